Background: an optimization exercise with open tools, aiming at small area and a short achievable clock period. Do not read the settings as production practice. Where RTL was checked, it was by simulation tests only, not by an equivalence proof against the original. Order is by start time. A run may have started before the one above it ended, and the first run may already hold edits. Not every run is shown, and edits may drop behaviour that the tests do not exercise. For runs 7 to 10, 24 to 26, 31 and 35, only the layout was checked, not whether the RTL still works. Power is estimated from default activity; no workload was simulated.

`flow/config.mk`:
```
export PLATFORM = sky130hd
export DESIGN_NAME = ctrl_unit
export DESIGN_NICKNAME = ctrl_unit
export VERILOG_FILES = /design/flow/design.v
export SDC_FILE = /design/flow/constraint.sdc
export NUM_CORES = 4
export LEC_CHECK = 0
export CAP_MARGIN = 20
export CORE_MARGIN = 2
export CORE_UTILIZATION = 40
export SLEW_MARGIN = 20
```
`flow/constraint.sdc`:
```
create_clock -name core_clock -period 5.0 [get_ports {clk}]
set_input_delay 1.0000 -clock core_clock [delete_from_list [all_inputs] [get_ports {clk}]]
set_output_delay 1.0000 -clock core_clock [all_outputs]
set_load 0.01 [all_outputs]
```
`flow/design.v`:
```
`timescale 1ns/1ps
module inst_decoder (
    input  logic [31:0]         inst,
    output logic [1:0]          fu,
    output logic [4:0]          op,
    output logic [5-1:0]  dst,
    output logic [5-1:0]  src1,
    output logic [5-1:0]  src2,
    output logic [2:0]          imm_sel
);
    logic [6:0] opcode;
    logic [2:0] funct3;
    logic [6:0] funct7;
    logic       f7_zero, f7_alt, r_ok, i_ok, alt;
    logic       use_rd, use_rs1, use_rs2;
    logic [3:0] alu_code;
    assign opcode  = inst[6:0];
    assign funct3  = inst[14:12];
    assign funct7  = inst[31:25];
    assign f7_zero = funct7 == 7'h00;
    assign f7_alt  = funct7 == 7'h20;
    assign r_ok    = f7_zero | (f7_alt & (funct3 == 3'd0 | funct3 == 3'd5));
    assign i_ok    = (funct3 == 3'd1) ? f7_zero :
                     (funct3 == 3'd5) ? (f7_zero | f7_alt) : 1'b1;
    assign alt     = opcode[5] ? f7_alt : (f7_alt & (funct3 == 3'd5));
    always_comb begin
        case (funct3)
            3'd0:    alu_code = alt ? 4'd2 : 4'd1;
            3'd1:    alu_code = 4'd6;
            3'd2:    alu_code = 4'd9;
            3'd3:    alu_code = 4'd10;
            3'd4:    alu_code = 4'd5;
            3'd5:    alu_code = alt ? 4'd8 : 4'd7;
            3'd6:    alu_code = 4'd4;
            default: alu_code = 4'd3;
        endcase
    end
    always_comb begin
        fu      = 2'd0;
        op      = 5'd0;
        imm_sel = 3'd0;
        use_rd  = 1'b0;
        use_rs1 = 1'b0;
        use_rs2 = 1'b0;
        case (opcode)
            7'b0110011: if (r_ok) begin
                fu = 2'd1;
                op[3:0] = alu_code;
                {use_rd, use_rs1, use_rs2} = 3'b111;
            end
            7'b0010011: if (i_ok) begin
                fu = 2'd1;
                op[4] = 1'b1;
                op[3:0] = alu_code;
                {use_rd, use_rs1} = 2'b11;
                imm_sel = 3'd1;
            end
            7'b0000011: if (funct3 != 3'd3 && funct3 < 3'd6) begin
                fu = 2'd2;
                op[3:1] = funct3;
                {use_rd, use_rs1} = 2'b11;
                imm_sel = 3'd1;
            end
            7'b0100011: if (funct3 < 3'd3) begin
                fu = 2'd2;
                op[3:1] = funct3;
                op[0] = 1'b1;
                {use_rs1, use_rs2} = 2'b11;
                imm_sel = 3'd2;
            end
            7'b1100011: if (funct3 != 3'd2 && funct3 != 3'd3) begin
                fu = 2'd3;
                op = {2'b00, funct3};
                {use_rs1, use_rs2} = 2'b11;
                imm_sel = 3'd3;
            end
            7'b1101111: begin
                fu = 2'd3;
                op = 5'h10;
                use_rd = 1'b1;
                imm_sel = 3'd5;
            end
            7'b1100111: if (funct3 == 3'd0) begin
                fu = 2'd3;
                op = 5'h11;
                {use_rd, use_rs1} = 2'b11;
                imm_sel = 3'd1;
            end
            7'b0110111, 7'b0010111: begin    
                fu = 2'd1;
                op[4] = 1'b1;
                op[3:0] = opcode[5] ? 4'd11 : 4'd12;
                use_rd = 1'b1;
                imm_sel = 3'd4;
            end
            default: ;
        endcase
    end
    assign dst  = use_rd  ? inst[11:7]  : '0;
    assign src1 = use_rs1 ? inst[19:15] : '0;
    assign src2 = use_rs2 ? inst[24:20] : '0;
endmodule
`timescale 1ns/1ps
module issue_ctrl (
    input  logic             clk,
    input  logic             rst,
    input  logic [1:0]       fu,
    input  logic             target_busy,
    input  logic             dst_pending,
    input  logic             jump_done,
    input  logic             is_jump,
    output logic             is_en,
    output logic             ro_en
);
    logic ctrl_stall;
    logic flush;
    logic hazard;
    assign hazard = target_busy | dst_pending;    
    assign is_en = flush | (~hazard & ~ctrl_stall);
    assign ro_en = ~flush & ~hazard & ~ctrl_stall & (fu != 2'd0);
    always_ff @(posedge clk or posedge rst) begin
        if (rst) begin
            ctrl_stall <= 1'b0;
        end else if (ro_en && fu == 2'd3) begin
            ctrl_stall <= 1'b1;    
        end else if (jump_done) begin
            ctrl_stall <= 1'b0;
        end
    end
    always_ff @(posedge clk or posedge rst) begin
        if (rst) begin
            flush <= 1'b0;
        end else begin
            flush <= jump_done & is_jump;
        end
    end
endmodule
`timescale 1ns/1ps
module scoreboard_table (
    input  logic                           clk,
    input  logic                           rst,
    input  logic                           ro_en,
    input  logic [1:0]                     fu,
    input  logic [4:0]                     op,
    input  logic [5-1:0]             dst,
    input  logic [5-1:0]             src1,
    input  logic [5-1:0]             src2,
    input  logic [31:0]                    pc,
    input  logic [31:0]                    imm,
    input  logic [3:1]               fu_done,
    input  logic [3:1]               rd_grant,
    input  logic [3:1]               wb_grant,
    output logic [3:1]               e_busy,
    output logic [3:1][4:0]          e_op,
    output logic [3:1][5-1:0]  e_dst,
    output logic [3:1][5-1:0]  e_src1,
    output logic [3:1][5-1:0]  e_src2,
    output logic [3:1]               e_rdy1,
    output logic [3:1]               e_rdy2,
    output logic [3:1]               e_done,
    output logic [3:1][31:0]         pc_regs,
    output logic [3:1][31:0]         imm_regs,
    output logic                           target_busy,
    output logic                           dst_pending
);
    logic [3:1][1:0]             e_fu1, e_fu2;
    logic [(1 << 5)-1:0][1:0]    rrs;    
    logic [1:0] wb_fu;
    logic [1:0] src1_fu, src2_fu;
    logic       src1_rdy, src2_rdy;
    always_comb begin
        wb_fu = 2'd0;
        for (int u = 1; u <= 3; u++) begin
            if (wb_grant[u])
                wb_fu = 2'(u);
        end
    end
    assign src1_fu  = rrs[src1];
    assign src2_fu  = rrs[src2];
    assign src1_rdy = src1_fu == 2'd0 || src1_fu == wb_fu;
    assign src2_rdy = src2_fu == 2'd0 || src2_fu == wb_fu;
    always_comb begin
        target_busy = 1'b0;
        for (int u = 1; u <= 3; u++)
            if (fu == 2'(u) && e_busy[u])
                target_busy = 1'b1;
    end
    assign dst_pending = rrs[dst] != 2'd0;
    always_ff @(posedge clk or posedge rst) begin
        if (rst) begin
            e_busy <= '0;
            e_op   <= '0;
            e_dst  <= '0;
            e_src1 <= '0;
            e_src2 <= '0;
            e_fu1  <= '0;
            e_fu2  <= '0;
            e_rdy1 <= '0;
            e_rdy2 <= '0;
            e_done <= '0;
            rrs    <= '0;
        end else begin
            for (int u = 1; u <= 3; u++) begin
                if (wb_grant[u]) begin
                    e_busy[u] <= 1'b0;
                    e_op[u]   <= '0;
                    e_dst[u]  <= '0;
                    e_src1[u] <= '0;
                    e_src2[u] <= '0;
                    e_fu1[u]  <= 2'd0;
                    e_fu2[u]  <= 2'd0;
                    e_rdy1[u] <= 1'b0;
                    e_rdy2[u] <= 1'b0;
                    e_done[u] <= 1'b0;
                end else if (e_busy[u]) begin
                    if (fu_done[u])
                        e_done[u] <= 1'b1;    
                    if (rd_grant[u]) begin
                        e_rdy1[u] <= 1'b0;
                        e_rdy2[u] <= 1'b0;
                    end
                    if (wb_fu != 2'd0 && e_fu1[u] == wb_fu) begin
                        e_rdy1[u] <= 1'b1;
                        e_fu1[u]  <= 2'd0;
                    end
                    if (wb_fu != 2'd0 && e_fu2[u] == wb_fu) begin
                        e_rdy2[u] <= 1'b1;
                        e_fu2[u]  <= 2'd0;
                    end
                end
            end
            for (int r = 0; r < (1 << 5); r++) begin
                for (int u = 1; u <= 3; u++)
                    if (wb_grant[u] && e_dst[u] == 5'(r))
                        rrs[r] <= 2'd0;
            end
            for (int u = 1; u <= 3; u++) begin
                if (ro_en && fu == 2'(u)) begin
                    e_busy[u] <= 1'b1;
                    e_op[u]   <= op;
                    e_dst[u]  <= dst;
                    e_src1[u] <= src1;
                    e_src2[u] <= src2;
                    e_fu1[u]  <= src1_rdy ? 2'd0 : src1_fu;
                    e_fu2[u]  <= src2_rdy ? 2'd0 : src2_fu;
                    e_rdy1[u] <= src1_rdy;
                    e_rdy2[u] <= src2_rdy;
                    e_done[u] <= 1'b0;
                end
            end
            for (int r = 1; r < (1 << 5); r++) begin
                if (ro_en && dst == 5'(r))
                    rrs[r] <= fu;    
            end
        end
    end
    always_ff @(posedge clk) begin
        for (int u = 1; u <= 3; u++) begin
            if (ro_en && fu == 2'(u)) begin
                pc_regs[u]  <= pc;
                imm_regs[u] <= imm;
            end
        end
    end
endmodule
`timescale 1ns/1ps
module operand_dispatch (
    input  logic [3:1]               e_rdy1,
    input  logic [3:1]               e_rdy2,
    input  logic [3:1][4:0]          e_op,
    input  logic [3:1][5-1:0]  e_src1,
    input  logic [3:1][5-1:0]  e_src2,
    input  logic [3:1][31:0]         pc_regs,
    input  logic [3:1][31:0]         imm_regs,
    output logic [3:1]               rd_grant,
    output logic                           alu_en,
    output logic                           mem_en,
    output logic                           jump_en,
    output logic [31:0]                    pc_ctrl,
    output logic [31:0]                    imm_ctrl,
    output logic [5-1:0]             rs1_ctrl,
    output logic [5-1:0]             rs2_ctrl,
    output logic [4:0]                     jump_op,
    output logic [3:0]                     alu_op,
    output logic                           alu_use_pc,
    output logic                           alu_use_imm,
    output logic                           mem_we,
    output logic [2:0]                     mem_bhw
);
    logic [3:1]    ready;
    logic [1:0]          sel;
    logic [4:0]          e_opw;
    logic [5-1:0]  e_s1, e_s2;
    logic                is_auipc;
    assign ready = e_rdy1 & e_rdy2;
    always_comb begin
        if (ready[2'd3])
            sel = 2'd3;
        else if (ready[2'd1])
            sel = 2'd1;
        else if (ready[2'd2])
            sel = 2'd2;
        else
            sel = 2'd0;
    end
    always_comb begin
        for (int u = 1; u <= 3; u++)
            rd_grant[u] = sel == 2'(u);
    end
    always_comb begin
        e_opw    = '0;
        e_s1     = '0;
        e_s2     = '0;
        pc_ctrl  = '0;
        imm_ctrl = '0;
        for (int u = 1; u <= 3; u++) begin
            if (sel == 2'(u)) begin
                e_opw    = e_op[u];
                e_s1     = e_src1[u];
                e_s2     = e_src2[u];
                pc_ctrl  = pc_regs[u];
                imm_ctrl = imm_regs[u];
            end
        end
    end
    assign alu_en   = sel == 2'd1;
    assign mem_en   = sel == 2'd2;
    assign jump_en  = sel == 2'd3;
    assign rs1_ctrl = e_s1;
    assign rs2_ctrl = e_s2;    
    assign is_auipc    = alu_en && e_opw[3:0] == 4'd12;
    assign alu_use_pc  = is_auipc;
    assign alu_use_imm = alu_en & e_opw[4];
    assign alu_op      = !alu_en ? 4'd0 : is_auipc ? 4'd1 : e_opw[3:0];
    assign mem_we      = mem_en & e_opw[0];
    assign mem_bhw     = mem_en ? e_opw[3:1] : 3'd0;
    assign jump_op     = jump_en ? e_opw : 5'd0;
endmodule
`timescale 1ns/1ps
module writeback_arbiter (
    input  logic [3:1]               e_busy,
    input  logic [3:1][5-1:0]  e_dst,
    input  logic [3:1][5-1:0]  e_src1,
    input  logic [3:1][5-1:0]  e_src2,
    input  logic [3:1]               e_rdy1,
    input  logic [3:1]               e_rdy2,
    input  logic [3:1]               e_done,
    output logic [3:1]               wb_grant,
    output logic [2:0]                     write_sel,
    output logic                           reg_write,
    output logic [5-1:0]             rd_ctrl
);
    logic [3:1] war_ok;
    logic [3:1] eligible;
    logic [1:0]       win;
    always_comb begin
        for (int u = 1; u <= 3; u++) begin
            war_ok[u] = 1'b1;
            for (int v = 1; v <= 3; v++) begin
                if (v != u && e_busy[v] && e_dst[u] != '0) begin
                    if (e_rdy1[v] && e_src1[v] == e_dst[u])
                        war_ok[u] = 1'b0;
                    if (e_rdy2[v] && e_src2[v] == e_dst[u])
                        war_ok[u] = 1'b0;
                end
            end
            eligible[u] = e_done[u] & war_ok[u];
        end
    end
    always_comb begin
        if (eligible[2'd3])
            win = 2'd3;
        else if (eligible[2'd1])
            win = 2'd1;
        else if (eligible[2'd2])
            win = 2'd2;
        else
            win = 2'd0;
    end
    assign reg_write = win != 2'd0;
    always_comb begin
        for (int u = 1; u <= 3; u++)
            wb_grant[u] = win == 2'(u);
        write_sel = 3'd0;
        rd_ctrl   = '0;
        case (win)
            2'd1: rd_ctrl = e_dst[2'd1];
            2'd2: begin
                write_sel = 3'd1;
                rd_ctrl   = e_dst[2'd2];
            end
            2'd3: begin
                write_sel = 3'd4;    
                rd_ctrl   = e_dst[2'd3];
            end
            default: ;
        endcase
    end
endmodule
`timescale 1ns/1ps
module ctrl_unit (
    input  logic               clk,
    input  logic               rst,
    input  logic [31:0]        pc,
    input  logic [31:0]        inst,
    input  logic [31:0]        imm,
    input  logic               alu_done,
    input  logic               mem_done,
    input  logic               jump_done,
    input  logic               is_jump,
    output logic               is_en,
    output logic [2:0]         imm_sel,
    output logic               alu_en,
    output logic               mem_en,
    output logic               jump_en,
    output logic [31:0]        pc_ctrl,
    output logic [31:0]        imm_ctrl,
    output logic [5-1:0] rs1_ctrl,
    output logic [5-1:0] rs2_ctrl,
    output logic [4:0]         jump_op,
    output logic [3:0]         alu_op,
    output logic               alu_use_pc,
    output logic               alu_use_imm,
    output logic               mem_we,
    output logic [2:0]         mem_bhw,
    output logic [2:0]         write_sel,
    output logic               reg_write,
    output logic [5-1:0] rd_ctrl
);
    logic [1:0]                          dec_fu;
    logic [4:0]                          dec_op;
    logic [5-1:0]                  dec_dst, dec_src1, dec_src2;
    logic                                target_busy, dst_pending, ro_en;
    logic [3:1]                    e_busy, e_rdy1, e_rdy2, e_done;
    logic [3:1][4:0]               e_op;
    logic [3:1][5-1:0]       e_dst, e_src1, e_src2;
    logic [3:1][31:0]              pc_regs, imm_regs;
    logic [3:1]                    rd_grant, wb_grant;
    inst_decoder u_dec (
        .inst(inst), .fu(dec_fu), .op(dec_op), .dst(dec_dst),
        .src1(dec_src1), .src2(dec_src2), .imm_sel(imm_sel)
    );
    issue_ctrl u_issue (
        .clk(clk), .rst(rst), .fu(dec_fu),
        .target_busy(target_busy), .dst_pending(dst_pending),
        .jump_done(jump_done), .is_jump(is_jump),
        .is_en(is_en), .ro_en(ro_en)
    );
    scoreboard_table u_table (
        .clk(clk), .rst(rst), .ro_en(ro_en),
        .fu(dec_fu), .op(dec_op), .dst(dec_dst), .src1(dec_src1), .src2(dec_src2),
        .pc(pc), .imm(imm),
        .fu_done({jump_done, mem_done, alu_done}),    
        .rd_grant(rd_grant), .wb_grant(wb_grant),
        .e_busy(e_busy), .e_op(e_op), .e_dst(e_dst), .e_src1(e_src1), .e_src2(e_src2),
        .e_rdy1(e_rdy1), .e_rdy2(e_rdy2), .e_done(e_done),
        .pc_regs(pc_regs), .imm_regs(imm_regs),
        .target_busy(target_busy), .dst_pending(dst_pending)
    );
    operand_dispatch u_dispatch (
        .e_rdy1(e_rdy1), .e_rdy2(e_rdy2), .e_op(e_op), .e_src1(e_src1), .e_src2(e_src2),
        .pc_regs(pc_regs), .imm_regs(imm_regs),
        .rd_grant(rd_grant),
        .alu_en(alu_en), .mem_en(mem_en), .jump_en(jump_en),
        .pc_ctrl(pc_ctrl), .imm_ctrl(imm_ctrl),
        .rs1_ctrl(rs1_ctrl), .rs2_ctrl(rs2_ctrl),
        .jump_op(jump_op), .alu_op(alu_op),
        .alu_use_pc(alu_use_pc), .alu_use_imm(alu_use_imm),
        .mem_we(mem_we), .mem_bhw(mem_bhw)
    );
    writeback_arbiter u_wb (
        .e_busy(e_busy), .e_dst(e_dst), .e_src1(e_src1), .e_src2(e_src2),
        .e_rdy1(e_rdy1), .e_rdy2(e_rdy2), .e_done(e_done), .wb_grant(wb_grant),
        .write_sel(write_sel), .reg_write(reg_write), .rd_ctrl(rd_ctrl)
    );
endmodule
```
`flow/run.sh`:
```
#!/bin/bash
# synth_recipe.tcl (not shown) runs the flow's synth.tcl, then flattens the netlist and writes it again
# the make line also repeats each setting of config.mk as NAME=value (left out here)
make -C /OpenROAD-flow-scripts/flow DESIGN_CONFIG=/design/flow/config.mk WORK_HOME=/design/flow/orfs CLKGATE_MAP_FILE= SYNTH_SCRIPT=/design/flow/synth_recipe.tcl finish
```
==> results of run 1 <==
[registers in the layout, indices dropped and copies added, names as in the netlist]
| name | cells |
|---|---|
| u_table.pc_regs | 96 |
| u_table.e_dst | 15 |
| u_table.e_busy | 3 |
| u_table.rrs | 62 |
| u_table.e_src1 | 15 |
| u_table.e_rdy1 | 3 |
| u_issue.flush | 1 |
| u_table.e_fu2 | 6 |
| u_issue.ctrl_stall | 1 |
| u_table.e_op | 14 |
| u_table.e_src2 | 15 |
| u_table.e_fu1 | 6 |
| u_table.imm_regs | 96 |
| u_table.e_done | 3 |
| u_table.e_rdy2 | 3 |
[path summary, 6_finish.rpt]
path / start / end / slack, ns / cells after the start
worst max-delay path: inst[26] / is_en / 0.09 / 10
worst min-delay path: u_table.e_op[2]$_DFFE_PP0N_ / u_table.e_op[2]$_DFFE_PP0N_ / 0.50 / 2
worst max register to register: u_table.e_dst[0]$_DFFE_PP0N_ / u_table.e_fu1[5]$_DFFE_PP0P_ / 1.28 / 10
worst min register to register: u_table.e_op[2]$_DFFE_PP0N_ / u_table.e_op[2]$_DFFE_PP0N_ / 0.50 / 2
max in group asynchronous: rst / u_table.rrs[45]$_DFFE_PP0P_ / 3.08 / 3
min in group asynchronous: rst / u_table.rrs[6]$_DFFE_PP0P_ / 0.95 / 2
[stage by stage]
step / total power, W / hold WS [ns] / instance area [µm²] / TNS [ns]
after floorplan: 0.003570 / 0.4603 / 17250 / -32.62
after global placement: 0.004009 / 0.4841 / 20430 / -0.4450
after detailed placement: 0.004017 / 0.4869 / 20430 / -0.4575
after CTS: 0.006896 / 0.5020 / 21750 / 0
after global routing: 0.007096 / 0.5323 / 21780 / 0
final: 0.006850 / 0.5049 / 21780 / 0
[area by class of cell]
type,count,area share
clock buffers,47,0.04752
repair buffers,322,0.1416
inverters,33,0.005918
clock inverters,18,0.01189
well taps,546,0.03137
multi-input cells,1146,0.3280
flip-flops and latches,339,0.4337
[cell families (layout without fill, tap and decap cells)]
kind of cell,count (synthesis),after routing,synth area share
AND/OR/NAND/NOR,641,641,0.1831
buffers and inverters,165,420,0.04027
flip-flops,339,339,0.5477
XOR/XNOR,61,61,0.03098
other,1,1,0.0002175
AO/OA/AOI/OAI,398,398,0.1565
multiplexers,45,45,0.04122
[per-layer routing]
layer  vias up  global-route usage
met5         -                   0
met4         0             0.09058
met3       102             0.05370
met2       617              0.4093
met1      7212              0.3397
li1       6613                   -
[power groups by stage]
stage	Clock, W	Combinational [W]	Sequential [W]
finish	0.00287	0.000907	0.00307
global route	0.00304	0.000977	0.00308
CTS	0.00293	0.000895	0.00307
detailed placement	0	0.000890	0.00313
global placement	0	0.000881	0.00313
floorplan	0	0.000470	0.00310
[repair_timing]
| action | CTS | global route |
|---|---|---|
| setup buffers | 2 | 0 |
| gates resized for setup | 8 | 3 |
| pin swaps | 4 | 6 |
| setup endpoints to repair | 1 | 1 |
[worst max-delay path, delay by kind of cell]
family                 cells  cell delay (ns)
AOI/OAI and AO/OA          3             0.98
and+or+nand+nor            5             1.42
buffers and inverters      2             0.52
[layout by cell type (no fill, tap or decap), types with 17 or more instances in the layout]
cell type and count:
sky130_fd_sc_hd__a22oi_1 70, sky130_fd_sc_hd__edfxtp_1 192, sky130_fd_sc_hd__nand4_1 41, sky130_fd_sc_hd__clkdlybuf4s50_1 201
sky130_fd_sc_hd__dfrtp_1 147, sky130_fd_sc_hd__clkbuf_16 38, sky130_fd_sc_hd__nor2_1 72, sky130_fd_sc_hd__o32a_1 17
sky130_fd_sc_hd__mux4_2 20, sky130_fd_sc_hd__nand2_1 251, sky130_fd_sc_hd__xnor2_1 60, sky130_fd_sc_hd__o21ai_1 50
sky130_fd_sc_hd__nor3_1 39, sky130_fd_sc_hd__a21oi_1 33, sky130_fd_sc_hd__mux2i_1 20, sky130_fd_sc_hd__o21ai_0 107
sky130_fd_sc_hd__inv_1 30, sky130_fd_sc_hd__buf_4 105, sky130_fd_sc_hd__nand3_1 117
==> impl_metrics.tcl, run 1 <==
set metrics [dict create \
    status "finished clean" \
    hold_violations 0 \
    ctsLongestPathBuffers 3 \
    clkSlewWorstSetupHoldPaths_ns 0.06 \
    rsz_0062_raised_after_global_routing "no" \
    critical_path_arrival_ns 3.91 \
    avgRoutedWirePerCell_um 23.12 \
    areaGrowthSynthToFinish_pct 26.30 \
    initial_utilization 0.4030 \
    worst_hold_class "reg2reg" \
    fin_skew_ns 0.02634 \
    worst_path_max_delay_cell "sky130_fd_sc_hd__or4_4" \
    synthMostInstantiatedCell "sky130_fd_sc_hd__nand2_1" \
    synth_top_area_share 0.3344 \
    cts.hold.buffers_added 0 \
    worstSkewPairLatency_ns 0.58 \
    final-instance-count-excl-fill 2451 \
    end_kind "primary output" \
    multiInputGateArea_um2 7143 \
    p_leak_nw 8.209 \
    cp_common_cell "sky130_fd_sc_hd__or4_4" \
    drcViolationCount 0 \
    synth_commonest_cells "sky130_fd_sc_hd__nand2_1 (251), sky130_fd_sc_hd__edfxtp_1 (192), sky130_fd_sc_hd__dfrtp_1 (147), sky130_fd_sc_hd__nand3_1 (117), sky130_fd_sc_hd__o21ai_0 (107)" \
    global_route_wire_length_before_repair_um 86220 \
    layout.filler_cells 3834 \
    rows 76 \
    proportion_of_power_drawn_by_combinational_gates 0.132 \
    ios 207 \
    antennaDiodeCount 0 \
    clock-sinks 339 \
    first_global_vias 14091 \
    met1Wirelength_um 23320 \
    fp.dieW_um 211.6 \
    pre_cts_ws_ns -0.4575 \
    tritoncts.num_buffers 38 \
    crit_share_post_route 0.9827 \
    final_layout_size_suffix_gt1_frac 0.1244 \
    layout_setup_ws_ns 0.08653 \
    final.min_clock_period_ns 4.913 \
    grt_remaining_overflow 0 \
    finalSetupViolations 0 \
    cts-root-buf "sky130_fd_sc_hd__clkbuf_16" \
    finalMaxSlewViolations 0 \
    synth_top_area_cell "sky130_fd_sc_hd__edfxtp_1" \
    power.switching_fraction 0.2619 \
    floorplan.core_area_um2 42790 \
    cts_htree_levels 2 \
    number_of_buffer_cells_added_on_primary_ports 205 \
    die_footprint_um2 44780 \
    timing.critical_path.slowest_cell_delay_ns 0.52 \
    p_seq_frac 0.449 \
    avgSynthCellArea_um2 10.45 \
    flip_flop_and_latch_count_after_synthesis 339 \
    route.met3.wl_um 4579 \
    floorplan.die.height_um 211.6 \
    cts_tree "done" \
    critPathMaxFanout 2 \
    dr.pass1.iters 8 \
    route.top_layer_used "met4" \
    netlist_area_um2 17240 \
    hpwl_um 40320 \
    route.final.wire_length_um 56660 \
    drt-initial-drc-count 1330 \
    synthesis.instances 1650 \
    timing_worst_slew_pin_value_ns 1.083 \
    synth_enable_flop_cells 192 \
    final-seq-area_um2 9444 \
    vdd_ir_drop_max_uv 274.4 \
    critical_path_required_ns 4.00 \
    antenna_found_initial 0 \
    async_reset_ff_frac 0.4336 \
    maximum_clock_frequency_ghz 0.2035 \
    maxSlewHeadroom 0.2724 \
    dr_vias 14544 \
    synth-warning-count 5 \
    numPlacedInstances 2383 \
    synth_area_leaders "sky130_fd_sc_hd__edfxtp_1 (33%), sky130_fd_sc_hd__dfrtp_1 (21%), sky130_fd_sc_hd__nand2_1 (5.5%)" \
    clkPwrFrac 0.419 \
    finish.utilization 0.5089 \
    reported_net_switching_power_w 0.001794 \
    worst-setup-path-type "in2out" \
    detailroute.wirelength.met2_um 27010 \
    synthDistinctLibCells 84 \
    timing.max_cap.violations 0 \
    internal_power_w 0.005056 \
    grt_max_degree 97 \
    place.gp.congestion 1.009 \
    nNetsFinal 1982 \
    critPathLaunchType "primary input" \
    power_density_nw_per_um2 314.5 \
    synth_ff_type "sky130_fd_sc_hd__edfxtp_1" \
    grt_usage 0.2540 \
    path_cells "clkdlybuf4s50_1, or4_4, o41a_1, or4_4, a41oi_4, nand2_1, a211o_4, and2_4, or2_4, buf_6" \
    avgViaCountPerCell 5.934 \
    postRouteAntennaNets 0 \
    synth-seq-area-share 0.5477 \
]
==> inputs of run 2 (changes only) <==
==> flow/design.v (replaced) <==
`timescale 1ns/1ps
module inst_decoder (
    input  logic [31:0]         inst,
    output logic [1:0]          fu,
    output logic [4:0]          op,
    output logic [5-1:0]  dst,
    output logic [5-1:0]  src1,
    output logic [5-1:0]  src2,
    output logic [2:0]          imm_sel
);
    logic [6:0] opcode;
    logic [2:0] funct3;
    logic [6:0] funct7;
    logic       f7_zero, f7_alt, r_ok, i_ok, alt;
    logic       use_rd, use_rs1, use_rs2;
    logic [3:0] alu_code;
    assign opcode  = inst[6:0];
    assign funct3  = inst[14:12];
    assign funct7  = inst[31:25];
    assign f7_zero = funct7 == 7'h00;
    assign f7_alt  = funct7 == 7'h20;
    assign r_ok    = f7_zero | (f7_alt & (funct3 == 3'd0 | funct3 == 3'd5));
    assign i_ok    = (funct3 == 3'd1) ? f7_zero :
                     (funct3 == 3'd5) ? (f7_zero | f7_alt) : 1'b1;
    assign alt     = opcode[5] ? f7_alt : (f7_alt & (funct3 == 3'd5));
    always_comb begin
        case (funct3)
            3'd0:    alu_code = alt ? 4'd2 : 4'd1;
            3'd1:    alu_code = 4'd6;
            3'd2:    alu_code = 4'd9;
            3'd3:    alu_code = 4'd10;
            3'd4:    alu_code = 4'd5;
            3'd5:    alu_code = alt ? 4'd8 : 4'd7;
            3'd6:    alu_code = 4'd4;
            default: alu_code = 4'd3;
        endcase
    end
    always_comb begin
        fu      = 2'd0;
        op      = 5'd0;
        imm_sel = 3'd0;
        use_rd  = 1'b0;
        use_rs1 = 1'b0;
        use_rs2 = 1'b0;
        case (opcode)
            7'b0110011: if (r_ok) begin
                fu = 2'd1;
                op[3:0] = alu_code;
                {use_rd, use_rs1, use_rs2} = 3'b111;
            end
            7'b0010011: if (i_ok) begin
                fu = 2'd1;
                op[4] = 1'b1;
                op[3:0] = alu_code;
                {use_rd, use_rs1} = 2'b11;
                imm_sel = 3'd1;
            end
            7'b0000011: if (funct3 != 3'd3 && funct3 < 3'd6) begin
                fu = 2'd2;
                op[3:1] = funct3;
                {use_rd, use_rs1} = 2'b11;
                imm_sel = 3'd1;
            end
            7'b0100011: if (funct3 < 3'd3) begin
                fu = 2'd2;
                op[3:1] = funct3;
                op[0] = 1'b1;
                {use_rs1, use_rs2} = 2'b11;
                imm_sel = 3'd2;
            end
            7'b1100011: if (funct3 != 3'd2 && funct3 != 3'd3) begin
                fu = 2'd3;
                op = {2'b00, funct3};
                {use_rs1, use_rs2} = 2'b11;
                imm_sel = 3'd3;
            end
            7'b1101111: begin
                fu = 2'd3;
                op = 5'h10;
                use_rd = 1'b1;
                imm_sel = 3'd5;
            end
            7'b1100111: if (funct3 == 3'd0) begin
                fu = 2'd3;
                op = 5'h11;
                {use_rd, use_rs1} = 2'b11;
                imm_sel = 3'd1;
            end
            7'b0110111, 7'b0010111: begin    
                fu = 2'd1;
                op[4] = 1'b1;
                op[3:0] = opcode[5] ? 4'd11 : 4'd12;
                use_rd = 1'b1;
                imm_sel = 3'd4;
            end
            default: ;
        endcase
    end
    assign dst  = use_rd  ? inst[11:7]  : '0;
    assign src1 = use_rs1 ? inst[19:15] : '0;
    assign src2 = use_rs2 ? inst[24:20] : '0;
endmodule
`timescale 1ns/1ps
module ctrl_unit (
    input  logic               clk,
    input  logic               rst,
    input  logic [31:0]        pc,
    input  logic [31:0]        inst,
    input  logic [31:0]        imm,
    input  logic               alu_done,
    input  logic               mem_done,
    input  logic               jump_done,
    input  logic               is_jump,
    output logic               is_en,
    output logic [2:0]         imm_sel,
    output logic               alu_en,
    output logic               mem_en,
    output logic               jump_en,
    output logic [31:0]        pc_ctrl,
    output logic [31:0]        imm_ctrl,
    output logic [5-1:0] rs1_ctrl,
    output logic [5-1:0] rs2_ctrl,
    output logic [4:0]         jump_op,
    output logic [3:0]         alu_op,
    output logic               alu_use_pc,
    output logic               alu_use_imm,
    output logic               mem_we,
    output logic [2:0]         mem_bhw,
    output logic [2:0]         write_sel,
    output logic               reg_write,
    output logic [5-1:0] rd_ctrl
);
    logic [1:0]         dec_fu;
    logic [4:0]         dec_op;
    logic [4:0]         dec_dst, dec_src1, dec_src2;
    inst_decoder u_dec (
        .inst(inst), .fu(dec_fu), .op(dec_op), .dst(dec_dst),
        .src1(dec_src1), .src2(dec_src2), .imm_sel(imm_sel)
    );
    logic       b_a, b_m, b_j;       
    logic       d_a, d_m, d_j;       
    logic       p_a, p_m, p_j;       
    logic [4:0] dst_a, dst_m, dst_j;
    logic [1:0] t_a1, t_a2;          
    logic [1:0] t_m1, t_m2;          
    logic [1:0] t_j1, t_j2;          
    logic       jp;                  
    logic       stall, flush;
    logic [31:0] pc0, imm0, pc1, imm1;
    logic [4:0]  s1_0, s2_0, s1_1, s2_1;
    logic [4:0]  op0;
    logic [3:0]  op1;                
    logic ra1, ra2, rm1, rm2, rdy_a, rdy_m, rdy_j;
    logic use0, use1;
    assign ra1   = p_a & ~(|t_a1);
    assign ra2   = p_a & ~(|t_a2);
    assign rm1   = p_m & ~(|t_m1);
    assign rm2   = p_m & ~(|t_m2);
    assign rdy_a = ra1 & ra2;
    assign rdy_m = rm1 & rm2;
    assign rdy_j = p_j & ~(|t_j1) & ~(|t_j2);
    assign jump_en = rdy_j;
    assign alu_en  = rdy_a & ~rdy_j;
    assign mem_en  = rdy_m & ~rdy_j & ~rdy_a;
    assign use0 = alu_en | (jump_en & ~jp);
    assign use1 = mem_en | (jump_en & jp);
    assign pc_ctrl  = ({32{use0}} & pc0)  | ({32{use1}} & pc1);
    assign imm_ctrl = ({32{use0}} & imm0) | ({32{use1}} & imm1);
    assign rs1_ctrl = ({5{use0}} & s1_0)  | ({5{use1}} & s1_1);
    assign rs2_ctrl = ({5{use0}} & s2_0)  | ({5{use1}} & s2_1);
    logic is_auipc;
    assign is_auipc    = alu_en & (op0[3:0] == 4'd12);
    assign alu_use_pc  = is_auipc;
    assign alu_use_imm = alu_en & op0[4];
    assign alu_op      = is_auipc ? 4'd1 : ({4{alu_en}} & op0[3:0]);
    assign mem_we      = mem_en & op1[0];
    assign mem_bhw     = {3{mem_en}} & op1[3:1];
    assign jump_op[4]   = (jump_en & ~jp & op0[4]) | (jump_en & jp & op1[3]);
    assign jump_op[3]   = 1'b0;
    assign jump_op[2:0] = ({3{jump_en & ~jp}} & op0[2:0]) | ({3{jump_en & jp}} & op1[2:0]);
    logic war_a, war_m, war_j, el_a, el_m, el_j, g_a, g_m, g_j;
    assign war_a = (dst_a != 5'd0) &
                   ((rm1 & (s1_1 == dst_a)) | (rm2 & (s2_1 == dst_a)));
    assign war_m = (dst_m != 5'd0) &
                   ((ra1 & (s1_0 == dst_m)) | (ra2 & (s2_0 == dst_m)));
    assign war_j = (dst_j != 5'd0) &
                   ((ra1 & (s1_0 == dst_j)) | (ra2 & (s2_0 == dst_j)) |
                    (rm1 & (s1_1 == dst_j)) | (rm2 & (s2_1 == dst_j)));
    assign el_a = d_a & ~war_a;
    assign el_m = d_m & ~war_m;
    assign el_j = d_j & ~war_j;
    assign g_j = el_j;
    assign g_a = el_a & ~el_j;
    assign g_m = el_m & ~el_j & ~el_a;
    assign reg_write = el_j | el_a | el_m;
    assign write_sel = {g_j, 1'b0, g_m};
    assign rd_ctrl   = ({5{g_a}} & dst_a) | ({5{g_m}} & dst_m) | ({5{g_j}} & dst_j);
    logic src1_nz, src2_nz, dst_nz;
    logic h1_a, h1_m, h1_j, h2_a, h2_m, h2_j, hd;
    logic target_busy, hazard, ro_en, is_a, is_m, is_j, a_wait;
    assign src1_nz = |dec_src1;
    assign src2_nz = |dec_src2;
    assign dst_nz  = |dec_dst;
    assign h1_a = src1_nz & b_a & (dst_a == dec_src1);
    assign h1_m = src1_nz & b_m & (dst_m == dec_src1);
    assign h1_j = src1_nz & b_j & (dst_j == dec_src1);
    assign h2_a = src2_nz & b_a & (dst_a == dec_src2);
    assign h2_m = src2_nz & b_m & (dst_m == dec_src2);
    assign h2_j = src2_nz & b_j & (dst_j == dec_src2);
    assign hd   = dst_nz & ((b_a & (dst_a == dec_dst)) |
                            (b_m & (dst_m == dec_dst)) |
                            (b_j & (dst_j == dec_dst)));
    assign target_busy = (dec_fu == 2'd1  & b_a) |
                         (dec_fu == 2'd2  & b_m) |
                         (dec_fu == 2'd3 & b_j);
    assign hazard = target_busy | hd;
    assign is_en  = flush | (~hazard & ~stall);
    assign ro_en  = ~flush & ~hazard & ~stall;
    assign is_a   = ro_en & (dec_fu == 2'd1);
    assign is_m   = ro_en & (dec_fu == 2'd2);
    assign is_j   = ro_en & (dec_fu == 2'd3);
    assign a_wait = p_a & ~rdy_a;
    always_ff @(posedge clk or posedge rst) begin
        if (rst) begin
            b_a <= 1'b0; b_m <= 1'b0; b_j <= 1'b0;
            d_a <= 1'b0; d_m <= 1'b0; d_j <= 1'b0;
            p_a <= 1'b0; p_m <= 1'b0; p_j <= 1'b0;
            stall <= 1'b0;
            flush <= 1'b0;
        end else begin
            b_a <= is_a | (b_a & ~g_a);
            b_m <= is_m | (b_m & ~g_m);
            b_j <= is_j | (b_j & ~g_j);
            d_a <= ~g_a & (d_a | (b_a & alu_done));
            d_m <= ~g_m & (d_m | (b_m & mem_done));
            d_j <= ~g_j & (d_j | (b_j & jump_done));
            p_a <= is_a | (p_a & ~alu_en & ~g_a);
            p_m <= is_m | (p_m & ~mem_en & ~g_m);
            p_j <= is_j | (p_j & ~jump_en & ~g_j);
            if (is_j)
                stall <= 1'b1;
            else if (jump_done)
                stall <= 1'b0;
            flush <= jump_done & is_jump;
        end
    end
    always_ff @(posedge clk) begin
        if (is_a) begin
            dst_a <= dec_dst;
            t_a1  <= {h1_j & ~g_j, h1_m & ~g_m};
            t_a2  <= {h2_j & ~g_j, h2_m & ~g_m};
        end else begin
            t_a1  <= t_a1 & ~{g_j, g_m};
            t_a2  <= t_a2 & ~{g_j, g_m};
        end
        if (is_m) begin
            dst_m <= dec_dst;
            t_m1  <= {h1_j & ~g_j, h1_a & ~g_a};
            t_m2  <= {h2_j & ~g_j, h2_a & ~g_a};
        end else begin
            t_m1  <= t_m1 & ~{g_j, g_a};
            t_m2  <= t_m2 & ~{g_j, g_a};
        end
        if (is_j) begin
            dst_j <= dec_dst;
            t_j1  <= {h1_m & ~g_m, h1_a & ~g_a};
            t_j2  <= {h2_m & ~g_m, h2_a & ~g_a};
            jp    <= a_wait;
        end else begin
            t_j1  <= t_j1 & ~{g_m, g_a};
            t_j2  <= t_j2 & ~{g_m, g_a};
        end
        if (is_a | (is_j & ~a_wait)) begin
            pc0  <= pc;
            imm0 <= imm;
            s1_0 <= dec_src1;
            s2_0 <= dec_src2;
            op0  <= dec_op;
        end
        if (is_m | (is_j & a_wait)) begin
            pc1  <= pc;
            imm1 <= imm;
            s1_1 <= dec_src1;
            s2_1 <= dec_src2;
            op1  <= {dec_op[4] | dec_op[3], dec_op[2:0]};
        end
    end
endmodule
==> run 2 against run 1 <==
  * Still clean
  * Fmax rose by 3.6%
  * Synthesized cell count fell by 57%
  * Sequential power fell by 39%
  * Total power fell by 33%
==> impl_metrics.tcl, run 2 <==
set metrics [dict create \
    status "finished clean" \
    critical_path_required_ns 4.00 \
    worstSkewPairLatency_ns 0.43 \
    cts_setup_buffers 0 \
    worst_setup_path_startpoint "inst[6]" \
    timing.max_cap.violations 0 \
    synthMostInstantiatedCell "sky130_fd_sc_hd__edfxtp_1" \
    hpwl_um 18350 \
    maxSlewHeadroom 0.4259 \
    fp.dieW_um 157.0 \
    final.setup.tns_ns 0 \
    end_kind "primary output" \
    final_cell_mix "sky130_fd_sc_hd__clkdlybuf4s50_1 (204), sky130_fd_sc_hd__edfxtp_1 (173), sky130_fd_sc_hd__a22o_1 (75)" \
    antenna_found_initial 0 \
    synth_ff_type "sky130_fd_sc_hd__edfxtp_1" \
    p_leak_nw 4.277 \
    detailroute.wirelength.met2_um 12790 \
    route.met3.wl_um 1612 \
    timing_worst_slew_pin_value_ns 0.8611 \
    crit_share_post_route 0.9488 \
    final_common_cell "sky130_fd_sc_hd__clkdlybuf4s50_1" \
    synth-seq-area-share 0.6100 \
    floorplan.die.height_um 157.0 \
    timing.critical_path.slowest_cell_delay_ns 0.53 \
    clkSlewWorstSetupHoldPaths_ns 0.08 \
    worst-setup-path-type "in2out" \
    flip_flop_and_latch_count_after_synthesis 196 \
    first_global_vias 7069 \
    synth_top_area_cell "sky130_fd_sc_hd__edfxtp_1" \
    synthesis.instances 716 \
    critPathMaxFanout 6 \
    critical_path_arrival_ns 3.74 \
    floorplan.core_area_um2 22780 \
    cp.buffers_inverters 2 \
    postRouteAntennaNets 0 \
    critPathLaunchType "primary input" \
    synth_top_area_share 0.5549 \
    rows 55 \
    final_layout_size_suffix_gt1_frac 0.09297 \
    cts_repair_resize_count 0 \
    cts.hold.buffers_added 0 \
    synth_area_leaders "sky130_fd_sc_hd__edfxtp_1 (55%), sky130_fd_sc_hd__a22o_1 (7.0%), sky130_fd_sc_hd__xnor2_1 (4.3%)" \
    drt-initial-drc-count 648 \
    synthDistinctLibCells 78 \
    initial_utilization 0.4110 \
    cts-root-buf "sky130_fd_sc_hd__clkbuf_16" \
    worst_hold_class "reg2reg" \
    dr.pass1.iters 8 \
    synth_enable_flop_cells 173 \
    drcViolationCount 0 \
    avgViaCountPerCell 5.517 \
    grt_max_degree 75 \
    netlist_area_um2 9361 \
    ctsLongestPathBuffers 2 \
    worst_hold_slack_ns 0.4822 \
    maximum_clock_frequency_ghz 0.2108 \
    grt_usage 0.2127 \
    cts_htree_levels 4 \
    vdd_ir_drop_max_uv 217.4 \
    number_of_buffer_cells_added_on_primary_ports 204 \
    grt_remaining_overflow 0 \
    die_footprint_um2 24640 \
    crit_family "buffers and inverters" \
    antennaDiodeCount 0 \
    route.top_layer_used "met4" \
    path_cells "clkdlybuf4s50_1, nor2b_1, nand3_1, o21a_1, and4_1, mux2_2, a221o_1, nand2_1, clkdlybuf4s50_1" \
    timing.rr.start "dst_j[2]$_DFFE_PP_" \
    nNetsFinal 1014 \
    avgRoutedWirePerCell_um 20.87 \
    synth-warning-count 2 \
    ios 207 \
    place.gp.congestion 0.8627 \
    cts_tree "done" \
    cp_common_cell "sky130_fd_sc_hd__clkdlybuf4s50_1" \
    hold_start "t_a1[1]$_DFF_P_" \
    global_route_wire_length_before_repair_um 39880 \
    avgSynthCellArea_um2 13.07 \
    final.min_clock_period_ns 4.744 \
    met1Wirelength_um 10830 \
    finalMaxSlewViolations 0 \
    synth_commonest_cells "sky130_fd_sc_hd__edfxtp_1 (173), sky130_fd_sc_hd__a22o_1 (75), sky130_fd_sc_hd__xnor2_1 (46), sky130_fd_sc_hd__nor2_1 (37), sky130_fd_sc_hd__xor2_1 (34)" \
    finalSetupViolations 0 \
    dr_vias 6830 \
    rsz_0062_raised_after_global_routing "no" \
    fin_skew_ns 0.01456 \
    areaGrowthSynthToFinish_pct 32.79 \
    clock-sinks 196 \
    power_density_nw_per_um2 367.1 \
    worst_path_max_delay_cell "sky130_fd_sc_hd__clkdlybuf4s50_1" \
    async_reset_ff_frac 0.05612 \
    route.final.wire_length_um 25840 \
    hold_violations 0 \
    tritoncts.num_buffers 17 \
]
run 2: worst reg2reg max path, delay by kind of cell (launching register included):
kind            cells  cell delay, ns
compound gates      3            1.04
xor+xnor            1            0.21
buf+inv             2            0.54
flops               1            0.74
simple gates        2            0.26
run 2: worst paths after layout:
path	end	slack [ns]	cells after the start
setup / recovery	is_en	0.26	9
hold / removal	t_a1[1]$_DFF_P_	0.48	2
setup reg to reg	imm0[3]$_DFFE_PP_	1.92	8
hold reg to reg	t_a1[1]$_DFF_P_	0.48	2
max in group asynchronous	p_m$_DFF_PP0_	3.77	2
min in group asynchronous	d_a$_DFF_PP0_	0.89	2
run 2: final cells by class:
cell class | count | area (µm²)
fill | 1884 | 10350
sequential | 196 | 5710
multi-input combinational | 452 | 3379
timing repair buffer | 229 | 2280
clock buffer | 17 | 425.4
tap | 313 | 391.6
clock inverter | 15 | 183.9
inverter | 16 | 60.06
run 2: cell families (layout without fill, tap and decap cells):
| family | Yosys count | count (layout) | synth area share |
|---|---|---|---|
| xor+xnor | 80 | 80 | 0.07485 |
| mux | 13 | 13 | 0.01457 |
| flops | 196 | 196 | 0.6100 |
| simple gates | 188 | 188 | 0.1212 |
| compound gates | 169 | 169 | 0.1462 |
| other cells | 1 | 2 | 0.0004006 |
| buf+inv | 69 | 277 | 0.03274 |
run 2: power by group:
group          total, W  switching, W  internal, W
logic           0.00133      0.000638     0.000692
registers       0.00187     0.0000505      0.00182
clock network   0.00136      0.000682     0.000680
total           0.00456       0.00137      0.00319
run 2: routing by layer:
metal	vias to the layer above	GRT usage
met5	-	0
met2	294	0.3584
met4	0	0.07339
li1	3126	-
met1	3361	0.2775
met3	49	0.03744
run 2: through the flow:
step / util / total power [W] / setup WS [ns] / std cells / cell area, µm²
2_1_floorplan: - / 0.002498 / 0.2485 / 717 / 9369
3_3_place_gp: 0.5190 / 0.003231 / 0.3437 / 1206 / 11820
3_5_place_dp: 0.5190 / 0.003237 / 0.3053 / 1206 / 11820
4_1_cts: 0.5457 / 0.004610 / 0.2930 / 1238 / 12430
5_1_grt: 0.5457 / 0.004765 / 0.1090 / 1238 / 12430
6_report: 0.5457 / 0.004563 / 0.2562 / 1238 / 12430
==> inputs of run 3 (changes only) <==
--- a/flow/config.mk
+++ b/flow/config.mk
@@ -8,4 +8,5 @@
 export CAP_MARGIN = 20
 export CORE_MARGIN = 2
 export CORE_UTILIZATION = 40
+export SETUP_SLACK_MARGIN = 1.5
 export SLEW_MARGIN = 20
==> run 3 against run 2 <==
  * Synthesized cell count did not move
  * Highest routed layer unchanged
  * Synthesized area did not move
  * Critical path depth did not move
  * Core utilization rose by 5.7 points
  * Cell area rose by 10%
  * Non-clock buffer count rose by 100
  * Register-to-register slack improved by 0.10 ns
  * Still clean on timing, DRC and antenna
  * First-iteration DRC count fell by 24%
  * Critical path type unchanged
  * Cell count rose by 8.3%
==> impl_metrics.tcl, run 3 <==
set metrics [dict create \
    synthMostInstantiatedCell "sky130_fd_sc_hd__edfxtp_1" \
    netlist_area_um2 9361 \
    async_reset_ff_frac 0.05612 \
    ctsLongestPathBuffers 2 \
    antenna_found_initial 1 \
    internal_power_w 0.003538 \
    maxSlewHeadroom 0.4027 \
    proportion_of_power_drawn_by_combinational_gates 0.373 \
    synth_commonest_cells "sky130_fd_sc_hd__edfxtp_1 (173), sky130_fd_sc_hd__a22o_1 (75), sky130_fd_sc_hd__xnor2_1 (46), sky130_fd_sc_hd__nor2_1 (37), sky130_fd_sc_hd__xor2_1 (34)" \
    grt_remaining_overflow 0 \
    synth_top_area_cell "sky130_fd_sc_hd__edfxtp_1" \
    place.gp.congestion 0.8765 \
    first_global_vias 7395 \
    ios 207 \
    reported_net_switching_power_w 0.001627 \
    detailroute.wirelength.met2_um 14750 \
    worst-setup-path-type "in2out" \
    met1Wirelength_um 12660 \
    finalMaxSlewViolations 0 \
    grt_max_degree 57 \
    power.switching_fraction 0.3150 \
    dr_vias 7419 \
    fin_skew_ns 0.01503 \
    floorplan.core_area_um2 22780 \
    avgSynthCellArea_um2 13.07 \
    initial_utilization 0.4110 \
    maximum_clock_frequency_ghz 0.2620 \
    path_cells "clkdlybuf4s15_1, nor2b_4, nand3_2, or2_1, and4_4, mux2_4, a221o_1, nand2_2, buf_6" \
    synth_area_leaders "sky130_fd_sc_hd__edfxtp_1 (55%), sky130_fd_sc_hd__a22o_1 (7.0%), sky130_fd_sc_hd__xnor2_1 (4.3%)" \
    crit_share_post_route 0.7633 \
    critPathMaxFanout 4 \
    synthesis.instances 716 \
    timing_worst_slew_pin_value_ns 0.8937 \
    synth-seq-area-share 0.6100 \
    final_common_cell "sky130_fd_sc_hd__edfxtp_1" \
    synthDistinctLibCells 78 \
    floorplan.die.height_um 157.0 \
    vdd_ir_drop_max_uv 258.8 \
    rows 55 \
    finalPower_w 0.005165 \
    worst-r2r-setup-slack_ns 2.02 \
    cts_tree "done" \
    power_density_nw_per_um2 376.3 \
    finalSetupViolations 0 \
    nNetsFinal 1116 \
    hold_violations 0 \
    number_of_buffer_cells_added_on_primary_ports 204 \
    drcViolationCount 0 \
    postRouteAntennaNets 0 \
    clkPwrFrac 0.264 \
    clock-sinks 196 \
    status "finished clean" \
    synth-warning-count 2 \
    hpwl_um 18290 \
    final.min_clock_period_ns 3.817 \
    route.final.wire_length_um 30130 \
    timing.max_cap.violations 0 \
    fp.dieW_um 157.0 \
    worst_hold_class "reg2reg" \
    dr.pass1.iters 4 \
    global_route_wire_length_before_repair_um 43170 \
    cts-root-buf "sky130_fd_sc_hd__clkbuf_16" \
    synth_ff_type "sky130_fd_sc_hd__edfxtp_1" \
    end_kind "primary output" \
    p_leak_nw 5.281 \
    route.met3.wl_um 1957 \
    synth_top_area_share 0.5549 \
    drt-initial-drc-count 490 \
    final_cell_mix "sky130_fd_sc_hd__edfxtp_1 (173), sky130_fd_sc_hd__clkdlybuf4s50_1 (94), sky130_fd_sc_hd__buf_4 (76)" \
    final.setup.tns_ns 0 \
    avgRoutedWirePerCell_um 22.47 \
    rsz_0062_raised_after_global_routing "yes" \
    timing.critical_path.slowest_cell_delay_ns 0.31 \
    synth_enable_flop_cells 173 \
    cts_htree_levels 4 \
    flip_flop_and_latch_count_after_synthesis 196 \
    areaGrowthSynthToFinish_pct 46.63 \
    avgViaCountPerCell 5.532 \
    tritoncts.num_buffers 17 \
    die_footprint_um2 24640 \
    critical_path_required_ns 4.00 \
    worstSkewPairLatency_ns 0.45 \
    clkSlewWorstSetupHoldPaths_ns 0.07 \
    critical_path_arrival_ns 2.82 \
    route.top_layer_used "met4" \
    p_seq_frac 0.362 \
    critPathLaunchType "primary input" \
    finish.utilization 0.6026 \
    grt_usage 0.2346 \
    worst_path_max_delay_cell "sky130_fd_sc_hd__a221o_1" \
    final_layout_size_suffix_gt1_frac 0.3116 \
]
-- run 3: power by group through the flow --
stage                     logic [W]  registers [W]  clock network [W]
after floorplan            0.000620        0.00188                  0
after global placement      0.00133        0.00190                  0
after detailed placement    0.00134        0.00190                  0
after CTS                   0.00161        0.00187            0.00138
after global routing        0.00202        0.00188            0.00144
final                       0.00193        0.00187            0.00137
-- run 3: layout make-up --
type                    instances  area, µm²
fillers                      1800       9051
clock inverters                15      183.9
flip-flops and latches        196       5712
clock buffers                  17      425.4
repair buffers                329       3246
diodes                          1      2.502
multi-input cells             454       3700
inverters                      16      66.31
well taps                     313      391.6
-- run 3: worst max-delay path, delay by kind of cell --
family          cells  cell delay, ns
simple gates        5            0.82
buf+inv             2            0.39
compound gates      1            0.31
mux                 1            0.29
-- run 3: path summary, 6_finish.rpt --
check / startpoint / to / cells past startpoint
worst max-delay path: inst[4] / is_en / 9
worst min-delay path: t_a2[0]$_DFF_P_ / t_a2[0]$_DFF_P_ / 2
worst max register to register: dst_j[0]$_DFFE_PP_ / s1_1[2]$_DFFE_PP_ / 12
worst min register to register: t_a2[0]$_DFF_P_ / t_a2[0]$_DFF_P_ / 2
max in group asynchronous: rst / p_a$_DFF_PP0_ / 2
min in group asynchronous: rst / d_m$_DFF_PP0_ / 2
-- run 3: logic make-up after synthesis --
kind of cell | after synthesis | share of synthesized area
compound gates | 169 | 0.1462
xor+xnor | 80 | 0.07485
buf+inv | 69 | 0.03274
flops | 196 | 0.6100
mux | 13 | 0.01457
other cells | 1 | 0.0004006
simple gates | 188 | 0.1212
-- run 3: repair_timing --
item,CTS,global route
setup buffers,60,21
resized for setup,432,88
gates cloned,13,8
setup endpoints to repair,160,104
pin swaps,25,22
hold buffers,0,0
-- run 3: metrics by stage --
stage	hold slack [ns]	std cells	worst slack, ns	cell area (µm²)
after floorplan	0.4351	717	1.250	9422
after global placement	0.4453	1206	0.3699	11870
after detailed placement	0.4623	1206	0.3374	11870
after CTS	0.4822	1311	1.145	13200
after global routing	0.4953	1341	1.099	13730
final	0.4842	1341	1.183	13730
-- run 3: metal layers --
metal	GRT usage	vias to the layer above
met5	0	-
met4	0.07907	0
li1	-	3361
met2	0.3929	323
met1	0.3054	3683
met3	0.04681	52
==> inputs of run 4 (changes only) <==
==> flow/flow/run.sh (new file) <==
#!/bin/bash
# Standard layout, with plain buf_1 cells as the port buffers (the default pick is a slow delay buffer).
set -euo pipefail
export BUFFER_PORTS_ARGS="-buffer_cell sky130_fd_sc_hd__buf_1"
bash standard.sh "BUFFER_PORTS_ARGS=$BUFFER_PORTS_ARGS" finish > standard_flow.log 2>&1
==> flow/standard.sh (new file) <==
#!/bin/bash
# synth_recipe.tcl (not shown) runs the flow's synth.tcl, then flattens the netlist and writes it again
# the make line also repeats each setting of config.mk as NAME=value (left out here)
make -C /OpenROAD-flow-scripts/flow DESIGN_CONFIG=/design/flow/config.mk WORK_HOME=/design/flow/orfs CLKGATE_MAP_FILE= SYNTH_SCRIPT=/design/flow/synth_recipe.tcl "${@:-finish}"
--- a/flow/config.mk
+++ b/flow/config.mk
@@ -8,5 +8,4 @@
 export CAP_MARGIN = 20
 export CORE_MARGIN = 2
 export CORE_UTILIZATION = 40
-export SETUP_SLACK_MARGIN = 1.5
 export SLEW_MARGIN = 20
removed: flow/run.sh
==> run 4 against run 3 <==
  * Clock skew hardly changed
  * Flip-flop and latch count did not move
  * Fmax fell by 7.5%
  * Synthesized area did not move
  * Non-clock buffer count down 113
  * Core utilization shrank 12 points
  * Routed wire length is 20% lower
  * Count of clock-buffer cells in the layout stayed put
  * Register-to-register slack lost 0.06 ns
  * Largest cell class unchanged
  * Largest power group is now registers
==> impl_metrics.tcl, run 4 <==
set metrics [dict create \
    worst_hold_path.endpoint "t_a1[1]$_DFF_P_" \
    avgRoutedWirePerCell_um 19.63 \
    areaGrowthSynthToFinish_pct 18.11 \
    route.met3.wl_um 1207 \
    synthesis.instances 716 \
    avgViaCountPerCell 5.413 \
    met1Wirelength_um 10810 \
    antennaDiodeCount 0 \
    timing.rr.start "dst_j[2]$_DFFE_PP_" \
    critical_path_arrival_ns 3.13 \
    ctsLongestPathBuffers 2 \
    final.min_clock_period_ns 4.126 \
    hold_start "t_a1[1]$_DFF_P_" \
    number_of_buffer_cells_added_on_primary_ports 204 \
    nNetsFinal 1001 \
    critPathLaunchType "primary input" \
    synth_top_area_cell "sky130_fd_sc_hd__edfxtp_1" \
    detailroute.wirelength.met2_um 11540 \
    dr.pass1.iters 4 \
    final_layout_size_suffix_gt1_frac 0.08004 \
    dr_vias 6631 \
    vdd_ir_drop_max_uv 219.9 \
    final_common_cell "sky130_fd_sc_hd__buf_1" \
    grt_max_degree 80 \
    clkSlewWorstSetupHoldPaths_ns 0.07 \
    synth_ff_type "sky130_fd_sc_hd__edfxtp_1" \
    synth-seq-area-share 0.6100 \
    synthMostInstantiatedCell "sky130_fd_sc_hd__edfxtp_1" \
    final.setup.tns_ns 0 \
    grt_usage 0.1954 \
    rsz_0062_raised_after_global_routing "no" \
    status "finished clean" \
    hpwl_um 16850 \
    critical_path_required_ns 4.00 \
    flip_flop_and_latch_count_after_synthesis 196 \
    numPlacedInstances 1193 \
    fin_skew_ns 0.01478 \
    drcViolationCount 0 \
    worst_hold_class "reg2reg" \
    fp.dieW_um 157.0 \
    final_cell_mix "sky130_fd_sc_hd__buf_1 (204), sky130_fd_sc_hd__edfxtp_1 (173), sky130_fd_sc_hd__a22o_1 (75)" \
    timing.max_cap.violations 0 \
    final-instance-count-excl-fill 1225 \
    place.gp.congestion 0.8788 \
    antenna_found_initial 0 \
    finalMaxSlewViolations 0 \
    drt-initial-drc-count 510 \
    clock-sinks 196 \
    synth-warning-count 2 \
    layout_setup_ws_ns 0.8735 \
    hold_violations 0 \
    reg2reg_to "s2_0[3]$_DFFE_PP_" \
    worst_hold_slack_ns 0.4635 \
    synth_area_leaders "sky130_fd_sc_hd__edfxtp_1 (55%), sky130_fd_sc_hd__a22o_1 (7.0%), sky130_fd_sc_hd__xnor2_1 (4.3%)" \
    route.final.wire_length_um 24040 \
    grt_remaining_overflow 0 \
    die_footprint_um2 24640 \
    p_leak_nw 3.700 \
    netlist_area_um2 9361 \
    hold_depth 2 \
    worstSkewPairLatency_ns 0.43 \
    end_kind "primary output" \
    layout.filler_cells 2046 \
    ios 207 \
    crit_share_post_route 0.8253 \
    rows 55 \
    floorplan.die.height_um 157.0 \
    synth_enable_flop_cells 173 \
    maxSlewHeadroom 0.3038 \
    floorplan.core_area_um2 22780 \
    cts_tree "done" \
    pre_cts_ws_ns 0.8864 \
    synthDistinctLibCells 78 \
    timing_worst_slew_pin_value_ns 1.018 \
    postRouteAntennaNets 0 \
    cts-root-buf "sky130_fd_sc_hd__clkbuf_16" \
    worst-r2r-setup-slack_ns 1.96 \
    route.top_layer_used "met4" \
    cts.hold.buffers_added 0 \
    cts_setup_buffers 0 \
    critPathMaxFanout 11 \
    length_in_cells_of_the_worst_reg_to_reg_path 9 \
    tritoncts.num_buffers 17 \
    cts_htree_levels 4 \
    global_route_wire_length_before_repair_um 36320 \
    worst-setup-path-type "in2out" \
    avgSynthCellArea_um2 13.07 \
    synth_top_area_share 0.5549 \
    async_reset_ff_frac 0.05612 \
    power_density_nw_per_um2 379.6 \
    finalSetupViolations 0 \
    initial_utilization 0.4110 \
    cts_repair_resize_count 0 \
    synth_commonest_cells "sky130_fd_sc_hd__edfxtp_1 (173), sky130_fd_sc_hd__a22o_1 (75), sky130_fd_sc_hd__xnor2_1 (46), sky130_fd_sc_hd__nor2_1 (37), sky130_fd_sc_hd__xor2_1 (34)" \
    first_global_vias 6376 \
    maximum_clock_frequency_ghz 0.2423 \
]
-- run 4: report_power, final --
part	switching (W)	leakage [nW]	internal [W]	total (W)
Combinational	0.000622	1.56	0.000355	0.000976
Clock	0.000676	0.294	0.000679	0.00135
Sequential	0.0000461	1.85	0.00182	0.00187
-- run 4: cell families (layout without fill, tap and decap cells) --
family          after synthesis  after routing  synth area share
flops                       196            196            0.6100
simple gates                188            188            0.1212
compound gates              169            169            0.1462
xor+xnor                     80             80           0.07485
buf+inv                      69            264           0.03274
mux                          13             13           0.01457
other cells                   1              2         0.0004006
-- run 4: through the flow --
step	area [µm²]	power, W	utilization
2_1_floorplan	9369	0.002498	-
3_3_place_gp	10450	0.002892	0.4587
3_5_place_dp	10450	0.002886	0.4587
4_1_cts	11060	0.004238	0.4854
5_1_grt	11060	0.004386	0.4854
6_report	11060	0.004198	0.4854
-- run 4: layer usage --
metal | up-vias | global-route usage
met5 | - | 0
met4 | 0 | 0.06509
met3 | 31 | 0.03359
met2 | 216 | 0.3166
met1 | 3287 | 0.2673
li1 | 3097 | -
-- run 4: how the worst max path moves through the flow --
stage	startpoint	end	slack (ns)	cells after the start
floorplan	inst[12]	imm1[0]$_DFFE_PP_	0.25	8
global placement	inst[5]	is_en	0.87	9
detailed placement	inst[5]	is_en	0.89	9
CTS	p_m$_DFF_PP0_	pc_ctrl[4]	0.87	6
global route	inst[5]	is_en	0.70	9
finish	inst[12]	is_en	0.87	9
-- run 4: cell type report --
class	count	area (µm²)	share of cell area
multi-input combinational	452	3379	0.3056
tap	313	391.6	0.03542
timing repair buffer	216	905.9	0.08193
clock inverter	15	183.9	0.01663
sequential	196	5710	0.5165
clock buffer	17	425.4	0.03847
inverter	16	60.06	0.005432
-- run 4: critical path, cell delays in order --
cell                       delay, ns
sky130_fd_sc_hd__buf_1          0.39
sky130_fd_sc_hd__inv_2          0.11
sky130_fd_sc_hd__a311oi_2       0.31
sky130_fd_sc_hd__or2_1          0.19
sky130_fd_sc_hd__and4_1         0.26
sky130_fd_sc_hd__mux2_2         0.35
sky130_fd_sc_hd__a221o_1        0.29
sky130_fd_sc_hd__nand2_1        0.08
sky130_fd_sc_hd__buf_1          0.15
==> inputs of run 5 (changes only) <==
--- a/flow/config.mk
+++ b/flow/config.mk
@@ -8,4 +8,5 @@
 export CAP_MARGIN = 20
 export CORE_MARGIN = 2
 export CORE_UTILIZATION = 40
+export SETUP_SLACK_MARGIN = 2.0
 export SLEW_MARGIN = 20
==> run 5 against run 4 <==
  * Still clean
  * Clock power hardly changed
  * Register-to-register slack better by 0.17 ns
  * Cell count is 11% higher
  * Critical path depth stayed put
  * Synthesized cell count stayed put
  * Cell area is 22% higher
  * Flip-flop and latch count stayed put
  * Synthesized area stayed put
  * Via count is 12% higher
  * Critical endpoint unchanged
  * Largest power group unchanged
  * Highest routed layer unchanged
==> impl_metrics.tcl, run 5 <==
set metrics [dict create \
    grt_usage 0.2312 \
    synth_compound_area_frac 0.1462 \
    cp_common_cell "sky130_fd_sc_hd__and4_4" \
    final.min_clock_period_ns 3.795 \
    worst-setup-path-type "in2out" \
    global_route_wire_length_before_repair_um 42190 \
    final_common_cell "sky130_fd_sc_hd__edfxtp_1" \
    synth_comb_area_leader "compound AO/OA/AOI/OAI gates" \
    pre_cts_ws_ns 0.8617 \
    path_cells "buf_2, and4bb_1, and4_4, nand2_1, and4_4, mux2_2, a221o_1, nand2_2, buf_6" \
    netlist_area_um2 9361 \
    p_leak_nw 5.096 \
    worst_hold_class "reg2reg" \
    final_cell_mix "sky130_fd_sc_hd__edfxtp_1 (173), sky130_fd_sc_hd__buf_1 (101), sky130_fd_sc_hd__a22o_1 (73)" \
    critical_path_required_ns 4.00 \
    antenna_found_initial 0 \
    nNetsFinal 1137 \
    maximum_clock_frequency_ghz 0.2635 \
    async_reset_ff_frac 0.05612 \
    hold_violations 0 \
    synth_enable_flop_cells 173 \
    postRouteAntennaNets 0 \
    place.gp.congestion 0.8760 \
    reported_net_switching_power_w 0.001587 \
    crit_share_post_route 0.7589 \
    grt_remaining_overflow 0 \
    final_layout_size_suffix_gt1_frac 0.3473 \
    dr.pass1.iters 6 \
    initial_utilization 0.4110 \
    layout_setup_ws_ns 1.205 \
    post-route-cell-area_um2 13470 \
    final.setup.tns_ns 0 \
    synth_ff_type "sky130_fd_sc_hd__edfxtp_1" \
    cts_tree "done" \
    worst_path_max_delay_cell "sky130_fd_sc_hd__a221o_1" \
    clkPwrFrac 0.274 \
    timing.critical_path.slowest_cell_delay_ns 0.31 \
    floorplan.core_area_um2 22780 \
    critPathLaunchType "primary input" \
    cts-root-buf "sky130_fd_sc_hd__clkbuf_16" \
    clock-sinks 196 \
    worstSkewPairLatency_ns 0.44 \
    die_footprint_um2 24640 \
    areaGrowthSynthToFinish_pct 43.88 \
    finalMaxSlewViolations 0 \
    fin_skew_ns 0.01320 \
    synthDistinctLibCells 78 \
    critical_path_arrival_ns 2.79 \
    drcViolationCount 0 \
    power_density_nw_per_um2 373.4 \
    timing_worst_slew_pin_value_ns 0.7771 \
    synth-warning-count 2 \
    avgRoutedWirePerCell_um 21.78 \
    synth_area_leaders "sky130_fd_sc_hd__edfxtp_1 (55%), sky130_fd_sc_hd__a22o_1 (7.0%), sky130_fd_sc_hd__xnor2_1 (4.3%)" \
    fp.dieW_um 157.0 \
    grt_max_degree 24 \
    post_synthesis_simple_gate_area_fraction 0.1212 \
    tritoncts.num_buffers 17 \
    drt-initial-drc-count 509 \
    maxSlewHeadroom 0.4819 \
    internal_power_w 0.003443 \
    synth-seq-area-share 0.6100 \
    power.switching_fraction 0.3155 \
    proportion_of_power_drawn_by_combinational_gates 0.355 \
    first_global_vias 7103 \
    avgSynthCellArea_um2 13.07 \
    ios 207 \
    synth-adder-area-share 0 \
    synthesis.instances 716 \
    synthMuxAreaShare 0.01457 \
    placement.cell_area_um2 10510 \
    vdd_ir_drop_max_uv 230.3 \
    avgViaCountPerCell 5.446 \
    ctsLongestPathBuffers 2 \
    synthMostInstantiatedCell "sky130_fd_sc_hd__edfxtp_1" \
    floorplan.die.height_um 157.0 \
    finalSetupViolations 0 \
    dr_vias 7412 \
    synthXorXnorAreaFrac 0.07485 \
    synth_top_area_cell "sky130_fd_sc_hd__edfxtp_1" \
    timing.max_cap.violations 0 \
    rsz_0062_raised_after_global_routing "yes" \
    hpwl_um 16780 \
    route.final.wire_length_um 29640 \
    synth_commonest_cells "sky130_fd_sc_hd__edfxtp_1 (173), sky130_fd_sc_hd__a22o_1 (75), sky130_fd_sc_hd__xnor2_1 (46), sky130_fd_sc_hd__nor2_1 (37), sky130_fd_sc_hd__xor2_1 (34)" \
    antennaDiodeCount 0 \
    flip_flop_and_latch_count_after_synthesis 196 \
    synth_top_area_share 0.5549 \
    end_kind "primary output" \
    p_seq_frac 0.371 \
    status "finished clean" \
    clkSlewWorstSetupHoldPaths_ns 0.07 \
    rows 55 \
    cts_htree_levels 4 \
    critPathMaxFanout 16 \
    number_of_buffer_cells_added_on_primary_ports 204 \
]
## run 5: cell counts after synthesis
Identical to the previous run, type by type.
## run 5: metrics by stage
stage	std cells	util	total power, W	hold WS [ns]
4_1_cts	1328	0.5605	0.004787	0.4670
6_report	1361	0.5913	0.005029	0.4673
2_1_floorplan	717	-	0.002535	0.4351
3_3_place_gp	1195	0.4601	0.002864	0.4523
5_1_grt	1361	0.5913	0.005211	0.4898
3_5_place_dp	1196	0.4614	0.002881	0.4570
## run 5: layer usage
layer  track usage  up-vias  routed length (µm)  share of wire
met5             0        -                   0              0
met4       0.07514        0                 560          0.019
met3       0.03249       41                1791          0.060
met2        0.4029      332               15130           0.51
met1        0.2973     3626               12160           0.41
li1              -     3413                   -              -
## run 5: kinds of logic (layout without fill, tap and decap cells)
logic type      Yosys count  after routing
mux                      13             13
compound gates          169            174
flops                   196            196
buf+inv                  69            395
xor+xnor                 80             80
other cells               1              2
simple gates            188            188
## run 5: power groups by stage
stage	clock, W	sequential, W	combinational (W)
detailed placement	0	0.00190	0.000978
CTS	0.00139	0.00187	0.00153
floorplan	0	0.00188	0.000654
global route	0.00146	0.00187	0.00188
finish	0.00138	0.00187	0.00178
global placement	0	0.00190	0.000962
## run 5: final timing paths
kind                                           to  depth (start not counted)  slack [ns]          startpoint
worst max-delay path                        is_en                          9        1.21             inst[5]
worst min-delay path              t_a1[1]$_DFF_P_                          2        0.47     t_a1[1]$_DFF_P_
worst max register to register  s2_0[3]$_DFFE_PP_                         12        2.13  dst_j[1]$_DFFE_PP_
worst min register to register    t_a1[1]$_DFF_P_                          2        0.47     t_a1[1]$_DFF_P_
max in group asynchronous           p_j$_DFF_PP0_                          2        4.11                 rst
min in group asynchronous           d_a$_DFF_PP0_                          2        0.55                 rst
## run 5: critical path: cells and delay by family
kind	cells	cell delay, ns
and+or+nand+nor	5	0.83
buffers and inverters	2	0.39
AOI/OAI and AO/OA	1	0.31
muxes	1	0.26
## run 5: area by class of cell
| class | instances | area (µm²) |
|---|---|---|
| clock buffers | 17 | 425.4 |
| well taps | 313 | 391.6 |
| inverters | 16 | 67.56 |
| repair buffers | 347 | 2904 |
| multi-input cells | 457 | 3785 |
| clock inverters | 15 | 183.9 |
| flip-flops and latches | 196 | 5712 |
| fillers | 1786 | 9309 |
## run 5: what timing repair did
item | 4_1_cts | 5_1_grt
gates resized for setup | 160 | 131
gates cloned | 23 | 7
pin swaps | 29 | 39
setup buffers | 77 | 26
hold buffers | 0 | 0
setup endpoints to repair | 255 | 261
==> inputs of run 6 (changes only) <==
--- a/flow/config.mk
+++ b/flow/config.mk
@@ -8,5 +8,5 @@
 export CAP_MARGIN = 20
 export CORE_MARGIN = 2
 export CORE_UTILIZATION = 40
-export SETUP_SLACK_MARGIN = 2.0
+export SETUP_SLACK_MARGIN = 1.0
 export SLEW_MARGIN = 20
==> run 6 against run 5 <==
  * Critical endpoint unchanged
  * Highest routed layer unchanged
  * Count of clock-buffer cells in the layout stayed put
  * Sequential power hardly changed
  * Critical path depth stayed put
  * Cell count is 8.3% lower
==> impl_metrics.tcl, run 6 <==
set metrics [dict create \
    status "finished clean" \
    fp.dieW_um 157.0 \
    ios 207 \
    internal_power_w 0.002867 \
    timing.rr.start "dst_j[1]$_DFFE_PP_" \
    synth_top_area_share 0.5549 \
    worst_path_max_delay_cell "sky130_fd_sc_hd__mux2_2" \
    flip_flop_and_latch_count_after_synthesis 196 \
    timing.max_cap.violations 0 \
    finalPower_w 0.004230 \
    worst-r2r-setup-slack_ns 1.79 \
    length_in_cells_of_the_worst_reg_to_reg_path 7 \
    synth-seq-area-share 0.6100 \
    avgRoutedWirePerCell_um 19.89 \
    worst-setup-path-type "in2out" \
    tritoncts.num_buffers 17 \
    maxSlewHeadroom 0.2053 \
    p_leak_nw 3.825 \
    power_density_nw_per_um2 376.6 \
    areaGrowthSynthToFinish_pct 19.97 \
    dr_vias 6698 \
    netlist_area_um2 9361 \
    rows 55 \
    nNetsFinal 1024 \
    finalMaxSlewViolations 0 \
    synth_top_area_cell "sky130_fd_sc_hd__edfxtp_1" \
    number_of_buffer_cells_added_on_primary_ports 204 \
    synth_commonest_cells "sky130_fd_sc_hd__edfxtp_1 (173), sky130_fd_sc_hd__a22o_1 (75), sky130_fd_sc_hd__xnor2_1 (46), sky130_fd_sc_hd__nor2_1 (37), sky130_fd_sc_hd__xor2_1 (34)" \
    antenna_found_initial 0 \
    antennaDiodeCount 0 \
    synth_ff_type "sky130_fd_sc_hd__edfxtp_1" \
    worst_hold_class "reg2reg" \
    place.gp.congestion 0.8792 \
    ctsLongestPathBuffers 2 \
    avgSynthCellArea_um2 13.07 \
    clock-sinks 196 \
    timing_worst_slew_pin_value_ns 1.162 \
    hpwl_um 17340 \
    final_common_cell "sky130_fd_sc_hd__buf_1" \
    synth_area_leaders "sky130_fd_sc_hd__edfxtp_1 (55%), sky130_fd_sc_hd__a22o_1 (7.0%), sky130_fd_sc_hd__xnor2_1 (4.3%)" \
    finalSetupViolations 0 \
    avgViaCountPerCell 5.367 \
    cts-root-buf "sky130_fd_sc_hd__clkbuf_16" \
    drt-initial-drc-count 511 \
    crit_path_end "is_en" \
    postRouteAntennaNets 0 \
    rsz_0062_raised_after_global_routing "yes" \
    critPathMaxFanout 13 \
    final_layout_size_suffix_gt1_frac 0.1102 \
    reg2reg_to "pc0[0]$_DFFE_PP_" \
    initial_utilization 0.4110 \
    end_kind "primary output" \
    crit_share_post_route 0.7892 \
    grt_max_degree 54 \
    cts_tree "done" \
    clkSlewWorstSetupHoldPaths_ns 0.07 \
    fin_skew_ns 0.01133 \
    maximum_clock_frequency_ghz 0.2534 \
    critical_path_required_ns 4.00 \
    route.final.wire_length_um 24830 \
    worst_setup_path_startpoint "inst[14]" \
    synthesis.instances 716 \
    worstSkewPairLatency_ns 0.43 \
    critical_path_arrival_ns 2.95 \
    floorplan.die.height_um 157.0 \
    power.switching_fraction 0.3223 \
    critPathLaunchType "primary input" \
    final.min_clock_period_ns 3.946 \
    first_global_vias 6332 \
    grt_usage 0.2003 \
    proportion_of_power_drawn_by_combinational_gates 0.237 \
    vdd_ir_drop_max_uv 246.1 \
    dr.pass1.iters 5 \
    clkPwrFrac 0.322 \
    synthMostInstantiatedCell "sky130_fd_sc_hd__edfxtp_1" \
    synthDistinctLibCells 78 \
    die_footprint_um2 24640 \
    p_seq_frac 0.441 \
    floorplan.core_area_um2 22780 \
    grt_remaining_overflow 0 \
    final_cell_mix "sky130_fd_sc_hd__buf_1 (201), sky130_fd_sc_hd__edfxtp_1 (173), sky130_fd_sc_hd__a22o_1 (75)" \
    async_reset_ff_frac 0.05612 \
    synth-warning-count 2 \
    cts_htree_levels 4 \
    path_cells "buf_2, nand2b_1, a311oi_2, or2_1, and4_2, mux2_2, a221o_1, nand2_1, buf_1" \
    drcViolationCount 0 \
    final.setup.tns_ns 0 \
    timing.critical_path.slowest_cell_delay_ns 0.34 \
    reported_net_switching_power_w 0.001363 \
    global_route_wire_length_before_repair_um 36980 \
    synth_enable_flop_cells 173 \
    hold_violations 0 \
]
## run 6: cell counts after synthesis
No cell type changed its count.
## run 6: critical path: cells and delay by family
kind | cells | cell delay (ns)
simple gates | 4 | 0.69
mux | 1 | 0.34
buf+inv | 2 | 0.33
compound gates | 2 | 0.58
## run 6: cells by family after synthesis
| family | share of synthesized area |
|---|---|
| xor+xnor | 0.07485 |
| buf+inv | 0.03274 |
| compound gates | 0.1462 |
| simple gates | 0.1212 |
| flops | 0.6100 |
| other cells | 0.0004006 |
| mux | 0.01457 |
## run 6: worst min-delay path by stage
stage                         start         endpoint  cells past startpoint
finish              t_a1[1]$_DFF_P_  t_a1[1]$_DFF_P_                      2
global route        t_a1[1]$_DFF_P_  t_a1[1]$_DFF_P_                      2
CTS                 t_a1[1]$_DFF_P_  t_a1[1]$_DFF_P_                      2
detailed placement  t_a1[1]$_DFF_P_  t_a1[1]$_DFF_P_                      2
global placement    t_a1[1]$_DFF_P_  t_a1[1]$_DFF_P_                      2
floorplan           t_a1[1]$_DFF_P_  t_a1[1]$_DFF_P_                      2
## run 6: power by group through the flow
| stage | clock (W) | combinational (W) | sequential, W |
|---|---|---|---|
| floorplan | 0 | 0.000619 | 0.00188 |
| global placement | 0 | 0.000992 | 0.00190 |
| detailed placement | 0 | 0.000989 | 0.00190 |
| CTS | 0.00139 | 0.00101 | 0.00186 |
| global route | 0.00147 | 0.00109 | 0.00187 |
| finish | 0.00136 | 0.00100 | 0.00186 |
## run 6: metal layers
metal  vias up  track usage  share of wire
met5         -            0              0
met4         0      0.05155          0.012
met3        20      0.03882          0.058
met2       265       0.3177           0.48
met1      3266       0.2836           0.45
li1       3147            -              -
## run 6: metrics by stage
stage          hold slack [ns]  worst slack (ns)  cell area, µm²    util  std cells
2_1_floorplan           0.4351             1.133            9384       -        717
3_3_place_gp            0.4463            0.8590           10500  0.4611       1202
3_5_place_dp            0.4568            0.8240           10500  0.4611       1202
4_1_cts                 0.4666             1.020           11150  0.4894       1238
5_1_grt                 0.4989            0.9300           11230  0.4931       1248
6_report                0.4688             1.054           11230  0.4931       1248
## run 6: what timing repair did
item,4_1_cts,5_1_grt
hold buffers,0,0
endpoints found under the setup margin,35,3
setup buffers,3,10
gates cloned,1,0
gates resized for setup,5,3
pin swaps,1,2
## run 6: cell type report
cell class                      count  area (µm²)
Sequential cell                   196        5710
Inverter                           16       63.81
Timing Repair Buffer              238        1062
Clock inverter                     15       178.9
Tap cell                          313       391.6
Multi-Input combinational cell    453        3398
Clock buffer                       17       425.4
Fill cell                        2056       11550
==> inputs of run 7 (changes only) <==
--- a/flow/design.v
+++ b/flow/design.v
@@ -144,6 +144,7 @@
     logic [1:0] t_a1, t_a2;          
     logic [1:0] t_m1, t_m2;          
     logic [1:0] t_j1, t_j2;          
+    logic [1:0] w_am, w_ma, w_ja, w_jm;
     logic       jp;                  
     logic       stall, flush;
     logic [31:0] pc0, imm0, pc1, imm1;
@@ -178,14 +179,13 @@
     assign jump_op[4]   = (jump_en & ~jp & op0[4]) | (jump_en & jp & op1[3]);
     assign jump_op[3]   = 1'b0;
     assign jump_op[2:0] = ({3{jump_en & ~jp}} & op0[2:0]) | ({3{jump_en & jp}} & op1[2:0]);
+    logic keep0, keep1;
+    assign keep0 = (p_a & ~alu_en) | (p_j & ~jp & ~jump_en);
+    assign keep1 = (p_m & ~mem_en) | (p_j & jp & ~jump_en);
     logic war_a, war_m, war_j, el_a, el_m, el_j, g_a, g_m, g_j;
-    assign war_a = (dst_a != 5'd0) &
-                   ((rm1 & (s1_1 == dst_a)) | (rm2 & (s2_1 == dst_a)));
-    assign war_m = (dst_m != 5'd0) &
-                   ((ra1 & (s1_0 == dst_m)) | (ra2 & (s2_0 == dst_m)));
-    assign war_j = (dst_j != 5'd0) &
-                   ((ra1 & (s1_0 == dst_j)) | (ra2 & (s2_0 == dst_j)) |
-                    (rm1 & (s1_1 == dst_j)) | (rm2 & (s2_1 == dst_j)));
+    assign war_a = (w_am[0] & rm1) | (w_am[1] & rm2);
+    assign war_m = (w_ma[0] & ra1) | (w_ma[1] & ra2);
+    assign war_j = (w_ja[0] & ra1) | (w_ja[1] & ra2) | (w_jm[0] & rm1) | (w_jm[1] & rm2);
     assign el_a = d_a & ~war_a;
     assign el_m = d_m & ~war_m;
     assign el_j = d_j & ~war_j;
@@ -195,9 +195,36 @@
     assign reg_write = el_j | el_a | el_m;
     assign write_sel = {g_j, 1'b0, g_m};
     assign rd_ctrl   = ({5{g_a}} & dst_a) | ({5{g_m}} & dst_m) | ({5{g_j}} & dst_j);
+    logic [6:0] opc;
+    logic [2:0] f3;
+    logic [6:0] f7;
+    logic [4:0] rd;
+    logic       f7z, f7a;
+    logic       c_alu, c_ld, c_st, c_br, c_jmp;
+    logic       rdhit, hazard, go, is_a, is_m, is_j;
+    assign opc = inst[6:0];
+    assign f3  = inst[14:12];
+    assign f7  = inst[31:25];
+    assign rd  = inst[11:7];
+    assign f7z = f7 == 7'h00;
+    assign f7a = f7 == 7'h20;
+    assign c_alu = (opc == 7'b0110011 & (f7z | (f7a & (f3 == 3'd0 | f3 == 3'd5)))) |
+                   (opc == 7'b0010011 & (f3 == 3'd1 ? f7z : f3 == 3'd5 ? (f7z | f7a) : 1'b1)) |
+                   (opc == 7'b0110111) | (opc == 7'b0010111);
+    assign c_ld  = opc == 7'b0000011 & f3 != 3'd3 & f3 != 3'd6 & f3 != 3'd7;
+    assign c_st  = opc == 7'b0100011 & f3 != 3'd3 & ~f3[2];
+    assign c_br  = opc == 7'b1100011 & f3 != 3'd2 & f3 != 3'd3;
+    assign c_jmp = (opc == 7'b1101111) | (opc == 7'b1100111 & f3 == 3'd0);
+    assign rdhit = (|rd) & ((b_a & (dst_a == rd)) | (b_m & (dst_m == rd)) | (b_j & (dst_j == rd)));
+    assign hazard = (c_alu & (b_a | rdhit)) | (c_ld & (b_m | rdhit)) | (c_st & b_m) |
+                    (c_br & b_j) | (c_jmp & (b_j | rdhit));
+    assign is_en  = flush | (~stall & ~hazard);
+    assign go     = ~flush & ~stall & ~hazard;
+    assign is_a   = go & c_alu;
+    assign is_m   = go & (c_ld | c_st);
+    assign is_j   = go & (c_br | c_jmp);
     logic src1_nz, src2_nz, dst_nz;
-    logic h1_a, h1_m, h1_j, h2_a, h2_m, h2_j, hd;
-    logic target_busy, hazard, ro_en, is_a, is_m, is_j, a_wait;
+    logic h1_a, h1_m, h1_j, h2_a, h2_m, h2_j;
     assign src1_nz = |dec_src1;
     assign src2_nz = |dec_src2;
     assign dst_nz  = |dec_dst;
@@ -207,19 +234,9 @@
     assign h2_a = src2_nz & b_a & (dst_a == dec_src2);
     assign h2_m = src2_nz & b_m & (dst_m == dec_src2);
     assign h2_j = src2_nz & b_j & (dst_j == dec_src2);
-    assign hd   = dst_nz & ((b_a & (dst_a == dec_dst)) |
-                            (b_m & (dst_m == dec_dst)) |
-                            (b_j & (dst_j == dec_dst)));
-    assign target_busy = (dec_fu == 2'd1  & b_a) |
-                         (dec_fu == 2'd2  & b_m) |
-                         (dec_fu == 2'd3 & b_j);
-    assign hazard = target_busy | hd;
-    assign is_en  = flush | (~hazard & ~stall);
-    assign ro_en  = ~flush & ~hazard & ~stall;
-    assign is_a   = ro_en & (dec_fu == 2'd1);
-    assign is_m   = ro_en & (dec_fu == 2'd2);
-    assign is_j   = ro_en & (dec_fu == 2'd3);
-    assign a_wait = p_a & ~rdy_a;
+    logic [1:0] x0, x1;
+    assign x0 = {2{dst_nz}} & {dec_dst == s2_0, dec_dst == s1_0};
+    assign x1 = {2{dst_nz}} & {dec_dst == s2_1, dec_dst == s1_1};
     always_ff @(posedge clk or posedge rst) begin
         if (rst) begin
             b_a <= 1'b0; b_m <= 1'b0; b_j <= 1'b0;
@@ -245,39 +262,56 @@
         end
     end
     always_ff @(posedge clk) begin
-        if (is_a) begin
+        if (!b_a) begin
             dst_a <= dec_dst;
+            w_am  <= {2{p_m}} & x1;
+        end else begin
+            w_am  <= w_am & ~{2{g_m}};
+        end
+        if (!b_m) begin
+            dst_m <= dec_dst;
+            w_ma  <= {2{p_a}} & x0;
+        end else begin
+            w_ma  <= w_ma & ~{2{g_a}};
+        end
+        if (!b_j) begin
+            dst_j <= dec_dst;
+            w_ja  <= {2{p_a}} & x0;
+            w_jm  <= {2{p_m}} & x1;
+        end else begin
+            w_ja  <= w_ja & ~{2{g_a}};
+            w_jm  <= w_jm & ~{2{g_m}};
+        end
+        if (!p_a) begin
             t_a1  <= {h1_j & ~g_j, h1_m & ~g_m};
             t_a2  <= {h2_j & ~g_j, h2_m & ~g_m};
         end else begin
             t_a1  <= t_a1 & ~{g_j, g_m};
             t_a2  <= t_a2 & ~{g_j, g_m};
         end
-        if (is_m) begin
-            dst_m <= dec_dst;
+        if (!p_m) begin
             t_m1  <= {h1_j & ~g_j, h1_a & ~g_a};
             t_m2  <= {h2_j & ~g_j, h2_a & ~g_a};
         end else begin
             t_m1  <= t_m1 & ~{g_j, g_a};
             t_m2  <= t_m2 & ~{g_j, g_a};
         end
-        if (is_j) begin
-            dst_j <= dec_dst;
+        if (!p_j) begin
             t_j1  <= {h1_m & ~g_m, h1_a & ~g_a};
             t_j2  <= {h2_m & ~g_m, h2_a & ~g_a};
-            jp    <= a_wait;
+            jp    <= keep0;
         end else begin
             t_j1  <= t_j1 & ~{g_m, g_a};
             t_j2  <= t_j2 & ~{g_m, g_a};
         end
-        if (is_a | (is_j & ~a_wait)) begin
+        if (!keep0) begin
             pc0  <= pc;
             imm0 <= imm;
             s1_0 <= dec_src1;
             s2_0 <= dec_src2;
             op0  <= dec_op;
         end
-        if (is_m | (is_j & a_wait)) begin
+        if (!keep1) begin
             pc1  <= pc;
             imm1 <= imm;
             s1_1 <= dec_src1;
--- a/flow/config.mk
+++ b/flow/config.mk
@@ -8,5 +8,4 @@
 export CAP_MARGIN = 20
 export CORE_MARGIN = 2
 export CORE_UTILIZATION = 40
-export SETUP_SLACK_MARGIN = 1.0
 export SLEW_MARGIN = 20
==> run 7 against run 6 <==
  * Still clean
  * Clock skew is essentially flat
  * Cell area is 4.2% lower
  * Critical path depth shrank 1
  * Sequential share of layout area grew 3.7 points
  * Routed wire length down 13%
  * Register-to-register slack improved by 0.16 ns
  * Die area shrank 4.0%
  * Non-clock buffer count fell by 24
  * Synthesized cell count decreased by 4.1%
  * Flip-flop and latch count rose by 8
  * Cell count is 5.6% lower
  * Count of clock-buffer cells in the layout rose by 15
  * Critical path type unchanged
==> impl_metrics.tcl, run 7 <==
set metrics [dict create \
    status "finished clean" \
    global_route_wire_length_before_repair_um 33660 \
    initial_utilization 0.4089 \
    die_footprint_um2 23660 \
    met1Wirelength_um 9421 \
    cts.hold.buffers_added 0 \
    worst-setup-path-type "in2out" \
    grt_usage 0.1773 \
    critPathMaxFanout 13 \
    floorplan.die.height_um 153.8 \
    synth_top_area_cell "sky130_fd_sc_hd__edfxtp_1" \
    fp.dieW_um 153.8 \
    cts_tree "done" \
    finalMaxSlewViolations 0 \
    worst_hold_class "in2async" \
    synth-warning-count 2 \
    worst_path_max_delay_cell "sky130_fd_sc_hd__nor4_2" \
    synth_ff_type "sky130_fd_sc_hd__edfxtp_1" \
    layout_setup_ws_ns 0.5622 \
    nNetsFinal 985 \
    first_global_vias 6138 \
    power.switching_fraction 0.3066 \
    internal_power_w 0.003581 \
    route.final.wire_length_um 21710 \
    grt_max_degree 79 \
    critical_path_arrival_ns 3.44 \
    timing.max_cap.violations 0 \
    cts_setup_buffers 0 \
    synthesis.instances 687 \
    path_cells "buf_1, nor2b_1, o41a_1, nor4_4, nor4_2, a21oi_2, o21bai_1, buf_1" \
    dr_vias 6305 \
    clkSlewWorstSetupHoldPaths_ns 0.06 \
    number_of_buffer_cells_added_on_primary_ports 204 \
    route.top_layer_used "met4" \
    synthMostInstantiatedCell "sky130_fd_sc_hd__edfxtp_1" \
    p_seq_frac 0.473 \
    ctsLongestPathBuffers 3 \
    fin_skew_ns 0.01085 \
    cts-root-buf "sky130_fd_sc_hd__clkbuf_16" \
    dr.pass1.iters 5 \
    final.min_clock_period_ns 4.438 \
    critical_path_required_ns 4.00 \
    rsz_0062_raised_after_global_routing "no" \
    synth_enable_flop_cells 173 \
    critPathLaunchType "primary input" \
    crit_share_post_route 0.8876 \
    maximum_clock_frequency_ghz 0.2253 \
    p_leak_nw 3.841 \
    maxSlewHeadroom 0.2710 \
    cts_repair_resize_count 0 \
    async_reset_ff_frac 0.05392 \
    hold_violations 0 \
    avgRoutedWirePerCell_um 18.43 \
    route.met3.wl_um 1519 \
    avgViaCountPerCell 5.352 \
    antenna_found_initial 0 \
    grt_remaining_overflow 0 \
    cp_common_cell "sky130_fd_sc_hd__buf_1" \
    place.gp.congestion 0.8843 \
    netlist_area_um2 8980 \
    reported_net_switching_power_w 0.001583 \
    vdd_ir_drop_max_uv 326.5 \
    synth_top_area_share 0.5785 \
    synth-seq-area-share 0.6538 \
    final_cell_mix "sky130_fd_sc_hd__buf_1 (204), sky130_fd_sc_hd__edfxtp_1 (173), sky130_fd_sc_hd__a22o_1 (74)" \
    power_density_nw_per_um2 480.1 \
    clock-sinks 204 \
    final_common_cell "sky130_fd_sc_hd__buf_1" \
    cts_htree_levels 1 \
    ios 207 \
    synth_area_leaders "sky130_fd_sc_hd__edfxtp_1 (58%), sky130_fd_sc_hd__a22o_1 (7.2%), sky130_fd_sc_hd__dfxtp_1 (4.5%)" \
    synth_commonest_cells "sky130_fd_sc_hd__edfxtp_1 (173), sky130_fd_sc_hd__a22o_1 (74), sky130_fd_sc_hd__xnor2_1 (37), sky130_fd_sc_hd__clkbuf_1 (35), sky130_fd_sc_hd__nor2_1 (32)" \
    flip_flop_and_latch_count_after_synthesis 204 \
    avgSynthCellArea_um2 13.07 \
    end_kind "primary output" \
    hpwl_um 14810 \
    synthDistinctLibCells 62 \
    floorplan.core_area_um2 21960 \
    drt-initial-drc-count 410 \
    final.setup.tns_ns 0 \
    timing.critical_path.slowest_cell_delay_ns 0.93 \
    clkPwrFrac 0.305 \
    detailroute.wirelength.met2_um 10290 \
    postRouteAntennaNets 0 \
    tritoncts.num_buffers 23 \
    timing_worst_slew_pin_value_ns 1.094 \
    areaGrowthSynthToFinish_pct 19.80 \
    rows 54 \
    proportion_of_power_drawn_by_combinational_gates 0.222 \
    drcViolationCount 0 \
    final_layout_size_suffix_gt1_frac 0.06236 \
    finalSetupViolations 0 \
    pre_cts_ws_ns 0.5640 \
    antennaDiodeCount 0 \
    worstSkewPairLatency_ns 0.51 \
]
==> run 7: power by group through the flow <==
| stage | combinational, W | sequential (W) | clock [W] |
|---|---|---|---|
| after detailed placement | 0.00116 | 0.00248 | 0 |
| after global routing | 0.00126 | 0.00248 | 0.00168 |
| after floorplan | 0.000782 | 0.00241 | 0 |
| after CTS | 0.00116 | 0.00244 | 0.00160 |
| after global placement | 0.00116 | 0.00247 | 0 |
| final | 0.00115 | 0.00244 | 0.00157 |
==> run 7: metal layers <==
layer	vias to the layer above	GRT usage
li1	3016	-
met2	256	0.2928
met3	37	0.03749
met5	-	0
met4	0	0.04183
met1	2996	0.2418
==> run 7: critical path, delay by kind of cell <==
kind | cells | cell delay, ns
buf+inv | 2 | 0.54
compound gates | 3 | 0.61
simple gates | 3 | 1.27
==> run 7: cell families (layout without fill, tap and decap cells) <==
group / after synthesis / after routing / synth area share
AOI/OAI and AO/OA: 167 / 167 / 0.1370
xor gates and xnor gates: 62 / 62 / 0.06047
buffers and inverters: 64 / 274 / 0.02856
DFF: 204 / 204 / 0.6538
muxes: 4 / 4 / 0.004459
other: 1 / 2 / 0.0004176
and+or+nand+nor: 185 / 185 / 0.1154
==> run 7: cell type report <==
cell class                 instances  area (µm²)
fill                            2017       11200
sequential                       204        5871
multi-input combinational        420        2892
timing repair buffer             214       865.8
clock buffer                      32       626.9
tap                              280       350.3
clock inverter                     8       77.57
inverter                          20       75.07
==> run 7: path summary, 6_finish.rpt <==
path	from	end	slack [ns]	depth (start not counted)
max in group asynchronous	rst	b_a$_DFF_PP0_	4.25	2
min in group core_clock	w_ma[0]$_DFF_P_	w_ma[0]$_DFF_P_	0.46	2
worst max register to register	p_m$_DFF_PP0_	pc1[19]$_DFFE_PN_	1.95	7
worst max-delay path	inst[12]	is_en	0.56	8
worst min register to register	w_ma[0]$_DFF_P_	w_ma[0]$_DFF_P_	0.46	2
worst min-delay path	rst	b_j$_DFF_PP0_	0.45	2
==> run 7: stage by stage <==
stage / std cells / utilization / hold slack, ns / area (µm²) / power [W]
floorplan: 688 / - / 0.4329 / 8990 / 0.003190
global placement: 1138 / 0.4578 / 0.4446 / 10050 / 0.003626
detailed placement: 1138 / 0.4578 / 0.4488 / 10050 / 0.003638
CTS: 1178 / 0.4899 / 0.4480 / 10760 / 0.005212
global route: 1178 / 0.4899 / 0.4673 / 10760 / 0.005424
finish: 1178 / 0.4899 / 0.4479 / 10760 / 0.005165
==> inputs of run 8 (changes only) <==
--- a/flow/config.mk
+++ b/flow/config.mk
@@ -8,4 +8,5 @@
 export CAP_MARGIN = 20
 export CORE_MARGIN = 2
 export CORE_UTILIZATION = 40
+export SETUP_SLACK_MARGIN = 1.0
 export SLEW_MARGIN = 20
==> run 8 against run 7 <==
  * Critical path type is now reg2out
  * Register-to-register slack improved by 0.21 ns
  * Core utilization is 1.0 points higher
  * Via count up 1.2%
  * Total power grew 2.8%
  * Worst setup slack better by 0.56 ns
  * Highest routed layer unchanged
  * Cell area up 2.1%
  * Critical endpoint is now rs2_ctrl[0]
  * Still clean
  * Clock power increased by 6%
  * First-iteration DRC count up 6.1%
==> impl_metrics.tcl, run 8 <==
set metrics [dict create \
    final_common_cell "sky130_fd_sc_hd__buf_1" \
    ctsLongestPathBuffers 3 \
    power.switching_fraction 0.3038 \
    antenna_found_initial 0 \
    global_route_wire_length_before_repair_um 33470 \
    place.gp.congestion 0.8808 \
    nNetsFinal 996 \
    worst_hold_slack_ns 0.4513 \
    p_leak_nw 3.957 \
    finish.utilization 0.5003 \
    rsz_0062_raised_after_global_routing "no" \
    timing_worst_slew_pin_value_ns 0.7566 \
    first_global_vias 6173 \
    route.final.wire_length_um 22040 \
    synth_ff_type "sky130_fd_sc_hd__edfxtp_1" \
    rows 54 \
    synth-seq-area-share 0.6538 \
    synthDistinctLibCells 62 \
    grt_usage 0.1773 \
    postRouteAntennaNets 0 \
    cts-root-buf "sky130_fd_sc_hd__clkbuf_16" \
    avgViaCountPerCell 5.357 \
    final-seq-area_um2 5872 \
    clkSlewWorstSetupHoldPaths_ns 0.06 \
    ios 207 \
    multiInputGateArea_um2 2950 \
    clock-sinks 204 \
    vdd_ir_drop_max_uv 277.5 \
    p_seq_frac 0.461 \
    reported_net_switching_power_w 0.001614 \
    netlist_area_um2 8980 \
    synth_area_leaders "sky130_fd_sc_hd__edfxtp_1 (58%), sky130_fd_sc_hd__a22o_1 (7.2%), sky130_fd_sc_hd__dfxtp_1 (4.5%)" \
    cts.hold.buffers_added 0 \
    worstSkewPairLatency_ns 0.52 \
    internal_power_w 0.003698 \
    crit_path_end "rs2_ctrl[0]" \
    maxSlewHeadroom 0.4911 \
    antennaDiodeCount 0 \
    initial_utilization 0.4089 \
    avgSynthCellArea_um2 13.07 \
    synthMostInstantiatedCell "sky130_fd_sc_hd__edfxtp_1" \
    cts_htree_levels 1 \
    hpwl_um 15020 \
    end_kind "primary output" \
    reg2reg_to "imm1[22]$_DFFE_PN_" \
    final_layout_size_suffix_gt1_frac 0.08342 \
    worst_hold_class "in2async" \
    floorplan.core_area_um2 21960 \
    final.setup.tns_ns 0 \
    maximum_clock_frequency_ghz 0.2577 \
    synth_top_area_cell "sky130_fd_sc_hd__edfxtp_1" \
    critical_path_arrival_ns 2.88 \
    fin_skew_ns 0.01230 \
    worst_setup_path_startpoint "p_a$_DFF_PP0_" \
    finalSetupViolations 0 \
    dr.pass1.iters 5 \
    crit_share_post_route 0.7759 \
    power_density_nw_per_um2 483.5 \
    length_in_cells_of_the_worst_reg_to_reg_path 8 \
    avgRoutedWirePerCell_um 18.51 \
    clkPwrFrac 0.312 \
    synth-warning-count 2 \
    final_cell_mix "sky130_fd_sc_hd__buf_1 (204), sky130_fd_sc_hd__edfxtp_1 (173), sky130_fd_sc_hd__a22o_1 (74)" \
    status "finished clean" \
    layout.filler_cells 1938 \
    finalMaxSlewViolations 0 \
    critPathLaunchType "flip-flop" \
    synth_top_area_share 0.5785 \
    final.min_clock_period_ns 3.880 \
    synth_commonest_cells "sky130_fd_sc_hd__edfxtp_1 (173), sky130_fd_sc_hd__a22o_1 (74), sky130_fd_sc_hd__xnor2_1 (37), sky130_fd_sc_hd__clkbuf_1 (35), sky130_fd_sc_hd__nor2_1 (32)" \
    timing.rr.start "p_j$_DFF_PP0_" \
    worst-setup-path-type "reg2out" \
    tritoncts.num_buffers 23 \
    cts_tree "done" \
    flip_flop_and_latch_count_after_synthesis 204 \
    async_reset_ff_frac 0.05392 \
    worst-r2r-setup-slack_ns 2.16 \
    die_footprint_um2 23660 \
    hold_violations 0 \
    number_of_buffer_cells_added_on_primary_ports 204 \
    critical_path_required_ns 4.00 \
    synth_enable_flop_cells 173 \
    grt_remaining_overflow 0 \
    drt-initial-drc-count 435 \
    floorplan.die.height_um 153.8 \
    areaGrowthSynthToFinish_pct 22.33 \
    fp.dieW_um 153.8 \
    proportion_of_power_drawn_by_combinational_gates 0.228 \
    timing.max_cap.violations 0 \
    drcViolationCount 0 \
    grt_max_degree 79 \
    dr_vias 6380 \
    critPathMaxFanout 20 \
    synthesis.instances 687 \
]
run 8: area by class of cell:
| cell class | count | share of cell area |
|---|---|---|
| Inverter | 20 | 0.006834 |
| Multi-Input combinational cell | 421 | 0.2686 |
| Clock buffer | 27 | 0.05376 |
| Clock inverter | 15 | 0.01481 |
| Sequential cell | 204 | 0.5345 |
| Tap cell | 280 | 0.03189 |
| Timing Repair Buffer | 224 | 0.08964 |
run 8: logic make-up (layout without fill, tap and decap cells):
logic type	after synthesis	after routing	synth area share
xor gates and xnor gates	62	62	0.06047
DFF	204	204	0.6538
muxes	4	4	0.004459
and+or+nand+nor	185	185	0.1154
AOI/OAI and AO/OA	167	168	0.1370
other	1	2	0.0004176
buffers and inverters	64	286	0.02856
run 8: worst max-delay path, cell delays in order, from the launching register on:
cell and delay (ns):
sky130_fd_sc_hd__dfrtp_1 0.32, sky130_fd_sc_hd__buf_4 0.18, sky130_fd_sc_hd__or3b_2 0.53, sky130_fd_sc_hd__nor3_4 0.21
sky130_fd_sc_hd__buf_4 0.15, sky130_fd_sc_hd__nor3_4 0.05, sky130_fd_sc_hd__a21o_4 0.27, sky130_fd_sc_hd__buf_4 0.24
sky130_fd_sc_hd__a22o_1 0.28, sky130_fd_sc_hd__buf_1 0.13
run 8: repair_timing:
| action | CTS | global route |
|---|---|---|
| cloned | 0 | 1 |
| setup buffers | 1 | 4 |
| resized for setup | 5 | 6 |
| setup endpoints to repair | 56 | 56 |
| pin swaps | 1 | 3 |
run 8: power by group through the flow:
stage / Combinational, W / Sequential (W) / Clock [W]
2_1_floorplan: 0.000785 / 0.00240 / 0
3_3_place_gp: 0.00117 / 0.00247 / 0
3_5_place_dp: 0.00119 / 0.00248 / 0
4_1_cts: 0.00120 / 0.00245 / 0.00170
5_1_grt: 0.00132 / 0.00248 / 0.00176
6_report: 0.00121 / 0.00245 / 0.00166
run 8: per-layer routing:
layer	up-vias	part of all wire	GRT usage
li1	3042	-	-
met1	3083	0.43	0.2344
met2	220	0.49	0.3018
met3	35	0.059	0.03382
met4	0	0.021	0.04673
met5	-	0	0
run 8: per-stage QoR:
| step | total power, W | cell area, µm² | setup WS, ns | cells |
|---|---|---|---|---|
| final | 0.005312 | 10990 | 1.120 | 1191 |
| after global routing | 0.005562 | 10990 | 0.9950 | 1191 |
| after CTS | 0.005346 | 10900 | 1.001 | 1185 |
| after detailed placement | 0.003670 | 10110 | 0.5973 | 1142 |
| after global placement | 0.003633 | 10070 | 0.7039 | 1140 |
| after floorplan | 0.003189 | 8999 | 1.190 | 688 |
run 8: worst min path at each step:
stage / end / slack, ns / cells past startpoint
2_1_floorplan: w_ma[0]$_DFF_P_ / 0.43 / 2
3_3_place_gp: w_ma[0]$_DFF_P_ / 0.45 / 2
3_5_place_dp: w_ma[0]$_DFF_P_ / 0.45 / 2
4_1_cts: b_m$_DFF_PP0_ / 0.44 / 2
5_1_grt: d_a$_DFF_PP0_ / 0.49 / 2
6_report: b_m$_DFF_PP0_ / 0.45 / 2
==> inputs of run 9 (changes only) <==
--- a/flow/design.v
+++ b/flow/design.v
@@ -147,48 +147,33 @@
     logic [1:0] w_am, w_ma, w_ja, w_jm;
     logic       jp;                  
     logic       stall, flush;
+    logic       en_a, en_m, en_j, use0, use1;
+    logic       el_a, el_m, el_j;
     logic [31:0] pc0, imm0, pc1, imm1;
     logic [4:0]  s1_0, s2_0, s1_1, s2_1;
     logic [4:0]  op0;
     logic [3:0]  op1;                
-    logic ra1, ra2, rm1, rm2, rdy_a, rdy_m, rdy_j;
-    logic use0, use1;
-    assign ra1   = p_a & ~(|t_a1);
-    assign ra2   = p_a & ~(|t_a2);
-    assign rm1   = p_m & ~(|t_m1);
-    assign rm2   = p_m & ~(|t_m2);
-    assign rdy_a = ra1 & ra2;
-    assign rdy_m = rm1 & rm2;
-    assign rdy_j = p_j & ~(|t_j1) & ~(|t_j2);
-    assign jump_en = rdy_j;
-    assign alu_en  = rdy_a & ~rdy_j;
-    assign mem_en  = rdy_m & ~rdy_j & ~rdy_a;
-    assign use0 = alu_en | (jump_en & ~jp);
-    assign use1 = mem_en | (jump_en & jp);
+    assign jump_en = en_j;
+    assign alu_en  = en_a;
+    assign mem_en  = en_m;
     assign pc_ctrl  = ({32{use0}} & pc0)  | ({32{use1}} & pc1);
     assign imm_ctrl = ({32{use0}} & imm0) | ({32{use1}} & imm1);
     assign rs1_ctrl = ({5{use0}} & s1_0)  | ({5{use1}} & s1_1);
     assign rs2_ctrl = ({5{use0}} & s2_0)  | ({5{use1}} & s2_1);
     logic is_auipc;
-    assign is_auipc    = alu_en & (op0[3:0] == 4'd12);
+    assign is_auipc    = en_a & (op0[3:0] == 4'd12);
     assign alu_use_pc  = is_auipc;
-    assign alu_use_imm = alu_en & op0[4];
-    assign alu_op      = is_auipc ? 4'd1 : ({4{alu_en}} & op0[3:0]);
-    assign mem_we      = mem_en & op1[0];
-    assign mem_bhw     = {3{mem_en}} & op1[3:1];
-    assign jump_op[4]   = (jump_en & ~jp & op0[4]) | (jump_en & jp & op1[3]);
+    assign alu_use_imm = en_a & op0[4];
+    assign alu_op      = is_auipc ? 4'd1 : ({4{en_a}} & op0[3:0]);
+    assign mem_we      = en_m & op1[0];
+    assign mem_bhw     = {3{en_m}} & op1[3:1];
+    assign jump_op[4]   = (en_j & ~jp & op0[4]) | (en_j & jp & op1[3]);
     assign jump_op[3]   = 1'b0;
-    assign jump_op[2:0] = ({3{jump_en & ~jp}} & op0[2:0]) | ({3{jump_en & jp}} & op1[2:0]);
+    assign jump_op[2:0] = ({3{en_j & ~jp}} & op0[2:0]) | ({3{en_j & jp}} & op1[2:0]);
     logic keep0, keep1;
-    assign keep0 = (p_a & ~alu_en) | (p_j & ~jp & ~jump_en);
-    assign keep1 = (p_m & ~mem_en) | (p_j & jp & ~jump_en);
-    logic war_a, war_m, war_j, el_a, el_m, el_j, g_a, g_m, g_j;
-    assign war_a = (w_am[0] & rm1) | (w_am[1] & rm2);
-    assign war_m = (w_ma[0] & ra1) | (w_ma[1] & ra2);
-    assign war_j = (w_ja[0] & ra1) | (w_ja[1] & ra2) | (w_jm[0] & rm1) | (w_jm[1] & rm2);
-    assign el_a = d_a & ~war_a;
-    assign el_m = d_m & ~war_m;
-    assign el_j = d_j & ~war_j;
+    assign keep0 = (p_a & ~en_a) | (p_j & ~jp & ~en_j);
+    assign keep1 = (p_m & ~en_m) | (p_j & jp & ~en_j);
+    logic g_a, g_m, g_j;
     assign g_j = el_j;
     assign g_a = el_a & ~el_j;
     assign g_m = el_m & ~el_j & ~el_a;
@@ -237,23 +222,66 @@
     logic [1:0] x0, x1;
     assign x0 = {2{dst_nz}} & {dec_dst == s2_0, dec_dst == s1_0};
     assign x1 = {2{dst_nz}} & {dec_dst == s2_1, dec_dst == s1_1};
+    logic       p_a_n, p_m_n, p_j_n, d_a_n, d_m_n, d_j_n, jp_n;
+    logic [1:0] t_a1_n, t_a2_n, t_m1_n, t_m2_n, t_j1_n, t_j2_n;
+    logic       rdy_a_n, rdy_m_n, rdy_j_n, en_a_n, en_m_n, en_j_n;
+    logic       ra1_h, ra2_h, rm1_h, rm2_h;
+    logic       war_a_n, war_m_n, war_j_n;
+    assign p_a_n = is_a | (p_a & ~en_a & ~g_a);
+    assign p_m_n = is_m | (p_m & ~en_m & ~g_m);
+    assign p_j_n = is_j | (p_j & ~en_j & ~g_j);
+    assign d_a_n = ~g_a & (d_a | (b_a & alu_done));
+    assign d_m_n = ~g_m & (d_m | (b_m & mem_done));
+    assign d_j_n = ~g_j & (d_j | (b_j & jump_done));
+    assign t_a1_n = p_a ? t_a1 & ~{g_j, g_m} : {h1_j & ~g_j, h1_m & ~g_m};
+    assign t_a2_n = p_a ? t_a2 & ~{g_j, g_m} : {h2_j & ~g_j, h2_m & ~g_m};
+    assign t_m1_n = p_m ? t_m1 & ~{g_j, g_a} : {h1_j & ~g_j, h1_a & ~g_a};
+    assign t_m2_n = p_m ? t_m2 & ~{g_j, g_a} : {h2_j & ~g_j, h2_a & ~g_a};
+    assign t_j1_n = p_j ? t_j1 & ~{g_m, g_a} : {h1_m & ~g_m, h1_a & ~g_a};
+    assign t_j2_n = p_j ? t_j2 & ~{g_m, g_a} : {h2_m & ~g_m, h2_a & ~g_a};
+    assign jp_n   = p_j ? jp : keep0;
+    assign rdy_a_n = p_a_n & ~(|t_a1_n) & ~(|t_a2_n);
+    assign rdy_m_n = p_m_n & ~(|t_m1_n) & ~(|t_m2_n);
+    assign rdy_j_n = p_j_n & ~(|t_j1_n) & ~(|t_j2_n);
+    assign en_j_n  = rdy_j_n;
+    assign en_a_n  = rdy_a_n & ~rdy_j_n;
+    assign en_m_n  = rdy_m_n & ~rdy_j_n & ~rdy_a_n;
+    assign ra1_h = p_a & ~en_a & ~g_a & ~(|(t_a1 & ~{g_j, g_m}));
+    assign ra2_h = p_a & ~en_a & ~g_a & ~(|(t_a2 & ~{g_j, g_m}));
+    assign rm1_h = p_m & ~en_m & ~g_m & ~(|(t_m1 & ~{g_j, g_a}));
+    assign rm2_h = p_m & ~en_m & ~g_m & ~(|(t_m2 & ~{g_j, g_a}));
+    assign war_a_n = ~g_m & ((w_am[0] & rm1_h) | (w_am[1] & rm2_h));
+    assign war_m_n = ~g_a & ((w_ma[0] & ra1_h) | (w_ma[1] & ra2_h));
+    assign war_j_n = (~g_a & ((w_ja[0] & ra1_h) | (w_ja[1] & ra2_h))) |
+                     (~g_m & ((w_jm[0] & rm1_h) | (w_jm[1] & rm2_h)));
     always_ff @(posedge clk or posedge rst) begin
         if (rst) begin
             b_a <= 1'b0; b_m <= 1'b0; b_j <= 1'b0;
             d_a <= 1'b0; d_m <= 1'b0; d_j <= 1'b0;
             p_a <= 1'b0; p_m <= 1'b0; p_j <= 1'b0;
+            en_a <= 1'b0; en_m <= 1'b0; en_j <= 1'b0;
+            use0 <= 1'b0; use1 <= 1'b0;
+            el_a <= 1'b0; el_m <= 1'b0; el_j <= 1'b0;
             stall <= 1'b0;
             flush <= 1'b0;
         end else begin
             b_a <= is_a | (b_a & ~g_a);
             b_m <= is_m | (b_m & ~g_m);
             b_j <= is_j | (b_j & ~g_j);
-            d_a <= ~g_a & (d_a | (b_a & alu_done));
-            d_m <= ~g_m & (d_m | (b_m & mem_done));
-            d_j <= ~g_j & (d_j | (b_j & jump_done));
-            p_a <= is_a | (p_a & ~alu_en & ~g_a);
-            p_m <= is_m | (p_m & ~mem_en & ~g_m);
-            p_j <= is_j | (p_j & ~jump_en & ~g_j);
+            d_a <= d_a_n;
+            d_m <= d_m_n;
+            d_j <= d_j_n;
+            p_a <= p_a_n;
+            p_m <= p_m_n;
+            p_j <= p_j_n;
+            en_a <= en_a_n;
+            en_m <= en_m_n;
+            en_j <= en_j_n;
+            use0 <= en_a_n | (en_j_n & ~jp_n);
+            use1 <= en_m_n | (en_j_n & jp_n);
+            el_a <= d_a_n & ~war_a_n;
+            el_m <= d_m_n & ~war_m_n;
+            el_j <= d_j_n & ~war_j_n;
             if (is_j)
                 stall <= 1'b1;
             else if (jump_done)
@@ -282,28 +310,13 @@
             w_ja  <= w_ja & ~{2{g_a}};
             w_jm  <= w_jm & ~{2{g_m}};
         end
-        if (!p_a) begin
-            t_a1  <= {h1_j & ~g_j, h1_m & ~g_m};
-            t_a2  <= {h2_j & ~g_j, h2_m & ~g_m};
-        end else begin
-            t_a1  <= t_a1 & ~{g_j, g_m};
-            t_a2  <= t_a2 & ~{g_j, g_m};
-        end
-        if (!p_m) begin
-            t_m1  <= {h1_j & ~g_j, h1_a & ~g_a};
-            t_m2  <= {h2_j & ~g_j, h2_a & ~g_a};
-        end else begin
-            t_m1  <= t_m1 & ~{g_j, g_a};
-            t_m2  <= t_m2 & ~{g_j, g_a};
-        end
-        if (!p_j) begin
-            t_j1  <= {h1_m & ~g_m, h1_a & ~g_a};
-            t_j2  <= {h2_m & ~g_m, h2_a & ~g_a};
-            jp    <= keep0;
-        end else begin
-            t_j1  <= t_j1 & ~{g_m, g_a};
-            t_j2  <= t_j2 & ~{g_m, g_a};
-        end
+        t_a1 <= t_a1_n;
+        t_a2 <= t_a2_n;
+        t_m1 <= t_m1_n;
+        t_m2 <= t_m2_n;
+        t_j1 <= t_j1_n;
+        t_j2 <= t_j2_n;
+        jp   <= jp_n;
         if (!keep0) begin
             pc0  <= pc;
             imm0 <= imm;
==> run 9 against run 8 <==
  * Sequential share of layout area is 0.53 points higher
  * Cell area is 2.2% higher
  * Flip-flop and latch count is 8 higher
  * Die area increased by 4.9%
  * Routed wire length increased by 8.5%
  * Non-clock buffer count down 12
  * Synthesized area increased by 5.1%
  * Global-route usage up 1.3 points
  * Worst setup slack worse by 0.030 ns
  * Combinational power down 11%
  * Highest routed layer unchanged
==> impl_metrics.tcl, run 9 <==
set metrics [dict create \
    global_route_wire_length_before_repair_um 36360 \
    worstSkewPairLatency_ns 0.52 \
    synth-seq-area-share 0.6424 \
    worst_hold_class "reg2reg" \
    flip_flop_and_latch_count_after_synthesis 212 \
    timing.max_cap.violations 0 \
    critical_path_required_ns 4.00 \
    avgRoutedWirePerCell_um 19.24 \
    timing.critical_path.slowest_cell_delay_ns 0.52 \
    hpwl_um 16980 \
    synthMostInstantiatedCell "sky130_fd_sc_hd__edfxtp_1" \
    rsz_0062_raised_after_global_routing "no" \
    antennaDiodeCount 0 \
    initial_utilization 0.4043 \
    grt_busiest_layer "met2" \
    finalSetupViolations 0 \
    cts_htree_levels 1 \
    finalMaxSlewViolations 0 \
    vdd_ir_drop_max_uv 354.2 \
    synthDistinctLibCells 75 \
    synthesis.instances 711 \
    final_common_cell "sky130_fd_sc_hd__buf_1" \
    layout_setup_ws_ns 1.090 \
    floorplan.die.height_um 157.6 \
    worst_path_max_delay_cell "sky130_fd_sc_hd__or4b_1" \
    fp.dieW_um 157.6 \
    synth_comb_area_leader "compound AO/OA/AOI/OAI gates" \
    first_global_vias 6464 \
    drt-initial-drc-count 479 \
    synth_ff_type "sky130_fd_sc_hd__edfxtp_1" \
    layout.filler_cells 2156 \
    path_cells "buf_2, or4b_1, or4_4, and4bb_4, nand3_4, and3_4, o31ai_2, buf_1" \
    final.min_clock_period_ns 3.910 \
    fin_skew_ns 0.01581 \
    maxSlewHeadroom 0.3963 \
    hold_violations 0 \
    numPlacedInstances 1201 \
    worst-r2r-setup-slack_ns 1.74 \
    crit_share_post_route 0.7820 \
    synth_commonest_cells "sky130_fd_sc_hd__edfxtp_1 (172), sky130_fd_sc_hd__a22o_1 (74), sky130_fd_sc_hd__xnor2_1 (41), sky130_fd_sc_hd__nand2_1 (39), sky130_fd_sc_hd__nor2_1 (29)" \
    reg2reg_to "use0$_DFF_PP0_" \
    grt_max_degree 50 \
    synth_top_area_share 0.5475 \
    crit_family "simple AND/OR/NAND/NOR gates" \
    worst-setup-path-type "in2out" \
    postRouteAntennaNets 0 \
    p_leak_nw 4.086 \
    synth-adder-area-share 0 \
    final_layout_size_suffix_gt1_frac 0.08766 \
    avgViaCountPerCell 5.311 \
    worst_setup_path_startpoint "inst[14]" \
    synth-warning-count 2 \
    cts_setup_buffers 0 \
    dr.pass1.iters 5 \
    netlist_area_um2 9434 \
    nNetsFinal 1009 \
    cp.buffers_inverters 2 \
    grt_usage 0.1903 \
    grt_use_met2 0.3127 \
    async_reset_ff_frac 0.08962 \
    areaGrowthSynthToFinish_pct 19.06 \
    synthXorXnorAreaFrac 0.05942 \
    cts.hold.buffers_added 0 \
    global_route.usage.met3 0.06789 \
    tritoncts.num_buffers 23 \
    grt_remaining_overflow 0 \
    floorplan.core_area_um2 23330 \
    dr_vias 6601 \
    timing_worst_slew_pin_value_ns 0.9056 \
    rows 56 \
    synth_enable_flop_cells 172 \
    drcViolationCount 0 \
    power_density_nw_per_um2 475.4 \
    synth_top_area_cell "sky130_fd_sc_hd__edfxtp_1" \
    clock-sinks 212 \
    antenna_found_initial 0 \
    cts-root-buf "sky130_fd_sc_hd__clkbuf_16" \
    maximum_clock_frequency_ghz 0.2557 \
    synth_area_leaders "sky130_fd_sc_hd__edfxtp_1 (55%), sky130_fd_sc_hd__a22o_1 (6.9%), sky130_fd_sc_hd__dfrtp_1 (5.0%)" \
    finalPower_w 0.005339 \
    cell_count_along_the_critical_path 8 \
    finish.utilization 0.4814 \
    length_in_cells_of_the_worst_reg_to_reg_path 8 \
    status "finished clean" \
    route.final.wire_length_um 23920 \
    final.setup.tns_ns 0 \
    critPathMaxFanout 7 \
    avgSynthCellArea_um2 13.27 \
    end_kind "primary output" \
    ctsLongestPathBuffers 3 \
    timing.rr.start "el_j$_DFF_PP0_" \
    synthMuxAreaShare 0.009019 \
    synth_compound_area_frac 0.1414 \
    post_synthesis_simple_gate_area_fraction 0.1167 \
    groute.layer.met1.usage 0.2437 \
    cts_tree "done" \
    final_cell_mix "sky130_fd_sc_hd__buf_1 (199), sky130_fd_sc_hd__edfxtp_1 (172), sky130_fd_sc_hd__a22o_1 (74)" \
    ios 207 \
    pre_cts_ws_ns 0.9230 \
    critPathLaunchType "primary input" \
    clkSlewWorstSetupHoldPaths_ns 0.06 \
    final-instance-count-excl-fill 1243 \
    critical_path_arrival_ns 2.91 \
    place.gp.congestion 0.9017 \
    number_of_buffer_cells_added_on_primary_ports 204 \
    crit_path_end "is_en" \
    die_footprint_um2 24830 \
]
==> run 9: cell types whose count changed after synthesis, moves of 5 or more <==
cell and change:
sky130_fd_sc_hd__a211oi_1 +5, sky130_fd_sc_hd__and2_1 +7, sky130_fd_sc_hd__clkbuf_1 -7, sky130_fd_sc_hd__a21oi_1 -10
sky130_fd_sc_hd__nand2_1 +13, sky130_fd_sc_hd__o22ai_1 -5, sky130_fd_sc_hd__nand4b_1 -5, sky130_fd_sc_hd__or4_1 +5
sky130_fd_sc_hd__dfrtp_1 +8, sky130_fd_sc_hd__nor3_1 -11, sky130_fd_sc_hd__o21ai_1 +6
==> run 9: cells by family (layout without fill, tap and decap cells) <==
family          Yosys count  after routing
simple gates            195            195
buf+inv                  62            274
xor+xnor                 64             64
mux                       8              8
compound gates          169            169
flops                   212            212
other cells               1              2
==> run 9: area by class of cell <==
cell class              count  area (µm²)  share of cell area
clock inverters            14       133.9             0.01192
flip-flops and latches    212        6063              0.5398
well taps                 319       399.1             0.03554
repair buffers            212       832.0             0.07408
multi-input cells         438        3134              0.2790
clock buffers              28       594.3             0.05291
inverters                  20       75.07            0.006684
==> run 9: worst min-delay path by stage <==
stage	from	end	depth (start not counted)
2_1_floorplan	w_ma[1]$_DFF_P_	el_m$_DFF_PP0_	1
3_3_place_gp	w_ma[1]$_DFF_P_	el_m$_DFF_PP0_	1
3_5_place_dp	w_ma[1]$_DFF_P_	el_m$_DFF_PP0_	1
4_1_cts	w_ma[1]$_DFF_P_	el_m$_DFF_PP0_	1
5_1_grt	w_am[1]$_DFF_P_	el_a$_DFF_PP0_	1
6_report	w_ma[1]$_DFF_P_	el_m$_DFF_PP0_	1
==> run 9: worst reg2reg max path, stage by stage (launching register included) <==
cell and delay, ns:
sky130_fd_sc_hd__dfrtp_1 0.69, sky130_fd_sc_hd__or3b_2 0.77, sky130_fd_sc_hd__nand2_1 0.24, sky130_fd_sc_hd__nor4_1 0.09, sky130_fd_sc_hd__o21ai_0 0.19, sky130_fd_sc_hd__o21ai_0 0.16
sky130_fd_sc_hd__a211o_2 0.35, sky130_fd_sc_hd__a211oi_4 0.33, sky130_fd_sc_hd__mux2_4 0.33
==> run 9: where the power goes <==
part	total (W)	switching, W	internal, W
Sequential	0.00264	0.000300	0.00234
Clock	0.00162	0.000666	0.000955
Combinational	0.00108	0.000673	0.000403
Total	0.00534	0.00164	0.00370
==> run 9: through the flow <==
| stage | cell area [µm²] | hold WS, ns |
|---|---|---|
| finish | 11230 | 0.4217 |
| global route | 11230 | 0.4389 |
| detailed placement | 10470 | 0.4119 |
| CTS | 11200 | 0.4210 |
| floorplan | 9444 | 0.3981 |
| global placement | 10470 | 0.4105 |
==> run 9: repair_timing <==
action | CTS | global route
gates resized for setup | 3 | 8
setup endpoints to repair | 1 | 1
pin swaps | 0 | 1
==> run 9: routing by layer <==
metal,vias up,part of all wire
li1,3103,-
met1,3221,0.41
met2,245,0.48
met3,32,0.097
met4,0,0.018
met5,-,0
==> inputs of run 10 (changes only) <==
--- a/flow/config.mk
+++ b/flow/config.mk
@@ -8,5 +8,5 @@
 export CAP_MARGIN = 20
 export CORE_MARGIN = 2
 export CORE_UTILIZATION = 40
-export SETUP_SLACK_MARGIN = 1.0
+export SETUP_SLACK_MARGIN = 1.5
 export SLEW_MARGIN = 20
==> run 10 against run 9 <==
  * Die area unchanged
  * Routed wire length up 1.4%
  * Fmax up 3.2%
  * Flip-flop and latch count unchanged
  * Register-to-register slack better by 0.08 ns
  * Sequential share of layout area down 1.1 points
  * Largest cell class unchanged
  * Global-route usage about the same
  * Via count up 0.30%
  * Cell count up 0.80%
  * First-iteration DRC count down 28%
==> impl_metrics.tcl, run 10 <==
set metrics [dict create \
    layout_setup_ws_ns 1.211 \
    cell_count_along_the_critical_path 9 \
    clock-sinks 212 \
    finalPower_w 0.005436 \
    clkSlewWorstSetupHoldPaths_ns 0.06 \
    hold_violations 0 \
    rows 56 \
    synthMostInstantiatedCell "sky130_fd_sc_hd__edfxtp_1" \
    worst_hold_class "reg2reg" \
    synth_enable_flop_cells 172 \
    avgViaCountPerCell 5.284 \
    number_of_buffer_cells_added_on_primary_ports 204 \
    timing.rr.start "el_j$_DFF_PP0_" \
    floorplan.die.height_um 157.6 \
    grt_remaining_overflow 0 \
    synth_commonest_cells "sky130_fd_sc_hd__edfxtp_1 (172), sky130_fd_sc_hd__a22o_1 (74), sky130_fd_sc_hd__xnor2_1 (41), sky130_fd_sc_hd__nand2_1 (39), sky130_fd_sc_hd__nor2_1 (29)" \
    final-instance-count-excl-fill 1253 \
    flip_flop_and_latch_count_after_synthesis 212 \
    critPathLaunchType "primary input" \
    fp.dieW_um 157.6 \
    postRouteAntennaNets 0 \
    nNetsFinal 1018 \
    power_density_nw_per_um2 473.8 \
    floorplan.core_area_um2 23330 \
    cp.buffers_inverters 3 \
    synth-warning-count 2 \
    numPlacedInstances 1199 \
    final.min_clock_period_ns 3.789 \
    avgSynthCellArea_um2 13.27 \
    maximum_clock_frequency_ghz 0.2639 \
    netlist_area_um2 9434 \
    layout.filler_cells 2134 \
    synth_comb_area_leader "compound AO/OA/AOI/OAI gates" \
    worst_setup_path_startpoint "inst[27]" \
    critical_path_arrival_ns 2.79 \
    timing.max_cap.violations 0 \
    maxSlewHeadroom 0.4725 \
    synth_top_area_cell "sky130_fd_sc_hd__edfxtp_1" \
    die_footprint_um2 24830 \
    synth_top_area_share 0.5475 \
    place.gp.congestion 0.8883 \
    ios 207 \
    worst_path_max_delay_cell "sky130_fd_sc_hd__or4_4" \
    synth-seq-area-share 0.6424 \
    avgRoutedWirePerCell_um 19.36 \
    status "finished clean" \
    grt_usage 0.1902 \
    fin_skew_ns 0.02048 \
    synthesis.instances 711 \
    vdd_ir_drop_max_uv 368.2 \
    initial_utilization 0.4043 \
    pre_cts_ws_ns 0.8349 \
    crit_share_post_route 0.7577 \
    cts-root-buf "sky130_fd_sc_hd__clkbuf_16" \
    drcViolationCount 0 \
    end_kind "primary output" \
    critPathMaxFanout 5 \
    global_route_wire_length_before_repair_um 36440 \
    ctsLongestPathBuffers 3 \
    finalMaxSlewViolations 0 \
    route.final.wire_length_um 24260 \
    synth_area_leaders "sky130_fd_sc_hd__edfxtp_1 (55%), sky130_fd_sc_hd__a22o_1 (6.9%), sky130_fd_sc_hd__dfrtp_1 (5.0%)" \
    post_synthesis_simple_gate_area_fraction 0.1167 \
    hpwl_um 16820 \
    drt-initial-drc-count 346 \
    timing_worst_slew_pin_value_ns 0.7913 \
    first_global_vias 6555 \
    final_layout_size_suffix_gt1_frac 0.1039 \
    antennaDiodeCount 0 \
    rsz_0062_raised_after_global_routing "yes" \
    tritoncts.num_buffers 24 \
    reg2reg_to "use0$_DFF_PP0_" \
    path_cells "buf_1, or4_4, a2111oi_4, o211ai_4, buf_12, nand3_4, and3_4, o31ai_4, buf_2" \
    synth_ff_type "sky130_fd_sc_hd__edfxtp_1" \
    cts_htree_levels 1 \
    grt_max_degree 42 \
    worst-r2r-setup-slack_ns 1.82 \
    final_common_cell "sky130_fd_sc_hd__buf_1" \
    synthDistinctLibCells 75 \
    worst-setup-path-type "in2out" \
    synthMuxAreaShare 0.009019 \
    synth_compound_area_frac 0.1414 \
    crit_family "simple AND/OR/NAND/NOR gates" \
    worstSkewPairLatency_ns 0.52 \
    synth-adder-area-share 0 \
    dr.pass1.iters 5 \
    antenna_found_initial 0 \
    finalSetupViolations 0 \
    critical_path_required_ns 4.00 \
    areaGrowthSynthToFinish_pct 21.61 \
    length_in_cells_of_the_worst_reg_to_reg_path 9 \
    timing.critical_path.slowest_cell_delay_ns 0.57 \
    async_reset_ff_frac 0.08962 \
    crit_path_end "is_en" \
    cts_tree "done" \
    final.setup.tns_ns 0 \
    synthXorXnorAreaFrac 0.05942 \
    worst_hold_slack_ns 0.4550 \
    dr_vias 6621 \
    final_cell_mix "sky130_fd_sc_hd__buf_1 (195), sky130_fd_sc_hd__edfxtp_1 (172), sky130_fd_sc_hd__a22o_1 (74)" \
    p_leak_nw 4.188 \
]
## run 10: changes by cell type in the layout (fill, tap and decap cells not counted), sizes merged
cell    before  now
bufinv       2    1
buf        209  219
clkbuf      31   35
clkinv      10    7
## run 10: how the worst min path moves through the flow
stage                                from  slack, ns  cells past startpoint              to
final                     w_am[1]$_DFF_P_       0.45                      1  el_a$_DFF_PP0_
after global placement    w_ma[1]$_DFF_P_       0.44                      1  el_m$_DFF_PP0_
after global routing      w_am[1]$_DFF_P_       0.46                      1  el_a$_DFF_PP0_
after floorplan           w_ma[1]$_DFF_P_       0.40                      1  el_m$_DFF_PP0_
after detailed placement  w_am[1]$_DFF_P_       0.44                      1  el_a$_DFF_PP0_
after CTS                 w_ma[1]$_DFF_P_       0.45                      1  el_m$_DFF_PP0_
## run 10: area by class of cell
cell class / count / area [µm²] / share of cell area
Tap cell: 319 / 399.1 / 0.03479
Timing Repair Buffer: 220 / 955.9 / 0.08332
Multi-Input combinational cell: 438 / 3183 / 0.2775
Clock inverter: 10 / 101.3 / 0.008834
Sequential cell: 212 / 6068 / 0.5290
Clock buffer: 34 / 689.4 / 0.06009
Inverter: 20 / 75.07 / 0.006544
## run 10: kinds of logic (layout without fill, tap and decap cells)
group           after synthesis  after routing
compound gates              169            169
xor+xnor                     64             64
buf+inv                      62            284
flops                       212            212
mux                           8              8
other cells                   1              2
simple gates                195            195
## run 10: timing repair
action                                  in CTS  in global routing
resized for setup                           24                  7
endpoints found under the setup margin       5                 40
pin swaps                                    5                  7
setup buffers                                6                  4
hold buffers                                 0                  0
## run 10: routing by layer
| metal | share of wire | global-route usage | vias to the layer above |
|---|---|---|---|
| li1 | - | - | 3119 |
| met1 | 0.41 | 0.2418 | 3220 |
| met2 | 0.48 | 0.3134 | 238 |
| met3 | 0.084 | 0.06105 | 44 |
| met4 | 0.024 | 0.05325 | 0 |
| met5 | 0 | 0 | - |
## run 10: metrics by stage
step                utilization  cell area [µm²]
floorplan                     -             9462
global placement         0.4493            10480
detailed placement       0.4493            10480
CTS                      0.4884            11400
global route             0.4917            11470
finish                   0.4917            11470
## run 10: power breakdown
part / internal, W / switching, W / total [W] / leakage [nW]
Combinational: 0.000415 / 0.000671 / 0.00109 / 1.52
Clock: 0.00102 / 0.000682 / 0.00170 / 0.381
Sequential: 0.00234 / 0.000306 / 0.00265 / 2.29
Total: 0.00378 / 0.00166 / 0.00544 / 4.19
==> inputs of run 11 (changes only) <==
--- a/flow/design.v
+++ b/flow/design.v
@@ -138,6 +138,7 @@
         .src1(dec_src1), .src2(dec_src2), .imm_sel(imm_sel)
     );
     logic       b_a, b_m, b_j;       
+    logic       v_a, v_m, v_j;       
     logic       d_a, d_m, d_j;       
     logic       p_a, p_m, p_j;       
     logic [4:0] dst_a, dst_m, dst_j;
@@ -184,25 +185,24 @@
     logic [2:0] f3;
     logic [6:0] f7;
     logic [4:0] rd;
-    logic       f7z, f7a;
     logic       c_alu, c_ld, c_st, c_br, c_jmp;
     logic       rdhit, hazard, go, is_a, is_m, is_j;
     assign opc = inst[6:0];
     assign f3  = inst[14:12];
     assign f7  = inst[31:25];
     assign rd  = inst[11:7];
-    assign f7z = f7 == 7'h00;
-    assign f7a = f7 == 7'h20;
-    assign c_alu = (opc == 7'b0110011 & (f7z | (f7a & (f3 == 3'd0 | f3 == 3'd5)))) |
-                   (opc == 7'b0010011 & (f3 == 3'd1 ? f7z : f3 == 3'd5 ? (f7z | f7a) : 1'b1)) |
+    logic o6;
+    assign o6 = ~f7[6] & ~(|f7[4:0]);
+    assign c_alu = (opc == 7'b0110011 & o6 & (~f7[5] | f3 == 3'd0 | f3 == 3'd5)) |
+                   (opc == 7'b0010011 & (f3 == 3'd1 ? o6 & ~f7[5] : f3 == 3'd5 ? o6 : 1'b1)) |
                    (opc == 7'b0110111) | (opc == 7'b0010111);
     assign c_ld  = opc == 7'b0000011 & f3 != 3'd3 & f3 != 3'd6 & f3 != 3'd7;
     assign c_st  = opc == 7'b0100011 & f3 != 3'd3 & ~f3[2];
     assign c_br  = opc == 7'b1100011 & f3 != 3'd2 & f3 != 3'd3;
     assign c_jmp = (opc == 7'b1101111) | (opc == 7'b1100111 & f3 == 3'd0);
-    assign rdhit = (|rd) & ((b_a & (dst_a == rd)) | (b_m & (dst_m == rd)) | (b_j & (dst_j == rd)));
-    assign hazard = (c_alu & (b_a | rdhit)) | (c_ld & (b_m | rdhit)) | (c_st & b_m) |
-                    (c_br & b_j) | (c_jmp & (b_j | rdhit));
+    assign rdhit = (v_a & (dst_a == rd)) | (v_m & (dst_m == rd)) | (v_j & (dst_j == rd));
+    assign hazard = (b_a & c_alu) | (b_m & (c_ld | c_st)) | (b_j & (c_br | c_jmp)) |
+                    ((c_alu | c_ld | c_jmp) & rdhit);
     assign is_en  = flush | (~stall & ~hazard);
     assign go     = ~flush & ~stall & ~hazard;
     assign is_a   = go & c_alu;
@@ -257,6 +257,7 @@
     always_ff @(posedge clk or posedge rst) begin
         if (rst) begin
             b_a <= 1'b0; b_m <= 1'b0; b_j <= 1'b0;
+            v_a <= 1'b0; v_m <= 1'b0; v_j <= 1'b0;
             d_a <= 1'b0; d_m <= 1'b0; d_j <= 1'b0;
             p_a <= 1'b0; p_m <= 1'b0; p_j <= 1'b0;
             en_a <= 1'b0; en_m <= 1'b0; en_j <= 1'b0;
@@ -268,6 +269,9 @@
             b_a <= is_a | (b_a & ~g_a);
             b_m <= is_m | (b_m & ~g_m);
             b_j <= is_j | (b_j & ~g_j);
+            v_a <= (is_a & dst_nz) | (v_a & ~g_a);
+            v_m <= (is_m & dst_nz) | (v_m & ~g_m);
+            v_j <= (is_j & dst_nz) | (v_j & ~g_j);
             d_a <= d_a_n;
             d_m <= d_m_n;
             d_j <= d_j_n;
--- a/flow/config.mk
+++ b/flow/config.mk
@@ -7,6 +7,8 @@
 export LEC_CHECK = 0
 export CAP_MARGIN = 20
 export CORE_MARGIN = 2
-export CORE_UTILIZATION = 40
+export CORE_UTILIZATION = 65
+export CTS_BUF_LIST = sky130_fd_sc_hd__clkbuf_8 sky130_fd_sc_hd__clkbuf_16
+export CTS_CLUSTER_SIZE = 30
 export SETUP_SLACK_MARGIN = 1.5
 export SLEW_MARGIN = 20
==> run 11 against run 10 <==
  * Fmax up 7.0%
  * Die area down 36%
  * Register-to-register slack worse by 0.10 ns
  * Via count up 8.1%
  * Combinational power about the same
  * Non-clock buffer count up 10
  * Worst setup slack better by 0.25 ns
  * Clock power down 12%
  * First-iteration DRC count up 130%
  * Critical path type unchanged
  * Largest cell class unchanged
==> impl_metrics.tcl, run 11 <==
set metrics [dict create \
    critical_path_arrival_ns 2.54 \
    postRouteAntennaNets 0 \
    global_route_wire_length_before_repair_um 37360 \
    drcViolationCount 0 \
    first_global_vias 7128 \
    synth_enable_flop_cells 172 \
    avgSynthCellArea_um2 13.01 \
    critical_path_required_ns 4.00 \
    floorplan.core_area_um2 14530 \
    grt_max_degree 80 \
    maxSlewHeadroom 0.2986 \
    dr.pass1.iters 5 \
    finalSetupViolations 0 \
    synth-warning-count 2 \
    hold_depth 1 \
    worst-setup-path-type "in2out" \
    critPathMaxFanout 8 \
    final.min_clock_period_ns 3.542 \
    synth_area_leaders "sky130_fd_sc_hd__edfxtp_1 (54%), sky130_fd_sc_hd__a22o_1 (6.7%), sky130_fd_sc_hd__dfrtp_1 (5.7%)" \
    layout.filler_cells 895 \
    ios 207 \
    synth_commonest_cells "sky130_fd_sc_hd__edfxtp_1 (172), sky130_fd_sc_hd__a22o_1 (74), sky130_fd_sc_hd__nand2_1 (45), sky130_fd_sc_hd__nor2_1 (36), sky130_fd_sc_hd__o21ai_0 (34)" \
    cts_tree "done" \
    hold_start "w_am[1]$_DFF_P_" \
    final_cell_mix "sky130_fd_sc_hd__buf_1 (194), sky130_fd_sc_hd__edfxtp_1 (172), sky130_fd_sc_hd__a22o_1 (74)" \
    antenna_found_initial 0 \
    flip_flop_and_latch_count_after_synthesis 215 \
    power_density_nw_per_um2 463.1 \
    fin_skew_ns 0.01059 \
    nNetsFinal 1054 \
    p_leak_nw 4.270 \
    synth_ff_type "sky130_fd_sc_hd__edfxtp_1" \
    synthDistinctLibCells 75 \
    ctsLongestPathBuffers 3 \
    end_kind "primary output" \
    synthMostInstantiatedCell "sky130_fd_sc_hd__edfxtp_1" \
    length_in_cells_of_the_worst_reg_to_reg_path 8 \
    met1Wirelength_um 9340 \
    crit_share_post_route 0.7083 \
    grt_usage 0.2962 \
    finalMaxSlewViolations 0 \
    clock-sinks 215 \
    dr_vias 7154 \
    areaGrowthSynthToFinish_pct 19.03 \
    die_footprint_um2 15820 \
    detailroute.wirelength.met2_um 12400 \
    final_common_cell "sky130_fd_sc_hd__buf_1" \
    grt_remaining_overflow 0 \
    reg2reg_to "use1$_DFF_PP0_" \
    hpwl_um 16450 \
    timing.rr.start "el_j$_DFF_PP0_" \
    hold_violations 0 \
    status "finished clean" \
    cts_htree_levels 1 \
    route.final.wire_length_um 24160 \
    maximum_clock_frequency_ghz 0.2824 \
    antennaDiodeCount 0 \
    vdd_ir_drop_max_uv 356.9 \
    synth-seq-area-share 0.6366 \
    initial_utilization 0.6632 \
    worst_hold_class "reg2reg" \
    route.met3.wl_um 1807 \
    rows 44 \
    route.top_layer_used "met4" \
    drt-initial-drc-count 798 \
    critPathLaunchType "primary input" \
    worstSkewPairLatency_ns 0.51 \
    synth_top_area_share 0.5358 \
    worst-r2r-setup-slack_ns 1.72 \
    floorplan.die.height_um 125.8 \
    async_reset_ff_frac 0.1023 \
    fp.dieW_um 125.8 \
    timing_worst_slew_pin_value_ns 1.052 \
    worst_hold_path.endpoint "el_a$_DFF_PP0_" \
    avgRoutedWirePerCell_um 20.97 \
    rsz_0062_raised_after_global_routing "yes" \
    synthesis.instances 741 \
    synth_top_area_cell "sky130_fd_sc_hd__edfxtp_1" \
    final.setup.tns_ns 0 \
    place.gp.congestion 0.9378 \
    timing.max_cap.violations 0 \
    worst_hold_slack_ns 0.4205 \
    number_of_buffer_cells_added_on_primary_ports 204 \
    cts-root-buf "sky130_fd_sc_hd__clkbuf_16" \
    netlist_area_um2 9639 \
    avgViaCountPerCell 6.210 \
    tritoncts.num_buffers 22 \
    final_layout_size_suffix_gt1_frac 0.1126 \
    clkSlewWorstSetupHoldPaths_ns 0.06 \
]
run 11: layout make-up:
type                       instances  area, µm²  area share
sequential                       215       6142      0.5353
timing repair buffer             230       1021     0.08899
clock inverter                    15      75.07    0.006543
multi-input combinational        464       3342      0.2913
inverter                          19      71.32    0.006216
clock buffer                      25      591.8     0.05158
tap                              184      230.2     0.02007
run 11: cells by family after synthesis:
logic type             Yosys count  synth area share
AND/OR/NAND/NOR                215            0.1294
XOR/XNOR                        60           0.05452
other                            1         0.0003890
buffers and inverters           63           0.02830
flip-flops                     215            0.6366
multiplexers                     6          0.006749
AO/OA/AOI/OAI                  181            0.1441
run 11: metrics by stage:
step                power [W]  worst slack [ns]  utilization  cells  instance area, µm²
floorplan            0.003375             1.564            -    742                9649
global placement     0.003729            0.9882       0.7245   1095               10530
detailed placement   0.003790            0.9276       0.7245   1095               10530
CTS                  0.005294             1.470       0.7866   1151               11430
global route         0.005515             1.375       0.7894   1152               11470
finish               0.005313             1.458       0.7894   1152               11470
run 11: worst max path at each step:
| stage | startpoint | to | slack, ns | cells after the start |
|---|---|---|---|---|
| 6_report | inst[3] | is_en | 1.46 | 9 |
| 5_1_grt | inst[25] | is_en | 1.37 | 9 |
| 4_1_cts | inst[27] | is_en | 1.47 | 9 |
| 3_5_place_dp | inst[12] | is_en | 0.93 | 9 |
| 3_3_place_gp | inst[12] | is_en | 0.99 | 9 |
| 2_1_floorplan | inst[26] | is_en | 1.56 | 7 |
run 11: timing repair:
item,in CTS,in global routing
setup buffers,16,0
hold buffers,0,0
endpoints found under the hold margin,0,0
setup endpoints to repair,2,13
gates resized for setup,31,4
pin swaps,9,2
run 11: power breakdown:
group | switching [W] | internal, W | leakage [nW] | total, W
clock network | 0.000655 | 0.000845 | 0.348 | 0.00150
logic | 0.000673 | 0.000429 | 1.59 | 0.00110
registers | 0.000341 | 0.00237 | 2.33 | 0.00271
total | 0.00167 | 0.00364 | 4.27 | 0.00531
run 11: routing by layer:
metal / global-route usage / up-vias
met3: 0.04715 / 48
met4: 0.08662 / 0
met1: 0.3842 / 3479
li1: - / 3243
met2: 0.5215 / 384
met5: 0 / -
run 11: critical path: stages:
cell                        delay (ns)
sky130_fd_sc_hd__buf_2            0.14
sky130_fd_sc_hd__nand4bb_4        0.24
sky130_fd_sc_hd__buf_6            0.14
sky130_fd_sc_hd__nor4b_4          0.32
sky130_fd_sc_hd__buf_4            0.18
sky130_fd_sc_hd__or3_4            0.12
sky130_fd_sc_hd__a21oi_2          0.04
sky130_fd_sc_hd__a31o_2           0.25
sky130_fd_sc_hd__buf_6            0.12
==> inputs of run 12 (changes only) <==
--- a/flow/config.mk
+++ b/flow/config.mk
@@ -7,8 +7,6 @@
 export LEC_CHECK = 0
 export CAP_MARGIN = 20
 export CORE_MARGIN = 2
-export CORE_UTILIZATION = 65
-export CTS_BUF_LIST = sky130_fd_sc_hd__clkbuf_8 sky130_fd_sc_hd__clkbuf_16
-export CTS_CLUSTER_SIZE = 30
+export CORE_UTILIZATION = 40
 export SETUP_SLACK_MARGIN = 1.5
 export SLEW_MARGIN = 20
==> run 12 against run 11 <==
  * Sequential power hardly changed
  * Fmax is 0.32% higher
  * Sequential share of layout area is 0.97 points lower
  * Cell area is 1.8% higher
  * Critical endpoint unchanged
==> impl_metrics.tcl, run 12 <==
set metrics [dict create \
    postRouteAntennaNets 0 \
    final_layout_size_suffix_gt1_frac 0.1109 \
    final_cell_mix "sky130_fd_sc_hd__buf_1 (191), sky130_fd_sc_hd__edfxtp_1 (172), sky130_fd_sc_hd__a22o_1 (74)" \
    avgRoutedWirePerCell_um 18.83 \
    worst-r2r-setup-slack_ns 1.85 \
    avgViaCountPerCell 5.289 \
    rows 56 \
    cts.hold.buffers_added 0 \
    worst_path_max_delay_cell "sky130_fd_sc_hd__or3_4" \
    worst_hold_path.endpoint "el_a$_DFF_PP0_" \
    critical_path_required_ns 4.00 \
    rsz_0062_raised_after_global_routing "yes" \
    critical_path_arrival_ns 2.53 \
    netlist_area_um2 9639 \
    number_of_buffer_cells_added_on_primary_ports 204 \
    antennaDiodeCount 0 \
    global_route_wire_length_before_repair_um 37720 \
    critPathLaunchType "primary input" \
    worst_hold_class "reg2reg" \
    vdd_ir_drop_max_uv 243.5 \
    grt_max_degree 54 \
    dr.pass1.iters 5 \
    ios 207 \
    synthDistinctLibCells 75 \
    dr_vias 6791 \
    cp.buffers_inverters 2 \
    synth_top_area_cell "sky130_fd_sc_hd__edfxtp_1" \
    p_leak_nw 4.252 \
    critPathMaxFanout 11 \
    clkSlewWorstSetupHoldPaths_ns 0.06 \
    timing.max_cap.violations 0 \
    clock-sinks 215 \
    final.setup.tns_ns 0 \
    fin_skew_ns 0.01347 \
    fp.dieW_um 159.2 \
    end_kind "primary output" \
    crit_family "simple AND/OR/NAND/NOR gates" \
    synth_commonest_cells "sky130_fd_sc_hd__edfxtp_1 (172), sky130_fd_sc_hd__a22o_1 (74), sky130_fd_sc_hd__nand2_1 (45), sky130_fd_sc_hd__nor2_1 (36), sky130_fd_sc_hd__o21ai_0 (34)" \
    tritoncts.num_buffers 24 \
    timing.critical_path.slowest_cell_delay_ns 0.41 \
    synthesis.instances 741 \
    initial_utilization 0.4094 \
    finalMaxSlewViolations 0 \
    avgSynthCellArea_um2 13.01 \
    route.final.wire_length_um 24180 \
    hold_violations 0 \
    areaGrowthSynthToFinish_pct 21.22 \
    reg2reg_to "use1$_DFF_PP0_" \
    synthMostInstantiatedCell "sky130_fd_sc_hd__edfxtp_1" \
    worst_hold_slack_ns 0.4273 \
    final_common_cell "sky130_fd_sc_hd__buf_1" \
    crit_share_post_route 0.7060 \
    nNetsFinal 1052 \
    final.min_clock_period_ns 3.530 \
    die_footprint_um2 25360 \
    synth_enable_flop_cells 172 \
    cts_htree_levels 1 \
    place.gp.congestion 0.8550 \
    antenna_found_initial 0 \
    synth_top_area_share 0.5358 \
    synth-seq-area-share 0.6366 \
    cell_count_along_the_critical_path 9 \
    maxSlewHeadroom 0.4368 \
    cts_tree "done" \
    synth_area_leaders "sky130_fd_sc_hd__edfxtp_1 (54%), sky130_fd_sc_hd__a22o_1 (6.7%), sky130_fd_sc_hd__dfrtp_1 (5.7%)" \
    async_reset_ff_frac 0.1023 \
    hpwl_um 16870 \
    timing.rr.start "el_j$_DFF_PP0_" \
    first_global_vias 6770 \
    layout.filler_cells 2168 \
    drcViolationCount 0 \
    floorplan.die.height_um 159.2 \
    status "finished clean" \
    cts-root-buf "sky130_fd_sc_hd__clkbuf_16" \
    power_density_nw_per_um2 459.8 \
    synth_ff_type "sky130_fd_sc_hd__edfxtp_1" \
    path_cells "buf_2, nand2b_1, or3_4, nor2_4, nor2_2, nand2_1, nand2_1, a31o_2, buf_6" \
    finalSetupViolations 0 \
    timing_worst_slew_pin_value_ns 0.8449 \
    hold_start "w_am[1]$_DFF_P_" \
    worstSkewPairLatency_ns 0.51 \
    maximum_clock_frequency_ghz 0.2833 \
    drt-initial-drc-count 461 \
    length_in_cells_of_the_worst_reg_to_reg_path 8 \
    hold_depth 1 \
    final-instance-count-excl-fill 1284 \
    numPlacedInstances 1229 \
    grt_remaining_overflow 0 \
    synth-warning-count 2 \
    grt_usage 0.1864 \
    ctsLongestPathBuffers 3 \
    worst-setup-path-type "in2out" \
    flip_flop_and_latch_count_after_synthesis 215 \
    cp_common_cell "sky130_fd_sc_hd__nand2_1" \
    floorplan.core_area_um2 23540 \
]
run 12: cell counts after synthesis:
No cell type changed its count.
run 12: stage by stage:
step / utilization / power (W) / setup slack [ns] / cell area [µm²]
2_1_floorplan: - / 0.003375 / 1.564 / 9649
3_3_place_gp: 0.4547 / 0.003804 / 0.9087 / 10700
3_5_place_dp: 0.4547 / 0.003818 / 0.8245 / 10700
4_1_cts: 0.4919 / 0.005414 / 1.451 / 11580
5_1_grt: 0.4963 / 0.005643 / 1.386 / 11690
6_report: 0.4963 / 0.005373 / 1.470 / 11690
run 12: cells by family after synthesis:
kind of cell,after synthesis,share of synthesized area
xor gates and xnor gates,60,0.05452
muxes,6,0.006749
other,1,0.0003890
DFF,215,0.6366
and+or+nand+nor,215,0.1294
AOI/OAI and AO/OA,181,0.1441
buffers and inverters,63,0.02830
run 12: layout make-up:
cell class / count / area (µm²) / area share
Tap cell: 319 / 399.1 / 0.03416
Inverter: 19 / 71.32 / 0.006103
Clock buffer: 28 / 636.9 / 0.05450
Multi-Input combinational cell: 464 / 3324 / 0.2845
Timing Repair Buffer: 226 / 1040 / 0.08898
Sequential cell: 215 / 6142 / 0.5256
Clock inverter: 13 / 71.32 / 0.006103
run 12: routing by layer:
metal	up-vias	track usage	wire, µm
li1	3246	-	-
met1	3261	0.2612	10960
met2	248	0.3036	11280
met3	36	0.03308	1444
met4	0	0.04421	491
met5	-	0	0
run 12: worst max path at each step:
stage             start     to  slack, ns
4_1_cts        inst[27]  is_en       1.45
3_3_place_gp   inst[12]  is_en       0.91
6_report        inst[6]  is_en       1.47
2_1_floorplan  inst[26]  is_en       1.56
5_1_grt         inst[3]  is_en       1.39
3_5_place_dp   inst[12]  is_en       0.82
run 12: power by group:
part | leakage, nW | internal [W] | switching, W
clock | 0.332 | 0.000905 | 0.000676
sequential | 2.33 | 0.00237 | 0.000306
combinational | 1.59 | 0.000428 | 0.000688
total | 4.25 | 0.00370 | 0.00167
run 12: repair_timing:
action,in CTS,in global routing
setup buffers,9,3
endpoints found under the setup margin,2,30
pin swaps,11,5
resized for setup,30,5
==> inputs of run 13 (changes only) <==
--- a/flow/config.mk
+++ b/flow/config.mk
@@ -7,6 +7,8 @@
 export LEC_CHECK = 0
 export CAP_MARGIN = 20
 export CORE_MARGIN = 2
-export CORE_UTILIZATION = 40
+export CORE_UTILIZATION = 65
+export CTS_CLUSTER_DIAMETER = 200
+export CTS_CLUSTER_SIZE = 25
 export SETUP_SLACK_MARGIN = 1.5
 export SLEW_MARGIN = 20
==> run 13 against run 12 <==
  * Clock skew is 0.0090 ns higher
  * Synthesized cell count stayed put
  * Global-route usage is 10 points higher
  * Routed wire length is 2.5% lower
==> impl_metrics.tcl, run 13 <==
set metrics [dict create \
    end_kind "primary output" \
    route.final.wire_length_um 23570 \
    netlist_area_um2 9639 \
    synth_area_leaders "sky130_fd_sc_hd__edfxtp_1 (54%), sky130_fd_sc_hd__a22o_1 (6.7%), sky130_fd_sc_hd__dfrtp_1 (5.7%)" \
    rsz_0062_raised_after_global_routing "yes" \
    place.gp.congestion 0.9378 \
    final.min_clock_period_ns 3.552 \
    hpwl_um 16450 \
    cts_tree "done" \
    clock-sinks 215 \
    critical_path_required_ns 4.00 \
    worst_hold_class "reg2reg" \
    synth-adder-area-share 0 \
    cts_htree_levels 1 \
    dr_vias 7068 \
    final_common_cell "sky130_fd_sc_hd__buf_1" \
    power_density_nw_per_um2 431.7 \
    timing.max_cap.violations 0 \
    synth_enable_flop_cells 172 \
    synth_commonest_cells "sky130_fd_sc_hd__edfxtp_1 (172), sky130_fd_sc_hd__a22o_1 (74), sky130_fd_sc_hd__nand2_1 (45), sky130_fd_sc_hd__nor2_1 (36), sky130_fd_sc_hd__o21ai_0 (34)" \
    synth-warning-count 2 \
    p_leak_nw 4.097 \
    avgSynthCellArea_um2 13.01 \
    clkSlewWorstSetupHoldPaths_ns 0.10 \
    maxSlewHeadroom 0.3200 \
    worst-setup-path-type "in2out" \
    grt_usage 0.2873 \
    synthDistinctLibCells 75 \
    ios 207 \
    post_synthesis_simple_gate_area_fraction 0.1294 \
    async_reset_ff_frac 0.1023 \
    drt-initial-drc-count 651 \
    synth_top_area_cell "sky130_fd_sc_hd__edfxtp_1" \
    first_global_vias 6954 \
    drcViolationCount 0 \
    crit_share_post_route 0.7104 \
    areaGrowthSynthToFinish_pct 15.90 \
    hold_violations 0 \
    global_route_wire_length_before_repair_um 36410 \
    number_of_buffer_cells_added_on_primary_ports 204 \
    final.setup.tns_ns 0 \
    finalMaxSlewViolations 0 \
    final_cell_mix "sky130_fd_sc_hd__buf_1 (194), sky130_fd_sc_hd__edfxtp_1 (172), sky130_fd_sc_hd__a22o_1 (74)" \
    cts.hold.buffers_added 0 \
    flip_flop_and_latch_count_after_synthesis 215 \
    fin_skew_ns 0.02247 \
    synth-seq-area-share 0.6366 \
    synth_compound_area_frac 0.1441 \
    synthMuxAreaShare 0.006750 \
    grt_max_degree 80 \
    dr.pass1.iters 6 \
    synth_top_area_share 0.5358 \
    antenna_found_initial 0 \
    fp.dieW_um 125.8 \
    critical_path_arrival_ns 2.55 \
    final_layout_size_suffix_gt1_frac 0.09916 \
    die_footprint_um2 15820 \
    synthesis.instances 741 \
    maximum_clock_frequency_ghz 0.2815 \
    grt_remaining_overflow 0 \
    initial_utilization 0.6632 \
    rows 44 \
    synth_ff_type "sky130_fd_sc_hd__edfxtp_1" \
    critPathLaunchType "primary input" \
    vdd_ir_drop_max_uv 259.3 \
    cts-root-buf "sky130_fd_sc_hd__clkbuf_16" \
    synth_comb_area_leader "compound AO/OA/AOI/OAI gates" \
    synthMostInstantiatedCell "sky130_fd_sc_hd__edfxtp_1" \
    ctsLongestPathBuffers 3 \
    postRouteAntennaNets 0 \
    tritoncts.num_buffers 12 \
    floorplan.die.height_um 125.8 \
    status "finished clean" \
    antennaDiodeCount 0 \
    worstSkewPairLatency_ns 0.47 \
    nNetsFinal 1044 \
    finalSetupViolations 0 \
    timing_worst_slew_pin_value_ns 1.020 \
    avgRoutedWirePerCell_um 20.82 \
    avgViaCountPerCell 6.244 \
    critPathMaxFanout 8 \
    worst_hold_slack_ns 0.4290 \
    synthXorXnorAreaFrac 0.05452 \
    floorplan.core_area_um2 14530 \
]
run 13: worst paths after layout:
check | startpoint | endpoint | slack (ns) | cells past startpoint
min in group asynchronous | rst | el_a$_DFF_PP0_ | 0.68 | 2
min | w_am[1]$_DFF_P_ | el_a$_DFF_PP0_ | 0.43 | 1
max in group asynchronous | rst | use0$_DFF_PP0_ | 3.70 | 2
max reg2reg | el_a$_DFF_PP0_ | use1$_DFF_PP0_ | 1.70 | 8
min reg2reg | w_am[1]$_DFF_P_ | el_a$_DFF_PP0_ | 0.43 | 1
max | inst[3] | is_en | 1.45 | 9
run 13: power breakdown:
group          internal, W  switching, W  leakage, nW  total (W)
registers          0.00236      0.000337         2.33    0.00270
logic             0.000430      0.000673         1.59    0.00110
clock network     0.000489      0.000531        0.173    0.00102
run 13: critical path, stage by stage:
cell and delay [ns]:
sky130_fd_sc_hd__buf_2 0.15, sky130_fd_sc_hd__nand4bb_4 0.24, sky130_fd_sc_hd__or3_4 0.38, sky130_fd_sc_hd__nor2_4 0.14, sky130_fd_sc_hd__nor2_2 0.09, sky130_fd_sc_hd__nand2_1 0.11, sky130_fd_sc_hd__nand2_1 0.08, sky130_fd_sc_hd__a31o_2 0.26
sky130_fd_sc_hd__buf_6 0.12
run 13: cell type report:
cell class | count | area (µm²)
multi-input cells | 464 | 3351
repair buffers | 230 | 1021
well taps | 184 | 230.2
clock inverters | 1 | 11.26
flip-flops and latches | 215 | 6140
fillers | 906 | 3362
inverters | 19 | 71.32
clock buffers | 19 | 347.8
run 13: cell families (layout without fill, tap and decap cells):
family,count (synthesis),after routing
buf+inv,63,269
other cells,1,2
xor+xnor,60,60
compound gates,181,181
simple gates,215,215
mux,6,6
flops,215,215
run 13: layer usage:
metal,GRT usage,part of all wire,wire length [µm],vias to the layer above
li1,-,-,-,3212
met2,0.5122,0.52,12210,397
met4,0.07240,0.020,482,0
met1,0.3771,0.38,8945,3406
met3,0.03823,0.082,1929,53
met5,0,0,0,-
run 13: timing repair:
action	CTS	global route
endpoints found under the hold margin	0	0
setup buffers	16	0
resized for setup	31	5
pin swaps	9	3
setup endpoints to repair	2	12
run 13: stage by stage:
step                      instances  instance area, µm²  power (W)    util  setup WS (ns)
after detailed placement       1095               10530   0.003790  0.7245         0.9276
after CTS                      1131               11120   0.004812  0.7654          1.470
after floorplan                 742                9649   0.003375       -          1.564
after global placement         1095               10530   0.003729  0.7245         0.9882
after global routing           1132               11170   0.005029  0.7687          1.377
final                          1132               11170   0.004823  0.7687          1.448
==> inputs of run 14 (changes only) <==
--- a/flow/config.mk
+++ b/flow/config.mk
@@ -9,6 +9,6 @@
 export CORE_MARGIN = 2
 export CORE_UTILIZATION = 65
 export CTS_CLUSTER_DIAMETER = 200
-export CTS_CLUSTER_SIZE = 25
+export CTS_CLUSTER_SIZE = 20
 export SETUP_SLACK_MARGIN = 1.5
 export SLEW_MARGIN = 20
==> run 14 against run 13 <==
  * Die area did not move
  * Via count increased by 0.57%
  * Register-to-register slack worse by 0.03 ns
  * Count of clock-buffer cells in the layout rose by 4
  * Core utilization increased by 0.30 points
  * Clock skew fell by 0.00064 ns
  * Clock power up 8%
  * Critical endpoint unchanged
  * Largest cell class unchanged
  * Largest power group unchanged
==> impl_metrics.tcl, run 14 <==
set metrics [dict create \
    avgViaCountPerCell 6.257 \
    dr_vias 7108 \
    worst-setup-path-type "in2out" \
    postRouteAntennaNets 0 \
    first_global_vias 6937 \
    worstSkewPairLatency_ns 0.47 \
    nNetsFinal 1046 \
    crit_share_post_route 0.7093 \
    antennaDiodeCount 0 \
    cp_common_cell "sky130_fd_sc_hd__buf_6" \
    timing.max_cap.violations 0 \
    timing.critical_path.slowest_cell_delay_ns 0.32 \
    global_route_wire_length_before_repair_um 36580 \
    synth_top_area_share 0.5358 \
    finalSetupViolations 0 \
    critPathMaxFanout 8 \
    critical_path_required_ns 4.00 \
    final.setup.tns_ns 0 \
    critPathLaunchType "primary input" \
    cts_htree_levels 1 \
    synth_enable_flop_cells 172 \
    grt_usage 0.2897 \
    synth-seq-area-share 0.6366 \
    cts.hold.buffers_added 0 \
    ctsLongestPathBuffers 3 \
    worst-r2r-setup-slack_ns 1.67 \
    path_cells "buf_2, nand4bb_4, buf_6, nor4b_4, buf_4, or3_4, a21oi_2, a31o_2, buf_6" \
    final_cell_mix "sky130_fd_sc_hd__buf_1 (194), sky130_fd_sc_hd__edfxtp_1 (172), sky130_fd_sc_hd__a22o_1 (74)" \
    placement.cell_area_um2 10530 \
    drcViolationCount 0 \
    antenna_found_initial 0 \
    post-route-cell-area_um2 11220 \
    finish.utilization 0.7717 \
    synth-warning-count 2 \
    rows 44 \
    cts_tree "done" \
    dr.pass1.iters 5 \
    synth_commonest_cells "sky130_fd_sc_hd__edfxtp_1 (172), sky130_fd_sc_hd__a22o_1 (74), sky130_fd_sc_hd__nand2_1 (45), sky130_fd_sc_hd__nor2_1 (36), sky130_fd_sc_hd__o21ai_0 (34)" \
    tritoncts.num_buffers 14 \
    initial_utilization 0.6632 \
    hpwl_um 16450 \
    number_of_buffer_cells_added_on_primary_ports 204 \
    netlist_area_um2 9639 \
    worst_path_max_delay_cell "sky130_fd_sc_hd__nor4b_4" \
    end_kind "primary output" \
    avgSynthCellArea_um2 13.01 \
    synth_top_area_cell "sky130_fd_sc_hd__edfxtp_1" \
    cp.buffers_inverters 4 \
    avgRoutedWirePerCell_um 20.62 \
    synth_ff_type "sky130_fd_sc_hd__edfxtp_1" \
    cts-root-buf "sky130_fd_sc_hd__clkbuf_16" \
    clock-sinks 215 \
    crit_family "simple AND/OR/NAND/NOR gates" \
    die_footprint_um2 15820 \
    rsz_0062_raised_after_global_routing "yes" \
    final.min_clock_period_ns 3.547 \
    grt_remaining_overflow 0 \
    grt_max_degree 80 \
    floorplan.core_area_um2 14530 \
    timing_worst_slew_pin_value_ns 1.032 \
    synthMostInstantiatedCell "sky130_fd_sc_hd__edfxtp_1" \
    ios 207 \
    fp.dieW_um 125.8 \
    vdd_ir_drop_max_uv 240.5 \
    hold_violations 0 \
    maximum_clock_frequency_ghz 0.2820 \
    place.gp.congestion 0.9378 \
    synthDistinctLibCells 75 \
    final_common_cell "sky130_fd_sc_hd__buf_1" \
    final_layout_size_suffix_gt1_frac 0.09874 \
    critical_path_arrival_ns 2.55 \
    finalMaxSlewViolations 0 \
    worst_hold_class "reg2reg" \
    clkSlewWorstSetupHoldPaths_ns 0.09 \
    synth_area_leaders "sky130_fd_sc_hd__edfxtp_1 (54%), sky130_fd_sc_hd__a22o_1 (6.7%), sky130_fd_sc_hd__dfrtp_1 (5.7%)" \
    status "finished clean" \
    async_reset_ff_frac 0.1023 \
    drt-initial-drc-count 674 \
    areaGrowthSynthToFinish_pct 16.36 \
    synthesis.instances 741 \
    p_leak_nw 4.121 \
    fin_skew_ns 0.02183 \
    flip_flop_and_latch_count_after_synthesis 215 \
    power_density_nw_per_um2 437.3 \
    worst_hold_slack_ns 0.4287 \
    route.final.wire_length_um 23420 \
    floorplan.die.height_um 125.8 \
    maxSlewHeadroom 0.3117 \
]
run 14: cell type report:
| type | count | area [µm²] |
|---|---|---|
| sequential | 215 | 6140 |
| fill | 906 | 3318 |
| clock inverter | 1 | 6.256 |
| clock buffer | 23 | 405.4 |
| timing repair buffer | 230 | 1021 |
| tap | 184 | 230.2 |
| multi-input combinational | 464 | 3342 |
| inverter | 19 | 71.32 |
run 14: stage by stage:
step	total power, W	setup WS [ns]	cells
6_report	0.004905	1.453	1136
5_1_grt	0.005116	1.375	1136
4_1_cts	0.004891	1.470	1135
3_5_place_dp	0.003790	0.9276	1095
3_3_place_gp	0.003729	0.9882	1095
2_1_floorplan	0.003375	1.564	742
run 14: layer usage:
layer,vias to the layer above,wire length (µm),GRT usage
met5,-,0,0
met3,52,1784,0.03356
li1,3222,-,-
met2,397,12110,0.5062
met4,0,554,0.07951
met1,3437,8971,0.3904
run 14: final timing paths:
| kind | startpoint | to | cells after the start |
|---|---|---|---|
| worst max-delay path | inst[3] | is_en | 9 |
| worst min-delay path | w_am[1]$_DFF_P_ | el_a$_DFF_PP0_ | 1 |
| worst max register to register | el_a$_DFF_PP0_ | use1$_DFF_PP0_ | 8 |
| worst min register to register | w_am[1]$_DFF_P_ | el_a$_DFF_PP0_ | 1 |
| max in group asynchronous | rst | el_j$_DFF_PP0_ | 2 |
| min in group asynchronous | rst | el_a$_DFF_PP0_ | 2 |
run 14: power by group:
| part | internal (W) | switching (W) |
|---|---|---|
| Clock | 0.000561 | 0.000542 |
| Combinational | 0.000430 | 0.000673 |
| Sequential | 0.00236 | 0.000335 |
run 14: cell families (layout without fill, tap and decap cells):
logic type	after synthesis	in the layout	synth area share
buffers and inverters	63	273	0.02830
AND/OR/NAND/NOR	215	215	0.1294
flip-flops	215	215	0.6366
XOR/XNOR	60	60	0.05452
other	1	2	0.0003890
multiplexers	6	6	0.006749
AO/OA/AOI/OAI	181	181	0.1441
run 14: repair_timing:
| item | 4_1_cts | 5_1_grt |
|---|---|---|
| gates resized for setup | 31 | 3 |
| pin swaps | 9 | 2 |
| gates cloned | 0 | 0 |
| setup buffers | 16 | 0 |
| endpoints found under the setup margin | 2 | 12 |
==> inputs of run 15 (changes only) <==
--- a/flow/config.mk
+++ b/flow/config.mk
@@ -8,7 +8,7 @@
 export CAP_MARGIN = 20
 export CORE_MARGIN = 2
 export CORE_UTILIZATION = 65
-export CTS_CLUSTER_DIAMETER = 200
-export CTS_CLUSTER_SIZE = 20
+export CTS_CLUSTER_DIAMETER = 60
+export CTS_CLUSTER_SIZE = 25
 export SETUP_SLACK_MARGIN = 1.5
 export SLEW_MARGIN = 20
==> run 15 against run 14 <==
  * Still clean on timing, DRC and antenna
  * Clock skew fell by 0.0042 ns
  * Worst setup slack got worse by 0.016 ns
  * Critical path depth fell by 1
  * Total power rose by 2.8%
  * Clock power rose by 13%
  * Fmax fell by 0.46%
  * Largest power group unchanged
==> impl_metrics.tcl, run 15 <==
set metrics [dict create \
    drt-initial-drc-count 675 \
    floorplan.die.height_um 125.8 \
    floorplan.core_area_um2 14530 \
    hpwl_um 16450 \
    synthXorXnorAreaFrac 0.05452 \
    final.setup.tns_ns 0 \
    first_global_vias 6929 \
    die_footprint_um2 15820 \
    synth_comb_area_leader "compound AO/OA/AOI/OAI gates" \
    async_reset_ff_frac 0.1023 \
    synth_area_leaders "sky130_fd_sc_hd__edfxtp_1 (54%), sky130_fd_sc_hd__a22o_1 (6.7%), sky130_fd_sc_hd__dfrtp_1 (5.7%)" \
    ios 207 \
    synth_top_area_cell "sky130_fd_sc_hd__edfxtp_1" \
    synth_top_area_share 0.5358 \
    cts.hold.buffers_added 0 \
    worstSkewPairLatency_ns 0.48 \
    cp.buffers_inverters 2 \
    critical_path_required_ns 4.00 \
    finish.utilization 0.7735 \
    nNetsFinal 1040 \
    cts_tree "done" \
    final.min_clock_period_ns 3.563 \
    critPathLaunchType "primary input" \
    crit_share_post_route 0.7126 \
    final_layout_size_suffix_gt1_frac 0.09831 \
    worst-r2r-setup-slack_ns 1.73 \
    cts-root-buf "sky130_fd_sc_hd__clkbuf_16" \
    synth_commonest_cells "sky130_fd_sc_hd__edfxtp_1 (172), sky130_fd_sc_hd__a22o_1 (74), sky130_fd_sc_hd__nand2_1 (45), sky130_fd_sc_hd__nor2_1 (36), sky130_fd_sc_hd__o21ai_0 (34)" \
    worst_hold_class "reg2reg" \
    grt_usage 0.2896 \
    global_route_wire_length_before_repair_um 36540 \
    initial_utilization 0.6632 \
    synth_compound_area_frac 0.1441 \
    end_kind "primary output" \
    synth-seq-area-share 0.6366 \
    synthesis.instances 741 \
    synthDistinctLibCells 75 \
    grt_max_degree 80 \
    synth-warning-count 2 \
    cts_htree_levels 1 \
    antennaDiodeCount 0 \
    synthMostInstantiatedCell "sky130_fd_sc_hd__edfxtp_1" \
    number_of_buffer_cells_added_on_primary_ports 204 \
    clkSlewWorstSetupHoldPaths_ns 0.09 \
    critical_path_arrival_ns 2.56 \
    ctsLongestPathBuffers 3 \
    rsz_0062_raised_after_global_routing "yes" \
    avgRoutedWirePerCell_um 20.86 \
    grt_busiest_layer "met2" \
    synth-adder-area-share 0 \
    areaGrowthSynthToFinish_pct 16.63 \
    maxSlewHeadroom 0.3148 \
    crit_family "simple AND/OR/NAND/NOR gates" \
    vdd_ir_drop_max_uv 423.1 \
    route.final.wire_length_um 23570 \
    antenna_found_initial 0 \
    fin_skew_ns 0.01763 \
    maximum_clock_frequency_ghz 0.2807 \
    finalMaxSlewViolations 0 \
    hold_violations 0 \
    place.gp.congestion 0.9378 \
    final_cell_mix "sky130_fd_sc_hd__buf_1 (194), sky130_fd_sc_hd__edfxtp_1 (172), sky130_fd_sc_hd__a22o_1 (74)" \
    p_leak_nw 4.121 \
    timing.max_cap.violations 0 \
    grt_remaining_overflow 0 \
    clock-sinks 215 \
    timing.critical_path.slowest_cell_delay_ns 0.42 \
    avgViaCountPerCell 6.248 \
    worst_path_max_delay_cell "sky130_fd_sc_hd__or3_4" \
    synth_ff_type "sky130_fd_sc_hd__edfxtp_1" \
    timing_worst_slew_pin_value_ns 1.028 \
    path_cells "buf_2, nand2b_1, or3_4, o22ai_4, or3_4, a21oi_2, a31o_2, buf_6" \
    final_common_cell "sky130_fd_sc_hd__buf_1" \
    synthMuxAreaShare 0.006750 \
    postRouteAntennaNets 0 \
    flip_flop_and_latch_count_after_synthesis 215 \
    worst-setup-path-type "in2out" \
    groute.layer.met1.usage 0.3815 \
    dr.pass1.iters 7 \
    power_density_nw_per_um2 448.3 \
    netlist_area_um2 9639 \
    dr_vias 7060 \
    finalSetupViolations 0 \
    fp.dieW_um 125.8 \
    global_route.usage.met3 0.04036 \
    post_synthesis_simple_gate_area_fraction 0.1294 \
    status "finished clean" \
    synth_enable_flop_cells 172 \
    avgSynthCellArea_um2 13.01 \
    critPathMaxFanout 11 \
    drcViolationCount 0 \
    rows 44 \
    cp_common_cell "sky130_fd_sc_hd__or3_4" \
    grt_use_met2 0.5107 \
    tritoncts.num_buffers 14 \
]
==> run 15: worst reg2reg max path: stages, from the launching register on <==
cell and delay, ns:
sky130_fd_sc_hd__dfrtp_2 0.65, sky130_fd_sc_hd__or3b_1 0.56, sky130_fd_sc_hd__nand2_1 0.20, sky130_fd_sc_hd__nor4_1 0.32, sky130_fd_sc_hd__nand3_1 0.23, sky130_fd_sc_hd__a2111o_1 0.41
sky130_fd_sc_hd__o211a_1 0.15, sky130_fd_sc_hd__or4b_1 0.51, sky130_fd_sc_hd__mux2i_1 0.16
==> run 15: what timing repair did <==
| action | 4_1_cts | 5_1_grt |
|---|---|---|
| gates resized for setup | 28 | 5 |
| setup endpoints to repair | 2 | 4 |
| pin swaps | 9 | 5 |
| setup buffers | 10 | 0 |
==> run 15: routing by layer <==
metal | share of wire | vias to the layer above
met5 | 0 | -
li1 | - | 3206
met3 | 0.069 | 49
met4 | 0.022 | 0
met1 | 0.39 | 3459
met2 | 0.52 | 346
==> run 15: layout make-up <==
cell class | instances | area, µm²
clock buffers | 17 | 392.9
well taps | 184 | 230.2
flip-flops and latches | 215 | 6140
multi-input cells | 464 | 3341
repair buffers | 224 | 972.2
inverters | 19 | 71.32
clock inverters | 7 | 95.09
fillers | 912 | 3292
==> run 15: worst paths after layout <==
| kind | start | end | cells past startpoint |
|---|---|---|---|
| max in group asynchronous | rst | use1$_DFF_PP0_ | 2 |
| min | w_ma[1]$_DFF_P_ | el_m$_DFF_PP0_ | 1 |
| min reg2reg | w_ma[1]$_DFF_P_ | el_m$_DFF_PP0_ | 1 |
| max reg2reg | el_j$_DFF_PP0_ | use1$_DFF_PP0_ | 8 |
| max | inst[6] | is_en | 8 |
| min in group asynchronous | rst | d_m$_DFF_PP0_ | 2 |
==> run 15: cells by family (layout without fill, tap and decap cells) <==
kind of cell,Yosys count,after routing
buf+inv,63,267
simple gates,215,215
flops,215,215
mux,6,6
compound gates,181,181
xor+xnor,60,60
other cells,1,2
==> run 15: metrics by stage <==
| stage | setup slack, ns | power (W) | cell area, µm² | cells | hold slack [ns] |
|---|---|---|---|---|---|
| 6_report | 1.437 | 0.005040 | 11240 | 1130 | 0.4445 |
| 5_1_grt | 1.375 | 0.005242 | 11240 | 1130 | 0.4690 |
| 4_1_cts | 1.449 | 0.005020 | 11200 | 1129 | 0.4308 |
| 3_5_place_dp | 0.9276 | 0.003790 | 10530 | 1095 | 0.4114 |
| 3_3_place_gp | 0.9882 | 0.003729 | 10530 | 1095 | 0.4086 |
| 2_1_floorplan | 1.564 | 0.003375 | 9649 | 742 | 0.3981 |
==> run 15: power breakdown <==
group	total, W	switching, W	internal [W]	leakage [nW]
sequential	0.00270	0.000335	0.00236	2.33
combinational	0.00110	0.000672	0.000428	1.56
clock	0.00124	0.000604	0.000637	0.236
==> inputs of run 16 (changes only) <==
--- a/flow/design.v
+++ b/flow/design.v
@@ -101,6 +101,41 @@
     assign src2 = use_rs2 ? inst[24:20] : '0;
 endmodule
 `timescale 1ns/1ps
+module issue_ctrl (
+    input  logic [31:0]        inst,
+    input  logic               b_a,
+    input  logic               b_m,
+    input  logic               b_j,
+    input  logic [4:0]         dst_a,
+    input  logic [4:0]         dst_m,
+    input  logic [4:0]         dst_j,
+    input  logic               stall,
+    input  logic               flush,
+    output logic               is_en
+);
+    logic [6:0] opc;
+    logic [2:0] f3;
+    logic [6:0] f7;
+    logic [4:0] rd;
+    logic       o6, c_alu, c_ld, c_st, c_br, c_jmp, rdhit, hazard;
+    assign opc = inst[6:0];
+    assign f3  = inst[14:12];
+    assign f7  = inst[31:25];
+    assign rd  = inst[11:7];
+    assign o6  = ~f7[6] & ~(|f7[4:0]);
+    assign c_alu = (opc == 7'b0110011 & o6 & (~f7[5] | f3 == 3'd0 | f3 == 3'd5)) |
+                   (opc == 7'b0010011 & (f3 == 3'd1 ? o6 & ~f7[5] : f3 == 3'd5 ? o6 : 1'b1)) |
+                   (opc == 7'b0110111) | (opc == 7'b0010111);
+    assign c_ld  = opc == 7'b0000011 & f3 != 3'd3 & f3 != 3'd6 & f3 != 3'd7;
+    assign c_st  = opc == 7'b0100011 & f3 != 3'd3 & ~f3[2];
+    assign c_br  = opc == 7'b1100011 & f3 != 3'd2 & f3 != 3'd3;
+    assign c_jmp = (opc == 7'b1101111) | (opc == 7'b1100111 & f3 == 3'd0);
+    assign rdhit = (|rd) & ((b_a & (dst_a == rd)) | (b_m & (dst_m == rd)) | (b_j & (dst_j == rd)));
+    assign hazard = (b_a & c_alu) | (b_m & (c_ld | c_st)) | (b_j & (c_br | c_jmp)) |
+                    ((c_alu | c_ld | c_jmp) & rdhit);
+    assign is_en  = flush | (~stall & ~hazard);
+endmodule
+`timescale 1ns/1ps
 module ctrl_unit (
     input  logic               clk,
     input  logic               rst,
@@ -138,7 +173,6 @@
         .src1(dec_src1), .src2(dec_src2), .imm_sel(imm_sel)
     );
     logic       b_a, b_m, b_j;       
-    logic       v_a, v_m, v_j;       
     logic       d_a, d_m, d_j;       
     logic       p_a, p_m, p_j;       
     logic [4:0] dst_a, dst_m, dst_j;
@@ -200,10 +234,14 @@
     assign c_st  = opc == 7'b0100011 & f3 != 3'd3 & ~f3[2];
     assign c_br  = opc == 7'b1100011 & f3 != 3'd2 & f3 != 3'd3;
     assign c_jmp = (opc == 7'b1101111) | (opc == 7'b1100111 & f3 == 3'd0);
-    assign rdhit = (v_a & (dst_a == rd)) | (v_m & (dst_m == rd)) | (v_j & (dst_j == rd));
+    assign rdhit = (|rd) & ((b_a & (dst_a == rd)) | (b_m & (dst_m == rd)) | (b_j & (dst_j == rd)));
     assign hazard = (b_a & c_alu) | (b_m & (c_ld | c_st)) | (b_j & (c_br | c_jmp)) |
                     ((c_alu | c_ld | c_jmp) & rdhit);
-    assign is_en  = flush | (~stall & ~hazard);
+    issue_ctrl u_issue (
+        .inst(inst), .b_a(b_a), .b_m(b_m), .b_j(b_j),
+        .dst_a(dst_a), .dst_m(dst_m), .dst_j(dst_j),
+        .stall(stall), .flush(flush), .is_en(is_en)
+    );
     assign go     = ~flush & ~stall & ~hazard;
     assign is_a   = go & c_alu;
     assign is_m   = go & (c_ld | c_st);
@@ -257,7 +295,6 @@
     always_ff @(posedge clk or posedge rst) begin
         if (rst) begin
             b_a <= 1'b0; b_m <= 1'b0; b_j <= 1'b0;
-            v_a <= 1'b0; v_m <= 1'b0; v_j <= 1'b0;
             d_a <= 1'b0; d_m <= 1'b0; d_j <= 1'b0;
             p_a <= 1'b0; p_m <= 1'b0; p_j <= 1'b0;
             en_a <= 1'b0; en_m <= 1'b0; en_j <= 1'b0;
@@ -269,9 +306,6 @@
             b_a <= is_a | (b_a & ~g_a);
             b_m <= is_m | (b_m & ~g_m);
             b_j <= is_j | (b_j & ~g_j);
-            v_a <= (is_a & dst_nz) | (v_a & ~g_a);
-            v_m <= (is_m & dst_nz) | (v_m & ~g_m);
-            v_j <= (is_j & dst_nz) | (v_j & ~g_j);
             d_a <= d_a_n;
             d_m <= d_m_n;
             d_j <= d_j_n;
--- a/flow/config.mk
+++ b/flow/config.mk
@@ -8,7 +8,7 @@
 export CAP_MARGIN = 20
 export CORE_MARGIN = 2
 export CORE_UTILIZATION = 65
-export CTS_CLUSTER_DIAMETER = 60
+export CTS_CLUSTER_DIAMETER = 200
 export CTS_CLUSTER_SIZE = 25
 export SETUP_SLACK_MARGIN = 1.5
 export SLEW_MARGIN = 20
==> run 16 against run 15 <==
  * Non-clock buffer count shrank 9
  * Cell area decreased by 4.8%
  * Routed wire length decreased by 1.7%
  * Die area shrank 3.3%
  * Synthesized cell count down 5.4%
  * Count of clock-buffer cells in the layout up 2
  * Largest cell class unchanged
  * Highest routed layer unchanged
==> impl_metrics.tcl, run 16 <==
set metrics [dict create \
    synth_area_leaders "sky130_fd_sc_hd__edfxtp_1 (55%), sky130_fd_sc_hd__a22o_1 (7.0%), sky130_fd_sc_hd__dfrtp_1 (5.1%)" \
    status "finished clean" \
    finalMaxSlewViolations 0 \
    route.final.wire_length_um 23170 \
    number_of_buffer_cells_added_on_primary_ports 204 \
    cts_tree "done" \
    synth-seq-area-share 0.6513 \
    p_leak_nw 3.971 \
    worst-setup-path-type "in2out" \
    fp.dieW_um 123.7 \
    flip_flop_and_latch_count_after_synthesis 212 \
    synth_enable_flop_cells 172 \
    final_layout_size_suffix_gt1_frac 0.07374 \
    critical_path_required_ns 4.00 \
    proportion_of_power_drawn_by_combinational_gates 0.226 \
    synth_top_area_cell "sky130_fd_sc_hd__edfxtp_1" \
    finalSetupViolations 0 \
    cts_htree_levels 1 \
    maximum_clock_frequency_ghz 0.2763 \
    power.switching_fraction 0.3175 \
    avgSynthCellArea_um2 13.28 \
    crit_share_post_route 0.7239 \
    worstSkewPairLatency_ns 0.47 \
    multiInputGateArea_um2 3099 \
    drcViolationCount 0 \
    areaGrowthSynthToFinish_pct 15.00 \
    nNetsFinal 991 \
    final_common_cell "sky130_fd_sc_hd__buf_1" \
    layout.filler_cells 903 \
    internal_power_w 0.003215 \
    synthMostInstantiatedCell "sky130_fd_sc_hd__edfxtp_1" \
    timing_worst_slew_pin_value_ns 0.8702 \
    critical_path_arrival_ns 2.62 \
    ctsLongestPathBuffers 3 \
    critPathLaunchType "primary input" \
    drt-initial-drc-count 829 \
    synth_ff_type "sky130_fd_sc_hd__edfxtp_1" \
    grt_usage 0.2922 \
    tritoncts.num_buffers 12 \
    die_footprint_um2 15290 \
    synth-warning-count 2 \
    maxSlewHeadroom 0.4199 \
    end_kind "primary output" \
    cts.hold.buffers_added 0 \
    avgRoutedWirePerCell_um 21.55 \
    fin_skew_ns 0.02866 \
    async_reset_ff_frac 0.08962 \
    clkSlewWorstSetupHoldPaths_ns 0.10 \
    clock-sinks 212 \
    synthDistinctLibCells 71 \
    avgViaCountPerCell 6.380 \
    dr_vias 6858 \
    synth_top_area_share 0.5550 \
    first_global_vias 6414 \
    netlist_area_um2 9306 \
    final_cell_mix "sky130_fd_sc_hd__buf_1 (197), sky130_fd_sc_hd__edfxtp_1 (172), sky130_fd_sc_hd__a22o_1 (74)" \
    antenna_found_initial 0 \
    hpwl_um 15850 \
    worst_hold_class "reg2reg" \
    final.setup.tns_ns 0 \
    grt_remaining_overflow 0 \
    synth_commonest_cells "sky130_fd_sc_hd__edfxtp_1 (172), sky130_fd_sc_hd__a22o_1 (74), sky130_fd_sc_hd__nand2_1 (38), sky130_fd_sc_hd__xor2_1 (34), sky130_fd_sc_hd__o21ai_0 (33)" \
    vdd_ir_drop_max_uv 446.2 \
    critPathMaxFanout 4 \
    final-seq-area_um2 6063 \
    p_seq_frac 0.556 \
    rsz_0062_raised_after_global_routing "yes" \
    global_route_wire_length_before_repair_um 33830 \
    grt_max_degree 80 \
    layout_setup_ws_ns 1.380 \
    reported_net_switching_power_w 0.001496 \
    place.gp.congestion 0.8927 \
    dr.pass1.iters 5 \
    rows 43 \
    pre_cts_ws_ns 0.9495 \
    cts-root-buf "sky130_fd_sc_hd__clkbuf_16" \
    initial_utilization 0.6679 \
    timing.max_cap.violations 0 \
    final.min_clock_period_ns 3.620 \
    postRouteAntennaNets 0 \
    hold_violations 0 \
    floorplan.core_area_um2 13930 \
    synthesis.instances 701 \
    floorplan.die.height_um 123.7 \
    power_density_nw_per_um2 440.1 \
    clkPwrFrac 0.218 \
    antennaDiodeCount 0 \
    ios 207 \
]
run 16: cell count changes after synthesis, sizes merged, moves of 4 or more:
cell / change
nor4bb: -4
nand3: -8
nor2b: -6
or4: +4
a21oi: -5
inv: -7
nand2: -8
and2b: +7
nor4: -4
xor2: +6
nand4: +5
a31oi: -5
or3: -4
nor2: -6
run 16: area by class of cell:
type                       count  area share
clock inverter                 1    0.001520
tap                          180     0.02104
multi-input combinational    436      0.2896
clock buffer                  19     0.03250
inverter                      12    0.004209
sequential                   212      0.5665
timing repair buffer         215     0.08464
run 16: worst paths after layout:
path                                  from              to  slack (ns)  cells after the start
min                        w_ma[1]$_DFF_P_  el_m$_DFF_PP0_        0.43                      1
max reg2reg                 el_j$_DFF_PP0_  use1$_DFF_PP0_        1.74                      8
max                                inst[4]           is_en        1.38                      8
min reg2reg                w_ma[1]$_DFF_P_  el_m$_DFF_PP0_        0.43                      1
min in group asynchronous              rst   b_j$_DFF_PP0_        0.68                      2
max in group asynchronous              rst  use1$_DFF_PP0_        3.74                      2
run 16: per-layer routing:
| layer | track usage | up-vias | routed length (µm) |
|---|---|---|---|
| met5 | 0 | - | 0 |
| met4 | 0.07457 | 0 | 544 |
| met3 | 0.06364 | 43 | 2297 |
| met2 | 0.4928 | 430 | 11440 |
| li1 | - | 3039 | - |
| met1 | 0.3894 | 3346 | 8882 |
run 16: power by group through the flow:
| stage | clock network (W) | logic (W) | registers, W |
|---|---|---|---|
| after floorplan | 0 | 0.000762 | 0.00251 |
| after global placement | 0 | 0.000999 | 0.00262 |
| after detailed placement | 0 | 0.00103 | 0.00265 |
| after CTS | 0.00103 | 0.00105 | 0.00262 |
| after global routing | 0.00109 | 0.00115 | 0.00266 |
| final | 0.00103 | 0.00107 | 0.00262 |
run 16: logic make-up after synthesis:
kind of cell / after synthesis / share of synthesized area
flip-flops: 212 / 0.6513
other: 1 / 0.0004029
buffers and inverters: 54 / 0.02433
XOR/XNOR: 66 / 0.06211
multiplexers: 5 / 0.005378
AND/OR/NAND/NOR: 193 / 0.1154
AO/OA/AOI/OAI: 170 / 0.1412
run 16: critical path, stage by stage:
cell and delay, ns:
sky130_fd_sc_hd__buf_1 0.09, sky130_fd_sc_hd__nand3b_1 0.25, sky130_fd_sc_hd__a2111o_1 0.45, sky130_fd_sc_hd__and3b_2 0.25, sky130_fd_sc_hd__a21oi_4 0.15, sky130_fd_sc_hd__a21boi_4 0.21
sky130_fd_sc_hd__o21bai_2 0.08, sky130_fd_sc_hd__buf_2 0.14
run 16: what timing repair did:
action,4_1_cts,5_1_grt
setup buffers,7,0
pin swaps,7,0
resized for setup,23,0
setup endpoints to repair,2,1
hold endpoints to repair,0,0
run 16: stage by stage:
stage | power, W | hold WS [ns] | instances | util | instance area [µm²]
final | 0.004711 | 0.4265 | 1075 | 0.7681 | 10700
after global routing | 0.004903 | 0.4727 | 1075 | 0.7681 | 10700
after CTS | 0.004690 | 0.4310 | 1074 | 0.7661 | 10680
after detailed placement | 0.003676 | 0.4182 | 1047 | 0.7307 | 10180
after global placement | 0.003624 | 0.4067 | 1047 | 0.7307 | 10180
after floorplan | 0.003273 | 0.3981 | 702 | - | 9331
==> inputs of run 17 (changes only) <==
--- a/flow/config.mk
+++ b/flow/config.mk
@@ -12,3 +12,5 @@
 export CTS_CLUSTER_SIZE = 25
 export SETUP_SLACK_MARGIN = 1.5
 export SLEW_MARGIN = 20
+export SYNTH_HIERARCHICAL = 1
+export SYNTH_MINIMUM_KEEP_SIZE = 0
==> run 17 against run 16 <==
  * Largest cell class unchanged
  * Sequential power about the same
  * Cell count up 11%
  * Highest routed layer unchanged
  * Via count up 7.5%
  * Still clean on timing, DRC and antenna
==> impl_metrics.tcl, run 17 <==
set metrics [dict create \
    status "finished clean" \
    number_of_buffer_cells_added_on_primary_ports 204 \
    reported_net_switching_power_w 0.001534 \
    synthesis.instances 784 \
    antennaDiodeCount 0 \
    critical_path_arrival_ns 4.22 \
    floorplan.core_area_um2 15030 \
    postRouteAntennaNets 0 \
    cts_htree_levels 1 \
    multiInputGateArea_um2 3700 \
    layout.filler_cells 983 \
    netlist_area_um2 9858 \
    grt_remaining_overflow 0 \
    dr_vias 7374 \
    drcViolationCount 0 \
    timing.max_cap.violations 0 \
    tritoncts.num_buffers 12 \
    grt_usage 0.2886 \
    rows 45 \
    layout_setup_ws_ns 1.176 \
    hold_depth 1 \
    final_cell_mix "sky130_fd_sc_hd__buf_1 (184), sky130_fd_sc_hd__edfxtp_1 (172), sky130_fd_sc_hd__a22o_1 (74)" \
    critPathMaxFanout 5 \
    clkPwrFrac 0.214 \
    proportion_of_power_drawn_by_combinational_gates 0.236 \
    avgViaCountPerCell 6.207 \
    nNetsFinal 1096 \
    avgRoutedWirePerCell_um 20.45 \
    dr.pass1.iters 5 \
    worst-setup-path-type "in2reg" \
    avgSynthCellArea_um2 12.57 \
    synth-warning-count 8 \
    ctsLongestPathBuffers 3 \
    cts-root-buf "sky130_fd_sc_hd__clkbuf_16" \
    final_layout_size_suffix_gt1_frac 0.1260 \
    finalSetupViolations 0 \
    ios 207 \
    power_density_nw_per_um2 412.9 \
    areaGrowthSynthToFinish_pct 17.27 \
    pre_cts_ws_ns 0.2292 \
    drt-initial-drc-count 808 \
    p_seq_frac 0.550 \
    crit_share_post_route 0.7649 \
    internal_power_w 0.003239 \
    clkSlewWorstSetupHoldPaths_ns 0.10 \
    fp.dieW_um 127.2 \
    final_common_cell "sky130_fd_sc_hd__buf_1" \
    route.final.wire_length_um 24290 \
    cts_tree "done" \
    critical_path_required_ns 5.39 \
    place.gp.congestion 0.9621 \
    rsz_0062_raised_after_global_routing "yes" \
    end_kind "flip-flop" \
    timing_worst_slew_pin_value_ns 0.9139 \
    critPathLaunchType "primary input" \
    final.setup.tns_ns 0 \
    final-seq-area_um2 6063 \
    length_in_cells_of_the_worst_reg_to_reg_path 7 \
    initial_utilization 0.6558 \
    grt_max_degree 80 \
    maximum_clock_frequency_ghz 0.2615 \
    die_footprint_um2 16170 \
    p_leak_nw 4.354 \
    worst_hold_class "reg2reg" \
    hpwl_um 16840 \
    final.min_clock_period_ns 3.824 \
    hold_violations 0 \
    maxSlewHeadroom 0.3908 \
    power.switching_fraction 0.3214 \
    fin_skew_ns 0.02176 \
    vdd_ir_drop_max_uv 295.3 \
    global_route_wire_length_before_repair_um 36940 \
    floorplan.die.height_um 127.2 \
    finalMaxSlewViolations 0 \
    worstSkewPairLatency_ns 0.48 \
    clock-sinks 212 \
    antenna_found_initial 0 \
    first_global_vias 7124 \
]
run 17: layout make-up:
| type | instances | area share |
|---|---|---|
| Sequential cell | 212 | 0.5245 |
| Multi-Input combinational cell | 509 | 0.3200 |
| Timing Repair Buffer | 237 | 0.09632 |
| Clock buffer | 19 | 0.03009 |
| Tap cell | 188 | 0.02035 |
| Inverter | 22 | 0.007359 |
| Clock inverter | 1 | 0.001407 |
run 17: power groups by stage:
stage                     registers [W]  clock network (W)  logic (W)
final                           0.00262            0.00102    0.00113
after global placement          0.00263                  0    0.00105
after detailed placement        0.00266                  0    0.00108
after global routing            0.00266            0.00110    0.00123
after CTS                       0.00262            0.00104    0.00110
after floorplan                 0.00250                  0   0.000815
run 17: metrics by stage:
step / std cells / utilization / total power [W] / hold slack (ns) / instance area [µm²]
CTS: 1179 / 0.7556 / 0.004755 / 0.4400 / 11360
global placement: 1150 / 0.7213 / 0.003688 / 0.4069 / 10840
detailed placement: 1150 / 0.7213 / 0.003743 / 0.4199 / 10840
global route: 1188 / 0.7690 / 0.004991 / 0.4763 / 11560
finish: 1188 / 0.7690 / 0.004774 / 0.4384 / 11560
floorplan: 785 / - / 0.003317 / 0.3981 / 9921
run 17: worst paths after layout:
| kind | to | startpoint | slack, ns |
|---|---|---|---|
| min in group asynchronous | en_m$_DFF_PP0_ | rst | 0.62 |
| setup / recovery | use0$_DFF_PP0_ | inst[14] | 1.18 |
| hold reg to reg | el_m$_DFF_PP0_ | w_ma[1]$_DFF_P_ | 0.44 |
| setup reg to reg | use1$_DFF_PP0_ | el_j$_DFF_PP0_ | 1.85 |
| max in group asynchronous | use1$_DFF_PP0_ | rst | 3.84 |
| hold / removal | el_m$_DFF_PP0_ | w_ma[1]$_DFF_P_ | 0.44 |
run 17: layer usage:
layer	GRT usage	wire length, µm
met4	0.1034	809
met3	0.03685	1756
met5	0	0
met2	0.4994	12160
met1	0.3799	9569
run 17: timing repair:
action                                  4_1_cts  5_1_grt
endpoints found under the setup margin       23       16
pin swaps                                    10       12
gates cloned                                  0        1
hold endpoints to repair                      0        0
setup buffers                                 9        7
hold buffers                                  0        0
resized for setup                            35       43
run 17: worst max-delay path: stages:
cell and delay, ns:
sky130_fd_sc_hd__buf_12 0.11, sky130_fd_sc_hd__nand2b_4 0.14, sky130_fd_sc_hd__a311oi_4 0.31, sky130_fd_sc_hd__a2bb2oi_2 0.16, sky130_fd_sc_hd__or4b_4 0.52, sky130_fd_sc_hd__and2_4 0.17
sky130_fd_sc_hd__or4_4 0.54, sky130_fd_sc_hd__nor2_4 0.14, sky130_fd_sc_hd__or3_4 0.13, sky130_fd_sc_hd__o31ai_2 0.06, sky130_fd_sc_hd__or4_4 0.55, sky130_fd_sc_hd__or2_1 0.26
sky130_fd_sc_hd__mux2i_1 0.14
==> inputs of run 18 (changes only) <==
--- a/flow/config.mk
+++ b/flow/config.mk
@@ -10,7 +10,5 @@
 export CORE_UTILIZATION = 65
 export CTS_CLUSTER_DIAMETER = 200
 export CTS_CLUSTER_SIZE = 25
-export SETUP_SLACK_MARGIN = 1.5
+export SETUP_SLACK_MARGIN = 1.3
 export SLEW_MARGIN = 20
-export SYNTH_HIERARCHICAL = 1
-export SYNTH_MINIMUM_KEEP_SIZE = 0
==> run 18 against run 17 <==
  * Worst setup slack improved by 0.12 ns
  * Fmax increased by 3.3%
  * Flip-flop and latch count unchanged
  * Non-clock buffer count decreased by 22
  * Count of clock-buffer cells in the layout unchanged
  * Synthesized cell count decreased by 11%
  * Core utilization decreased by 0.20 points
  * Critical path type is now in2out
  * Largest cell class unchanged
  * Highest routed layer unchanged
==> impl_metrics.tcl, run 18 <==
set metrics [dict create \
    vdd_ir_drop_max_uv 367.2 \
    fin_skew_ns 0.01645 \
    antennaDiodeCount 0 \
    timing.max_cap.violations 0 \
    clock-sinks 212 \
    synth_ff_type "sky130_fd_sc_hd__edfxtp_1" \
    hold_depth 1 \
    dr_vias 6636 \
    avgViaCountPerCell 6.173 \
    crit_share_post_route 0.7402 \
    areaGrowthSynthToFinish_pct 14.84 \
    rsz_0062_raised_after_global_routing "yes" \
    dr.pass1.iters 5 \
    avgRoutedWirePerCell_um 21.00 \
    critical_path_required_ns 4.00 \
    timing.critical_path.slowest_cell_delay_ns 0.38 \
    timing_worst_slew_pin_value_ns 0.9018 \
    cp.buffers_inverters 2 \
    length_in_cells_of_the_worst_reg_to_reg_path 9 \
    critPathMaxFanout 5 \
    final_common_cell "sky130_fd_sc_hd__buf_1" \
    nNetsFinal 991 \
    floorplan.die.height_um 123.7 \
    worst-setup-path-type "in2out" \
    hold_violations 0 \
    detailroute.wirelength.met2_um 11480 \
    clkSlewWorstSetupHoldPaths_ns 0.10 \
    end_kind "primary output" \
    route.final.wire_length_um 22570 \
    worst_hold_class "reg2reg" \
    finalSetupViolations 0 \
    cts-root-buf "sky130_fd_sc_hd__clkbuf_16" \
    postRouteAntennaNets 0 \
    multiInputGateArea_um2 3095 \
    final_cell_mix "sky130_fd_sc_hd__buf_1 (196), sky130_fd_sc_hd__edfxtp_1 (172), sky130_fd_sc_hd__a22o_1 (74)" \
    hpwl_um 15970 \
    drcViolationCount 0 \
    worst_path_max_delay_cell "sky130_fd_sc_hd__a2111o_1" \
    initial_utilization 0.6679 \
    avgSynthCellArea_um2 13.28 \
    final-seq-area_um2 6063 \
    tritoncts.num_buffers 12 \
    number_of_buffer_cells_added_on_primary_ports 204 \
    p_leak_nw 3.974 \
    layout.filler_cells 910 \
    synthDistinctLibCells 71 \
    route.top_layer_used "met4" \
    synth_top_area_share 0.5550 \
    netlist_area_um2 9306 \
    critical_path_arrival_ns 2.70 \
    antenna_found_initial 0 \
    synth_area_leaders "sky130_fd_sc_hd__edfxtp_1 (55%), sky130_fd_sc_hd__a22o_1 (7.0%), sky130_fd_sc_hd__dfrtp_1 (5.1%)" \
    async_reset_ff_frac 0.08962 \
    grt_max_degree 58 \
    path_cells "buf_12, or3_4, a2111o_1, and3b_2, a21oi_4, a21boi_4, o21bai_1, buf_2" \
    cts.hold.buffers_added 0 \
    final.setup.tns_ns 0 \
    worstSkewPairLatency_ns 0.46 \
    final.min_clock_period_ns 3.701 \
    rows 43 \
    synth_enable_flop_cells 172 \
    die_footprint_um2 15290 \
    synthMostInstantiatedCell "sky130_fd_sc_hd__edfxtp_1" \
    route.met3.wl_um 1684 \
    worst_hold_slack_ns 0.4349 \
    critPathLaunchType "primary input" \
    ctsLongestPathBuffers 3 \
    synthesis.instances 701 \
    cell_count_along_the_critical_path 8 \
    finalMaxSlewViolations 0 \
    final_layout_size_suffix_gt1_frac 0.07374 \
    power_density_nw_per_um2 438.3 \
    fp.dieW_um 123.7 \
    place.gp.congestion 0.9297 \
    drt-initial-drc-count 631 \
    grt_remaining_overflow 0 \
    synth_top_area_cell "sky130_fd_sc_hd__edfxtp_1" \
    flip_flop_and_latch_count_after_synthesis 212 \
    synth-seq-area-share 0.6513 \
    finalPower_w 0.004684 \
    met1Wirelength_um 8884 \
    floorplan.core_area_um2 13930 \
    maxSlewHeadroom 0.3988 \
    synth-warning-count 2 \
    global_route_wire_length_before_repair_um 33290 \
    ios 207 \
    maximum_clock_frequency_ghz 0.2702 \
    grt_usage 0.2879 \
    cts_tree "done" \
    first_global_vias 6295 \
    status "finished clean" \
    cts_htree_levels 1 \
    synth_commonest_cells "sky130_fd_sc_hd__edfxtp_1 (172), sky130_fd_sc_hd__a22o_1 (74), sky130_fd_sc_hd__nand2_1 (38), sky130_fd_sc_hd__xor2_1 (34), sky130_fd_sc_hd__o21ai_0 (33)" \
    crit_family "compound AO/OA/AOI/OAI gates" \
]
==> run 18: path summary, 6_finish.rpt <==
check | startpoint | end | slack, ns
min in group asynchronous | rst | d_a$_DFF_PP0_ | 0.64
setup reg to reg | el_j$_DFF_PP0_ | use0$_DFF_PP0_ | 1.82
hold / removal | w_am[1]$_DFF_P_ | el_a$_DFF_PP0_ | 0.43
max in group asynchronous | rst | use0$_DFF_PP0_ | 3.84
setup / recovery | inst[6] | is_en | 1.30
hold reg to reg | w_am[1]$_DFF_P_ | el_a$_DFF_PP0_ | 0.43
==> run 18: where the power goes <==
part	switching, W	internal, W
logic	0.000632	0.000388
registers	0.000310	0.00233
clock network	0.000534	0.000492
total	0.00148	0.00321
==> run 18: routing by layer <==
layer,global-route usage,up-vias
met5,0,-
met4,0.07457,0
met3,0.04716,42
met2,0.5021,312
met1,0.3782,3248
li1,-,3034
==> run 18: cell type report <==
cell class / count / share of cell area
clock buffer: 19 / 0.03254
inverter: 12 / 0.004214
tap: 180 / 0.02107
sequential: 212 / 0.5673
clock inverter: 1 / 0.001522
multi-input combinational: 436 / 0.2896
timing repair buffer: 215 / 0.08370
==> run 18: cell families after synthesis <==
logic type	after synthesis	share of synthesized area
XOR/XNOR	66	0.06211
flip-flops	212	0.6513
other	1	0.0004029
AO/OA/AOI/OAI	170	0.1412
buffers and inverters	54	0.02433
AND/OR/NAND/NOR	193	0.1154
multiplexers	5	0.005378
==> run 18: per-stage QoR <==
step / std cells / util / setup WS (ns) / area, µm²
after floorplan: 702 / - / 1.376 / 9316
after global placement: 1048 / 0.7311 / 0.8298 / 10190
after detailed placement: 1048 / 0.7311 / 0.7351 / 10190
after CTS: 1070 / 0.7613 / 1.302 / 10610
after global routing: 1075 / 0.7670 / 1.251 / 10690
final: 1075 / 0.7670 / 1.299 / 10690
==> run 18: repair_timing <==
action / in CTS / in global routing
cloned: 0 / 0
resized for setup: 11 / 16
setup endpoints to repair: 1 / 1
setup buffers: 2 / 5
pin swaps: 1 / 4
==> run 18: worst reg2reg max path: cells and delay by family, from the launching register on <==
family | cells | cell delay [ns]
AND/OR/NAND/NOR | 5 | 1.66
flip-flops | 1 | 0.66
AO/OA/AOI/OAI | 4 | 0.77
==> inputs of run 19 (changes only) <==
--- a/flow/config.mk
+++ b/flow/config.mk
@@ -10,5 +10,5 @@
 export CORE_UTILIZATION = 65
 export CTS_CLUSTER_DIAMETER = 200
 export CTS_CLUSTER_SIZE = 25
-export SETUP_SLACK_MARGIN = 1.3
+export SETUP_SLACK_MARGIN = 1.2
 export SLEW_MARGIN = 20
==> run 19 against run 18 <==
  * Via count decreased by 0.18%
  * Clock skew about the same
  * Critical path depth unchanged
  * Combinational power about the same
  * Total power about the same
  * Non-clock buffer count decreased by 4
  * Routed wire length decreased by 0.28%
  * Cell area decreased by 0.71%
  * Highest routed layer unchanged
==> impl_metrics.tcl, run 19 <==
set metrics [dict create \
    status "finished clean" \
    rows 43 \
    route.final.wire_length_um 22510 \
    p_leak_nw 3.934 \
    avgSynthCellArea_um2 13.28 \
    clkSlewWorstSetupHoldPaths_ns 0.10 \
    hold_violations 0 \
    timing_worst_slew_pin_value_ns 0.9028 \
    dr_vias 6624 \
    hpwl_um 15970 \
    initial_utilization 0.6679 \
    synthDistinctLibCells 71 \
    critPathMaxFanout 8 \
    drt-initial-drc-count 616 \
    avgViaCountPerCell 6.185 \
    dr.pass1.iters 5 \
    final-seq-area_um2 6063 \
    crit_share_post_route 0.7402 \
    maximum_clock_frequency_ghz 0.2702 \
    final_common_cell "sky130_fd_sc_hd__buf_1" \
    power_density_nw_per_um2 441.1 \
    final_layout_size_suffix_gt1_frac 0.06397 \
    finalMaxSlewViolations 0 \
    ctsLongestPathBuffers 3 \
    first_global_vias 6280 \
    async_reset_ff_frac 0.08962 \
    cts_htree_levels 1 \
    synth_commonest_cells "sky130_fd_sc_hd__edfxtp_1 (172), sky130_fd_sc_hd__a22o_1 (74), sky130_fd_sc_hd__nand2_1 (38), sky130_fd_sc_hd__xor2_1 (34), sky130_fd_sc_hd__o21ai_0 (33)" \
    floorplan.core_area_um2 13930 \
    worst-setup-path-type "in2out" \
    finalSetupViolations 0 \
    global_route_wire_length_before_repair_um 33240 \
    worst_hold_class "reg2reg" \
    multiInputGateArea_um2 3074 \
    cts-root-buf "sky130_fd_sc_hd__clkbuf_16" \
    areaGrowthSynthToFinish_pct 14.02 \
    number_of_buffer_cells_added_on_primary_ports 204 \
    drcViolationCount 0 \
    fp.dieW_um 123.7 \
    die_footprint_um2 15290 \
    fin_skew_ns 0.01621 \
    rsz_0062_raised_after_global_routing "no" \
    hold_start "w_am[1]$_DFF_P_" \
    synthMostInstantiatedCell "sky130_fd_sc_hd__edfxtp_1" \
    finalPower_w 0.004681 \
    place.gp.congestion 0.9297 \
    timing.rr.start "el_j$_DFF_PP0_" \
    synth-warning-count 2 \
    worst_hold_slack_ns 0.4355 \
    synth_ff_type "sky130_fd_sc_hd__edfxtp_1" \
    synth_top_area_share 0.5550 \
    synth-seq-area-share 0.6513 \
    synth_area_leaders "sky130_fd_sc_hd__edfxtp_1 (55%), sky130_fd_sc_hd__a22o_1 (7.0%), sky130_fd_sc_hd__dfrtp_1 (5.1%)" \
    grt_remaining_overflow 0 \
    final.setup.tns_ns 0 \
    postRouteAntennaNets 0 \
    end_kind "primary output" \
    final.min_clock_period_ns 3.701 \
    avgRoutedWirePerCell_um 21.02 \
    ios 207 \
    worstSkewPairLatency_ns 0.46 \
    netlist_area_um2 9306 \
    timing.max_cap.violations 0 \
    critical_path_required_ns 4.00 \
    antennaDiodeCount 0 \
    final_cell_mix "sky130_fd_sc_hd__buf_1 (199), sky130_fd_sc_hd__edfxtp_1 (172), sky130_fd_sc_hd__a22o_1 (74)" \
    grt_max_degree 58 \
    synth_top_area_cell "sky130_fd_sc_hd__edfxtp_1" \
    floorplan.die.height_um 123.7 \
    clock-sinks 212 \
    synth_enable_flop_cells 172 \
    maxSlewHeadroom 0.3981 \
    cts.hold.buffers_added 0 \
    layout.filler_cells 916 \
    tritoncts.num_buffers 12 \
    grt_usage 0.2875 \
    worst_setup_path_startpoint "inst[26]" \
    critPathLaunchType "primary input" \
    cts_tree "done" \
    critical_path_arrival_ns 2.70 \
    nNetsFinal 987 \
    flip_flop_and_latch_count_after_synthesis 212 \
    vdd_ir_drop_max_uv 366.6 \
    antenna_found_initial 0 \
    synthesis.instances 701 \
]
-- run 19: area by class of cell --
cell class,count,share of cell area
timing repair buffer,211,0.07912
clock inverter,1,0.001533
sequential,212,0.5714
multi-input combinational,436,0.2897
clock buffer,19,0.03278
tap,180,0.02122
inverter,12,0.004245
-- run 19: worst paths after layout --
path | slack [ns] | end | cells past startpoint
worst max-delay path | 1.30 | is_en | 8
worst min-delay path | 0.44 | el_a$_DFF_PP0_ | 1
worst max register to register | 1.80 | use0$_DFF_PP0_ | 9
worst min register to register | 0.44 | el_a$_DFF_PP0_ | 1
max in group asynchronous | 3.84 | use0$_DFF_PP0_ | 2
min in group asynchronous | 0.63 | en_a$_DFF_PP0_ | 2
-- run 19: per-stage QoR --
stage	utilization	setup WS (ns)	instances	instance area [µm²]
after floorplan	-	1.376	702	9316
after global placement	0.7311	0.8298	1048	10190
after detailed placement	0.7311	0.7351	1048	10190
after CTS	0.7606	1.266	1070	10600
after global routing	0.7615	1.201	1071	10610
final	0.7615	1.299	1071	10610
-- run 19: critical path, stage by stage --
cell and delay, ns:
sky130_fd_sc_hd__buf_1 0.07, sky130_fd_sc_hd__or4_4 0.54, sky130_fd_sc_hd__nor3_2 0.30, sky130_fd_sc_hd__o211ai_4 0.19, sky130_fd_sc_hd__a21oi_4 0.19, sky130_fd_sc_hd__a21boi_4 0.19
sky130_fd_sc_hd__o21bai_1 0.09, sky130_fd_sc_hd__buf_1 0.13
-- run 19: logic make-up after synthesis --
kind of cell | synth area share
other cells | 0.0004029
buf+inv | 0.02433
simple gates | 0.1154
flops | 0.6513
mux | 0.005378
compound gates | 0.1412
xor+xnor | 0.06211
-- run 19: layer usage --
metal	track usage	vias to the layer above	wire [µm]
li1	-	3029	-
met3	0.04716	37	1777
met2	0.5027	317	11600
met1	0.3779	3241	8709
met5	0	-	0
met4	0.07102	0	420
-- run 19: timing repair --
item,CTS,global route
gates resized for setup,8,3
endpoints found under the setup margin,1,1
setup buffers,2,1
pin swaps,1,1
-- run 19: power by group --
part	total, W	switching [W]	internal, W
registers	0.00264	0.000312	0.00233
logic	0.00102	0.000631	0.000384
clock network	0.00103	0.000534	0.000492
==> inputs of run 20 (changes only) <==
--- a/flow/config.mk
+++ b/flow/config.mk
@@ -10,5 +10,5 @@
 export CORE_UTILIZATION = 65
 export CTS_CLUSTER_DIAMETER = 200
 export CTS_CLUSTER_SIZE = 25
-export SETUP_SLACK_MARGIN = 1.2
+export SETUP_SLACK_MARGIN = 1.7
 export SLEW_MARGIN = 20
==> run 20 against run 19 <==
  * Still clean
  * Fmax grew 1.8%
  * Global-route usage is 0.73 points lower
  * Routed wire length is 3.2% lower
  * Combinational power barely moved
  * Sequential share of layout area fell by 0.60 points
  * Cell area is 1.1% higher
  * Register-to-register slack improved by 0.09 ns
  * Sequential power barely moved
  * Cell count is 0.47% higher
  * Synthesized area did not move
  * First-iteration DRC count grew 38%
  * Largest cell class unchanged
  * Largest power group unchanged
==> impl_metrics.tcl, run 20 <==
set metrics [dict create \
    avgSynthCellArea_um2 13.28 \
    fin_skew_ns 0.03047 \
    nNetsFinal 992 \
    layout.filler_cells 883 \
    synth_area_leaders "sky130_fd_sc_hd__edfxtp_1 (55%), sky130_fd_sc_hd__a22o_1 (7.0%), sky130_fd_sc_hd__dfrtp_1 (5.1%)" \
    clkSlewWorstSetupHoldPaths_ns 0.10 \
    hold_violations 0 \
    synth_commonest_cells "sky130_fd_sc_hd__edfxtp_1 (172), sky130_fd_sc_hd__a22o_1 (74), sky130_fd_sc_hd__nand2_1 (38), sky130_fd_sc_hd__xor2_1 (34), sky130_fd_sc_hd__o21ai_0 (33)" \
    power_density_nw_per_um2 435.9 \
    final_layout_size_suffix_gt1_frac 0.08147 \
    status "finished clean" \
    synth_top_area_share 0.5550 \
    antenna_found_initial 0 \
    final.setup.tns_ns 0 \
    netlist_area_um2 9306 \
    maxSlewHeadroom 0.4325 \
    final.min_clock_period_ns 3.636 \
    synthDistinctLibCells 71 \
    fp.dieW_um 123.7 \
    dr.pass1.iters 5 \
    worstSkewPairLatency_ns 0.47 \
    grt_remaining_overflow 0 \
    length_in_cells_of_the_worst_reg_to_reg_path 9 \
    flip_flop_and_latch_count_after_synthesis 212 \
    ctsLongestPathBuffers 3 \
    tritoncts.num_buffers 12 \
    die_footprint_um2 15290 \
    synthMostInstantiatedCell "sky130_fd_sc_hd__edfxtp_1" \
    hold_depth 1 \
    route.final.wire_length_um 21790 \
    critPathMaxFanout 4 \
    timing.max_cap.violations 0 \
    worst-setup-path-type "in2out" \
    global_route_wire_length_before_repair_um 32950 \
    cts_tree "done" \
    rows 43 \
    hpwl_um 15330 \
    async_reset_ff_frac 0.08962 \
    number_of_buffer_cells_added_on_primary_ports 204 \
    dr_vias 6719 \
    initial_utilization 0.6679 \
    cts-root-buf "sky130_fd_sc_hd__clkbuf_16" \
    grt_max_degree 80 \
    synth-warning-count 2 \
    critPathLaunchType "primary input" \
    antennaDiodeCount 0 \
    synth_ff_type "sky130_fd_sc_hd__edfxtp_1" \
    avgRoutedWirePerCell_um 20.25 \
    avgViaCountPerCell 6.244 \
    synth-seq-area-share 0.6513 \
    layout_setup_ws_ns 1.364 \
    clock-sinks 212 \
    vdd_ir_drop_max_uv 399.9 \
    synthesis.instances 701 \
    synth_enable_flop_cells 172 \
    critical_path_required_ns 4.00 \
    drcViolationCount 0 \
    final_cell_mix "sky130_fd_sc_hd__buf_1 (195), sky130_fd_sc_hd__edfxtp_1 (172), sky130_fd_sc_hd__a22o_1 (74)" \
    floorplan.core_area_um2 13930 \
    pre_cts_ws_ns 0.9150 \
    floorplan.die.height_um 123.7 \
    postRouteAntennaNets 0 \
    cts_htree_levels 1 \
    timing_worst_slew_pin_value_ns 0.8513 \
    synth_top_area_cell "sky130_fd_sc_hd__edfxtp_1" \
    drt-initial-drc-count 848 \
    final_common_cell "sky130_fd_sc_hd__buf_1" \
    rsz_0062_raised_after_global_routing "yes" \
    worst_hold_class "reg2reg" \
    place.gp.congestion 0.9137 \
    end_kind "primary output" \
    crit_share_post_route 0.7272 \
    p_leak_nw 3.981 \
    ios 207 \
    finish.utilization 0.7702 \
    grt_usage 0.2801 \
    areaGrowthSynthToFinish_pct 15.33 \
    finalMaxSlewViolations 0 \
    finalSetupViolations 0 \
    maximum_clock_frequency_ghz 0.2750 \
    first_global_vias 6351 \
    critical_path_arrival_ns 2.64 \
]
[run 20: cell counts after synthesis]
Identical to the previous run, type by type.
[run 20: critical path, stage by stage]
cell,delay [ns]
sky130_fd_sc_hd__buf_1,0.09
sky130_fd_sc_hd__nand3b_1,0.25
sky130_fd_sc_hd__a2111o_1,0.45
sky130_fd_sc_hd__and3b_2,0.26
sky130_fd_sc_hd__a21oi_4,0.16
sky130_fd_sc_hd__a21boi_4,0.21
sky130_fd_sc_hd__o21bai_2,0.07
sky130_fd_sc_hd__buf_2,0.14
[run 20: report_power, final]
group	switching (W)	total, W	internal [W]
Combinational	0.000639	0.00104	0.000397
Sequential	0.000291	0.00262	0.00233
Clock	0.000532	0.00102	0.000490
Total	0.00146	0.00468	0.00322
[run 20: logic make-up after synthesis]
family	synth area share
other	0.0004029
AO/OA/AOI/OAI	0.1412
AND/OR/NAND/NOR	0.1154
multiplexers	0.005378
buffers and inverters	0.02433
flip-flops	0.6513
XOR/XNOR	0.06211
[run 20: worst paths after layout]
path                                  from              to  slack (ns)
max                                inst[4]           is_en        1.36
min                        w_ma[1]$_DFF_P_  el_m$_DFF_PP0_        0.44
max reg2reg                 el_j$_DFF_PP0_  use0$_DFF_PP0_        1.89
min reg2reg                w_ma[1]$_DFF_P_  el_m$_DFF_PP0_        0.44
max in group asynchronous              rst  use0$_DFF_PP0_        3.81
min in group asynchronous              rst  el_a$_DFF_PP0_        0.62
[run 20: routing by layer]
layer | up-vias | track usage | share of wire
li1 | 3029 | - | -
met1 | 3293 | 0.3933 | 0.40
met2 | 360 | 0.4670 | 0.49
met3 | 37 | 0.04579 | 0.089
met4 | 0 | 0.06179 | 0.023
met5 | - | 0 | 0
[run 20: final cells by class]
class                   count  area, µm²  area share
repair buffers            216      914.6     0.08522
multi-input cells         436       3115      0.2903
well taps                 180      225.2     0.02098
clock buffers              19      347.8     0.03241
clock inverters             1      16.27    0.001516
inverters                  12      45.04    0.004197
flip-flops and latches    212       6068      0.5654
[run 20: stage by stage]
| stage | std cells | hold WS [ns] | power, W | area (µm²) |
|---|---|---|---|---|
| floorplan | 702 | 0.3981 | 0.003273 | 9371 |
| global placement | 1047 | 0.4060 | 0.003618 | 10210 |
| detailed placement | 1047 | 0.4258 | 0.003658 | 10210 |
| CTS | 1073 | 0.4401 | 0.004669 | 10670 |
| global route | 1076 | 0.4530 | 0.004893 | 10730 |
| finish | 1076 | 0.4419 | 0.004679 | 10730 |
[run 20: repair_timing]
item / in CTS / in global routing
hold buffers: 0 / 0
resized for setup: 20 / 7
setup buffers: 6 / 2
pin swaps: 6 / 3
endpoints found under the setup margin: 8 / 33
==> inputs of run 21 (changes only) <==
--- a/flow/config.mk
+++ b/flow/config.mk
@@ -10,5 +10,5 @@
 export CORE_UTILIZATION = 65
 export CTS_CLUSTER_DIAMETER = 200
 export CTS_CLUSTER_SIZE = 25
-export SETUP_SLACK_MARGIN = 1.7
+export SETUP_SLACK_MARGIN = 2.0
 export SLEW_MARGIN = 20
==> run 21 against run 20 <==
  * Via count is 1.9% higher
  * Combinational power increased by 5%
  * Critical path depth unchanged
  * Core utilization increased by 1.3 points
  * Cell area grew 1.6%
  * Clock power about the same
  * Sequential share of layout area decreased by 0.90 points
  * Largest power group unchanged
  * Highest routed layer unchanged
==> impl_metrics.tcl, run 21 <==
set metrics [dict create \
    worstSkewPairLatency_ns 0.48 \
    synth-warning-count 2 \
    multiInputGateArea_um2 3138 \
    final.min_clock_period_ns 3.645 \
    timing.max_cap.violations 0 \
    critPathMaxFanout 15 \
    cts_tree "done" \
    final_cell_mix "sky130_fd_sc_hd__buf_1 (195), sky130_fd_sc_hd__edfxtp_1 (172), sky130_fd_sc_hd__a22o_1 (74)" \
    nNetsFinal 1008 \
    numPlacedInstances 1047 \
    final_layout_size_suffix_gt1_frac 0.1064 \
    final_common_cell "sky130_fd_sc_hd__buf_1" \
    synth_area_leaders "sky130_fd_sc_hd__edfxtp_1 (55%), sky130_fd_sc_hd__a22o_1 (7.0%), sky130_fd_sc_hd__dfrtp_1 (5.1%)" \
    fp.dieW_um 123.7 \
    hold_start "w_ma[1]$_DFF_P_" \
    worst_setup_path_startpoint "inst[5]" \
    power_density_nw_per_um2 433.6 \
    avgRoutedWirePerCell_um 20.60 \
    drt-initial-drc-count 691 \
    maxSlewHeadroom 0.4562 \
    layout.filler_cells 881 \
    die_footprint_um2 15290 \
    synth_top_area_cell "sky130_fd_sc_hd__edfxtp_1" \
    finalPower_w 0.004730 \
    post-route-cell-area_um2 10910 \
    clkSlewWorstSetupHoldPaths_ns 0.11 \
    initial_utilization 0.6679 \
    async_reset_ff_frac 0.08962 \
    synthDistinctLibCells 71 \
    final-instance-count-excl-fill 1092 \
    synth_ff_type "sky130_fd_sc_hd__edfxtp_1" \
    final-seq-area_um2 6070 \
    areaGrowthSynthToFinish_pct 17.21 \
    avgSynthCellArea_um2 13.28 \
    grt_usage 0.2826 \
    timing_worst_slew_pin_value_ns 0.8082 \
    final.setup.tns_ns 0 \
    rsz_0062_raised_after_global_routing "yes" \
    flip_flop_and_latch_count_after_synthesis 212 \
    number_of_buffer_cells_added_on_primary_ports 204 \
    critPathLaunchType "primary input" \
    netlist_area_um2 9306 \
    dr.pass1.iters 5 \
    cts_htree_levels 1 \
    critical_path_arrival_ns 2.64 \
    place.gp.congestion 0.8998 \
    worst_hold_class "reg2reg" \
    ctsLongestPathBuffers 3 \
    cts-root-buf "sky130_fd_sc_hd__clkbuf_16" \
    timing.rr.start "el_j$_DFF_PP0_" \
    maximum_clock_frequency_ghz 0.2744 \
    synth-seq-area-share 0.6513 \
    dr_vias 6845 \
    postRouteAntennaNets 0 \
    antennaDiodeCount 0 \
    tritoncts.num_buffers 12 \
    grt_busiest_layer "met2" \
    grt_remaining_overflow 0 \
    grt_use_met2 0.4694 \
    length_in_cells_of_the_worst_reg_to_reg_path 9 \
    synthesis.instances 701 \
    synthMostInstantiatedCell "sky130_fd_sc_hd__edfxtp_1" \
    hpwl_um 15200 \
    hold_depth 1 \
    grt_max_degree 80 \
    global_route_wire_length_before_repair_um 32870 \
    fin_skew_ns 0.03644 \
    ios 207 \
    groute.layer.met1.usage 0.3833 \
    synth_enable_flop_cells 172 \
    clock-sinks 212 \
    finalSetupViolations 0 \
    floorplan.die.height_um 123.7 \
    worst_hold_slack_ns 0.4554 \
    placement.cell_area_um2 10210 \
    route.final.wire_length_um 22490 \
    cts.hold.buffers_added 0 \
    avgViaCountPerCell 6.268 \
    critical_path_required_ns 4.00 \
    drcViolationCount 0 \
    first_global_vias 6369 \
    floorplan.core_area_um2 13930 \
    synth_top_area_share 0.5550 \
    worst-setup-path-type "in2out" \
    p_leak_nw 4.076 \
    end_kind "primary output" \
    crit_share_post_route 0.7290 \
    vdd_ir_drop_max_uv 405.8 \
    synth_commonest_cells "sky130_fd_sc_hd__edfxtp_1 (172), sky130_fd_sc_hd__a22o_1 (74), sky130_fd_sc_hd__nand2_1 (38), sky130_fd_sc_hd__xor2_1 (34), sky130_fd_sc_hd__o21ai_0 (33)" \
    global_route.usage.met3 0.05403 \
    hold_violations 0 \
    antenna_found_initial 0 \
    rows 43 \
    status "finished clean" \
    finalMaxSlewViolations 0 \
]
==> run 21: kinds of logic (layout without fill, tap and decap cells) <==
| kind of cell | count (synthesis) | count (layout) | share of synthesized area |
|---|---|---|---|
| AOI/OAI and AO/OA | 170 | 170 | 0.1412 |
| buffers and inverters | 54 | 264 | 0.02433 |
| and+or+nand+nor | 193 | 193 | 0.1154 |
| muxes | 5 | 5 | 0.005378 |
| xor gates and xnor gates | 66 | 66 | 0.06211 |
| other | 1 | 2 | 0.0004029 |
| DFF | 212 | 212 | 0.6513 |
==> run 21: where the power goes <==
| group | total, W | switching [W] | internal [W] |
|---|---|---|---|
| Combinational | 0.00109 | 0.000678 | 0.000414 |
| Sequential | 0.00260 | 0.000272 | 0.00233 |
| Clock | 0.00103 | 0.000544 | 0.000491 |
==> run 21: through the flow <==
| stage | setup WS (ns) | util |
|---|---|---|
| global placement | 1.068 | 0.7328 |
| finish | 1.355 | 0.7828 |
| global route | 1.306 | 0.7828 |
| floorplan | 1.574 | - |
| detailed placement | 0.9483 | 0.7328 |
| CTS | 1.400 | 0.7731 |
==> run 21: critical path: stages <==
cell	delay, ns
sky130_fd_sc_hd__buf_2	0.25
sky130_fd_sc_hd__nand2_1	0.17
sky130_fd_sc_hd__o32ai_2	0.35
sky130_fd_sc_hd__and3b_2	0.28
sky130_fd_sc_hd__a21oi_4	0.17
sky130_fd_sc_hd__a21boi_4	0.21
sky130_fd_sc_hd__o21bai_2	0.07
sky130_fd_sc_hd__buf_2	0.14
==> run 21: worst paths after layout <==
path | endpoint | slack, ns
hold / removal | el_m$_DFF_PP0_ | 0.46
setup reg to reg | use0$_DFF_PP0_ | 2.09
max in group asynchronous | use0$_DFF_PP0_ | 3.84
min in group asynchronous | d_m$_DFF_PP0_ | 0.61
hold reg to reg | el_m$_DFF_PP0_ | 0.46
setup / recovery | is_en | 1.36
==> run 21: final cells by class <==
| type | instances | area share |
|---|---|---|
| repair buffers | 232 | 0.09773 |
| well taps | 180 | 0.02065 |
| flip-flops and latches | 212 | 0.5564 |
| clock inverters | 1 | 0.001491 |
| multi-input cells | 436 | 0.2877 |
| clock buffers | 19 | 0.03189 |
| inverters | 12 | 0.004129 |
==> run 21: repair_timing <==
item | in CTS | in global routing
gates resized for setup | 35 | 12
setup buffers | 14 | 10
pin swaps | 13 | 8
setup endpoints to repair | 52 | 35
==> run 21: layer usage <==
| metal | wire, µm | vias up | part of all wire |
|---|---|---|---|
| li1 | - | 3064 | - |
| met1 | 8774 | 3297 | 0.39 |
| met2 | 11000 | 440 | 0.49 |
| met3 | 2144 | 44 | 0.095 |
| met4 | 575 | 0 | 0.026 |
| met5 | 0 | - | 0 |
==> inputs of run 22 (changes only) <==
==> flow/flow/run.sh (replaced) <==
#!/bin/bash
# Standard layout (standard.sh, all steps) with two changes:
# * plain buf_1 cells as the port buffers (the default pick is a slow delay buffer);
# * the platform's don't-use list extended with slow wide OR / AOI-style cells,
#   so that mapping and repair build the decode logic from faster gates.
# Registers come out of the standard synthesis unchanged.
set -euo pipefail
export BUFFER_PORTS_ARGS="-buffer_cell sky130_fd_sc_hd__buf_1"
PLATFORM_DONT_USE="sky130_fd_sc_hd__probe_p_8 sky130_fd_sc_hd__probec_p_8 sky130_fd_sc_hd__lpflow_bleeder_1 sky130_fd_sc_hd__lpflow_clkbufkapwr_1 sky130_fd_sc_hd__lpflow_clkbufkapwr_16 sky130_fd_sc_hd__lpflow_clkbufkapwr_2 sky130_fd_sc_hd__lpflow_clkbufkapwr_4 sky130_fd_sc_hd__lpflow_clkbufkapwr_8 sky130_fd_sc_hd__lpflow_clkinvkapwr_1 sky130_fd_sc_hd__lpflow_clkinvkapwr_16 sky130_fd_sc_hd__lpflow_clkinvkapwr_2 sky130_fd_sc_hd__lpflow_clkinvkapwr_4 sky130_fd_sc_hd__lpflow_clkinvkapwr_8 sky130_fd_sc_hd__lpflow_decapkapwr_12 sky130_fd_sc_hd__lpflow_decapkapwr_3 sky130_fd_sc_hd__lpflow_decapkapwr_4 sky130_fd_sc_hd__lpflow_decapkapwr_6 sky130_fd_sc_hd__lpflow_decapkapwr_8 sky130_fd_sc_hd__lpflow_inputiso0n_1 sky130_fd_sc_hd__lpflow_inputiso0p_1 sky130_fd_sc_hd__lpflow_inputiso1n_1 sky130_fd_sc_hd__lpflow_inputiso1p_1 sky130_fd_sc_hd__lpflow_inputisolatch_1 sky130_fd_sc_hd__lpflow_isobufsrc_1 sky130_fd_sc_hd__lpflow_isobufsrc_16 sky130_fd_sc_hd__lpflow_isobufsrc_2 sky130_fd_sc_hd__lpflow_isobufsrc_4 sky130_fd_sc_hd__lpflow_isobufsrc_8 sky130_fd_sc_hd__lpflow_isobufsrckapwr_16 sky130_fd_sc_hd__lpflow_lsbuf_lh_hl_isowell_tap_1 sky130_fd_sc_hd__lpflow_lsbuf_lh_hl_isowell_tap_2 sky130_fd_sc_hd__lpflow_lsbuf_lh_hl_isowell_tap_4 sky130_fd_sc_hd__lpflow_lsbuf_lh_isowell_4 sky130_fd_sc_hd__lpflow_lsbuf_lh_isowell_tap_1 sky130_fd_sc_hd__lpflow_lsbuf_lh_isowell_tap_2 sky130_fd_sc_hd__lpflow_lsbuf_lh_isowell_tap_4"
P=sky130_fd_sc_hd__
SLOW="${P}or3_* ${P}or3b_* ${P}or4_* ${P}or4b_* ${P}or4bb_* ${P}a2111o_* ${P}o41a_* ${P}a311o_* ${P}o311a_* ${P}o2111a_* ${P}a41o_* ${P}nor4_* ${P}nor4b_* ${P}nor4bb_* ${P}a2111oi_* ${P}o41ai_* ${P}and4bb_* ${P}and4b_*"
bash standard.sh "BUFFER_PORTS_ARGS=$BUFFER_PORTS_ARGS" "DONT_USE_CELLS=$PLATFORM_DONT_USE $SLOW" finish > standard_flow.log 2>&1
--- a/flow/config.mk
+++ b/flow/config.mk
@@ -10,5 +10,5 @@
 export CORE_UTILIZATION = 65
 export CTS_CLUSTER_DIAMETER = 200
 export CTS_CLUSTER_SIZE = 25
-export SETUP_SLACK_MARGIN = 2.0
+export SETUP_SLACK_MARGIN = 1.5
 export SLEW_MARGIN = 20
==> run 22 against run 21 <==
  * Still clean
  * Sequential power about the same
  * Count of clock-buffer cells in the layout unchanged
  * Synthesized area increased by 1.0%
  * Critical path depth unchanged
  * Global-route usage increased by 0.48 points
  * Hold slack improved by 0.013 ns
  * First-iteration DRC count decreased by 20%
  * Total power decreased by 1.5%
  * Cell area decreased by 1.7%
  * Synthesized cell count increased by 3.3%
  * Die area increased by 0.97%
  * Routed wire length increased by 1.6%
  * Critical endpoint unchanged
==> impl_metrics.tcl, run 22 <==
set metrics [dict create \
    maxSlewHeadroom 0.3991 \
    fin_skew_ns 0.02568 \
    antennaDiodeCount 0 \
    cts_tree "done" \
    postRouteAntennaNets 0 \
    status "finished clean" \
    final_common_cell "sky130_fd_sc_hd__buf_1" \
    drcViolationCount 0 \
    worst_hold_slack_ns 0.4688 \
    rsz_0062_raised_after_global_routing "no" \
    timing_worst_slew_pin_value_ns 0.9014 \
    critPathMaxFanout 12 \
    synth_area_leaders "sky130_fd_sc_hd__edfxtp_1 (55%), sky130_fd_sc_hd__a22o_1 (6.9%), sky130_fd_sc_hd__dfrtp_1 (5.1%)" \
    grt_max_degree 80 \
    synth_top_area_share 0.5494 \
    global_route_wire_length_before_repair_um 35650 \
    path_cells "clkbuf_4, nand4b_1, buf_4, nor2_1, o21ai_2, nand2_1, o21bai_1, buf_1" \
    finalSetupViolations 0 \
    areaGrowthSynthToFinish_pct 14.04 \
    place.gp.congestion 0.9049 \
    final_layout_size_suffix_gt1_frac 0.06893 \
    critical_path_arrival_ns 2.41 \
    grt_remaining_overflow 0 \
    async_reset_ff_frac 0.08962 \
    rows 43 \
    avgViaCountPerCell 6.225 \
    finalMaxSlewViolations 0 \
    synth_top_area_cell "sky130_fd_sc_hd__edfxtp_1" \
    power_density_nw_per_um2 434.5 \
    avgRoutedWirePerCell_um 20.90 \
    crit_share_post_route 0.6818 \
    cts_htree_levels 1 \
    route.final.wire_length_um 22860 \
    critPathLaunchType "primary input" \
    tritoncts.num_buffers 12 \
    netlist_area_um2 9400 \
    initial_utilization 0.6720 \
    final.min_clock_period_ns 3.409 \
    p_leak_nw 3.977 \
    cts-root-buf "sky130_fd_sc_hd__clkbuf_16" \
    worst-r2r-setup-slack_ns 2.04 \
    number_of_buffer_cells_added_on_primary_ports 204 \
    timing.critical_path.slowest_cell_delay_ns 0.31 \
    synth_ff_type "sky130_fd_sc_hd__edfxtp_1" \
    maximum_clock_frequency_ghz 0.2933 \
    cts.hold.buffers_added 0 \
    grt_usage 0.2874 \
    flip_flop_and_latch_count_after_synthesis 212 \
    critical_path_required_ns 4.00 \
    synth-warning-count 2 \
    synth_enable_flop_cells 172 \
    avgSynthCellArea_um2 12.98 \
    final_cell_mix "sky130_fd_sc_hd__buf_1 (196), sky130_fd_sc_hd__edfxtp_1 (172), sky130_fd_sc_hd__a22o_1 (74)" \
    worst_hold_class "reg2reg" \
    worstSkewPairLatency_ns 0.48 \
    synthesis.instances 724 \
    first_global_vias 6643 \
    dr_vias 6810 \
    fp.dieW_um 124.3 \
    worst_path_max_delay_cell "sky130_fd_sc_hd__nand4b_1" \
    finish.utilization 0.7664 \
    vdd_ir_drop_max_uv 308.0 \
    synth-seq-area-share 0.6447 \
    ios 207 \
    dr.pass1.iters 5 \
    nNetsFinal 1010 \
    clock-sinks 212 \
    synthMostInstantiatedCell "sky130_fd_sc_hd__edfxtp_1" \
    worst-setup-path-type "in2out" \
    hold_violations 0 \
    end_kind "primary output" \
    antenna_found_initial 0 \
    timing.max_cap.violations 0 \
    clkSlewWorstSetupHoldPaths_ns 0.10 \
    ctsLongestPathBuffers 3 \
    synthDistinctLibCells 67 \
    floorplan.core_area_um2 13990 \
    die_footprint_um2 15440 \
    synth_commonest_cells "sky130_fd_sc_hd__edfxtp_1 (172), sky130_fd_sc_hd__a22o_1 (74), sky130_fd_sc_hd__xnor2_1 (45), sky130_fd_sc_hd__nand2_1 (43), sky130_fd_sc_hd__nor2_1 (40)" \
    hpwl_um 15910 \
    floorplan.die.height_um 124.3 \
    drt-initial-drc-count 553 \
    final.setup.tns_ns 0 \
]
==> run 22: worst paths after layout <==
kind,start,to,cells past startpoint
setup / recovery,inst[6],is_en,8
hold / removal,w_am[1]$_DFF_P_,el_a$_DFF_PP0_,1
setup reg to reg,el_j$_DFF_PP0_,use0$_DFF_PP0_,8
hold reg to reg,w_am[1]$_DFF_P_,el_a$_DFF_PP0_,1
max in group asynchronous,rst,use1$_DFF_PP0_,2
min in group asynchronous,rst,b_m$_DFF_PP0_,2
==> run 22: critical path: cells and delay by family <==
family | cells | cell delay, ns
AND/OR/NAND/NOR | 3 | 0.68
buffers and inverters | 3 | 0.52
AO/OA/AOI/OAI | 2 | 0.20
==> run 22: cells by family after synthesis <==
| logic type | share of synthesized area |
|---|---|
| flops | 0.6447 |
| simple gates | 0.1177 |
| compound gates | 0.1390 |
| xor+xnor | 0.06149 |
| buf+inv | 0.03035 |
| mux | 0.006389 |
| other cells | 0.0003989 |
==> run 22: final cells by class <==
class | count | area, µm²
clock buffers | 19 | 347.8
clock inverters | 1 | 16.27
fillers | 881 | 3268
inverters | 17 | 63.81
multi-input cells | 452 | 3110
flip-flops and latches | 212 | 6063
well taps | 180 | 225.2
repair buffers | 213 | 893.4
==> run 22: repair_timing <==
action | CTS | global route
setup endpoints to repair | 2 | 1
resized for setup | 9 | 9
setup buffers | 0 | 3
pin swaps | 0 | 1
==> run 22: power by group <==
| group | switching, W | leakage, nW | internal (W) |
|---|---|---|---|
| Clock | 0.000539 | 0.175 | 0.000493 |
| Sequential | 0.000290 | 2.29 | 0.00231 |
| Combinational | 0.000627 | 1.51 | 0.000398 |
| Total | 0.00146 | 3.98 | 0.00320 |
==> run 22: per-stage QoR <==
step / total power, W / cells / setup WS [ns] / area, µm²
after floorplan: 0.003246 / 725 / 1.576 / 9410
after global placement: 0.003569 / 1069 / 1.228 / 10230
after detailed placement: 0.003622 / 1069 / 1.141 / 10230
after CTS: 0.004629 / 1089 / 1.515 / 10610
after global routing: 0.004852 / 1094 / 1.507 / 10720
final: 0.004658 / 1094 / 1.591 / 10720
==> run 22: layer usage <==
layer,global-route usage,vias up,part of all wire
met2,0.4863,374,0.50
met4,0.09055,0,0.031
met5,0,-,0
met1,0.3882,3309,0.39
met3,0.04338,57,0.078
li1,-,3070,-
==> inputs of run 23 (changes only) <==
--- a/flow/config.mk
+++ b/flow/config.mk
@@ -10,5 +10,5 @@
 export CORE_UTILIZATION = 65
 export CTS_CLUSTER_DIAMETER = 200
 export CTS_CLUSTER_SIZE = 25
-export SETUP_SLACK_MARGIN = 1.5
+export SETUP_SLACK_MARGIN = 1.7
 export SLEW_MARGIN = 20
==> run 23 against run 22 <==
  * Still clean on timing, DRC and antenna
  * Count of clock-buffer cells in the layout did not move
  * First-iteration DRC count increased by 33%
  * Register-to-register slack better by 0.06 ns
  * Sequential power hardly changed
  * Flip-flop and latch count is the same
  * Global-route usage down 0.23 points
  * Clock skew fell by 0.0089 ns
  * Critical path type unchanged
  * Largest cell class unchanged
==> impl_metrics.tcl, run 23 <==
set metrics [dict create \
    status "finished clean" \
    p_leak_nw 4.000 \
    antennaDiodeCount 0 \
    worstSkewPairLatency_ns 0.46 \
    finalPower_w 0.004634 \
    timing.critical_path.slowest_cell_delay_ns 0.34 \
    final_layout_size_suffix_gt1_frac 0.08306 \
    final.min_clock_period_ns 3.307 \
    worst-setup-path-type "in2out" \
    final_cell_mix "sky130_fd_sc_hd__buf_1 (190), sky130_fd_sc_hd__edfxtp_1 (172), sky130_fd_sc_hd__a22o_1 (74)" \
    length_in_cells_of_the_worst_reg_to_reg_path 8 \
    grt_max_degree 80 \
    global_route_wire_length_before_repair_um 35370 \
    synth_enable_flop_cells 172 \
    synth_top_area_cell "sky130_fd_sc_hd__edfxtp_1" \
    layout.filler_cells 874 \
    end_kind "primary output" \
    p_seq_frac 0.565 \
    crit_path_end "is_en" \
    reported_net_switching_power_w 0.001438 \
    hold_violations 0 \
    ctsLongestPathBuffers 3 \
    floorplan.core_area_um2 13990 \
    nNetsFinal 1011 \
    finalMaxSlewViolations 0 \
    first_global_vias 6567 \
    ios 207 \
    async_reset_ff_frac 0.08962 \
    drcViolationCount 0 \
    clkPwrFrac 0.220 \
    clkSlewWorstSetupHoldPaths_ns 0.08 \
    pre_cts_ws_ns 1.155 \
    synthesis.instances 724 \
    areaGrowthSynthToFinish_pct 14.43 \
    drt-initial-drc-count 734 \
    synthMostInstantiatedCell "sky130_fd_sc_hd__edfxtp_1" \
    timing.rr.start "el_j$_DFF_PP0_" \
    avgRoutedWirePerCell_um 20.87 \
    proportion_of_power_drawn_by_combinational_gates 0.216 \
    dr.pass1.iters 5 \
    dr_vias 6775 \
    avgViaCountPerCell 6.187 \
    avgSynthCellArea_um2 12.98 \
    fin_skew_ns 0.01681 \
    critPathMaxFanout 18 \
    clock-sinks 212 \
    final.setup.tns_ns 0 \
    crit_family "compound AO/OA/AOI/OAI gates" \
    worst_hold_class "reg2reg" \
    cp.buffers_inverters 2 \
    postRouteAntennaNets 0 \
    timing.max_cap.violations 0 \
    initial_utilization 0.6720 \
    cts-root-buf "sky130_fd_sc_hd__clkbuf_16" \
    final_common_cell "sky130_fd_sc_hd__buf_1" \
    finalSetupViolations 0 \
    netlist_area_um2 9400 \
    rows 43 \
    placement.cell_area_um2 10220 \
    cp_common_cell "sky130_fd_sc_hd__nand2_1" \
    maximum_clock_frequency_ghz 0.3024 \
    timing_worst_slew_pin_value_ns 1.059 \
    flip_flop_and_latch_count_after_synthesis 212 \
    critical_path_required_ns 4.00 \
    number_of_buffer_cells_added_on_primary_ports 204 \
    internal_power_w 0.003196 \
    critPathLaunchType "primary input" \
    layout_setup_ws_ns 1.693 \
    place.gp.congestion 0.9175 \
    die_footprint_um2 15440 \
    maxSlewHeadroom 0.2938 \
    power_density_nw_per_um2 430.8 \
    vdd_ir_drop_max_uv 230.5 \
    reg2reg_to "use0$_DFF_PP0_" \
    synth_top_area_share 0.5494 \
    power.switching_fraction 0.3104 \
    floorplan.die.height_um 124.3 \
    antenna_found_initial 0 \
    path_cells "buf_6, nand2b_1, nand2_1, a21oi_1, a221oi_2, nand2_1, o21bai_1, buf_2" \
    synth-seq-area-share 0.6447 \
    worst-r2r-setup-slack_ns 2.10 \
    synth_commonest_cells "sky130_fd_sc_hd__edfxtp_1 (172), sky130_fd_sc_hd__a22o_1 (74), sky130_fd_sc_hd__xnor2_1 (45), sky130_fd_sc_hd__nand2_1 (43), sky130_fd_sc_hd__nor2_1 (40)" \
    cts.hold.buffers_added 0 \
    cell_count_along_the_critical_path 8 \
    synth_ff_type "sky130_fd_sc_hd__edfxtp_1" \
    synthDistinctLibCells 67 \
    hold_depth 1 \
    crit_share_post_route 0.6614 \
    cts_htree_levels 1 \
    tritoncts.num_buffers 12 \
    cts_tree "done" \
    hpwl_um 15970 \
    post-route-cell-area_um2 10760 \
    worst_setup_path_startpoint "inst[14]" \
    route.final.wire_length_um 22850 \
    grt_usage 0.2851 \
    critical_path_arrival_ns 2.31 \
    fp.dieW_um 124.3 \
    grt_remaining_overflow 0 \
    synth_area_leaders "sky130_fd_sc_hd__edfxtp_1 (55%), sky130_fd_sc_hd__a22o_1 (6.9%), sky130_fd_sc_hd__dfrtp_1 (5.1%)" \
    synth-warning-count 2 \
    worst_path_max_delay_cell "sky130_fd_sc_hd__a221oi_2" \
    rsz_0062_raised_after_global_routing "yes" \
]
[run 23: cell types whose count changed in the layout (fill, tap and decap cells not counted), sizes merged]
cell    before  now
inv         18   17
clkbuf      23   22
buf        209  211
clkinv       0    1
[run 23: area by class of cell]
type | count | area (µm²) | share of cell area
flip-flops and latches | 212 | 6068 | 0.5641
clock inverters | 1 | 16.27 | 0.001512
repair buffers | 214 | 898.4 | 0.08352
well taps | 180 | 225.2 | 0.02094
inverters | 17 | 63.81 | 0.005932
multi-input cells | 452 | 3137 | 0.2916
clock buffers | 19 | 347.8 | 0.03234
[run 23: stage by stage]
step | util | instances | hold slack, ns
3_3_place_gp | 0.7307 | 1068 | 0.4310
4_1_cts | 0.7644 | 1092 | 0.4368
3_5_place_dp | 0.7307 | 1068 | 0.4251
2_1_floorplan | - | 725 | 0.3896
5_1_grt | 0.7690 | 1095 | 0.4605
6_report | 0.7690 | 1095 | 0.4350
[run 23: worst reg2reg max path: cells and delay by family, from the launching register on]
kind	cells	cell delay [ns]
and+or+nand+nor	5	1.34
DFF	1	0.81
AOI/OAI and AO/OA	3	0.65
[run 23: worst min path at each step]
stage               startpoint  slack, ns             end
4_1_cts        w_ma[1]$_DFF_P_       0.44  el_m$_DFF_PP0_
3_3_place_gp   w_ma[1]$_DFF_P_       0.43  el_m$_DFF_PP0_
2_1_floorplan  w_am[1]$_DFF_P_       0.39  el_a$_DFF_PP0_
3_5_place_dp   w_ma[1]$_DFF_P_       0.43  el_m$_DFF_PP0_
5_1_grt        w_ma[1]$_DFF_P_       0.46  el_m$_DFF_PP0_
6_report       w_ma[1]$_DFF_P_       0.43  el_m$_DFF_PP0_
[run 23: kinds of logic after synthesis]
logic type	after synthesis	share of synthesized area
muxes	6	0.006389
AOI/OAI and AO/OA	170	0.1390
and+or+nand+nor	208	0.1177
other	1	0.0003989
buffers and inverters	61	0.03035
DFF	212	0.6447
xor gates and xnor gates	66	0.06149
[run 23: metal layers]
metal / up-vias / track usage / share of wire
li1: 3080 / - / -
met1: 3306 / 0.3865 / 0.40
met2: 343 / 0.4876 / 0.50
met3: 46 / 0.04167 / 0.077
met4: 0 / 0.07799 / 0.024
met5: - / 0 / 0
[run 23: timing repair]
action                                  4_1_cts  5_1_grt
endpoints found under the setup margin        3       22
resized for setup                            26       11
pin swaps                                     4        4
setup buffers                                 4        2
[run 23: power by group through the flow]
stage	sequential, W	combinational (W)	clock (W)
final	0.00262	0.000999	0.00102
after detailed placement	0.00265	0.000971	0
after global routing	0.00266	0.00108	0.00109
after floorplan	0.00249	0.000758	0
after global placement	0.00262	0.000948	0
after CTS	0.00261	0.000983	0.00102
==> inputs of run 24 (changes only) <==
--- a/flow/design.v
+++ b/flow/design.v
@@ -183,7 +183,7 @@
     logic       jp;                  
     logic       stall, flush;
     logic       en_a, en_m, en_j, use0, use1;
-    logic       el_a, el_m, el_j;
+    logic       g_a, g_m, g_j;       
     logic [31:0] pc0, imm0, pc1, imm1;
     logic [4:0]  s1_0, s2_0, s1_1, s2_1;
     logic [4:0]  op0;
@@ -208,11 +208,7 @@
     logic keep0, keep1;
     assign keep0 = (p_a & ~en_a) | (p_j & ~jp & ~en_j);
     assign keep1 = (p_m & ~en_m) | (p_j & jp & ~en_j);
-    logic g_a, g_m, g_j;
-    assign g_j = el_j;
-    assign g_a = el_a & ~el_j;
-    assign g_m = el_m & ~el_j & ~el_a;
-    assign reg_write = el_j | el_a | el_m;
+    assign reg_write = g_j | g_a | g_m;
     assign write_sel = {g_j, 1'b0, g_m};
     assign rd_ctrl   = ({5{g_a}} & dst_a) | ({5{g_m}} & dst_m) | ({5{g_j}} & dst_j);
     logic [6:0] opc;
@@ -264,7 +260,7 @@
     logic [1:0] t_a1_n, t_a2_n, t_m1_n, t_m2_n, t_j1_n, t_j2_n;
     logic       rdy_a_n, rdy_m_n, rdy_j_n, en_a_n, en_m_n, en_j_n;
     logic       ra1_h, ra2_h, rm1_h, rm2_h;
-    logic       war_a_n, war_m_n, war_j_n;
+    logic       war_a_n, war_m_n, war_j_n, el_a_n, el_m_n, el_j_n;
     assign p_a_n = is_a | (p_a & ~en_a & ~g_a);
     assign p_m_n = is_m | (p_m & ~en_m & ~g_m);
     assign p_j_n = is_j | (p_j & ~en_j & ~g_j);
@@ -292,6 +288,9 @@
     assign war_m_n = ~g_a & ((w_ma[0] & ra1_h) | (w_ma[1] & ra2_h));
     assign war_j_n = (~g_a & ((w_ja[0] & ra1_h) | (w_ja[1] & ra2_h))) |
                      (~g_m & ((w_jm[0] & rm1_h) | (w_jm[1] & rm2_h)));
+    assign el_a_n = d_a_n & ~war_a_n;
+    assign el_m_n = d_m_n & ~war_m_n;
+    assign el_j_n = d_j_n & ~war_j_n;
     always_ff @(posedge clk or posedge rst) begin
         if (rst) begin
             b_a <= 1'b0; b_m <= 1'b0; b_j <= 1'b0;
@@ -299,7 +298,7 @@
             p_a <= 1'b0; p_m <= 1'b0; p_j <= 1'b0;
             en_a <= 1'b0; en_m <= 1'b0; en_j <= 1'b0;
             use0 <= 1'b0; use1 <= 1'b0;
-            el_a <= 1'b0; el_m <= 1'b0; el_j <= 1'b0;
+            g_a <= 1'b0; g_m <= 1'b0; g_j <= 1'b0;
             stall <= 1'b0;
             flush <= 1'b0;
         end else begin
@@ -317,9 +316,9 @@
             en_j <= en_j_n;
             use0 <= en_a_n | (en_j_n & ~jp_n);
             use1 <= en_m_n | (en_j_n & jp_n);
-            el_a <= d_a_n & ~war_a_n;
-            el_m <= d_m_n & ~war_m_n;
-            el_j <= d_j_n & ~war_j_n;
+            g_j <= el_j_n;
+            g_a <= el_a_n & ~el_j_n;
+            g_m <= el_m_n & ~el_j_n & ~el_a_n;
             if (is_j)
                 stall <= 1'b1;
             else if (jump_done)
==> flow/flow/run.sh (replaced) <==
#!/bin/bash
# Standard layout (standard.sh, all steps) with two changes:
# * plain buf_1 cells as the port buffers (the default pick is a slow delay buffer);
# * the platform's don't-use list extended with slow cells that stack three or
#   more transistors in series (wide OR/NOR, AOI/OAI with 3-input groups), so
#   that mapping and repair build the decode logic from faster gates.
# Registers come out of the standard synthesis unchanged.
set -euo pipefail
export BUFFER_PORTS_ARGS="-buffer_cell sky130_fd_sc_hd__buf_1"
PLATFORM_DONT_USE="sky130_fd_sc_hd__probe_p_8 sky130_fd_sc_hd__probec_p_8 sky130_fd_sc_hd__lpflow_bleeder_1 sky130_fd_sc_hd__lpflow_clkbufkapwr_1 sky130_fd_sc_hd__lpflow_clkbufkapwr_16 sky130_fd_sc_hd__lpflow_clkbufkapwr_2 sky130_fd_sc_hd__lpflow_clkbufkapwr_4 sky130_fd_sc_hd__lpflow_clkbufkapwr_8 sky130_fd_sc_hd__lpflow_clkinvkapwr_1 sky130_fd_sc_hd__lpflow_clkinvkapwr_16 sky130_fd_sc_hd__lpflow_clkinvkapwr_2 sky130_fd_sc_hd__lpflow_clkinvkapwr_4 sky130_fd_sc_hd__lpflow_clkinvkapwr_8 sky130_fd_sc_hd__lpflow_decapkapwr_12 sky130_fd_sc_hd__lpflow_decapkapwr_3 sky130_fd_sc_hd__lpflow_decapkapwr_4 sky130_fd_sc_hd__lpflow_decapkapwr_6 sky130_fd_sc_hd__lpflow_decapkapwr_8 sky130_fd_sc_hd__lpflow_inputiso0n_1 sky130_fd_sc_hd__lpflow_inputiso0p_1 sky130_fd_sc_hd__lpflow_inputiso1n_1 sky130_fd_sc_hd__lpflow_inputiso1p_1 sky130_fd_sc_hd__lpflow_inputisolatch_1 sky130_fd_sc_hd__lpflow_isobufsrc_1 sky130_fd_sc_hd__lpflow_isobufsrc_16 sky130_fd_sc_hd__lpflow_isobufsrc_2 sky130_fd_sc_hd__lpflow_isobufsrc_4 sky130_fd_sc_hd__lpflow_isobufsrc_8 sky130_fd_sc_hd__lpflow_isobufsrckapwr_16 sky130_fd_sc_hd__lpflow_lsbuf_lh_hl_isowell_tap_1 sky130_fd_sc_hd__lpflow_lsbuf_lh_hl_isowell_tap_2 sky130_fd_sc_hd__lpflow_lsbuf_lh_hl_isowell_tap_4 sky130_fd_sc_hd__lpflow_lsbuf_lh_isowell_4 sky130_fd_sc_hd__lpflow_lsbuf_lh_isowell_tap_1 sky130_fd_sc_hd__lpflow_lsbuf_lh_isowell_tap_2 sky130_fd_sc_hd__lpflow_lsbuf_lh_isowell_tap_4"
P=sky130_fd_sc_hd__
SLOW="${P}or3_* ${P}or3b_* ${P}or4_* ${P}or4b_* ${P}or4bb_* ${P}a2111o_* ${P}o41a_* ${P}a311o_* ${P}o311a_* ${P}o2111a_* ${P}a41o_* ${P}nor4_* ${P}nor4b_* ${P}nor4bb_* ${P}a2111oi_* ${P}o41ai_* ${P}and4bb_* ${P}and4b_* ${P}a221oi_* ${P}a222oi_* ${P}a221o_* ${P}o221ai_* ${P}o221a_* ${P}o2111ai_* ${P}a311oi_* ${P}o311ai_* ${P}a41oi_* ${P}nor3_* ${P}nor3b_* ${P}o32ai_* ${P}o32a_* ${P}a32oi_* ${P}a32o_*"
bash standard.sh "BUFFER_PORTS_ARGS=$BUFFER_PORTS_ARGS" "DONT_USE_CELLS=$PLATFORM_DONT_USE $SLOW" finish > standard_flow.log 2>&1
==> run 24 against run 23 <==
  * Via count is 1.5% higher
  * Still clean on timing, DRC and antenna
  * Highest routed layer unchanged
  * Cell count increased by 1.6%
  * Total power up 1.5%
  * Critical endpoint unchanged
==> impl_metrics.tcl, run 24 <==
set metrics [dict create \
    vdd_ir_drop_max_uv 308.7 \
    synth_top_area_cell "sky130_fd_sc_hd__edfxtp_1" \
    worst_hold_class "reg2reg" \
    grt_remaining_overflow 0 \
    timing_worst_slew_pin_value_ns 0.8336 \
    layout.filler_cells 911 \
    critical_path_arrival_ns 2.35 \
    maximum_clock_frequency_ghz 0.2985 \
    first_global_vias 6784 \
    final.min_clock_period_ns 3.350 \
    global_route_wire_length_before_repair_um 35860 \
    worst-r2r-setup-slack_ns 2.59 \
    synth-seq-area-share 0.6452 \
    die_footprint_um2 15430 \
    length_in_cells_of_the_worst_reg_to_reg_path 9 \
    netlist_area_um2 9394 \
    clock-sinks 212 \
    critPathMaxFanout 6 \
    finish.utilization 0.7799 \
    crit_share_post_route 0.6699 \
    timing.rr.start "b_m$_DFF_PP0_" \
    async_reset_ff_frac 0.08962 \
    crit_family "simple AND/OR/NAND/NOR gates" \
    crit_path_end "is_en" \
    synth_ff_type "sky130_fd_sc_hd__edfxtp_1" \
    rsz_0062_raised_after_global_routing "yes" \
    worst_hold_slack_ns 0.4744 \
    finalSetupViolations 0 \
    cts-root-buf "sky130_fd_sc_hd__clkbuf_16" \
    nNetsFinal 1029 \
    final_layout_size_suffix_gt1_frac 0.07610 \
    synth_area_leaders "sky130_fd_sc_hd__edfxtp_1 (55%), sky130_fd_sc_hd__a22o_1 (7.0%), sky130_fd_sc_hd__dfrtp_1 (5.1%)" \
    synthDistinctLibCells 54 \
    power_density_nw_per_um2 431.2 \
    status "finished clean" \
    cts_htree_levels 1 \
    synth_commonest_cells "sky130_fd_sc_hd__edfxtp_1 (172), sky130_fd_sc_hd__a22o_1 (75), sky130_fd_sc_hd__nand2_1 (58), sky130_fd_sc_hd__nor2_1 (50), sky130_fd_sc_hd__xnor2_1 (44)" \
    number_of_buffer_cells_added_on_primary_ports 204 \
    flip_flop_and_latch_count_after_synthesis 212 \
    drt-initial-drc-count 553 \
    cell_count_along_the_critical_path 8 \
    tritoncts.num_buffers 12 \
    avgRoutedWirePerCell_um 20.69 \
    cp.buffers_inverters 2 \
    avgSynthCellArea_um2 12.78 \
    antenna_found_initial 0 \
    hpwl_um 15830 \
    floorplan.die.height_um 124.2 \
    p_leak_nw 4.061 \
    antennaDiodeCount 0 \
    rows 43 \
    drcViolationCount 0 \
    reg2reg_to "use0$_DFF_PP0_" \
    worst-setup-path-type "in2out" \
    timing.max_cap.violations 0 \
    worstSkewPairLatency_ns 0.48 \
    cts_tree "done" \
    initial_utilization 0.6716 \
    synthMostInstantiatedCell "sky130_fd_sc_hd__edfxtp_1" \
    hold_violations 0 \
    ctsLongestPathBuffers 3 \
    dr.pass1.iters 7 \
    clkSlewWorstSetupHoldPaths_ns 0.10 \
    fp.dieW_um 124.2 \
    place.gp.congestion 0.8939 \
    finalMaxSlewViolations 0 \
    areaGrowthSynthToFinish_pct 16.13 \
    timing.critical_path.slowest_cell_delay_ns 0.30 \
    grt_max_degree 80 \
    final.setup.tns_ns 0 \
    dr_vias 6875 \
    synth_enable_flop_cells 172 \
    critical_path_required_ns 4.00 \
    postRouteAntennaNets 0 \
    synth-warning-count 2 \
    critPathLaunchType "primary input" \
    final_cell_mix "sky130_fd_sc_hd__buf_1 (192), sky130_fd_sc_hd__edfxtp_1 (172), sky130_fd_sc_hd__a22o_1 (75)" \
    path_cells "buf_8, nand4bb_4, or2_4, a2bb2oi_4, nand4_4, o211ai_1, a31o_2, buf_6" \
    synth_top_area_share 0.5498 \
    worst_setup_path_startpoint "inst[3]" \
    route.final.wire_length_um 23030 \
    grt_usage 0.2899 \
    final-seq-area_um2 6068 \
    floorplan.core_area_um2 13990 \
    ios 207 \
    cts.hold.buffers_added 0 \
    final_common_cell "sky130_fd_sc_hd__buf_1" \
    multiInputGateArea_um2 3188 \
    synthesis.instances 735 \
    avgViaCountPerCell 6.177 \
    worst_path_max_delay_cell "sky130_fd_sc_hd__or2_4" \
    maxSlewHeadroom 0.4437 \
    fin_skew_ns 0.02196 \
    end_kind "primary output" \
]
run 24: cell count changes after synthesis, moves of 6 or more:
cell / delta
sky130_fd_sc_hd__nand2_1: +15
sky130_fd_sc_hd__nand4_1: +6
sky130_fd_sc_hd__nor3_1: -20
sky130_fd_sc_hd__and2_1: +12
sky130_fd_sc_hd__nor2_1: +10
sky130_fd_sc_hd__o211ai_1: +7
sky130_fd_sc_hd__nor2b_1: -9
sky130_fd_sc_hd__o21ai_1: -6
sky130_fd_sc_hd__a211oi_1: +6
run 24: area by class of cell:
cell class / instances / share of cell area
multi-input combinational: 461 / 0.2922
sequential: 212 / 0.5563
tap: 180 / 0.02064
inverter: 20 / 0.006882
clock inverter: 1 / 0.001491
clock buffer: 19 / 0.03188
timing repair buffer: 220 / 0.09061
run 24: logic make-up (layout without fill, tap and decap cells):
logic type | count (synthesis) | in the layout | share of synthesized area
AO/OA/AOI/OAI | 175 | 175 | 0.1430
XOR/XNOR | 62 | 62 | 0.05780
buffers and inverters | 63 | 260 | 0.02890
flip-flops | 212 | 212 | 0.6452
multiplexers | 8 | 8 | 0.008525
other | 1 | 2 | 0.0003992
AND/OR/NAND/NOR | 214 | 214 | 0.1161
run 24: routing by layer:
metal  GRT usage  up-vias  share of wire
li1            -     3119              -
met1      0.3805     3343           0.39
met2      0.5021      355           0.51
met3     0.03787       58          0.068
met4     0.09980        0          0.029
met5           0        -              0
run 24: worst min-delay path by stage:
stage / startpoint / endpoint / slack [ns] / cells past startpoint
6_report: w_jm[0]$_DFF_P_ / w_jm[0]$_DFF_P_ / 0.47 / 2
2_1_floorplan: w_ja[1]$_DFF_P_ / w_ja[1]$_DFF_P_ / 0.43 / 2
5_1_grt: w_jm[0]$_DFF_P_ / w_jm[0]$_DFF_P_ / 0.48 / 2
3_5_place_dp: w_jm[0]$_DFF_P_ / w_jm[0]$_DFF_P_ / 0.45 / 2
4_1_cts: w_jm[0]$_DFF_P_ / w_jm[0]$_DFF_P_ / 0.47 / 2
3_3_place_gp: w_jm[1]$_DFF_P_ / w_jm[1]$_DFF_P_ / 0.44 / 2
run 24: repair_timing:
item                                    in CTS  in global routing
pin swaps                                   11                  8
endpoints found under the setup margin       7                 30
gates resized for setup                     40                 16
setup buffers                                8                  3
run 24: where the power goes:
| group | total, W | internal [W] | switching, W |
|---|---|---|---|
| Clock | 0.00103 | 0.000491 | 0.000543 |
| Combinational | 0.00101 | 0.000407 | 0.000604 |
| Sequential | 0.00266 | 0.00233 | 0.000333 |
run 24: metrics by stage:
stage          total power, W  cell area, µm²  std cells  worst slack, ns
5_1_grt              0.004895           10910       1113            1.598
2_1_floorplan        0.003275            9413        736            1.709
6_report             0.004704           10910       1113            1.650
4_1_cts              0.004685           10810       1109            1.623
3_3_place_gp         0.003610           10250       1081           0.8715
3_5_place_dp         0.003664           10250       1081           0.7465
run 24: worst min-delay path, cell delays in order (launching register included):
cell and delay [ns]:
sky130_fd_sc_hd__dfxtp_1 0.34, sky130_fd_sc_hd__nand2_1 0.04, sky130_fd_sc_hd__o21ai_0 0.06
==> inputs of run 25 (changes only) <==
--- a/flow/config.mk
+++ b/flow/config.mk
@@ -10,5 +10,5 @@
 export CORE_UTILIZATION = 65
 export CTS_CLUSTER_DIAMETER = 200
 export CTS_CLUSTER_SIZE = 25
-export SETUP_SLACK_MARGIN = 1.7
+export SETUP_SLACK_MARGIN = 1.9
 export SLEW_MARGIN = 20
==> run 25 against run 24 <==
  * Critical path depth fell by 1
  * Still clean
  * Sequential share of layout area barely moved
  * Hold slack got worse by 0.0019 ns
  * Via count rose by 0.57%
  * Worst setup slack got worse by 0.0025 ns
  * Die area did not move
  * Global-route usage rose by 0.42 points
  * Clock skew barely moved
  * First-iteration DRC count rose by 30%
  * Non-clock buffer count fell by 1
  * Core utilization barely moved
  * Largest power group unchanged
  * Register-to-register slack improved by 0.07 ns
==> impl_metrics.tcl, run 25 <==
set metrics [dict create \
    status "finished clean" \
    path_cells "buf_1, xnor2_1, nand4_1, o22ai_1, o211ai_1, a31o_2, buf_6" \
    crit_share_post_route 0.6704 \
    number_of_buffer_cells_added_on_primary_ports 204 \
    avgRoutedWirePerCell_um 21.10 \
    maxSlewHeadroom 0.4758 \
    die_footprint_um2 15430 \
    power_density_nw_per_um2 434.1 \
    worst-setup-path-type "in2out" \
    rows 43 \
    dr_vias 6914 \
    post-route-cell-area_um2 10910 \
    avgSynthCellArea_um2 12.78 \
    synthMostInstantiatedCell "sky130_fd_sc_hd__edfxtp_1" \
    drcViolationCount 0 \
    antenna_found_initial 0 \
    timing.critical_path.slowest_cell_delay_ns 0.29 \
    hold_depth 2 \
    grt_usage 0.2940 \
    place.gp.congestion 0.9091 \
    cts_tree "done" \
    final_layout_size_suffix_gt1_frac 0.07833 \
    final.setup.tns_ns 0 \
    hold_violations 0 \
    finalSetupViolations 0 \
    synth_ff_type "sky130_fd_sc_hd__edfxtp_1" \
    finalMaxSlewViolations 0 \
    synth_top_area_cell "sky130_fd_sc_hd__edfxtp_1" \
    end_kind "primary output" \
    hold_start "w_jm[0]$_DFF_P_" \
    synthesis.instances 735 \
    initial_utilization 0.6716 \
    synthDistinctLibCells 54 \
    final.min_clock_period_ns 3.352 \
    cts_htree_levels 1 \
    grt_remaining_overflow 0 \
    worst_hold_class "reg2reg" \
    tritoncts.num_buffers 12 \
    route.final.wire_length_um 23470 \
    nNetsFinal 1028 \
    floorplan.die.height_um 124.2 \
    netlist_area_um2 9394 \
    flip_flop_and_latch_count_after_synthesis 212 \
    first_global_vias 6820 \
    synth_area_leaders "sky130_fd_sc_hd__edfxtp_1 (55%), sky130_fd_sc_hd__a22o_1 (7.0%), sky130_fd_sc_hd__dfrtp_1 (5.1%)" \
    worst-r2r-setup-slack_ns 2.66 \
    ctsLongestPathBuffers 3 \
    worst_hold_path.endpoint "w_jm[0]$_DFF_P_" \
    vdd_ir_drop_max_uv 345.9 \
    global_route_wire_length_before_repair_um 36250 \
    worst_path_max_delay_cell "sky130_fd_sc_hd__o22ai_1" \
    length_in_cells_of_the_worst_reg_to_reg_path 8 \
    critical_path_required_ns 4.00 \
    async_reset_ff_frac 0.08962 \
    critPathLaunchType "primary input" \
    timing_worst_slew_pin_value_ns 0.7855 \
    dr.pass1.iters 5 \
    ios 207 \
    timing.rr.start "dst_j[3]$_DFFE_PN_" \
    final_cell_mix "sky130_fd_sc_hd__buf_1 (189), sky130_fd_sc_hd__edfxtp_1 (172), sky130_fd_sc_hd__a22o_1 (75)" \
    cts-root-buf "sky130_fd_sc_hd__clkbuf_16" \
    synth_top_area_share 0.5498 \
    critical_path_arrival_ns 2.35 \
    floorplan.core_area_um2 13990 \
    final-instance-count-excl-fill 1112 \
    antennaDiodeCount 0 \
    hpwl_um 16330 \
    cts.hold.buffers_added 0 \
    areaGrowthSynthToFinish_pct 16.17 \
    synth-warning-count 2 \
    synth-seq-area-share 0.6452 \
    drt-initial-drc-count 718 \
    numPlacedInstances 1081 \
    p_leak_nw 4.063 \
    fp.dieW_um 124.2 \
    synth_commonest_cells "sky130_fd_sc_hd__edfxtp_1 (172), sky130_fd_sc_hd__a22o_1 (75), sky130_fd_sc_hd__nand2_1 (58), sky130_fd_sc_hd__nor2_1 (50), sky130_fd_sc_hd__xnor2_1 (44)" \
    timing.max_cap.violations 0 \
    synth_enable_flop_cells 172 \
    reg2reg_to "use1$_DFF_PP0_" \
    critPathMaxFanout 5 \
    maximum_clock_frequency_ghz 0.2983 \
    clock-sinks 212 \
    rsz_0062_raised_after_global_routing "yes" \
    worstSkewPairLatency_ns 0.47 \
    avgViaCountPerCell 6.218 \
    final_common_cell "sky130_fd_sc_hd__buf_1" \
    clkSlewWorstSetupHoldPaths_ns 0.10 \
    grt_max_degree 80 \
    placement.cell_area_um2 10260 \
    postRouteAntennaNets 0 \
    fin_skew_ns 0.02213 \
]
-- run 25: cell counts after synthesis --
No cell type changed its count.
-- run 25: layout make-up --
class | count | area, µm²
Fill cell | 869 | 3075
Multi-Input combinational cell | 461 | 3187
Clock inverter | 1 | 16.27
Timing Repair Buffer | 219 | 996.0
Clock buffer | 19 | 347.8
Inverter | 20 | 75.07
Tap cell | 180 | 225.2
Sequential cell | 212 | 6066
-- run 25: how the worst max path moves through the flow --
stage,start,end,slack (ns),depth (start not counted)
global placement,inst[14],is_en,0.91,8
floorplan,inst[2],is_en,1.74,8
CTS,inst[6],is_en,1.64,8
detailed placement,inst[14],is_en,0.81,8
global route,inst[14],is_en,1.60,9
finish,inst[11],is_en,1.65,7
-- run 25: what timing repair did --
| item | in CTS | in global routing |
|---|---|---|
| endpoints found under the setup margin | 56 | 30 |
| setup buffers | 6 | 4 |
| pin swaps | 8 | 8 |
| resized for setup | 40 | 12 |
-- run 25: cell families (layout without fill, tap and decap cells) --
kind of cell / count (synthesis) / in the layout / synth area share
AO/OA/AOI/OAI: 175 / 175 / 0.1430
multiplexers: 8 / 8 / 0.008525
AND/OR/NAND/NOR: 214 / 214 / 0.1161
XOR/XNOR: 62 / 62 / 0.05780
flip-flops: 212 / 212 / 0.6452
other: 1 / 2 / 0.0003992
buffers and inverters: 63 / 259 / 0.02890
-- run 25: worst max-delay path: cells and delay by family --
family                    cells  cell delay [ns]
AOI/OAI and AO/OA             3             0.68
buffers and inverters         2             0.38
xor gates and xnor gates      1             0.16
and+or+nand+nor               1             0.13
-- run 25: report_power, final --
| group | internal (W) | leakage [nW] | switching, W |
|---|---|---|---|
| registers | 0.00233 | 2.29 | 0.000315 |
| logic | 0.000423 | 1.60 | 0.000650 |
| clock network | 0.000490 | 0.174 | 0.000532 |
| total | 0.00324 | 4.06 | 0.00150 |
-- run 25: through the flow --
stage               setup WS [ns]  utilization  hold slack, ns  total power (W)
floorplan                   1.743            -          0.4255         0.003276
global placement           0.9073       0.7332          0.4383         0.003610
detailed placement         0.8124       0.7332          0.4515         0.003680
CTS                         1.641       0.7712          0.4749         0.004691
global route                1.601       0.7801          0.5107         0.004930
finish                      1.648       0.7801          0.4725         0.004737
-- run 25: routing by layer --
metal | vias up | track usage | share of wire | routed length [µm]
met5 | - | 0 | 0 | 0
li1 | 3118 | - | - | -
met1 | 3334 | 0.3805 | 0.38 | 8868
met3 | 82 | 0.05293 | 0.086 | 2029
met4 | 0 | 0.09518 | 0.036 | 843
met2 | 380 | 0.5076 | 0.50 | 11730
==> inputs of run 26 (changes only) <==
==> flow/flow/run.sh (replaced) <==
#!/bin/bash
# Standard layout (standard.sh, all steps) with two changes:
# * plain buf_1 cells as the port buffers (the default pick is a slow delay buffer);
# * the platform's don't-use list extended with slow cells: those that stack
#   three or more transistors in series (wide OR/NOR, AOI/OAI with 3-input
#   groups) and the two-stage AND/OR-style cells, so that mapping and repair
#   build the decode logic from faster inverting gates.
# Registers come out of the standard synthesis unchanged.
set -euo pipefail
export BUFFER_PORTS_ARGS="-buffer_cell sky130_fd_sc_hd__buf_1"
PLATFORM_DONT_USE="sky130_fd_sc_hd__probe_p_8 sky130_fd_sc_hd__probec_p_8 sky130_fd_sc_hd__lpflow_bleeder_1 sky130_fd_sc_hd__lpflow_clkbufkapwr_1 sky130_fd_sc_hd__lpflow_clkbufkapwr_16 sky130_fd_sc_hd__lpflow_clkbufkapwr_2 sky130_fd_sc_hd__lpflow_clkbufkapwr_4 sky130_fd_sc_hd__lpflow_clkbufkapwr_8 sky130_fd_sc_hd__lpflow_clkinvkapwr_1 sky130_fd_sc_hd__lpflow_clkinvkapwr_16 sky130_fd_sc_hd__lpflow_clkinvkapwr_2 sky130_fd_sc_hd__lpflow_clkinvkapwr_4 sky130_fd_sc_hd__lpflow_clkinvkapwr_8 sky130_fd_sc_hd__lpflow_decapkapwr_12 sky130_fd_sc_hd__lpflow_decapkapwr_3 sky130_fd_sc_hd__lpflow_decapkapwr_4 sky130_fd_sc_hd__lpflow_decapkapwr_6 sky130_fd_sc_hd__lpflow_decapkapwr_8 sky130_fd_sc_hd__lpflow_inputiso0n_1 sky130_fd_sc_hd__lpflow_inputiso0p_1 sky130_fd_sc_hd__lpflow_inputiso1n_1 sky130_fd_sc_hd__lpflow_inputiso1p_1 sky130_fd_sc_hd__lpflow_inputisolatch_1 sky130_fd_sc_hd__lpflow_isobufsrc_1 sky130_fd_sc_hd__lpflow_isobufsrc_16 sky130_fd_sc_hd__lpflow_isobufsrc_2 sky130_fd_sc_hd__lpflow_isobufsrc_4 sky130_fd_sc_hd__lpflow_isobufsrc_8 sky130_fd_sc_hd__lpflow_isobufsrckapwr_16 sky130_fd_sc_hd__lpflow_lsbuf_lh_hl_isowell_tap_1 sky130_fd_sc_hd__lpflow_lsbuf_lh_hl_isowell_tap_2 sky130_fd_sc_hd__lpflow_lsbuf_lh_hl_isowell_tap_4 sky130_fd_sc_hd__lpflow_lsbuf_lh_isowell_4 sky130_fd_sc_hd__lpflow_lsbuf_lh_isowell_tap_1 sky130_fd_sc_hd__lpflow_lsbuf_lh_isowell_tap_2 sky130_fd_sc_hd__lpflow_lsbuf_lh_isowell_tap_4"
P=sky130_fd_sc_hd__
SLOW="${P}or3_* ${P}or3b_* ${P}or4_* ${P}or4b_* ${P}or4bb_* ${P}a2111o_* ${P}o41a_* ${P}a311o_* ${P}o311a_* ${P}o2111a_* ${P}a41o_* ${P}nor4_* ${P}nor4b_* ${P}nor4bb_* ${P}a2111oi_* ${P}o41ai_* ${P}and4bb_* ${P}and4b_* ${P}a221oi_* ${P}a222oi_* ${P}a221o_* ${P}o221ai_* ${P}o221a_* ${P}o2111ai_* ${P}a311oi_* ${P}o311ai_* ${P}a41oi_* ${P}nor3_* ${P}nor3b_* ${P}o32ai_* ${P}o32a_* ${P}a32oi_* ${P}a32o_* ${P}a21o_* ${P}a211o_* ${P}a31o_* ${P}o21a_* ${P}o211a_* ${P}o31a_* ${P}or2_* ${P}and3_* ${P}and3b_* ${P}and4_* ${P}a21bo_* ${P}o21ba_* ${P}a2bb2o_* ${P}o2bb2a_*"
bash standard.sh "BUFFER_PORTS_ARGS=$BUFFER_PORTS_ARGS" "DONT_USE_CELLS=$PLATFORM_DONT_USE $SLOW" finish > standard_flow.log 2>&1
--- a/flow/config.mk
+++ b/flow/config.mk
@@ -10,5 +10,5 @@
 export CORE_UTILIZATION = 65
 export CTS_CLUSTER_DIAMETER = 200
 export CTS_CLUSTER_SIZE = 25
-export SETUP_SLACK_MARGIN = 1.9
+export SETUP_SLACK_MARGIN = 1.7
 export SLEW_MARGIN = 20
==> run 26 against run 25 <==
  * Critical endpoint unchanged
  * Highest routed layer unchanged
  * Synthesized cell count is 5.6% higher
  * First-iteration DRC count is 14% higher
  * Synthesized area is 2.3% higher
  * Register-to-register slack worse by 0.30 ns
  * Via count is 4.2% higher
  * Largest cell class unchanged
  * Critical path type unchanged
  * Total power is 2.5% higher
  * Cell count is 3.8% higher
  * Core utilization is 1.3 points lower
==> impl_metrics.tcl, run 26 <==
set metrics [dict create \
    dr.pass1.iters 6 \
    global_route_wire_length_before_repair_um 37400 \
    die_footprint_um2 15770 \
    async_reset_ff_frac 0.08962 \
    avgRoutedWirePerCell_um 21.26 \
    worst-r2r-setup-slack_ns 2.36 \
    hold_violations 0 \
    critPathLaunchType "primary input" \
    number_of_buffer_cells_added_on_primary_ports 204 \
    status "finished clean" \
    worstSkewPairLatency_ns 0.47 \
    antenna_found_initial 0 \
    crit_share_post_route 0.6700 \
    timing.max_cap.violations 0 \
    synthDistinctLibCells 54 \
    ios 207 \
    drt-initial-drc-count 817 \
    final_layout_size_suffix_gt1_frac 0.09072 \
    final.min_clock_period_ns 3.350 \
    path_cells "clkbuf_4, xnor2_1, nand4_1, o22a_1, a21boi_2, nand2_2, o21ai_1, o21bai_1, buf_2" \
    cts_tree "done" \
    dr_vias 7207 \
    clkSlewWorstSetupHoldPaths_ns 0.10 \
    rows 44 \
    flip_flop_and_latch_count_after_synthesis 212 \
    finalPower_w 0.004854 \
    final_common_cell "sky130_fd_sc_hd__buf_1" \
    place.gp.congestion 0.9273 \
    first_global_vias 7054 \
    cts-root-buf "sky130_fd_sc_hd__clkbuf_16" \
    initial_utilization 0.6636 \
    areaGrowthSynthToFinish_pct 15.59 \
    grt_remaining_overflow 0 \
    drcViolationCount 0 \
    finalSetupViolations 0 \
    critPathMaxFanout 8 \
    avgViaCountPerCell 6.245 \
    antennaDiodeCount 0 \
    clock-sinks 212 \
    synth_top_area_share 0.5376 \
    avgSynthCellArea_um2 12.38 \
    final.setup.tns_ns 0 \
    synth_commonest_cells "sky130_fd_sc_hd__edfxtp_1 (172), sky130_fd_sc_hd__a22o_1 (76), sky130_fd_sc_hd__nor2_1 (67), sky130_fd_sc_hd__nand2_1 (57), sky130_fd_sc_hd__xnor2_1 (43)" \
    nNetsFinal 1066 \
    worst_path_max_delay_cell "sky130_fd_sc_hd__a21boi_2" \
    cts_htree_levels 1 \
    fp.dieW_um 125.6 \
    hpwl_um 17430 \
    layout.filler_cells 936 \
    p_leak_nw 4.049 \
    synth_area_leaders "sky130_fd_sc_hd__edfxtp_1 (54%), sky130_fd_sc_hd__a22o_1 (6.9%), sky130_fd_sc_hd__dfrtp_1 (4.9%)" \
    worst_hold_class "reg2reg" \
    fin_skew_ns 0.02385 \
    end_kind "primary output" \
    tritoncts.num_buffers 12 \
    synth-warning-count 2 \
    power_density_nw_per_um2 437.1 \
    grt_max_degree 56 \
    finalMaxSlewViolations 0 \
    final_cell_mix "sky130_fd_sc_hd__buf_1 (187), sky130_fd_sc_hd__edfxtp_1 (172), sky130_fd_sc_hd__a22o_1 (76)" \
    timing_worst_slew_pin_value_ns 1.008 \
    postRouteAntennaNets 0 \
    floorplan.die.height_um 125.6 \
    timing.critical_path.slowest_cell_delay_ns 0.26 \
    floorplan.core_area_um2 14480 \
    vdd_ir_drop_max_uv 490.9 \
    critical_path_arrival_ns 2.35 \
    route.final.wire_length_um 24530 \
    synth_ff_type "sky130_fd_sc_hd__edfxtp_1" \
    ctsLongestPathBuffers 3 \
    synth-seq-area-share 0.6308 \
    worst-setup-path-type "in2out" \
    maxSlewHeadroom 0.3280 \
    synth_enable_flop_cells 172 \
    synthesis.instances 776 \
    synth_top_area_cell "sky130_fd_sc_hd__edfxtp_1" \
    synthMostInstantiatedCell "sky130_fd_sc_hd__edfxtp_1" \
    critical_path_required_ns 4.00 \
    maximum_clock_frequency_ghz 0.2985 \
    netlist_area_um2 9608 \
    grt_usage 0.3008 \
    rsz_0062_raised_after_global_routing "yes" \
]
## run 26: metrics by stage
| step | std cells | setup WS [ns] | utilization | hold slack, ns | area, µm² |
|---|---|---|---|---|---|
| after detailed placement | 1127 | 0.9462 | 0.7261 | 0.4436 | 10510 |
| final | 1154 | 1.650 | 0.7670 | 0.4735 | 11110 |
| after floorplan | 777 | 1.737 | - | 0.4162 | 9629 |
| after global routing | 1154 | 1.588 | 0.7670 | 0.5052 | 11110 |
| after global placement | 1125 | 1.015 | 0.7232 | 0.4266 | 10470 |
| after CTS | 1152 | 1.688 | 0.7598 | 0.4696 | 11000 |
## run 26: report_power, final
| part | switching (W) | internal, W |
|---|---|---|
| combinational | 0.000692 | 0.000451 |
| sequential | 0.000339 | 0.00235 |
| clock | 0.000536 | 0.000490 |
| total | 0.00157 | 0.00329 |
## run 26: cells by family (layout without fill, tap and decap cells)
| family | count (synthesis) | in the layout | synth area share |
|---|---|---|---|
| DFF | 212 | 212 | 0.6308 |
| xor gates and xnor gates | 58 | 58 | 0.05287 |
| and+or+nand+nor | 224 | 224 | 0.1176 |
| other | 1 | 2 | 0.0003903 |
| buffers and inverters | 80 | 273 | 0.03659 |
| AOI/OAI and AO/OA | 193 | 193 | 0.1528 |
| muxes | 8 | 8 | 0.008985 |
## run 26: timing repair
action	in CTS	in global routing
resized for setup	28	27
cloned	0	0
setup buffers	5	2
endpoints found under the setup margin	3	22
hold buffers	0	0
pin swaps	7	7
## run 26: final cells by class
type                            instances  area [µm²]  share of cell area
Clock buffer                           19       347.8             0.03132
Clock inverter                          1       16.27            0.001465
Inverter                               36       135.1             0.01217
Multi-Input combinational cell        485        3338              0.3006
Sequential cell                       212        6066              0.5462
Tap cell                              184       230.2             0.02073
Timing Repair Buffer                  217       972.2             0.08754
## run 26: worst paths after layout
path | from | end | cells after the start
min | t_j2[1]$_DFF_P_ | t_j2[1]$_DFF_P_ | 2
max reg2reg | g_m$_DFF_PP0_ | use0$_DFF_PP0_ | 8
min in group asynchronous | rst | b_a$_DFF_PP0_ | 2
min reg2reg | t_j2[1]$_DFF_P_ | t_j2[1]$_DFF_P_ | 2
max in group asynchronous | rst | use1$_DFF_PP0_ | 2
max | inst[11] | is_en | 9
## run 26: worst max-delay path: cells and delay by family
family	cells	cell delay, ns
AOI/OAI and AO/OA	4	0.67
buffers and inverters	2	0.32
and+or+nand+nor	2	0.21
xor gates and xnor gates	1	0.16
## run 26: per-layer routing
layer  track usage  vias up  part of all wire
li1              -     3247                 -
met1        0.4007     3485              0.38
met2        0.5119      405              0.49
met3       0.05263       70             0.092
met4       0.09020        0             0.032
met5             0        -                 0
==> inputs of run 27 (changes only) <==
==> flow/design.v: back to that of run 16 <==
==> run 27 against run 26 <==
  * Still clean
  * Hold slack worse by 0.030 ns
  * Worst setup slack better by 0.011 ns
  * Clock skew down 0.0010 ns
  * Via count down 1.0%
  * Critical path depth down 1
  * Register-to-register slack worse by 0.09 ns
  * First-iteration DRC count up 8.7%
  * Synthesized area up 0.56%
  * Cell count up 0.43%
  * Global-route usage down 0.87 points
  * Combinational power down 7%
  * Critical path type unchanged
==> impl_metrics.tcl, run 27 <==
set metrics [dict create \
    final.min_clock_period_ns 3.339 \
    place.gp.congestion 0.9249 \
    clkSlewWorstSetupHoldPaths_ns 0.09 \
    pre_cts_ws_ns 0.8865 \
    status "finished clean" \
    finalMaxSlewViolations 0 \
    vdd_ir_drop_max_uv 276.0 \
    critical_path_required_ns 4.00 \
    netlist_area_um2 9662 \
    power_density_nw_per_um2 423.4 \
    synthMostInstantiatedCell "sky130_fd_sc_hd__edfxtp_1" \
    ctsLongestPathBuffers 3 \
    timing.max_cap.violations 0 \
    floorplan.die.height_um 125.9 \
    grt_usage 0.2921 \
    layout.filler_cells 907 \
    worstSkewPairLatency_ns 0.47 \
    route.final.wire_length_um 24140 \
    number_of_buffer_cells_added_on_primary_ports 204 \
    p_seq_frac 0.561 \
    rows 44 \
    cts_htree_levels 1 \
    rsz_0062_raised_after_global_routing "yes" \
    dr_vias 7134 \
    internal_power_w 0.003231 \
    synth-seq-area-share 0.6273 \
    synth_area_leaders "sky130_fd_sc_hd__edfxtp_1 (53%), sky130_fd_sc_hd__a22o_1 (6.8%), sky130_fd_sc_hd__dfrtp_1 (4.9%)" \
    p_leak_nw 4.186 \
    nNetsFinal 1071 \
    final_layout_size_suffix_gt1_frac 0.09744 \
    maxSlewHeadroom 0.3088 \
    grt_max_degree 70 \
    maximum_clock_frequency_ghz 0.2995 \
    critical_path_arrival_ns 2.34 \
    dr.pass1.iters 5 \
    synth-warning-count 2 \
    synth_ff_type "sky130_fd_sc_hd__edfxtp_1" \
    worst_hold_class "reg2reg" \
    final_common_cell "sky130_fd_sc_hd__buf_1" \
    hpwl_um 16990 \
    final.setup.tns_ns 0 \
    die_footprint_um2 15860 \
    synth_commonest_cells "sky130_fd_sc_hd__edfxtp_1 (172), sky130_fd_sc_hd__a22o_1 (75), sky130_fd_sc_hd__nand2_1 (55), sky130_fd_sc_hd__nor2_1 (52), sky130_fd_sc_hd__xnor2_1 (40)" \
    antennaDiodeCount 0 \
    critPathMaxFanout 4 \
    power.switching_fraction 0.3194 \
    drcViolationCount 0 \
    fp.dieW_um 125.9 \
    synthesis.instances 773 \
    antenna_found_initial 0 \
    avgRoutedWirePerCell_um 20.83 \
    grt_remaining_overflow 0 \
    final_cell_mix "sky130_fd_sc_hd__buf_1 (188), sky130_fd_sc_hd__edfxtp_1 (172), sky130_fd_sc_hd__a22o_1 (75)" \
    proportion_of_power_drawn_by_combinational_gates 0.223 \
    finalSetupViolations 0 \
    worst-r2r-setup-slack_ns 2.27 \
    synth_top_area_cell "sky130_fd_sc_hd__edfxtp_1" \
    postRouteAntennaNets 0 \
    reported_net_switching_power_w 0.001516 \
    hold_violations 0 \
    areaGrowthSynthToFinish_pct 16.05 \
    global_route_wire_length_before_repair_um 36720 \
    end_kind "primary output" \
    reg2reg_to "use0$_DFF_PP0_" \
    async_reset_ff_frac 0.08962 \
    drt-initial-drc-count 888 \
    synthDistinctLibCells 54 \
    critPathLaunchType "primary input" \
    cts_tree "done" \
    hold_start "w_am[1]$_DFF_P_" \
    synth_top_area_share 0.5346 \
    timing_worst_slew_pin_value_ns 1.034 \
    timing.rr.start "el_j$_DFF_PP0_" \
    layout_setup_ws_ns 1.661 \
    worst_hold_path.endpoint "el_a$_DFF_PP0_" \
    first_global_vias 6967 \
    avgSynthCellArea_um2 12.50 \
    clkPwrFrac 0.215 \
    tritoncts.num_buffers 12 \
    initial_utilization 0.6648 \
    flip_flop_and_latch_count_after_synthesis 212 \
    length_in_cells_of_the_worst_reg_to_reg_path 8 \
    hold_depth 1 \
    clock-sinks 212 \
    floorplan.core_area_um2 14530 \
    synth_enable_flop_cells 172 \
    avgViaCountPerCell 6.155 \
    cts.hold.buffers_added 0 \
    worst-setup-path-type "in2out" \
    ios 207 \
    crit_share_post_route 0.6679 \
    fin_skew_ns 0.02283 \
    cts-root-buf "sky130_fd_sc_hd__clkbuf_16" \
]
==> run 27: logic make-up (layout without fill, tap and decap cells) <==
group	after synthesis	count (layout)	share of synthesized area
AND/OR/NAND/NOR	226	226	0.1261
flip-flops	212	212	0.6273
AO/OA/AOI/OAI	186	186	0.1476
buffers and inverters	79	280	0.03458
XOR/XNOR	62	62	0.05620
multiplexers	7	7	0.007770
other	1	2	0.0003881
==> run 27: per-stage QoR <==
stage,area [µm²],hold WS [ns],utilization,total power (W),instances
6_report,11210,0.4435,0.7714,0.004747,1159
5_1_grt,11210,0.4582,0.7714,0.004948,1159
4_1_cts,11060,0.4425,0.7610,0.004737,1150
3_5_place_dp,10530,0.4236,0.7245,0.003719,1123
3_3_place_gp,10530,0.4170,0.7245,0.003661,1123
2_1_floorplan,9688,0.3981,-,0.003308,774
==> run 27: final cells by class <==
cell class,count,area [µm²],share of cell area
well taps,184,230.2,0.02053
inverters,36,135.1,0.01205
clock buffers,19,347.8,0.03102
multi-input cells,483,3401,0.3033
repair buffers,224,1012,0.09028
clock inverters,1,16.27,0.001451
flip-flops and latches,212,6070,0.5413
==> run 27: worst max-delay path: stages <==
cell	delay, ns
sky130_fd_sc_hd__buf_6	0.11
sky130_fd_sc_hd__nand3b_4	0.16
sky130_fd_sc_hd__nand4bb_4	0.26
sky130_fd_sc_hd__o22ai_4	0.24
sky130_fd_sc_hd__nor2_4	0.07
sky130_fd_sc_hd__a211oi_4	0.27
sky130_fd_sc_hd__o21ai_2	0.08
sky130_fd_sc_hd__buf_2	0.14
==> run 27: power by group through the flow <==
stage / Clock (W) / Combinational (W) / Sequential, W
after floorplan: 0 / 0.000807 / 0.00250
after global placement: 0 / 0.00101 / 0.00266
after detailed placement: 0 / 0.00103 / 0.00269
after CTS: 0.00103 / 0.00105 / 0.00265
after global routing: 0.00110 / 0.00116 / 0.00269
final: 0.00102 / 0.00106 / 0.00266
==> run 27: metal layers <==
layer | part of all wire | GRT usage
met1 | 0.39 | 0.3903
met2 | 0.50 | 0.5000
met3 | 0.080 | 0.04206
met4 | 0.032 | 0.09438
met5 | 0 | 0
==> run 27: repair_timing <==
item	CTS	global route
setup endpoints to repair	6	2
gates cloned	0	0
pin swaps	8	7
gates resized for setup	41	26
setup buffers	7	9
==> run 27: worst max path at each step <==
stage / start / end / slack [ns] / cells past startpoint
global placement: inst[5] / is_en / 0.99 / 8
CTS: inst[5] / is_en / 1.67 / 8
detailed placement: inst[5] / is_en / 0.89 / 9
finish: inst[4] / is_en / 1.66 / 8
floorplan: inst[29] / is_en / 1.71 / 6
global route: inst[1] / is_en / 1.56 / 8
==> inputs of run 28 (changes only) <==
==> flow/flow/run.sh: back to that of run 24 <==
==> run 28 against run 27 <==
  * Still clean
  * First-iteration DRC count down 27%
  * Cell count down 3.4%
  * Fmax about the same
  * Sequential share of layout area up 1.6 points
  * Synthesized area down 2.5%
  * Register-to-register slack better by 0.05 ns
  * Worst setup slack about the same
  * Combinational power about the same
  * Core utilization down 1.5 points
==> impl_metrics.tcl, run 28 <==
set metrics [dict create \
    numPlacedInstances 1091 \
    synthDistinctLibCells 54 \
    synth_ff_type "sky130_fd_sc_hd__edfxtp_1" \
    final.setup.tns_ns 0 \
    maxSlewHeadroom 0.4226 \
    timing_worst_slew_pin_value_ns 0.8660 \
    route.final.wire_length_um 21820 \
    floorplan.core_area_um2 14370 \
    synth_area_leaders "sky130_fd_sc_hd__edfxtp_1 (55%), sky130_fd_sc_hd__a22o_1 (6.9%), sky130_fd_sc_hd__dfrtp_1 (5.0%)" \
    path_cells "buf_6, and3b_2, and2_4, a31o_4, a21oi_4, a21boi_2, nand2_1, nand2_1, buf_2" \
    cp_common_cell "sky130_fd_sc_hd__nand2_1" \
    ctsLongestPathBuffers 3 \
    placement.cell_area_um2 10260 \
    fin_skew_ns 0.01833 \
    avgViaCountPerCell 6.048 \
    layout_setup_ws_ns 1.660 \
    final_common_cell "sky130_fd_sc_hd__buf_1" \
    critPathLaunchType "primary input" \
    timing.max_cap.violations 0 \
    power_density_nw_per_um2 432.3 \
    synth_top_area_cell "sky130_fd_sc_hd__edfxtp_1" \
    number_of_buffer_cells_added_on_primary_ports 204 \
    antennaDiodeCount 0 \
    cts_tree "done" \
    dr.pass1.iters 5 \
    end_kind "primary output" \
    clkSlewWorstSetupHoldPaths_ns 0.09 \
    tritoncts.num_buffers 12 \
    hpwl_um 15680 \
    avgSynthCellArea_um2 12.63 \
    crit_share_post_route 0.6679 \
    hold_violations 0 \
    critical_path_arrival_ns 2.34 \
    cts.hold.buffers_added 0 \
    finalMaxSlewViolations 0 \
    cp.buffers_inverters 2 \
    global_route_wire_length_before_repair_um 34210 \
    vdd_ir_drop_max_uv 319.9 \
    grt_max_degree 80 \
    synth-warning-count 2 \
    p_leak_nw 4.136 \
    worst_path_max_delay_cell "sky130_fd_sc_hd__and3b_2" \
    final_cell_mix "sky130_fd_sc_hd__buf_1 (190), sky130_fd_sc_hd__edfxtp_1 (172), sky130_fd_sc_hd__a22o_1 (74)" \
    fp.dieW_um 124.4 \
    async_reset_ff_frac 0.08962 \
    dr_vias 6774 \
    flip_flop_and_latch_count_after_synthesis 212 \
    status "finished clean" \
    pre_cts_ws_ns 0.7410 \
    initial_utilization 0.6558 \
    finalPower_w 0.004700 \
    timing.critical_path.slowest_cell_delay_ns 0.24 \
    netlist_area_um2 9423 \
    rsz_0062_raised_after_global_routing "yes" \
    cts-root-buf "sky130_fd_sc_hd__clkbuf_16" \
    antenna_found_initial 0 \
    drt-initial-drc-count 647 \
    final_layout_size_suffix_gt1_frac 0.07585 \
    final.min_clock_period_ns 3.340 \
    synthMostInstantiatedCell "sky130_fd_sc_hd__edfxtp_1" \
    synth_commonest_cells "sky130_fd_sc_hd__edfxtp_1 (172), sky130_fd_sc_hd__a22o_1 (74), sky130_fd_sc_hd__nor2_1 (43), sky130_fd_sc_hd__nand2_1 (40), sky130_fd_sc_hd__xnor2_1 (40)" \
    grt_usage 0.2751 \
    cts_htree_levels 1 \
    synth_enable_flop_cells 172 \
    critical_path_required_ns 4.00 \
    rows 44 \
    worstSkewPairLatency_ns 0.46 \
    avgRoutedWirePerCell_um 19.48 \
    synth-seq-area-share 0.6432 \
    drcViolationCount 0 \
    first_global_vias 6708 \
    maximum_clock_frequency_ghz 0.2994 \
    critPathMaxFanout 5 \
    place.gp.congestion 0.9210 \
    postRouteAntennaNets 0 \
    synthesis.instances 746 \
    crit_family "simple AND/OR/NAND/NOR gates" \
    nNetsFinal 1032 \
    areaGrowthSynthToFinish_pct 15.38 \
    ios 207 \
    worst-setup-path-type "in2out" \
    worst_hold_class "reg2reg" \
    floorplan.die.height_um 124.4 \
    post-route-cell-area_um2 10870 \
    die_footprint_um2 15480 \
    synth_top_area_share 0.5481 \
    grt_remaining_overflow 0 \
    final-instance-count-excl-fill 1120 \
    clock-sinks 212 \
    finalSetupViolations 0 \
]
## run 28: changes by cell type in the layout (fill, tap and decap cells not counted), sizes merged, moves of 8 or more
cell | previous run | this run
inv | 36 | 27
nor2 | 54 | 43
nand2 | 55 | 40
o31ai | 11 | 2
buf | 221 | 213
and3 | 0 | 16
## run 28: repair_timing
item / in CTS / in global routing
endpoints found under the setup margin: 5 / 3
cloned: 0 / 0
setup buffers: 5 / 3
pin swaps: 3 / 5
resized for setup: 28 / 20
## run 28: area by class of cell
type / count / area (µm²)
Multi-Input combinational cell: 461 / 3182
Timing Repair Buffer: 216 / 929.6
Clock inverter: 1 / 16.27
Fill cell: 978 / 3497
Clock buffer: 19 / 347.8
Inverter: 27 / 101.3
Sequential cell: 212 / 6065
Tap cell: 184 / 230.2
## run 28: worst reg2reg max path, stage by stage, from the launching register on
cell	delay, ns
sky130_fd_sc_hd__dfrtp_1	0.68
sky130_fd_sc_hd__nand2b_1	0.49
sky130_fd_sc_hd__nand4_1	0.23
sky130_fd_sc_hd__nor2_1	0.05
sky130_fd_sc_hd__and3_1	0.17
sky130_fd_sc_hd__nand3_1	0.11
sky130_fd_sc_hd__and4_4	0.23
sky130_fd_sc_hd__and3b_1	0.30
sky130_fd_sc_hd__mux2_4	0.32
## run 28: per-stage QoR
step | hold slack [ns] | utilization
final | 0.4312 | 0.7566
after global routing | 0.4562 | 0.7566
after CTS | 0.4280 | 0.7478
after detailed placement | 0.4159 | 0.7144
after global placement | 0.4053 | 0.7144
after floorplan | 0.3981 | -
## run 28: kinds of logic after synthesis
family	Yosys count	share of synthesized area
AOI/OAI and AO/OA	176	0.1377
xor gates and xnor gates	62	0.05763
buffers and inverters	74	0.03253
DFF	212	0.6432
muxes	6	0.006905
other	1	0.0003980
and+or+nand+nor	215	0.1216
## run 28: report_power, final
group          total [W]  switching (W)  leakage [nW]  internal [W]
sequential       0.00262       0.000287          2.29       0.00233
combinational    0.00107       0.000665          1.67      0.000405
clock            0.00101       0.000524         0.174      0.000490
total            0.00470        0.00148          4.14       0.00322
## run 28: worst paths after layout
check / end / cells past startpoint / from / slack (ns)
max reg2reg: use0$_DFF_PP0_ / 8 / el_a$_DFF_PP0_ / 2.32
min in group asynchronous: d_a$_DFF_PP0_ / 2 / rst / 0.63
min reg2reg: el_m$_DFF_PP0_ / 1 / w_ma[1]$_DFF_P_ / 0.43
min: el_m$_DFF_PP0_ / 1 / w_ma[1]$_DFF_P_ / 0.43
max: is_en / 9 / inst[0] / 1.66
max in group asynchronous: el_j$_DFF_PP0_ / 2 / rst / 3.85
## run 28: metal layers
layer / wire length (µm) / vias up / track usage
li1: - / 3142 / -
met1: 8654 / 3278 / 0.3623
met2: 11040 / 313 / 0.4744
met3: 1563 / 41 / 0.03823
met4: 561 / 0 / 0.09385
met5: 0 / - / 0
==> inputs of run 29 (changes only) <==
==> flow/flow/run.sh (replaced) <==
#!/bin/bash
# Standard layout (standard.sh, all steps) with two changes:
# * plain buf_1 cells as the port buffers (the default pick is a slow delay buffer);
# * the platform's don't-use list extended with slow wide OR / AOI-style cells,
#   so that mapping and repair build the decode logic from faster gates.
# Registers come out of the standard synthesis unchanged.
set -euo pipefail
export BUFFER_PORTS_ARGS="-buffer_cell sky130_fd_sc_hd__buf_1"
PLATFORM_DONT_USE="sky130_fd_sc_hd__probe_p_8 sky130_fd_sc_hd__probec_p_8 sky130_fd_sc_hd__lpflow_bleeder_1 sky130_fd_sc_hd__lpflow_clkbufkapwr_1 sky130_fd_sc_hd__lpflow_clkbufkapwr_16 sky130_fd_sc_hd__lpflow_clkbufkapwr_2 sky130_fd_sc_hd__lpflow_clkbufkapwr_4 sky130_fd_sc_hd__lpflow_clkbufkapwr_8 sky130_fd_sc_hd__lpflow_clkinvkapwr_1 sky130_fd_sc_hd__lpflow_clkinvkapwr_16 sky130_fd_sc_hd__lpflow_clkinvkapwr_2 sky130_fd_sc_hd__lpflow_clkinvkapwr_4 sky130_fd_sc_hd__lpflow_clkinvkapwr_8 sky130_fd_sc_hd__lpflow_decapkapwr_12 sky130_fd_sc_hd__lpflow_decapkapwr_3 sky130_fd_sc_hd__lpflow_decapkapwr_4 sky130_fd_sc_hd__lpflow_decapkapwr_6 sky130_fd_sc_hd__lpflow_decapkapwr_8 sky130_fd_sc_hd__lpflow_inputiso0n_1 sky130_fd_sc_hd__lpflow_inputiso0p_1 sky130_fd_sc_hd__lpflow_inputiso1n_1 sky130_fd_sc_hd__lpflow_inputiso1p_1 sky130_fd_sc_hd__lpflow_inputisolatch_1 sky130_fd_sc_hd__lpflow_isobufsrc_1 sky130_fd_sc_hd__lpflow_isobufsrc_16 sky130_fd_sc_hd__lpflow_isobufsrc_2 sky130_fd_sc_hd__lpflow_isobufsrc_4 sky130_fd_sc_hd__lpflow_isobufsrc_8 sky130_fd_sc_hd__lpflow_isobufsrckapwr_16 sky130_fd_sc_hd__lpflow_lsbuf_lh_hl_isowell_tap_1 sky130_fd_sc_hd__lpflow_lsbuf_lh_hl_isowell_tap_2 sky130_fd_sc_hd__lpflow_lsbuf_lh_hl_isowell_tap_4 sky130_fd_sc_hd__lpflow_lsbuf_lh_isowell_4 sky130_fd_sc_hd__lpflow_lsbuf_lh_isowell_tap_1 sky130_fd_sc_hd__lpflow_lsbuf_lh_isowell_tap_2 sky130_fd_sc_hd__lpflow_lsbuf_lh_isowell_tap_4"
P=sky130_fd_sc_hd__
SLOW="${P}or3_* ${P}or3b_* ${P}or4_* ${P}or4b_* ${P}or4bb_* ${P}a2111o_* ${P}o41a_* ${P}a311o_* ${P}o311a_* ${P}o2111a_* ${P}a41o_* ${P}nor4_* ${P}nor4b_* ${P}nor4bb_* ${P}a2111oi_* ${P}o41ai_* ${P}and4bb_* ${P}and4b_*"
bash standard.sh "BUFFER_PORTS_ARGS=$BUFFER_PORTS_ARGS" "DONT_USE_CELLS=$PLATFORM_DONT_USE $SLOW" finish > standard_flow.log 2>&1
--- a/flow/config.mk
+++ b/flow/config.mk
@@ -5,10 +5,10 @@
 export SDC_FILE = /design/flow/constraint.sdc
 export NUM_CORES = 4
 export LEC_CHECK = 0
-export CAP_MARGIN = 20
+export CAP_MARGIN = 5
 export CORE_MARGIN = 2
 export CORE_UTILIZATION = 65
 export CTS_CLUSTER_DIAMETER = 200
 export CTS_CLUSTER_SIZE = 25
 export SETUP_SLACK_MARGIN = 1.7
-export SLEW_MARGIN = 20
+export SLEW_MARGIN = 5
==> run 29 against run 28 <==
  * Sequential share of layout area grew 0.78 points
  * Hold slack gained 0.0057 ns
  * Clock skew down 0.0021 ns
  * Non-clock buffer count down 3
  * Sequential power about the same
==> impl_metrics.tcl, run 29 <==
set metrics [dict create \
    status "finished clean" \
    synth_top_area_share 0.5494 \
    floorplan.core_area_um2 13990 \
    synth_top_area_cell "sky130_fd_sc_hd__edfxtp_1" \
    postRouteAntennaNets 0 \
    hold_violations 0 \
    tritoncts.num_buffers 12 \
    route.final.wire_length_um 22600 \
    worst_path_max_delay_cell "sky130_fd_sc_hd__a221oi_2" \
    crit_share_post_route 0.6613 \
    power.switching_fraction 0.3097 \
    antennaDiodeCount 0 \
    floorplan.die.height_um 124.3 \
    synth_ff_type "sky130_fd_sc_hd__edfxtp_1" \
    synth-seq-area-share 0.6447 \
    ios 207 \
    netlist_area_um2 9400 \
    dr_vias 6766 \
    clock-sinks 212 \
    finish.utilization 0.7670 \
    timing.max_cap.violations 0 \
    synthMostInstantiatedCell "sky130_fd_sc_hd__edfxtp_1" \
    grt_busiest_layer "met2" \
    finalMaxSlewViolations 0 \
    grt_use_met2 0.4876 \
    rows 43 \
    avgViaCountPerCell 6.185 \
    timing.critical_path.slowest_cell_delay_ns 0.34 \
    final_cell_mix "sky130_fd_sc_hd__buf_1 (190), sky130_fd_sc_hd__edfxtp_1 (172), sky130_fd_sc_hd__a22o_1 (74)" \
    rsz_0062_raised_after_global_routing "yes" \
    critical_path_arrival_ns 2.31 \
    flip_flop_and_latch_count_after_synthesis 212 \
    p_leak_nw 3.987 \
    reg2reg_to "use0$_DFF_PP0_" \
    fp.dieW_um 124.3 \
    grt_usage 0.2851 \
    cp.buffers_inverters 2 \
    cell_count_along_the_critical_path 8 \
    grt_max_degree 80 \
    p_seq_frac 0.568 \
    cts_htree_levels 1 \
    async_reset_ff_frac 0.08962 \
    clkSlewWorstSetupHoldPaths_ns 0.08 \
    worst_hold_path.endpoint "el_m$_DFF_PP0_" \
    global_route.usage.met3 0.04167 \
    initial_utilization 0.6720 \
    critPathMaxFanout 5 \
    synthesis.instances 724 \
    post-route-cell-area_um2 10730 \
    crit_family "compound AO/OA/AOI/OAI gates" \
    fin_skew_ns 0.01620 \
    final.min_clock_period_ns 3.306 \
    ctsLongestPathBuffers 3 \
    critical_path_required_ns 4.00 \
    worst_hold_slack_ns 0.4369 \
    worst-setup-path-type "in2out" \
    hold_depth 1 \
    clkPwrFrac 0.220 \
    synth_area_leaders "sky130_fd_sc_hd__edfxtp_1 (55%), sky130_fd_sc_hd__a22o_1 (6.9%), sky130_fd_sc_hd__dfrtp_1 (5.1%)" \
    avgSynthCellArea_um2 12.98 \
    final_common_cell "sky130_fd_sc_hd__buf_1" \
    power_density_nw_per_um2 430.1 \
    finalSetupViolations 0 \
    cts_tree "done" \
    die_footprint_um2 15440 \
    avgRoutedWirePerCell_um 20.66 \
    drt-initial-drc-count 619 \
    synth_enable_flop_cells 172 \
    areaGrowthSynthToFinish_pct 14.14 \
    timing.rr.start "el_j$_DFF_PP0_" \
    hold_start "w_ma[1]$_DFF_P_" \
    maximum_clock_frequency_ghz 0.3024 \
    synth-warning-count 2 \
    synthDistinctLibCells 67 \
    dr.pass1.iters 5 \
    timing_worst_slew_pin_value_ns 1.142 \
    cts-root-buf "sky130_fd_sc_hd__clkbuf_16" \
    path_cells "buf_1, and3b_2, nand3_2, a21oi_1, a221oi_2, nand2_1, o21bai_1, buf_2" \
    groute.layer.met1.usage 0.3865 \
    synth_commonest_cells "sky130_fd_sc_hd__edfxtp_1 (172), sky130_fd_sc_hd__a22o_1 (74), sky130_fd_sc_hd__xnor2_1 (45), sky130_fd_sc_hd__nand2_1 (43), sky130_fd_sc_hd__nor2_1 (40)" \
    final.setup.tns_ns 0 \
    length_in_cells_of_the_worst_reg_to_reg_path 8 \
    finalPower_w 0.004615 \
    number_of_buffer_cells_added_on_primary_ports 204 \
    placement.cell_area_um2 10220 \
    global_route_wire_length_before_repair_um 35370 \
    first_global_vias 6567 \
    drcViolationCount 0 \
    worst-r2r-setup-slack_ns 2.08 \
    end_kind "primary output" \
    worstSkewPairLatency_ns 0.46 \
    vdd_ir_drop_max_uv 245.6 \
    worst_hold_class "reg2reg" \
    grt_remaining_overflow 0 \
    maxSlewHeadroom 0.2384 \
    nNetsFinal 1010 \
    final_layout_size_suffix_gt1_frac 0.08206 \
    proportion_of_power_drawn_by_combinational_gates 0.212 \
    place.gp.congestion 0.9175 \
    antenna_found_initial 0 \
    hpwl_um 15970 \
    critPathLaunchType "primary input" \
    internal_power_w 0.003185 \
    reported_net_switching_power_w 0.001429 \
]
-- run 29: cell types whose count changed in the layout (fill, tap and decap cells not counted), sizes merged, moves of 5 or more --
cell   before  now
a21o        3    9
nand4      17    9
xnor2      40   45
and3       16   11
inv        27   17
nor3        0   21
nand2      40   46
a31oi       8    1
and2       21    8
nand3      37   26
-- run 29: kinds of logic (layout without fill, tap and decap cells) --
group                     count (synthesis)  in the layout  synth area share
muxes                                     6              6          0.006389
AOI/OAI and AO/OA                       170            170            0.1390
and+or+nand+nor                         208            208            0.1177
other                                     1              2         0.0003989
buffers and inverters                    61            250           0.03035
DFF                                     212            212            0.6447
xor gates and xnor gates                 66             66           0.06149
-- run 29: timing repair --
| action | CTS | global route |
|---|---|---|
| pin swaps | 4 | 4 |
| setup buffers | 4 | 2 |
| hold buffers | 0 | 0 |
| setup endpoints to repair | 3 | 22 |
| resized for setup | 26 | 11 |
-- run 29: layout make-up --
cell class / count / area (µm²)
Sequential cell: 212 / 6068
Fill cell: 878 / 3259
Multi-Input combinational cell: 452 / 3137
Timing Repair Buffer: 213 / 870.8
Clock buffer: 19 / 347.8
Tap cell: 180 / 225.2
Inverter: 17 / 63.81
Clock inverter: 1 / 16.27
-- run 29: worst max-delay path by stage --
stage	from	endpoint	slack [ns]
5_1_grt	inst[4]	is_en	1.59
2_1_floorplan	inst[4]	is_en	1.90
6_report	inst[4]	is_en	1.69
3_5_place_dp	inst[14]	is_en	1.15
3_3_place_gp	inst[14]	is_en	1.23
4_1_cts	inst[6]	is_en	1.70
-- run 29: layer usage --
| metal | up-vias | part of all wire |
|---|---|---|
| met1 | 3316 | 0.40 |
| met5 | - | 0 |
| met2 | 325 | 0.50 |
| met4 | 0 | 0.026 |
| met3 | 51 | 0.071 |
| li1 | 3074 | - |
-- run 29: per-stage QoR --
step / setup WS (ns) / cells
after floorplan: 1.899 / 725
after global placement: 1.234 / 1068
after detailed placement: 1.155 / 1068
after CTS: 1.702 / 1092
after global routing: 1.585 / 1094
final: 1.694 / 1094
-- run 29: power by group through the flow --
| stage | Sequential, W | Clock (W) | Combinational [W] |
|---|---|---|---|
| floorplan | 0.00249 | 0 | 0.000758 |
| global placement | 0.00262 | 0 | 0.000948 |
| detailed placement | 0.00265 | 0 | 0.000971 |
| CTS | 0.00261 | 0.00102 | 0.000983 |
| global route | 0.00266 | 0.00109 | 0.00106 |
| finish | 0.00262 | 0.00102 | 0.000978 |
==> inputs of run 30 (changes only) <==
==> flow/config.mk (replaced) <==
export PLATFORM = sky130hd
export DESIGN_NAME = ctrl_unit
export DESIGN_NICKNAME = ctrl_unit
export VERILOG_FILES = /design/flow/design.v
export SDC_FILE = /design/flow/constraint.sdc
export NUM_CORES = 4
export LEC_CHECK = 0
export CAP_MARGIN = 20
export CORE_MARGIN = 2
export CORE_UTILIZATION = 78
export CTS_CLUSTER_DIAMETER = 200
export CTS_CLUSTER_SIZE = 25
export SETUP_SLACK_MARGIN = 1.7
export SLEW_MARGIN = 20
==> run 30 against run 29 <==
  * Routed wire length up 30%
  * Synthesized cell count is the same
  * Combinational power increased by 19%
  * Cell area up 0.47%
  * Synthesized area stayed put
  * Count of clock-buffer cells in the layout unchanged
  * Clock skew up 0.0097 ns
  * Global-route usage rose by 12 points
  * Total power increased by 5.3%
  * Cell count shrank 2.7%
  * Critical path depth did not move
  * First-iteration DRC count increased to 2.7 times the previous value
  * Critical path type unchanged
==> impl_metrics.tcl, run 30 <==
set metrics [dict create \
    antennaDiodeCount 0 \
    timing.critical_path.slowest_cell_delay_ns 0.21 \
    clkSlewWorstSetupHoldPaths_ns 0.10 \
    drcViolationCount 0 \
    critical_path_required_ns 4.00 \
    rows 40 \
    finalSetupViolations 0 \
    clock-sinks 212 \
    timing.max_cap.violations 0 \
    timing.rr.start "el_j$_DFF_PP0_" \
    avgRoutedWirePerCell_um 27.52 \
    floorplan.core_area_um2 11910 \
    pre_cts_ws_ns 1.191 \
    synth_top_area_cell "sky130_fd_sc_hd__edfxtp_1" \
    synthMostInstantiatedCell "sky130_fd_sc_hd__edfxtp_1" \
    worst-setup-path-type "in2out" \
    layout_setup_ws_ns 1.729 \
    flip_flop_and_latch_count_after_synthesis 212 \
    final-seq-area_um2 6065 \
    fp.dieW_um 113.8 \
    cp.buffers_inverters 2 \
    antenna_found_initial 0 \
    ios 207 \
    hpwl_um 17090 \
    cts-root-buf "sky130_fd_sc_hd__clkbuf_16" \
    synth_commonest_cells "sky130_fd_sc_hd__edfxtp_1 (172), sky130_fd_sc_hd__a22o_1 (74), sky130_fd_sc_hd__xnor2_1 (45), sky130_fd_sc_hd__nand2_1 (43), sky130_fd_sc_hd__nor2_1 (40)" \
    maxSlewHeadroom 0.4915 \
    nNetsFinal 1013 \
    drt-initial-drc-count 1694 \
    synth-seq-area-share 0.6447 \
    hold_start "w_ma[1]$_DFF_P_" \
    vdd_ir_drop_max_uv 327.3 \
    final.min_clock_period_ns 3.271 \
    number_of_buffer_cells_added_on_primary_ports 204 \
    initial_utilization 0.7892 \
    worstSkewPairLatency_ns 0.49 \
    timing_worst_slew_pin_value_ns 0.7620 \
    synthesis.instances 724 \
    final_cell_mix "sky130_fd_sc_hd__buf_1 (188), sky130_fd_sc_hd__edfxtp_1 (172), sky130_fd_sc_hd__a22o_1 (74)" \
    dr_vias 7751 \
    final_layout_size_suffix_gt1_frac 0.09160 \
    length_in_cells_of_the_worst_reg_to_reg_path 9 \
    synth_top_area_share 0.5494 \
    grt_usage 0.4048 \
    hold_violations 0 \
    netlist_area_um2 9400 \
    multiInputGateArea_um2 3152 \
    die_footprint_um2 12950 \
    hold_depth 1 \
    async_reset_ff_frac 0.08962 \
    cts_tree "done" \
    finalMaxSlewViolations 0 \
    synth_enable_flop_cells 172 \
    p_leak_nw 4.034 \
    synth-warning-count 2 \
    floorplan.die.height_um 113.8 \
    areaGrowthSynthToFinish_pct 14.67 \
    status "finished clean" \
    final_common_cell "sky130_fd_sc_hd__buf_1" \
    avgViaCountPerCell 7.285 \
    worst_hold_path.endpoint "el_m$_DFF_PP0_" \
    postRouteAntennaNets 0 \
    worst-r2r-setup-slack_ns 1.73 \
    first_global_vias 7030 \
    crit_family "compound AO/OA/AOI/OAI gates" \
    critPathLaunchType "primary input" \
    tritoncts.num_buffers 12 \
    power_density_nw_per_um2 450.7 \
    final.setup.tns_ns 0 \
    path_cells "buf_6, nor2b_1, o221ai_1, o211a_4, o21ai_2, nand2_1, o21bai_1, buf_2" \
    grt_max_degree 80 \
    global_route_wire_length_before_repair_um 39710 \
    worst_path_max_delay_cell "sky130_fd_sc_hd__o211a_4" \
    worst_hold_class "reg2reg" \
    cts_htree_levels 1 \
    crit_share_post_route 0.6543 \
    fin_skew_ns 0.02585 \
    place.gp.congestion 0.8995 \
    synth_area_leaders "sky130_fd_sc_hd__edfxtp_1 (55%), sky130_fd_sc_hd__a22o_1 (6.9%), sky130_fd_sc_hd__dfrtp_1 (5.1%)" \
    end_kind "primary output" \
    ctsLongestPathBuffers 3 \
    critPathMaxFanout 15 \
    synth_ff_type "sky130_fd_sc_hd__edfxtp_1" \
    rsz_0062_raised_after_global_routing "yes" \
    reg2reg_to "use0$_DFF_PP0_" \
    critical_path_arrival_ns 2.27 \
    maximum_clock_frequency_ghz 0.3057 \
    layout.filler_cells 418 \
    grt_remaining_overflow 0 \
    route.final.wire_length_um 29280 \
    synthDistinctLibCells 67 \
    avgSynthCellArea_um2 12.98 \
    dr.pass1.iters 6 \
]
run 30: worst max path at each step:
stage | from | to | slack (ns) | cells after the start
finish | inst[12] | is_en | 1.73 | 8
global route | inst[13] | is_en | 1.62 | 8
CTS | inst[12] | is_en | 1.68 | 8
detailed placement | inst[14] | is_en | 1.19 | 8
global placement | inst[14] | is_en | 1.23 | 8
floorplan | inst[4] | is_en | 1.90 | 6
run 30: area by class of cell:
type	count	area share
Sequential cell	212	0.5626
Inverter	17	0.006268
Timing Repair Buffer	216	0.08787
Tap cell	147	0.01706
Multi-Input combinational cell	452	0.2924
Clock inverter	1	0.001509
Clock buffer	19	0.03227
run 30: where the power goes:
part	internal [W]	leakage [nW]	switching, W	total (W)
combinational	0.000403	1.57	0.000756	0.00116
sequential	0.00232	2.29	0.000302	0.00262
clock	0.000494	0.175	0.000586	0.00108
run 30: kinds of logic after synthesis:
logic type,Yosys count,share of synthesized area
flops,212,0.6447
simple gates,208,0.1177
compound gates,170,0.1390
xor+xnor,66,0.06149
buf+inv,61,0.03035
mux,6,0.006389
other cells,1,0.0003989
run 30: through the flow:
stage | total power [W] | hold slack (ns) | cell area [µm²] | utilization | instances
global placement | 0.003553 | 0.4144 | 10190 | 0.8553 | 1036
floorplan | 0.003244 | 0.3896 | 9419 | - | 725
global route | 0.004964 | 0.4825 | 10780 | 0.9049 | 1064
finish | 0.004858 | 0.4526 | 10780 | 0.9049 | 1064
CTS | 0.004713 | 0.4465 | 10650 | 0.8938 | 1059
detailed placement | 0.003646 | 0.4212 | 10210 | 0.8576 | 1037
run 30: worst reg2reg max path, cell delays in order, from the launching register on:
cell and delay [ns]:
sky130_fd_sc_hd__dfrtp_1 0.80, sky130_fd_sc_hd__nand2b_1 0.55, sky130_fd_sc_hd__nand3_1 0.14, sky130_fd_sc_hd__nor3_1 0.37, sky130_fd_sc_hd__o211ai_1 0.25, sky130_fd_sc_hd__o21ai_1 0.41, sky130_fd_sc_hd__nor3_2 0.13, sky130_fd_sc_hd__and3b_1 0.30
sky130_fd_sc_hd__nor2_4 0.15, sky130_fd_sc_hd__a21o_1 0.11
run 30: per-layer routing:
metal  global-route usage  share of wire
met5                    0              0
met4               0.1715          0.077
met3              0.08289           0.14
met2               0.6750           0.46
met1               0.5268           0.32
run 30: timing repair:
item,in CTS,in global routing
pin swaps,1,9
setup buffers,2,4
gates resized for setup,19,25
hold buffers,0,0
cloned,0,0
setup endpoints to repair,5,4
==> inputs of run 31 (changes only) <==
==> flow/design.v: back to that of run 24 <==
--- a/flow/config.mk
+++ b/flow/config.mk
@@ -7,7 +7,7 @@
 export LEC_CHECK = 0
 export CAP_MARGIN = 20
 export CORE_MARGIN = 2
-export CORE_UTILIZATION = 78
+export CORE_UTILIZATION = 65
 export CTS_CLUSTER_DIAMETER = 200
 export CTS_CLUSTER_SIZE = 25
 export SETUP_SLACK_MARGIN = 1.7
==> run 31 against run 30 <==
  * Non-clock buffer count increased by 3
  * Core utilization decreased by 14 points
  * First-iteration DRC count decreased by 61%
  * Register-to-register slack improved by 0.75 ns
  * Hold slack improved by 0.029 ns
  * Critical path depth unchanged
  * Fmax decreased by 0.76%
  * Clock skew decreased by 0.0066 ns
  * Routed wire length decreased by 23%
  * Die area increased by 20%
  * Highest routed layer unchanged
==> impl_metrics.tcl, run 31 <==
set metrics [dict create \
    status "finished clean" \
    cts.hold.buffers_added 0 \
    number_of_buffer_cells_added_on_primary_ports 204 \
    synth_comb_area_leader "compound AO/OA/AOI/OAI gates" \
    fp.dieW_um 124.6 \
    final_cell_mix "sky130_fd_sc_hd__buf_1 (191), sky130_fd_sc_hd__edfxtp_1 (172), sky130_fd_sc_hd__a22o_1 (75)" \
    final_common_cell "sky130_fd_sc_hd__buf_1" \
    async_reset_ff_frac 0.08962 \
    end_kind "primary output" \
    synth-seq-area-share 0.6416 \
    synthDistinctLibCells 67 \
    tritoncts.num_buffers 12 \
    clock-sinks 212 \
    synth_enable_flop_cells 172 \
    crit_share_post_route 0.6593 \
    avgViaCountPerCell 6.114 \
    grt_max_degree 63 \
    synth_compound_area_frac 0.1436 \
    synthMuxAreaShare 0.006490 \
    post-route-cell-area_um2 11000 \
    global_route_wire_length_before_repair_um 35170 \
    synth-warning-count 2 \
    finalSetupViolations 0 \
    die_footprint_um2 15510 \
    finish.utilization 0.7655 \
    pre_cts_ws_ns 0.9423 \
    cts-root-buf "sky130_fd_sc_hd__clkbuf_16" \
    critical_path_required_ns 4.00 \
    synth_commonest_cells "sky130_fd_sc_hd__edfxtp_1 (172), sky130_fd_sc_hd__a22o_1 (75), sky130_fd_sc_hd__xnor2_1 (45), sky130_fd_sc_hd__nor2_1 (39), sky130_fd_sc_hd__nand2_1 (38)" \
    rsz_0062_raised_after_global_routing "yes" \
    vdd_ir_drop_max_uv 257.3 \
    synthXorXnorAreaFrac 0.06119 \
    grt_usage 0.2845 \
    synthMostInstantiatedCell "sky130_fd_sc_hd__edfxtp_1" \
    synth_ff_type "sky130_fd_sc_hd__edfxtp_1" \
    worst-r2r-setup-slack_ns 2.48 \
    floorplan.die.height_um 124.6 \
    worst_hold_class "reg2reg" \
    critPathLaunchType "primary input" \
    antennaDiodeCount 0 \
    avgSynthCellArea_um2 13.23 \
    maximum_clock_frequency_ghz 0.3034 \
    post_synthesis_simple_gate_area_fraction 0.1174 \
    cts_tree "done" \
    synth-adder-area-share 0 \
    first_global_vias 6665 \
    maxSlewHeadroom 0.4557 \
    grt_remaining_overflow 0 \
    netlist_area_um2 9447 \
    final.min_clock_period_ns 3.296 \
    p_leak_nw 4.123 \
    final_layout_size_suffix_gt1_frac 0.1014 \
    timing_worst_slew_pin_value_ns 0.8165 \
    synthesis.instances 714 \
    placement.cell_area_um2 10340 \
    layout_setup_ws_ns 1.704 \
    rows 44 \
    finalMaxSlewViolations 0 \
    synth_top_area_cell "sky130_fd_sc_hd__edfxtp_1" \
    timing.max_cap.violations 0 \
    dr_vias 6732 \
    initial_utilization 0.6574 \
    drt-initial-drc-count 656 \
    synth_top_area_share 0.5468 \
    hpwl_um 15770 \
    synth_area_leaders "sky130_fd_sc_hd__edfxtp_1 (55%), sky130_fd_sc_hd__a22o_1 (7.0%), sky130_fd_sc_hd__dfrtp_1 (5.0%)" \
    postRouteAntennaNets 0 \
    antenna_found_initial 0 \
    route.final.wire_length_um 22630 \
    dr.pass1.iters 8 \
    ios 207 \
    critical_path_arrival_ns 2.30 \
    final.setup.tns_ns 0 \
    power_density_nw_per_um2 431.8 \
    cts_htree_levels 1 \
    layout.filler_cells 913 \
    worst-setup-path-type "in2out" \
    fin_skew_ns 0.01929 \
    areaGrowthSynthToFinish_pct 16.44 \
    flip_flop_and_latch_count_after_synthesis 212 \
    floorplan.core_area_um2 14370 \
    avgRoutedWirePerCell_um 20.55 \
    nNetsFinal 1013 \
    worstSkewPairLatency_ns 0.47 \
    ctsLongestPathBuffers 3 \
    clkSlewWorstSetupHoldPaths_ns 0.08 \
    hold_violations 0 \
    place.gp.congestion 0.9222 \
    critPathMaxFanout 12 \
    drcViolationCount 0 \
]
-- run 31: changes by cell type in the layout (fill, tap and decap cells not counted), sizes merged, moves of 4 or more --
cell    delta
a222oi     +5
buf       +10
nand3     -15
o21ai      -7
and4       +4
a21o       -6
inv       +11
a41oi      +4
nand4      +7
nand2      -7
clkbuf     -7
and2      +13
-- run 31: final cells by class --
type / count / area [µm²] / area share
inverter: 28 / 105.1 / 0.009555
multi-input combinational: 438 / 3318 / 0.3017
clock inverter: 1 / 16.27 / 0.001479
clock buffer: 19 / 347.8 / 0.03162
sequential: 212 / 6068 / 0.5517
timing repair buffer: 219 / 913.4 / 0.08304
tap: 184 / 230.2 / 0.02093
-- run 31: metal layers --
metal  wire length (µm)  vias up  global-route usage
met1               8733     3289              0.3719
met2              11460      296              0.4931
li1                   -     3082                   -
met4                732        0             0.09187
met3               1705       65             0.04424
met5                  0        -                   0
-- run 31: final timing paths --
path | from | cells past startpoint | end
setup / recovery | inst[12] | 8 | is_en
max in group asynchronous | rst | 2 | use1$_DFF_PP0_
min in group asynchronous | rst | 2 | use0$_DFF_PP0_
hold reg to reg | t_j2[0]$_DFF_P_ | 2 | t_j2[0]$_DFF_P_
hold / removal | t_j2[0]$_DFF_P_ | 2 | t_j2[0]$_DFF_P_
setup reg to reg | p_m$_DFF_PP0_ | 3 | pc1[9]$_DFFE_PN_
-- run 31: logic make-up (layout without fill, tap and decap cells) --
kind of cell              Yosys count  in the layout
other                               1              2
and+or+nand+nor                   202            202
xor gates and xnor gates           66             66
DFF                               212            212
muxes                               6              6
buffers and inverters              65            267
AOI/OAI and AO/OA                 162            162
-- run 31: per-stage QoR --
step           instances  hold slack [ns]  total power [W]
2_1_floorplan        715           0.4263         0.003331
3_3_place_gp        1071           0.4409         0.003684
3_5_place_dp        1071           0.4508         0.003738
4_1_cts             1101           0.4703         0.004754
5_1_grt             1101           0.4841         0.004949
6_report            1101           0.4820         0.004750
-- run 31: worst max-delay path, cell delays in order --
cell and delay [ns]:
sky130_fd_sc_hd__clkbuf_4 0.18, sky130_fd_sc_hd__xor2_1 0.17, sky130_fd_sc_hd__o21ai_2 0.18, sky130_fd_sc_hd__nand3_1 0.16, sky130_fd_sc_hd__a21oi_4 0.21, sky130_fd_sc_hd__a22oi_2 0.10, sky130_fd_sc_hd__a21o_1 0.16, sky130_fd_sc_hd__buf_2 0.13
-- run 31: power breakdown --
part	internal, W	switching [W]	total (W)
Clock	0.000490	0.000521	0.00101
Combinational	0.000411	0.000651	0.00106
Sequential	0.00235	0.000325	0.00268
-- run 31: timing repair --
item,CTS,global route
pin swaps,10,3
setup endpoints to repair,10,30
setup buffers,10,0
resized for setup,46,10
==> inputs of run 32 (changes only) <==
==> flow/design.v: back to that of run 16 <==
--- a/flow/config.mk
+++ b/flow/config.mk
@@ -10,5 +10,5 @@
 export CORE_UTILIZATION = 65
 export CTS_CLUSTER_DIAMETER = 200
 export CTS_CLUSTER_SIZE = 25
-export SETUP_SLACK_MARGIN = 1.7
+export SETUP_SLACK_MARGIN = 2.3
 export SLEW_MARGIN = 20
==> run 32 against run 31 <==
  * Total power is 1.7% higher
  * Largest power group unchanged
  * Still clean
  * Via count is 5.9% higher
  * Sequential share of layout area is 1.2 points lower
  * First-iteration DRC count is 14% higher
  * Combinational power is 15% higher
  * Routed wire length is 12% higher
  * Critical path depth stayed put
  * Largest cell class unchanged
  * Register-to-register slack worse by 0.04 ns
  * Cell count is 2.5% higher
==> impl_metrics.tcl, run 32 <==
set metrics [dict create \
    status "finished clean" \
    timing.rr.start "el_j$_DFF_PP0_" \
    power.switching_fraction 0.3188 \
    grt_remaining_overflow 0 \
    worst-r2r-setup-slack_ns 2.44 \
    synth_area_leaders "sky130_fd_sc_hd__edfxtp_1 (55%), sky130_fd_sc_hd__a22o_1 (6.9%), sky130_fd_sc_hd__dfrtp_1 (5.1%)" \
    final_cell_mix "sky130_fd_sc_hd__buf_1 (186), sky130_fd_sc_hd__edfxtp_1 (172), sky130_fd_sc_hd__a22o_1 (74)" \
    cts.hold.buffers_added 0 \
    final-instance-count-excl-fill 1128 \
    p_leak_nw 4.241 \
    crit_share_post_route 0.6499 \
    nNetsFinal 1043 \
    avgSynthCellArea_um2 12.98 \
    tritoncts.num_buffers 12 \
    final_common_cell "sky130_fd_sc_hd__buf_1" \
    place.gp.congestion 0.9681 \
    worst-setup-path-type "in2out" \
    synth_top_area_cell "sky130_fd_sc_hd__edfxtp_1" \
    length_in_cells_of_the_worst_reg_to_reg_path 9 \
    final-seq-area_um2 6073 \
    timing_worst_slew_pin_value_ns 1.045 \
    vdd_ir_drop_max_uv 409.1 \
    maximum_clock_frequency_ghz 0.3078 \
    avgViaCountPerCell 6.317 \
    critPathMaxFanout 16 \
    grt_max_degree 80 \
    worst_hold_path.endpoint "el_a$_DFF_PP0_" \
    synth_ff_type "sky130_fd_sc_hd__edfxtp_1" \
    areaGrowthSynthToFinish_pct 19.78 \
    synthDistinctLibCells 67 \
    reported_net_switching_power_w 0.001539 \
    netlist_area_um2 9400 \
    synth-seq-area-share 0.6447 \
    critical_path_arrival_ns 2.25 \
    drcViolationCount 0 \
    dr.pass1.iters 7 \
    cts-root-buf "sky130_fd_sc_hd__clkbuf_16" \
    synthMostInstantiatedCell "sky130_fd_sc_hd__edfxtp_1" \
    path_cells "buf_6, a21o_1, o21a_1, nor3_1, a221oi_2, nand2_1, o21bai_2, buf_2" \
    initial_utilization 0.6720 \
    clkSlewWorstSetupHoldPaths_ns 0.10 \
    internal_power_w 0.003289 \
    hold_depth 1 \
    route.final.wire_length_um 25260 \
    async_reset_ff_frac 0.08962 \
    placement.cell_area_um2 10280 \
    critPathLaunchType "primary input" \
    cts_htree_levels 1 \
    worstSkewPairLatency_ns 0.48 \
    power_density_nw_per_um2 428.8 \
    antenna_found_initial 1 \
    worst_path_max_delay_cell "sky130_fd_sc_hd__a221oi_2" \
    numPlacedInstances 1068 \
    number_of_buffer_cells_added_on_primary_ports 204 \
    synth_top_area_share 0.5494 \
    finalPower_w 0.004828 \
    rows 43 \
    fp.dieW_um 124.3 \
    hold_start "w_am[1]$_DFF_P_" \
    worst_hold_class "reg2reg" \
    critical_path_required_ns 4.00 \
    global_route_wire_length_before_repair_um 37300 \
    grt_usage 0.3044 \
    synth-warning-count 2 \
    final.setup.tns_ns 0 \
    synthesis.instances 724 \
    finalMaxSlewViolations 0 \
    floorplan.die.height_um 124.3 \
    dr_vias 7126 \
    worst_setup_path_startpoint "inst[13]" \
    synth_commonest_cells "sky130_fd_sc_hd__edfxtp_1 (172), sky130_fd_sc_hd__a22o_1 (74), sky130_fd_sc_hd__xnor2_1 (45), sky130_fd_sc_hd__nand2_1 (43), sky130_fd_sc_hd__nor2_1 (40)" \
    proportion_of_power_drawn_by_combinational_gates 0.253 \
    clkPwrFrac 0.216 \
    finalSetupViolations 0 \
    layout.filler_cells 786 \
    fin_skew_ns 0.02098 \
    ios 207 \
    postRouteAntennaNets 0 \
    hold_violations 0 \
    end_kind "primary output" \
    ctsLongestPathBuffers 3 \
    p_seq_frac 0.531 \
    first_global_vias 6833 \
    timing.critical_path.slowest_cell_delay_ns 0.28 \
    maxSlewHeadroom 0.3034 \
    multiInputGateArea_um2 3278 \
    hpwl_um 16280 \
    die_footprint_um2 15440 \
    timing.max_cap.violations 0 \
    reg2reg_to "use0$_DFF_PP0_" \
    post-route-cell-area_um2 11260 \
    final_layout_size_suffix_gt1_frac 0.1478 \
    clock-sinks 212 \
    synth_enable_flop_cells 172 \
    final.min_clock_period_ns 3.249 \
    rsz_0062_raised_after_global_routing "yes" \
    flip_flop_and_latch_count_after_synthesis 212 \
    avgRoutedWirePerCell_um 22.39 \
    cts_tree "done" \
    floorplan.core_area_um2 13990 \
    drt-initial-drc-count 751 \
]
-- run 32: changes by cell type after synthesis, moves of 6 or more --
cell | previous run | this run
sky130_fd_sc_hd__o21ai_0 | 10 | 19
sky130_fd_sc_hd__buf_1 | 9 | 3
sky130_fd_sc_hd__clkbuf_1 | 16 | 29
sky130_fd_sc_hd__and2_1 | 21 | 7
sky130_fd_sc_hd__nand3_1 | 11 | 26
sky130_fd_sc_hd__inv_1 | 28 | 17
sky130_fd_sc_hd__a21o_1 | 3 | 9
-- run 32: critical path, delay by kind of cell --
kind,cells,cell delay [ns]
AND/OR/NAND/NOR,2,0.17
buffers and inverters,2,0.30
AO/OA/AOI/OAI,4,0.77
-- run 32: worst max path at each step --
stage / cells past startpoint / to / slack, ns
floorplan: 6 / is_en / 2.03
global placement: 8 / is_en / 1.31
detailed placement: 8 / is_en / 1.24
CTS: 8 / is_en / 1.75
global route: 8 / is_en / 1.64
finish: 8 / is_en / 1.75
-- run 32: kinds of logic (layout without fill, tap and decap cells) --
group,after synthesis,count (layout),share of synthesized area
flip-flops,212,212,0.6447
AND/OR/NAND/NOR,208,208,0.1177
AO/OA/AOI/OAI,170,170,0.1390
XOR/XNOR,66,66,0.06149
buffers and inverters,61,283,0.03035
multiplexers,6,6,0.006389
other,1,3,0.0003989
-- run 32: power by group through the flow --
stage / Sequential, W / Combinational, W / Clock, W
after floorplan: 0.00248 / 0.000764 / 0
after global placement: 0.00261 / 0.000970 / 0
after detailed placement: 0.00264 / 0.000988 / 0
after CTS: 0.00256 / 0.00113 / 0.00104
after global routing: 0.00259 / 0.00131 / 0.00111
final: 0.00256 / 0.00122 / 0.00104
-- run 32: layer usage --
metal  GRT usage  routed length (µm)  vias up
met2      0.5307               13120      433
li1            -                   -     3138
met4     0.09914                 580        0
met1      0.3910                9520     3495
met3     0.05198                2036       60
met5           0                   0        -
-- run 32: through the flow --
step | setup slack (ns) | hold slack [ns] | util
floorplan | 2.027 | 0.3896 | -
global placement | 1.313 | 0.4082 | 0.7348
detailed placement | 1.242 | 0.4168 | 0.7348
CTS | 1.752 | 0.4419 | 0.7861
global route | 1.645 | 0.4961 | 0.8049
finish | 1.751 | 0.4926 | 0.8049
-- run 32: timing repair --
action	in CTS	in global routing
resized for setup	59	22
endpoints found under the setup margin	101	25
setup buffers	20	18
pin swaps	10	18
endpoints found under the hold margin	0	0
gates cloned	0	0
-- run 32: final cells by class --
cell class,instances,share of cell area
timing repair buffer,246,0.1109
inverter,17,0.006001
clock buffer,19,0.03089
multi-input combinational,452,0.2911
sequential,212,0.5394
antenna,1,0.0002222
clock inverter,1,0.001445
tap,180,0.02000
==> inputs of run 33 (changes only) <==
--- a/flow/config.mk
+++ b/flow/config.mk
@@ -10,5 +10,5 @@
 export CORE_UTILIZATION = 65
 export CTS_CLUSTER_DIAMETER = 200
 export CTS_CLUSTER_SIZE = 25
-export SETUP_SLACK_MARGIN = 2.3
+export SETUP_SLACK_MARGIN = 2.1
 export SLEW_MARGIN = 20
==> run 33 against run 32 <==
  * Still clean
  * Combinational power decreased by 8%
  * Register-to-register slack worse by 0.05 ns
  * Total power is 2.3% lower
  * Sequential share of layout area up 0.42 points
  * Sequential power about the same
==> impl_metrics.tcl, run 33 <==
set metrics [dict create \
    status "finished clean" \
    grt_remaining_overflow 0 \
    synth_enable_flop_cells 172 \
    nNetsFinal 1038 \
    synth_area_leaders "sky130_fd_sc_hd__edfxtp_1 (55%), sky130_fd_sc_hd__a22o_1 (6.9%), sky130_fd_sc_hd__dfrtp_1 (5.1%)" \
    drcViolationCount 0 \
    timing.max_cap.violations 0 \
    synthMostInstantiatedCell "sky130_fd_sc_hd__edfxtp_1" \
    worst_hold_class "reg2reg" \
    grt_usage 0.2951 \
    synth_top_area_cell "sky130_fd_sc_hd__edfxtp_1" \
    ctsLongestPathBuffers 3 \
    final_layout_size_suffix_gt1_frac 0.1380 \
    cts_tree "done" \
    numPlacedInstances 1069 \
    fp.dieW_um 124.3 \
    timing.critical_path.slowest_cell_delay_ns 0.25 \
    internal_power_w 0.003243 \
    drt-initial-drc-count 769 \
    postRouteAntennaNets 0 \
    grt_max_degree 80 \
    worstSkewPairLatency_ns 0.48 \
    final_cell_mix "sky130_fd_sc_hd__buf_1 (184), sky130_fd_sc_hd__edfxtp_1 (172), sky130_fd_sc_hd__a22o_1 (74)" \
    cp_common_cell "sky130_fd_sc_hd__buf_6" \
    cts-root-buf "sky130_fd_sc_hd__clkbuf_16" \
    layout.filler_cells 845 \
    power.switching_fraction 0.3125 \
    path_cells "buf_6, and3b_2, buf_6, nand4bb_4, nand3b_1, o21ai_2, nor2_2, o21bai_2, buf_2" \
    route.final.wire_length_um 23640 \
    place.gp.congestion 0.9522 \
    antennaDiodeCount 0 \
    synth_top_area_share 0.5494 \
    p_leak_nw 4.195 \
    synth_commonest_cells "sky130_fd_sc_hd__edfxtp_1 (172), sky130_fd_sc_hd__a22o_1 (74), sky130_fd_sc_hd__xnor2_1 (45), sky130_fd_sc_hd__nand2_1 (43), sky130_fd_sc_hd__nor2_1 (40)" \
    dr_vias 6986 \
    p_seq_frac 0.545 \
    synthDistinctLibCells 67 \
    flip_flop_and_latch_count_after_synthesis 212 \
    crit_share_post_route 0.6462 \
    clkPwrFrac 0.218 \
    areaGrowthSynthToFinish_pct 18.85 \
    die_footprint_um2 15440 \
    avgRoutedWirePerCell_um 21.07 \
    rows 43 \
    dr.pass1.iters 7 \
    maximum_clock_frequency_ghz 0.3095 \
    synthesis.instances 724 \
    proportion_of_power_drawn_by_combinational_gates 0.237 \
    netlist_area_um2 9400 \
    worst_hold_slack_ns 0.4482 \
    synth-seq-area-share 0.6447 \
    final.min_clock_period_ns 3.231 \
    clkSlewWorstSetupHoldPaths_ns 0.10 \
    synth-warning-count 2 \
    critical_path_required_ns 4.00 \
    end_kind "primary output" \
    ios 207 \
    cp.buffers_inverters 3 \
    antenna_found_initial 0 \
    floorplan.core_area_um2 13990 \
    reported_net_switching_power_w 0.001474 \
    final-instance-count-excl-fill 1122 \
    hold_violations 0 \
    global_route_wire_length_before_repair_um 36450 \
    finalMaxSlewViolations 0 \
    fin_skew_ns 0.01957 \
    rsz_0062_raised_after_global_routing "yes" \
    avgSynthCellArea_um2 12.98 \
    worst-setup-path-type "in2out" \
    cts_htree_levels 1 \
    final.setup.tns_ns 0 \
    crit_family "simple AND/OR/NAND/NOR gates" \
    placement.cell_area_um2 10270 \
    number_of_buffer_cells_added_on_primary_ports 204 \
    timing_worst_slew_pin_value_ns 0.7797 \
    async_reset_ff_frac 0.08962 \
    clock-sinks 212 \
    critical_path_arrival_ns 2.23 \
    initial_utilization 0.6720 \
    maxSlewHeadroom 0.4797 \
    synth_ff_type "sky130_fd_sc_hd__edfxtp_1" \
    final_common_cell "sky130_fd_sc_hd__buf_1" \
    floorplan.die.height_um 124.3 \
    vdd_ir_drop_max_uv 397.9 \
    tritoncts.num_buffers 12 \
    post-route-cell-area_um2 11170 \
    finalSetupViolations 0 \
    critPathLaunchType "primary input" \
    first_global_vias 6830 \
    critPathMaxFanout 5 \
    worst_path_max_delay_cell "sky130_fd_sc_hd__and3b_2" \
    power_density_nw_per_um2 422.2 \
    hpwl_um 16090 \
    avgViaCountPerCell 6.226 \
]
## run 33: cell count changes in the layout (fill, tap and decap cells not counted), moves of 2 or more
cell                       change
sky130_fd_sc_hd__buf_8         -2
sky130_fd_sc_hd__o21ai_2       -2
sky130_fd_sc_hd__buf_1         -2
sky130_fd_sc_hd__nor2_2        -3
sky130_fd_sc_hd__nand2_1       +3
sky130_fd_sc_hd__o21ai_1       +2
sky130_fd_sc_hd__nor2_1        +2
sky130_fd_sc_hd__nand2_2       -2
sky130_fd_sc_hd__nand2b_4      -2
## run 33: cell families after synthesis
family                    after synthesis  share of synthesized area
DFF                                   212                     0.6447
buffers and inverters                  61                    0.03035
muxes                                   6                   0.006389
and+or+nand+nor                       208                     0.1177
other                                   1                  0.0003989
xor gates and xnor gates               66                    0.06149
AOI/OAI and AO/OA                     170                     0.1390
## run 33: routing by layer
layer  GRT usage  vias up  share of wire
li1            -     3127              -
met1      0.3947     3395           0.39
met2      0.5153      414           0.50
met3     0.04038       50          0.083
met4     0.07601        0          0.026
met5           0        -              0
## run 33: metrics by stage
| step | power, W | utilization | setup slack, ns |
|---|---|---|---|
| finish | 0.004717 | 0.7987 | 1.769 |
| global route | 0.004904 | 0.7987 | 1.680 |
| CTS | 0.004680 | 0.7841 | 1.818 |
| detailed placement | 0.003629 | 0.7343 | 1.207 |
| global placement | 0.003581 | 0.7343 | 1.314 |
| floorplan | 0.003242 | - | 2.027 |
## run 33: path summary, 6_finish.rpt
check / startpoint / endpoint / slack (ns) / cells after the start
worst max register to register: el_j$_DFF_PP0_ / use1$_DFF_PP0_ / 2.39 / 10
min in group asynchronous: rst / en_j$_DFF_PP0_ / 0.62 / 2
max in group asynchronous: rst / use1$_DFF_PP0_ / 3.81 / 2
worst max-delay path: inst[0] / is_en / 1.77 / 9
worst min register to register: w_ma[1]$_DFF_P_ / el_m$_DFF_PP0_ / 0.45 / 1
worst min-delay path: w_ma[1]$_DFF_P_ / el_m$_DFF_PP0_ / 0.45 / 1
## run 33: final cells by class
type | instances | area (µm²) | share of cell area
Sequential cell | 212 | 6073 | 0.5436
Multi-Input combinational cell | 452 | 3253 | 0.2912
Timing Repair Buffer | 241 | 1185 | 0.1061
Clock buffer | 19 | 347.8 | 0.03113
Tap cell | 180 | 225.2 | 0.02016
Inverter | 17 | 71.32 | 0.006384
Clock inverter | 1 | 16.27 | 0.001456
## run 33: what timing repair did
action / in CTS / in global routing
endpoints found under the setup margin: 61 / 11
resized for setup: 54 / 24
pin swaps: 11 / 11
hold buffers: 0 / 0
setup buffers: 20 / 12
## run 33: power groups by stage
stage	Clock (W)	Combinational [W]	Sequential [W]
4_1_cts	0.00104	0.00108	0.00257
6_report	0.00103	0.00112	0.00257
5_1_grt	0.00109	0.00121	0.00260
3_5_place_dp	0	0.00100	0.00263
2_1_floorplan	0	0.000763	0.00248
3_3_place_gp	0	0.000983	0.00260
==> inputs of run 34 (changes only) <==
--- a/flow/config.mk
+++ b/flow/config.mk
@@ -10,5 +10,5 @@
 export CORE_UTILIZATION = 65
 export CTS_CLUSTER_DIAMETER = 200
 export CTS_CLUSTER_SIZE = 25
-export SETUP_SLACK_MARGIN = 2.1
+export SETUP_SLACK_MARGIN = 1.9
 export SLEW_MARGIN = 20
==> run 34 against run 33 <==
  * Synthesized area unchanged
  * Synthesized cell count unchanged
  * Fmax barely moved
  * Clock power about the same
  * Non-clock buffer count fell by 20
  * Critical endpoint unchanged
  * Clock skew rose by 0.0057 ns
  * Still clean
  * Die area stayed put
  * Largest cell class unchanged
  * Largest power group unchanged
  * Combinational power down 4%
  * Sequential share of layout area rose by 1.1 points
  * Sequential power barely moved
==> impl_metrics.tcl, run 34 <==
set metrics [dict create \
    tritoncts.num_buffers 12 \
    final.setup.tns_ns 0 \
    power_density_nw_per_um2 428.5 \
    layout.filler_cells 867 \
    cts.hold.buffers_added 0 \
    worst-setup-path-type "in2out" \
    hold_depth 1 \
    synthDistinctLibCells 67 \
    timing_worst_slew_pin_value_ns 0.8169 \
    cts_tree "done" \
    worstSkewPairLatency_ns 0.47 \
    initial_utilization 0.6720 \
    synth_top_area_share 0.5494 \
    async_reset_ff_frac 0.08962 \
    synth_top_area_cell "sky130_fd_sc_hd__edfxtp_1" \
    route.final.wire_length_um 23480 \
    flip_flop_and_latch_count_after_synthesis 212 \
    worst_hold_path.endpoint "el_a$_DFF_PP0_" \
    critical_path_required_ns 4.00 \
    timing.max_cap.violations 0 \
    clkSlewWorstSetupHoldPaths_ns 0.10 \
    crit_share_post_route 0.6456 \
    cts-root-buf "sky130_fd_sc_hd__clkbuf_16" \
    drt-initial-drc-count 611 \
    length_in_cells_of_the_worst_reg_to_reg_path 8 \
    die_footprint_um2 15440 \
    worst_hold_slack_ns 0.4699 \
    antenna_found_initial 0 \
    synth_area_leaders "sky130_fd_sc_hd__edfxtp_1 (55%), sky130_fd_sc_hd__a22o_1 (6.9%), sky130_fd_sc_hd__dfrtp_1 (5.1%)" \
    number_of_buffer_cells_added_on_primary_ports 204 \
    finalSetupViolations 0 \
    end_kind "primary output" \
    floorplan.core_area_um2 13990 \
    synth_enable_flop_cells 172 \
    finish.utilization 0.7820 \
    synthMostInstantiatedCell "sky130_fd_sc_hd__edfxtp_1" \
    hold_violations 0 \
    synth_commonest_cells "sky130_fd_sc_hd__edfxtp_1 (172), sky130_fd_sc_hd__a22o_1 (74), sky130_fd_sc_hd__xnor2_1 (45), sky130_fd_sc_hd__nand2_1 (43), sky130_fd_sc_hd__nor2_1 (40)" \
    rsz_0062_raised_after_global_routing "yes" \
    reg2reg_to "use0$_DFF_PP0_" \
    finalMaxSlewViolations 0 \
    timing.rr.start "el_j$_DFF_PP0_" \
    netlist_area_um2 9400 \
    dr_vias 6838 \
    avgRoutedWirePerCell_um 21.30 \
    hpwl_um 15890 \
    p_leak_nw 4.070 \
    floorplan.die.height_um 124.3 \
    fin_skew_ns 0.02531 \
    avgSynthCellArea_um2 12.98 \
    vdd_ir_drop_max_uv 433.8 \
    grt_usage 0.2922 \
    synth-warning-count 2 \
    ctsLongestPathBuffers 3 \
    fp.dieW_um 124.3 \
    areaGrowthSynthToFinish_pct 16.37 \
    maxSlewHeadroom 0.4554 \
    final_common_cell "sky130_fd_sc_hd__buf_1" \
    synth-seq-area-share 0.6447 \
    clock-sinks 212 \
    final.min_clock_period_ns 3.228 \
    worst_hold_class "reg2reg" \
    avgViaCountPerCell 6.205 \
    status "finished clean" \
    grt_remaining_overflow 0 \
    ios 207 \
    global_route_wire_length_before_repair_um 36020 \
    synth_ff_type "sky130_fd_sc_hd__edfxtp_1" \
    final_layout_size_suffix_gt1_frac 0.1052 \
    synthesis.instances 724 \
    place.gp.congestion 0.9059 \
    maximum_clock_frequency_ghz 0.3098 \
    critPathLaunchType "primary input" \
    nNetsFinal 1018 \
    hold_start "w_am[1]$_DFF_P_" \
    rows 43 \
    first_global_vias 6805 \
    worst-r2r-setup-slack_ns 2.38 \
    grt_max_degree 80 \
    cts_htree_levels 1 \
    critical_path_arrival_ns 2.23 \
    final_cell_mix "sky130_fd_sc_hd__buf_1 (189), sky130_fd_sc_hd__edfxtp_1 (172), sky130_fd_sc_hd__a22o_1 (74)" \
    drcViolationCount 0 \
    postRouteAntennaNets 0 \
    dr.pass1.iters 6 \
    antennaDiodeCount 0 \
    critPathMaxFanout 4 \
]
[run 34: cell count changes in the layout (fill, tap and decap cells not counted), sizes merged]
cell  delta
buf     -20
[run 34: report_power, final]
group	internal, W	switching [W]	leakage [nW]
Clock	0.000493	0.000533	0.175
Combinational	0.000410	0.000667	1.61
Sequential	0.00232	0.000269	2.29
[run 34: cell families after synthesis]
group / Yosys count / synth area share
AO/OA/AOI/OAI: 170 / 0.1390
XOR/XNOR: 66 / 0.06149
buffers and inverters: 61 / 0.03035
flip-flops: 212 / 0.6447
multiplexers: 6 / 0.006389
other: 1 / 0.0003989
AND/OR/NAND/NOR: 208 / 0.1177
[run 34: worst max path at each step]
stage,startpoint,end,slack (ns),cells past startpoint
5_1_grt,inst[6],is_en,1.67,8
2_1_floorplan,inst[14],is_en,1.90,7
3_3_place_gp,inst[14],is_en,1.25,8
4_1_cts,inst[6],imm_sel[0],1.82,7
3_5_place_dp,inst[14],is_en,1.15,8
6_report,inst[6],is_en,1.77,8
[run 34: critical path, stage by stage]
cell and delay, ns:
sky130_fd_sc_hd__buf_12 0.10, sky130_fd_sc_hd__nand4b_1 0.30, sky130_fd_sc_hd__nor2_2 0.21, sky130_fd_sc_hd__o211a_4 0.23, sky130_fd_sc_hd__o21ai_2 0.08, sky130_fd_sc_hd__nor2_1 0.09, sky130_fd_sc_hd__o21bai_1 0.07, sky130_fd_sc_hd__buf_2 0.14
[run 34: repair_timing]
action / 4_1_cts / 5_1_grt
pin swaps: 8 / 10
resized for setup: 48 / 13
endpoints found under the setup margin: 55 / 16
hold endpoints to repair: 0 / 0
setup buffers: 9 / 4
[run 34: cell type report]
type	count	area [µm²]	area share
clock inverters	1	16.27	0.001487
repair buffers	221	989.7	0.09047
clock buffers	19	347.8	0.03180
flip-flops and latches	212	6071	0.5550
well taps	180	225.2	0.02059
multi-input cells	452	3218	0.2942
inverters	17	71.32	0.006520
[run 34: metrics by stage]
| stage | power, W | std cells | setup slack [ns] | area (µm²) |
|---|---|---|---|---|
| after floorplan | 0.003245 | 725 | 1.901 | 9427 |
| after global placement | 0.003570 | 1068 | 1.253 | 10230 |
| after detailed placement | 0.003624 | 1068 | 1.149 | 10230 |
| after CTS | 0.004669 | 1097 | 1.817 | 10830 |
| after global routing | 0.004889 | 1102 | 1.674 | 10940 |
| final | 0.004688 | 1102 | 1.772 | 10940 |
[run 34: layer usage]
metal,vias up,track usage,share of wire
li1,3084,-,-
met3,46,0.03952,0.074
met2,345,0.5140,0.51
met4,0,0.08394,0.024
met1,3363,0.3830,0.39
met5,-,0,0
==> inputs of run 35 (changes only) <==
--- a/flow/design.v
+++ b/flow/design.v
@@ -182,12 +182,15 @@
     logic [1:0] w_am, w_ma, w_ja, w_jm;
     logic       jp;                  
     logic       stall, flush;
-    logic       en_a, en_m, en_j, use0, use1;
+    logic       en_a, en_m, en_j;
     logic       el_a, el_m, el_j;
     logic [31:0] pc0, imm0, pc1, imm1;
     logic [4:0]  s1_0, s2_0, s1_1, s2_1;
     logic [4:0]  op0;
     logic [3:0]  op1;                
+    logic use0, use1;
+    assign use0 = en_a | (en_j & ~jp);
+    assign use1 = en_m | (en_j & jp);
     assign jump_en = en_j;
     assign alu_en  = en_a;
     assign mem_en  = en_m;
@@ -298,7 +301,6 @@
             d_a <= 1'b0; d_m <= 1'b0; d_j <= 1'b0;
             p_a <= 1'b0; p_m <= 1'b0; p_j <= 1'b0;
             en_a <= 1'b0; en_m <= 1'b0; en_j <= 1'b0;
-            use0 <= 1'b0; use1 <= 1'b0;
             el_a <= 1'b0; el_m <= 1'b0; el_j <= 1'b0;
             stall <= 1'b0;
             flush <= 1'b0;
@@ -315,8 +317,6 @@
             en_a <= en_a_n;
             en_m <= en_m_n;
             en_j <= en_j_n;
-            use0 <= en_a_n | (en_j_n & ~jp_n);
-            use1 <= en_m_n | (en_j_n & jp_n);
             el_a <= d_a_n & ~war_a_n;
             el_m <= d_m_n & ~war_m_n;
             el_j <= d_j_n & ~war_j_n;
==> run 35 against run 34 <==
  * Critical path type unchanged
  * Routed wire length decreased by 2.6%
  * Sequential share of layout area shrank 0.88 points
  * Sequential power hardly changed
  * Clock skew shrank 0.0034 ns
  * Core utilization grew 0.64 points
  * Still clean on timing, DRC and antenna
  * Count of clock-buffer cells in the layout unchanged
  * Non-clock buffer count rose by 11
  * Flip-flop and latch count shrank 2
  * Highest routed layer unchanged
  * First-iteration DRC count is 13% higher
  * Register-to-register slack about the same
==> impl_metrics.tcl, run 35 <==
set metrics [dict create \
    status "finished clean" \
    maximum_clock_frequency_ghz 0.2894 \
    areaGrowthSynthToFinish_pct 17.96 \
    critPathMaxFanout 5 \
    clkSlewWorstSetupHoldPaths_ns 0.09 \
    flip_flop_and_latch_count_after_synthesis 210 \
    netlist_area_um2 9350 \
    dr_vias 6786 \
    grt_remaining_overflow 0 \
    rsz_0062_raised_after_global_routing "yes" \
    nNetsFinal 1017 \
    end_kind "primary output" \
    vdd_ir_drop_max_uv 409.0 \
    async_reset_ff_frac 0.08095 \
    hold_violations 0 \
    final.setup.tns_ns 0 \
    synthMuxAreaShare 0.006423 \
    worst_hold_class "reg2reg" \
    ctsLongestPathBuffers 3 \
    avgSynthCellArea_um2 13.21 \
    post_synthesis_simple_gate_area_fraction 0.1216 \
    synth_ff_type "sky130_fd_sc_hd__edfxtp_1" \
    critical_path_arrival_ns 2.45 \
    cts-root-buf "sky130_fd_sc_hd__clkbuf_16" \
    synthDistinctLibCells 63 \
    floorplan.die.height_um 123.9 \
    timing_worst_slew_pin_value_ns 0.7365 \
    timing.rr.start "el_j$_DFF_PP0_" \
    initial_utilization 0.6684 \
    synth_top_area_share 0.5556 \
    synth_area_leaders "sky130_fd_sc_hd__edfxtp_1 (56%), sky130_fd_sc_hd__a22o_1 (7.3%), sky130_fd_sc_hd__dfrtp_1 (4.5%)" \
    synthXorXnorAreaFrac 0.05620 \
    synth_compound_area_frac 0.1417 \
    avgViaCountPerCell 6.163 \
    power_density_nw_per_um2 434.1 \
    maxSlewHeadroom 0.5090 \
    final_layout_size_suffix_gt1_frac 0.1086 \
    synth_top_area_cell "sky130_fd_sc_hd__edfxtp_1" \
    reg2reg_to "en_m$_DFF_PP0_" \
    first_global_vias 6535 \
    fp.dieW_um 123.9 \
    synthesis.instances 708 \
    route.final.wire_length_um 22860 \
    p_leak_nw 4.150 \
    drcViolationCount 0 \
    synth_comb_area_leader "compound AO/OA/AOI/OAI gates" \
    synthMostInstantiatedCell "sky130_fd_sc_hd__edfxtp_1" \
    rows 43 \
    cts_htree_levels 1 \
    avgRoutedWirePerCell_um 20.76 \
    antenna_found_initial 0 \
    tritoncts.num_buffers 12 \
    die_footprint_um2 15360 \
    drt-initial-drc-count 692 \
    worst-setup-path-type "in2out" \
    cts_tree "done" \
    grt_max_degree 81 \
    hold_depth 1 \
    hpwl_um 15020 \
    worstSkewPairLatency_ns 0.47 \
    crit_share_post_route 0.6910 \
    fin_skew_ns 0.02191 \
    place.gp.congestion 0.9154 \
    length_in_cells_of_the_worst_reg_to_reg_path 8 \
    final.min_clock_period_ns 3.455 \
    finalSetupViolations 0 \
    floorplan.core_area_um2 13990 \
    synth-adder-area-share 0 \
    global_route_wire_length_before_repair_um 33310 \
    clock-sinks 210 \
    final_cell_mix "sky130_fd_sc_hd__buf_1 (186), sky130_fd_sc_hd__edfxtp_1 (173), sky130_fd_sc_hd__a22o_1 (78)" \
    antennaDiodeCount 0 \
    worst_hold_path.endpoint "el_a$_DFF_PP0_" \
    hold_start "w_am[1]$_DFF_P_" \
    critPathLaunchType "primary input" \
    synth_commonest_cells "sky130_fd_sc_hd__edfxtp_1 (173), sky130_fd_sc_hd__a22o_1 (78), sky130_fd_sc_hd__xnor2_1 (43), sky130_fd_sc_hd__nand2_1 (37), sky130_fd_sc_hd__nand3_1 (37)" \
    synth-warning-count 2 \
    final_common_cell "sky130_fd_sc_hd__buf_1" \
    synth_enable_flop_cells 173 \
    finalMaxSlewViolations 0 \
    finish.utilization 0.7885 \
    postRouteAntennaNets 0 \
    worst-r2r-setup-slack_ns 2.38 \
    critical_path_required_ns 4.00 \
    dr.pass1.iters 5 \
    synth-seq-area-share 0.6439 \
    grt_usage 0.2861 \
    timing.max_cap.violations 0 \
    worst_setup_path_startpoint "inst[1]" \
    ios 207 \
    number_of_buffer_cells_added_on_primary_ports 204 \
]
[run 35: changes by cell type in the layout (fill, tap and decap cells not counted), moves of 7 or more]
cell and change:
sky130_fd_sc_hd__a21o_1 -8, sky130_fd_sc_hd__and2_1 +15, sky130_fd_sc_hd__and3_1 -7, sky130_fd_sc_hd__buf_4 +10, sky130_fd_sc_hd__nand2_1 -8, sky130_fd_sc_hd__nand3_1 +10, sky130_fd_sc_hd__nor2_1 -13, sky130_fd_sc_hd__nor3_1 -8
[run 35: layout make-up]
cell class / instances / area, µm²
clock buffer: 19 / 347.8
multi-input combinational: 440 / 3226
sequential: 210 / 6023
tap: 180 / 225.2
timing repair buffer: 232 / 1120
fill: 854 / 2959
clock inverter: 1 / 16.27
inverter: 19 / 71.32
[run 35: power by group]
part	leakage, nW	switching, W	internal, W	total [W]
Combinational	1.71	0.000733	0.000466	0.00120
Clock	0.175	0.000532	0.000493	0.00102
Sequential	2.27	0.000249	0.00232	0.00256
Total	4.15	0.00151	0.00327	0.00479
[run 35: cell families after synthesis]
group                     count (synthesis)
buffers and inverters                    61
DFF                                     210
and+or+nand+nor                         198
xor gates and xnor gates                 60
AOI/OAI and AO/OA                       172
muxes                                     6
other                                     1
[run 35: critical path, cell delays in order]
cell	delay, ns
sky130_fd_sc_hd__buf_8	0.10
sky130_fd_sc_hd__and3b_2	0.28
sky130_fd_sc_hd__nand4_4	0.14
sky130_fd_sc_hd__o21ai_4	0.09
sky130_fd_sc_hd__a221oi_4	0.33
sky130_fd_sc_hd__a21boi_4	0.24
sky130_fd_sc_hd__nand2_2	0.07
sky130_fd_sc_hd__nand2b_1	0.07
sky130_fd_sc_hd__buf_2	0.12
[run 35: metal layers]
metal | global-route usage | wire (µm)
met5 | 0 | 0
met4 | 0.08708 | 618
met3 | 0.05449 | 1984
met2 | 0.4966 | 11450
met1 | 0.3680 | 8806
[run 35: timing repair]
item                       4_1_cts  5_1_grt
setup endpoints to repair       53       29
setup buffers                   14        9
pin swaps                       12        8
gates resized for setup         55       10
cloned                           3        0
hold buffers                     0        0
[run 35: worst max path at each step]
stage                     endpoint  slack, ns
after floorplan              is_en       1.85
after global placement       is_en       1.06
after detailed placement     is_en       1.04
after CTS                    is_en       1.61
after global routing         is_en       1.49
final                        is_en       1.55
[run 35: per-stage QoR]
| step | setup WS [ns] | std cells | hold WS [ns] | total power [W] | cell area (µm²) |
|---|---|---|---|---|---|
| floorplan | 1.848 | 709 | 0.3981 | 0.003271 | 9368 |
| global placement | 1.064 | 1054 | 0.4199 | 0.003613 | 10190 |
| detailed placement | 1.037 | 1054 | 0.4288 | 0.003656 | 10190 |
| CTS | 1.606 | 1091 | 0.4412 | 0.004754 | 10900 |
| global route | 1.492 | 1101 | 0.4663 | 0.004992 | 11030 |
| finish | 1.545 | 1101 | 0.4462 | 0.004788 | 11030 |
==> inputs of run 36 (changes only) <==
--- a/flow/design.v
+++ b/flow/design.v
@@ -182,15 +182,12 @@
     logic [1:0] w_am, w_ma, w_ja, w_jm;
     logic       jp;                  
     logic       stall, flush;
-    logic       en_a, en_m, en_j;
+    logic       en_a, en_m, en_j, use0, use1;
     logic       el_a, el_m, el_j;
     logic [31:0] pc0, imm0, pc1, imm1;
     logic [4:0]  s1_0, s2_0, s1_1, s2_1;
     logic [4:0]  op0;
     logic [3:0]  op1;                
-    logic use0, use1;
-    assign use0 = en_a | (en_j & ~jp);
-    assign use1 = en_m | (en_j & jp);
     assign jump_en = en_j;
     assign alu_en  = en_a;
     assign mem_en  = en_m;
@@ -301,6 +298,7 @@
             d_a <= 1'b0; d_m <= 1'b0; d_j <= 1'b0;
             p_a <= 1'b0; p_m <= 1'b0; p_j <= 1'b0;
             en_a <= 1'b0; en_m <= 1'b0; en_j <= 1'b0;
+            use0 <= 1'b0; use1 <= 1'b0;
             el_a <= 1'b0; el_m <= 1'b0; el_j <= 1'b0;
             stall <= 1'b0;
             flush <= 1'b0;
@@ -317,6 +315,8 @@
             en_a <= en_a_n;
             en_m <= en_m_n;
             en_j <= en_j_n;
+            use0 <= en_a_n | (en_j_n & ~jp_n);
+            use1 <= en_m_n | (en_j_n & jp_n);
             el_a <= d_a_n & ~war_a_n;
             el_m <= d_m_n & ~war_m_n;
             el_j <= d_j_n & ~war_j_n;
--- a/flow/config.mk
+++ b/flow/config.mk
@@ -5,6 +5,7 @@
 export SDC_FILE = /design/flow/constraint.sdc
 export NUM_CORES = 4
 export LEC_CHECK = 0
+export ABC_AREA = 1
 export CAP_MARGIN = 20
 export CORE_MARGIN = 2
 export CORE_UTILIZATION = 65
==> run 36 against run 35 <==
  * Total power increased by 2.9%
  * Hold slack got worse by 0.0058 ns
  * Clock power about the same
  * Register-to-register slack improved by 0.15 ns
  * Combinational power increased by 8%
  * First-iteration DRC count increased by 15%
  * Via count increased by 15%
  * Global-route usage increased by 2.7 points
==> impl_metrics.tcl, run 36 <==
set metrics [dict create \
    status "finished clean" \
    worst_path_max_delay_cell "sky130_fd_sc_hd__nand4_1" \
    drcViolationCount 0 \
    numPlacedInstances 1278 \
    clock-sinks 212 \
    floorplan.core_area_um2 14530 \
    flip_flop_and_latch_count_after_synthesis 212 \
    global_route.usage.met3 0.06245 \
    antennaDiodeCount 0 \
    async_reset_ff_frac 0.08962 \
    global_route_wire_length_before_repair_um 39240 \
    internal_power_w 0.003273 \
    antenna_found_initial 0 \
    fp.dieW_um 126.1 \
    tritoncts.num_buffers 12 \
    cts.hold.buffers_added 0 \
    grt_use_met2 0.5180 \
    proportion_of_power_drawn_by_combinational_gates 0.262 \
    ctsLongestPathBuffers 3 \
    avgSynthCellArea_um2 10.59 \
    final-seq-area_um2 6066 \
    grt_busiest_layer "met2" \
    synth_enable_flop_cells 172 \
    end_kind "primary output" \
    finish.utilization 0.7829 \
    finalMaxSlewViolations 0 \
    critical_path_arrival_ns 2.23 \
    synth-seq-area-share 0.6257 \
    place.gp.congestion 1.017 \
    grt_usage 0.3133 \
    grt_max_degree 52 \
    avgRoutedWirePerCell_um 19.07 \
    power_density_nw_per_um2 432.9 \
    number_of_buffer_cells_added_on_primary_ports 204 \
    power.switching_fraction 0.3356 \
    first_global_vias 7667 \
    clkSlewWorstSetupHoldPaths_ns 0.09 \
    dr.pass1.iters 7 \
    synthesis.instances 915 \
    initial_utilization 0.6665 \
    critPathLaunchType "primary input" \
    hold_violations 0 \
    worstSkewPairLatency_ns 0.46 \
    final_layout_size_suffix_gt1_frac 0.1381 \
    groute.layer.met1.usage 0.4200 \
    nNetsFinal 1240 \
    critPathMaxFanout 5 \
    cp.buffers_inverters 4 \
    synth_top_area_share 0.5332 \
    timing_worst_slew_pin_value_ns 0.7591 \
    cts-root-buf "sky130_fd_sc_hd__clkbuf_16" \
    maximum_clock_frequency_ghz 0.3098 \
    final_common_cell "sky130_fd_sc_hd__buf_1" \
    timing.max_cap.violations 0 \
    final_cell_mix "sky130_fd_sc_hd__buf_1 (189), sky130_fd_sc_hd__nand2_1 (176), sky130_fd_sc_hd__edfxtp_1 (172)" \
    floorplan.die.height_um 126.1 \
    synth_commonest_cells "sky130_fd_sc_hd__nand2_1 (185), sky130_fd_sc_hd__edfxtp_1 (172), sky130_fd_sc_hd__inv_1 (112), sky130_fd_sc_hd__nand3_1 (76), sky130_fd_sc_hd__a22o_1 (67)" \
    crit_share_post_route 0.6456 \
    path_cells "buf_8, inv_4, nand2_4, nor2_4, nand4_1, buf_4, nand4_1, nor2_4, nor2_4, o21ai_2, buf_2" \
    critical_path_required_ns 4.00 \
    cts_tree "done" \
    layout.filler_cells 981 \
    final.min_clock_period_ns 3.228 \
    synth-warning-count 2 \
    ios 207 \
    die_footprint_um2 15890 \
    cts_htree_levels 1 \
    maxSlewHeadroom 0.4934 \
    final.setup.tns_ns 0 \
    grt_remaining_overflow 0 \
    rsz_0062_raised_after_global_routing "yes" \
    p_leak_nw 4.873 \
    route.final.wire_length_um 25320 \
    worst_hold_class "reg2reg" \
    drt-initial-drc-count 795 \
    synth_ff_type "sky130_fd_sc_hd__edfxtp_1" \
    worst-setup-path-type "in2out" \
    crit_family "simple AND/OR/NAND/NOR gates" \
    hpwl_um 17680 \
    synthMostInstantiatedCell "sky130_fd_sc_hd__nand2_1" \
    finalSetupViolations 0 \
    cp_common_cell "sky130_fd_sc_hd__nor2_4" \
    vdd_ir_drop_max_uv 365.8 \
    final-instance-count-excl-fill 1328 \
    synthDistinctLibCells 46 \
    worst_hold_slack_ns 0.4403 \
    clkPwrFrac 0.207 \
    finalPower_w 0.004926 \
    avgViaCountPerCell 5.877 \
    timing.critical_path.slowest_cell_delay_ns 0.21 \
    synth_top_area_cell "sky130_fd_sc_hd__edfxtp_1" \
    dr_vias 7804 \
    reported_net_switching_power_w 0.001653 \
    postRouteAntennaNets 0 \
    p_seq_frac 0.531 \
    rows 44 \
    synth_area_leaders "sky130_fd_sc_hd__edfxtp_1 (53%), sky130_fd_sc_hd__nand2_1 (7.2%), sky130_fd_sc_hd__a22o_1 (6.1%)" \
    multiInputGateArea_um2 3143 \
    fin_skew_ns 0.01833 \
    areaGrowthSynthToFinish_pct 17.46 \
    netlist_area_um2 9687 \
]
-- run 36: worst register-to-register path: stages (launching register included) --
cell and delay (ns):
sky130_fd_sc_hd__dfrtp_1 0.44, sky130_fd_sc_hd__inv_1 0.31, sky130_fd_sc_hd__nor2_1 0.07, sky130_fd_sc_hd__inv_1 0.11
sky130_fd_sc_hd__o31ai_1 0.10, sky130_fd_sc_hd__clkinv_2 0.37, sky130_fd_sc_hd__buf_4 0.66
-- run 36: cells by family (layout without fill, tap and decap cells) --
logic type | count (synthesis) | after routing | share of synthesized area
other | 1 | 2 | 0.0003871
buffers and inverters | 154 | 382 | 0.06458
AOI/OAI and AO/OA | 152 | 152 | 0.1139
xor gates and xnor gates | 14 | 14 | 0.01266
and+or+nand+nor | 382 | 382 | 0.1828
DFF | 212 | 212 | 0.6257
-- run 36: what timing repair did --
item / in CTS / in global routing
setup buffers: 20 / 10
endpoints found under the setup margin: 56 / 28
hold endpoints to repair: 0 / 0
pin swaps: 18 / 11
resized for setup: 46 / 27
-- run 36: stage by stage --
step	cell area [µm²]	setup slack, ns
CTS	11210	1.841
global placement	10580	1.489
detailed placement	10580	1.460
global route	11380	1.687
finish	11380	1.772
floorplan	9709	1.912
-- run 36: path summary, 6_finish.rpt --
check,cells after the start,slack [ns],startpoint,to
min in group asynchronous,2,0.63,rst,p_a$_DFF_PP0_
hold / removal,1,0.44,w_am[1]$_DFF_P_,el_a$_DFF_PP0_
max in group asynchronous,2,3.82,rst,use1$_DFF_PP0_
setup reg to reg,6,2.53,p_a$_DFF_PP0_,pc0[14]$_DFFE_PP_
setup / recovery,11,1.77,inst[4],is_en
hold reg to reg,1,0.44,w_am[1]$_DFF_P_,el_a$_DFF_PP0_
-- run 36: per-layer routing --
layer  vias up  wire (µm)  share of wire
li1       3616          -              -
met1      3630       9729           0.38
met2       484      12240           0.48
met3        74       2434          0.096
met4         0        917          0.036
met5         -          0              0
-- run 36: area by class of cell --
type,count,area share
repair buffers,239,0.09666
inverters,123,0.04179
multi-input cells,550,0.2762
well taps,184,0.02023
clock buffers,19,0.03057
clock inverters,1,0.001430
flip-flops and latches,212,0.5331
-- run 36: power by group through the flow --
stage	Combinational [W]	Clock, W	Sequential, W
2_1_floorplan	0.000846	0	0.00253
3_3_place_gp	0.00118	0	0.00262
3_5_place_dp	0.00119	0	0.00264
4_1_cts	0.00122	0.00103	0.00261
5_1_grt	0.00142	0.00109	0.00265
6_report	0.00129	0.00102	0.00261
==> inputs of run 37 (changes only) <==
==> flow/config.mk (replaced) <==
export PLATFORM = sky130hd
export DESIGN_NAME = ctrl_unit
export DESIGN_NICKNAME = ctrl_unit
export VERILOG_FILES = /design/flow/design.v
export SDC_FILE = /design/flow/constraint.sdc
export NUM_CORES = 4
export LEC_CHECK = 0
export CAP_MARGIN = 5
export CORE_MARGIN = 2
export CORE_UTILIZATION = 65
export CTS_CLUSTER_DIAMETER = 200
export CTS_CLUSTER_SIZE = 25
export SETUP_SLACK_MARGIN = 1.9
export SLEW_MARGIN = 5
==> run 37 against run 36 <==
  * Still clean on timing, DRC and antenna
  * Cell area shrank 4.1%
  * Count of clock-buffer cells in the layout is the same
  * Synthesized area shrank 3.0%
  * Sequential share of layout area grew 2.3 points
  * Register-to-register slack lost 0.17 ns
  * Critical endpoint unchanged
  * Largest power group unchanged
==> impl_metrics.tcl, run 37 <==
set metrics [dict create \
    critical_path_arrival_ns 2.23 \
    synthMostInstantiatedCell "sky130_fd_sc_hd__edfxtp_1" \
    power_density_nw_per_um2 428.5 \
    netlist_area_um2 9400 \
    layout_setup_ws_ns 1.771 \
    worst_hold_class "reg2reg" \
    synth_area_leaders "sky130_fd_sc_hd__edfxtp_1 (55%), sky130_fd_sc_hd__a22o_1 (6.9%), sky130_fd_sc_hd__dfrtp_1 (5.1%)" \
    numPlacedInstances 1068 \
    final.min_clock_period_ns 3.229 \
    end_kind "primary output" \
    grt_max_degree 80 \
    place.gp.congestion 0.9059 \
    first_global_vias 6805 \
    antennaDiodeCount 0 \
    nNetsFinal 1017 \
    async_reset_ff_frac 0.08962 \
    number_of_buffer_cells_added_on_primary_ports 204 \
    synthMuxAreaShare 0.006389 \
    areaGrowthSynthToFinish_pct 16.08 \
    route.final.wire_length_um 23360 \
    synth_top_area_share 0.5494 \
    cts_tree "done" \
    flip_flop_and_latch_count_after_synthesis 212 \
    synthesis.instances 724 \
    synth_ff_type "sky130_fd_sc_hd__edfxtp_1" \
    status "finished clean" \
    postRouteAntennaNets 0 \
    ctsLongestPathBuffers 3 \
    cts_htree_levels 1 \
    die_footprint_um2 15440 \
    p_leak_nw 4.056 \
    dr_vias 6837 \
    antenna_found_initial 0 \
    cts.hold.buffers_added 0 \
    final_cell_mix "sky130_fd_sc_hd__buf_1 (189), sky130_fd_sc_hd__edfxtp_1 (172), sky130_fd_sc_hd__a22o_1 (74)" \
    synthDistinctLibCells 67 \
    hpwl_um 15890 \
    placement.cell_area_um2 10230 \
    ios 207 \
    final-instance-count-excl-fill 1101 \
    vdd_ir_drop_max_uv 433.5 \
    synth_comb_area_leader "compound AO/OA/AOI/OAI gates" \
    critical_path_required_ns 4.00 \
    synth_enable_flop_cells 172 \
    finalPower_w 0.004675 \
    drt-initial-drc-count 727 \
    final.setup.tns_ns 0 \
    avgRoutedWirePerCell_um 21.22 \
    tritoncts.num_buffers 12 \
    drcViolationCount 0 \
    synth-adder-area-share 0 \
    maxSlewHeadroom 0.2381 \
    avgSynthCellArea_um2 12.98 \
    timing.max_cap.violations 0 \
    hold_violations 0 \
    synth_commonest_cells "sky130_fd_sc_hd__edfxtp_1 (172), sky130_fd_sc_hd__a22o_1 (74), sky130_fd_sc_hd__xnor2_1 (45), sky130_fd_sc_hd__nand2_1 (43), sky130_fd_sc_hd__nor2_1 (40)" \
    worst_path_max_delay_cell "sky130_fd_sc_hd__nand4b_1" \
    synth-seq-area-share 0.6447 \
    clkSlewWorstSetupHoldPaths_ns 0.10 \
    floorplan.core_area_um2 13990 \
    timing.critical_path.slowest_cell_delay_ns 0.30 \
    post_synthesis_simple_gate_area_fraction 0.1177 \
    synthXorXnorAreaFrac 0.06149 \
    global_route_wire_length_before_repair_um 36020 \
    synth_top_area_cell "sky130_fd_sc_hd__edfxtp_1" \
    path_cells "buf_12, nand4b_1, nor2_2, o211a_4, o21ai_2, nor2_1, o21bai_1, buf_2" \
    rows 43 \
    fin_skew_ns 0.02370 \
    pre_cts_ws_ns 1.149 \
    synth-warning-count 2 \
    critPathMaxFanout 4 \
    finalMaxSlewViolations 0 \
    grt_usage 0.2922 \
    maximum_clock_frequency_ghz 0.3097 \
    avgViaCountPerCell 6.210 \
    finalSetupViolations 0 \
    cp.buffers_inverters 2 \
    clock-sinks 212 \
    worstSkewPairLatency_ns 0.47 \
    worst-setup-path-type "in2out" \
    final_common_cell "sky130_fd_sc_hd__buf_1" \
    grt_remaining_overflow 0 \
    crit_family "simple AND/OR/NAND/NOR gates" \
    post-route-cell-area_um2 10910 \
    initial_utilization 0.6720 \
    floorplan.die.height_um 124.3 \
    layout.filler_cells 870 \
    cts-root-buf "sky130_fd_sc_hd__clkbuf_16" \
    crit_share_post_route 0.6457 \
    rsz_0062_raised_after_global_routing "yes" \
    final_layout_size_suffix_gt1_frac 0.1042 \
    synth_compound_area_frac 0.1390 \
    fp.dieW_um 124.3 \
    critPathLaunchType "primary input" \
    timing_worst_slew_pin_value_ns 1.143 \
    dr.pass1.iters 5 \
]
run 37: worst paths after layout:
check                                     start                 to  slack (ns)  depth (start not counted)
min in group asynchronous                   rst  stall$_DFFE_PP0P_        0.61                          2
worst min register to register  w_am[1]$_DFF_P_     el_a$_DFF_PP0_        0.46                          1
worst max-delay path                    inst[6]              is_en        1.77                          8
max in group asynchronous                   rst     use1$_DFF_PP0_        3.85                          2
worst max register to register   el_j$_DFF_PP0_     use0$_DFF_PP0_        2.36                          8
worst min-delay path            w_am[1]$_DFF_P_     el_a$_DFF_PP0_        0.46                          1
run 37: worst reg2reg max path, stage by stage, from the launching register on:
cell and delay (ns):
sky130_fd_sc_hd__dfrtp_2 0.60, sky130_fd_sc_hd__nand2b_1 0.47, sky130_fd_sc_hd__nand3_1 0.13, sky130_fd_sc_hd__nor3_1 0.29, sky130_fd_sc_hd__o211ai_1 0.22, sky130_fd_sc_hd__o21ai_1 0.26, sky130_fd_sc_hd__nor3_1 0.11, sky130_fd_sc_hd__and3b_2 0.27
sky130_fd_sc_hd__a21o_1 0.17
run 37: logic make-up after synthesis:
logic type             Yosys count
flip-flops                     212
multiplexers                     6
AND/OR/NAND/NOR                208
other                            1
buffers and inverters           61
XOR/XNOR                        66
AO/OA/AOI/OAI                  170
run 37: per-layer routing:
metal	GRT usage	vias up	routed length [µm]
li1	-	3083	-
met1	0.3830	3368	9082
met2	0.5140	338	12010
met3	0.03952	48	1682
met4	0.08394	0	581
met5	0	-	0
run 37: area by class of cell:
cell class                 count  area (µm²)  area share
timing repair buffer         220       962.2     0.08818
multi-input combinational    452        3218      0.2949
sequential                   212        6071      0.5564
clock buffer                  19       347.8     0.03188
inverter                      17       71.32    0.006536
tap                          180       225.2     0.02064
clock inverter                 1       16.27    0.001491
run 37: power by group:
group	internal [W]	switching [W]	total (W)	leakage (nW)
sequential	0.00232	0.000267	0.00259	2.29
combinational	0.000395	0.000663	0.00106	1.60
clock	0.000493	0.000536	0.00103	0.175
run 37: what timing repair did:
| item | 4_1_cts | 5_1_grt |
|---|---|---|
| setup endpoints to repair | 55 | 16 |
| pin swaps | 8 | 10 |
| setup buffers | 9 | 4 |
| gates resized for setup | 48 | 13 |
run 37: stage by stage:
stage          hold WS (ns)  utilization
6_report             0.4631       0.7801
5_1_grt              0.4695       0.7801
4_1_cts              0.4571       0.7742
3_5_place_dp         0.4302       0.7312
3_3_place_gp         0.4289       0.7312
2_1_floorplan        0.3896            -
==> inputs of run 38 (changes only) <==
==> flow/config.mk (replaced) <==
export PLATFORM = sky130hd
export DESIGN_NAME = ctrl_unit
export DESIGN_NICKNAME = ctrl_unit
export VERILOG_FILES = /design/flow/design.v
export SDC_FILE = /design/flow/constraint.sdc
export NUM_CORES = 4
export LEC_CHECK = 0
export CAP_MARGIN = 20
export CORE_MARGIN = 2
export CORE_UTILIZATION = 65
export CTS_BUF_LIST = sky130_fd_sc_hd__clkbuf_8
export CTS_CLUSTER_DIAMETER = 200
export CTS_CLUSTER_SIZE = 14
export SETUP_SLACK_MARGIN = 1.9
export SLEW_MARGIN = 20
==> run 38 against run 37 <==
  * Still clean
  * Synthesized cell count did not move
  * Sequential share of layout area up 0.11 points
  * Cell area is 0.16% lower
  * First-iteration DRC count decreased by 7.7%
  * Clock skew up 0.00085 ns
  * Cell count grew 1.3%
  * Hold slack better by 0.0020 ns
==> impl_metrics.tcl, run 38 <==
set metrics [dict create \
    status "finished clean" \
    async_reset_ff_frac 0.08962 \
    worst_hold_class "reg2reg" \
    drt-initial-drc-count 671 \
    crit_share_post_route 0.6459 \
    hold_start "w_am[1]$_DFF_P_" \
    timing.critical_path.slowest_cell_delay_ns 0.30 \
    synthesis.instances 724 \
    flip_flop_and_latch_count_after_synthesis 212 \
    maxSlewHeadroom 0.4601 \
    fp.dieW_um 124.3 \
    reg2reg_to "use0$_DFF_PP0_" \
    final.min_clock_period_ns 3.230 \
    synthDistinctLibCells 67 \
    timing_worst_slew_pin_value_ns 0.8098 \
    route.final.wire_length_um 23070 \
    tritoncts.num_buffers 19 \
    number_of_buffer_cells_added_on_primary_ports 204 \
    antenna_found_initial 0 \
    final_common_cell "sky130_fd_sc_hd__buf_1" \
    p_seq_frac 0.564 \
    initial_utilization 0.6720 \
    final_layout_size_suffix_gt1_frac 0.1070 \
    rows 43 \
    floorplan.die.height_um 124.3 \
    maximum_clock_frequency_ghz 0.3096 \
    power_density_nw_per_um2 419.5 \
    grt_remaining_overflow 0 \
    synth_top_area_cell "sky130_fd_sc_hd__edfxtp_1" \
    grt_usage 0.2870 \
    power.switching_fraction 0.3239 \
    synth-seq-area-share 0.6447 \
    synth-warning-count 2 \
    clkPwrFrac 0.200 \
    path_cells "buf_12, nand4b_1, nor2_2, o211a_4, o21ai_2, nor2_1, o21bai_1, buf_2" \
    clkSlewWorstSetupHoldPaths_ns 0.09 \
    p_leak_nw 4.104 \
    timing.rr.start "el_a$_DFF_PP0_" \
    finalSetupViolations 0 \
    antennaDiodeCount 0 \
    worst-r2r-setup-slack_ns 2.43 \
    worst-setup-path-type "in2out" \
    areaGrowthSynthToFinish_pct 15.89 \
    dr_vias 6861 \
    finalPower_w 0.004570 \
    finalMaxSlewViolations 0 \
    worst_path_max_delay_cell "sky130_fd_sc_hd__nand4b_1" \
    first_global_vias 6800 \
    synthMostInstantiatedCell "sky130_fd_sc_hd__edfxtp_1" \
    synth_ff_type "sky130_fd_sc_hd__edfxtp_1" \
    clock-sinks 212 \
    hold_violations 0 \
    avgViaCountPerCell 6.153 \
    timing.max_cap.violations 0 \
    cts_htree_levels 1 \
    final_cell_mix "sky130_fd_sc_hd__buf_1 (189), sky130_fd_sc_hd__edfxtp_1 (172), sky130_fd_sc_hd__a22o_1 (74)" \
    hold_depth 1 \
    synth_area_leaders "sky130_fd_sc_hd__edfxtp_1 (55%), sky130_fd_sc_hd__a22o_1 (6.9%), sky130_fd_sc_hd__dfrtp_1 (5.1%)" \
    final.setup.tns_ns 0 \
    floorplan.core_area_um2 13990 \
    cts_tree "done" \
    netlist_area_um2 9400 \
    dr.pass1.iters 5 \
    vdd_ir_drop_max_uv 262.5 \
    global_route_wire_length_before_repair_um 35560 \
    drcViolationCount 0 \
    proportion_of_power_drawn_by_combinational_gates 0.236 \
    die_footprint_um2 15440 \
    nNetsFinal 1024 \
    avgSynthCellArea_um2 12.98 \
    reported_net_switching_power_w 0.001480 \
    critPathMaxFanout 4 \
    grt_max_degree 80 \
    synth_commonest_cells "sky130_fd_sc_hd__edfxtp_1 (172), sky130_fd_sc_hd__a22o_1 (74), sky130_fd_sc_hd__xnor2_1 (45), sky130_fd_sc_hd__nand2_1 (43), sky130_fd_sc_hd__nor2_1 (40)" \
    worst_hold_path.endpoint "el_a$_DFF_PP0_" \
    worstSkewPairLatency_ns 0.51 \
    internal_power_w 0.003090 \
    ctsLongestPathBuffers 3 \
    avgRoutedWirePerCell_um 20.69 \
    cts.hold.buffers_added 0 \
    synth_top_area_share 0.5494 \
    rsz_0062_raised_after_global_routing "yes" \
    critical_path_arrival_ns 2.23 \
    place.gp.congestion 0.9059 \
    end_kind "primary output" \
    cts-root-buf "sky130_fd_sc_hd__clkbuf_8" \
    postRouteAntennaNets 0 \
    critPathLaunchType "primary input" \
    length_in_cells_of_the_worst_reg_to_reg_path 9 \
    synth_enable_flop_cells 172 \
    hpwl_um 15890 \
    ios 207 \
    critical_path_required_ns 4.00 \
    fin_skew_ns 0.02455 \
]
-- run 38: cell count changes in the layout (fill, tap and decap cells not counted), sizes merged --
cell / before / now
clkinv: 0 / 1
clkinvlp: 2 / 3
inv: 16 / 28
-- run 38: cell type report --
type                       instances  area [µm²]
clock inverter                    15       72.57
multi-input combinational        452        3208
inverter                          17       71.32
clock buffer                      19       261.5
tap                              180       225.2
sequential                       212        6073
timing repair buffer             220       982.2
fill                             900        3094
-- run 38: layer usage --
metal / up-vias / global-route usage / wire [µm]
li1: 3106 / - / -
met1: 3329 / 0.3817 / 9087
met2: 373 / 0.4941 / 11560
met3: 53 / 0.04167 / 1796
met4: 0 / 0.08790 / 624
met5: - / 0 / 0
-- run 38: how the worst max path moves through the flow --
stage	from	end	cells after the start
detailed placement	inst[14]	is_en	8
CTS	inst[6]	imm_sel[0]	7
floorplan	inst[14]	is_en	7
global placement	inst[14]	is_en	8
global route	inst[6]	is_en	8
finish	inst[6]	is_en	8
-- run 38: per-stage QoR --
step                      worst slack [ns]  area, µm²  std cells  hold WS (ns)    util
final                                1.770      10890       1115        0.4651  0.7788
after global routing                 1.672      10890       1115        0.4776  0.7788
after CTS                            1.817      10810       1112        0.4579  0.7730
after detailed placement             1.149      10230       1068        0.4302  0.7312
after global placement               1.253      10230       1068        0.4289  0.7312
after floorplan                      1.901       9427        725        0.3896       -
-- run 38: logic make-up after synthesis --
logic type,share of synthesized area
DFF,0.6447
and+or+nand+nor,0.1177
AOI/OAI and AO/OA,0.1390
xor gates and xnor gates,0.06149
buffers and inverters,0.03035
muxes,0.006389
other,0.0003989
-- run 38: timing repair --
action | CTS | global route
resized for setup | 50 | 9
setup buffers | 10 | 2
setup endpoints to repair | 55 | 45
pin swaps | 8 | 9
cloned | 0 | 0
-- run 38: power by group through the flow --
| stage | combinational [W] | clock (W) | sequential (W) |
|---|---|---|---|
| floorplan | 0.000758 | 0 | 0.00249 |
| global placement | 0.000971 | 0 | 0.00260 |
| detailed placement | 0.000997 | 0 | 0.00263 |
| CTS | 0.00105 | 0.000924 | 0.00258 |
| global route | 0.00117 | 0.00100 | 0.00261 |
| finish | 0.00108 | 0.000914 | 0.00258 |
-- run 38: worst max-delay path, delay by kind of cell --
kind            cells  cell delay (ns)
simple gates        3             0.60
compound gates      3             0.38
buf+inv             2             0.24
==> inputs of run 39 (changes only) <==
--- a/flow/config.mk
+++ b/flow/config.mk
@@ -5,11 +5,11 @@
 export SDC_FILE = /design/flow/constraint.sdc
 export NUM_CORES = 4
 export LEC_CHECK = 0
-export CAP_MARGIN = 20
+export CAP_MARGIN = 5
 export CORE_MARGIN = 2
 export CORE_UTILIZATION = 65
 export CTS_BUF_LIST = sky130_fd_sc_hd__clkbuf_8
 export CTS_CLUSTER_DIAMETER = 200
 export CTS_CLUSTER_SIZE = 14
 export SETUP_SLACK_MARGIN = 1.9
-export SLEW_MARGIN = 20
+export SLEW_MARGIN = 5
==> run 39 against run 38 <==
  * Non-clock buffer count decreased by 1
  * First-iteration DRC count decreased by 6.0%
  * Count of clock-buffer cells in the layout is the same
  * Worst setup slack improved by 0.0053 ns
  * Sequential share of layout area is 0.14 points higher
  * Clock skew about the same
  * Cell area shrank 0.25%
  * Critical endpoint unchanged
  * Hold slack better by 0.012 ns
  * Routed wire length about the same
  * Cell count is essentially flat
  * Register-to-register slack about the same
==> impl_metrics.tcl, run 39 <==
set metrics [dict create \
    status "finished clean" \
    critPathLaunchType "primary input" \
    hold_depth 1 \
    synth_area_leaders "sky130_fd_sc_hd__edfxtp_1 (55%), sky130_fd_sc_hd__a22o_1 (6.9%), sky130_fd_sc_hd__dfrtp_1 (5.1%)" \
    layout_setup_ws_ns 1.776 \
    areaGrowthSynthToFinish_pct 15.60 \
    path_cells "buf_12, nand4b_1, nor2_2, o211a_4, o21ai_2, nor2_1, o21bai_1, buf_2" \
    layout.filler_cells 904 \
    multiInputGateArea_um2 3208 \
    drcViolationCount 0 \
    synth_commonest_cells "sky130_fd_sc_hd__edfxtp_1 (172), sky130_fd_sc_hd__a22o_1 (74), sky130_fd_sc_hd__xnor2_1 (45), sky130_fd_sc_hd__nand2_1 (43), sky130_fd_sc_hd__nor2_1 (40)" \
    finish.utilization 0.7768 \
    timing.rr.start "el_a$_DFF_PP0_" \
    final_cell_mix "sky130_fd_sc_hd__buf_1 (189), sky130_fd_sc_hd__edfxtp_1 (172), sky130_fd_sc_hd__a22o_1 (74)" \
    die_footprint_um2 15440 \
    clkSlewWorstSetupHoldPaths_ns 0.10 \
    cts.hold.buffers_added 0 \
    floorplan.die.height_um 124.3 \
    timing.max_cap.violations 0 \
    antenna_found_initial 0 \
    post-route-cell-area_um2 10870 \
    synth_ff_type "sky130_fd_sc_hd__edfxtp_1" \
    ctsLongestPathBuffers 3 \
    grt_remaining_overflow 0 \
    crit_share_post_route 0.6449 \
    reg2reg_to "use0$_DFF_PP0_" \
    avgRoutedWirePerCell_um 20.71 \
    synth_top_area_share 0.5494 \
    dr_vias 6830 \
    final-seq-area_um2 6073 \
    grt_usage 0.2870 \
    clock-sinks 212 \
    synth_enable_flop_cells 172 \
    cts_tree "done" \
    p_leak_nw 4.091 \
    length_in_cells_of_the_worst_reg_to_reg_path 9 \
    fin_skew_ns 0.02409 \
    power_density_nw_per_um2 419.2 \
    placement.cell_area_um2 10230 \
    grt_max_degree 80 \
    worst_hold_class "reg2reg" \
    finalSetupViolations 0 \
    synth-warning-count 2 \
    avgSynthCellArea_um2 12.98 \
    number_of_buffer_cells_added_on_primary_ports 204 \
    cts_htree_levels 1 \
    hpwl_um 15890 \
    dr.pass1.iters 6 \
    first_global_vias 6800 \
    async_reset_ff_frac 0.08962 \
    postRouteAntennaNets 0 \
    route.final.wire_length_um 23070 \
    nNetsFinal 1023 \
    final_common_cell "sky130_fd_sc_hd__buf_1" \
    rows 43 \
    tritoncts.num_buffers 19 \
    critical_path_arrival_ns 2.22 \
    synthMostInstantiatedCell "sky130_fd_sc_hd__edfxtp_1" \
    maximum_clock_frequency_ghz 0.3101 \
    synthesis.instances 724 \
    drt-initial-drc-count 631 \
    floorplan.core_area_um2 13990 \
    global_route_wire_length_before_repair_um 35560 \
    end_kind "primary output" \
    vdd_ir_drop_max_uv 262.4 \
    final_layout_size_suffix_gt1_frac 0.1060 \
    final.min_clock_period_ns 3.224 \
    antennaDiodeCount 0 \
    avgViaCountPerCell 6.131 \
    place.gp.congestion 0.9059 \
    flip_flop_and_latch_count_after_synthesis 212 \
    rsz_0062_raised_after_global_routing "yes" \
    crit_family "simple AND/OR/NAND/NOR gates" \
    critPathMaxFanout 4 \
    final.setup.tns_ns 0 \
    synth-seq-area-share 0.6447 \
    netlist_area_um2 9400 \
    synthDistinctLibCells 67 \
    timing.critical_path.slowest_cell_delay_ns 0.30 \
    cts-root-buf "sky130_fd_sc_hd__clkbuf_8" \
    worst-r2r-setup-slack_ns 2.43 \
    timing_worst_slew_pin_value_ns 1.161 \
    cp.buffers_inverters 2 \
    hold_violations 0 \
    worst_path_max_delay_cell "sky130_fd_sc_hd__nand4b_1" \
    worstSkewPairLatency_ns 0.51 \
    worst_hold_path.endpoint "el_a$_DFF_PP0_" \
    synth_top_area_cell "sky130_fd_sc_hd__edfxtp_1" \
    hold_start "w_am[1]$_DFF_P_" \
    finalMaxSlewViolations 0 \
    fp.dieW_um 124.3 \
    initial_utilization 0.6720 \
    maxSlewHeadroom 0.2261 \
    worst-setup-path-type "in2out" \
    critical_path_required_ns 4.00 \
    ios 207 \
    pre_cts_ws_ns 1.149 \
]
run 39: cell counts after synthesis:
No cell type changed its count.
run 39: cell type report:
type / instances / area share
multi-input cells: 452 / 0.2952
clock buffers: 19 / 0.02406
repair buffers: 219 / 0.08785
flip-flops and latches: 212 / 0.5589
inverters: 17 / 0.006563
well taps: 180 / 0.02073
clock inverters: 15 / 0.006678
run 39: worst max-delay path by stage:
stage | start | endpoint | slack (ns) | depth (start not counted)
detailed placement | inst[14] | is_en | 1.15 | 8
finish | inst[6] | is_en | 1.78 | 8
CTS | inst[6] | imm_sel[0] | 1.82 | 7
floorplan | inst[14] | is_en | 1.90 | 7
global placement | inst[14] | is_en | 1.25 | 8
global route | inst[6] | is_en | 1.67 | 8
run 39: routing by layer:
layer / wire [µm] / up-vias / global-route usage
met5: 0 / - / 0
met3: 1692 / 55 / 0.04167
met4: 643 / 0 / 0.08790
li1: - / 3101 / -
met2: 11560 / 350 / 0.4941
met1: 9180 / 3324 / 0.3817
run 39: timing repair:
| item | in CTS | in global routing |
|---|---|---|
| setup endpoints to repair | 55 | 45 |
| cloned | 0 | 0 |
| pin swaps | 8 | 9 |
| setup buffers | 10 | 2 |
| gates resized for setup | 50 | 9 |
run 39: cells by family after synthesis:
family,synth area share
DFF,0.6447
and+or+nand+nor,0.1177
AOI/OAI and AO/OA,0.1390
xor gates and xnor gates,0.06149
buffers and inverters,0.03035
muxes,0.006389
other,0.0003989
run 39: through the flow:
stage	total power (W)	cells	hold WS (ns)
3_3_place_gp	0.003570	1068	0.4289
2_1_floorplan	0.003245	725	0.3896
3_5_place_dp	0.003624	1068	0.4302
4_1_cts	0.004552	1112	0.4579
6_report	0.004555	1114	0.4773
5_1_grt	0.004765	1114	0.4776
run 39: power by group:
group / internal [W] / switching (W)
registers: 0.00232 / 0.000259
clock network: 0.000364 / 0.000550
logic: 0.000394 / 0.000666
total: 0.00308 / 0.00148

==> what the ideal ports hide <==
In the flow no input, the clock included, has a driving cell. The finished layouts below were timed again as built, in two steps.
Step 1 sets driving cells, clkbuf_16 on the clock port and buf_2 on the other inputs (assumed; they add their load-dependent delay and slew).
Step 2 also shifts input and output timing later by t, the mid clock arrival at the registers, as if the neighbouring blocks saw the same clock.
Slacks: ideal / step 1 / step 2; pairs: ideal / step 1.
| run | t, ns | setup slack, ns | worst setup path after step 2 | pins driven straight from the clock port |
|---|---|---|---|---|
| run 1 | 0.624 | 0.087 / 0.062 / 0.062 | input to output | 1 |
| run 2 | 0.474 | 0.256 / 0.228 / 0.228 | input to output | 1 |
| run 3 | 0.482 | 1.183 / 1.162 / 1.114 | input to register | 1 |
| run 4 | 0.467 | 0.874 / 0.850 / 0.850 | input to output | 1 |
| run 5 | 0.474 | 1.205 / 1.175 / 1.175 | input to output | 1 |
| run 6 | 0.473 | 1.054 / 1.033 / 0.975 | input to register | 1 |
| run 7 | 0.551 | 0.562 / 0.541 / 0.541 | input to output | 1 |
| run 8 | 0.550 | 1.120 / 1.079 / 1.138 | input to output | 1 |
| run 9 | 0.560 | 1.090 / 1.068 / 1.068 | input to output | 1 |
| run 10 | 0.556 | 1.211 / 1.174 / 1.092 | input to register | 1 |
| run 11 | 0.545 | 1.458 / 1.441 / 1.182 | input to register | 1 |
| run 12 | 0.544 | 1.470 / 1.451 / 1.326 | input to register | 1 |
| run 13 | 0.499 | 1.448 / 1.430 / 1.197 | input to register | 1 |
| run 14 | 0.504 | 1.453 / 1.436 / 1.197 | input to register | 1 |
| run 15 | 0.515 | 1.437 / 1.417 / 1.294 | input to register | 1 |
| run 16 | 0.497 | 1.380 / 1.350 / 1.316 | input to register | 1 |
| run 17 | 0.509 | 1.176 / 1.165 / 0.656 | input to register | 1 |
| run 18 | 0.500 | 1.299 / 1.253 / 1.253 | input to output | 1 |
| run 19 | 0.499 | 1.299 / 1.277 / 1.277 | input to output | 1 |
| run 20 | 0.490 | 1.364 / 1.326 / 1.295 | input to register | 1 |
| run 21 | 0.506 | 1.355 / 1.328 / 1.328 | input to output | 1 |
| run 22 | 0.510 | 1.591 / 1.571 / 1.482 | input to register | 1 |
| run 23 | 0.497 | 1.693 / 1.662 / 1.532 | input to register | 1 |
| run 24 | 0.509 | 1.650 / 1.610 / 1.572 | input to register | 1 |
| run 25 | 0.504 | 1.648 / 1.625 / 1.548 | input to register | 1 |
| run 26 | 0.503 | 1.650 / 1.605 / 1.500 | input to register | 1 |
| run 27 | 0.502 | 1.661 / 1.611 / 1.537 | input to register | 1 |
| run 28 | 0.493 | 1.660 / 1.628 / 1.405 | input to register | 1 |
| run 29 | 0.499 | 1.694 / 1.664 / 1.537 | input to register | 1 |
| run 30 | 0.520 | 1.729 / 1.689 / 1.389 | input to register | 1 |
| run 31 | 0.496 | 1.704 / 1.683 / 1.537 | input to register | 1 |
| run 32 | 0.516 | 1.751 / 1.713 / 1.637 | input to register | 1 |
| run 33 | 0.508 | 1.769 / 1.734 / 1.681 | input to register | 1 |
| run 34 | 0.501 | 1.772 / 1.726 / 1.592 | input to register | 1 |
| run 35 | 0.499 | 1.545 / 1.505 / 1.505 | input to output | 1 |
| run 36 | 0.493 | 1.772 / 1.734 / 1.441 | input to register | 1 |
| run 37 | 0.500 | 1.771 / 1.725 / 1.576 | input to register | 1 |
| run 38 | 0.540 | 1.770 / 1.725 / 1.497 | input to register | 1 |
| run 39 | 0.542 | 1.776 / 1.730 / 1.517 | input to register | 1 |
After both steps every run listed still meets setup and hold. For run 17, which loses most, drivers alone change the setup slack by -0.011 ns; drivers and shift together by -0.520 ns.
